Source: an optimization exercise on an open RTL-to-GDS flow (aim: small area, a short achievable clock period and few clock cycles). Production flows keep margins and buffers that such runs may drop. Where RTL was checked, it was by simulation tests only, not by an equivalence proof against the original. The runs stand in the order in which they began. Some may have run side by side, so a run need not build on the results above it, and the first need not be the original design. Not every run is shown, and edits may drop behaviour that the tests do not exercise. The RTL of runs 2 to 9, 15 to 18, 21 to 29, 32 and 33 was laid out without a check of its function. No activity file was given, so power comes from the tool's default toggle rates.

==> design.v <==
package chirp_gen_pkg;
  localparam int CHIRP_TYPE_SIZE = 2;
  localparam logic [CHIRP_TYPE_SIZE-1:0] TYPE_UP    = 2'd0;
  localparam logic [CHIRP_TYPE_SIZE-1:0] TYPE_DOWN  = 2'd1;
  localparam logic [CHIRP_TYPE_SIZE-1:0] TYPE_QDOWN = 2'd2;
  typedef enum logic [1:0] {
    ST_IDLE = 2'd0,
    ST_LOAD = 2'd1,
    ST_RUN  = 2'd2
  } state_t;
endpackage
module chirp_freq_step #(
  parameter int PRECISION = 32
) (
  input  logic [PRECISION-1:0] freq,
  input  logic [PRECISION-1:0] phase_inc,
  input  logic [PRECISION-1:0] bw_sr,
  input  logic                 up,
  output logic [PRECISION-1:0] next_freq
);
  logic [PRECISION-1:0] half;
  logic [PRECISION-1:0] neg_half;
  logic [PRECISION-1:0] stepped;
  always_comb begin
    half      = bw_sr >> 1;
    neg_half  = '0 - half;
    stepped   = '0;
    next_freq = freq;
    if (up) begin
      stepped = freq + phase_inc;
      if ($signed(stepped) >= $signed(half)) next_freq = stepped - bw_sr;
      else                                   next_freq = stepped;
    end else begin
      stepped = freq - phase_inc;
      if ($signed(stepped) < $signed(neg_half)) next_freq = stepped + bw_sr;
      else                                      next_freq = stepped;
    end
  end
endmodule
import chirp_gen_pkg::*;
module chirp_gen #(
  parameter int PRECISION = 32,
  parameter int SYM_W     = 12
) (
  input  logic                       clk,
  input  logic                       rst,
  input  logic                       sym_valid,
  output logic                       sym_ready,
  input  logic [SYM_W-1:0]           sym_value,
  input  logic [CHIRP_TYPE_SIZE-1:0] chirp_type,
  input  logic [3:0]                 sf,
  input  logic [PRECISION-1:0]       bw_sr,
  input  logic [PRECISION-1:0]       phase_inc,
  input  logic [PRECISION-1:0]       symbol_size,
  output logic                       out_valid,
  input  logic                       out_ready,
  output logic [PRECISION-1:0]       phase_out,
  output logic [PRECISION-1:0]       freq_out,
  output logic                       sym_done
);
  chirp_gen_pkg::state_t      state;
  logic [SYM_W-1:0]           sym_r;
  logic [CHIRP_TYPE_SIZE-1:0] type_r;
  logic [3:0]                 sf_r;
  logic [PRECISION-1:0]       bw_r;
  logic [PRECISION-1:0]       inc_r;
  logic [PRECISION-1:0]       size_r;
  logic [PRECISION-1:0]       counter;
  logic                       is_up;
  logic [PRECISION-1:0]       half;
  logic [PRECISION-1:0]       sym_ext;
  logic [PRECISION-1:0]       offset;
  logic [PRECISION-1:0]       init_freq;
  logic [PRECISION-1:0]       next_freq;
  logic                       last_beat;
  always_comb begin
    is_up     = (type_r == TYPE_UP);
    half      = bw_r >> 1;
    sym_ext   = {{(PRECISION-SYM_W){1'b0}}, sym_r};
    offset    = sym_ext * (bw_r >> sf_r);
    init_freq = is_up ? (offset - half) : (half - inc_r);
    last_beat = (counter == size_r - PRECISION'(1));
  end
  chirp_freq_step #(
    .PRECISION (PRECISION)
  ) u_freq_step (
    .freq      (freq_out),
    .phase_inc (inc_r),
    .bw_sr     (bw_r),
    .up        (is_up),
    .next_freq (next_freq)
  );
  always_ff @(posedge clk or posedge rst) begin
    if (rst) begin
      state     <= ST_IDLE;
      sym_ready <= 1'b1;
      out_valid <= 1'b0;
      sym_done  <= 1'b0;
      phase_out <= '0;
      freq_out  <= '0;
      counter   <= '0;
      sym_r     <= '0;
      type_r    <= TYPE_UP;
      sf_r      <= '0;
      bw_r      <= '0;
      inc_r     <= '0;
      size_r    <= '0;
    end else begin
      sym_done <= 1'b0;
      case (state)
        ST_IDLE: begin
          if (sym_valid && sym_ready) begin
            sym_r     <= sym_value;
            type_r    <= chirp_type;
            sf_r      <= sf;
            bw_r      <= bw_sr;
            inc_r     <= phase_inc;
            size_r    <= symbol_size;
            sym_ready <= 1'b0;
            state     <= ST_LOAD;
          end
        end
        ST_LOAD: begin
          freq_out <= init_freq;
          counter  <= '0;
          if (size_r == '0) begin
            sym_done  <= 1'b1;
            sym_ready <= 1'b1;
            state     <= ST_IDLE;
          end else begin
            out_valid <= 1'b1;
            state     <= ST_RUN;
          end
        end
        ST_RUN: begin
          if (out_ready) begin
            phase_out <= phase_out + freq_out;
            freq_out  <= next_freq;
            counter   <= counter + PRECISION'(1);
            if (last_beat) begin
              out_valid <= 1'b0;
              sym_done  <= 1'b1;
              sym_ready <= 1'b1;
              state     <= ST_IDLE;
            end
          end
        end
        default: begin
          out_valid <= 1'b0;
          sym_ready <= 1'b1;
          state     <= ST_IDLE;
        end
      endcase
    end
  end
endmodule
==> run.sh <==
#!/bin/bash
# synth_recipe.tcl (not shown) runs the flow's synth.tcl, then flattens the netlist and writes it again
# the make line also repeats each setting of config.mk as NAME=value (left out here)
make -C /OpenROAD-flow-scripts/flow DESIGN_CONFIG=/design/flow/config.mk WORK_HOME=/design/flow/orfs CLKGATE_MAP_FILE= SYNTH_SCRIPT=/design/flow/synth_recipe.tcl finish
==> config.mk <==
export PLATFORM = sky130hd
export DESIGN_NAME = chirp_gen
export DESIGN_NICKNAME = chirp_gen
export VERILOG_FILES = /design/flow/design.v
export SDC_FILE = /design/flow/constraint.sdc
export NUM_CORES = 4
export LEC_CHECK = 0
export CAP_MARGIN = 20
export CORE_MARGIN = 2
export CORE_UTILIZATION = 40
export SLEW_MARGIN = 20
==> constraint.sdc <==
create_clock -name core_clock -period 9.0 [get_ports {clk}]
set_input_delay 1.8000 -clock core_clock [delete_from_list [all_inputs] [get_ports {clk}]]
set_output_delay 1.8000 -clock core_clock [all_outputs]
set_load 0.01 [all_outputs]
==> summary.txt, run 1 <==
Drt:
- Dividing the detail-routed via count by the number of cells gives ~5.7.
- The average routed wire per standard cell is approximately 21 um.
- The first routing iteration left approximately 2400 violations.
- The routed via count is 29300.
- The first TritonRoute pass finished after 6 iterations.
- The remaining number of nets flagged by the antenna check after routing is 0.
- The number of remaining DRC errors is 0.
- The routed design has about 110000 um of wire.

Yosys:
- For this run, asynchronously set or reset flops after synthesis account for 100%.
- The mapped netlist covers between 30000 and 40000 um^2.
- For this run, the leading register cell type out of synthesis is sky130_fd_sc_hd__dfrtp_1.
- The mean cell area of the mapped netlist is roughly 8.4 um^2.
- Ranked by total cell area, the synthesized netlist is headed by sky130_fd_sc_hd__fa_1 (16%), sky130_fd_sc_hd__dfrtp_1 (16%), sky130_fd_sc_hd__ha_1 (12%), sky130_fd_sc_hd__inv_1 (5.1%), sky130_fd_sc_hd__nand2_1 (4.7%).
- The number of nets handed over by synthesis was 4666.
- Counting flops with a built-in enable in the synthesized netlist gives 0.
- The portion of synthesized cell area occupied by the leading cell type is between 10% and 20%.
- The yosys synthesis warning count is 2.
- The share of the Yosys chip area taken by registers is between 10% and 20%.
- The cell accounting for the most synthesized area is sky130_fd_sc_hd__fa_1.
- The synthesized flop and latch total is about 220.
- Counting distinct cell types in the post-synthesis netlist gives 93.
- In the synthesized netlist, the number of instances is just under 4000.

Worst hold path:
- The worst min-delay path category is reg2reg.

Job:
- Across the run, the number of max-cap violations was 0.

STA:
- The final number of hold-violating endpoints is 0.
- At the pin with the least slew margin, the transition time is 1.13 ns.
- In this run the tightest slew margin relative to its limit is between 20% and 30%.
- For the final database, setup skew stands at ~0.032 ns.
- The highest clock rate is 125 MHz.
- Setup violations remaining at the end of the flow were counted as 0.
- Setup repair after global routing left no endpoint under its margin.
- The routed design could run at a clock period as short as between 8 and 9 ns.
- The worst path uses approximately nine tenths of the clock period.
- The max-slew violation count is 0.
- After routing, the total negative slack on setup checks comes to 0 ns.

Clocking:
- The tree is rooted in a sky130_fd_sc_hd__clkbuf_16.
- Post-CTS repair changed the size of 0 cells.
- The number of sinks handled by clock tree synthesis is about 220.
- The number of buffers inserted by post-CTS setup repair is 0.
- Counting the buffers created by CTS gives 30.
- CTS built an H-tree with a depth of 1.
- The number of hold-repair buffers added at the cts stage is 0.
- For the worst-skew pair, the clock arrives at the later sink with an insertion delay of 0.64 ns.
- The largest buffer count on any clock path is 3.
- The clock slew at the register clock pins of the worst setup and hold paths is 0.06 ns.
- TritonCTS built the clock tree.

Critical path:
- Walking the worst path, the cells encountered are mux2i_1, o22ai_1, mux2i_1, mux2i_1, nand2_1, fa_1, inv_1, fa_1, fa_1, fa_1, inv_1, fa_1, inv_1, ha_1, a21o_1, nor3_1, and2_1, a2111oi_0, buf_4, o221ai_1, o311ai_1, o41ai_1, xor2_1, a221oi_1.
- The cell seen most often among critical-path stages is sky130_fd_sc_hd__fa_1.
- The highest net fanout along the worst path is between 40 and 50.
- The register-to-register path setup slack is about 1.0 ns.
- The critical path contains buffers and inverters numbering 4 combined.
- The critical path class is reg2reg.
- For the worst setup path, the data required time is roughly 9.5 ns.
- At the worst endpoint, the arrival time is 8.53 ns.
- The delay of the slowest critical-path stage is roughly 1.0 ns.
- The slowest stage of the critical path belongs to the cell sky130_fd_sc_hd__dfrtp_2.
- STA classifies the critical path endpoint as a flip-flop.
- The category of cells accounting for the largest share of critical-path delay is adder cells.
- STA classifies the critical path startpoint as a flip-flop.

Die:
- The die footprint is between 80000 and 90000 um^2.
- The number of placement rows is approximately 110.
- The total area inside the core boundary comes to between 80000 and 90000 um^2.
- The starting density of the core is 40.5%.
- The die is between 200 and 300 um tall.
- The die extent in x is 293 um.
- The number of ports placed on the die boundary is between 150 and 200.

Final layout:
- The most common cell after layout, fill and taps aside is sky130_fd_sc_hd__inv_1.
- The ratio of cells with drive above 1 in the final layout is just over 7%.
- Relative to the synthesized area, the layout overhead comes to 12.3%.
- With fillers left out, the area of the finished cells amounts to between 30000 and 40000 um^2.
- In the layout the commonest cells are sky130_fd_sc_hd__inv_1 (453), sky130_fd_sc_hd__nand2_1 (419), sky130_fd_sc_hd__ha_1 (312).
- The net count of the finished layout is around 4800.
- The number of antenna diodes in the final layout is 0.

Power:
- The worst-case IR drop observed on VDD is around 0.00018 V.
- Power comes to ~0.0072 W.
- The total power density per cell area is 192 nW/um^2.
- The analysis attributes to cell leakage a power of 16.8 nW.

Outcome:
- The run finished with no timing, DRC or antenna violations.

Placed design:
- The sum of net half-perimeters after detailed placement is between 80000 and 90000 um.
- The last weighted congestion value of the routability-driven placer is between 0.9 and 1.
- Summing all placed instances gives a cell area of ~36000 um^2.
- The quantity of I/O buffers inserted on ports is approximately 180.

Global route:
- The global-route met3 utilization is 3.30%.
- The routing usage on met2 is around two fifths.
- Global routing used 35.3% of the available met1 tracks.
- The largest net degree at the start of global routing is about 120.
- The initial antenna violation count is 0.
- In the global route stage, overall resource usage came out at approximately a quarter.
- The first global-routing pass estimated around 170000 um of wire.
- The number of global-route vias before repair came to between 20000 and 30000.
- The global routing stage identified its most utilized layer as met2.
- The global-route congestion overflow total is 0.
==> per-stage QoR <==
| step | instances | hold WS (ns) | utilization, % | setup slack (ns) |
|---|---|---|---|---|
| CTS | 5153 | 0.477 | 45.5 | 0.997 |
| global route | 5155 | 0.510 | 45.5 | 0.295 |
| finish | 5155 | 0.471 | 45.5 | 0.996 |
| global placement | 5098 | 0.465 | 44.2 | 1.15 |
| detailed placement | 5098 | 0.469 | 44.2 | 1.02 |
| floorplan | 3962 | 0.478 | - | 1.21 |
==> synth_stat cells (38+ instances only) <==
cell and n:
sky130_fd_sc_hd__clkbuf_1 150, sky130_fd_sc_hd__dfrtp_1 214, sky130_fd_sc_hd__a21o_1 75, sky130_fd_sc_hd__nand2_1 420, sky130_fd_sc_hd__ha_1 312, sky130_fd_sc_hd__a211oi_1 55, sky130_fd_sc_hd__o21ai_1 44, sky130_fd_sc_hd__mux2_2 126
sky130_fd_sc_hd__nor2_1 204, sky130_fd_sc_hd__inv_1 454, sky130_fd_sc_hd__xor2_1 88, sky130_fd_sc_hd__a21oi_1 245, sky130_fd_sc_hd__nor3_1 62, sky130_fd_sc_hd__a31oi_1 40, sky130_fd_sc_hd__nand4_1 38, sky130_fd_sc_hd__o21ai_0 166
sky130_fd_sc_hd__xnor2_1 175, sky130_fd_sc_hd__and2_1 113, sky130_fd_sc_hd__nand3_1 73, sky130_fd_sc_hd__nor2b_1 39, sky130_fd_sc_hd__mux2i_1 76, sky130_fd_sc_hd__nand2b_1 46, sky130_fd_sc_hd__o21bai_1 40, sky130_fd_sc_hd__fa_1 274
==> state kept, by name, indices dropped and copies added, names as in the netlist <==
register   flops
bw_r          32
counter       32
freq_out      32
inc_r         32
out_valid      1
phase_out     32
sf_r           4
size_r        32
state          2
sym_done       1
sym_r         12
sym_ready      1
type_r         2
==> layout make-up <==
cell class                      instances  area (um^2)
Timing Repair Buffer                  243         2320
Clock buffer                           43          870
Clock inverter                         12          213
Fill cell                            8121        44800
Inverter                              458         1730
Sequential cell                       215         5380
Tap cell                             1070         1340
Multi-Input combinational cell       3114        25600
==> routing by layer <==
layer / routed length (um) / part of all wire [%]
met5: 0 / 0
met2: 47500 / 44
met3: 7120 / 6.6
met4: 3690 / 3.4
met1: 49500 / 46
==> logic make-up (layout without fill, tap and decap cells) <==
| group | count (synthesis) | after routing | share of synthesized area (%) |
|---|---|---|---|
| flops | 215 | 215 | 16.1 |
| buf+inv | 633 | 756 | 7.23 |
| fa+ha+maj | 586 | 586 | 28.2 |
| xor+xnor | 266 | 266 | 7.11 |
| compound gates | 897 | 897 | 17.2 |
| simple gates | 1154 | 1154 | 17.0 |
| mux | 211 | 211 | 7.11 |
==> where the power goes <==
part	internal, W	leakage [nW]	total (W)	switching (W)
combinational	0.00188	13.5	0.00454	0.00265
clock	0.000812	0.529	0.00133	0.000515
sequential	0.00110	2.84	0.00134	0.000239
total	0.00380	16.8	0.00720	0.00341
==> path summary, 6_finish.rpt <==
| check | end | from | cells past startpoint |
|---|---|---|---|
| setup / recovery | freq_out[30]$_DFFE_PP0P_ | sf_r[1]$_DFFE_PP0P_ | 24 |
| hold / removal | phase_out[31]$_DFFE_PP0P_ | phase_out[31]$_DFFE_PP0P_ | 1 |
| setup reg to reg | freq_out[30]$_DFFE_PP0P_ | sf_r[1]$_DFFE_PP0P_ | 24 |
| hold reg to reg | phase_out[31]$_DFFE_PP0P_ | phase_out[31]$_DFFE_PP0P_ | 1 |
| max in group asynchronous | inc_r[21]$_DFFE_PP0P_ | rst | 3 |
| min in group asynchronous | phase_out[9]$_DFFE_PP0P_ | rst | 2 |
Testbench counts, summed over its fixed seeds: cycles 64,968.
==> run 2: changes to the inputs <==
==> design.v (replaced) <==
package chirp_gen_pkg;
  localparam int CHIRP_TYPE_SIZE = 2;
  localparam logic [CHIRP_TYPE_SIZE-1:0] TYPE_UP    = 2'd0;
  localparam logic [CHIRP_TYPE_SIZE-1:0] TYPE_DOWN  = 2'd1;
  localparam logic [CHIRP_TYPE_SIZE-1:0] TYPE_QDOWN = 2'd2;
  typedef enum logic [1:0] {
    ST_IDLE = 2'd0,    
    ST_MUL  = 2'd1,    
    ST_SUB  = 2'd2,    
    ST_RUN  = 2'd3     
  } state_t;
endpackage
module chirp_freq_step #(
  parameter int PRECISION = 32
) (
  input  logic [PRECISION-1:0] freq,
  input  logic [PRECISION-1:0] phase_inc,
  input  logic [PRECISION-1:0] bw_sr,
  input  logic                 up,
  input  logic                 fold_en,
  output logic [PRECISION-1:0] next_freq
);
  logic              sub;
  logic [PRECISION-1:0] stepped;
  logic [PRECISION:0]   cmp;
  logic              fold;
  always_comb begin
    sub     = !up || !fold_en;
    stepped = freq + (sub ? ~phase_inc : phase_inc) + PRECISION'(sub);
    if (up) cmp = {stepped[PRECISION-1], stepped} - {2'b00, bw_sr[PRECISION-1:1]};
    else    cmp = {stepped[PRECISION-1], stepped} + {2'b00, bw_sr[PRECISION-1:1]};
    fold    = fold_en && (up ? !cmp[PRECISION] : cmp[PRECISION]);
    if (fold) next_freq = up ? (stepped - bw_sr) : (stepped + bw_sr);
    else      next_freq = stepped;
  end
endmodule
import chirp_gen_pkg::*;
module chirp_gen #(
  parameter int PRECISION = 32,
  parameter int SYM_W     = 12
) (
  input  logic                       clk,
  input  logic                       rst,
  input  logic                       sym_valid,
  output logic                       sym_ready,
  input  logic [SYM_W-1:0]           sym_value,
  input  logic [CHIRP_TYPE_SIZE-1:0] chirp_type,
  input  logic [3:0]                 sf,
  input  logic [PRECISION-1:0]       bw_sr,
  input  logic [PRECISION-1:0]       phase_inc,
  input  logic [PRECISION-1:0]       symbol_size,
  output logic                       out_valid,
  input  logic                       out_ready,
  output logic [PRECISION-1:0]       phase_out,
  output logic [PRECISION-1:0]       freq_out,
  output logic                       sym_done
);
  chirp_gen_pkg::state_t state;
  logic                  up_r;
  logic [PRECISION-1:0]  bw_r;
  logic [PRECISION-1:0]  inc_r;     
  logic [PRECISION-1:0]  cnt_r;     
  logic [PRECISION-1:0]  step_freq;
  logic [PRECISION-1:0]  mul_freq;
  logic                  cnt_hi0;
  logic                  cnt_zero;
  logic                  cnt_one;
  logic                  mul_last;
  logic                  size_zero;
  always_comb begin
    cnt_hi0   = (cnt_r[PRECISION-1:1] == '0);
    cnt_zero  = cnt_hi0 && !cnt_r[0];
    cnt_one   = cnt_hi0 && cnt_r[0];
    mul_last  = (inc_r[SYM_W-2:0] == '0);
    mul_freq  = {freq_out[PRECISION-2:0], 1'b0} + (inc_r[SYM_W] ? bw_r : '0);
    size_zero = (symbol_size == '0);
  end
  chirp_freq_step #(
    .PRECISION (PRECISION)
  ) u_freq_step (
    .freq      (freq_out),
    .phase_inc (inc_r),
    .bw_sr     (bw_r),
    .up        (up_r),
    .fold_en   (state == ST_RUN),
    .next_freq (step_freq)
  );
  always_ff @(posedge clk or posedge rst) begin
    if (rst) begin
      state     <= ST_IDLE;
      up_r      <= 1'b0;
      sym_ready <= 1'b0;
      out_valid <= 1'b0;
      sym_done  <= 1'b0;
      phase_out <= '0;
    end else begin
      sym_done <= 1'b0;
      case (state)
        ST_IDLE: begin
          if (sym_valid) begin
            up_r      <= (chirp_type == TYPE_UP);
            sym_ready <= (chirp_type != TYPE_UP);
            state     <= (chirp_type == TYPE_UP) ? ST_MUL : ST_SUB;
          end
        end
        ST_MUL: begin
          if (cnt_zero && mul_last) begin
            sym_ready <= 1'b1;
            state     <= ST_SUB;
          end
        end
        ST_SUB: begin
          if (sym_valid) begin
            sym_ready <= 1'b0;
            if (size_zero) begin
              sym_done <= 1'b1;
              state    <= ST_IDLE;
            end else begin
              out_valid <= 1'b1;
              state     <= ST_RUN;
            end
          end
        end
        default: begin
          if (out_ready) begin
            phase_out <= phase_out + freq_out;
            if (cnt_one) begin
              out_valid <= 1'b0;
              sym_done  <= 1'b1;
              state     <= ST_IDLE;
            end
          end
        end
      endcase
    end
  end
  always_ff @(posedge clk) begin
    case (state)
      ST_IDLE: begin
        if (sym_valid) begin
          bw_r  <= bw_sr;
          cnt_r <= {{(PRECISION-4){1'b0}}, sf};
          if (chirp_type == TYPE_UP) begin
            freq_out <= '0;
            inc_r    <= {{(PRECISION-SYM_W-1){1'b0}}, sym_value, 1'b1};
          end else begin
            freq_out <= {1'b0, bw_sr[PRECISION-1:1]};
            inc_r    <= phase_inc;
          end
        end
      end
      ST_MUL: begin
        if (!cnt_zero) begin
          bw_r  <= {1'b0, bw_r[PRECISION-1:1]};
          cnt_r <= cnt_r - PRECISION'(1);
          if (!inc_r[SYM_W] && !mul_last) inc_r <= {inc_r[PRECISION-2:0], 1'b0};
        end else begin
          freq_out <= mul_freq;
          if (mul_last) inc_r <= {1'b0, bw_sr[PRECISION-1:1]};
          else          inc_r <= {inc_r[PRECISION-2:0], 1'b0};
        end
      end
      ST_SUB: begin
        if (sym_valid) begin
          freq_out <= step_freq;
          bw_r     <= bw_sr;
          inc_r    <= phase_inc;
          cnt_r    <= symbol_size;
        end
      end
      default: begin
        if (out_ready) begin
          freq_out <= step_freq;
          cnt_r    <= cnt_r - PRECISION'(1);
        end
      end
    endcase
  end
endmodule
==> summary.txt, run 2 <==
Outcome:
- The run finished with no timing, DRC or antenna violations.

Critical path:
- The delay of the slowest critical-path stage was 0.73 ns (-0.29 ns).
- The worst reg2reg path endpoint is freq_out[17]$_DFFE_PP_.
- The worst endpoint data arrival time is 8.25 ns (-0.28 ns).
- The first element of the critical path is state[0]$_DFFE_PP0P_.
- The highest net fanout along the worst path is 32 (-27%).
- The startpoint identified for the worst register-to-register timing path is state[0]$_DFFE_PP0P_.
- The total number of cells along the worst setup path came to 26 (+8.3%).
- The worst endpoint required time is 9.21 ns (-0.31 ns).
- The critical path class is reg2reg.
- On the critical path the largest part of the delay comes from compound AO/OA/AOI/OAI gates.
- The capture point of the worst path is freq_out[17]$_DFFE_PP_.
- The logic depth of the worst register-to-register path is 26 (+8.3%).
- The cell type of the slowest stage on the worst timing path is sky130_fd_sc_hd__o41ai_1.
- The number of buffers and inverters on the critical path was 2 (-2).
- The register-to-register path setup slack is 0.96 ns (-0.03 ns).
- The cell seen most often among critical-path stages is sky130_fd_sc_hd__o21ai_0.
- The startpoint class of the critical path is a flip-flop.
- STA classifies the critical path endpoint as a flip-flop.

STA:
- The worst hold margin is 0.472 ns (+0.00130 ns).
- The final worst clock skew is 0.0140 ns (-0.0182 ns).
- The shortest clock period the worst path allows after layout is 8.04 ns (+0.0334 ns).
- The final number of hold-violating endpoints is 0 (unchanged).
- Setup repair after global routing left no endpoint under its margin.
- The max-slew violation count is 0 (unchanged).
- The highest clock rate is 124 MHz (-0.42%).
- The aggregate negative setup slack came to 0 ns (unchanged).
- The final worst-path cycle share is 89.3% (+0.37 points).
- The relative slew slack is 23.6% (-0.88 points).
- The number of setup violations in the final report is 0 (unchanged).
- The measured slew at the worst slew-check pin is 1.13 ns (-0.00157 ns).

Clocking:
- The number of levels in the clock H-tree is 4 (+3).
- The number of sinks handled by clock tree synthesis is 166 (-23%).
- The post-cts gate resize count is 0 (unchanged).
- The clock insertion delay at the later pin of the skew report is 0.46 ns (-0.18 ns).
- The clock slew at the register clock pins of the worst setup and hold paths came to 0.07 ns (about the same).
- The number of hold-repair buffers added at the cts stage is 0 (unchanged).
- The number of buffers inserted by post-CTS setup repair came to 0 (unchanged).
- The largest buffer count on any clock path is 2 (-1).
- The total CTS buffers came to 17 (-43%).
- The TritonCTS clock tree is done.
- The clock tree root driver cell is sky130_fd_sc_hd__clkbuf_16.

Yosys:
- The distinct cell type count of the synthesized netlist came to 82 (-12%).
- Of all cell types, the one taking the most synthesized area is sky130_fd_sc_hd__edfxtp_1.
- Sorting the synthesized cells by area gives the leading types as sky130_fd_sc_hd__edfxtp_1 (23%), sky130_fd_sc_hd__ha_1 (12%), sky130_fd_sc_hd__xnor2_1 (6.6%), sky130_fd_sc_hd__dfrtp_1 (5.8%), sky130_fd_sc_hd__nand2_1 (5.5%).
- The async set or reset register ratio after synthesis is 22.9% (-77 points).
- The net count after synthesis was 2220 (-52%).
- The mean cell area of the mapped netlist was 8.51 um^2 (+1.1%).
- The portion of synthesized cell area occupied by the leading cell type was 23.3% (+6.8 points).
- The post-synthesis cell area is 16500 um^2 (-50%).
- The synthesized flop and latch total was 166 (-23%).
- The most used flip-flop cell after synthesis is sky130_fd_sc_hd__edfxtp_1.
- The yosys synthesis warning count is 2 (unchanged).
- Counting instances in the post-synthesis netlist gives the leading cell types as sky130_fd_sc_hd__nand2_1 (243), sky130_fd_sc_hd__o21ai_0 (169), sky130_fd_sc_hd__ha_1 (157), sky130_fd_sc_hd__nor2_1 (138), sky130_fd_sc_hd__a21oi_1 (137).
- The number of synthesized flops with an enable pin is 128 (+128).
- The cell count after synthesis is 1941 (-51%).
- Among all cell types in the netlist, the one instantiated most often is sky130_fd_sc_hd__nand2_1.
- The sequential area share after synthesis is 29.0% (+13 points).

Drt:
- The violation count after the first detailed-routing iteration is 1205 (-49%).
- The count of TritonRoute iterations in the first routing pass is 6 (unchanged).
- The average via count per standard cell is 5.87 (+3.4%).
- The remaining number of nets flagged by the antenna check after routing is 0 (unchanged).
- The final wirelength is 56400 um (-48%).
- The number of remaining DRC errors was 0 (unchanged).
- The average routed wire per standard cell is 21.6 um (+3.0%).
- The routed via count is 15300 (-48%).

Die:
- The number of placement rows is 74 (-30%).
- The starting density of the core is 40.5% (-0.085 points).
- The number of ports placed on the die boundary was 185 (unchanged).
- The chip height is 207 um (-29%).
- The placeable core area is 40800 um^2 (-50%).
- The die footprint is 42900 um^2 (-50%).
- The die extent in x is 207 um (-29%).

Global route:
- The routing usage on met2 came to 39.3% (-0.31 points).
- The initial antenna violation count is 1 (+1).
- The global-route met3 utilization was 4.67% (+1.4 points).
- The global-route congestion overflow total was 0 (unchanged).
- The fraction of met1 tracks used by global routing is 36.1% (+0.84 points).
- met2 is the most crowded layer.
- The largest net degree at the start of global routing is 69 (-42%).
- The number of global-route vias before repair is 15000 (-49%).
- The first-pass GRT wire length is 85500 um (-49%).
- The overall fraction of global-route tracks in use is 25.8% (+0.79 points).

Worst hold path:
- The startpoint identified for the worst hold timing path is phase_out[31]$_DFFE_PP0P_.
- The path class of the tightest hold or removal check is reg2reg.

Placed design:
- The cell area after placement came to 18800 um^2 (-48%).
- The quantity of I/O buffers inserted on ports came to 184 (unchanged).
- The last weighted congestion value of the routability-driven placer is 0.979 (+2.0%).
- The sum of net half-perimeters after detailed placement is 43900 um (-49%).

Job:
- The number of violations of the max-capacitance limit is 0 (unchanged).

Final layout:
- Relative to the synthesized area, the layout overhead comes to 17.7%.
- The library cells used most frequently in the layout, excluding fill and tap cells, are sky130_fd_sc_hd__nand2_1 (240), sky130_fd_sc_hd__clkdlybuf4s50_1 (184), sky130_fd_sc_hd__o21ai_0 (169).
- The ratio of cells with drive above 1 in the final layout is 4.28% (-2.9 points).
- The total non-filler cell area in the finished layout is 19400 um^2 (-48%).
- The most common cell after layout, fill and taps aside is sky130_fd_sc_hd__nand2_1.
- The net count of the finished layout was 2347 (-51%).
## run 2: layout make-up
cell class	count	area, um^2
antenna	1	2.50
clock buffer	18	429
clock inverter	14	184
fill	3943	21400
inverter	42	158
multi-input combinational	1643	11200
sequential	166	4790
tap	532	666
timing repair buffer	198	1970
## run 2: cells by family after synthesis
kind of cell | share of synthesized area (%)
and+or+nand+nor | 18.0
AOI/OAI and AO/OA | 21.5
xor gates and xnor gates | 12.3
adders and majority gates | 12.7
DFF | 29.0
buffers and inverters | 3.26
muxes | 3.26
## run 2: worst min-delay path by stage
stage	endpoint	slack (ns)	cells after the start
4_1_cts	phase_out[31]$_DFFE_PP0P_	0.47	1
2_1_floorplan	phase_out[31]$_DFFE_PP0P_	0.50	1
6_report	phase_out[31]$_DFFE_PP0P_	0.47	1
3_5_place_dp	phase_out[31]$_DFFE_PP0P_	0.47	1
5_1_grt	phase_out[31]$_DFFE_PP0P_	0.50	1
3_3_place_gp	phase_out[31]$_DFFE_PP0P_	0.47	1
## run 2: routing by layer
metal  vias up  routed length, um
met5         -                 12
met4         2               1890
met3        97               4440
met2       633              24100
met1      7244              26000
li1       7366                  -
## run 2: metrics by stage
step,util [%],setup WS (ns),instances
after floorplan,-,2.47,1941
after global placement,46.0,1.15,2580
after detailed placement,46.1,1.10,2580
after CTS,47.6,1.05,2612
after global routing,47.6,0.246,2613
final,47.6,0.962,2614
Power of run 2 is left out: the tool's default activity adds up to more than one toggle a clock period on the data nets, which glitch-free logic cannot reach.
==> run 3: changes to the inputs <==
--- a/config.mk
+++ b/config.mk
@@ -7,2 +7,3 @@
 export LEC_CHECK = 0
+export ABC_CLOCK_PERIOD_IN_PS = 3000
 export CAP_MARGIN = 20
==> summary.txt, run 3 <==
Critical path:
- The logic depth of the worst register-to-register path was 26 (unchanged).
- STA classifies the critical path startpoint as a flip-flop.
- The worst endpoint data arrival time was 8.25 ns (about the same).
- The most critical setup path has its endpoint at freq_out[17]$_DFFE_PP_.
- The highest net fanout along the worst path is 32 (unchanged).
- The worst endpoint required time was 9.21 ns (about the same).
- The critical path in this run is classified as reg2reg.
- The worst register-to-register path ends at freq_out[17]$_DFFE_PP_.
- The type of element capturing the critical path is a flip-flop.
- The worst register-to-register path begins at state[0]$_DFFE_PP0P_.
- The first element of the critical path is state[0]$_DFFE_PP0P_.
- The register-to-register path setup slack was 0.96 ns (about the same).

Drt:
- The average via count per standard cell was 5.87 (unchanged).
- The number of remaining DRC errors is 0 (unchanged).
- The final wirelength is 56400 um (unchanged).
- The average routed wire per standard cell is 21.6 um (unchanged).
- The routed via count is 15300 (unchanged).
- The count of TritonRoute iterations in the first routing pass was 6 (unchanged).
- The violation count after the first detailed-routing iteration came to 1205 (unchanged).
- The remaining number of nets flagged by the antenna check after routing is 0 (unchanged).

STA:
- The shortest clock period the worst path allows after layout is 8.04 ns (unchanged).
- The aggregate negative setup slack is 0 ns (unchanged).
- Setup repair after global routing left no endpoint under its margin.
- The measured slew at the worst slew-check pin is 1.13 ns (unchanged).
- The worst hold margin is 0.472 ns (unchanged).
- The highest clock rate is 124 MHz (unchanged).
- The final number of hold-violating endpoints is 0 (unchanged).
- The relative slew slack came to 23.6% (unchanged).
- The max-slew violation count is 0 (unchanged).
- The number of setup violations in the final report is 0 (unchanged).
- The final worst-path cycle share is 89.3% (unchanged).
- The final worst clock skew is 0.0140 ns (unchanged).

Clocking:
- The clock insertion delay at the later pin of the skew report is 0.46 ns (about the same).
- TritonCTS built the clock tree.
- The clock slew at the register clock pins of the worst setup and hold paths came to 0.07 ns (about the same).
- The post-cts gate resize count is 0 (unchanged).
- The number of sinks handled by clock tree synthesis is 166 (unchanged).
- The number of hold-repair buffers added at the cts stage is 0 (unchanged).
- The largest buffer count on any clock path was 2 (unchanged).
- The clock tree root driver cell is sky130_fd_sc_hd__clkbuf_16.
- The number of levels in the clock H-tree is 4 (unchanged).
- The total CTS buffers was 17 (unchanged).
- The number of buffers inserted by post-CTS setup repair is 0 (unchanged).

Job:
- The number of violations of the max-capacitance limit is 0 (unchanged).

Final layout:
- The area occupied by multi-input gates was 11200 um^2 (unchanged).
- The ratio of cells with drive above 1 in the final layout is 4.28% (unchanged).
- The area taken by flip-flops and latches came to 4790 um^2 (unchanged).
- The fill cell instance count of the final layout is 3943 (unchanged).
- In the layout the commonest cells are sky130_fd_sc_hd__nand2_1 (240), sky130_fd_sc_hd__clkdlybuf4s50_1 (184), sky130_fd_sc_hd__o21ai_0 (169).
- The net count of the finished layout is 2347 (unchanged).
- The final standard cell count with taps included and fillers excluded is 2614 (unchanged).
- The total non-filler cell area in the finished layout is 19400 um^2 (unchanged).
- The area overhead of the layout relative to synthesis is 17.7% (unchanged).
- The library cell used most frequently in the layout, excluding fill and tap cells, is sky130_fd_sc_hd__nand2_1.

Yosys:
- The mean cell area of the mapped netlist is 8.51 um^2 (unchanged).
- The commonest cells after synthesis are sky130_fd_sc_hd__nand2_1 (243), sky130_fd_sc_hd__o21ai_0 (169), sky130_fd_sc_hd__ha_1 (157), sky130_fd_sc_hd__nor2_1 (138), sky130_fd_sc_hd__a21oi_1 (137).
- The synthesized flop and latch total is 166 (unchanged).
- The distinct cell type count of the synthesized netlist came to 82 (unchanged).
- The cell with the most instances after synthesis is sky130_fd_sc_hd__nand2_1.
- The async set or reset register ratio after synthesis is 22.9% (unchanged).
- Of all cell types, the one taking the most synthesized area is sky130_fd_sc_hd__edfxtp_1.
- The cell count after synthesis is 1941 (unchanged).
- The most frequently used flop master after synthesis is sky130_fd_sc_hd__edfxtp_1.
- The post-synthesis cell area is 16500 um^2 (unchanged).
- In the post-synthesis netlist, the biggest area contributors are sky130_fd_sc_hd__edfxtp_1 (23%), sky130_fd_sc_hd__ha_1 (12%), sky130_fd_sc_hd__xnor2_1 (6.6%), sky130_fd_sc_hd__dfrtp_1 (5.8%), sky130_fd_sc_hd__nand2_1 (5.5%).
- The net count after synthesis is 2220 (unchanged).
- The number of synthesized flops with an enable pin was 128 (unchanged).
- The sequential area share after synthesis is 29.0% (unchanged).
- The portion of synthesized cell area occupied by the leading cell type was 23.3% (unchanged).
- The yosys synthesis warning count is 2 (unchanged).

Outcome:
- The run finished with no timing, DRC or antenna violations.

Global route:
- The initial antenna violation count is 1 (unchanged).
- The global-route congestion overflow total came to 0 (unchanged).
- The largest net degree at the start of global routing is 69 (unchanged).
- The number of global-route vias before repair was 15000 (unchanged).
- The first-pass GRT wire length is 85500 um (unchanged).
- The overall fraction of global-route tracks in use is 25.8% (unchanged).

Die:
- The chip height is 207 um (unchanged).
- The die footprint is 42900 um^2 (unchanged).
- The starting density of the core is 40.5% (unchanged).
- The number of placement rows is 74 (unchanged).
- The placeable core area was 40800 um^2 (unchanged).
- The die extent in x was 207 um (unchanged).
- The number of ports placed on the die boundary came to 185 (unchanged).

Placed design:
- The sum of net half-perimeters after detailed placement is 43900 um (unchanged).
- The cell area after placement is 18800 um^2 (unchanged).
- The quantity of I/O buffers inserted on ports came to 184 (unchanged).
- The number of cells after detailed placement is 2580 (unchanged).
- The last weighted congestion value of the routability-driven placer is 0.979 (unchanged).

Worst hold path:
- The worst min-delay path category is reg2reg.
[run 3: cell counts after synthesis]
No cell type changed its count.
[run 3: cell type report]
cell class | count | area share (%)
antenna | 1 | 0.0129
clock buffer | 18 | 2.21
clock inverter | 14 | 0.946
inverter | 42 | 0.811
multi-input combinational | 1643 | 57.8
sequential | 166 | 24.7
tap | 532 | 3.42
timing repair buffer | 198 | 10.1
[run 3: worst min-delay path by stage]
| stage | start | to | slack (ns) | depth (start not counted) |
|---|---|---|---|---|
| after floorplan | phase_out[31]$_DFFE_PP0P_ | phase_out[31]$_DFFE_PP0P_ | 0.50 | 1 |
| after global placement | phase_out[31]$_DFFE_PP0P_ | phase_out[31]$_DFFE_PP0P_ | 0.47 | 1 |
| after detailed placement | phase_out[31]$_DFFE_PP0P_ | phase_out[31]$_DFFE_PP0P_ | 0.47 | 1 |
| after CTS | phase_out[31]$_DFFE_PP0P_ | phase_out[31]$_DFFE_PP0P_ | 0.47 | 1 |
| after global routing | phase_out[31]$_DFFE_PP0P_ | phase_out[31]$_DFFE_PP0P_ | 0.50 | 1 |
| final | phase_out[31]$_DFFE_PP0P_ | phase_out[31]$_DFFE_PP0P_ | 0.47 | 1 |
[run 3: stage by stage]
| step | setup WS (ns) | util (%) |
|---|---|---|
| after floorplan | 2.47 | - |
| after global placement | 1.15 | 46.0 |
| after detailed placement | 1.10 | 46.1 |
| after CTS | 1.05 | 47.6 |
| after global routing | 0.246 | 47.6 |
| final | 0.962 | 47.6 |
[run 3: cells by family after synthesis]
family / after synthesis / share of synthesized area, %
AO/OA/AOI/OAI: 563 / 21.5
XOR/XNOR: 230 / 12.3
adder cells (fa/ha/maj): 166 / 12.7
buffers and inverters: 132 / 3.26
flip-flops: 166 / 29.0
multiplexers: 53 / 3.26
AND/OR/NAND/NOR: 631 / 18.0
[run 3: critical path: stages, from the launching register on]
cell and delay [ns]:
sky130_fd_sc_hd__dfrtp_1 0.43, sky130_fd_sc_hd__ha_1 0.36, sky130_fd_sc_hd__nand2_2 0.37, sky130_fd_sc_hd__buf_4 0.44, sky130_fd_sc_hd__xor2_1 0.20, sky130_fd_sc_hd__ha_1 0.34
sky130_fd_sc_hd__inv_1 0.11, sky130_fd_sc_hd__nor2_1 0.06, sky130_fd_sc_hd__a2111oi_0 0.50, sky130_fd_sc_hd__o21ai_0 0.25, sky130_fd_sc_hd__o31a_1 0.30, sky130_fd_sc_hd__o41ai_1 0.73
sky130_fd_sc_hd__o21ai_0 0.26, sky130_fd_sc_hd__a31oi_1 0.24, sky130_fd_sc_hd__o21ai_0 0.12, sky130_fd_sc_hd__xor2_1 0.31, sky130_fd_sc_hd__ha_1 0.31, sky130_fd_sc_hd__nand4_1 0.10
sky130_fd_sc_hd__or2_2 0.13, sky130_fd_sc_hd__nor2_1 0.07, sky130_fd_sc_hd__a2111oi_0 0.39, sky130_fd_sc_hd__o21ai_0 0.24, sky130_fd_sc_hd__a31oi_4 0.22, sky130_fd_sc_hd__xnor3_1 0.32
sky130_fd_sc_hd__nand2_4 0.48, sky130_fd_sc_hd__nor2_1 0.10, sky130_fd_sc_hd__or3_1 0.38
[run 3: layer usage]
metal	vias up	share of wire [%]	track usage, %
met1	7244	46	36.1
met3	97	7.9	4.67
li1	7366	-	-
met5	-	0.021	0
met2	633	43	39.3
met4	2	3.4	10.1
Power of run 3 is left out for the same reason.
==> run 4: changes to the inputs <==
--- a/config.mk
+++ b/config.mk
@@ -7,3 +7,2 @@
 export LEC_CHECK = 0
-export ABC_CLOCK_PERIOD_IN_PS = 3000
 export CAP_MARGIN = 20
@@ -11,2 +10,3 @@
 export CORE_UTILIZATION = 40
+export SETUP_SLACK_MARGIN = 5
 export SLEW_MARGIN = 20
==> summary.txt, run 4 <==
Outcome:
- The flow ran to the end and the layout has no timing, DRC or antenna violations.

Global route:
- The number of global-route vias before repair is 15500 (+3.6%).
- The initial antenna violation count was 3 (+2).
- The overall fraction of global-route tracks in use came to 26.8% (+1.0 points).
- The global-route congestion overflow total is 0 (unchanged).
- The largest net degree at the start of global routing is 69 (unchanged).
- The first-pass GRT wire length was 89000 um (+4.1%).

Yosys:
- The yosys synthesis warning count was 2 (unchanged).
- The post-synthesis cell area is 16500 um^2 (unchanged).
- The number of synthesized flops with an enable pin is 128 (unchanged).
- By instance count, the leading cell after synthesis is sky130_fd_sc_hd__nand2_1.
- The mean cell area of the mapped netlist is 8.51 um^2 (unchanged).
- The portion of synthesized cell area occupied by the leading cell type came to 23.3% (unchanged).
- By count the netlist is led by sky130_fd_sc_hd__nand2_1 (243), sky130_fd_sc_hd__o21ai_0 (169), sky130_fd_sc_hd__ha_1 (157), sky130_fd_sc_hd__nor2_1 (138), sky130_fd_sc_hd__a21oi_1 (137).
- The sequential area share after synthesis is 29.0% (unchanged).
- The fraction of synthesized cell area in xor and xnor cells is 12.3% (unchanged).
- The area fraction in and, or, nand and nor cells after synthesis came to 18.0% (unchanged).
- The dominant combinational cell family by area after synthesis is compound AO/OA/AOI/OAI gates.
- The proportion of synthesized area in mux cells is 3.26% (unchanged).
- The distinct cell type count of the synthesized netlist came to 82 (unchanged).
- The synthesized-area fraction occupied by adder cells is 12.7% (unchanged).
- The synthesized flop and latch total came to 166 (unchanged).
- The compound-cell area share of the yosys netlist came to 21.5% (unchanged).
- In the post-synthesis netlist, the biggest area contributors are sky130_fd_sc_hd__edfxtp_1 (23%), sky130_fd_sc_hd__ha_1 (12%), sky130_fd_sc_hd__xnor2_1 (6.6%), sky130_fd_sc_hd__dfrtp_1 (5.8%), sky130_fd_sc_hd__nand2_1 (5.5%).
- The net count after synthesis is 2220 (unchanged).
- The async set or reset register ratio after synthesis is 22.9% (unchanged).
- The cell count after synthesis was 1941 (unchanged).
- Summed over all instances, the cell type with the most area after synthesis is sky130_fd_sc_hd__edfxtp_1.
- The most frequently used flop master after synthesis is sky130_fd_sc_hd__edfxtp_1.

Clocking:
- The clock tree root driver cell is sky130_fd_sc_hd__clkbuf_16.
- TritonCTS built the clock tree.
- The total CTS buffers came to 17 (unchanged).
- The clock insertion delay at the later pin of the skew report is 0.46 ns (about the same).
- The number of sinks handled by clock tree synthesis was 166 (unchanged).
- The clock slew at the register clock pins of the worst setup and hold paths was 0.06 ns (about the same).
- The number of levels in the clock H-tree came to 4 (unchanged).
- The largest buffer count on any clock path was 2 (unchanged).

Drt:
- The number of remaining DRC errors is 0 (unchanged).
- The met3 wire length is 4720 um (+6.3%).
- The final wirelength came to 59100 um (+4.8%).
- The detailed route wirelength on metal2 is 26300 um (+9.5%).
- The average via count per standard cell was 5.94 (+1.2%).
- The violation count after the first detailed-routing iteration is 1406 (+17%).
- The detailed router used layers up to and including met5.
- The routed via count is 15800 (+3.2%).
- The average routed wire per standard cell is 22.1 um (+2.7%).
- The remaining number of nets flagged by the antenna check after routing was 0 (unchanged).
- The sum of routed wire segments on met1 is 26000 um (+0.17%).
- The count of TritonRoute iterations in the first routing pass was 5 (-1).

Placed design:
- The quantity of I/O buffers inserted on ports is 184 (unchanged).
- The last weighted congestion value of the routability-driven placer is 0.962 (-1.7%).
- The sum of net half-perimeters after detailed placement was 44200 um (+0.65%).
- The cell area after placement came to 18900 um^2 (+0.51%).

STA:
- The number of setup violations in the final report was 0 (unchanged).
- The final worst-path cycle share came to 68.3% (-21 points).
- Setup repair after global routing could not meet its margin everywhere.
- The measured slew at the worst slew-check pin is 1.10 ns (-0.0290 ns).
- The highest clock rate is 163 MHz (+31%).
- The max-slew violation count came to 0 (unchanged).
- The shortest clock period the worst path allows after layout was 6.15 ns (-1.89 ns).
- The final worst clock skew came to 0.0118 ns (-0.00219 ns).
- The final number of hold-violating endpoints is 0 (unchanged).
- The aggregate negative setup slack came to 0 ns (unchanged).
- The relative slew slack is 26.3% (+2.8 points).

Critical path:
- The worst setup path is captured at a flip-flop.
- The cell seen most often among critical-path stages is sky130_fd_sc_hd__buf_4.
- The worst endpoint required time is 9.16 ns (-0.05 ns).
- The launching point of the worst reg2reg path is state[1]$_DFFE_PP0P_.
- The highest net fanout along the worst path is 8 (-75%).
- By startpoint and endpoint, the worst setup path is classified as reg2reg.
- The number of buffers and inverters on the critical path is 3 (+1).
- The startpoint class of the critical path is a flip-flop.
- The cell type of the slowest stage on the worst timing path is sky130_fd_sc_hd__xnor3_4.
- The delay of the slowest critical-path stage was 0.51 ns (-0.22 ns).
- The category of cells accounting for the largest share of critical-path delay is compound AO/OA/AOI/OAI gates.
- The worst endpoint data arrival time is 6.31 ns (-1.94 ns).
- The first element of the critical path is state[1]$_DFFE_PP0P_.

Final layout:
- The library cells used most frequently in the layout, excluding fill and tap cells, are sky130_fd_sc_hd__nand2_1 (239), sky130_fd_sc_hd__clkdlybuf4s50_1 (184), sky130_fd_sc_hd__o21ai_0 (149).
- The ratio of cells with drive above 1 in the final layout came to 10.5% (+6.3 points).
- The library cell used most frequently in the layout, excluding fill and tap cells, is sky130_fd_sc_hd__nand2_1.
- The net count of the finished layout is 2400 (+2.3%).
- The area overhead of the layout relative to synthesis is 24.7%.
- The total non-filler cell area in the finished layout is 20600 um^2 (+5.9%).

Die:
- The number of ports placed on the die boundary is 185 (unchanged).
- The die footprint is 42900 um^2 (unchanged).
- The chip height was 207 um (unchanged).
- The number of placement rows is 74 (unchanged).
- The placeable core area was 40800 um^2 (unchanged).
- The starting density of the core is 40.5% (unchanged).
- The die extent in x was 207 um (unchanged).

Worst hold path:
- In this run the most critical hold path is launched from phase_out[31]$_DFFE_PP0P_.
- The worst min-delay path category is reg2reg.

Job:
- The number of violations of the max-capacitance limit is 0 (unchanged).
## run 4: cell counts after synthesis
No cell type changed its count.
## run 4: logic make-up after synthesis
kind of cell	after synthesis
compound gates	563
xor+xnor	230
fa+ha+maj	166
buf+inv	132
flops	166
mux	53
simple gates	631
## run 4: final timing paths
path | to | slack, ns | cells after the start
setup / recovery | freq_out[13]$_DFFE_PP_ | 2.85 | 28
hold / removal | phase_out[31]$_DFFE_PP0P_ | 0.49 | 1
setup reg to reg | freq_out[13]$_DFFE_PP_ | 2.85 | 28
hold reg to reg | phase_out[31]$_DFFE_PP0P_ | 0.49 | 1
max in group asynchronous | state[1]$_DFFE_PP0P_ | 6.43 | 2
min in group asynchronous | phase_out[28]$_DFFE_PP0P_ | 1.88 | 2
## run 4: layout make-up
class,count,area (um^2)
antenna,1,2.50
clock buffer,19,433
clock inverter,13,158
fill,3872,20200
inverter,42,158
multi-input combinational,1648,12000
sequential,166,4800
tap,532,666
timing repair buffer,246,2360
## run 4: routing by layer
metal,vias to the layer above,GRT usage (%)
li1,7463,-
met1,7648,36.3
met2,621,42.2
met3,104,5.25
met4,2,10.0
met5,-,0
## run 4: per-stage QoR
step                      hold slack [ns]  utilization, %  setup slack (ns)  std cells
final                               0.486            50.4              2.85       2667
after global routing                0.510            50.4              2.62       2666
after CTS                           0.492            49.6              3.10       2647
after detailed placement            0.483            46.3              1.77       2581
after global placement              0.472            46.2              1.96       2579
after floorplan                     0.504               -              3.14       1941
## run 4: repair_timing
item	in CTS	in global routing
gates cloned	4	1
pin swaps	46	28
setup buffers	30	18
hold buffers	0	0
setup endpoints to repair	34	43
gates resized for setup	87	33
Power of run 4 is left out for the same reason.
==> run 5: changes to the inputs <==
==> design.v (replaced) <==
package chirp_gen_pkg;
  localparam int CHIRP_TYPE_SIZE = 2;
  localparam logic [CHIRP_TYPE_SIZE-1:0] TYPE_UP    = 2'd0;
  localparam logic [CHIRP_TYPE_SIZE-1:0] TYPE_DOWN  = 2'd1;
  localparam logic [CHIRP_TYPE_SIZE-1:0] TYPE_QDOWN = 2'd2;
endpackage
module chirp_freq_step #(
  parameter int PRECISION = 32
) (
  input  logic [PRECISION-1:0] freq,
  input  logic [PRECISION-1:0] d,
  input  logic [PRECISION-1:0] w,
  input  logic                 cin,
  input  logic                 k,
  input  logic                 up,
  input  logic                 use_test,    
  input  logic                 force_fold,  
  output logic [PRECISION-1:0] next_freq
);
  localparam int P = PRECISION;
  logic [P-1:0] s, t;
  logic [P-1:0] t_sum, t_car;
  logic [P:0]   x_a, x_b, x_c, x_sum, x_car, x;
  logic         ovf;
  logic         fold;
  always_comb begin
    s = freq + d + P'(cin);
    t_sum = freq ^ d ^ w;
    t_car = {(freq[P-2:0] & d[P-2:0]) | (freq[P-2:0] & w[P-2:0]) | (d[P-2:0] & w[P-2:0]), k};
    t     = t_sum + t_car;
    x_a   = {freq[P-1], freq};
    x_b   = {d[P-1], d};
    x_c   = {up, up, w[P-1:1]};
    x_sum = x_a ^ x_b ^ x_c;
    x_car = {(x_a[P-1:0] & x_b[P-1:0]) | (x_a[P-1:0] & x_c[P-1:0]) | (x_b[P-1:0] & x_c[P-1:0]), 1'b1};
    x     = x_sum + x_car;
    ovf  = (freq[P-1] == d[P-1]) && (s[P-1] != freq[P-1]);
    fold = use_test ? (up ^ x[P] ^ ovf) : force_fold;
    next_freq = fold ? t : s;
  end
endmodule
import chirp_gen_pkg::*;
module chirp_gen #(
  parameter int PRECISION = 32,
  parameter int SYM_W     = 12
) (
  input  logic                       clk,
  input  logic                       rst,
  input  logic                       sym_valid,
  output logic                       sym_ready,
  input  logic [SYM_W-1:0]           sym_value,
  input  logic [CHIRP_TYPE_SIZE-1:0] chirp_type,
  input  logic [3:0]                 sf,
  input  logic [PRECISION-1:0]       bw_sr,
  input  logic [PRECISION-1:0]       phase_inc,
  input  logic [PRECISION-1:0]       symbol_size,
  output logic                       out_valid,
  input  logic                       out_ready,
  output logic [PRECISION-1:0]       phase_out,
  output logic [PRECISION-1:0]       freq_out,
  output logic                       sym_done
);
  localparam int P  = PRECISION;
  localparam int MB = P - SYM_W - 1;   
  logic          st_mul;    
  logic          st_sub;    
  logic          st_run;    
  logic          up_r;      
  logic          cin_r;     
  logic [P-1:0]  w_r;       
  logic [P-1:0]  d_r;       
  logic [P-1:0]  cnt_r;     
  logic          shifting;
  logic          m_last;
  logic          cnt_one;
  logic          size_zero;
  logic          req_up;
  logic          beat;
  logic          start;
  logic          horner;
  logic          accept;
  logic [P-1:0]  next_freq;
  logic [P-1:0]  cnt_dec;
  always_comb begin
    shifting  = (cnt_r[3:0] != 4'd0);
    m_last    = (cnt_r[P-3:MB] == '0);
    cnt_one   = (cnt_r == P'(1));
    cnt_dec   = cnt_r - P'(1);
    size_zero = (symbol_size == '0);
    req_up    = (chirp_type == TYPE_UP);
    beat      = st_run && out_ready;
    start     = sym_valid && ((!st_mul && !st_sub && !st_run) || (beat && cnt_one));
    horner    = st_mul && !shifting;
    accept    = st_sub && sym_valid;
  end
  chirp_freq_step #(
    .PRECISION (P)
  ) u_freq_step (
    .freq       (freq_out),
    .d          (d_r),
    .w          (w_r),
    .cin        (cin_r),
    .k          (cin_r || up_r),
    .up         (up_r),
    .use_test   (st_run),
    .force_fold (st_mul && cnt_r[P-1]),
    .next_freq  (next_freq)
  );
  always_ff @(posedge clk or posedge rst) begin
    if (rst) begin
      st_mul    <= 1'b0;
      st_sub    <= 1'b0;
      st_run    <= 1'b0;
      up_r      <= 1'b0;
      cin_r     <= 1'b0;
      sym_ready <= 1'b0;
      out_valid <= 1'b0;
      sym_done  <= 1'b0;
      phase_out <= '0;
    end else begin
      sym_done <= 1'b0;
      if (beat) begin
        phase_out <= phase_out + freq_out;
        if (cnt_one) begin
          out_valid <= 1'b0;
          sym_done  <= 1'b1;
          st_run    <= 1'b0;
        end
      end
      if (start) begin
        up_r      <= 1'b0;
        cin_r     <= !req_up;
        sym_ready <= !req_up;
        st_mul    <= req_up;
        st_sub    <= !req_up;
      end
      if (horner && m_last) begin
        cin_r     <= 1'b1;
        sym_ready <= 1'b1;
        st_mul    <= 1'b0;
        st_sub    <= 1'b1;
      end
      if (accept) begin
        up_r      <= req_up;
        cin_r     <= !req_up;
        sym_ready <= 1'b0;
        st_sub    <= 1'b0;
        if (size_zero) begin
          sym_done  <= 1'b1;
        end else begin
          out_valid <= 1'b1;
          st_run    <= 1'b1;
        end
      end
    end
  end
  always_ff @(posedge clk) begin
    if (beat) begin
      freq_out <= next_freq;
      cnt_r    <= cnt_dec;
    end
    if (start) begin
      w_r   <= bw_sr;
      cnt_r <= {sym_value, 1'b1, {(MB-4){1'b0}}, sf};
      if (req_up) begin
        freq_out <= '0;
        d_r      <= '0;
      end else begin
        freq_out <= {1'b0, bw_sr[P-1:1]};
        d_r      <= ~phase_inc;
      end
    end
    if (st_mul) begin
      if (shifting) begin
        w_r        <= {1'b0, w_r[P-1:1]};
        cnt_r[3:0] <= cnt_dec[3:0];
        if (!cnt_r[P-1] && !m_last) cnt_r[P-1:MB] <= {cnt_r[P-2:MB], 1'b0};
      end else begin
        freq_out         <= next_freq;
        d_r              <= m_last ? ~{1'b0, bw_sr[P-1:1]} : next_freq;
        cnt_r[P-1:MB]    <= {cnt_r[P-2:MB], 1'b0};
      end
    end
    if (accept) begin
      freq_out <= next_freq;
      w_r      <= req_up ? ~bw_sr : bw_sr;
      d_r      <= req_up ? phase_inc : ~phase_inc;
      cnt_r    <= symbol_size;
    end
  end
endmodule
==> summary.txt, run 5 <==
Global route:
- The largest net degree at the start of global routing is 92 (+33%).
- The number of global-route vias before repair is 15300 (-1.5%).
- The initial antenna violation count is 1 (-2).
- The first-pass GRT wire length is 88300 um (-0.82%).
- The global-route congestion overflow total came to 0 (unchanged).
- The overall fraction of global-route tracks in use came to 27.5% (+0.69 points).

STA:
- Setup repair after global routing could not meet its margin everywhere.
- The final worst clock skew is 0.0135 ns (+0.00172 ns).
- The shortest clock period the worst path allows after layout came to 3.96 ns (-2.19 ns).
- The measured slew at the worst slew-check pin was 0.994 ns (-0.109 ns).
- The relative slew slack came to 33.8% (+7.4 points).
- The max-slew violation count is 0 (unchanged).
- The final worst-path cycle share is 44.0% (-24 points).
- The number of setup violations in the final report was 0 (unchanged).
- The aggregate negative setup slack is 0 ns (unchanged).
- The highest clock rate came to 253 MHz (+55%).
- The final number of hold-violating endpoints came to 0 (unchanged).

Yosys:
- The fraction of synthesized cell area in xor and xnor cells is 5.67% (-6.6 points).
- The synthesized-area fraction occupied by adder cells was 23.2% (+10 points).
- The cell count after synthesis was 1904 (-1.9%).
- By area the synthesized netlist is led by sky130_fd_sc_hd__ha_1 (15%), sky130_fd_sc_hd__dfxtp_1 (14%), sky130_fd_sc_hd__fa_1 (8.4%), sky130_fd_sc_hd__dfrtp_1 (6.1%), sky130_fd_sc_hd__nand2_1 (4.8%).
- After synthesis, the largest family of logic cells by area is compound AO/OA/AOI/OAI gates.
- The compound-cell area share of the yosys netlist is 25.2% (+3.7 points).
- After synthesis, the most frequently instantiated cells are sky130_fd_sc_hd__nand2_1 (206), sky130_fd_sc_hd__ha_1 (190), sky130_fd_sc_hd__inv_1 (135), sky130_fd_sc_hd__nor2_1 (131), sky130_fd_sc_hd__o21ai_0 (131).
- The post-synthesis cell area came to 16100 um^2 (-2.8%).
- The sequential area share after synthesis came to 23.0% (-6.1 points).
- The distinct cell type count of the synthesized netlist is 74 (-9.8%).
- The area fraction in and, or, nand and nor cells after synthesis is 14.0% (-4.0 points).
- The async set or reset register ratio after synthesis is 23.4% (+0.46 points).
- The yosys synthesis warning count came to 2 (unchanged).
- The mean cell area of the mapped netlist is 8.44 um^2 (-0.87%).
- The net count after synthesis is 2279 (+2.7%).
- The number of synthesized flops with an enable pin came to 15 (-88%).
- The cell accounting for the most synthesized area is sky130_fd_sc_hd__ha_1.
- The portion of synthesized cell area occupied by the leading cell type came to 14.8% (-8.5 points).
- The proportion of synthesized area in mux cells is 3.78% (+0.51 points).
- The synthesized flop and latch total is 167 (+0.60%).
- The most frequently used flop master after synthesis is sky130_fd_sc_hd__dfxtp_1.
- Yosys instantiated no cell more often than sky130_fd_sc_hd__nand2_1.

Die:
- The placeable core area was 39600 um^2 (-2.9%).
- The starting density of the core is 40.5% (+0.064 points).
- The number of ports placed on the die boundary is 185 (unchanged).
- The die footprint is 41800 um^2 (-2.7%).
- The chip height is 204 um (-1.4%).
- The number of placement rows is 73 (-1.4%).
- The die extent in x came to 204 um (-1.4%).

Clocking:
- The number of levels in the clock H-tree is 4 (unchanged).
- The clock insertion delay at the later pin of the skew report is 0.46 ns (about the same).
- The total CTS buffers was 17 (unchanged).
- The clock tree root driver cell is sky130_fd_sc_hd__clkbuf_16.
- The clock slew at the register clock pins of the worst setup and hold paths was 0.08 ns (+0.02 ns).
- The number of hold-repair buffers added at the cts stage was 0 (unchanged).
- The number of sinks handled by clock tree synthesis was 167 (+0.60%).
- The largest buffer count on any clock path is 2 (unchanged).
- TritonCTS built the clock tree.

Drt:
- The violation count after the first detailed-routing iteration is 1216 (-14%).
- The average via count per standard cell was 5.89 (-0.78%).
- The count of TritonRoute iterations in the first routing pass was 7 (+2).
- The number of remaining DRC errors is 0 (unchanged).
- The remaining number of nets flagged by the antenna check after routing is 0 (unchanged).
- The average routed wire per standard cell is 22.0 um (-0.87%).
- The final wirelength is 58100 um (-1.6%).
- The routed via count is 15600 (-1.6%).

Critical path:
- By startpoint and endpoint, the worst setup path is classified as reg2reg.
- The worst endpoint data arrival time is 4.26 ns (-2.05 ns).
- The slowest stage of the critical path belongs to the cell sky130_fd_sc_hd__fa_1.
- The highest net fanout along the worst path is 4 (-4).
- Walking the worst path, the cells encountered are inv_2, fa_1, inv_2, ha_4, nand4_1, nor4_4, buf_4, o2111ai_4, o21bai_4, xnor2_2, o2111a_1, a211oi_4, buf_6, bufbuf_16, buf_6, o22ai_4, xor2_2, a31oi_1.
- The worst endpoint required time was 9.30 ns (+0.14 ns).
- The type of element capturing the critical path is a flip-flop.
- The startpoint class of the critical path is a flip-flop.
- Among cell families on the critical path, the largest total delay comes from compound AO/OA/AOI/OAI gates.
- The number of buffers and inverters on the critical path is 6 (+3).
- In this run the worst setup path begins at w_r[28]$_DFF_P_.
- The delay of the slowest critical-path stage is 0.55 ns (+0.04 ns).
- The launching point of the worst reg2reg path is w_r[28]$_DFF_P_.

Final layout:
- The area overhead of the layout relative to synthesis is 27.1%.
- The net count of the finished layout is 2483 (+3.5%).
- The most common cell after layout, fill and taps aside is sky130_fd_sc_hd__nand2_1.
- The fill cell instance count of the final layout is 3755 (-3.0%).
- The area taken by flip-flops and latches is 3820 um^2 (-20%).
- The area occupied by multi-input gates is 12200 um^2 (+1.7%).
- The number of diodes added for antenna fixing is 0 (-1).
- In the layout the commonest cells are sky130_fd_sc_hd__nand2_1 (200), sky130_fd_sc_hd__clkdlybuf4s50_1 (183), sky130_fd_sc_hd__ha_1 (180).
- The ratio of cells with drive above 1 in the final layout was 13.3% (+2.8 points).
- The final standard cell count with taps included and fillers excluded is 2646 (-0.79%).

Job:
- The number of violations of the max-capacitance limit is 0 (unchanged).

Outcome:
- The run finished with no timing, DRC or antenna violations.

Worst hold path:
- The worst hold path begins at phase_out[14]$_DFFE_PP0P_.
- The worst min-delay path category is reg2reg.

Placed design:
- The quantity of I/O buffers inserted on ports was 184 (unchanged).
- The last weighted congestion value of the routability-driven placer is 0.916 (-4.8%).
- The sum of net half-perimeters after detailed placement is 39700 um (-10%).
- The number of cells after detailed placement is 2549 (-1.2%).
run 5: changes by cell type after synthesis, moves of 55 or more:
cell                       change
sky130_fd_sc_hd__dfxtp_1     +113
sky130_fd_sc_hd__edfxtp_1    -113
sky130_fd_sc_hd__inv_1        +93
sky130_fd_sc_hd__xnor2_1      -70
sky130_fd_sc_hd__fa_1         +63
sky130_fd_sc_hd__xor2_1       -55
run 5: cell type report:
cell class	count	share of cell area, %
clock inverter	14	0.656
clock buffer	18	2.10
multi-input combinational	1524	59.8
timing repair buffer	263	13.0
tap	525	3.22
sequential	167	18.7
inverter	135	2.49
run 5: logic make-up after synthesis:
kind of cell             Yosys count
AND/OR/NAND/NOR                  496
buffers and inverters            215
multiplexers                      60
XOR/XNOR                         104
adder cells (fa/ha/maj)          257
AO/OA/AOI/OAI                    605
flip-flops                       167
run 5: repair_timing:
action / in CTS / in global routing
pin swaps: 15 / 46
setup buffers: 25 / 32
resized for setup: 95 / 138
gates cloned: 6 / 2
setup endpoints to repair: 137 / 100
run 5: path summary, 6_finish.rpt:
path                       slack, ns                        end  depth (start not counted)
max                             5.04            d_r[31]$_DFF_P_                         18
min                             0.51  phase_out[14]$_DFFE_PP0P_                          2
max reg2reg                     5.04            d_r[31]$_DFF_P_                         18
min reg2reg                     0.51  phase_out[14]$_DFFE_PP0P_                          2
max in group asynchronous       6.68   phase_out[0]$_DFFE_PP0P_                          2
min in group asynchronous       1.80  phase_out[19]$_DFFE_PP0P_                          2
run 5: worst register-to-register path, cell delays in order, from the launching register on:
cell                        delay [ns]
sky130_fd_sc_hd__dfxtp_4          0.37
sky130_fd_sc_hd__inv_2            0.04
sky130_fd_sc_hd__fa_1             0.55
sky130_fd_sc_hd__inv_2            0.05
sky130_fd_sc_hd__ha_4             0.26
sky130_fd_sc_hd__nand4_1          0.24
sky130_fd_sc_hd__nor4_4           0.34
sky130_fd_sc_hd__buf_4            0.19
sky130_fd_sc_hd__o2111ai_4        0.11
sky130_fd_sc_hd__o21bai_4         0.18
sky130_fd_sc_hd__xnor2_2          0.15
sky130_fd_sc_hd__o2111a_1         0.28
sky130_fd_sc_hd__a211oi_4         0.05
sky130_fd_sc_hd__buf_6            0.15
sky130_fd_sc_hd__bufbuf_16        0.27
sky130_fd_sc_hd__buf_6            0.13
sky130_fd_sc_hd__o22ai_4          0.16
sky130_fd_sc_hd__xor2_2           0.18
sky130_fd_sc_hd__a31oi_1          0.11
run 5: through the flow:
step	cell area [um^2]	hold WS (ns)	worst slack, ns	util (%)
finish	20400	0.508	5.04	51.5
global placement	18400	0.490	3.28	46.4
global route	20400	0.528	4.88	51.5
floorplan	16100	0.496	5.05	-
CTS	19700	0.509	4.88	49.6
detailed placement	18400	0.493	3.30	46.4
run 5: per-layer routing:
metal / part of all wire [%] / up-vias / track usage [%]
met3: 6.6 / 94 / 4.61
li1: - / 7391 / -
met1: 44 / 7505 / 37.0
met4: 2.9 / 2 / 9.08
met2: 46 / 598 / 44.6
met5: 0.012 / - / 0
Power of run 5 is left out for the same reason.
==> run 6: changes to the inputs <==
--- a/config.mk
+++ b/config.mk
@@ -9,3 +9,3 @@
 export CORE_MARGIN = 2
-export CORE_UTILIZATION = 40
+export CORE_UTILIZATION = 60
 export SETUP_SLACK_MARGIN = 5
==> summary.txt, run 6 <==
Outcome:
- The flow ran to the end and the layout has no timing, DRC or antenna violations.

STA:
- The final number of hold-violating endpoints is 0 (unchanged).
- The highest clock rate came to 244 MHz (-3.5%).
- The relative slew slack came to 14.4% (-19 points).
- The worst hold margin is 0.478 ns (-0.0300 ns).
- The final worst-path cycle share came to 45.5% (+1.6 points).
- The setup slack of the critical path after layout is 4.90 ns (-0.142 ns).
- The aggregate negative setup slack is 0 ns (unchanged).
- The shortest clock period the worst path allows after layout is 4.10 ns (+0.142 ns).
- Setup repair after global routing could not meet its margin everywhere.
- The final worst clock skew was 0.0206 ns (+0.00704 ns).
- The measured slew at the worst slew-check pin is 1.28 ns (+0.287 ns).
- The max-slew violation count is 0 (unchanged).
- The number of setup violations in the final report came to 0 (unchanged).

Yosys:
- The mean cell area of the mapped netlist is 8.44 um^2 (unchanged).
- The distinct cell type count of the synthesized netlist is 74 (unchanged).
- The async set or reset register ratio after synthesis is 23.4% (unchanged).
- The yosys synthesis warning count is 2 (unchanged).
- By count the netlist is led by sky130_fd_sc_hd__nand2_1 (206), sky130_fd_sc_hd__ha_1 (190), sky130_fd_sc_hd__inv_1 (135), sky130_fd_sc_hd__nor2_1 (131), sky130_fd_sc_hd__o21ai_0 (131).
- Summed over all instances, the cell type with the most area after synthesis is sky130_fd_sc_hd__ha_1.
- The number of synthesized flops with an enable pin is 15 (unchanged).
- The synthesized flop and latch total is 167 (unchanged).
- Sorting the synthesized cells by area gives the leading types as sky130_fd_sc_hd__ha_1 (15%), sky130_fd_sc_hd__dfxtp_1 (14%), sky130_fd_sc_hd__fa_1 (8.4%), sky130_fd_sc_hd__dfrtp_1 (6.1%), sky130_fd_sc_hd__nand2_1 (4.8%).
- The most frequently used flop master after synthesis is sky130_fd_sc_hd__dfxtp_1.
- Among all cell types in the netlist, the one instantiated most often is sky130_fd_sc_hd__nand2_1.
- The portion of synthesized cell area occupied by the leading cell type came to 14.8% (unchanged).
- The net count after synthesis is 2279 (unchanged).
- The sequential area share after synthesis was 23.0% (unchanged).
- The post-synthesis cell area is 16100 um^2 (unchanged).
- The cell count after synthesis is 1904 (unchanged).

Worst hold path:
- The worst min-delay path category is reg2reg.

Clocking:
- Clock tree synthesis selected as its root buffer the cell sky130_fd_sc_hd__clkbuf_16.
- The clock insertion delay at the later pin of the skew report is 0.45 ns (about the same).
- The number of levels in the clock H-tree is 4 (unchanged).
- The largest buffer count on any clock path is 2 (unchanged).
- The number of sinks handled by clock tree synthesis is 167 (unchanged).
- The total CTS buffers is 17 (unchanged).
- The clock slew at the register clock pins of the worst setup and hold paths is 0.08 ns (about the same).
- TritonCTS built the clock tree.
- The number of hold-repair buffers added at the cts stage is 0 (unchanged).

Drt:
- The routed via count came to 16400 (+5.1%).
- The violation count after the first detailed-routing iteration was 1861 (+53%).
- The count of TritonRoute iterations in the first routing pass came to 9 (+2).
- The final wirelength was 55400 um (-4.6%).
- The remaining number of nets flagged by the antenna check after routing is 0 (unchanged).
- The average routed wire per standard cell is 22.6 um (+3.0%).
- The number of remaining DRC errors was 0 (unchanged).
- The average via count per standard cell is 6.69 (+13%).

Critical path:
- The number of buffers and inverters on the critical path is 3 (-3).
- The cell seen most often among critical-path stages is sky130_fd_sc_hd__buf_12.
- The cell type of the slowest stage on the worst timing path is sky130_fd_sc_hd__dfxtp_1.
- The highest net fanout along the worst path is 6 (+2).
- STA classifies the critical path endpoint as a flip-flop.
- The critical path goes through fa_1, ha_1, nand4_1, nor4_4, a22oi_2, o221ai_2, o21bai_4, xnor2_4, o2111a_1, a211oi_4, buf_12, buf_12, buf_12, mux2i_4, a222oi_1, a21o_1.
- The worst endpoint data arrival time is 4.49 ns (+0.23 ns).
- The category of cells accounting for the largest share of critical-path delay is compound AO/OA/AOI/OAI gates.
- The delay of the slowest critical-path stage came to 0.51 ns (-0.04 ns).
- The worst endpoint required time is 9.39 ns (+0.09 ns).
- The critical path in this run is classified as reg2reg.
- The register-to-register path setup slack is 4.90 ns (-0.14 ns).
- The startpoint class of the critical path is a flip-flop.

Final layout:
- Leaving out fill and tap cells, the most frequent cell in the layout is sky130_fd_sc_hd__nand2_1.
- The area growth from synthesis to layout is 26.5%.
- The net count of the finished layout is 2477 (-0.24%).
- The top cell types in the final layout, fill and taps aside, are sky130_fd_sc_hd__nand2_1 (201), sky130_fd_sc_hd__clkdlybuf4s50_1 (183), sky130_fd_sc_hd__ha_1 (179).
- The total non-filler cell area in the finished layout was 20300 um^2 (-0.47%).
- The ratio of cells with drive above 1 in the final layout is 13.4% (+0.038 points).

Die:
- The die footprint came to 28100 um^2 (-33%).
- The placeable core area came to 26200 um^2 (-34%).
- The number of placement rows is 59 (-19%).
- The die extent in x was 168 um (-18%).
- The number of ports placed on the die boundary is 185 (unchanged).
- The starting density of the core was 61.3% (+21 points).
- The chip height is 168 um (-18%).

Global route:
- The overall fraction of global-route tracks in use is 37.9% (+10 points).
- The first-pass GRT wire length came to 83500 um (-5.4%).
- The largest net degree at the start of global routing is 92 (unchanged).
- The global-route congestion overflow total was 0 (unchanged).
- The initial antenna violation count is 1 (unchanged).
- The number of global-route vias before repair came to 15400 (+0.76%).

Placed design:
- The setup slack at placement is 3.49 ns (+0.191 ns).
- The cell area after placement is 18100 um^2 (-1.4%).
- The sum of net half-perimeters after detailed placement is 36400 um (-8.2%).
- The quantity of I/O buffers inserted on ports came to 184 (unchanged).
- The last weighted congestion value of the routability-driven placer was 0.938 (+2.4%).

Job:
- The number of violations of the max-capacitance limit is 0 (unchanged).
-- run 6: cell counts after synthesis --
Identical to the previous run, type by type.
-- run 6: through the flow --
| stage | util (%) | cells |
|---|---|---|
| after floorplan | - | 1904 |
| after global placement | 69.2 | 2356 |
| after detailed placement | 69.2 | 2356 |
| after CTS | 74.7 | 2422 |
| after global routing | 77.6 | 2451 |
| final | 77.6 | 2451 |
-- run 6: area by class of cell --
type / count / area, um^2
Clock buffer: 17 / 425
Clock inverter: 15 / 180
Fill cell: 1860 / 5880
Timing Repair Buffer: 257 / 2700
Antenna cell: 1 / 2.50
Inverter: 135 / 509
Multi-Input combinational cell: 1524 / 12300
Sequential cell: 167 / 3830
Tap cell: 335 / 419
-- run 6: cells by family (layout without fill, tap and decap cells) --
kind of cell,count (synthesis),count (layout),synth area share [%]
multiplexers,60,60,3.78
adder cells (fa/ha/maj),257,257,23.2
AND/OR/NAND/NOR,496,497,14.0
other,0,1,0
buffers and inverters,215,424,5.28
AO/OA/AOI/OAI,605,606,25.2
flip-flops,167,167,23.0
XOR/XNOR,104,104,5.67
-- run 6: worst register-to-register path: cells and delay by family, from the launching register on --
kind	cells	cell delay (ns)
DFF	1	0.51
AOI/OAI and AO/OA	7	1.30
buffers and inverters	3	0.45
adders and majority gates	2	0.83
xor gates and xnor gates	1	0.17
and+or+nand+nor	2	0.61
muxes	1	0.18
-- run 6: what timing repair did --
action	4_1_cts	5_1_grt
pin swaps	25	32
setup buffers	26	26
hold endpoints to repair	0	0
gates cloned	8	1
gates resized for setup	117	111
setup endpoints to repair	123	116
-- run 6: final timing paths --
path	from	to	depth (start not counted)
max in group asynchronous	rst	phase_out[23]$_DFFE_PP0P_	3
worst max-delay path	w_r[21]$_DFF_P_	d_r[13]$_DFF_P_	16
worst min register to register	phase_out[31]$_DFFE_PP0P_	phase_out[31]$_DFFE_PP0P_	1
worst max register to register	w_r[21]$_DFF_P_	d_r[13]$_DFF_P_	16
min in group asynchronous	rst	phase_out[7]$_DFFE_PP0P_	2
worst min-delay path	phase_out[31]$_DFFE_PP0P_	phase_out[31]$_DFFE_PP0P_	1
-- run 6: layer usage --
| metal | vias up | GRT usage, % | share of wire [%] | wire, um |
|---|---|---|---|---|
| li1 | 7360 | - | - | - |
| met1 | 7823 | 48.1 | 39 | 21600 |
| met2 | 987 | 63.2 | 46 | 25700 |
| met3 | 217 | 6.59 | 9.3 | 5180 |
| met4 | 0 | 17.4 | 5.5 | 3050 |
| met5 | - | 0 | 0 | 0 |
Power of run 6 is left out for the same reason.
==> run 7: changes to the inputs <==
--- a/config.mk
+++ b/config.mk
@@ -9,3 +9,3 @@
 export CORE_MARGIN = 2
-export CORE_UTILIZATION = 60
+export CORE_UTILIZATION = 75
 export SETUP_SLACK_MARGIN = 5
==> summary.txt, run 7 <==
Outcome:
- The run stopped with a tool error.
- It got as far as global routing (5_1_grt) and failed there.
- The first error in the log reads "[ERROR GRT-0232] Routing congestion too high. Check the congestion heatmap in the GUI".

Clocking:
- The number of sinks handled by clock tree synthesis is 167 (unchanged).
- The largest buffer count on any clock path came to 2 (unchanged).
- The total CTS buffers was 17 (unchanged).
- The number of levels in the clock H-tree is 4 (unchanged).
- Clock tree synthesis selected as its root buffer the cell sky130_fd_sc_hd__clkbuf_16.

STA:
- The type of pin the worst path ends at is a register data pin.
- When the last timing repair stopped, the worst path ended at d_r[25]$_DFF_P_/D.

Placed design:
- The quantity of I/O buffers inserted on ports was 184 (unchanged).
- The sum of net half-perimeters after detailed placement came to 38300 um (+5.0%).
- The last weighted congestion value of the routability-driven placer is 1.04 (+11%).
- The number of cells after detailed placement is 2296 (-2.5%).

Die:
- The number of placement rows was 53 (-10%).
- The number of ports placed on the die boundary came to 185 (unchanged).
- The chip height came to 150 um (-10%).
- The starting density of the core is 76.4% (+15 points).
- The die extent in x was 150 um (-10%).

Yosys:
- The distinct cell type count of the synthesized netlist is 74 (unchanged).
- The portion of synthesized cell area occupied by the leading cell type is 14.8% (unchanged).
- By area the synthesized netlist is led by sky130_fd_sc_hd__ha_1 (15%), sky130_fd_sc_hd__dfxtp_1 (14%), sky130_fd_sc_hd__fa_1 (8.4%), sky130_fd_sc_hd__dfrtp_1 (6.1%), sky130_fd_sc_hd__nand2_1 (4.8%).
- The commonest cells after synthesis are sky130_fd_sc_hd__nand2_1 (206), sky130_fd_sc_hd__ha_1 (190), sky130_fd_sc_hd__inv_1 (135), sky130_fd_sc_hd__nor2_1 (131), sky130_fd_sc_hd__o21ai_0 (131).
- The post-synthesis cell area was 16100 um^2 (unchanged).
- The number of synthesized flops with an enable pin was 15 (unchanged).
- The synthesized flop and latch total was 167 (unchanged).
- By instance count, the leading cell after synthesis is sky130_fd_sc_hd__nand2_1.
- The yosys synthesis warning count is 2 (unchanged).
- The cell count after synthesis is 1904 (unchanged).
- The net count after synthesis was 2279 (unchanged).
- The biggest area contributor in the post-synthesis netlist is sky130_fd_sc_hd__ha_1.
- The async set or reset register ratio after synthesis was 23.4% (unchanged).
- The most frequently used flop master after synthesis is sky130_fd_sc_hd__dfxtp_1.
- The sequential area share after synthesis came to 23.0% (unchanged).
- The mean cell area of the mapped netlist is 8.44 um^2 (unchanged).

Global route:
- After global routing the overflow that remains totals approximately 330.
- The largest net degree at the start of global routing is 93.
- The overall fraction of global-route tracks in use is around 87%.
[run 7: timing repair]
action,4_1_cts
hold buffers,0
pin swaps,15
endpoints found under the setup margin,133
gates resized for setup,91
setup buffers,20
cloned,7
[run 7: worst min-delay path by stage]
| stage | from | end | slack (ns) | cells past startpoint |
|---|---|---|---|---|
| 3_3_place_gp | phase_out[31]$_DFFE_PP0P_ | phase_out[31]$_DFFE_PP0P_ | 0.46 | 1 |
| 4_1_cts | phase_out[31]$_DFFE_PP0P_ | phase_out[31]$_DFFE_PP0P_ | 0.48 | 1 |
| 3_5_place_dp | phase_out[31]$_DFFE_PP0P_ | phase_out[31]$_DFFE_PP0P_ | 0.46 | 1 |
| 2_1_floorplan | w_r[10]$_DFF_P_ | w_r[10]$_DFF_P_ | 0.50 | 2 |
[run 7: cell families after synthesis]
| kind of cell | after synthesis | share of synthesized area [%] |
|---|---|---|
| fa+ha+maj | 257 | 23.2 |
| simple gates | 496 | 14.0 |
| mux | 60 | 3.78 |
| flops | 167 | 23.0 |
| compound gates | 605 | 25.2 |
| xor+xnor | 104 | 5.67 |
| buf+inv | 215 | 5.28 |
[run 7: through the flow]
stage	setup slack (ns)	hold WS, ns	area, um^2
floorplan	5.05	0.496	16100
global placement	3.55	0.462	18000
detailed placement	3.32	0.462	18000
CTS	4.93	0.483	19200
[run 7: layer usage]
layer  GRT usage (%)  overflow
met1            84.9        14
met4            90.0       109
met2             100       184
met3            76.8        19
met5            57.5         1
==> run 8: changes to the inputs <==
--- a/design.v
+++ b/design.v
@@ -6,2 +6,30 @@
 endpackage
+module chirp_add #(
+  parameter int W = 32
+) (
+  input  logic [W-1:0] a,
+  input  logic [W-1:0] b,
+  input  logic         ci,
+  output logic [W-1:0] s
+);
+  logic [W-1:0] p0, g, p, gn, pn;
+  always_comb begin
+    p0 = a ^ b;
+    g  = a & b;
+    p  = p0;
+    g[0] = g[0] | (p[0] & ci);
+    for (int l = 1; l < W; l = l * 2) begin
+      gn = g;
+      pn = p;
+      for (int i = 0; i < W; i++)
+        if ((i / l) % 2 == 1) begin
+          gn[i] = g[i] | (p[i] & g[(i / l) * l - 1]);
+          pn[i] = p[i] & p[(i / l) * l - 1];
+        end
+      g = gn;
+      p = pn;
+    end
+    s = p0 ^ {g[W-2:0], ci};
+  end
+endmodule
 module chirp_freq_step #(
@@ -26,6 +54,4 @@
   always_comb begin
-    s = freq + d + P'(cin);
     t_sum = freq ^ d ^ w;
     t_car = {(freq[P-2:0] & d[P-2:0]) | (freq[P-2:0] & w[P-2:0]) | (d[P-2:0] & w[P-2:0]), k};
-    t     = t_sum + t_car;
     x_a   = {freq[P-1], freq};
@@ -35,3 +61,7 @@
     x_car = {(x_a[P-1:0] & x_b[P-1:0]) | (x_a[P-1:0] & x_c[P-1:0]) | (x_b[P-1:0] & x_c[P-1:0]), 1'b1};
-    x     = x_sum + x_car;
+  end
+  chirp_add #(.W(P))   u_s (.a(freq),  .b(d),     .ci(cin),  .s(s));
+  chirp_add #(.W(P))   u_t (.a(t_sum), .b(t_car), .ci(1'b0), .s(t));
+  chirp_add #(.W(P+1)) u_x (.a(x_sum), .b(x_car), .ci(1'b0), .s(x));
+  always_comb begin
     ovf  = (freq[P-1] == d[P-1]) && (s[P-1] != freq[P-1]);
@@ -83,2 +113,5 @@
   logic [P-1:0]  cnt_dec;
+  logic [P-1:0]  phase_sum;
+  chirp_add #(.W(P)) u_phase (.a(phase_out), .b(freq_out), .ci(1'b0), .s(phase_sum));
+  chirp_add #(.W(P)) u_cnt   (.a(cnt_r), .b('1), .ci(1'b0), .s(cnt_dec));
   always_comb begin
@@ -87,3 +120,2 @@
     cnt_one   = (cnt_r == P'(1));
-    cnt_dec   = cnt_r - P'(1);
     size_zero = (symbol_size == '0);
@@ -122,3 +154,3 @@
       if (beat) begin
-        phase_out <= phase_out + freq_out;
+        phase_out <= phase_sum;
         if (cnt_one) begin
==> flow/run.sh (new file) <==
#!/bin/bash
# Standard layout, with plain buf_1 cells as the port buffers.
export BUFFER_PORTS_ARGS="-buffer_cell sky130_fd_sc_hd__buf_1"
bash standard.sh > standard.log 2>&1
==> standard.sh (new file) <==
#!/bin/bash
# synth_recipe.tcl (not shown) runs the flow's synth.tcl, then flattens the netlist and writes it again
# the make line also repeats each setting of config.mk as NAME=value (left out here)
make -C /OpenROAD-flow-scripts/flow DESIGN_CONFIG=/design/flow/config.mk WORK_HOME=/design/flow/orfs CLKGATE_MAP_FILE= SYNTH_SCRIPT=/design/flow/synth_recipe.tcl "${@:-finish}"
--- a/config.mk
+++ b/config.mk
@@ -9,3 +9,3 @@
 export CORE_MARGIN = 2
-export CORE_UTILIZATION = 75
+export CORE_UTILIZATION = 50
 export SETUP_SLACK_MARGIN = 5
removed: run.sh
==> summary.txt, run 8 <==
Yosys:
- The synthesized flop and latch total was 167 (unchanged).
- sky130_fd_sc_hd__nand2_1 is the most common cell in the netlist.
- The portion of synthesized cell area occupied by the leading cell type is 15.5% (+0.72 points).
- The cell count after synthesis came to 1807 (-5.1%).
- Sorting the synthesized cells by how often they occur yields sky130_fd_sc_hd__nand2_1 (222), sky130_fd_sc_hd__ha_1 (191), sky130_fd_sc_hd__inv_1 (134), sky130_fd_sc_hd__o21ai_0 (116), sky130_fd_sc_hd__dfxtp_1 (113).
- By area the synthesized netlist is led by sky130_fd_sc_hd__ha_1 (16%), sky130_fd_sc_hd__dfxtp_1 (15%), sky130_fd_sc_hd__fa_1 (10%), sky130_fd_sc_hd__dfrtp_1 (6.3%), sky130_fd_sc_hd__nand2_1 (5.4%).
- sky130_fd_sc_hd__ha_1 takes more of the synthesized area than any other cell.
- The number of synthesized flops with an enable pin was 15 (unchanged).
- The most frequently used flop master after synthesis is sky130_fd_sc_hd__dfxtp_1.
- The net count after synthesis was 2195 (-3.7%).
- The mean cell area of the mapped netlist is 8.52 um^2 (+1.0%).
- The post-synthesis cell area was 15400 um^2 (-4.1%).
- The async set or reset register ratio after synthesis is 23.4% (unchanged).
- The sequential area share after synthesis is 24.0% (+0.99 points).
- The distinct cell type count of the synthesized netlist is 66 (-11%).
- The yosys synthesis warning count is 4 (+2).

Drt:
- Summed over all layers, the routed wires come to approximately 50000 um.
- The pre-antenna-repair detailed-routing pass consisted of 7 iterations.
- The average via count per standard cell is just over 6.
- The remaining number of nets flagged by the antenna check after routing is 0.
- The violation count after the first detailed-routing iteration is between 900 and 1000.
- The routed via count is around 14000.
- For this run, design rule violations remaining after detail routing come to 0.
- Dividing the detail-routed wire length by the instance count gives a little over 20 um.

Final layout:
- The ratio of cells with drive above 1 in the final layout is around 6.6%.
- The most common cell after layout, fill and taps aside is sky130_fd_sc_hd__nand2_1.
- The total non-filler cell area in the finished layout is ~17000 um^2.
- The area growth from synthesis to layout is 12.3%.
- The utilization after layout is 56.9%.
- Leaving out fill and tap cells, the most frequent cells in the layout are sky130_fd_sc_hd__nand2_1 (218), sky130_fd_sc_hd__ha_1 (191), sky130_fd_sc_hd__buf_1 (184).
- The number of diodes added for antenna fixing is 0.
- The net count of the finished layout is 2332.

Worst hold path:
- The worst-case hold path end point is phase_out[1]$_DFFE_PP0P_.
- The worst min-delay path category is reg2reg.
- The startpoint identified for the worst hold timing path is phase_out[1]$_DFFE_PP0P_.
- Along the worst hold path, the cell count comes to 2.

Critical path:
- The delay of the slowest critical-path stage is about 0.55 ns.
- In this run the critical register-to-register path is launched from freq_out[2]$_DFF_P_.
- The worst endpoint required time is 9.30 ns.
- The worst reg2reg path endpoint is d_r[0]$_DFF_P_.
- The critical path is of the reg2reg type.
- The highest net fanout along the worst path is 9.
- For this design, the slowest cell found on the critical path is sky130_fd_sc_hd__fa_1.
- Together, buffers and inverters on the worst path number 3.
- The category of cells accounting for the largest share of critical-path delay is compound AO/OA/AOI/OAI gates.
- The startpoint class of the critical path is a flip-flop.
- The logic depth of the worst register-to-register path is 15.
- The worst endpoint data arrival time is 4.26 ns.
- The type of element capturing the critical path is a flip-flop.
- The cell seen most often among critical-path stages is sky130_fd_sc_hd__inv_1.
- Setup slack on the worst reg-to-reg path comes out at 5.04 ns.
- Walking the worst path, the cells encountered are inv_1, fa_1, inv_1, ha_1, nand2_1, o21ai_0, a32oi_2, a31oi_2, a21oi_1, xor2_1, xnor2_2, a21oi_4, buf_4, mux2i_1, o221ai_1.

Job:
- Across the run, the number of max-cap violations was 0.

Placed design:
- The sum of net half-perimeters after detailed placement came to 33800 um (-12%).
- The quantity of I/O buffers inserted on ports is 184 (unchanged).
- The last weighted congestion value of the routability-driven placer is 0.887 (-15%).
- The cell area after placement is 16400 um^2 (-9.2%).

Clocking:
- The number of sinks handled by clock tree synthesis is 167 (unchanged).
- The number of levels in the clock H-tree was 4 (unchanged).
- The clock insertion delay at the later pin of the skew report is approximately 0.46 ns.
- The number of hold-repair buffers added at the cts stage is 0 (unchanged).
- The largest buffer count on any clock path came to 2 (unchanged).
- After clock tree synthesis, the clock-pin slew on the worst setup and hold paths is 0.08 ns.
- The clock tree root driver cell is sky130_fd_sc_hd__clkbuf_16.
- The total CTS buffers is 17 (unchanged).
- The TritonCTS clock tree is done.

Die:
- The chip height is 179 um (+19%).
- The starting density of the core is 50.6% (-26 points).
- The number of ports placed on the die boundary came to 185 (unchanged).
- The floorplan step defined a core boundary enclosing 30400 um^2.
- The die extent in x was 179 um (+19%).
- The number of placement rows is 64 (+21%).
- The die covers 32200 um^2.

STA:
- The max-slew violation count is 0.
- The worst hold margin is ~0.51 ns.
- Between clock sinks in the finished design, the worst skew comes to around 0.011 ns.
- The relative slew slack is 32.3%.
- The shortest clock period the worst path allows after layout is 3.96 ns.
- Setup repair after global routing could not meet its margin everywhere.
- The number of setup violations in the final report is 0.
- For the pin with the worst max-slew slack, the measured transition is around 1.0 ns.
- For the final routed database, the setup TNS stands at 0 ns.
- The highest clock rate is approximately 250 MHz.
- The final worst-path cycle share is 44.0%.
- The final number of hold-violating endpoints is 0.

Global route:
- Entering global routing, the biggest net connects 95 pins.
- The global-route congestion overflow total is 0.
- After global routing, the most crowded layer is met2.
- Global routing consumed, on the met1 layer, ~41% of the routing resources.
- For this run, global-route usage on met3 was measured as 3.89%.
- The number of global-route vias before repair came to ~14000.
- The first-pass GRT wire length is approximately 77000 um.
- In the global route stage, met2 resource usage came out at about 50%.
- The initial antenna violation count is 0.
- The overall fraction of global-route tracks in use is between 30% and 40%.

Outcome:
- The flow ran to the end and the layout has no timing, DRC or antenna violations.
## run 8: worst max path at each step
stage,depth (start not counted),to,start
after floorplan,7,d_r[23]$_DFF_P_,chirp_type[1]
after global placement,10,d_r[23]$_DFF_P_,cnt_r[25]$_DFF_P_
after detailed placement,15,d_r[21]$_DFF_P_,freq_out[18]$_DFF_P_
after CTS,15,d_r[21]$_DFF_P_,freq_out[18]$_DFF_P_
after global routing,15,d_r[21]$_DFF_P_,freq_out[2]$_DFF_P_
final,15,d_r[0]$_DFF_P_,freq_out[2]$_DFF_P_
## run 8: area by class of cell
type,count,area (um^2)
Fill cell,2890,13100
Tap cell,396,495
Timing Repair Buffer,207,941
Clock inverter,13,148
Sequential cell,167,3710
Clock buffer,19,443
Multi-Input combinational cell,1417,11100
Inverter,134,503
## run 8: routing by layer
| metal | part of all wire [%] | vias up | wire (um) |
|---|---|---|---|
| met5 | 0 | - | 0 |
| met4 | 2.4 | 0 | 1180 |
| met3 | 6.6 | 83 | 3240 |
| met2 | 47 | 513 | 22800 |
| met1 | 44 | 6794 | 21600 |
| li1 | - | 6823 | - |
## run 8: cells by family after synthesis
| group | count (synthesis) | synth area share [%] |
|---|---|---|
| buffers and inverters | 226 | 5.86 |
| adders and majority gates | 270 | 25.8 |
| and+or+nand+nor | 493 | 14.6 |
| AOI/OAI and AO/OA | 525 | 22.3 |
| muxes | 37 | 2.41 |
| DFF | 167 | 24.0 |
| xor gates and xnor gates | 89 | 5.06 |
## run 8: what timing repair did
item                       in CTS  in global routing
setup buffers                   1                  2
resized for setup              26                 34
pin swaps                       2                  7
cloned                          3                  1
setup endpoints to repair     126                 73
## run 8: tightest hold or removal path, stage by stage (launching register included)
cell and delay (ns):
sky130_fd_sc_hd__dfrtp_1 0.36, sky130_fd_sc_hd__nand2_1 0.05, sky130_fd_sc_hd__o21ai_0 0.06
## run 8: through the flow
step / std cells / setup slack [ns]
floorplan: 1807 / 5.22
global placement: 2313 / 4.44
detailed placement: 2313 / 4.32
CTS: 2349 / 4.91
global route: 2353 / 4.89
finish: 2353 / 5.04
Power of run 8 is left out for the same reason.
==> run 9: changes to the inputs <==
==> flow/run.sh (replaced) <==
#!/bin/bash
# Standard layout, with plain buf_1 cells as the port buffers and timing
# repair aiming 6 ns below the clock period.
export BUFFER_PORTS_ARGS="-buffer_cell sky130_fd_sc_hd__buf_1"
bash standard.sh SETUP_SLACK_MARGIN=6 finish > standard.log 2>&1
==> summary.txt, run 9 <==
Outcome:
- The run finished with no timing, DRC or antenna violations.

Yosys:
- The number of synthesized flops with an enable pin is 15 (unchanged).
- The net count after synthesis was 2195 (unchanged).
- The yosys synthesis warning count is 4 (unchanged).
- The portion of synthesized cell area occupied by the leading cell type is 15.5% (unchanged).
- The cell count after synthesis is 1807 (unchanged).
- The most frequently used flop master after synthesis is sky130_fd_sc_hd__dfxtp_1.
- The distinct cell type count of the synthesized netlist is 66 (unchanged).
- The cell with the most instances after synthesis is sky130_fd_sc_hd__nand2_1.
- By count the netlist is led by sky130_fd_sc_hd__nand2_1 (222), sky130_fd_sc_hd__ha_1 (191), sky130_fd_sc_hd__inv_1 (134), sky130_fd_sc_hd__o21ai_0 (116), sky130_fd_sc_hd__dfxtp_1 (113).
- The mean cell area of the mapped netlist is 8.52 um^2 (unchanged).
- The async set or reset register ratio after synthesis is 23.4% (unchanged).
- The post-synthesis cell area is 15400 um^2 (unchanged).
- The sequential area share after synthesis was 24.0% (unchanged).
- The synthesized flop and latch total is 167 (unchanged).
- By area the synthesized netlist is led by sky130_fd_sc_hd__ha_1 (16%), sky130_fd_sc_hd__dfxtp_1 (15%), sky130_fd_sc_hd__fa_1 (10%), sky130_fd_sc_hd__dfrtp_1 (6.3%), sky130_fd_sc_hd__nand2_1 (5.4%).
- The cell accounting for the most synthesized area is sky130_fd_sc_hd__ha_1.

Job:
- The number of violations of the max-capacitance limit was 0 (unchanged).

Global route:
- The first-pass GRT wire length is 90500 um (+17%).
- The global-route congestion overflow total was 0 (unchanged).
- The number of global-route vias before repair is 15600 (+11%).
- The largest net degree at the start of global routing is 93 (-2.1%).
- The overall fraction of global-route tracks in use was 36.2% (+6.1 points).
- The initial antenna violation count is 1 (+1).

STA:
- The final worst-path cycle share is 41.5% (-2.5 points).
- The measured slew at the worst slew-check pin is 1.15 ns (+0.134 ns).
- The highest clock rate is 268 MHz (+5.9%).
- The relative slew slack was 23.1% (-9.2 points).
- The setup slack of the critical path after layout is 5.27 ns (+0.222 ns).
- Setup repair after global routing could not meet its margin everywhere.
- The final worst clock skew came to 0.0160 ns (+0.00489 ns).
- The aggregate negative setup slack is 0 ns (unchanged).
- The number of setup violations in the final report came to 0 (unchanged).
- The shortest clock period the worst path allows after layout is 3.73 ns (-0.222 ns).
- The max-slew violation count is 0 (unchanged).
- The final number of hold-violating endpoints is 0 (unchanged).

Clocking:
- The number of sinks handled by clock tree synthesis is 167 (unchanged).
- The clock insertion delay at the later pin of the skew report is 0.47 ns (about the same).
- The clock tree root driver cell is sky130_fd_sc_hd__clkbuf_16.
- The largest buffer count on any clock path was 2 (unchanged).
- The number of levels in the clock H-tree is 4 (unchanged).
- The clock slew at the register clock pins of the worst setup and hold paths is 0.08 ns (about the same).
- The total CTS buffers is 17 (unchanged).
- The TritonCTS clock tree is done.
- The number of hold-repair buffers added at the cts stage is 0 (unchanged).

Placed design:
- The quantity of I/O buffers inserted on ports is 184 (unchanged).
- The cell area after placement came to 16600 um^2 (+1.3%).
- The last weighted congestion value of the routability-driven placer came to 0.860 (-3.0%).
- The sum of net half-perimeters after detailed placement is 34500 um (+2.1%).
- The setup slack at placement came to 4.26 ns (-0.0532 ns).

Drt:
- The count of TritonRoute iterations in the first routing pass is 5 (-2).
- The average via count per standard cell was 6.36 (+5.3%).
- The violation count after the first detailed-routing iteration is 1370 (+44%).
- The number of remaining DRC errors came to 0 (unchanged).
- The remaining number of nets flagged by the antenna check after routing is 0 (unchanged).
- The average routed wire per standard cell is 24.5 um (+18%).
- The final wirelength is 60700 um (+24%).
- The routed via count is 15800 (+11%).

Critical path:
- STA classifies the critical path endpoint as a flip-flop.
- The critical path class is reg2reg.
- The worst endpoint required time was 9.37 ns (+0.07 ns).
- The startpoint class of the critical path is a flip-flop.
- The worst endpoint data arrival time is 4.10 ns (-0.16 ns).
- The highest net fanout along the worst path came to 5 (-4).

Die:
- The die footprint is 32200 um^2 (unchanged).
- The starting density of the core came to 50.6% (unchanged).
- The number of placement rows is 64 (unchanged).
- The placeable core area was 30400 um^2 (unchanged).
- The chip height is 179 um (unchanged).
- The number of ports placed on the die boundary is 185 (unchanged).
- The die extent in x is 179 um (unchanged).

Final layout:
- The number of diodes added for antenna fixing is 0 (unchanged).
- The area occupied by multi-input gates is 12700 um^2 (+15%).
- The area overhead of the layout relative to synthesis is 34.7%.
- The total non-filler cell area in the finished layout is 20700 um^2 (+20%).
- The area taken by flip-flops and latches is 3810 um^2 (+2.8%).
- The top cell types in the final layout, fill and taps aside, are sky130_fd_sc_hd__ha_1 (181), sky130_fd_sc_hd__buf_1 (181), sky130_fd_sc_hd__nand2_1 (176).
- The fill cell instance count of the final layout is 2441 (-16%).
- The ratio of cells with drive above 1 in the final layout is 25.3% (+19 points).
- The net count of the finished layout came to 2455 (+5.3%).

Worst hold path:
- The path class of the tightest hold or removal check is reg2reg.
[run 9: cell types whose count changed in the layout (fill, tap and decap cells not counted), sizes merged, moves of 2 or more]
cell	previous run	this run
bufinv	2	0
buf	206	322
and2	7	9
clkinv	4	2
inv	137	143
[run 9: routing by layer]
| layer | track usage, % | part of all wire, % | up-vias |
|---|---|---|---|
| met4 | 17.7 | 5.2 | 2 |
| met2 | 56.9 | 45 | 783 |
| met5 | 0 | 0.020 | - |
| met1 | 48.4 | 41 | 7657 |
| met3 | 6.16 | 8.7 | 201 |
| li1 | - | - | 7113 |
[run 9: path summary, 6_finish.rpt]
path	start	end	slack, ns	cells past startpoint
max in group asynchronous	rst	st_sub$_DFFE_PP0P_	6.94	2
hold reg to reg	phase_out[6]$_DFFE_PP0P_	phase_out[6]$_DFFE_PP0P_	0.51	2
hold / removal	phase_out[6]$_DFFE_PP0P_	phase_out[6]$_DFFE_PP0P_	0.51	2
setup / recovery	cin_r$_DFFE_PP0P_	d_r[11]$_DFF_P_	5.27	17
setup reg to reg	cin_r$_DFFE_PP0P_	d_r[11]$_DFF_P_	5.27	17
min in group asynchronous	rst	phase_out[15]$_DFFE_PP0P_	1.48	2
[run 9: layout make-up]
| cell class | count | share of cell area (%) |
|---|---|---|
| multi-input cells | 1421 | 61.1 |
| flip-flops and latches | 167 | 18.4 |
| repair buffers | 325 | 12.9 |
| inverters | 134 | 2.45 |
| well taps | 396 | 2.39 |
| clock buffers | 17 | 2.05 |
| clock inverters | 15 | 0.651 |
| repair inverters | 1 | 0.0362 |
[run 9: timing repair]
action | CTS | global route
gates resized for setup | 309 | 202
pin swaps | 72 | 74
cloned | 31 | 2
setup buffers | 79 | 23
endpoints found under the setup margin | 182 | 162
[run 9: metrics by stage]
step | hold WS, ns | std cells | util [%]
CTS | 0.521 | 2451 | 64.5
global route | 0.538 | 2476 | 68.2
finish | 0.513 | 2476 | 68.2
global placement | 0.490 | 2309 | 54.5
floorplan | 0.515 | 1807 | -
detailed placement | 0.505 | 2309 | 54.5
[run 9: cells by family after synthesis]
logic type                 count (synthesis)  share of synthesized area [%]
AOI/OAI and AO/OA                        525                           22.3
and+or+nand+nor                          493                           14.6
adders and majority gates                270                           25.8
buffers and inverters                    226                           5.86
DFF                                      167                           24.0
xor gates and xnor gates                  89                           5.06
muxes                                     37                           2.41
[run 9: worst max-delay path, cell delays in order (launching register included)]
cell and delay (ns):
sky130_fd_sc_hd__dfrtp_1 0.42, sky130_fd_sc_hd__inv_2 0.07, sky130_fd_sc_hd__fa_2 0.21, sky130_fd_sc_hd__inv_2 0.05
sky130_fd_sc_hd__fa_2 0.38, sky130_fd_sc_hd__a211oi_2 0.18, sky130_fd_sc_hd__nor2_1 0.08, sky130_fd_sc_hd__a41o_2 0.26
sky130_fd_sc_hd__a32o_2 0.28, sky130_fd_sc_hd__o21a_1 0.20, sky130_fd_sc_hd__a311oi_2 0.28, sky130_fd_sc_hd__xnor2_2 0.20
sky130_fd_sc_hd__a21oi_4 0.10, sky130_fd_sc_hd__buf_12 0.18, sky130_fd_sc_hd__buf_12 0.14, sky130_fd_sc_hd__buf_16 0.16
sky130_fd_sc_hd__mux2i_4 0.20, sky130_fd_sc_hd__a221oi_2 0.26
Power of run 9 is left out for the same reason.
==> run 10: changes to the inputs <==
--- a/design.v
+++ b/design.v
@@ -163,3 +163,3 @@
         up_r      <= 1'b0;
-        cin_r     <= !req_up;
+        cin_r     <= 1'b1;
         sym_ready <= !req_up;
@@ -168,2 +168,3 @@
       end
+      if (horner) cin_r <= 1'b0;
       if (horner && m_last) begin
@@ -194,11 +195,6 @@
     if (start) begin
-      w_r   <= bw_sr;
-      cnt_r <= {sym_value, 1'b1, {(MB-4){1'b0}}, sf};
-      if (req_up) begin
-        freq_out <= '0;
-        d_r      <= '0;
-      end else begin
-        freq_out <= {1'b0, bw_sr[P-1:1]};
-        d_r      <= ~phase_inc;
-      end
+      freq_out <= {1'b0, bw_sr[P-1:1]};
+      w_r      <= bw_sr;
+      cnt_r    <= {sym_value, 1'b1, {(MB-4){1'b0}}, sf};
+      d_r      <= req_up ? ~{1'b0, bw_sr[P-1:1]} : ~phase_inc;
     end
@@ -210,5 +206,5 @@
       end else begin
-        freq_out         <= next_freq;
-        d_r              <= m_last ? ~{1'b0, bw_sr[P-1:1]} : next_freq;
-        cnt_r[P-1:MB]    <= {cnt_r[P-2:MB], 1'b0};
+        freq_out      <= next_freq;
+        d_r           <= m_last ? ~{1'b0, bw_sr[P-1:1]} : next_freq;
+        cnt_r[P-1:MB] <= {cnt_r[P-2:MB], 1'b0};
       end
@@ -217,5 +213,7 @@
       freq_out <= next_freq;
-      w_r      <= req_up ? ~bw_sr : bw_sr;
-      d_r      <= req_up ? phase_inc : ~phase_inc;
       cnt_r    <= symbol_size;
+      if (req_up) begin
+        w_r <= ~bw_sr;
+        d_r <= phase_inc;
+      end
     end
==> flow/run.sh (replaced) <==
#!/bin/bash
# Standard layout, with plain buf_1 cells as the port buffers.
export BUFFER_PORTS_ARGS="-buffer_cell sky130_fd_sc_hd__buf_1"
bash standard.sh > standard.log 2>&1
==> summary.txt, run 10 <==
Global route:
- The overall fraction of global-route tracks in use came to 32.5% (-3.8 points).
- The global-route congestion overflow total is 0 (unchanged).
- The initial antenna violation count was 0 (-1).
- The number of global-route vias before repair was 14000 (-10%).
- The first-pass GRT wire length is 77900 um (-14%).
- The largest net degree at the start of global routing is 72 (-23%).

Critical path:
- The worst endpoint required time is 9.35 ns (-0.02 ns).
- In this run the critical register-to-register path is launched from freq_out[0]$_DFF_P_.
- The delay of the slowest critical-path stage is 0.48 ns (+0.06 ns).
- The worst endpoint data arrival time came to 4.39 ns (+0.29 ns).
- The register-to-register path setup slack is 4.95 ns (-0.31 ns).
- The highest net fanout along the worst path is 6 (+1).
- The critical path goes through fa_1, ha_1, fa_1, a211oi_2, o211ai_1, nand4_1, buf_4, a21boi_2, or2_2, fa_1, xor2_1, a21oi_2, nor3_2, o32a_1.
- The critical path is of the reg2reg type.
- The cell seen most often among critical-path stages is sky130_fd_sc_hd__fa_1.
- The worst setup path is launched from a flip-flop.
- The logic depth of the worst register-to-register path was 14 (-3).
- The cell type of the slowest stage on the worst timing path is sky130_fd_sc_hd__fa_1.
- The endpoint identified for the worst register-to-register timing path is d_r[17]$_DFF_P_.
- STA classifies the critical path endpoint as a flip-flop.

Placed design:
- The quantity of I/O buffers inserted on ports is 184 (unchanged).
- The sum of net half-perimeters after detailed placement is 35100 um (+1.8%).
- The last weighted congestion value of the routability-driven placer is 0.900 (+4.7%).
- The number of cells after detailed placement is 2292 (-0.74%).

Final layout:
- In the layout the commonest cells are sky130_fd_sc_hd__nand2_1 (252), sky130_fd_sc_hd__a21oi_1 (214), sky130_fd_sc_hd__buf_1 (184).
- The final standard cell count with taps included and fillers excluded came to 2334 (-5.7%).
- The net count of the finished layout is 2262 (-7.9%).
- The number of diodes added for antenna fixing is 0 (unchanged).
- Leaving out fill and tap cells, the most frequent cell in the layout is sky130_fd_sc_hd__nand2_1.
- The ratio of cells with drive above 1 in the final layout is 7.90% (-17 points).
- The area overhead of the layout relative to synthesis is 12.9%.
- The fill cell instance count of the final layout was 2776 (+14%).

Clocking:
- The largest buffer count on any clock path is 2 (unchanged).
- The number of sinks handled by clock tree synthesis was 167 (unchanged).
- The number of levels in the clock H-tree is 4 (unchanged).
- TritonCTS built the clock tree.
- The clock slew at the register clock pins of the worst setup and hold paths came to 0.08 ns (about the same).
- The clock tree root driver cell is sky130_fd_sc_hd__clkbuf_16.
- The total CTS buffers is 17 (unchanged).
- The clock insertion delay at the later pin of the skew report is 0.46 ns (about the same).

STA:
- The aggregate negative setup slack is 0 ns (unchanged).
- The measured slew at the worst slew-check pin is 0.998 ns (-0.151 ns).
- The final number of hold-violating endpoints was 0 (unchanged).
- The final worst clock skew is 0.0118 ns (-0.00417 ns).
- The relative slew slack is 33.3% (+10 points).
- Setup repair after global routing could not meet its margin everywhere.
- The worst hold margin came to 0.484 ns (-0.0291 ns).
- The highest clock rate is 247 MHz (-7.7%).
- The final worst-path cycle share is 44.9% (+3.5 points).
- The shortest clock period the worst path allows after layout is 4.05 ns (+0.311 ns).
- The number of setup violations in the final report is 0 (unchanged).
- The max-slew violation count was 0 (unchanged).

Drt:
- The remaining number of nets flagged by the antenna check after routing is 0 (unchanged).
- The average via count per standard cell came to 6.17 (-3.0%).
- The final wirelength is 49800 um (-18%).
- The routed via count was 14400 (-8.6%).
- The number of remaining DRC errors was 0 (unchanged).
- The average routed wire per standard cell is 21.3 um (-13%).
- The violation count after the first detailed-routing iteration came to 1181 (-14%).
- The count of TritonRoute iterations in the first routing pass is 6 (+1).

Yosys:
- The synthesized design spends more area on one cell type than any other, namely sky130_fd_sc_hd__dfxtp_1.
- The mean cell area of the mapped netlist came to 8.24 um^2 (-3.3%).
- The most used flip-flop cell after synthesis is sky130_fd_sc_hd__dfxtp_1.
- The post-synthesis cell area came to 14800 um^2 (-4.0%).
- The cell count after synthesis is 1794 (-0.72%).
- The async set or reset register ratio after synthesis is 23.4% (unchanged).
- By area the synthesized netlist is led by sky130_fd_sc_hd__dfxtp_1 (15%), sky130_fd_sc_hd__ha_1 (11%), sky130_fd_sc_hd__fa_1 (11%), sky130_fd_sc_hd__a21oi_1 (7.3%), sky130_fd_sc_hd__dfrtp_1 (6.6%).
- The distinct cell type count of the synthesized netlist is 79 (+20%).
- By count the netlist is led by sky130_fd_sc_hd__nand2_1 (257), sky130_fd_sc_hd__a21oi_1 (216), sky130_fd_sc_hd__ha_1 (128), sky130_fd_sc_hd__dfxtp_1 (113), sky130_fd_sc_hd__o21ai_0 (112).
- The number of synthesized flops with an enable pin came to 15 (unchanged).
- The sequential area share after synthesis came to 25.0% (+1.0 points).
- The portion of synthesized cell area occupied by the leading cell type was 15.3% (-0.21 points).
- The net count after synthesis is 2119 (-3.5%).
- The cell with the most instances after synthesis is sky130_fd_sc_hd__nand2_1.
- The yosys synthesis warning count was 4 (unchanged).
- The synthesized flop and latch total is 167 (unchanged).

Worst hold path:
- The worst hold path terminates at phase_out[31]$_DFFE_PP0P_.
- The cell depth of the worst hold path is 1 (-1).
- The startpoint of the tightest hold check path is phase_out[31]$_DFFE_PP0P_.
- The min-delay analysis places its worst path in the category reg2reg.

Die:
- The number of ports placed on the die boundary is 185 (unchanged).
- The starting density of the core was 51.1% (+0.48 points).
- The placeable core area is 28900 um^2 (-4.9%).
- The die extent in x is 176 um (-2.0%).
- The die footprint is 31000 um^2 (-3.9%).
- The number of placement rows is 62 (-3.1%).
- The chip height was 176 um (-2.0%).

Job:
- The number of violations of the max-capacitance limit is 0 (unchanged).

Outcome:
- The flow ran to the end and the layout has no timing, DRC or antenna violations.
run 10: final cells by class:
class	count	area [um^2]	area share (%)
Clock buffer	19	475	2.85
Sequential cell	167	3730	22.3
Inverter	111	418	2.50
Tap cell	384	480	2.88
Multi-Input combinational cell	1432	10500	63.2
Timing Repair Buffer	208	897	5.37
Clock inverter	13	154	0.922
run 10: cells by family after synthesis:
kind of cell | Yosys count | synth area share [%]
AND/OR/NAND/NOR | 492 | 15.0
adder cells (fa/ha/maj) | 207 | 21.5
AO/OA/AOI/OAI | 616 | 26.1
multiplexers | 22 | 1.55
buffers and inverters | 196 | 5.20
flip-flops | 167 | 25.0
XOR/XNOR | 94 | 5.62
run 10: per-stage QoR:
stage,utilization (%),instance area [um^2],worst slack [ns]
2_1_floorplan,-,14800,5.18
3_3_place_gp,54.5,15800,4.31
3_5_place_dp,54.5,15800,4.28
4_1_cts,57.0,16500,4.97
5_1_grt,57.7,16700,4.81
6_report,57.7,16700,4.95
run 10: worst max-delay path: cells and delay by family, from the launching register on:
family | cells | cell delay (ns)
compound gates | 5 | 1.07
xor+xnor | 1 | 0.16
fa+ha+maj | 4 | 1.51
buf+inv | 1 | 0.16
flops | 1 | 0.38
simple gates | 3 | 0.65
run 10: timing repair:
action / in CTS / in global routing
cloned: 0 / 1
gates resized for setup: 24 / 49
pin swaps: 0 / 3
endpoints found under the hold margin: 0 / 0
hold buffers: 0 / 0
endpoints found under the setup margin: 82 / 73
setup buffers: 2 / 7
run 10: per-layer routing:
layer | up-vias | track usage [%] | wire length, um | share of wire (%)
met2 | 578 | 51.9 | 22800 | 46
met4 | 0 | 13.4 | 1630 | 3.3
li1 | 6771 | - | - | -
met5 | - | 0 | 0 | 0
met3 | 90 | 5.23 | 3610 | 7.2
met1 | 6965 | 43.9 | 21800 | 44
run 10: worst max path at each step:
stage                     slack, ns                  end           startpoint
after floorplan                5.18  cnt_r[10]$_DFFE_PP_            out_ready
after global placement         4.31  cnt_r[13]$_DFFE_PP_            out_ready
after detailed placement       4.28  cnt_r[12]$_DFFE_PP_            out_ready
after CTS                      4.97  freq_out[1]$_DFF_P_  freq_out[8]$_DFF_P_
after global routing           4.81      d_r[17]$_DFF_P_  freq_out[0]$_DFF_P_
final                          4.95      d_r[17]$_DFF_P_  freq_out[0]$_DFF_P_
Testbench counts for the RTL of run 10, summed over its fixed seeds: cycles 66,537.
Power of run 10 is left out for the same reason.
==> run 11: changes to the inputs <==
--- a/config.mk
+++ b/config.mk
@@ -10,2 +10,3 @@
 export CORE_UTILIZATION = 50
+export CTS_BUF_LIST = sky130_fd_sc_hd__clkbuf_4 sky130_fd_sc_hd__clkbuf_8
 export SETUP_SLACK_MARGIN = 5
==> summary.txt, run 11 <==
Critical path:
- The delay of the slowest critical-path stage is 0.64 ns (+0.16 ns).
- The category of cells accounting for the largest share of critical-path delay is compound AO/OA/AOI/OAI gates.
- The register-to-register path setup slack is 5.08 ns (+0.13 ns).
- The worst setup path is captured at a flip-flop.
- The number of buffers and inverters on the critical path is 0 (-1).
- The logic depth of the worst register-to-register path came to 12 (-2).
- Walking the worst path, the cells encountered are fa_1, ha_1, nand2_1, nor3_2, a221oi_2, o21ai_2, mux2i_2, or4_1, mux2_4, a22o_1, o211a_1, o32a_1.
- The worst reg2reg path endpoint is d_r[26]$_DFF_P_.
- The cell type of the slowest stage on the worst timing path is sky130_fd_sc_hd__dfxtp_1.
- In this run the critical register-to-register path is launched from freq_out[30]$_DFF_P_.
- The critical path class is reg2reg.
- The highest net fanout along the worst path came to 6 (unchanged).
- The worst endpoint required time is 9.40 ns (+0.05 ns).
- The startpoint class of the critical path is a flip-flop.
- The worst endpoint data arrival time is 4.32 ns (-0.07 ns).

Drt:
- The average via count per standard cell is 6.16 (-0.16%).
- The routed via count is 14400 (-0.37%).
- The remaining number of nets flagged by the antenna check after routing is 0 (unchanged).
- The violation count after the first detailed-routing iteration is 1121 (-5.1%).
- The count of TritonRoute iterations in the first routing pass was 5 (-1).
- The final wirelength is 49700 um (-0.15%).
- The number of remaining DRC errors is 0 (unchanged).
- The average routed wire per standard cell is 21.4 um (about the same).

Worst hold path:
- The startpoint of the tightest hold check path is phase_out[31]$_DFFE_PP0P_.
- The cell depth of the worst hold path came to 1 (unchanged).
- The worst min-delay path category is reg2reg.
- The worst hold path terminates at phase_out[31]$_DFFE_PP0P_.

Yosys:
- The portion of synthesized cell area occupied by the leading cell type was 15.3% (unchanged).
- The mean cell area of the mapped netlist was 8.24 um^2 (unchanged).
- The distinct cell type count of the synthesized netlist is 79 (unchanged).
- In the synthesized netlist the dominant register cell turns out to be sky130_fd_sc_hd__dfxtp_1.
- The cell count after synthesis is 1794 (unchanged).
- Sorting the synthesized cells by area gives the leading types as sky130_fd_sc_hd__dfxtp_1 (15%), sky130_fd_sc_hd__ha_1 (11%), sky130_fd_sc_hd__fa_1 (11%), sky130_fd_sc_hd__a21oi_1 (7.3%), sky130_fd_sc_hd__dfrtp_1 (6.6%).
- The cell with the most instances after synthesis is sky130_fd_sc_hd__nand2_1.
- The sequential area share after synthesis is 25.0% (unchanged).
- The number of synthesized flops with an enable pin is 15 (unchanged).
- The net count after synthesis was 2119 (unchanged).
- The post-synthesis cell area is 14800 um^2 (unchanged).
- The async set or reset register ratio after synthesis is 23.4% (unchanged).
- After synthesis, the most frequently instantiated cells are sky130_fd_sc_hd__nand2_1 (257), sky130_fd_sc_hd__a21oi_1 (216), sky130_fd_sc_hd__ha_1 (128), sky130_fd_sc_hd__dfxtp_1 (113), sky130_fd_sc_hd__o21ai_0 (112).
- The yosys synthesis warning count is 4 (unchanged).
- The largest total area in the synthesized netlist belongs to sky130_fd_sc_hd__dfxtp_1.
- The synthesized flop and latch total is 167 (unchanged).

Global route:
- The largest net degree at the start of global routing is 72 (unchanged).
- The initial antenna violation count is 0 (unchanged).
- The first-pass GRT wire length is 77800 um (about the same).
- The global-route congestion overflow total is 0 (unchanged).
- The number of global-route vias before repair is 13900 (-0.63%).
- The overall fraction of global-route tracks in use is 32.4% (about the same).

STA:
- The final worst-path cycle share is 43.5% (-1.4 points).
- The shortest clock period the worst path allows after layout is 3.92 ns (-0.126 ns).
- The final number of hold-violating endpoints came to 0 (unchanged).
- The relative slew slack is 23.6% (-9.7 points).
- The aggregate negative setup slack is 0 ns (unchanged).
- The measured slew at the worst slew-check pin is 1.15 ns (+0.148 ns).
- Setup repair after global routing could not meet its margin everywhere.
- The number of setup violations in the final report was 0 (unchanged).
- The highest clock rate came to 255 MHz (+3.2%).
- The final worst clock skew is 0.0157 ns (+0.00391 ns).
- The max-slew violation count was 0 (unchanged).

Die:
- The chip height is 176 um (unchanged).
- The die extent in x is 176 um (unchanged).
- The placeable core area is 28900 um^2 (unchanged).
- The number of placement rows came to 62 (unchanged).
- The number of ports placed on the die boundary is 185 (unchanged).
- The die footprint is 31000 um^2 (unchanged).
- The starting density of the core came to 51.1% (unchanged).

Placed design:
- The last weighted congestion value of the routability-driven placer is 0.900 (unchanged).
- The sum of net half-perimeters after detailed placement is 35100 um (unchanged).
- The quantity of I/O buffers inserted on ports is 184 (unchanged).

Final layout:
- The area overhead of the layout relative to synthesis is 11.5%.
- The net count of the finished layout came to 2257 (-0.22%).
- Leaving out fill and tap cells, the most frequent cells in the layout are sky130_fd_sc_hd__nand2_1 (252), sky130_fd_sc_hd__a21oi_1 (214), sky130_fd_sc_hd__buf_1 (184).
- The library cell used most frequently in the layout, excluding fill and tap cells, is sky130_fd_sc_hd__nand2_1.
- The ratio of cells with drive above 1 in the final layout is 8.17% (+0.28 points).
- The number of diodes added for antenna fixing was 0 (unchanged).

Clocking:
- The largest buffer count on any clock path was 2 (unchanged).
- The clock insertion delay at the later pin of the skew report is 0.51 ns (+0.05 ns).
- TritonCTS built the clock tree.
- The total CTS buffers is 17 (unchanged).
- The number of sinks handled by clock tree synthesis was 167 (unchanged).
- The clock tree root driver cell is sky130_fd_sc_hd__clkbuf_8.
- The number of hold-repair buffers added at the cts stage is 0 (unchanged).
- The number of levels in the clock H-tree is 4 (unchanged).
- The clock slew at the register clock pins of the worst setup and hold paths came to 0.11 ns (+0.03 ns).

Job:
- The number of violations of the max-capacitance limit was 0 (unchanged).

Outcome:
- The flow ran to the end and the layout has no timing, DRC or antenna violations.
run 11: cell type report:
| type | instances | area, um^2 |
|---|---|---|
| clock buffer | 17 | 234 |
| clock inverter | 15 | 214 |
| fill | 2794 | 12500 |
| inverter | 111 | 418 |
| multi-input combinational | 1431 | 10500 |
| sequential | 167 | 3750 |
| tap | 384 | 480 |
| timing repair buffer | 204 | 862 |
run 11: logic make-up (layout without fill, tap and decap cells):
family | after synthesis | in the layout | synth area share, %
compound gates | 616 | 616 | 26.1
flops | 167 | 167 | 25.0
simple gates | 492 | 492 | 15.0
buf+inv | 196 | 347 | 5.20
xor+xnor | 94 | 94 | 5.62
mux | 22 | 22 | 1.55
fa+ha+maj | 207 | 207 | 21.5
run 11: worst max path at each step:
stage | from | cells past startpoint | to
after global routing | freq_out[18]$_DFF_P_ | 14 | d_r[26]$_DFF_P_
after detailed placement | out_ready | 7 | cnt_r[12]$_DFFE_PP_
after global placement | out_ready | 7 | cnt_r[13]$_DFFE_PP_
after floorplan | out_ready | 8 | cnt_r[10]$_DFFE_PP_
final | freq_out[30]$_DFF_P_ | 12 | d_r[26]$_DFF_P_
after CTS | freq_out[21]$_DFF_P_ | 12 | d_r[26]$_DFF_P_
run 11: through the flow:
stage	hold slack (ns)	cell area, um^2	instances	setup slack (ns)	utilization, %
5_1_grt	0.536	16500	2329	4.92	57.0
6_report	0.483	16500	2329	5.08	57.0
4_1_cts	0.490	16300	2326	4.99	56.4
2_1_floorplan	0.507	14800	1794	5.18	-
3_5_place_dp	0.473	15800	2292	4.28	54.5
3_3_place_gp	0.465	15800	2292	4.31	54.5
run 11: repair_timing:
action | CTS | global route
pin swaps | 0 | 4
cloned | 0 | 0
setup endpoints to repair | 81 | 66
resized for setup | 28 | 56
setup buffers | 2 | 3
run 11: metal layers:
metal / GRT usage (%) / vias to the layer above / share of wire [%]
met1: 44.0 / 6933 / 44
li1: - / 6763 / -
met2: 52.1 / 571 / 46
met5: 0 / - / 0
met3: 5.32 / 83 / 7.0
met4: 12.5 / 0 / 3.1
run 11: worst register-to-register path: cells and delay by family (launching register included):
family	cells	cell delay, ns
mux	2	0.55
compound gates	5	1.10
flops	1	0.64
simple gates	3	0.72
fa+ha+maj	2	0.80
Power of run 11 is left out for the same reason.
==> run 12: changes to the inputs <==
--- a/design.v
+++ b/design.v
@@ -93,3 +93,3 @@
   localparam int P  = PRECISION;
-  localparam int MB = P - SYM_W - 1;   
+  localparam int MB = P - SYM_W;    
   logic          st_mul;    
@@ -109,3 +109,3 @@
   logic          start;
-  logic          horner;
+  logic          mult;
   logic          accept;
@@ -118,3 +118,3 @@
     shifting  = (cnt_r[3:0] != 4'd0);
-    m_last    = (cnt_r[P-3:MB] == '0);
+    m_last    = (cnt_r[P-1:MB+1] == '0);
     cnt_one   = (cnt_r == P'(1));
@@ -124,3 +124,3 @@
     start     = sym_valid && ((!st_mul && !st_sub && !st_run) || (beat && cnt_one));
-    horner    = st_mul && !shifting;
+    mult      = st_mul && !shifting;
     accept    = st_sub && sym_valid;
@@ -137,3 +137,3 @@
     .use_test   (st_run),
-    .force_fold (st_mul && cnt_r[P-1]),
+    .force_fold (st_mul && cnt_r[MB]),
     .next_freq  (next_freq)
@@ -163,3 +163,3 @@
         up_r      <= 1'b0;
-        cin_r     <= 1'b1;
+        cin_r     <= !req_up;
         sym_ready <= !req_up;
@@ -168,4 +168,3 @@
       end
-      if (horner) cin_r <= 1'b0;
-      if (horner && m_last) begin
+      if (mult && m_last) begin
         cin_r     <= 1'b1;
@@ -195,6 +194,11 @@
     if (start) begin
-      freq_out <= {1'b0, bw_sr[P-1:1]};
-      w_r      <= bw_sr;
-      cnt_r    <= {sym_value, 1'b1, {(MB-4){1'b0}}, sf};
-      d_r      <= req_up ? ~{1'b0, bw_sr[P-1:1]} : ~phase_inc;
+      w_r   <= bw_sr;
+      cnt_r <= {sym_value, {(MB-4){1'b0}}, sf};
+      if (req_up) begin
+        freq_out <= '0;
+        d_r      <= '0;
+      end else begin
+        freq_out <= {1'b0, bw_sr[P-1:1]};
+        d_r      <= ~phase_inc;
+      end
     end
@@ -204,7 +208,7 @@
         cnt_r[3:0] <= cnt_dec[3:0];
-        if (!cnt_r[P-1] && !m_last) cnt_r[P-1:MB] <= {cnt_r[P-2:MB], 1'b0};
       end else begin
-        freq_out      <= next_freq;
-        d_r           <= m_last ? ~{1'b0, bw_sr[P-1:1]} : next_freq;
-        cnt_r[P-1:MB] <= {cnt_r[P-2:MB], 1'b0};
+        freq_out       <= next_freq;
+        w_r            <= {w_r[P-2:0], 1'b0};
+        cnt_r[P-1:MB]  <= {1'b0, cnt_r[P-1:MB+1]};
+        if (m_last) d_r <= ~{1'b0, bw_sr[P-1:1]};
       end
==> flow/run.sh (replaced) <==
#!/bin/bash
# Standard layout, with plain buf_1 cells as the port buffers and timing
# repair aiming 5.5 ns below the clock period.
export BUFFER_PORTS_ARGS="-buffer_cell sky130_fd_sc_hd__buf_1"
bash standard.sh SETUP_SLACK_MARGIN=5.5 finish > standard.log 2>&1
==> summary.txt, run 12 <==
Outcome:
- The flow ran to the end and the layout has no timing, DRC or antenna violations.

Die:
- The placeable core area is 28600 um^2 (-1.1%).
- The die footprint was 30400 um^2 (-1.7%).
- The number of placement rows is 62 (unchanged).
- The chip height is 174 um (-0.87%).
- The starting density of the core is 50.7% (-0.36 points).
- The die extent in x is 174 um (-0.87%).
- The number of ports placed on the die boundary came to 185 (unchanged).

STA:
- The setup slack of the critical path after layout was 5.29 ns (+0.212 ns).
- The number of setup violations in the final report came to 0 (unchanged).
- The max-slew violation count was 0 (unchanged).
- The final number of hold-violating endpoints came to 0 (unchanged).
- The shortest clock period the worst path allows after layout is 3.71 ns (-0.212 ns).
- The final worst clock skew came to 0.0145 ns (-0.00124 ns).
- The final worst-path cycle share came to 41.2% (-2.4 points).
- The relative slew slack is 36.3% (+13 points).
- The aggregate negative setup slack is 0 ns (unchanged).
- Setup repair after global routing could not meet its margin everywhere.
- The measured slew at the worst slew-check pin was 0.956 ns (-0.190 ns).
- The highest clock rate is 270 MHz (+5.7%).

Drt:
- The count of TritonRoute iterations in the first routing pass came to 5 (unchanged).
- The routed via count came to 14000 (-2.3%).
- The remaining number of nets flagged by the antenna check after routing is 0 (unchanged).
- The violation count after the first detailed-routing iteration was 972 (-13%).
- The average via count per standard cell came to 6.05 (-1.7%).
- The average routed wire per standard cell was 20.5 um (-4.0%).
- The number of remaining DRC errors is 0 (unchanged).
- The final wirelength is 47500 um (-4.5%).

Clocking:
- The number of hold-repair buffers added at the cts stage is 0 (unchanged).
- The clock slew at the register clock pins of the worst setup and hold paths is 0.10 ns (about the same).
- The largest buffer count on any clock path was 2 (unchanged).
- The TritonCTS clock tree is done.
- The number of sinks handled by clock tree synthesis came to 167 (unchanged).
- The total CTS buffers came to 17 (unchanged).
- The clock tree root driver cell is sky130_fd_sc_hd__clkbuf_8.
- The clock insertion delay at the later pin of the skew report is 0.52 ns (about the same).
- The number of levels in the clock H-tree came to 4 (unchanged).

Critical path:
- The total number of cells along the worst setup path is 12 (unchanged).
- The worst endpoint data arrival time came to 4.06 ns (-0.26 ns).
- The number of buffers and inverters on the critical path is 1 (+1).
- Walking the worst path, the cells encountered are fa_1, ha_1, nand4_1, nor3_1, a22oi_1, a21boi_2, or3_1, a22o_4, a31o_4, buf_16, a211oi_2, a31oi_1.
- The endpoint identified for the worst register-to-register timing path is freq_out[8]$_DFF_P_.
- The first element of the critical path is freq_out[11]$_DFF_P_.
- The logic depth of the worst register-to-register path is 12 (unchanged).
- The cell family contributing the most delay on the critical path is compound AO/OA/AOI/OAI gates.
- The launching point of the worst reg2reg path is freq_out[11]$_DFF_P_.
- The cell type of the slowest stage on the worst timing path is sky130_fd_sc_hd__dfxtp_1.
- The register-to-register path setup slack was 5.29 ns (+0.21 ns).
- The delay of the slowest critical-path stage is 0.58 ns (-0.06 ns).
- The type of element capturing the critical path is a flip-flop.
- The highest net fanout along the worst path is 11 (+5).
- The critical path is of the reg2reg type.
- In this run the worst setup path terminates at freq_out[8]$_DFF_P_.
- The startpoint class of the critical path is a flip-flop.
- The worst endpoint required time was 9.36 ns (-0.04 ns).

Global route:
- The overall fraction of global-route tracks in use came to 30.4% (-2.0 points).
- The number of global-route vias before repair is 13400 (-3.4%).
- The largest net degree at the start of global routing is 125 (+74%).
- The global-route congestion overflow total is 0 (unchanged).
- The initial antenna violation count is 1 (+1).
- The first-pass GRT wire length is 72800 um (-6.5%).

Yosys:
- The distinct cell type count of the synthesized netlist was 67 (-15%).
- By instance count, the leading cell after synthesis is sky130_fd_sc_hd__nand2_1.
- By count the netlist is led by sky130_fd_sc_hd__nand2_1 (183), sky130_fd_sc_hd__nor2_1 (180), sky130_fd_sc_hd__o21ai_0 (167), sky130_fd_sc_hd__ha_1 (128), sky130_fd_sc_hd__a21oi_1 (127).
- The cell count after synthesis is 1758 (-2.0%).
- The sequential area share after synthesis was 25.5% (+0.52 points).
- The cell accounting for the most synthesized area is sky130_fd_sc_hd__dfxtp_1.
- The net count after synthesis is 2083 (-1.7%).
- The number of synthesized flops with an enable pin is 16 (+1).
- The async set or reset register ratio after synthesis is 23.4% (unchanged).
- The yosys synthesis warning count was 4 (unchanged).
- The portion of synthesized cell area occupied by the leading cell type was 15.4% (+0.14 points).
- For this run, the leading register cell type out of synthesis is sky130_fd_sc_hd__dfxtp_1.
- In the post-synthesis netlist, the biggest area contributors are sky130_fd_sc_hd__dfxtp_1 (15%), sky130_fd_sc_hd__ha_1 (11%), sky130_fd_sc_hd__fa_1 (11%), sky130_fd_sc_hd__dfrtp_1 (6.7%), sky130_fd_sc_hd__o21ai_0 (5.8%).
- The synthesized flop and latch total is 167 (unchanged).
- The mean cell area of the mapped netlist is 8.26 um^2 (+0.24%).
- The post-synthesis cell area came to 14500 um^2 (-1.8%).

Placed design:
- The last weighted congestion value of the routability-driven placer came to 0.869 (-3.5%).
- The setup slack at placement is 4.50 ns (+0.222 ns).
- The sum of net half-perimeters after detailed placement is 31800 um (-9.6%).
- The quantity of I/O buffers inserted on ports is 184 (unchanged).
- The number of cells after detailed placement is 2242 (-2.2%).

Final layout:
- The area overhead of the layout relative to synthesis is 16.3%.
- The top cell types in the final layout, fill and taps aside, are sky130_fd_sc_hd__buf_1 (184), sky130_fd_sc_hd__nand2_1 (180), sky130_fd_sc_hd__nor2_1 (166).
- The net count of the finished layout is 2242 (-0.66%).
- Leaving out fill and tap cells, the most frequent cell in the layout is sky130_fd_sc_hd__buf_1.
- The utilization after layout is 59.0% (+2.0 points).
- The final standard cell count with taps included and fillers excluded is 2315 (-0.60%).
- The fill cell instance count of the final layout came to 2698 (-3.4%).
- The ratio of cells with drive above 1 in the final layout is 11.4% (+3.2 points).

Job:
- The number of violations of the max-capacitance limit came to 0 (unchanged).

Worst hold path:
- The worst min-delay path category is reg2reg.
-- run 12: cell count changes after synthesis, moves of 22 or more --
cell                      previous run  this run
sky130_fd_sc_hd__and3_1             31         6
sky130_fd_sc_hd__a32oi_1             0        22
sky130_fd_sc_hd__a21oi_1           216       127
sky130_fd_sc_hd__nor2_1             79       180
sky130_fd_sc_hd__a21o_1             24        50
sky130_fd_sc_hd__nand2_1           257       183
sky130_fd_sc_hd__o22ai_1            41         9
sky130_fd_sc_hd__o21ai_0           112       167
-- run 12: through the flow --
stage,cell area (um^2),hold WS (ns)
2_1_floorplan,14500,0.524
3_3_place_gp,15500,0.495
3_5_place_dp,15500,0.503
4_1_cts,16500,0.525
5_1_grt,16900,0.559
6_report,16900,0.521
-- run 12: area by class of cell --
| type | count | area (um^2) | area share, % |
|---|---|---|---|
| diodes | 1 | 2.50 | 0.0148 |
| clock buffers | 17 | 234 | 1.39 |
| clock inverters | 15 | 191 | 1.13 |
| inverters | 96 | 360 | 2.13 |
| multi-input cells | 1399 | 10600 | 62.5 |
| flip-flops and latches | 167 | 3780 | 22.4 |
| well taps | 384 | 480 | 2.85 |
| repair buffers | 236 | 1280 | 7.58 |
-- run 12: worst min path at each step --
stage / start / to / slack [ns] / cells past startpoint
floorplan: cnt_r[31]$_DFF_P_ / cnt_r[30]$_DFF_P_ / 0.52 / 2
global placement: phase_out[0]$_DFFE_PP0P_ / phase_out[0]$_DFFE_PP0P_ / 0.49 / 2
finish: phase_out[0]$_DFFE_PP0P_ / phase_out[0]$_DFFE_PP0P_ / 0.52 / 2
detailed placement: phase_out[0]$_DFFE_PP0P_ / phase_out[0]$_DFFE_PP0P_ / 0.50 / 2
CTS: phase_out[23]$_DFFE_PP0P_ / phase_out[23]$_DFFE_PP0P_ / 0.53 / 2
global route: phase_out[12]$_DFFE_PP0P_ / phase_out[12]$_DFFE_PP0P_ / 0.56 / 2
-- run 12: routing by layer --
metal  part of all wire, %  GRT usage (%)  wire (um)  up-vias
met3                   6.4           5.01       3020       84
met5                     0              0          0        -
li1                      -              -          -     6670
met4                   3.7           11.9       1750        0
met2                    48           50.7      22700      494
met1                    42           39.5      20000     6767
-- run 12: logic make-up after synthesis --
kind of cell	count (synthesis)	synth area share [%]
AO/OA/AOI/OAI	588	26.0
AND/OR/NAND/NOR	508	15.6
buffers and inverters	193	5.26
XOR/XNOR	90	5.43
adder cells (fa/ha/maj)	207	21.9
multiplexers	5	0.345
flip-flops	167	25.5
-- run 12: what timing repair did --
item                                    in CTS  in global routing
gates resized for setup                    107                 60
cloned                                       4                  4
endpoints found under the setup margin     134                 68
pin swaps                                   18                 32
setup buffers                               18                 14
-- run 12: tightest hold or removal path, delay by kind of cell (launching register included) --
kind	cells	cell delay, ns
DFF	1	0.37
and+or+nand+nor	2	0.12
Testbench counts for the RTL of run 12, summed over its fixed seeds: cycles 66,504.
Power of run 12 is left out for the same reason.
==> run 13: changes to the inputs <==
==> flow/run.sh (replaced) <==
#!/bin/bash
# Standard layout, with plain buf_1 cells as the port buffers.
export BUFFER_PORTS_ARGS="-buffer_cell sky130_fd_sc_hd__buf_1"
bash standard.sh > standard.log 2>&1
==> summary.txt, run 13 <==
Yosys:
- The number of synthesized flops with an enable pin was 16 (unchanged).
- The yosys synthesis warning count is 4 (unchanged).
- The async set or reset register ratio after synthesis is 23.4% (unchanged).
- By area the synthesized netlist is led by sky130_fd_sc_hd__dfxtp_1 (15%), sky130_fd_sc_hd__ha_1 (11%), sky130_fd_sc_hd__fa_1 (11%), sky130_fd_sc_hd__dfrtp_1 (6.7%), sky130_fd_sc_hd__o21ai_0 (5.8%).
- Sorting the synthesized cells by how often they occur yields sky130_fd_sc_hd__nand2_1 (183), sky130_fd_sc_hd__nor2_1 (180), sky130_fd_sc_hd__o21ai_0 (167), sky130_fd_sc_hd__ha_1 (128), sky130_fd_sc_hd__a21oi_1 (127).
- The net count after synthesis is 2083 (unchanged).
- The cell with the most instances after synthesis is sky130_fd_sc_hd__nand2_1.
- The most used flip-flop cell after synthesis is sky130_fd_sc_hd__dfxtp_1.
- The portion of synthesized cell area occupied by the leading cell type is 15.4% (unchanged).
- The mean cell area of the mapped netlist is 8.26 um^2 (unchanged).
- The synthesized flop and latch total came to 167 (unchanged).
- The distinct cell type count of the synthesized netlist is 67 (unchanged).
- The sequential area share after synthesis is 25.5% (unchanged).
- The cell count after synthesis is 1758 (unchanged).
- The post-synthesis cell area is 14500 um^2 (unchanged).
- The synthesized design spends more area on one cell type than any other, namely sky130_fd_sc_hd__dfxtp_1.

Final layout:
- The ratio of cells with drive above 1 in the final layout is 5.27% (-6.1 points).
- In the layout the commonest cells are sky130_fd_sc_hd__buf_1 (184), sky130_fd_sc_hd__nand2_1 (180), sky130_fd_sc_hd__nor2_1 (177).
- The area occupied by multi-input gates was 10200 um^2 (-3.5%).
- Compared with the post-synthesis result, the final layout area differs by 10.1%.
- The area taken by flip-flops and latches came to 3720 um^2 (-1.5%).
- The most common cell after layout, fill and taps aside is sky130_fd_sc_hd__buf_1.
- The net count of the finished layout was 2209 (-1.5%).
- The fill cell instance count of the final layout is 2800 (+3.8%).

Die:
- The starting density of the core is 50.7% (unchanged).
- The number of placement rows is 62 (unchanged).
- The die extent in x is 174 um (unchanged).
- The placeable core area was 28600 um^2 (unchanged).
- The die footprint is 30400 um^2 (unchanged).
- The chip height is 174 um (unchanged).
- The number of ports placed on the die boundary is 185 (unchanged).

Drt:
- The final wirelength is 44000 um (-7.3%).
- The count of TritonRoute iterations in the first routing pass is 5 (unchanged).
- The routed via count is 13500 (-3.8%).
- The violation count after the first detailed-routing iteration is 959 (-1.3%).
- The remaining number of nets flagged by the antenna check after routing is 0 (unchanged).
- The average routed wire per standard cell is 19.3 um (-6.0%).
- The number of remaining DRC errors is 0 (unchanged).
- The average via count per standard cell is 5.91 (-2.4%).

Critical path:
- The worst reg2reg path endpoint is freq_out[2]$_DFF_P_.
- The slowest stage of the critical path belongs to the cell sky130_fd_sc_hd__fa_1.
- The critical path class is reg2reg.
- The critical path goes through inv_1, fa_1, inv_1, ha_1, and4_1, o211ai_1, a2111oi_1, a21boi_1, o21ai_0, a22o_1, a31o_4, buf_8, a211oi_1, a31oi_1.
- The worst endpoint required time is 9.33 ns (-0.03 ns).
- The type of element capturing the critical path is a flip-flop.
- The cell seen most often among critical-path stages is sky130_fd_sc_hd__inv_1.
- The delay of the slowest critical-path stage is 0.53 ns (-0.05 ns).
- The register-to-register path setup slack came to 5.15 ns (-0.15 ns).
- The worst endpoint data arrival time is 4.18 ns (+0.12 ns).
- STA classifies the critical path startpoint as a flip-flop.
- The launching point of the worst reg2reg path is freq_out[22]$_DFF_P_.
- The highest net fanout along the worst path is 30 (+19).
- The logic depth of the worst register-to-register path was 14 (+2).

Placed design:
- The sum of net half-perimeters after detailed placement is 32500 um (+2.3%).
- The last weighted congestion value of the routability-driven placer is 0.880 (+1.3%).
- The quantity of I/O buffers inserted on ports came to 184 (unchanged).

STA:
- The max-slew violation count is 0 (unchanged).
- The aggregate negative setup slack came to 0 ns (unchanged).
- The worst hold margin was 0.516 ns (-0.00569 ns).
- Setup repair after global routing left no endpoint under its margin.
- The shortest clock period the worst path allows after layout is 3.85 ns (+0.147 ns).
- The final worst-path cycle share is 42.8% (+1.6 points).
- The number of setup violations in the final report is 0 (unchanged).
- The final number of hold-violating endpoints was 0 (unchanged).
- The highest clock rate came to 260 MHz (-3.8%).
- The final worst clock skew is 0.0239 ns (+0.00936 ns).
- The relative slew slack is 34.9% (-1.4 points).
- The measured slew at the worst slew-check pin is 0.977 ns (+0.0212 ns).

Worst hold path:
- The worst hold path terminates at phase_out[20]$_DFFE_PP0P_.
- The path class of the tightest hold or removal check is reg2reg.
- The worst hold path begins at phase_out[20]$_DFFE_PP0P_.
- The cell depth of the worst hold path is 2 (unchanged).

Clocking:
- The TritonCTS clock tree is done.
- The clock slew at the register clock pins of the worst setup and hold paths was 0.11 ns (about the same).
- The number of levels in the clock H-tree is 4 (unchanged).
- The clock insertion delay at the later pin of the skew report came to 0.50 ns (-0.02 ns).
- The root buffer cell chosen for the clock tree is sky130_fd_sc_hd__clkbuf_8.
- The total CTS buffers is 17 (unchanged).
- The number of sinks handled by clock tree synthesis is 167 (unchanged).
- The number of hold-repair buffers added at the cts stage is 0 (unchanged).
- The largest buffer count on any clock path was 2 (unchanged).

Global route:
- The number of global-route vias before repair is 13100 (-2.1%).
- The largest net degree at the start of global routing is 144 (+15%).
- The first-pass GRT wire length is 70400 um (-3.3%).
- The routing usage on met2 is 48.5% (-2.1 points).
- The initial antenna violation count came to 2 (+1).
- The overall fraction of global-route tracks in use is 29.2% (-1.2 points).
- The fraction of met1 tracks used by global routing came to 38.9% (-0.57 points).
- The layer with the highest usage is met2.
- The global-route congestion overflow total is 0 (unchanged).
- The global-route met3 utilization is 4.11% (-0.90 points).

Outcome:
- The run finished with no timing, DRC or antenna violations.

Job:
- The number of violations of the max-capacitance limit is 0 (unchanged).
==> run 13: cell counts after synthesis <==
Identical to the previous run, type by type.
==> run 13: what timing repair did <==
action,4_1_cts,5_1_grt
endpoints found under the setup margin,32,36
gates resized for setup,18,20
pin swaps,2,2
setup buffers,3,4
==> run 13: per-stage QoR <==
step | setup slack [ns] | instance area [um^2] | std cells | utilization [%]
finish | 5.15 | 16000 | 2282 | 55.9
CTS | 5.00 | 15900 | 2277 | 55.6
floorplan | 5.22 | 14500 | 1758 | -
detailed placement | 4.30 | 15400 | 2242 | 53.9
global placement | 4.36 | 15400 | 2242 | 53.9
global route | 5.00 | 16000 | 2282 | 55.9
==> run 13: worst max-delay path: cells and delay by family, from the launching register on <==
family	cells	cell delay, ns
buffers and inverters	3	0.31
AO/OA/AOI/OAI	8	1.84
AND/OR/NAND/NOR	1	0.23
flip-flops	1	0.46
adder cells (fa/ha/maj)	2	0.83
==> run 13: kinds of logic (layout without fill, tap and decap cells) <==
logic type                 after synthesis  after routing  share of synthesized area (%)
AOI/OAI and AO/OA                      588            588                           26.0
xor gates and xnor gates                90             90                           5.43
and+or+nand+nor                        508            508                           15.6
muxes                                    5              5                          0.345
adders and majority gates              207            207                           21.9
buffers and inverters                  193            332                           5.26
other                                    0              1                              0
DFF                                    167            167                           25.5
==> run 13: layout make-up <==
class,count,share of cell area [%]
clock buffer,17,1.46
multi-input combinational,1398,63.7
clock inverter,15,0.822
inverter,96,2.25
sequential,167,23.3
tap,384,3.01
antenna,1,0.0157
timing repair buffer,204,5.46
==> run 13: worst max path at each step <==
stage / startpoint / to / slack (ns) / cells after the start
2_1_floorplan: freq_out[0]$_DFF_P_ / freq_out[22]$_DFF_P_ / 5.22 / 13
3_3_place_gp: freq_out[10]$_DFF_P_ / freq_out[26]$_DFF_P_ / 4.36 / 14
3_5_place_dp: freq_out[10]$_DFF_P_ / freq_out[1]$_DFF_P_ / 4.30 / 14
4_1_cts: freq_out[0]$_DFF_P_ / freq_out[1]$_DFF_P_ / 5.00 / 15
5_1_grt: d_r[0]$_DFF_P_ / freq_out[22]$_DFF_P_ / 5.00 / 13
6_report: freq_out[22]$_DFF_P_ / freq_out[2]$_DFF_P_ / 5.15 / 14
==> run 13: per-layer routing <==
layer | vias up | wire length, um | part of all wire, %
met5 | - | 12 | 0.027
met4 | 2 | 1420 | 3.2
met3 | 76 | 2310 | 5.2
met2 | 386 | 20900 | 47
met1 | 6417 | 19400 | 44
li1 | 6596 | - | -
Power of run 13 is not shown: the default activity estimate is doubtful for this run.
==> run 14: changes to the inputs <==
--- a/config.mk
+++ b/config.mk
@@ -11,2 +11,3 @@
 export CTS_BUF_LIST = sky130_fd_sc_hd__clkbuf_4 sky130_fd_sc_hd__clkbuf_8
+export PLACE_DENSITY = 0.75
 export SETUP_SLACK_MARGIN = 5
==> summary.txt, run 14 <==
Yosys:
- The net count after synthesis is 2083 (unchanged).
- The cell with the most instances after synthesis is sky130_fd_sc_hd__nand2_1.
- In the synthesized netlist the dominant register cell turns out to be sky130_fd_sc_hd__dfxtp_1.
- The mean cell area of the mapped netlist was 8.26 um^2 (unchanged).
- The async set or reset register ratio after synthesis was 23.4% (unchanged).
- The post-synthesis cell area was 14500 um^2 (unchanged).
- The synthesized flop and latch total is 167 (unchanged).
- Sorting the synthesized cells by how often they occur yields sky130_fd_sc_hd__nand2_1 (183), sky130_fd_sc_hd__nor2_1 (180), sky130_fd_sc_hd__o21ai_0 (167), sky130_fd_sc_hd__ha_1 (128), sky130_fd_sc_hd__a21oi_1 (127).
- The portion of synthesized cell area occupied by the leading cell type was 15.4% (unchanged).
- The yosys synthesis warning count came to 4 (unchanged).
- Sorting the synthesized cells by area gives the leading types as sky130_fd_sc_hd__dfxtp_1 (15%), sky130_fd_sc_hd__ha_1 (11%), sky130_fd_sc_hd__fa_1 (11%), sky130_fd_sc_hd__dfrtp_1 (6.7%), sky130_fd_sc_hd__o21ai_0 (5.8%).
- The cell count after synthesis is 1758 (unchanged).
- The cell accounting for the most synthesized area is sky130_fd_sc_hd__dfxtp_1.
- The distinct cell type count of the synthesized netlist is 67 (unchanged).
- The number of synthesized flops with an enable pin came to 16 (unchanged).
- The sequential area share after synthesis was 25.5% (unchanged).

STA:
- The final number of hold-violating endpoints is 0 (unchanged).
- The final worst-path cycle share is 43.4% (+0.55 points).
- Setup repair after global routing could not meet its margin everywhere.
- The number of setup violations in the final report was 0 (unchanged).
- The max-slew violation count came to 0 (unchanged).
- The measured slew at the worst slew-check pin is 0.956 ns (-0.0209 ns).
- The final worst clock skew is 0.0255 ns (+0.00166 ns).
- The shortest clock period the worst path allows after layout came to 3.90 ns (+0.0491 ns).
- The highest clock rate was 256 MHz (-1.3%).
- The relative slew slack was 36.3% (+1.4 points).
- The aggregate negative setup slack was 0 ns (unchanged).
- The worst hold margin was 0.522 ns (+0.00582 ns).
- The setup slack of the critical path after layout is 5.10 ns (-0.0491 ns).

Die:
- The starting density of the core is 50.7% (unchanged).
- The placeable core area is 28600 um^2 (unchanged).
- The chip height was 174 um (unchanged).
- The die footprint was 30400 um^2 (unchanged).
- The die extent in x came to 174 um (unchanged).
- The number of ports placed on the die boundary came to 185 (unchanged).
- The number of placement rows is 62 (unchanged).

Global route:
- The initial antenna violation count is 2 (unchanged).
- The first-pass GRT wire length was 68600 um (-2.5%).
- The largest net degree at the start of global routing came to 125 (-13%).
- The global-route congestion overflow total came to 0 (unchanged).
- The number of global-route vias before repair is 13300 (+1.2%).
- The overall fraction of global-route tracks in use is 27.9% (-1.3 points).

Final layout:
- The top cell types in the final layout, fill and taps aside, are sky130_fd_sc_hd__buf_1 (184), sky130_fd_sc_hd__nand2_1 (181), sky130_fd_sc_hd__nor2_1 (177).
- The net count of the finished layout is 2212 (+0.14%).
- The ratio of cells with drive above 1 in the final layout was 5.63% (+0.36 points).
- The area overhead of the layout relative to synthesis is 10.8%.
- The library cell used most frequently in the layout, excluding fill and tap cells, is sky130_fd_sc_hd__buf_1.
- The total non-filler cell area in the finished layout is 16100 um^2 (+0.63%).

Critical path:
- The critical path class is reg2reg.
- STA classifies the critical path startpoint as a flip-flop.
- The register-to-register path setup slack is 5.10 ns (-0.05 ns).
- The highest net fanout along the worst path is 39 (+30%).
- The logic depth of the worst register-to-register path came to 14 (unchanged).
- The worst endpoint required time is 9.36 ns (+0.03 ns).
- The worst endpoint data arrival time is 4.26 ns (+0.08 ns).
- The launching point of the worst reg2reg path is d_r[10]$_DFF_P_.
- In this run the critical register-to-register path is captured at freq_out[8]$_DFF_P_.
- The worst setup path is captured at a flip-flop.

Drt:
- The met3 wire length is 3240 um (+40%).
- The remaining number of nets flagged by the antenna check after routing is 0 (unchanged).
- The number of remaining DRC errors came to 0 (unchanged).
- The routed via count is 13900 (+3.1%).
- The violation count after the first detailed-routing iteration is 1336 (+39%).
- Signal routing reaches up to met4.
- The sum of routed wire segments on met1 is 18800 um (-3.2%).
- The detailed route wirelength on metal2 is 19800 um (-5.4%).
- The final wirelength is 42700 um (-3.1%).
- The count of TritonRoute iterations in the first routing pass is 5 (unchanged).
- The average via count per standard cell was 6.08 (+2.9%).
- The average routed wire per standard cell came to 18.7 um (-3.2%).

Outcome:
- The run finished with no timing, DRC or antenna violations.

Clocking:
- The number of levels in the clock H-tree was 4 (unchanged).
- The TritonCTS clock tree is done.
- The total CTS buffers is 17 (unchanged).
- The clock slew at the register clock pins of the worst setup and hold paths is 0.12 ns (about the same).
- The largest buffer count on any clock path is 2 (unchanged).
- The number of sinks handled by clock tree synthesis came to 167 (unchanged).
- The clock tree root driver cell is sky130_fd_sc_hd__clkbuf_8.
- The clock insertion delay at the later pin of the skew report is 0.50 ns (about the same).
- The number of hold-repair buffers added at the cts stage came to 0 (unchanged).

Placed design:
- The quantity of I/O buffers inserted on ports is 184 (unchanged).
- The setup slack at placement was 4.46 ns (+0.163 ns).
- The cell area after placement is 15400 um^2 (about the same).
- The sum of net half-perimeters after detailed placement is 31000 um (-4.6%).
- The last weighted congestion value of the routability-driven placer is 0.913 (+3.7%).

Worst hold path:
- The cell depth of the worst hold path is 2 (unchanged).
- The worst-case hold path end point is phase_out[6]$_DFFE_PP0P_.
- The worst min-delay path category is reg2reg.
- In this run the most critical hold path is launched from phase_out[6]$_DFFE_PP0P_.

Job:
- The number of violations of the max-capacitance limit is 0 (unchanged).
run 14: cell counts after synthesis:
Identical to the previous run, type by type.
run 14: stage by stage:
| step | std cells | util [%] |
|---|---|---|
| final | 2286 | 56.2 |
| after global routing | 2284 | 56.2 |
| after CTS | 2277 | 55.6 |
| after detailed placement | 2243 | 53.9 |
| after global placement | 2243 | 53.9 |
| after floorplan | 1758 | - |
run 14: worst max path at each step:
| stage | startpoint | endpoint | slack (ns) | depth (start not counted) |
|---|---|---|---|---|
| final | d_r[10]$_DFF_P_ | freq_out[8]$_DFF_P_ | 5.10 | 14 |
| after CTS | cnt_r[22]$_DFF_P_ | freq_out[9]$_DFF_P_ | 5.02 | 10 |
| after global placement | out_ready | cnt_r[14]$_DFFE_PP_ | 4.67 | 6 |
| after detailed placement | freq_out[20]$_DFF_P_ | freq_out[31]$_DFF_P_ | 4.46 | 14 |
| after floorplan | freq_out[0]$_DFF_P_ | freq_out[22]$_DFF_P_ | 5.22 | 13 |
| after global routing | d_r[14]$_DFF_P_ | freq_out[2]$_DFF_P_ | 4.90 | 14 |
run 14: final cells by class:
| type | count | area (um^2) |
|---|---|---|
| clock buffers | 17 | 234 |
| clock inverters | 15 | 181 |
| fillers | 2663 | 12500 |
| inverters | 96 | 360 |
| repair buffers | 206 | 897 |
| diodes | 2 | 5.00 |
| flip-flops and latches | 167 | 3730 |
| well taps | 384 | 480 |
| multi-input cells | 1399 | 10200 |
run 14: logic make-up (layout without fill, tap and decap cells):
group	count (synthesis)	in the layout	synth area share [%]
multiplexers	5	5	0.345
buffers and inverters	193	334	5.26
AND/OR/NAND/NOR	508	509	15.6
XOR/XNOR	90	90	5.43
AO/OA/AOI/OAI	588	588	26.0
other	0	2	0
flip-flops	167	167	25.5
adder cells (fa/ha/maj)	207	207	21.9
run 14: worst max-delay path, stage by stage (launching register included):
cell	delay, ns
sky130_fd_sc_hd__dfxtp_2	0.40
sky130_fd_sc_hd__inv_1	0.09
sky130_fd_sc_hd__fa_1	0.51
sky130_fd_sc_hd__inv_1	0.05
sky130_fd_sc_hd__ha_1	0.32
sky130_fd_sc_hd__a21oi_1	0.16
sky130_fd_sc_hd__nand2_1	0.11
sky130_fd_sc_hd__a2111oi_2	0.45
sky130_fd_sc_hd__a21boi_2	0.13
sky130_fd_sc_hd__or3_1	0.40
sky130_fd_sc_hd__a22o_1	0.30
sky130_fd_sc_hd__a31o_4	0.31
sky130_fd_sc_hd__buf_12	0.19
sky130_fd_sc_hd__a211oi_1	0.26
sky130_fd_sc_hd__a31oi_1	0.06
run 14: timing repair:
| action | in CTS | in global routing |
|---|---|---|
| endpoints found under the setup margin | 31 | 61 |
| gates resized for setup | 16 | 30 |
| cloned | 0 | 1 |
| pin swaps | 2 | 3 |
| setup buffers | 2 | 5 |
run 14: routing by layer:
layer	vias up	track usage (%)
met5	-	0
met4	0	8.54
met3	77	4.37
met2	570	45.5
met1	6640	38.2
li1	6603	-
Power of run 14 is not shown: default switching activity piles up to over one toggle a cycle in this logic, so the estimate is an artifact.
==> run 15: changes to the inputs <==
--- a/design.v
+++ b/design.v
@@ -122,2 +122,4 @@
     req_up    = (chirp_type == TYPE_UP);
+    out_valid = st_run;
+    sym_ready = st_sub;
     beat      = st_run && out_ready;
@@ -137,3 +139,3 @@
     .use_test   (st_run),
-    .force_fold (st_mul && cnt_r[MB]),
+    .force_fold (1'b0),
     .next_freq  (next_freq)
@@ -147,4 +149,2 @@
       cin_r     <= 1'b0;
-      sym_ready <= 1'b0;
-      out_valid <= 1'b0;
       sym_done  <= 1'b0;
@@ -156,3 +156,2 @@
         if (cnt_one) begin
-          out_valid <= 1'b0;
           sym_done  <= 1'b1;
@@ -164,3 +163,2 @@
         cin_r     <= !req_up;
-        sym_ready <= !req_up;
         st_mul    <= req_up;
@@ -170,3 +168,2 @@
         cin_r     <= 1'b1;
-        sym_ready <= 1'b1;
         st_mul    <= 1'b0;
@@ -177,3 +174,2 @@
         cin_r     <= !req_up;
-        sym_ready <= 1'b0;
         st_sub    <= 1'b0;
@@ -182,3 +178,2 @@
         end else begin
-          out_valid <= 1'b1;
           st_run    <= 1'b1;
@@ -194,3 +189,3 @@
     if (start) begin
-      w_r   <= bw_sr;
+      w_r   <= req_up ? ~bw_sr : bw_sr;
       cnt_r <= {sym_value, {(MB-4){1'b0}}, sf};
@@ -198,3 +193,3 @@
         freq_out <= '0;
-        d_r      <= '0;
+        d_r      <= bw_sr;
       end else begin
@@ -206,9 +201,8 @@
       if (shifting) begin
-        w_r        <= {1'b0, w_r[P-1:1]};
+        d_r        <= {1'b0, d_r[P-1:1]};
         cnt_r[3:0] <= cnt_dec[3:0];
       end else begin
-        freq_out       <= next_freq;
-        w_r            <= {w_r[P-2:0], 1'b0};
-        cnt_r[P-1:MB]  <= {1'b0, cnt_r[P-1:MB+1]};
-        if (m_last) d_r <= ~{1'b0, bw_sr[P-1:1]};
+        if (cnt_r[MB]) freq_out <= next_freq;
+        d_r           <= m_last ? ~{1'b0, bw_sr[P-1:1]} : {d_r[P-2:0], 1'b0};
+        cnt_r[P-1:MB] <= {1'b0, cnt_r[P-1:MB+1]};
       end
@@ -218,6 +212,3 @@
       cnt_r    <= symbol_size;
-      if (req_up) begin
-        w_r <= ~bw_sr;
-        d_r <= phase_inc;
-      end
+      if (req_up) d_r <= phase_inc;
     end
--- a/config.mk
+++ b/config.mk
@@ -11,3 +11,2 @@
 export CTS_BUF_LIST = sky130_fd_sc_hd__clkbuf_4 sky130_fd_sc_hd__clkbuf_8
-export PLACE_DENSITY = 0.75
 export SETUP_SLACK_MARGIN = 5
==> summary.txt, run 15 <==
Outcome:
- The flow ran to the end and the layout has no timing, DRC or antenna violations.

Yosys:
- The post-synthesis cell area came to 14700 um^2 (+1.1%).
- The area fraction in and, or, nand and nor cells after synthesis is 13.5% (-2.0 points).
- The cell count after synthesis is 1674 (-4.8%).
- The net count after synthesis was 2030 (-2.5%).
- By count the netlist is led by sky130_fd_sc_hd__nand2_1 (203), sky130_fd_sc_hd__a21oi_1 (165), sky130_fd_sc_hd__ha_1 (159), sky130_fd_sc_hd__inv_1 (134), sky130_fd_sc_hd__o21ai_0 (101).
- The async set or reset register ratio after synthesis is 22.9% (-0.46 points).
- The synthesized flop and latch total was 166 (-0.60%).
- The cell accounting for the most synthesized area is sky130_fd_sc_hd__ha_1.
- The proportion of synthesized area in mux cells is 2.29% (+1.9 points).
- The number of synthesized flops with an enable pin is 48 (+32).
- The mean cell area of the mapped netlist came to 8.77 um^2 (+6.1%).
- By area the synthesized netlist is led by sky130_fd_sc_hd__ha_1 (14%), sky130_fd_sc_hd__dfxtp_1 (11%), sky130_fd_sc_hd__fa_1 (11%), sky130_fd_sc_hd__edfxtp_1 (9.8%), sky130_fd_sc_hd__dfrtp_1 (6.5%).
- The yosys synthesis warning count is 4 (unchanged).
- The synthesized-area fraction occupied by adder cells was 24.3% (+2.4 points).
- The fraction of synthesized cell area in xor and xnor cells came to 5.43% (about the same).
- The distinct cell type count of the synthesized netlist is 72 (+7.5%).
- The sequential area share after synthesis came to 27.2% (+1.7 points).
- The portion of synthesized cell area occupied by the leading cell type is 13.6% (-1.9 points).
- By instance count, the leading cell after synthesis is sky130_fd_sc_hd__nand2_1.
- After synthesis, the largest family of logic cells by area is adder cells.
- The compound-cell area share of the yosys netlist is 21.6% (-4.4 points).
- Among all flip-flop cells after synthesis, the most frequent one is sky130_fd_sc_hd__dfxtp_1.

Critical path:
- The category of cells accounting for the largest share of critical-path delay is simple AND/OR/NAND/NOR gates.
- The delay of the slowest critical-path stage is 0.72 ns (+0.21 ns).
- The highest net fanout along the worst path came to 70 (+79%).
- The type of element capturing the critical path is a flip-flop.
- The number of buffers and inverters on the critical path is 2 (-1).
- The cell type of the slowest stage on the worst timing path is sky130_fd_sc_hd__nor2_2.
- The critical path goes through buf_1, nand2_2, nor4_2, o21ai_4, buf_4, nand2_1, nor2_2, a22oi_1, o21ai_1.
- STA classifies the critical path startpoint as an input port.
- The worst endpoint required time is 9.44 ns (+0.08 ns).
- The critical path class is in2reg.
- The worst endpoint data arrival time is 4.33 ns (+0.07 ns).

Global route:
- The largest net degree at the start of global routing came to 71 (-43%).
- The global-route congestion overflow total is 0 (unchanged).
- The initial antenna violation count is 0 (-2).
- The overall fraction of global-route tracks in use is 28.7% (+0.75 points).
- The number of global-route vias before repair is 12800 (-3.3%).
- The first-pass GRT wire length is 69400 um (+1.2%).

Worst hold path:
- The worst min-delay path category is reg2reg.

Clocking:
- The number of hold-repair buffers added at the cts stage came to 0 (unchanged).
- The number of levels in the clock H-tree is 4 (unchanged).
- The clock slew at the register clock pins of the worst setup and hold paths came to 0.10 ns (-0.02 ns).
- The total CTS buffers is 17 (unchanged).
- TritonCTS built the clock tree.
- The tree is rooted in a sky130_fd_sc_hd__clkbuf_8.
- The number of sinks handled by clock tree synthesis is 166 (-0.60%).
- The clock insertion delay at the later pin of the skew report is 0.50 ns (about the same).
- The largest buffer count on any clock path was 2 (unchanged).

STA:
- The measured slew at the worst slew-check pin is 1.02 ns (+0.0635 ns).
- The aggregate negative setup slack is 0 ns (unchanged).
- The final worst clock skew is 0.0192 ns (-0.00629 ns).
- The number of setup violations in the final report was 0 (unchanged).
- The max-slew violation count is 0 (unchanged).
- Setup repair after global routing could not meet its margin everywhere.
- The final number of hold-violating endpoints is 0 (unchanged).
- The worst hold margin was 0.494 ns (-0.0275 ns).
- The relative slew slack is 32.0% (-4.2 points).
- The highest clock rate is 257 MHz (+0.34%).
- The shortest clock period the worst path allows after layout is 3.89 ns (-0.0131 ns).
- The final worst-path cycle share came to 43.2% (-0.15 points).

Placed design:
- The number of cells after detailed placement is 2180 (-2.8%).
- The cell area after placement was 15700 um^2 (+1.5%).
- The last weighted congestion value of the routability-driven placer is 0.887 (-2.9%).
- The sum of net half-perimeters after detailed placement came to 31600 um (+2.0%).
- The quantity of I/O buffers inserted on ports is 184 (unchanged).

Final layout:
- The final standard cell count with taps included and fillers excluded came to 2223 (-2.8%).
- The most common cell after layout, fill and taps aside is sky130_fd_sc_hd__nand2_1.
- The area overhead of the layout relative to synthesis is 11.1%.
- Leaving out fill and tap cells, the most frequent cells in the layout are sky130_fd_sc_hd__nand2_1 (200), sky130_fd_sc_hd__buf_1 (184), sky130_fd_sc_hd__a21oi_1 (163).
- The fill cell instance count of the final layout came to 2720 (+2.1%).
- The net count of the finished layout was 2182 (-1.4%).
- The ratio of cells with drive above 1 in the final layout is 7.07% (+1.4 points).
- The total non-filler cell area in the finished layout is 16300 um^2 (+1.3%).
- The number of diodes added for antenna fixing was 0 (-2).

Job:
- The number of violations of the max-capacitance limit came to 0 (unchanged).

Die:
- The starting density of the core is 51.0% (+0.26 points).
- The die extent in x is 175 um (+0.51%).
- The number of ports placed on the die boundary is 185 (unchanged).
- The die footprint was 30700 um^2 (+1.0%).
- The number of placement rows is 62 (unchanged).
- The placeable core area is 28800 um^2 (+0.54%).
- The chip height is 175 um (+0.51%).

Drt:
- The sum of routed wire segments on met1 is 19700 um (+5.1%).
- The count of TritonRoute iterations in the first routing pass is 5 (unchanged).
- The met3 wire length is 2240 um (-31%).
- The highest layer used for signal routing is met4.
- The remaining number of nets flagged by the antenna check after routing is 0 (unchanged).
- The final wirelength came to 43500 um (+1.9%).
- The average routed wire per standard cell is 19.6 um (+4.7%).
- The detailed route wirelength on metal2 came to 20700 um (+4.7%).
- The routed via count is 13100 (-5.5%).
- The average via count per standard cell is 5.91 (-2.8%).
- The violation count after the first detailed-routing iteration was 943 (-29%).
- The number of remaining DRC errors is 0 (unchanged).
-- run 15: cell types whose count changed after synthesis, sizes merged, moves of 27 or more --
cell	change
nor2	-83
ha	+31
a21oi	+38
edfxtp	+32
clkbuf	-32
dfxtp	-32
o21ai	-58
mux2i	+27
o211ai	+29
inv	+40
-- run 15: stage by stage --
stage | utilization [%] | setup slack (ns)
floorplan | - | 5.14
detailed placement | 54.4 | 3.97
CTS | 55.9 | 4.94
finish | 56.6 | 5.11
global placement | 54.4 | 4.03
global route | 56.6 | 4.97
-- run 15: final cells by class --
cell class                 count  area [um^2]  share of cell area, %
multi-input combinational   1299        10000                   61.3
sequential                   166         4030                   24.7
timing repair buffer         206          902                   5.54
inverter                     136          514                   3.16
tap                          384          480                   2.95
clock buffer                  17          234                   1.44
clock inverter                15          143                  0.875
-- run 15: worst paths after layout --
kind | slack (ns) | to | startpoint | cells after the start
max in group asynchronous | 7.08 | phase_out[15]$_DFFE_PP0P_ | rst | 2
setup reg to reg | 5.14 | freq_out[1]$_DFF_P_ | freq_out[26]$_DFF_P_ | 16
setup / recovery | 5.11 | freq_out[24]$_DFF_P_ | out_ready | 9
min in group asynchronous | 1.39 | phase_out[4]$_DFFE_PP0P_ | rst | 2
hold / removal | 0.49 | phase_out[31]$_DFFE_PP0P_ | phase_out[31]$_DFFE_PP0P_ | 1
hold reg to reg | 0.49 | phase_out[31]$_DFFE_PP0P_ | phase_out[31]$_DFFE_PP0P_ | 1
-- run 15: kinds of logic after synthesis --
| kind of cell | after synthesis |
|---|---|
| buffers and inverters | 209 |
| adder cells (fa/ha/maj) | 238 |
| multiplexers | 33 |
| AO/OA/AOI/OAI | 511 |
| flip-flops | 166 |
| XOR/XNOR | 91 |
| AND/OR/NAND/NOR | 426 |
-- run 15: per-layer routing --
layer	vias up	global-route usage, %
met5	-	0
met4	0	7.29
met3	48	4.18
met2	386	47.7
met1	6390	39.3
li1	6303	-
-- run 15: repair_timing --
action | in CTS | in global routing
setup buffers | 1 | 9
endpoints found under the setup margin | 35 | 38
gates resized for setup | 23 | 29
pin swaps | 0 | 7
cloned | 0 | 1
Power of run 15 is not shown: the default activity estimate is doubtful for this run.
==> run 16: changes to the inputs <==
--- a/design.v
+++ b/design.v
@@ -139,3 +139,3 @@
     .use_test   (st_run),
-    .force_fold (1'b0),
+    .force_fold (st_mul && cnt_r[MB]),
     .next_freq  (next_freq)
@@ -189,3 +189,3 @@
     if (start) begin
-      w_r   <= req_up ? ~bw_sr : bw_sr;
+      w_r   <= bw_sr;
       cnt_r <= {sym_value, {(MB-4){1'b0}}, sf};
@@ -193,3 +193,3 @@
         freq_out <= '0;
-        d_r      <= bw_sr;
+        d_r      <= '0;
       end else begin
@@ -201,8 +201,9 @@
       if (shifting) begin
-        d_r        <= {1'b0, d_r[P-1:1]};
+        w_r        <= {1'b0, w_r[P-1:1]};
         cnt_r[3:0] <= cnt_dec[3:0];
       end else begin
-        if (cnt_r[MB]) freq_out <= next_freq;
-        d_r           <= m_last ? ~{1'b0, bw_sr[P-1:1]} : {d_r[P-2:0], 1'b0};
-        cnt_r[P-1:MB] <= {1'b0, cnt_r[P-1:MB+1]};
+        freq_out       <= next_freq;
+        w_r            <= {w_r[P-2:0], 1'b0};
+        cnt_r[P-1:MB]  <= {1'b0, cnt_r[P-1:MB+1]};
+        if (m_last) d_r <= ~{1'b0, bw_sr[P-1:1]};
       end
@@ -212,3 +213,6 @@
       cnt_r    <= symbol_size;
-      if (req_up) d_r <= phase_inc;
+      if (req_up) begin
+        w_r <= ~bw_sr;
+        d_r <= phase_inc;
+      end
     end
==> summary.txt, run 16 <==
Critical path:
- On the critical path, the stage with the largest delay is an instance of sky130_fd_sc_hd__or4_4.
- The highest net fanout along the worst path is 5 (-93%).
- STA classifies the critical path endpoint as a flip-flop.
- The number of buffers and inverters on the critical path came to 1 (-1).
- Walking the worst path, the cells encountered are fa_1, ha_1, nand4_1, or4_4, a211oi_4, nor4b_4, or4b_4, nand3_2, o211a_4, buf_4, mux2_1, o22ai_2.
- The startpoint class of the critical path is a flip-flop.
- The worst endpoint data arrival time came to 4.38 ns (+0.05 ns).
- The category of cells accounting for the largest share of critical-path delay is simple AND/OR/NAND/NOR gates.
- The delay of the slowest critical-path stage came to 0.60 ns (-0.12 ns).
- The worst endpoint required time is 9.41 ns (-0.03 ns).
- By startpoint and endpoint, the worst setup path is classified as reg2reg.

Die:
- The chip height is 175 um (-0.42%).
- The placeable core area came to 28700 um^2 (-0.27%).
- The die footprint is 30500 um^2 (-0.84%).
- The number of placement rows came to 62 (unchanged).
- The die extent in x is 175 um (-0.42%).
- The starting density of the core is 50.7% (-0.30 points).
- The number of ports placed on the die boundary is 185 (unchanged).

Placed design:
- The cell area after placement is 15500 um^2 (-0.94%).
- The sum of net half-perimeters after detailed placement was 32500 um (+2.8%).
- The last weighted congestion value of the routability-driven placer is 0.888 (+0.15%).
- The quantity of I/O buffers inserted on ports is 184 (unchanged).

Yosys:
- The cell count after synthesis is 1729 (+3.3%).
- Among all flip-flop cells after synthesis, the most frequent one is sky130_fd_sc_hd__dfxtp_1.
- The synthesized design spends more area on one cell type than any other, namely sky130_fd_sc_hd__dfxtp_1.
- Counting instances in the post-synthesis netlist gives the leading cell types as sky130_fd_sc_hd__nand2_1 (171), sky130_fd_sc_hd__nor2_1 (164), sky130_fd_sc_hd__o21ai_0 (135), sky130_fd_sc_hd__ha_1 (128), sky130_fd_sc_hd__dfxtp_1 (112).
- The yosys synthesis warning count came to 4 (unchanged).
- The proportion of synthesized area in mux cells came to 2.37% (+0.080 points).
- The synthesized flop and latch total is 166 (unchanged).
- The cell with the most instances after synthesis is sky130_fd_sc_hd__nand2_1.
- The net count after synthesis is 2054 (+1.2%).
- The compound-cell area share of the yosys netlist is 24.8% (+3.2 points).
- The portion of synthesized cell area occupied by the leading cell type is 15.4% (+1.9 points).
- The sequential area share after synthesis came to 25.3% (-2.0 points).
- The area fraction in and, or, nand and nor cells after synthesis was 14.9% (+1.3 points).
- The mean cell area of the mapped netlist is 8.41 um^2 (-4.0%).
- The synthesized-area fraction occupied by adder cells was 21.9% (-2.5 points).
- The dominant combinational cell family by area after synthesis is compound AO/OA/AOI/OAI gates.
- The number of synthesized flops with an enable pin is 16 (-67%).
- The async set or reset register ratio after synthesis came to 22.9% (unchanged).
- Sorting the synthesized cells by area gives the leading types as sky130_fd_sc_hd__dfxtp_1 (15%), sky130_fd_sc_hd__ha_1 (11%), sky130_fd_sc_hd__fa_1 (11%), sky130_fd_sc_hd__dfrtp_1 (6.5%), sky130_fd_sc_hd__o21ai_0 (4.6%).
- The fraction of synthesized cell area in xor and xnor cells is 5.78% (+0.35 points).
- The post-synthesis cell area was 14500 um^2 (-0.86%).
- The distinct cell type count of the synthesized netlist came to 74 (+2.8%).

STA:
- The final worst-path cycle share came to 44.1% (+0.91 points).
- The max-slew violation count was 0 (unchanged).
- The final number of hold-violating endpoints came to 0 (unchanged).
- The number of setup violations in the final report was 0 (unchanged).
- The aggregate negative setup slack came to 0 ns (unchanged).
- The final worst clock skew is 0.0257 ns (+0.00648 ns).
- The shortest clock period the worst path allows after layout is 3.97 ns (+0.0816 ns).
- The relative slew slack is 37.1% (+5.0 points).
- The measured slew at the worst slew-check pin was 0.942 ns (-0.0777 ns).
- Setup repair after global routing could not meet its margin everywhere.
- The highest clock rate came to 252 MHz (-2.1%).
- The worst hold margin was 0.522 ns (+0.0282 ns).

Global route:
- The initial antenna violation count is 1 (+1).
- The overall fraction of global-route tracks in use is 29.9% (+1.2 points).
- The largest net degree at the start of global routing came to 70 (-1.4%).
- The number of global-route vias before repair was 13400 (+4.2%).
- The global-route congestion overflow total is 0 (unchanged).
- The first-pass GRT wire length is 72300 um (+4.2%).

Final layout:
- The total non-filler cell area in the finished layout is 16200 um^2 (-0.67%).
- The most common cell after layout, fill and taps aside is sky130_fd_sc_hd__buf_1.
- The net count of the finished layout is 2191 (+0.41%).
- The fill cell instance count of the final layout came to 2755 (+1.3%).
- The area overhead of the layout relative to synthesis is 11.3%.
- The library cells used most frequently in the layout, excluding fill and tap cells, are sky130_fd_sc_hd__buf_1 (184), sky130_fd_sc_hd__nand2_1 (169), sky130_fd_sc_hd__nor2_1 (161).
- The utilization after layout was 56.4% (-0.23 points).
- The ratio of cells with drive above 1 in the final layout was 7.03% (-0.044 points).

Clocking:
- Clock tree synthesis selected as its root buffer the cell sky130_fd_sc_hd__clkbuf_8.
- The clock insertion delay at the later pin of the skew report was 0.51 ns (about the same).
- The number of sinks handled by clock tree synthesis was 166 (unchanged).
- The TritonCTS clock tree is done.
- The largest buffer count on any clock path came to 2 (unchanged).
- The total CTS buffers came to 17 (unchanged).
- The number of levels in the clock H-tree is 4 (unchanged).
- The clock slew at the register clock pins of the worst setup and hold paths is 0.10 ns (about the same).

Drt:
- The routed via count is 13500 (+3.2%).
- The average via count per standard cell is 5.98 (+1.3%).
- The final wirelength was 45100 um (+3.8%).
- The remaining number of nets flagged by the antenna check after routing is 0 (unchanged).
- The average routed wire per standard cell came to 19.9 um (+1.9%).
- The count of TritonRoute iterations in the first routing pass is 8 (+3).
- The number of remaining DRC errors is 0 (unchanged).
- The violation count after the first detailed-routing iteration came to 964 (+2.2%).

Job:
- The number of violations of the max-capacitance limit is 0 (unchanged).

Outcome:
- The run finished with no timing, DRC or antenna violations.

Worst hold path:
- The path class of the tightest hold or removal check is reg2reg.
run 16: cell count changes in the layout (fill, tap and decap cells not counted), moves of 31 or more:
cell / delta
sky130_fd_sc_hd__edfxtp_1: -32
sky130_fd_sc_hd__o21ai_0: +37
sky130_fd_sc_hd__a21oi_1: -57
sky130_fd_sc_hd__nand2_1: -31
sky130_fd_sc_hd__nor2_1: +68
sky130_fd_sc_hd__ha_1: -33
sky130_fd_sc_hd__inv_1: -38
sky130_fd_sc_hd__a22oi_1: +43
run 16: routing by layer:
layer / track usage [%] / wire length [um] / vias to the layer above / part of all wire, %
li1: - / - / 6530 / -
met1: 41.4 / 20700 / 6541 / 46
met2: 48.1 / 20800 / 406 / 46
met3: 4.83 / 2650 / 67 / 5.9
met4: 8.82 / 1010 / 0 / 2.2
met5: 0 / 0 / - / 0
run 16: worst paths after layout:
check	slack, ns	startpoint	to	depth (start not counted)
max in group asynchronous	7.19	rst	phase_out[19]$_DFFE_PP0P_	3
min	0.52	phase_out[19]$_DFFE_PP0P_	phase_out[19]$_DFFE_PP0P_	2
min reg2reg	0.52	phase_out[19]$_DFFE_PP0P_	phase_out[19]$_DFFE_PP0P_	2
max reg2reg	5.03	w_r[30]$_DFF_P_	freq_out[25]$_DFF_P_	12
max	5.03	w_r[30]$_DFF_P_	freq_out[25]$_DFF_P_	12
min in group asynchronous	1.29	rst	phase_out[7]$_DFFE_PP0P_	2
run 16: final cells by class:
type	instances	area, um^2	area share (%)
inverter	96	360	2.23
sequential	166	3720	23.0
clock inverter	14	140	0.866
clock buffer	18	241	1.49
antenna	1	2.50	0.0155
multi-input combinational	1374	10300	63.8
tap	384	480	2.97
timing repair buffer	211	917	5.67
run 16: stage by stage:
| stage | instances | setup slack (ns) |
|---|---|---|
| final | 2264 | 5.03 |
| after global routing | 2264 | 4.87 |
| after CTS | 2257 | 5.01 |
| after detailed placement | 2219 | 3.86 |
| after global placement | 2219 | 3.95 |
| after floorplan | 1729 | 5.20 |
run 16: kinds of logic (layout without fill, tap and decap cells):
| logic type | Yosys count | after routing |
|---|---|---|
| other | 0 | 1 |
| DFF | 166 | 166 |
| and+or+nand+nor | 483 | 484 |
| AOI/OAI and AO/OA | 553 | 553 |
| muxes | 34 | 34 |
| adders and majority gates | 207 | 207 |
| buffers and inverters | 190 | 339 |
| xor gates and xnor gates | 96 | 96 |
run 16: what timing repair did:
action / CTS / global route
setup buffers: 6 / 4
cloned: 0 / 1
hold buffers: 0 / 0
gates resized for setup: 26 / 33
setup endpoints to repair: 33 / 32
pin swaps: 6 / 11
run 16: worst reg2reg max path, delay by kind of cell, from the launching register on:
kind                     cells  cell delay, ns
flip-flops                   1            0.51
adder cells (fa/ha/maj)      2            0.81
AND/OR/NAND/NOR              5            1.40
buffers and inverters        1            0.17
AO/OA/AOI/OAI                3            0.68
multiplexers                 1            0.32
Power of run 16 is not shown: the default activity estimate is doubtful for this run.
==> run 17: changes to the inputs <==
--- a/design.v
+++ b/design.v
@@ -123,3 +123,2 @@
     out_valid = st_run;
-    sym_ready = st_sub;
     beat      = st_run && out_ready;
@@ -127,3 +126,4 @@
     mult      = st_mul && !shifting;
-    accept    = st_sub && sym_valid;
+    sym_ready = st_sub || (mult && m_last);
+    accept    = sym_ready && sym_valid;
   end
@@ -162,3 +162,3 @@
         up_r      <= 1'b0;
-        cin_r     <= !req_up;
+        cin_r     <= 1'b1;
         st_mul    <= req_up;
@@ -166,6 +166,5 @@
       end
-      if (mult && m_last) begin
-        cin_r     <= 1'b1;
-        st_mul    <= 1'b0;
-        st_sub    <= 1'b1;
+      if (mult) begin
+        cin_r     <= 1'b0;
+        if (m_last) st_mul <= 1'b0;
       end
@@ -174,2 +173,3 @@
         cin_r     <= !req_up;
+        st_mul    <= 1'b0;
         st_sub    <= 1'b0;
@@ -192,3 +192,3 @@
       if (req_up) begin
-        freq_out <= '0;
+        freq_out <= ~{1'b0, bw_sr[P-1:1]};
         d_r      <= '0;
@@ -207,3 +207,2 @@
         cnt_r[P-1:MB]  <= {1'b0, cnt_r[P-1:MB+1]};
-        if (m_last) d_r <= ~{1'b0, bw_sr[P-1:1]};
       end
==> summary.txt, run 17 <==
Critical path:
- The worst setup path is of the in2reg kind.
- The number of buffers and inverters on the critical path is 3 (+2).
- The delay of the slowest critical-path stage is 0.38 ns (-0.22 ns).
- Traced cell by cell, the critical path runs through buf_1, and3_1, nand4_1, o31ai_4, and2_4, buf_8, nor2_4, buf_4, a221o_1.
- The highest net fanout along the worst path is 61 (+56).
- The worst endpoint required time came to 9.37 ns (-0.04 ns).
- The startpoint class of the critical path is an input port.
- The category of cells accounting for the largest share of critical-path delay is simple AND/OR/NAND/NOR gates.
- The worst endpoint data arrival time is 4.31 ns (-0.07 ns).
- The type of element capturing the critical path is a flip-flop.
- The cell type of the slowest stage on the worst timing path is sky130_fd_sc_hd__a221o_1.

Drt:
- The average routed wire per standard cell came to 20.3 um (+1.8%).
- The violation count after the first detailed-routing iteration is 1009 (+4.7%).
- The detailed route wirelength on metal2 is 20800 um (+0.19%).
- The met3 wire length is 3140 um (+19%).
- The routed via count is 13700 (+1.5%).
- The final wirelength is 46600 um (+3.3%).
- The count of TritonRoute iterations in the first routing pass came to 6 (-2).
- The number of remaining DRC errors is 0 (unchanged).
- The highest layer used for signal routing is met4.
- The average via count per standard cell is 5.99 (about the same).
- The remaining number of nets flagged by the antenna check after routing is 0 (unchanged).
- The sum of routed wire segments on met1 was 21800 um (+5.7%).

Yosys:
- The net count after synthesis is 2075 (+1.0%).
- The number of synthesized flops with an enable pin is 16 (unchanged).
- The cell accounting for the most synthesized area is sky130_fd_sc_hd__dfxtp_1.
- Yosys instantiated no cell more often than sky130_fd_sc_hd__nor2_1.
- The portion of synthesized cell area occupied by the leading cell type came to 15.3% (-0.13 points).
- The yosys synthesis warning count is 4 (unchanged).
- The async set or reset register ratio after synthesis is 22.9% (unchanged).
- The sequential area share after synthesis is 25.0% (-0.22 points).
- The commonest cells after synthesis are sky130_fd_sc_hd__nor2_1 (215), sky130_fd_sc_hd__nand2_1 (168), sky130_fd_sc_hd__ha_1 (128), sky130_fd_sc_hd__o21ai_0 (117), sky130_fd_sc_hd__dfxtp_1 (112).
- The distinct cell type count of the synthesized netlist is 77 (+4.1%).
- The post-synthesis cell area came to 14700 um^2 (+0.86%).
- The cell count after synthesis is 1750 (+1.2%).
- By area the synthesized netlist is led by sky130_fd_sc_hd__dfxtp_1 (15%), sky130_fd_sc_hd__ha_1 (11%), sky130_fd_sc_hd__fa_1 (11%), sky130_fd_sc_hd__dfrtp_1 (6.5%), sky130_fd_sc_hd__nor2_1 (5.5%).
- The most frequently used flop master after synthesis is sky130_fd_sc_hd__dfxtp_1.
- The synthesized flop and latch total came to 166 (unchanged).
- The mean cell area of the mapped netlist is 8.38 um^2 (-0.35%).

STA:
- The final worst-path cycle share is 43.8% (-0.35 points).
- The max-slew violation count is 0 (unchanged).
- The final worst clock skew was 0.0324 ns (+0.00668 ns).
- The relative slew slack is 29.5% (-7.6 points).
- The number of setup violations in the final report was 0 (unchanged).
- The aggregate negative setup slack is 0 ns (unchanged).
- The measured slew at the worst slew-check pin is 1.05 ns (+0.109 ns).
- The shortest clock period the worst path allows after layout is 3.94 ns (-0.0318 ns).
- The highest clock rate is 254 MHz (+0.81%).
- The final number of hold-violating endpoints is 0 (unchanged).
- Setup repair after global routing could not meet its margin everywhere.

Clocking:
- The largest buffer count on any clock path is 2 (unchanged).
- The number of hold-repair buffers added at the cts stage is 0 (unchanged).
- The number of levels in the clock H-tree is 4 (unchanged).
- The total CTS buffers came to 17 (unchanged).
- The clock insertion delay at the later pin of the skew report was 0.51 ns (about the same).
- The clock slew at the register clock pins of the worst setup and hold paths is 0.10 ns (about the same).
- The TritonCTS clock tree is done.
- In this run the clock root is driven by a sky130_fd_sc_hd__clkbuf_8.
- The number of sinks handled by clock tree synthesis is 166 (unchanged).

Die:
- The number of placement rows is 62 (unchanged).
- The number of ports placed on the die boundary came to 185 (unchanged).
- The die footprint is 30700 um^2 (+0.84%).
- The die extent in x is 175 um (+0.42%).
- The starting density of the core is 51.0% (+0.30 points).
- The chip height is 175 um (+0.42%).
- The placeable core area is 28800 um^2 (+0.27%).

Job:
- The number of violations of the max-capacitance limit is 0 (unchanged).

Final layout:
- In the layout the commonest cells are sky130_fd_sc_hd__nor2_1 (213), sky130_fd_sc_hd__buf_1 (183), sky130_fd_sc_hd__nand2_1 (166).
- The ratio of cells with drive above 1 in the final layout came to 10.4% (+3.3 points).
- The area overhead of the layout relative to synthesis is 13.8%.
- The final standard cell count with taps included and fillers excluded is 2297 (+1.5%).
- The number of diodes added for antenna fixing is 0 (-1).
- The utilization after layout is 58.0% (+1.6 points).
- The library cell used most frequently in the layout, excluding fill and tap cells, is sky130_fd_sc_hd__nor2_1.
- The net count of the finished layout was 2225 (+1.6%).
- The fill cell instance count of the final layout was 2729 (-0.94%).

Placed design:
- The quantity of I/O buffers inserted on ports is 184 (unchanged).
- The last weighted congestion value of the routability-driven placer is 0.880 (-0.91%).
- The sum of net half-perimeters after detailed placement was 32500 um (+0.25%).
- The number of cells after detailed placement is 2234 (+0.68%).

Global route:
- The initial antenna violation count was 0 (-1).
- The overall fraction of global-route tracks in use was 29.6% (-0.26 points).
- The number of global-route vias before repair is 12800 (-4.5%).
- The global-route congestion overflow total is 0 (unchanged).
- The largest net degree at the start of global routing came to 93 (+33%).
- The first-pass GRT wire length came to 71400 um (-1.2%).

Outcome:
- The flow ran to the end and the layout has no timing, DRC or antenna violations.

Worst hold path:
- The worst min-delay path category is reg2reg.
-- run 17: cell count changes after synthesis, moves of 19 or more --
cell | before | now
sky130_fd_sc_hd__xnor2_1 | 58 | 89
sky130_fd_sc_hd__a31oi_1 | 10 | 29
sky130_fd_sc_hd__nor2_1 | 164 | 215
sky130_fd_sc_hd__nor3_1 | 23 | 43
sky130_fd_sc_hd__a22oi_1 | 55 | 31
-- run 17: worst paths after layout --
| path | cells after the start | slack, ns | startpoint | to |
|---|---|---|---|---|
| hold reg to reg | 2 | 0.51 | phase_out[10]$_DFFE_PP0P_ | phase_out[10]$_DFFE_PP0P_ |
| min in group asynchronous | 3 | 1.40 | rst | phase_out[11]$_DFFE_PP0P_ |
| max in group asynchronous | 3 | 7.18 | rst | st_mul$_DFF_PP0_ |
| setup / recovery | 9 | 5.06 | out_ready | d_r[31]$_DFF_P_ |
| setup reg to reg | 16 | 5.10 | freq_out[13]$_DFF_P_ | freq_out[1]$_DFF_P_ |
| hold / removal | 2 | 0.51 | phase_out[10]$_DFFE_PP0P_ | phase_out[10]$_DFFE_PP0P_ |
-- run 17: area by class of cell --
| class | count | area, um^2 | area share (%) |
|---|---|---|---|
| Clock buffer | 18 | 241 | 1.45 |
| Multi-Input combinational cell | 1391 | 10500 | 62.9 |
| Timing Repair Buffer | 226 | 1170 | 7.02 |
| Inverter | 98 | 368 | 2.20 |
| Sequential cell | 166 | 3770 | 22.6 |
| Clock inverter | 14 | 164 | 0.982 |
| Tap cell | 384 | 480 | 2.88 |
-- run 17: kinds of logic after synthesis --
| logic type | share of synthesized area (%) |
|---|---|
| flops | 25.0 |
| simple gates | 16.5 |
| mux | 1.67 |
| compound gates | 22.5 |
| buf+inv | 5.33 |
| xor+xnor | 7.28 |
| fa+ha+maj | 21.7 |
-- run 17: tightest hold or removal path: cells and delay by family (launching register included) --
kind            cells  cell delay (ns)
compound gates      1             0.06
flops               1             0.37
simple gates        1             0.05
-- run 17: what timing repair did --
action,CTS,global route
resized for setup,61,66
setup buffers,12,10
cloned,4,4
setup endpoints to repair,72,69
pin swaps,11,23
-- run 17: layer usage --
| metal | up-vias | GRT usage, % |
|---|---|---|
| met4 | 0 | 7.26 |
| met5 | - | 0 |
| met2 | 469 | 45.9 |
| met3 | 58 | 5.24 |
| li1 | 6576 | - |
| met1 | 6645 | 42.9 |
-- run 17: stage by stage --
step	setup slack, ns	area (um^2)	hold slack [ns]
4_1_cts	4.93	16300	0.522
2_1_floorplan	5.25	14700	0.501
5_1_grt	4.95	16700	0.543
3_5_place_dp	4.07	15600	0.497
6_report	5.06	16700	0.515
3_3_place_gp	4.16	15600	0.495
Power of run 17 is left out: the tool's default activity adds up to more than one toggle a clock period on the data nets, which glitch-free logic cannot reach.
==> run 18: changes to the inputs <==
--- a/config.mk
+++ b/config.mk
@@ -9,3 +9,3 @@
 export CORE_MARGIN = 2
-export CORE_UTILIZATION = 50
+export CORE_UTILIZATION = 45
 export CTS_BUF_LIST = sky130_fd_sc_hd__clkbuf_4 sky130_fd_sc_hd__clkbuf_8
==> summary.txt, run 18 <==
Yosys:
- The synthesized flop and latch total is 166 (unchanged).
- The post-synthesis cell area was 14700 um^2 (unchanged).
- The proportion of synthesized area in mux cells was 1.67% (unchanged).
- The number of synthesized flops with an enable pin is 16 (unchanged).
- The distinct cell type count of the synthesized netlist is 77 (unchanged).
- The compound-cell area share of the yosys netlist is 22.5% (unchanged).
- The area fraction in and, or, nand and nor cells after synthesis is 16.5% (unchanged).
- The yosys synthesis warning count is 4 (unchanged).
- The fraction of synthesized cell area in xor and xnor cells was 7.28% (unchanged).
- The commonest cells after synthesis are sky130_fd_sc_hd__nor2_1 (215), sky130_fd_sc_hd__nand2_1 (168), sky130_fd_sc_hd__ha_1 (128), sky130_fd_sc_hd__o21ai_0 (117), sky130_fd_sc_hd__dfxtp_1 (112).
- The async set or reset register ratio after synthesis came to 22.9% (unchanged).
- The synthesized-area fraction occupied by adder cells is 21.7% (unchanged).
- The mean cell area of the mapped netlist came to 8.38 um^2 (unchanged).
- In the post-synthesis netlist, the biggest area contributors are sky130_fd_sc_hd__dfxtp_1 (15%), sky130_fd_sc_hd__ha_1 (11%), sky130_fd_sc_hd__fa_1 (11%), sky130_fd_sc_hd__dfrtp_1 (6.5%), sky130_fd_sc_hd__nor2_1 (5.5%).
- The net count after synthesis was 2075 (unchanged).
- The sequential area share after synthesis is 25.0% (unchanged).
- After synthesis, the largest family of logic cells by area is compound AO/OA/AOI/OAI gates.
- The cell with the most instances after synthesis is sky130_fd_sc_hd__nor2_1.
- The most frequently used flop master after synthesis is sky130_fd_sc_hd__dfxtp_1.
- The cell accounting for the most synthesized area is sky130_fd_sc_hd__dfxtp_1.
- The portion of synthesized cell area occupied by the leading cell type is 15.3% (unchanged).
- The cell count after synthesis is 1750 (unchanged).

Global route:
- The largest net degree at the start of global routing is 93 (unchanged).
- The initial antenna violation count is 0 (unchanged).
- The global-route congestion overflow total was 0 (unchanged).
- The overall fraction of global-route tracks in use is 27.9% (-1.7 points).
- The number of global-route vias before repair is 12900 (+1.3%).
- The first-pass GRT wire length came to 73000 um (+2.2%).

Clocking:
- The largest buffer count on any clock path is 2 (unchanged).
- TritonCTS built the clock tree.
- The number of sinks handled by clock tree synthesis is 166 (unchanged).
- The clock slew at the register clock pins of the worst setup and hold paths is 0.09 ns (about the same).
- The cell sitting at the root of the clock tree is a sky130_fd_sc_hd__clkbuf_8.
- The total CTS buffers is 17 (unchanged).
- The number of levels in the clock H-tree is 4 (unchanged).
- The clock insertion delay at the later pin of the skew report is 0.51 ns (about the same).

Critical path:
- Following the worst setup path forward leads to its endpoint at sym_ready.
- The worst setup path is captured at an output port.
- The worst endpoint data arrival time is 2.14 ns (-2.17 ns).
- The startpoint class of the critical path is a flip-flop.
- The register-to-register path setup slack is 5.06 ns (-0.04 ns).
- The logic depth of the worst register-to-register path is 15 (-1).
- The worst reg2reg path endpoint is freq_out[11]$_DFF_P_.
- The first element of the critical path is cnt_r[25]$_DFF_P_.
- The worst setup path is of the reg2out kind.
- The highest net fanout along the worst path is 3 (-95%).
- The launching point of the worst reg2reg path is freq_out[7]$_DFF_P_.
- The worst endpoint required time is 7.20 ns (-2.17 ns).

Final layout:
- Leaving out fill and tap cells, the most frequent cells in the layout are sky130_fd_sc_hd__nor2_1 (213), sky130_fd_sc_hd__buf_1 (183), sky130_fd_sc_hd__nand2_1 (166).
- The most common cell after layout, fill and taps aside is sky130_fd_sc_hd__nor2_1.
- The number of diodes added for antenna fixing was 0 (unchanged).
- The area overhead of the layout relative to synthesis is 14.4%.
- The ratio of cells with drive above 1 in the final layout is 9.88% (-0.47 points).
- The net count of the finished layout is 2225 (unchanged).

Die:
- The die footprint is 34100 um^2 (+11%).
- The chip height is 185 um (+5.3%).
- The number of placement rows was 66 (+6.5%).
- The starting density of the core was 45.4% (-5.5 points).
- The placeable core area is 32300 um^2 (+12%).
- The die extent in x is 185 um (+5.3%).
- The number of ports placed on the die boundary was 185 (unchanged).

STA:
- The max-slew violation count is 0 (unchanged).
- The final worst clock skew is 0.0218 ns (-0.0105 ns).
- Setup repair after global routing could not meet its margin everywhere.
- The highest clock rate is 254 MHz (about the same).
- The final worst-path cycle share is 43.8% (about the same).
- The final number of hold-violating endpoints came to 0 (unchanged).
- The relative slew slack came to 31.7% (+2.2 points).
- The measured slew at the worst slew-check pin is 1.02 ns (-0.0265 ns).
- The aggregate negative setup slack is 0 ns (unchanged).
- The number of setup violations in the final report is 0 (unchanged).
- The shortest clock period the worst path allows after layout is 3.94 ns (+0.00316 ns).

Placed design:
- The sum of net half-perimeters after detailed placement is 33300 um (+2.4%).
- The last weighted congestion value of the routability-driven placer is 0.857 (-2.6%).
- The quantity of I/O buffers inserted on ports is 184 (unchanged).

Drt:
- The average via count per standard cell was 5.90 (-1.4%).
- The remaining number of nets flagged by the antenna check after routing is 0 (unchanged).
- The average routed wire per standard cell is 20.3 um (+0.25%).
- The count of TritonRoute iterations in the first routing pass came to 5 (-1).
- The final wirelength is 47900 um (+2.8%).
- The routed via count is 13900 (+1.1%).
- The violation count after the first detailed-routing iteration is 1115 (+11%).
- The number of remaining DRC errors came to 0 (unchanged).

Job:
- The number of violations of the max-capacitance limit came to 0 (unchanged).

Outcome:
- The run finished with no timing, DRC or antenna violations.

Worst hold path:
- The worst min-delay path category is reg2reg.
==> run 18: kinds of logic after synthesis <==
group | Yosys count
buffers and inverters | 196
adder cells (fa/ha/maj) | 207
flip-flops | 166
AO/OA/AOI/OAI | 495
XOR/XNOR | 122
multiplexers | 23
AND/OR/NAND/NOR | 541
==> run 18: what timing repair did <==
item,CTS,global route
hold buffers,0,0
gates cloned,5,5
setup buffers,10,10
resized for setup,50,62
pin swaps,9,29
endpoints found under the setup margin,66,42
==> run 18: final cells by class <==
type,count,area [um^2]
flip-flops and latches,166,3750
fillers,3148,15500
well taps,442,553
multi-input cells,1392,10500
clock buffers,20,256
repair buffers,225,1170
inverters,98,368
clock inverters,12,176
==> run 18: how the worst min path moves through the flow <==
stage / start / end / slack (ns) / cells after the start
2_1_floorplan: cnt_r[27]$_DFF_P_ / cnt_r[26]$_DFF_P_ / 0.50 / 2
6_report: phase_out[18]$_DFFE_PP0P_ / phase_out[18]$_DFFE_PP0P_ / 0.52 / 2
3_5_place_dp: phase_out[19]$_DFFE_PP0P_ / phase_out[19]$_DFFE_PP0P_ / 0.51 / 2
5_1_grt: phase_out[25]$_DFFE_PP0P_ / phase_out[25]$_DFFE_PP0P_ / 0.53 / 2
4_1_cts: phase_out[19]$_DFFE_PP0P_ / phase_out[19]$_DFFE_PP0P_ / 0.53 / 2
3_3_place_gp: phase_out[0]$_DFFE_PP0P_ / phase_out[0]$_DFFE_PP0P_ / 0.49 / 2
==> run 18: worst max-delay path, stage by stage, from the launching register on <==
cell                      delay [ns]
sky130_fd_sc_hd__dfxtp_2        0.33
sky130_fd_sc_hd__or4_4          0.56
sky130_fd_sc_hd__nor4_4         0.25
sky130_fd_sc_hd__and3_4         0.26
sky130_fd_sc_hd__or2_4          0.12
sky130_fd_sc_hd__buf_6          0.10
==> run 18: layer usage <==
metal	vias to the layer above	GRT usage [%]	part of all wire [%]
met5	-	0	0
met4	0	9.92	3.3
met3	103	5.57	8.0
met2	524	42.0	43
met1	6671	39.6	45
li1	6597	-	-
==> run 18: per-stage QoR <==
step | utilization [%] | hold WS, ns | area (um^2) | worst slack (ns) | cells
global route | 52.0 | 0.535 | 16800 | 4.89 | 2355
global placement | 48.5 | 0.489 | 15600 | 4.28 | 2292
floorplan | - | 0.501 | 14700 | 5.25 | 1750
detailed placement | 48.5 | 0.506 | 15700 | 4.18 | 2292
CTS | 50.8 | 0.527 | 16400 | 4.93 | 2339
finish | 52.0 | 0.517 | 16800 | 5.06 | 2355
Power of run 18 is left out for the same reason.
==> run 19: changes to the inputs <==
--- a/design.v
+++ b/design.v
@@ -122,3 +122,2 @@
     req_up    = (chirp_type == TYPE_UP);
-    out_valid = st_run;
     beat      = st_run && out_ready;
@@ -126,4 +125,3 @@
     mult      = st_mul && !shifting;
-    sym_ready = st_sub || (mult && m_last);
-    accept    = sym_ready && sym_valid;
+    accept    = st_sub && sym_valid;
   end
@@ -149,2 +147,4 @@
       cin_r     <= 1'b0;
+      sym_ready <= 1'b0;
+      out_valid <= 1'b0;
       sym_done  <= 1'b0;
@@ -156,2 +156,3 @@
         if (cnt_one) begin
+          out_valid <= 1'b0;
           sym_done  <= 1'b1;
@@ -162,3 +163,4 @@
         up_r      <= 1'b0;
-        cin_r     <= 1'b1;
+        cin_r     <= !req_up;
+        sym_ready <= !req_up;
         st_mul    <= req_up;
@@ -166,5 +168,7 @@
       end
-      if (mult) begin
-        cin_r     <= 1'b0;
-        if (m_last) st_mul <= 1'b0;
+      if (mult && m_last) begin
+        cin_r     <= 1'b1;
+        sym_ready <= 1'b1;
+        st_mul    <= 1'b0;
+        st_sub    <= 1'b1;
       end
@@ -173,3 +177,3 @@
         cin_r     <= !req_up;
-        st_mul    <= 1'b0;
+        sym_ready <= 1'b0;
         st_sub    <= 1'b0;
@@ -178,2 +182,3 @@
         end else begin
+          out_valid <= 1'b1;
           st_run    <= 1'b1;
@@ -192,3 +197,3 @@
       if (req_up) begin
-        freq_out <= ~{1'b0, bw_sr[P-1:1]};
+        freq_out <= '0;
         d_r      <= '0;
@@ -207,2 +212,3 @@
         cnt_r[P-1:MB]  <= {1'b0, cnt_r[P-1:MB+1]};
+        if (m_last) d_r <= ~{1'b0, bw_sr[P-1:1]};
       end
==> summary.txt, run 19 <==
Yosys:
- The distinct cell type count of the synthesized netlist is 67 (-13%).
- The async set or reset register ratio after synthesis was 23.4% (+0.46 points).
- The largest total area in the synthesized netlist belongs to sky130_fd_sc_hd__dfxtp_1.
- The net count after synthesis is 2083 (+0.39%).
- The cell with the most instances after synthesis is sky130_fd_sc_hd__nand2_1.
- After synthesis, the cell types taking the most area are sky130_fd_sc_hd__dfxtp_1 (15%), sky130_fd_sc_hd__ha_1 (11%), sky130_fd_sc_hd__fa_1 (11%), sky130_fd_sc_hd__dfrtp_1 (6.7%), sky130_fd_sc_hd__o21ai_0 (5.8%).
- The number of synthesized flops with an enable pin is 16 (unchanged).
- The post-synthesis cell area is 14500 um^2 (-1.0%).
- By count the netlist is led by sky130_fd_sc_hd__nand2_1 (183), sky130_fd_sc_hd__nor2_1 (180), sky130_fd_sc_hd__o21ai_0 (167), sky130_fd_sc_hd__ha_1 (128), sky130_fd_sc_hd__a21oi_1 (127).
- The mean cell area of the mapped netlist was 8.26 um^2 (-1.5%).
- The sequential area share after synthesis is 25.5% (+0.43 points).
- The yosys synthesis warning count is 4 (unchanged).
- The most frequently used flop master after synthesis is sky130_fd_sc_hd__dfxtp_1.
- The cell count after synthesis came to 1758 (+0.46%).
- The synthesized flop and latch total is 167 (+0.60%).
- The portion of synthesized cell area occupied by the leading cell type was 15.4% (+0.16 points).

Global route:
- The number of global-route vias before repair is 13300 (+2.4%).
- The global-route congestion overflow total is 0 (unchanged).
- The first-pass GRT wire length is 71600 um (-1.9%).
- The initial antenna violation count is 1 (+1).
- The overall fraction of global-route tracks in use is 26.9% (-1.0 points).
- The largest net degree at the start of global routing came to 77 (-17%).

STA:
- The final number of hold-violating endpoints is 0 (unchanged).
- The number of setup violations in the final report is 0 (unchanged).
- The highest clock rate is 258 MHz (+1.5%).
- The measured slew at the worst slew-check pin came to 0.949 ns (-0.0753 ns).
- The max-slew violation count is 0 (unchanged).
- The aggregate negative setup slack is 0 ns (unchanged).
- The final worst clock skew is 0.0261 ns (+0.00422 ns).
- The shortest clock period the worst path allows after layout is 3.88 ns (-0.0600 ns).
- The final worst-path cycle share is 43.1% (-0.67 points).
- Setup repair after global routing left no endpoint under its margin.
- The worst hold margin came to 0.519 ns (+0.00204 ns).
- The relative slew slack is 36.7% (+5.0 points).

Die:
- The die footprint is 33700 um^2 (-1.0%).
- The die extent in x is 184 um (-0.51%).
- The chip height is 184 um (-0.51%).
- The starting density of the core is 45.9% (+0.46 points).
- The placeable core area was 31600 um^2 (-2.0%).
- The number of ports placed on the die boundary is 185 (unchanged).
- The number of placement rows was 65 (-1.5%).

Critical path:
- The delay of the slowest critical-path stage is 0.57 ns (about the same).
- The largest individual stage delay along the critical path comes from the cell sky130_fd_sc_hd__a221oi_1.
- The register-to-register path setup slack is 5.12 ns (+0.06 ns).
- The capture point of the worst path is freq_out[31]$_DFF_P_.
- The worst setup path is launched from a flip-flop.
- The launching point of the worst reg2reg path is freq_out[21]$_DFF_P_.
- The cell seen most often among critical-path stages is sky130_fd_sc_hd__a21o_1.
- The worst endpoint required time was 9.38 ns (+2.18 ns).
- The logic depth of the worst register-to-register path came to 12 (-3).
- The worst endpoint data arrival time came to 4.26 ns (+2.12 ns).
- The critical path goes through fa_1, ha_1, a21o_1, a221o_1, a31o_2, a221oi_1, a21o_1, a21oi_1, o211ai_1, mux2i_1, xnor2_1, o22ai_1.
- The highest net fanout along the worst path is 6 (+3).
- The worst setup path is captured at a flip-flop.
- The critical path starts at freq_out[21]$_DFF_P_.
- The critical path class is reg2reg.
- In this run the critical register-to-register path is captured at freq_out[31]$_DFF_P_.

Clocking:
- The tree is rooted in a sky130_fd_sc_hd__clkbuf_8.
- The largest buffer count on any clock path is 2 (unchanged).
- The clock insertion delay at the later pin of the skew report is 0.52 ns (about the same).
- The number of hold-repair buffers added at the cts stage is 0 (unchanged).
- The number of sinks handled by clock tree synthesis was 167 (+0.60%).
- The clock slew at the register clock pins of the worst setup and hold paths is 0.11 ns (+0.02 ns).
- The total CTS buffers is 17 (unchanged).
- TritonCTS built the clock tree.
- The number of levels in the clock H-tree is 4 (unchanged).

Drt:
- The count of TritonRoute iterations in the first routing pass is 5 (unchanged).
- The remaining number of nets flagged by the antenna check after routing was 0 (unchanged).
- The number of remaining DRC errors is 0 (unchanged).
- The violation count after the first detailed-routing iteration is 948 (-15%).
- The final wirelength is 44400 um (-7.3%).
- The routed via count is 13600 (-2.4%).
- The average via count per standard cell was 5.89 (-0.16%).
- The average routed wire per standard cell is 19.3 um (-5.1%).

Final layout:
- Leaving out fill and tap cells, the most frequent cells in the layout are sky130_fd_sc_hd__buf_1 (184), sky130_fd_sc_hd__nand2_1 (180), sky130_fd_sc_hd__nor2_1 (177).
- The number of diodes added for antenna fixing came to 0 (unchanged).
- The fill cell instance count of the final layout is 3077 (-2.3%).
- From synthesis to final layout, the design area changed by 10.9%.
- The area occupied by multi-input gates is 10200 um^2 (-2.7%).
- The area taken by flip-flops and latches is 3730 um^2 (-0.63%).
- The net count of the finished layout is 2212 (-0.58%).
- The most common cell after layout, fill and taps aside is sky130_fd_sc_hd__buf_1.
- The ratio of cells with drive above 1 in the final layout came to 5.79% (-4.1 points).
- The total non-filler cell area in the finished layout came to 16100 um^2 (-4.0%).

Worst hold path:
- The tightest min-delay check is of the reg2reg type.

Placed design:
- The sum of net half-perimeters after detailed placement came to 32200 um (-3.4%).
- The cell area after placement is 15500 um^2 (-1.2%).
- The quantity of I/O buffers inserted on ports was 184 (unchanged).
- The last weighted congestion value of the routability-driven placer is 0.858 (+0.11%).

Job:
- The number of violations of the max-capacitance limit is 0 (unchanged).

Outcome:
- The flow ran to the end and the layout has no timing, DRC or antenna violations.
==> run 19: changes by cell type after synthesis, sizes merged, moves of 20 or more <==
cell    delta
xnor2     -35
a31oi     -20
clkbuf    +21
a32oi     +21
buf       -22
nor2      -35
o21ai     +52
a21oi     +37
a21o      +21
==> run 19: cell type report <==
cell class | count | share of cell area (%)
timing repair buffer | 207 | 5.56
sequential | 167 | 23.1
multi-input combinational | 1398 | 63.5
tap | 402 | 3.12
clock inverter | 15 | 0.979
inverter | 96 | 2.24
clock buffer | 17 | 1.45
==> run 19: routing by layer <==
metal	part of all wire [%]	wire [um]	global-route usage, %
met1	47	20600	37.0
met2	45	20100	43.1
met3	6.2	2770	4.93
met4	2.0	892	7.87
met5	0.027	12	0
==> run 19: logic make-up (layout without fill, tap and decap cells) <==
kind of cell | count (synthesis) | count (layout) | share of synthesized area, %
compound gates | 588 | 588 | 26.0
xor+xnor | 90 | 90 | 5.43
simple gates | 508 | 508 | 15.6
buf+inv | 193 | 335 | 5.26
fa+ha+maj | 207 | 207 | 21.9
mux | 5 | 5 | 0.345
flops | 167 | 167 | 25.5
==> run 19: repair_timing <==
item,CTS,global route
endpoints found under the setup margin,40,39
hold endpoints to repair,0,0
setup buffers,4,1
pin swaps,2,4
gates resized for setup,28,24
==> run 19: worst max-delay path: cells and delay by family, from the launching register on <==
family                     cells  cell delay [ns]
AOI/OAI and AO/OA              8             2.10
adders and majority gates      2             0.83
DFF                            1             0.53
xor gates and xnor gates       1             0.15
muxes                          1             0.14
==> run 19: worst min path at each step <==
stage                         startpoint                        end  cells past startpoint
2_1_floorplan          cnt_r[31]$_DFF_P_          cnt_r[30]$_DFF_P_                      2
5_1_grt        phase_out[10]$_DFFE_PP0P_  phase_out[10]$_DFFE_PP0P_                      2
4_1_cts        phase_out[14]$_DFFE_PP0P_  phase_out[14]$_DFFE_PP0P_                      2
6_report       phase_out[24]$_DFFE_PP0P_  phase_out[24]$_DFFE_PP0P_                      2
3_3_place_gp   phase_out[13]$_DFFE_PP0P_  phase_out[13]$_DFFE_PP0P_                      2
3_5_place_dp   phase_out[24]$_DFFE_PP0P_  phase_out[24]$_DFFE_PP0P_                      2
==> run 19: metrics by stage <==
stage               setup WS [ns]  cells  util (%)
detailed placement           4.35   2264      48.9
finish                       5.12   2302      50.9
global route                 5.00   2302      50.9
global placement             4.39   2264      48.9
floorplan                    5.22   1758         -
CTS                          5.00   2300      50.6
Testbench counts for the RTL of run 19, summed over its fixed seeds: cycles 66,504.
Power of run 19 is not shown: the default activity estimate is doubtful for this run.
==> run 20: changes to the inputs <==
--- a/config.mk
+++ b/config.mk
@@ -9,3 +9,3 @@
 export CORE_MARGIN = 2
-export CORE_UTILIZATION = 45
+export CORE_UTILIZATION = 55
 export CTS_BUF_LIST = sky130_fd_sc_hd__clkbuf_4 sky130_fd_sc_hd__clkbuf_8
==> summary.txt, run 20 <==
Outcome:
- The flow ran to the end and the layout has no timing, DRC or antenna violations.

Critical path:
- Traced cell by cell, the critical path runs through buf_1, nand2_1, nand2_2, buf_4, a21oi_1, o22ai_1.
- The cell type of the slowest stage on the worst timing path is sky130_fd_sc_hd__a21oi_1.
- The highest net fanout along the worst path is 20 (+14).
- The startpoint class of the critical path is an input port.
- The worst endpoint required time is 9.36 ns (-0.02 ns).
- The logic depth of the worst register-to-register path is 13 (+1).
- The delay of the slowest critical-path stage is 0.61 ns (+0.04 ns).
- The worst endpoint data arrival time is 4.22 ns (-0.04 ns).
- The register-to-register path setup slack is 5.17 ns (+0.05 ns).
- The critical path class is in2reg.
- The worst setup path is captured at a flip-flop.
- The worst reg2reg path endpoint is freq_out[22]$_DFF_P_.
- In this run the critical register-to-register path is launched from freq_out[0]$_DFF_P_.

Global route:
- The number of global-route vias before repair is 12900 (-2.4%).
- The global-route congestion overflow total is 0 (unchanged).
- The first-pass GRT wire length is 69900 um (-2.4%).
- The overall fraction of global-route tracks in use is 31.3% (+4.4 points).
- The largest net degree at the start of global routing is 89 (+16%).
- The initial antenna violation count is 1 (unchanged).

Yosys:
- The number of synthesized flops with an enable pin is 16 (unchanged).
- The mean cell area of the mapped netlist is 8.26 um^2 (unchanged).
- The yosys synthesis warning count is 4 (unchanged).
- Yosys instantiated no cell more often than sky130_fd_sc_hd__nand2_1.
- The synthesized flop and latch total came to 167 (unchanged).
- The net count after synthesis came to 2083 (unchanged).
- Yosys attributes the largest share of cell area to sky130_fd_sc_hd__dfxtp_1 (15%), sky130_fd_sc_hd__ha_1 (11%), sky130_fd_sc_hd__fa_1 (11%), sky130_fd_sc_hd__dfrtp_1 (6.7%), sky130_fd_sc_hd__o21ai_0 (5.8%).
- The async set or reset register ratio after synthesis came to 23.4% (unchanged).
- The distinct cell type count of the synthesized netlist came to 67 (unchanged).
- The portion of synthesized cell area occupied by the leading cell type is 15.4% (unchanged).
- The most frequently used flop master after synthesis is sky130_fd_sc_hd__dfxtp_1.
- The cell accounting for the most synthesized area is sky130_fd_sc_hd__dfxtp_1.
- The cell count after synthesis was 1758 (unchanged).
- The sequential area share after synthesis is 25.5% (unchanged).
- The post-synthesis cell area is 14500 um^2 (unchanged).
- The commonest cells after synthesis are sky130_fd_sc_hd__nand2_1 (183), sky130_fd_sc_hd__nor2_1 (180), sky130_fd_sc_hd__o21ai_0 (167), sky130_fd_sc_hd__ha_1 (128), sky130_fd_sc_hd__a21oi_1 (127).

Worst hold path:
- The worst-case hold path end point is phase_out[18]$_DFFE_PP0P_.
- The worst min-delay path category is reg2reg.
- The startpoint of the tightest hold check path is phase_out[18]$_DFFE_PP0P_.
- The cell depth of the worst hold path is 2 (unchanged).

Clocking:
- The number of hold-repair buffers added at the cts stage was 0 (unchanged).
- The largest buffer count on any clock path is 2 (unchanged).
- The clock slew at the register clock pins of the worst setup and hold paths is 0.11 ns (about the same).
- The total CTS buffers is 17 (unchanged).
- The number of sinks handled by clock tree synthesis came to 167 (unchanged).
- The number of levels in the clock H-tree is 4 (unchanged).
- The clock insertion delay at the later pin of the skew report is 0.50 ns (-0.02 ns).
- TritonCTS built the clock tree.
- The tree is rooted in a sky130_fd_sc_hd__clkbuf_8.

STA:
- The relative slew slack is 34.8% (-1.9 points).
- The measured slew at the worst slew-check pin is 0.978 ns (+0.0293 ns).
- The final worst-path cycle share was 42.9% (-0.27 points).
- The final number of hold-violating endpoints is 0 (unchanged).
- The setup slack of the critical path after layout was 5.14 ns (+0.0239 ns).
- The aggregate negative setup slack is 0 ns (unchanged).
- The highest clock rate is 259 MHz (+0.62%).
- Setup repair after global routing left no endpoint under its margin.
- The number of setup violations in the final report is 0 (unchanged).
- The shortest clock period the worst path allows after layout came to 3.86 ns (-0.0239 ns).
- The final worst clock skew was 0.0270 ns (+0.000955 ns).
- The max-slew violation count is 0 (unchanged).

Die:
- The placeable core area came to 26000 um^2 (-18%).
- The starting density of the core is 55.9% (+10 points).
- The chip height was 166 um (-9.3%).
- The number of ports placed on the die boundary was 185 (unchanged).
- The number of placement rows is 59 (-9.2%).
- The die footprint is 27700 um^2 (-18%).
- The die extent in x is 166 um (-9.3%).

Final layout:
- The library cell used most frequently in the layout, excluding fill and tap cells, is sky130_fd_sc_hd__buf_1.
- The number of diodes added for antenna fixing is 0 (unchanged).
- The fill cell instance count of the final layout is 2394 (-22%).
- The area growth from synthesis to layout is 10.3%.
- In the layout the commonest cells are sky130_fd_sc_hd__buf_1 (184), sky130_fd_sc_hd__nand2_1 (180), sky130_fd_sc_hd__nor2_1 (177).
- The ratio of cells with drive above 1 in the final layout is 6.00% (+0.21 points).
- The net count of the finished layout is 2212 (unchanged).
- The total non-filler cell area in the finished layout is 16000 um^2 (-0.57%).

Placed design:
- The last weighted congestion value of the routability-driven placer is 0.871 (+1.5%).
- The sum of net half-perimeters after detailed placement is 31300 um (-2.7%).
- The cell area after placement is 15400 um^2 (-0.58%).
- The setup slack at placement was 4.07 ns (-0.283 ns).
- The quantity of I/O buffers inserted on ports came to 184 (unchanged).

Drt:
- The remaining number of nets flagged by the antenna check after routing came to 0 (unchanged).
- The violation count after the first detailed-routing iteration is 1157 (+22%).
- The routed via count is 13700 (+0.67%).
- The final wirelength is 43700 um (-1.5%).
- The average via count per standard cell is 6.11 (+3.7%).
- The average routed wire per standard cell came to 19.6 um (+1.5%).
- The count of TritonRoute iterations in the first routing pass is 6 (+1).
- The number of remaining DRC errors came to 0 (unchanged).

Job:
- The number of violations of the max-capacitance limit is 0 (unchanged).
run 20: cell counts after synthesis:
No cell type changed its count.
run 20: timing repair:
| item | CTS | global route |
|---|---|---|
| pin swaps | 3 | 4 |
| gates resized for setup | 20 | 31 |
| cloned | 1 | 0 |
| setup endpoints to repair | 50 | 43 |
| setup buffers | 4 | 2 |
run 20: how the worst max path moves through the flow:
stage	start	end	slack (ns)	cells past startpoint
floorplan	freq_out[0]$_DFF_P_	freq_out[22]$_DFF_P_	5.22	13
global placement	freq_out[10]$_DFF_P_	freq_out[21]$_DFF_P_	4.18	15
detailed placement	freq_out[10]$_DFF_P_	freq_out[19]$_DFF_P_	4.07	15
CTS	freq_out[22]$_DFF_P_	freq_out[19]$_DFF_P_	4.99	15
global route	d_r[0]$_DFF_P_	freq_out[22]$_DFF_P_	5.00	13
finish	sym_valid	freq_out[25]$_DFF_P_	5.14	6
run 20: metrics by stage:
stage / hold slack (ns) / instances / utilization [%]
after floorplan: 0.524 / 1758 / -
after global placement: 0.495 / 2196 / 59.2
after detailed placement: 0.502 / 2196 / 59.2
after CTS: 0.527 / 2233 / 61.2
after global routing: 0.561 / 2235 / 61.6
final: 0.524 / 2235 / 61.6
run 20: layout make-up:
class,instances,area [um^2],area share (%)
flip-flops and latches,167,3730,23.3
clock inverters,15,174,1.09
repair buffers,206,887,5.54
well taps,335,419,2.62
inverters,96,360,2.25
multi-input cells,1399,10200,63.8
clock buffers,17,234,1.46
run 20: kinds of logic (layout without fill, tap and decap cells):
| family | Yosys count | after routing | synth area share [%] |
|---|---|---|---|
| flip-flops | 167 | 167 | 25.5 |
| buffers and inverters | 193 | 334 | 5.26 |
| XOR/XNOR | 90 | 90 | 5.43 |
| multiplexers | 5 | 5 | 0.345 |
| adder cells (fa/ha/maj) | 207 | 207 | 21.9 |
| AO/OA/AOI/OAI | 588 | 589 | 26.0 |
| AND/OR/NAND/NOR | 508 | 508 | 15.6 |
run 20: routing by layer:
layer | GRT usage [%] | part of all wire (%)
met4 | 10.8 | 3.1
met1 | 42.9 | 44
met2 | 51.5 | 48
met5 | 0 | 0
met3 | 3.73 | 5.3
run 20: critical path: cells and delay by family:
kind | cells | cell delay, ns
AOI/OAI and AO/OA | 2 | 0.80
and+or+nand+nor | 2 | 1.07
buffers and inverters | 2 | 0.53
Power of run 20 is not shown: default switching activity piles up to over one toggle a cycle in this logic, so the estimate is an artifact.
==> run 21: changes to the inputs <==
--- a/design.v
+++ b/design.v
@@ -122,2 +122,3 @@
     req_up    = (chirp_type == TYPE_UP);
+    out_valid = st_run;
     beat      = st_run && out_ready;
@@ -125,3 +126,4 @@
     mult      = st_mul && !shifting;
-    accept    = st_sub && sym_valid;
+    sym_ready = st_sub || (mult && m_last);
+    accept    = sym_ready && sym_valid;
   end
@@ -147,4 +149,2 @@
       cin_r     <= 1'b0;
-      sym_ready <= 1'b0;
-      out_valid <= 1'b0;
       sym_done  <= 1'b0;
@@ -156,3 +156,2 @@
         if (cnt_one) begin
-          out_valid <= 1'b0;
           sym_done  <= 1'b1;
@@ -163,4 +162,3 @@
         up_r      <= 1'b0;
-        cin_r     <= !req_up;
-        sym_ready <= !req_up;
+        cin_r     <= 1'b1;
         st_mul    <= req_up;
@@ -168,7 +166,5 @@
       end
-      if (mult && m_last) begin
-        cin_r     <= 1'b1;
-        sym_ready <= 1'b1;
-        st_mul    <= 1'b0;
-        st_sub    <= 1'b1;
+      if (mult) begin
+        cin_r     <= 1'b0;
+        if (m_last) st_mul <= 1'b0;
       end
@@ -177,3 +173,3 @@
         cin_r     <= !req_up;
-        sym_ready <= 1'b0;
+        st_mul    <= 1'b0;
         st_sub    <= 1'b0;
@@ -182,3 +178,2 @@
         end else begin
-          out_valid <= 1'b1;
           st_run    <= 1'b1;
@@ -197,3 +192,3 @@
       if (req_up) begin
-        freq_out <= '0;
+        freq_out <= ~{1'b0, bw_sr[P-1:1]};
         d_r      <= '0;
@@ -212,3 +207,2 @@
         cnt_r[P-1:MB]  <= {1'b0, cnt_r[P-1:MB+1]};
-        if (m_last) d_r <= ~{1'b0, bw_sr[P-1:1]};
       end
==> summary.txt, run 21 <==
Placed design:
- The sum of net half-perimeters after detailed placement was 32500 um (+3.8%).
- The last weighted congestion value of the routability-driven placer was 0.910 (+4.5%).
- The quantity of I/O buffers inserted on ports was 184 (unchanged).
- The cell area after placement is 15500 um^2 (+0.98%).

Final layout:
- The utilization after layout was 62.6% (+0.97 points).
- The top cell types in the final layout, fill and taps aside, are sky130_fd_sc_hd__nor2_1 (213), sky130_fd_sc_hd__buf_1 (183), sky130_fd_sc_hd__nand2_1 (165).
- The library cell used most frequently in the layout, excluding fill and tap cells, is sky130_fd_sc_hd__nor2_1.
- The total non-filler cell area in the finished layout is 16400 um^2 (+2.1%).
- The fill cell instance count of the final layout is 2404 (+0.42%).
- The area overhead of the layout relative to synthesis is 11.5%.
- The net count of the finished layout came to 2223 (+0.50%).
- The ratio of cells with drive above 1 in the final layout is 9.11% (+3.1 points).

Die:
- The chip height is 167 um (+0.51%).
- The die footprint was 28000 um^2 (+1.0%).
- The placeable core area is 26100 um^2 (+0.57%).
- The number of placement rows came to 59 (unchanged).
- The starting density of the core is 56.1% (+0.26 points).
- The number of ports placed on the die boundary came to 185 (unchanged).
- The die extent in x is 167 um (+0.51%).

Critical path:
- The worst setup path is launched from an input port.
- On the critical path the largest part of the delay comes from simple AND/OR/NAND/NOR gates.
- The highest net fanout along the worst path is 54 (+170%).
- The delay of the slowest critical-path stage was 0.37 ns (-0.24 ns).
- The type of element capturing the critical path is a flip-flop.
- The register-to-register path setup slack is 5.10 ns (-0.07 ns).
- The launching point of the worst reg2reg path is freq_out[0]$_DFF_P_.
- The worst register-to-register path ends at freq_out[19]$_DFF_P_.
- The cell type of the slowest stage on the worst timing path is sky130_fd_sc_hd__clkbuf_8.
- The worst endpoint data arrival time was 4.29 ns (+0.07 ns).
- Walking the worst path, the cells encountered are buf_1, and3_1, nand4_1, o31ai_1, and2_4, clkbuf_8, nor2_2, buf_4, a221o_1.
- The logic depth of the worst register-to-register path is 15 (+2).
- The worst endpoint required time is 9.37 ns (about the same).
- The number of buffers and inverters on the critical path was 3 (+1).
- The worst setup path is of the in2reg kind.

STA:
- The final worst-path cycle share is 43.6% (+0.74 points).
- The max-slew violation count came to 0 (unchanged).
- The highest clock rate was 255 MHz (-1.7%).
- The final worst clock skew came to 0.0180 ns (-0.00900 ns).
- The aggregate negative setup slack came to 0 ns (unchanged).
- The measured slew at the worst slew-check pin is 1.06 ns (+0.0822 ns).
- The relative slew slack was 28.7% (-6.1 points).
- The shortest clock period the worst path allows after layout is 3.92 ns (+0.0663 ns).
- Setup repair after global routing could not meet its margin everywhere.
- The number of setup violations in the final report is 0 (unchanged).
- The final number of hold-violating endpoints was 0 (unchanged).

Clocking:
- The clock insertion delay at the later pin of the skew report is 0.49 ns (about the same).
- The number of sinks handled by clock tree synthesis is 166 (-0.60%).
- The root buffer cell chosen for the clock tree is sky130_fd_sc_hd__clkbuf_8.
- The clock slew at the register clock pins of the worst setup and hold paths is 0.09 ns (-0.02 ns).
- The number of levels in the clock H-tree came to 4 (unchanged).
- TritonCTS built the clock tree.
- The largest buffer count on any clock path was 2 (unchanged).
- The total CTS buffers was 17 (unchanged).

Yosys:
- The async set or reset register ratio after synthesis is 22.9% (-0.46 points).
- The portion of synthesized cell area occupied by the leading cell type is 15.3% (-0.16 points).
- The cell accounting for the most synthesized area is sky130_fd_sc_hd__dfxtp_1.
- The commonest cells after synthesis are sky130_fd_sc_hd__nor2_1 (215), sky130_fd_sc_hd__nand2_1 (168), sky130_fd_sc_hd__ha_1 (128), sky130_fd_sc_hd__o21ai_0 (117), sky130_fd_sc_hd__dfxtp_1 (112).
- The net count after synthesis is 2075 (-0.38%).
- By area the synthesized netlist is led by sky130_fd_sc_hd__dfxtp_1 (15%), sky130_fd_sc_hd__ha_1 (11%), sky130_fd_sc_hd__fa_1 (11%), sky130_fd_sc_hd__dfrtp_1 (6.5%), sky130_fd_sc_hd__nor2_1 (5.5%).
- By instance count, the leading cell after synthesis is sky130_fd_sc_hd__nor2_1.
- The number of synthesized flops with an enable pin is 16 (unchanged).
- The sequential area share after synthesis is 25.0% (-0.43 points).
- The most frequently used flop master after synthesis is sky130_fd_sc_hd__dfxtp_1.
- The mean cell area of the mapped netlist is 8.38 um^2 (+1.5%).
- The cell count after synthesis is 1750 (-0.46%).
- The distinct cell type count of the synthesized netlist is 77 (+15%).
- The synthesized flop and latch total was 166 (-0.60%).
- The yosys synthesis warning count was 4 (unchanged).
- The post-synthesis cell area was 14700 um^2 (+1.0%).

Global route:
- The initial antenna violation count is 3 (+2).
- The number of global-route vias before repair is 12900 (+0.062%).
- The first-pass GRT wire length is 71100 um (+1.8%).
- The overall fraction of global-route tracks in use was 32.1% (+0.76 points).
- The global-route congestion overflow total is 0 (unchanged).
- The largest net degree at the start of global routing came to 84 (-5.6%).

Drt:
- The average routed wire per standard cell is 20.1 um (+2.6%).
- The violation count after the first detailed-routing iteration is 1221 (+5.5%).
- The number of remaining DRC errors was 0 (unchanged).
- The routed via count is 13800 (+1.2%).
- The count of TritonRoute iterations in the first routing pass came to 18 (+12).
- The remaining number of nets flagged by the antenna check after routing is 0 (unchanged).
- The final wirelength was 45100 um (+3.2%).
- The average via count per standard cell is 6.15 (+0.64%).

Worst hold path:
- The cell depth of the worst hold path was 2 (unchanged).
- The path class of the tightest hold or removal check is reg2reg.
- The worst hold path begins at phase_out[22]$_DFFE_PP0P_.
- The worst-case hold path end point is phase_out[22]$_DFFE_PP0P_.

Job:
- The number of violations of the max-capacitance limit came to 0 (unchanged).

Outcome:
- The run finished with no timing, DRC or antenna violations.
-- run 21: metal layers --
metal / track usage, % / vias up / routed length (um)
li1: - / 6580 / -
met1: 45.7 / 6588 / 19900
met2: 50.0 / 579 / 20000
met3: 5.91 / 70 / 4170
met4: 9.11 / 2 / 1020
met5: 0 / - / 13
-- run 21: worst min-delay path: cells and delay by family, from the launching register on --
family / cells / cell delay, ns
DFF: 1 / 0.37
AOI/OAI and AO/OA: 1 / 0.06
and+or+nand+nor: 1 / 0.05
-- run 21: what timing repair did --
action,in CTS,in global routing
setup buffers,9,13
hold buffers,0,0
pin swaps,7,14
resized for setup,52,35
cloned,3,1
endpoints found under the setup margin,66,60
-- run 21: how the worst max path moves through the flow --
| stage | startpoint | to | slack, ns | cells after the start |
|---|---|---|---|---|
| 5_1_grt | freq_out[0]$_DFF_P_ | freq_out[19]$_DFF_P_ | 4.98 | 15 |
| 4_1_cts | out_ready | d_r[23]$_DFF_P_ | 4.90 | 9 |
| 6_report | out_ready | d_r[23]$_DFF_P_ | 5.08 | 9 |
| 2_1_floorplan | out_ready | cnt_r[26]$_DFF_P_ | 5.25 | 11 |
| 3_3_place_gp | out_ready | d_r[29]$_DFF_P_ | 4.27 | 9 |
| 3_5_place_dp | out_ready | d_r[28]$_DFF_P_ | 4.24 | 9 |
-- run 21: final cells by class --
type / count / area (um^2) / share of cell area [%]
antenna: 2 / 5.00 / 0.0306
clock buffer: 18 / 241 / 1.48
clock inverter: 14 / 126 / 0.772
inverter: 98 / 368 / 2.25
multi-input combinational: 1391 / 10400 / 63.7
sequential: 166 / 3730 / 22.8
tap: 335 / 419 / 2.56
timing repair buffer: 224 / 1050 / 6.42
-- run 21: through the flow --
stage / hold WS [ns] / worst slack (ns) / std cells
2_1_floorplan: 0.501 / 5.25 / 1750
3_3_place_gp: 0.493 / 4.27 / 2188
3_5_place_dp: 0.504 / 4.24 / 2188
4_1_cts: 0.525 / 4.90 / 2232
5_1_grt: 0.549 / 4.98 / 2247
6_report: 0.517 / 5.08 / 2248
-- run 21: kinds of logic after synthesis --
family,Yosys count,synth area share (%)
adders and majority gates,207,21.7
and+or+nand+nor,541,16.5
AOI/OAI and AO/OA,495,22.5
buffers and inverters,196,5.33
xor gates and xnor gates,122,7.28
DFF,166,25.0
muxes,23,1.67
Power of run 21 is left out for the same reason.
==> run 22: changes to the inputs <==
--- a/design.v
+++ b/design.v
@@ -122,3 +122,2 @@
     req_up    = (chirp_type == TYPE_UP);
-    out_valid = st_run;
     beat      = st_run && out_ready;
@@ -126,4 +125,3 @@
     mult      = st_mul && !shifting;
-    sym_ready = st_sub || (mult && m_last);
-    accept    = sym_ready && sym_valid;
+    accept    = st_sub && sym_valid;
   end
@@ -149,2 +147,4 @@
       cin_r     <= 1'b0;
+      sym_ready <= 1'b0;
+      out_valid <= 1'b0;
       sym_done  <= 1'b0;
@@ -156,2 +156,3 @@
         if (cnt_one) begin
+          out_valid <= 1'b0;
           sym_done  <= 1'b1;
@@ -162,3 +163,4 @@
         up_r      <= 1'b0;
-        cin_r     <= 1'b1;
+        cin_r     <= !req_up;
+        sym_ready <= !req_up;
         st_mul    <= req_up;
@@ -166,5 +168,7 @@
       end
-      if (mult) begin
-        cin_r     <= 1'b0;
-        if (m_last) st_mul <= 1'b0;
+      if (mult && m_last) begin
+        cin_r     <= 1'b1;
+        sym_ready <= 1'b1;
+        st_mul    <= 1'b0;
+        st_sub    <= 1'b1;
       end
@@ -173,3 +177,3 @@
         cin_r     <= !req_up;
-        st_mul    <= 1'b0;
+        sym_ready <= 1'b0;
         st_sub    <= 1'b0;
@@ -178,2 +182,3 @@
         end else begin
+          out_valid <= 1'b1;
           st_run    <= 1'b1;
@@ -183,36 +188,36 @@
   end
+  logic          s_start, s_beat, s_shift, s_mult, s_acc, s_acc_up;
+  logic [P-1:0]  half_in;
+  logic [P-1:0]  freq_d, d_d, w_d, cnt_d;
+  always_comb begin
+    s_start  = start;
+    s_beat   = beat && !start;
+    s_shift  = st_mul && shifting;
+    s_mult   = mult;
+    s_acc    = accept;
+    s_acc_up = accept && req_up;
+    half_in  = {1'b0, bw_sr[P-1:1]};
+    freq_d = ({P{s_start && !req_up}} & half_in)
+           | ({P{s_beat || s_mult || s_acc}} & next_freq)
+           | ({P{!(s_start || s_beat || s_mult || s_acc)}} & freq_out);
+    d_d    = ({P{s_start && !req_up}} & ~phase_inc)
+           | ({P{s_mult && m_last}} & ~half_in)
+           | ({P{s_acc_up}} & phase_inc)
+           | ({P{!(s_start || (s_mult && m_last) || s_acc_up)}} & d_r);
+    w_d    = ({P{s_start || s_acc_up}} & (bw_sr ^ {P{s_acc_up}}))
+           | ({P{s_shift}} & {1'b0, w_r[P-1:1]})
+           | ({P{s_mult}} & {w_r[P-2:0], 1'b0})
+           | ({P{!(s_start || s_acc_up || s_shift || s_mult)}} & w_r);
+    cnt_d  = ({P{s_start}} & {sym_value, {(MB-4){1'b0}}, sf})
+           | ({P{s_beat}} & cnt_dec)
+           | ({P{s_shift}} & {cnt_r[P-1:4], cnt_dec[3:0]})
+           | ({P{s_mult}} & {1'b0, cnt_r[P-1:MB+1], cnt_r[MB-1:0]})
+           | ({P{s_acc}} & symbol_size)
+           | ({P{!(s_start || s_beat || s_shift || s_mult || s_acc)}} & cnt_r);
+  end
   always_ff @(posedge clk) begin
-    if (beat) begin
-      freq_out <= next_freq;
-      cnt_r    <= cnt_dec;
-    end
-    if (start) begin
-      w_r   <= bw_sr;
-      cnt_r <= {sym_value, {(MB-4){1'b0}}, sf};
-      if (req_up) begin
-        freq_out <= ~{1'b0, bw_sr[P-1:1]};
-        d_r      <= '0;
-      end else begin
-        freq_out <= {1'b0, bw_sr[P-1:1]};
-        d_r      <= ~phase_inc;
-      end
-    end
-    if (st_mul) begin
-      if (shifting) begin
-        w_r        <= {1'b0, w_r[P-1:1]};
-        cnt_r[3:0] <= cnt_dec[3:0];
-      end else begin
-        freq_out       <= next_freq;
-        w_r            <= {w_r[P-2:0], 1'b0};
-        cnt_r[P-1:MB]  <= {1'b0, cnt_r[P-1:MB+1]};
-      end
-    end
-    if (accept) begin
-      freq_out <= next_freq;
-      cnt_r    <= symbol_size;
-      if (req_up) begin
-        w_r <= ~bw_sr;
-        d_r <= phase_inc;
-      end
-    end
+    freq_out <= freq_d;
+    d_r      <= d_d;
+    w_r      <= w_d;
+    cnt_r    <= cnt_d;
   end
--- a/config.mk
+++ b/config.mk
@@ -9,3 +9,3 @@
 export CORE_MARGIN = 2
-export CORE_UTILIZATION = 55
+export CORE_UTILIZATION = 45
 export CTS_BUF_LIST = sky130_fd_sc_hd__clkbuf_4 sky130_fd_sc_hd__clkbuf_8
==> summary.txt, run 22 <==
Job:
- The number of violations of the max-capacitance limit is 0 (unchanged).

STA:
- The final worst-path cycle share is 43.0% (-0.60 points).
- The shortest clock period the worst path allows after layout is 3.87 ns (-0.0540 ns).
- The max-slew violation count is 0 (unchanged).
- The number of setup violations in the final report is 0 (unchanged).
- The final worst clock skew is 0.0152 ns (-0.00282 ns).
- The final number of hold-violating endpoints came to 0 (unchanged).
- Setup repair after global routing could not meet its margin everywhere.
- The aggregate negative setup slack came to 0 ns (unchanged).
- The highest clock rate is 258 MHz (+1.4%).
- The measured slew at the worst slew-check pin was 0.990 ns (-0.0705 ns).
- The relative slew slack is 34.0% (+5.3 points).

Yosys:
- The yosys synthesis warning count is 4 (unchanged).
- By count the netlist is led by sky130_fd_sc_hd__nand2_1 (304), sky130_fd_sc_hd__dfxtp_1 (128), sky130_fd_sc_hd__ha_1 (128), sky130_fd_sc_hd__inv_1 (106), sky130_fd_sc_hd__a21oi_1 (99).
- The cell with the most instances after synthesis is sky130_fd_sc_hd__nand2_1.
- By area the synthesized netlist is led by sky130_fd_sc_hd__dfxtp_1 (18%), sky130_fd_sc_hd__ha_1 (11%), sky130_fd_sc_hd__fa_1 (11%), sky130_fd_sc_hd__nand2_1 (8.0%), sky130_fd_sc_hd__dfrtp_1 (6.8%).
- The net count after synthesis was 2055 (-0.96%).
- The post-synthesis cell area came to 14300 um^2 (-2.3%).
- The number of synthesized flops with an enable pin is 0 (-16).
- The async set or reset register ratio after synthesis came to 23.4% (+0.46 points).
- The distinct cell type count of the synthesized netlist was 77 (unchanged).
- The synthesized flop and latch total is 167 (+0.60%).
- For this run, the leading register cell type out of synthesis is sky130_fd_sc_hd__dfxtp_1.
- The mean cell area of the mapped netlist is 8.28 um^2 (-1.2%).
- The cell count after synthesis is 1730 (-1.1%).
- The sequential area share after synthesis is 24.7% (-0.34 points).
- The biggest area contributor in the post-synthesis netlist is sky130_fd_sc_hd__dfxtp_1.
- The portion of synthesized cell area occupied by the leading cell type is 17.9% (+2.6 points).

Die:
- The starting density of the core is 45.5% (-11 points).
- The number of placement rows is 65 (+10%).
- The placeable core area came to 31500 um^2 (+20%).
- The number of ports placed on the die boundary is 185 (unchanged).
- The die footprint was 33300 um^2 (+19%).
- The die extent in x was 182 um (+9.0%).
- The chip height was 182 um (+9.0%).

Final layout:
- Compared with the post-synthesis result, the final layout area differs by 12.5%.
- The ratio of cells with drive above 1 in the final layout is 7.33% (-1.8 points).
- The net count of the finished layout is 2208 (-0.67%).
- In the layout the commonest cells are sky130_fd_sc_hd__nand2_1 (301), sky130_fd_sc_hd__buf_1 (184), sky130_fd_sc_hd__ha_1 (128).
- The number of diodes added for antenna fixing came to 0 (-2).
- The total non-filler cell area in the finished layout is 16100 um^2 (-1.5%).
- The most common cell after layout, fill and taps aside is sky130_fd_sc_hd__nand2_1.
- The utilization after layout is 51.2% (-11 points).

Drt:
- The number of remaining DRC errors was 0 (unchanged).
- The routed via count came to 13300 (-3.4%).
- The average via count per standard cell is 5.81 (-5.5%).
- The count of TritonRoute iterations in the first routing pass is 6 (-12).
- The violation count after the first detailed-routing iteration is 931 (-24%).
- The final wirelength is 45400 um (+0.72%).
- The average routed wire per standard cell came to 19.8 um (-1.5%).
- The remaining number of nets flagged by the antenna check after routing was 0 (unchanged).

Outcome:
- The flow ran to the end and the layout has no timing, DRC or antenna violations.

Global route:
- The largest net degree at the start of global routing came to 66 (-21%).
- The first-pass GRT wire length was 72000 um (+1.2%).
- The number of global-route vias before repair is 13000 (+0.70%).
- The initial antenna violation count is 0 (-3).
- The overall fraction of global-route tracks in use was 27.8% (-4.3 points).
- The global-route congestion overflow total came to 0 (unchanged).

Clocking:
- The clock tree root driver cell is sky130_fd_sc_hd__clkbuf_8.
- The number of levels in the clock H-tree is 4 (unchanged).
- The clock slew at the register clock pins of the worst setup and hold paths is 0.10 ns (about the same).
- The number of sinks handled by clock tree synthesis is 167 (+0.60%).
- The number of hold-repair buffers added at the cts stage was 0 (unchanged).
- The clock insertion delay at the later pin of the skew report is 0.50 ns (about the same).
- The largest buffer count on any clock path is 2 (unchanged).
- TritonCTS built the clock tree.
- The total CTS buffers came to 17 (unchanged).

Critical path:
- STA classifies the critical path startpoint as a flip-flop.
- The highest net fanout along the worst path came to 10 (-81%).
- The critical path class is reg2reg.
- The launching point of the worst reg2reg path is w_r[18]$_DFF_P_.
- The first element of the critical path is w_r[18]$_DFF_P_.
- The worst setup path is captured at a flip-flop.
- The worst endpoint data arrival time is 4.31 ns (+0.02 ns).
- The worst endpoint required time is 9.44 ns (+0.07 ns).

Placed design:
- The sum of net half-perimeters after detailed placement is 33400 um (+2.6%).
- The cell area after placement is 15400 um^2 (-0.81%).
- The last weighted congestion value of the routability-driven placer is 0.882 (-3.1%).
- The quantity of I/O buffers inserted on ports is 184 (unchanged).

Worst hold path:
- The startpoint identified for the worst hold timing path is phase_out[31]$_DFFE_PP0P_.
- The worst min-delay path category is reg2reg.
[run 22: final timing paths]
path / to / slack (ns) / depth (start not counted)
worst max-delay path: freq_out[1]$_DFF_P_ / 5.13 / 14
worst min-delay path: phase_out[31]$_DFFE_PP0P_ / 0.47 / 1
worst max register to register: freq_out[1]$_DFF_P_ / 5.13 / 14
worst min register to register: phase_out[31]$_DFFE_PP0P_ / 0.47 / 1
max in group asynchronous: st_mul$_DFFE_PP0P_ / 7.15 / 3
min in group asynchronous: phase_out[9]$_DFFE_PP0P_ / 1.40 / 3
[run 22: layer usage]
layer	vias to the layer above	global-route usage (%)	share of wire [%]
li1	6529	-	-
met1	6350	37.4	45
met2	413	45.6	46
met3	54	4.93	5.9
met4	0	8.39	2.4
met5	-	0	0
[run 22: timing repair]
item / in CTS / in global routing
resized for setup: 6 / 46
pin swaps: 1 / 2
setup endpoints to repair: 30 / 36
gates cloned: 1 / 0
setup buffers: 1 / 2
[run 22: layout make-up]
class	count	area (um^2)
clock buffer	22	290
clock inverter	10	168
fill	3095	15400
inverter	106	398
multi-input combinational	1380	10200
sequential	167	3570
tap	402	503
timing repair buffer	211	940
[run 22: logic make-up (layout without fill, tap and decap cells)]
group           count (synthesis)  after routing  synth area share [%]
simple gates                  587            587                  18.4
compound gates                485            486                  23.3
fa+ha+maj                     207            207                  22.2
buf+inv                       184            349                  5.04
flops                         167            167                  24.7
xor+xnor                       72             72                  4.40
mux                            28             28                  2.02
[run 22: critical path, stage by stage (launching register included)]
cell and delay [ns]:
sky130_fd_sc_hd__dfxtp_1 0.50, sky130_fd_sc_hd__fa_1 0.47, sky130_fd_sc_hd__ha_1 0.32, sky130_fd_sc_hd__a21oi_1 0.15, sky130_fd_sc_hd__o21ai_0 0.23, sky130_fd_sc_hd__a221oi_1 0.28, sky130_fd_sc_hd__o21ai_1 0.17, sky130_fd_sc_hd__a31oi_2 0.27
sky130_fd_sc_hd__xor2_2 0.27, sky130_fd_sc_hd__o2111ai_4 0.20, sky130_fd_sc_hd__o221ai_4 0.15, sky130_fd_sc_hd__buf_4 0.17, sky130_fd_sc_hd__buf_8 0.16, sky130_fd_sc_hd__mux2_2 0.36, sky130_fd_sc_hd__o21ai_1 0.11
[run 22: metrics by stage]
| step | worst slack, ns | std cells | hold WS (ns) |
|---|---|---|---|
| 2_1_floorplan | 5.44 | 1730 | 0.450 |
| 3_3_place_gp | 4.52 | 2261 | 0.453 |
| 3_5_place_dp | 4.38 | 2261 | 0.464 |
| 4_1_cts | 4.91 | 2295 | 0.478 |
| 5_1_grt | 4.94 | 2298 | 0.495 |
| 6_report | 5.13 | 2298 | 0.475 |
Power of run 22 is left out for the same reason.
==> run 23: changes to the inputs <==
--- a/design.v
+++ b/design.v
@@ -122,2 +122,3 @@
     req_up    = (chirp_type == TYPE_UP);
+    out_valid = st_run;
     beat      = st_run && out_ready;
@@ -125,3 +126,4 @@
     mult      = st_mul && !shifting;
-    accept    = st_sub && sym_valid;
+    sym_ready = st_sub || (mult && m_last);
+    accept    = sym_ready && sym_valid;
   end
@@ -147,4 +149,2 @@
       cin_r     <= 1'b0;
-      sym_ready <= 1'b0;
-      out_valid <= 1'b0;
       sym_done  <= 1'b0;
@@ -156,3 +156,2 @@
         if (cnt_one) begin
-          out_valid <= 1'b0;
           sym_done  <= 1'b1;
@@ -163,4 +162,3 @@
         up_r      <= 1'b0;
-        cin_r     <= !req_up;
-        sym_ready <= !req_up;
+        cin_r     <= 1'b1;
         st_mul    <= req_up;
@@ -168,7 +166,5 @@
       end
-      if (mult && m_last) begin
-        cin_r     <= 1'b1;
-        sym_ready <= 1'b1;
-        st_mul    <= 1'b0;
-        st_sub    <= 1'b1;
+      if (mult) begin
+        cin_r     <= 1'b0;
+        if (m_last) st_mul <= 1'b0;
       end
@@ -177,3 +173,3 @@
         cin_r     <= !req_up;
-        sym_ready <= 1'b0;
+        st_mul    <= 1'b0;
         st_sub    <= 1'b0;
@@ -182,3 +178,2 @@
         end else begin
-          out_valid <= 1'b1;
           st_run    <= 1'b1;
@@ -195,3 +190,3 @@
     s_shift  = st_mul && shifting;
-    s_mult   = mult;
+    s_mult   = mult && !accept;
     s_acc    = accept;
@@ -199,9 +194,8 @@
     half_in  = {1'b0, bw_sr[P-1:1]};
-    freq_d = ({P{s_start && !req_up}} & half_in)
-           | ({P{s_beat || s_mult || s_acc}} & next_freq)
-           | ({P{!(s_start || s_beat || s_mult || s_acc)}} & freq_out);
+    freq_d = ({P{s_start}} & (half_in ^ {P{req_up}}))
+           | ({P{s_beat || mult || s_acc}} & next_freq)
+           | ({P{!(s_start || s_beat || mult || s_acc)}} & freq_out);
     d_d    = ({P{s_start && !req_up}} & ~phase_inc)
-           | ({P{s_mult && m_last}} & ~half_in)
            | ({P{s_acc_up}} & phase_inc)
-           | ({P{!(s_start || (s_mult && m_last) || s_acc_up)}} & d_r);
+           | ({P{!(s_start || s_acc_up)}} & d_r);
     w_d    = ({P{s_start || s_acc_up}} & (bw_sr ^ {P{s_acc_up}}))
==> summary.txt, run 23 <==
Worst hold path:
- The path with the worst hold slack has its endpoint at cnt_r[18]$_DFF_P_.
- The startpoint identified for the worst hold timing path is cnt_r[18]$_DFF_P_.
- The cell depth of the worst hold path is 2 (+1).
- In this run the worst hold path is classified as reg2reg.

Final layout:
- The top cell types in the final layout, fill and taps aside, are sky130_fd_sc_hd__buf_1 (184), sky130_fd_sc_hd__nand2_1 (173), sky130_fd_sc_hd__ha_1 (128).
- The number of diodes added for antenna fixing is 0 (unchanged).
- The most common cell after layout, fill and taps aside is sky130_fd_sc_hd__buf_1.
- The ratio of cells with drive above 1 in the final layout is 7.73% (+0.40 points).
- The net count of the finished layout is 2085 (-5.6%).
- The area overhead of the layout relative to synthesis is 12.5% (about the same).

Die:
- The die extent in x was 181 um (-0.86%).
- The number of placement rows is 64 (-1.5%).
- The die footprint came to 32700 um^2 (-1.7%).
- The chip height is 181 um (-0.86%).
- The number of ports placed on the die boundary was 185 (unchanged).
- The placeable core area is 30700 um^2 (-2.6%).
- The starting density of the core came to 45.9% (+0.37 points).

Critical path:
- The worst endpoint required time came to 9.36 ns (-0.08 ns).
- The number of buffers and inverters on the critical path is 1 (-1).
- The critical path class is in2reg.
- The launching point of the worst reg2reg path is freq_out[8]$_DFF_P_.
- The type of element capturing the critical path is a flip-flop.
- The startpoint class of the critical path is an input port.
- The signal on the critical path passes through buf_1, nor4bb_1, nand4_1, nor3_2, a21o_4, nand3_2, and3_1, a222oi_1, o311ai_0.
- The worst reg2reg path endpoint is freq_out[23]$_DFF_P_.
- Among all stages on the critical path, the largest delay is contributed by sky130_fd_sc_hd__and3_1.
- The worst endpoint data arrival time is 4.26 ns (-0.05 ns).
- The logic depth of the worst register-to-register path is 16 (+2).
- The cell family contributing the most delay on the critical path is simple AND/OR/NAND/NOR gates.
- The register-to-register path setup slack is 5.11 ns (-0.02 ns).
- The highest net fanout along the worst path is 23 (+13).
- The delay of the slowest critical-path stage is 0.34 ns (-0.16 ns).

STA:
- The final worst-path cycle share came to 43.3% (+0.33 points).
- The highest clock rate came to 256 MHz (-0.76%).
- Setup repair after global routing could not meet its margin everywhere.
- The max-slew violation count came to 0 (unchanged).
- The shortest clock period the worst path allows after layout came to 3.90 ns (+0.0298 ns).
- The aggregate negative setup slack is 0 ns (unchanged).
- The final worst clock skew came to 0.0225 ns (+0.00727 ns).
- The final number of hold-violating endpoints is 0 (unchanged).
- The measured slew at the worst slew-check pin came to 0.826 ns (-0.164 ns).
- The number of setup violations in the final report was 0 (unchanged).
- The relative slew slack is 44.5% (+11 points).

Placed design:
- The quantity of I/O buffers inserted on ports is 184 (unchanged).
- The last weighted congestion value of the routability-driven placer is 0.855 (-3.0%).
- The sum of net half-perimeters after detailed placement came to 31300 um (-6.2%).

Global route:
- The largest net degree at the start of global routing was 68 (+3.0%).
- The number of global-route vias before repair came to 12700 (-2.4%).
- The overall fraction of global-route tracks in use is 26.7% (-1.1 points).
- The initial antenna violation count is 0 (unchanged).
- The first-pass GRT wire length is 69400 um (-3.6%).
- The global-route congestion overflow total came to 0 (unchanged).

Yosys:
- The number of synthesized flops with an enable pin is 0 (unchanged).
- The net count after synthesis is 1925 (-6.3%).
- The yosys synthesis warning count is 4 (unchanged).
- The sequential area share after synthesis is 25.0% (+0.26 points).
- The cell accounting for the most synthesized area is sky130_fd_sc_hd__dfxtp_1.
- By area the synthesized netlist is led by sky130_fd_sc_hd__dfxtp_1 (18%), sky130_fd_sc_hd__ha_1 (11%), sky130_fd_sc_hd__fa_1 (11%), sky130_fd_sc_hd__dfrtp_1 (6.8%), sky130_fd_sc_hd__nand2_1 (4.7%).
- The mean cell area of the mapped netlist is 8.80 um^2 (+6.2%).
- The portion of synthesized cell area occupied by the leading cell type is 18.2% (+0.32 points).
- The cell with the most instances after synthesis is sky130_fd_sc_hd__nand2_1.
- The distinct cell type count of the synthesized netlist is 71 (-7.8%).
- The post-synthesis cell area came to 14100 um^2 (-1.8%).
- The commonest cells after synthesis are sky130_fd_sc_hd__nand2_1 (175), sky130_fd_sc_hd__dfxtp_1 (128), sky130_fd_sc_hd__ha_1 (128), sky130_fd_sc_hd__o21ai_0 (111), sky130_fd_sc_hd__inv_1 (102).
- The cell count after synthesis is 1600 (-7.5%).
- The most frequently used flop master after synthesis is sky130_fd_sc_hd__dfxtp_1.
- The async set or reset register ratio after synthesis is 22.9% (-0.46 points).
- The synthesized flop and latch total came to 166 (-0.60%).

Drt:
- The average via count per standard cell was 6.01 (+3.5%).
- The final wirelength is 43700 um (-3.8%).
- The violation count after the first detailed-routing iteration is 1179 (+27%).
- The average routed wire per standard cell is 20.1 um (+1.9%).
- The number of remaining DRC errors was 0 (unchanged).
- The count of TritonRoute iterations in the first routing pass was 8 (+2).
- The routed via count is 13000 (-2.3%).
- The remaining number of nets flagged by the antenna check after routing was 0 (unchanged).

Job:
- The number of violations of the max-capacitance limit is 0 (unchanged).

Clocking:
- The number of hold-repair buffers added at the cts stage came to 0 (unchanged).
- The clock slew at the register clock pins of the worst setup and hold paths is 0.10 ns (about the same).
- The largest buffer count on any clock path was 2 (unchanged).
- The number of sinks handled by clock tree synthesis was 166 (-0.60%).
- The cell sitting at the root of the clock tree is a sky130_fd_sc_hd__clkbuf_8.
- The number of levels in the clock H-tree is 4 (unchanged).
- The TritonCTS clock tree is done.
- The clock insertion delay at the later pin of the skew report is 0.51 ns (about the same).
- The total CTS buffers is 17 (unchanged).

Outcome:
- The flow ran to the end and the layout has no timing, DRC or antenna violations.
## run 23: cell count changes in the layout (fill, tap and decap cells not counted), sizes merged, moves of 12 or more
cell	before	now
xnor2	39	71
nand2b	32	16
nand3	51	32
a222oi	9	22
o311ai	32	11
o211ai	58	30
a221o	15	49
nand2	305	175
and3	6	23
a21oi	102	70
nor3	29	41
a221oi	7	25
## run 23: layer usage
layer / up-vias / share of wire [%] / track usage [%] / routed length [um]
met1: 6383 / 46 / 37.4 / 20300
met5: - / 0 / 0 / 0
met3: 43 / 6.7 / 4.68 / 2920
li1: 6202 / - / - / -
met4: 0 / 1.6 / 6.68 / 703
met2: 414 / 45 / 42.7 / 19800
## run 23: how the worst max path moves through the flow
stage                     from              endpoint  slack (ns)  depth (start not counted)
2_1_floorplan        out_ready     cnt_r[19]$_DFF_P_        5.18                         12
3_3_place_gp         out_ready      cnt_r[9]$_DFF_P_        4.13                         10
3_5_place_dp         out_ready      cnt_r[9]$_DFF_P_        3.99                         10
4_1_cts              out_ready  freq_out[22]$_DFF_P_        5.01                          9
5_1_grt        d_r[15]$_DFF_P_   freq_out[1]$_DFF_P_        4.98                         13
6_report             out_ready  freq_out[22]$_DFF_P_        5.10                          9
## run 23: final cells by class
cell class | count | area, um^2
tap | 396 | 495
multi-input combinational | 1258 | 10100
inverter | 102 | 383
sequential | 166 | 3540
timing repair buffer | 215 | 986
fill | 2939 | 14800
clock buffer | 17 | 234
clock inverter | 15 | 135
## run 23: cells by family after synthesis
| group | count (synthesis) | share of synthesized area, % |
|---|---|---|
| AOI/OAI and AO/OA | 473 | 23.7 |
| xor gates and xnor gates | 107 | 6.71 |
| muxes | 29 | 2.14 |
| buffers and inverters | 178 | 5.04 |
| DFF | 166 | 25.0 |
| adders and majority gates | 207 | 22.6 |
| and+or+nand+nor | 440 | 14.8 |
## run 23: repair_timing
item                       4_1_cts  5_1_grt
resized for setup               20       35
setup buffers                    5        8
setup endpoints to repair      103       52
gates cloned                     2        1
pin swaps                        2        8
## run 23: tightest hold or removal path, cell delays in order, from the launching register on
cell                      delay [ns]
sky130_fd_sc_hd__dfxtp_1        0.34
sky130_fd_sc_hd__nand2_1        0.06
sky130_fd_sc_hd__nand3_1        0.07
## run 23: metrics by stage
| stage | hold slack [ns] | util [%] | cells | area (um^2) | worst slack, ns |
|---|---|---|---|---|---|
| finish | 0.506 | 51.6 | 2169 | 15800 | 5.10 |
| global route | 0.518 | 51.6 | 2169 | 15800 | 4.98 |
| CTS | 0.507 | 51.0 | 2159 | 15600 | 5.01 |
| detailed placement | 0.472 | 49.3 | 2120 | 15100 | 3.99 |
| global placement | 0.471 | 49.3 | 2120 | 15100 | 4.13 |
| floorplan | 0.452 | - | 1600 | 14100 | 5.18 |
Power of run 23 is not shown: the default activity estimate is doubtful for this run.
==> run 24: changes to the inputs <==
--- a/design.v
+++ b/design.v
@@ -122,3 +122,2 @@
     req_up    = (chirp_type == TYPE_UP);
-    out_valid = st_run;
     beat      = st_run && out_ready;
@@ -126,4 +125,3 @@
     mult      = st_mul && !shifting;
-    sym_ready = st_sub || (mult && m_last);
-    accept    = sym_ready && sym_valid;
+    accept    = st_sub && sym_valid;
   end
@@ -149,2 +147,4 @@
       cin_r     <= 1'b0;
+      sym_ready <= 1'b0;
+      out_valid <= 1'b0;
       sym_done  <= 1'b0;
@@ -156,2 +156,3 @@
         if (cnt_one) begin
+          out_valid <= 1'b0;
           sym_done  <= 1'b1;
@@ -162,3 +163,4 @@
         up_r      <= 1'b0;
-        cin_r     <= 1'b1;
+        cin_r     <= !req_up;
+        sym_ready <= !req_up;
         st_mul    <= req_up;
@@ -166,5 +168,7 @@
       end
-      if (mult) begin
-        cin_r     <= 1'b0;
-        if (m_last) st_mul <= 1'b0;
+      if (mult && m_last) begin
+        cin_r     <= 1'b1;
+        sym_ready <= 1'b1;
+        st_mul    <= 1'b0;
+        st_sub    <= 1'b1;
       end
@@ -173,3 +177,3 @@
         cin_r     <= !req_up;
-        st_mul    <= 1'b0;
+        sym_ready <= 1'b0;
         st_sub    <= 1'b0;
@@ -178,2 +182,3 @@
         end else begin
+          out_valid <= 1'b1;
           st_run    <= 1'b1;
@@ -190,3 +195,3 @@
     s_shift  = st_mul && shifting;
-    s_mult   = mult && !accept;
+    s_mult   = mult;
     s_acc    = accept;
@@ -194,8 +199,9 @@
     half_in  = {1'b0, bw_sr[P-1:1]};
-    freq_d = ({P{s_start}} & (half_in ^ {P{req_up}}))
-           | ({P{s_beat || mult || s_acc}} & next_freq)
-           | ({P{!(s_start || s_beat || mult || s_acc)}} & freq_out);
+    freq_d = ({P{s_start && !req_up}} & half_in)
+           | ({P{s_beat || s_mult || s_acc}} & next_freq)
+           | ({P{!(s_start || s_beat || s_mult || s_acc)}} & freq_out);
     d_d    = ({P{s_start && !req_up}} & ~phase_inc)
+           | ({P{s_mult && m_last}} & ~half_in)
            | ({P{s_acc_up}} & phase_inc)
-           | ({P{!(s_start || s_acc_up)}} & d_r);
+           | ({P{!(s_start || (s_mult && m_last) || s_acc_up)}} & d_r);
     w_d    = ({P{s_start || s_acc_up}} & (bw_sr ^ {P{s_acc_up}}))
--- a/config.mk
+++ b/config.mk
@@ -9,3 +9,3 @@
 export CORE_MARGIN = 2
-export CORE_UTILIZATION = 45
+export CORE_UTILIZATION = 50
 export CTS_BUF_LIST = sky130_fd_sc_hd__clkbuf_4 sky130_fd_sc_hd__clkbuf_8
==> summary.txt, run 24 <==
Die:
- The placeable core area is 28000 um^2 (-8.7%).
- The starting density of the core came to 51.2% (+5.3 points).
- The number of placement rows is 61 (-4.7%).
- The die extent in x came to 173 um (-4.2%).
- The die footprint is 30000 um^2 (-8.2%).
- The number of ports placed on the die boundary is 185 (unchanged).
- The chip height is 173 um (-4.2%).

Global route:
- The overall fraction of global-route tracks in use is 29.8% (+3.1 points).
- The first-pass GRT wire length was 70800 um (+1.9%).
- The initial antenna violation count came to 0 (unchanged).
- The number of global-route vias before repair is 12800 (+0.24%).
- The global-route congestion overflow total came to 0 (unchanged).
- The largest net degree at the start of global routing is 96 (+41%).

Yosys:
- The most frequently used flop master after synthesis is sky130_fd_sc_hd__dfxtp_1.
- The cell count after synthesis is 1730 (+8.1%).
- The mean cell area of the mapped netlist is 8.28 um^2 (-5.9%).
- The synthesized flop and latch total was 167 (+0.60%).
- The post-synthesis cell area came to 14300 um^2 (+1.8%).
- The number of synthesized flops with an enable pin is 0 (unchanged).
- The distinct cell type count of the synthesized netlist is 77 (+8.5%).
- The yosys synthesis warning count is 4 (unchanged).
- Ranked by total cell area, the synthesized netlist is headed by sky130_fd_sc_hd__dfxtp_1 (18%), sky130_fd_sc_hd__ha_1 (11%), sky130_fd_sc_hd__fa_1 (11%), sky130_fd_sc_hd__nand2_1 (8.0%), sky130_fd_sc_hd__dfrtp_1 (6.8%).
- The sequential area share after synthesis was 24.7% (-0.26 points).
- In the synthesized netlist, the cells that appear most often are sky130_fd_sc_hd__nand2_1 (304), sky130_fd_sc_hd__dfxtp_1 (128), sky130_fd_sc_hd__ha_1 (128), sky130_fd_sc_hd__inv_1 (106), sky130_fd_sc_hd__a21oi_1 (99).
- The net count after synthesis was 2055 (+6.8%).
- The portion of synthesized cell area occupied by the leading cell type is 17.9% (-0.32 points).
- The async set or reset register ratio after synthesis is 23.4% (+0.46 points).
- The cell accounting for the most synthesized area is sky130_fd_sc_hd__dfxtp_1.
- By instance count, the leading cell after synthesis is sky130_fd_sc_hd__nand2_1.

Drt:
- The average via count per standard cell came to 5.90 (-1.9%).
- The violation count after the first detailed-routing iteration came to 1072 (-9.1%).
- After detailed routing, no signal wire sits above met4.
- The detailed route wirelength on metal2 is 20300 um (+2.8%).
- The count of TritonRoute iterations in the first routing pass is 6 (-2).
- The sum of routed wire segments on met1 is 20400 um (+0.51%).
- The routed via count is 13400 (+2.8%).
- The average routed wire per standard cell is 19.6 um (-2.9%).
- The number of remaining DRC errors is 0 (unchanged).
- The met3 wire length came to 2660 um (-8.9%).
- The final wirelength is 44400 um (+1.7%).
- The remaining number of nets flagged by the antenna check after routing is 0 (unchanged).

Placed design:
- The sum of net half-perimeters after detailed placement came to 32600 um (+4.1%).
- The last weighted congestion value of the routability-driven placer is 0.895 (+4.7%).
- The quantity of I/O buffers inserted on ports is 184 (unchanged).

Critical path:
- The cell type of the slowest stage on the worst timing path is sky130_fd_sc_hd__nor3_4.
- The logic depth of the worst register-to-register path was 13 (-3).
- The worst reg2reg path endpoint is freq_out[16]$_DFF_P_.
- The startpoint class of the critical path is an input port.
- The critical path goes through buf_1, nand3_1, nor4_4, a21oi_1, buf_4, nor3_4, buf_4, nor3_1, a31oi_1, o21bai_1.
- The delay of the slowest critical-path stage is 0.49 ns (+0.15 ns).
- By instance count, the cell type seen most on the critical path is sky130_fd_sc_hd__buf_4.
- The worst endpoint data arrival time is 4.25 ns (about the same).
- The launching point of the worst reg2reg path is w_r[30]$_DFF_P_.
- The worst setup path is captured at a flip-flop.
- The highest net fanout along the worst path is 23 (unchanged).
- The worst endpoint required time was 9.40 ns (+0.04 ns).
- The critical path class is in2reg.
- The register-to-register path setup slack came to 5.17 ns (+0.06 ns).

Outcome:
- The run finished with no timing, DRC or antenna violations.

STA:
- The final number of hold-violating endpoints is 0 (unchanged).
- The relative slew slack is 31.7% (-13 points).
- The final worst-path cycle share is 42.8% (-0.57 points).
- The highest clock rate is 260 MHz (+1.3%).
- The final worst clock skew was 0.0173 ns (-0.00522 ns).
- Setup repair after global routing left no endpoint under its margin.
- The max-slew violation count is 0 (unchanged).
- The aggregate negative setup slack is 0 ns (unchanged).
- The number of setup violations in the final report is 0 (unchanged).
- The shortest clock period the worst path allows after layout was 3.85 ns (-0.0513 ns).
- The measured slew at the worst slew-check pin is 1.03 ns (+0.199 ns).

Clocking:
- The clock tree root driver cell is sky130_fd_sc_hd__clkbuf_8.
- The clock insertion delay at the later pin of the skew report is 0.50 ns (about the same).
- The largest buffer count on any clock path is 2 (unchanged).
- The clock slew at the register clock pins of the worst setup and hold paths came to 0.11 ns (about the same).
- The number of levels in the clock H-tree is 4 (unchanged).
- The number of sinks handled by clock tree synthesis came to 167 (+0.60%).
- The TritonCTS clock tree is done.
- The total CTS buffers is 17 (unchanged).

Final layout:
- Relative to the synthesized area, the layout overhead comes to 11.0%.
- The number of diodes added for antenna fixing is 0 (unchanged).
- The top cell types in the final layout, fill and taps aside, are sky130_fd_sc_hd__nand2_1 (301), sky130_fd_sc_hd__buf_1 (184), sky130_fd_sc_hd__ha_1 (128).
- The net count of the finished layout is 2206 (+5.8%).
- The fill cell instance count of the final layout came to 2712 (-7.7%).
- The ratio of cells with drive above 1 in the final layout is 7.13% (-0.60 points).
- Leaving out fill and tap cells, the most frequent cell in the layout is sky130_fd_sc_hd__nand2_1.

Worst hold path:
- In this run the worst hold path is classified as reg2reg.
- The startpoint of the tightest hold check path is phase_out[31]$_DFFE_PP0P_.
- The worst-case hold path end point is phase_out[31]$_DFFE_PP0P_.
- The cell depth of the worst hold path is 1 (-1).

Job:
- The number of violations of the max-capacitance limit is 0 (unchanged).
## run 24: cell count changes in the layout (fill, tap and decap cells not counted), sizes merged, moves of 21 or more
cell / before / now
a221o: 49 / 15
a21oi: 70 / 102
nand2: 175 / 305
o311ai: 11 / 32
xnor2: 71 / 39
o211ai: 30 / 58
## run 24: area by class of cell
cell class	instances	area (um^2)	share of cell area, %
clock buffer	18	248	1.56
tap	378	473	2.97
clock inverter	14	113	0.708
timing repair buffer	210	913	5.74
multi-input combinational	1379	10200	64.1
inverter	106	398	2.50
sequential	167	3570	22.4
## run 24: per-stage QoR
step	instances	hold slack (ns)	instance area (um^2)	setup slack, ns	utilization (%)
CTS	2270	0.483	15800	5.00	56.3
global route	2272	0.500	15900	5.00	56.8
floorplan	1730	0.450	14300	5.44	-
global placement	2236	0.458	15400	4.47	54.9
finish	2272	0.475	15900	5.15	56.8
detailed placement	2236	0.459	15400	4.33	54.9
## run 24: logic make-up after synthesis
| logic type | count (synthesis) | share of synthesized area [%] |
|---|---|---|
| multiplexers | 28 | 2.02 |
| flip-flops | 167 | 24.7 |
| XOR/XNOR | 72 | 4.40 |
| AND/OR/NAND/NOR | 587 | 18.4 |
| adder cells (fa/ha/maj) | 207 | 22.2 |
| AO/OA/AOI/OAI | 485 | 23.3 |
| buffers and inverters | 184 | 5.04 |
## run 24: how the worst max path moves through the flow
| stage | start | end | slack, ns | cells after the start |
|---|---|---|---|---|
| finish | out_ready | freq_out[26]$_DFF_P_ | 5.15 | 10 |
| global route | freq_out[18]$_DFF_P_ | freq_out[1]$_DFF_P_ | 5.00 | 15 |
| CTS | freq_out[26]$_DFF_P_ | freq_out[1]$_DFF_P_ | 5.00 | 14 |
| detailed placement | out_ready | freq_out[26]$_DFF_P_ | 4.33 | 11 |
| global placement | out_ready | freq_out[26]$_DFF_P_ | 4.47 | 11 |
| floorplan | freq_out[0]$_DFF_P_ | freq_out[31]$_DFF_P_ | 5.44 | 13 |
## run 24: timing repair
item | 4_1_cts | 5_1_grt
setup buffers | 2 | 2
setup endpoints to repair | 31 | 51
pin swaps | 2 | 3
hold buffers | 0 | 0
resized for setup | 8 | 40
hold endpoints to repair | 0 | 0
## run 24: routing by layer
layer  vias up  GRT usage [%]
li1       6512              -
met1      6373           41.6
met2       457           47.3
met3        61           4.98
met4         0           9.32
met5         -              0
## run 24: worst max-delay path: cells and delay by family
family | cells | cell delay, ns
and+or+nand+nor | 4 | 1.18
buffers and inverters | 3 | 0.89
AOI/OAI and AO/OA | 3 | 0.36
Power of run 24 is not shown: default switching activity piles up to over one toggle a cycle in this logic, so the estimate is an artifact.
==> run 25: changes to the inputs <==
--- a/design.v
+++ b/design.v
@@ -122,2 +122,3 @@
     req_up    = (chirp_type == TYPE_UP);
+    out_valid = st_run;
     beat      = st_run && out_ready;
@@ -125,3 +126,4 @@
     mult      = st_mul && !shifting;
-    accept    = st_sub && sym_valid;
+    sym_ready = st_sub || (mult && m_last);
+    accept    = sym_ready && sym_valid;
   end
@@ -147,4 +149,2 @@
       cin_r     <= 1'b0;
-      sym_ready <= 1'b0;
-      out_valid <= 1'b0;
       sym_done  <= 1'b0;
@@ -156,3 +156,2 @@
         if (cnt_one) begin
-          out_valid <= 1'b0;
           sym_done  <= 1'b1;
@@ -163,4 +162,3 @@
         up_r      <= 1'b0;
-        cin_r     <= !req_up;
-        sym_ready <= !req_up;
+        cin_r     <= 1'b1;
         st_mul    <= req_up;
@@ -168,7 +166,5 @@
       end
-      if (mult && m_last) begin
-        cin_r     <= 1'b1;
-        sym_ready <= 1'b1;
-        st_mul    <= 1'b0;
-        st_sub    <= 1'b1;
+      if (mult) begin
+        cin_r     <= 1'b0;
+        if (m_last) st_mul <= 1'b0;
       end
@@ -177,3 +173,3 @@
         cin_r     <= !req_up;
-        sym_ready <= 1'b0;
+        st_mul    <= 1'b0;
         st_sub    <= 1'b0;
@@ -182,3 +178,2 @@
         end else begin
-          out_valid <= 1'b1;
           st_run    <= 1'b1;
@@ -195,3 +190,3 @@
     s_shift  = st_mul && shifting;
-    s_mult   = mult;
+    s_mult   = mult && !accept;
     s_acc    = accept;
@@ -199,9 +194,8 @@
     half_in  = {1'b0, bw_sr[P-1:1]};
-    freq_d = ({P{s_start && !req_up}} & half_in)
-           | ({P{s_beat || s_mult || s_acc}} & next_freq)
-           | ({P{!(s_start || s_beat || s_mult || s_acc)}} & freq_out);
+    freq_d = ({P{s_start}} & (half_in ^ {P{req_up}}))
+           | ({P{s_beat || mult || s_acc}} & next_freq)
+           | ({P{!(s_start || s_beat || mult || s_acc)}} & freq_out);
     d_d    = ({P{s_start && !req_up}} & ~phase_inc)
-           | ({P{s_mult && m_last}} & ~half_in)
            | ({P{s_acc_up}} & phase_inc)
-           | ({P{!(s_start || (s_mult && m_last) || s_acc_up)}} & d_r);
+           | ({P{!(s_start || s_acc_up)}} & d_r);
     w_d    = ({P{s_start || s_acc_up}} & (bw_sr ^ {P{s_acc_up}}))
--- a/config.mk
+++ b/config.mk
@@ -10,3 +10,3 @@
 export CORE_UTILIZATION = 50
-export CTS_BUF_LIST = sky130_fd_sc_hd__clkbuf_4 sky130_fd_sc_hd__clkbuf_8
+export CTS_BUF_LIST = sky130_fd_sc_hd__clkbuf_4 sky130_fd_sc_hd__clkbuf_8 sky130_fd_sc_hd__clkbuf_16
 export SETUP_SLACK_MARGIN = 5
==> summary.txt, run 25 <==
Final layout:
- The net count of the finished layout is 2081 (-5.7%).
- The most common cell after layout, fill and taps aside is sky130_fd_sc_hd__buf_1.
- The area overhead of the layout relative to synthesis is 13.7%.
- The total non-filler cell area in the finished layout is 16000 um^2 (+0.65%).
- The top cell types in the final layout, fill and taps aside, are sky130_fd_sc_hd__buf_1 (184), sky130_fd_sc_hd__nand2_1 (173), sky130_fd_sc_hd__ha_1 (128).
- The ratio of cells with drive above 1 in the final layout is 7.35% (+0.22 points).
- The number of diodes added for antenna fixing was 0 (unchanged).
- The utilization after layout was 57.6% (+0.84 points).

Critical path:
- The worst setup path is of the in2reg kind.
- The worst setup path is captured at a flip-flop.
- The highest net fanout along the worst path was 23 (unchanged).
- The worst endpoint data arrival time is 4.25 ns (about the same).
- STA classifies the critical path startpoint as an input port.
- The worst endpoint required time was 9.30 ns (-0.10 ns).
- The register-to-register path setup slack was 5.08 ns (-0.09 ns).

Drt:
- The final wirelength was 42900 um (-3.5%).
- The count of TritonRoute iterations in the first routing pass is 6 (unchanged).
- The violation count after the first detailed-routing iteration is 1198 (+12%).
- The remaining number of nets flagged by the antenna check after routing is 0 (unchanged).
- The average via count per standard cell is 6.04 (+2.4%).
- The number of remaining DRC errors is 0 (unchanged).
- The routed via count came to 13000 (-3.2%).
- The average routed wire per standard cell was 20.0 um (+2.1%).

Global route:
- The number of global-route vias before repair is 12300 (-3.8%).
- The initial antenna violation count is 0 (unchanged).
- The largest net degree at the start of global routing is 68 (-29%).
- The first-pass GRT wire length is 67100 um (-5.2%).
- The fraction of met1 tracks used by global routing was 42.1% (+0.53 points).
- The layer with the highest usage is met2.
- The global-route met3 utilization is 4.03% (-0.95 points).
- The global-route congestion overflow total came to 0 (unchanged).
- The overall fraction of global-route tracks in use is 29.2% (-0.62 points).
- The routing usage on met2 is 45.7% (-1.6 points).

Yosys:
- By area the synthesized netlist is led by sky130_fd_sc_hd__dfxtp_1 (18%), sky130_fd_sc_hd__ha_1 (11%), sky130_fd_sc_hd__fa_1 (11%), sky130_fd_sc_hd__dfrtp_1 (6.8%), sky130_fd_sc_hd__nand2_1 (4.7%).
- The mean cell area of the mapped netlist is 8.80 um^2 (+6.2%).
- The post-synthesis cell area came to 14100 um^2 (-1.8%).
- The yosys synthesis warning count is 4 (unchanged).
- Ranked by instance count, the synthesized netlist is headed by sky130_fd_sc_hd__nand2_1 (175), sky130_fd_sc_hd__dfxtp_1 (128), sky130_fd_sc_hd__ha_1 (128), sky130_fd_sc_hd__o21ai_0 (111), sky130_fd_sc_hd__inv_1 (102).
- The number of synthesized flops with an enable pin is 0 (unchanged).
- The net count after synthesis is 1925 (-6.3%).
- The most frequently used flop master after synthesis is sky130_fd_sc_hd__dfxtp_1.
- The distinct cell type count of the synthesized netlist is 71 (-7.8%).
- The cell count after synthesis was 1600 (-7.5%).
- The sequential area share after synthesis came to 25.0% (+0.26 points).
- The cell accounting for the most synthesized area is sky130_fd_sc_hd__dfxtp_1.
- The synthesized flop and latch total is 166 (-0.60%).
- The async set or reset register ratio after synthesis is 22.9% (-0.46 points).
- The most common cell in the synthesized netlist is sky130_fd_sc_hd__nand2_1.
- The portion of synthesized cell area occupied by the leading cell type is 18.2% (+0.32 points).

Die:
- The die footprint is 29500 um^2 (-1.7%).
- The placeable core area is 27800 um^2 (-0.82%).
- The number of ports placed on the die boundary is 185 (unchanged).
- The chip height came to 172 um (-0.86%).
- The starting density of the core is 50.7% (-0.48 points).
- The die extent in x is 172 um (-0.86%).
- The number of placement rows came to 61 (unchanged).

STA:
- The final worst-path cycle share was 43.9% (+1.1 points).
- Setup repair after global routing could not meet its margin everywhere.
- The aggregate negative setup slack is 0 ns (unchanged).
- The max-slew violation count was 0 (unchanged).
- The final worst clock skew is 0.0159 ns (-0.00138 ns).
- The relative slew slack came to 47.9% (+16 points).
- The measured slew at the worst slew-check pin is 0.782 ns (-0.244 ns).
- The shortest clock period the worst path allows after layout is 3.95 ns (+0.101 ns).
- The highest clock rate was 253 MHz (-2.6%).
- The final number of hold-violating endpoints came to 0 (unchanged).
- The worst hold margin came to 0.494 ns (+0.0186 ns).
- The number of setup violations in the final report was 0 (unchanged).

Clocking:
- The clock slew at the register clock pins of the worst setup and hold paths is 0.08 ns (-0.03 ns).
- TritonCTS built the clock tree.
- The largest buffer count on any clock path is 2 (unchanged).
- The tree is rooted in a sky130_fd_sc_hd__clkbuf_16.
- The total CTS buffers is 17 (unchanged).
- The number of levels in the clock H-tree is 4 (unchanged).
- The number of sinks handled by clock tree synthesis is 166 (-0.60%).
- The clock insertion delay at the later pin of the skew report is 0.45 ns (-0.05 ns).

Placed design:
- The last weighted congestion value of the routability-driven placer was 0.865 (-3.4%).
- The quantity of I/O buffers inserted on ports is 184 (unchanged).
- The cell area after placement is 15100 um^2 (-1.7%).
- The sum of net half-perimeters after detailed placement is 30600 um (-6.2%).

Worst hold path:
- The worst min-delay path category is reg2reg.

Outcome:
- The run finished with no timing, DRC or antenna violations.

Job:
- The number of violations of the max-capacitance limit is 0 (unchanged).
==> run 25: cell type report <==
cell class | count | area, um^2
inverters | 102 | 383
repair buffers | 213 | 971
multi-input cells | 1256 | 10000
clock buffers | 17 | 425
flip-flops and latches | 166 | 3530
fillers | 2594 | 11800
well taps | 378 | 473
clock inverters | 15 | 179
==> run 25: worst max-delay path, stage by stage <==
cell and delay [ns]:
sky130_fd_sc_hd__buf_1 0.13, sky130_fd_sc_hd__nor4bb_1 0.27, sky130_fd_sc_hd__nand4_1 0.21, sky130_fd_sc_hd__nor3_1 0.38, sky130_fd_sc_hd__a21o_4 0.35, sky130_fd_sc_hd__nand3_2 0.32, sky130_fd_sc_hd__and3_1 0.34, sky130_fd_sc_hd__a222oi_1 0.27
sky130_fd_sc_hd__o311ai_0 0.17
==> run 25: layer usage <==
metal  routed length, um  share of wire, %
met5                   0                 0
met4                 787               1.8
met3                2720               6.3
met2               19300                45
met1               20100                47
==> run 25: path summary, 6_finish.rpt <==
kind | cells past startpoint | end | start
max | 9 | freq_out[22]$_DFF_P_ | out_ready
min | 1 | cnt_r[1]$_DFF_P_ | cnt_r[1]$_DFF_P_
max reg2reg | 15 | freq_out[1]$_DFF_P_ | w_r[15]$_DFF_P_
min reg2reg | 1 | cnt_r[1]$_DFF_P_ | cnt_r[1]$_DFF_P_
max in group asynchronous | 3 | phase_out[5]$_DFFE_PP0P_ | rst
min in group asynchronous | 2 | phase_out[14]$_DFFE_PP0P_ | rst
==> run 25: timing repair <==
item,CTS,global route
setup endpoints to repair,105,65
cloned,0,1
hold buffers,0,0
setup buffers,7,4
pin swaps,4,8
resized for setup,21,26
==> run 25: through the flow <==
stage                     instances  worst slack (ns)
after floorplan                1600              5.18
after CTS                      2141              4.95
after global routing           2147              4.91
after detailed placement       2102              3.94
final                          2147              5.05
after global placement         2102              4.16
==> run 25: cell families after synthesis <==
group                      share of synthesized area (%)
DFF                                                 25.0
muxes                                               2.14
adders and majority gates                           22.6
xor gates and xnor gates                            6.71
buffers and inverters                               5.04
and+or+nand+nor                                     14.8
AOI/OAI and AO/OA                                   23.7
Power of run 25 is not shown: the default activity estimate is doubtful for this run.
==> run 26: changes to the inputs <==
--- a/config.mk
+++ b/config.mk
@@ -9,3 +9,3 @@
 export CORE_MARGIN = 2
-export CORE_UTILIZATION = 50
+export CORE_UTILIZATION = 45
 export CTS_BUF_LIST = sky130_fd_sc_hd__clkbuf_4 sky130_fd_sc_hd__clkbuf_8 sky130_fd_sc_hd__clkbuf_16
==> summary.txt, run 26 <==
Critical path:
- Walking the worst path, the cells encountered are buf_1, nor4bb_2, nand4_1, nor4_4, o21a_4, nor2_4, and3_4, nor3_4, buf_12, o21ai_0, a221o_1.
- The worst endpoint data arrival time is 4.29 ns (+0.04 ns).
- STA classifies the critical path startpoint as an input port.
- The worst endpoint required time is 9.34 ns (+0.04 ns).
- The category of cells accounting for the largest share of critical-path delay is simple AND/OR/NAND/NOR gates.
- The type of element capturing the critical path is a flip-flop.
- On the critical path, the stage with the largest delay is an instance of sky130_fd_sc_hd__and3_4.
- The critical path in this run is classified as in2reg.
- The highest net fanout along the worst path is 35 (+52%).
- The delay of the slowest critical-path stage was 0.37 ns (about the same).
- The number of buffers and inverters on the critical path is 2 (+1).

Final layout:
- The area occupied by multi-input gates is 10100 um^2 (+0.14%).
- The fill cell instance count of the final layout was 2921 (+13%).
- The ratio of cells with drive above 1 in the final layout is 7.84% (+0.49 points).
- The number of diodes added for antenna fixing is 0 (unchanged).
- The library cell used most frequently in the layout, excluding fill and tap cells, is sky130_fd_sc_hd__buf_1.
- The final standard cell count with taps included and fillers excluded was 2170 (+1.1%).
- The area taken by flip-flops and latches is 3540 um^2 (+0.25%).
- In the layout the commonest cells are sky130_fd_sc_hd__buf_1 (184), sky130_fd_sc_hd__nand2_1 (173), sky130_fd_sc_hd__ha_1 (128).
- The net count of the finished layout is 2086 (+0.24%).
- The area overhead of the layout relative to synthesis is 14.1%.

Yosys:
- The cell count after synthesis is 1600 (unchanged).
- The distinct cell type count of the synthesized netlist is 71 (unchanged).
- The cell with the most instances after synthesis is sky130_fd_sc_hd__nand2_1.
- The number of synthesized flops with an enable pin came to 0 (unchanged).
- The post-synthesis cell area is 14100 um^2 (unchanged).
- Sorting the synthesized cells by area gives the leading types as sky130_fd_sc_hd__dfxtp_1 (18%), sky130_fd_sc_hd__ha_1 (11%), sky130_fd_sc_hd__fa_1 (11%), sky130_fd_sc_hd__dfrtp_1 (6.8%), sky130_fd_sc_hd__nand2_1 (4.7%).
- The portion of synthesized cell area occupied by the leading cell type was 18.2% (unchanged).
- Among all flip-flop cells after synthesis, the most frequent one is sky130_fd_sc_hd__dfxtp_1.
- The synthesized flop and latch total is 166 (unchanged).
- Counting instances in the post-synthesis netlist gives the leading cell types as sky130_fd_sc_hd__nand2_1 (175), sky130_fd_sc_hd__dfxtp_1 (128), sky130_fd_sc_hd__ha_1 (128), sky130_fd_sc_hd__o21ai_0 (111), sky130_fd_sc_hd__inv_1 (102).
- The cell accounting for the most synthesized area is sky130_fd_sc_hd__dfxtp_1.
- The async set or reset register ratio after synthesis is 22.9% (unchanged).
- The net count after synthesis is 1925 (unchanged).
- The mean cell area of the mapped netlist came to 8.80 um^2 (unchanged).
- The yosys synthesis warning count is 4 (unchanged).
- The sequential area share after synthesis is 25.0% (unchanged).

Global route:
- The overall fraction of global-route tracks in use is 26.8% (-2.4 points).
- The first-pass GRT wire length is 69600 um (+3.7%).
- The initial antenna violation count is 0 (unchanged).
- The largest net degree at the start of global routing is 68 (unchanged).
- The number of global-route vias before repair is 12700 (+3.9%).
- The global-route congestion overflow total came to 0 (unchanged).

Die:
- The placeable core area is 30700 um^2 (+10%).
- The chip height is 181 um (+5.3%).
- The number of ports placed on the die boundary is 185 (unchanged).
- The number of placement rows is 64 (+4.9%).
- The die extent in x is 181 um (+5.3%).
- The starting density of the core is 45.9% (-4.8 points).
- The die footprint was 32700 um^2 (+11%).

Placed design:
- The number of cells after detailed placement is 2120 (+0.86%).
- The sum of net half-perimeters after detailed placement is 31300 um (+2.4%).
- The quantity of I/O buffers inserted on ports is 184 (unchanged).
- The last weighted congestion value of the routability-driven placer is 0.855 (-1.1%).

STA:
- The aggregate negative setup slack is 0 ns (unchanged).
- The measured slew at the worst slew-check pin was 0.803 ns (+0.0210 ns).
- The max-slew violation count is 0 (unchanged).
- The highest clock rate is 253 MHz (about the same).
- The relative slew slack was 46.1% (-1.8 points).
- The shortest clock period the worst path allows after layout is 3.95 ns (+0.0000500 ns).
- Setup repair after global routing could not meet its margin everywhere.
- The final worst clock skew is 0.0138 ns (-0.00205 ns).
- The final number of hold-violating endpoints is 0 (unchanged).
- The number of setup violations in the final report was 0 (unchanged).
- The final worst-path cycle share is 43.9% (about the same).

Drt:
- The violation count after the first detailed-routing iteration is 1169 (-2.4%).
- The number of remaining DRC errors is 0 (unchanged).
- The remaining number of nets flagged by the antenna check after routing is 0 (unchanged).
- The average routed wire per standard cell is 20.2 um (+1.1%).
- The count of TritonRoute iterations in the first routing pass is 6 (unchanged).
- The routed via count came to 13100 (+0.72%).
- The final wirelength came to 43800 um (+2.2%).
- The average via count per standard cell is 6.02 (-0.34%).

Clocking:
- The clock slew at the register clock pins of the worst setup and hold paths was 0.08 ns (about the same).
- The number of levels in the clock H-tree is 4 (unchanged).
- The clock tree root driver cell is sky130_fd_sc_hd__clkbuf_16.
- The largest buffer count on any clock path is 2 (unchanged).
- The number of sinks handled by clock tree synthesis is 166 (unchanged).
- TritonCTS built the clock tree.
- The clock insertion delay at the later pin of the skew report is 0.46 ns (about the same).
- The number of hold-repair buffers added at the cts stage is 0 (unchanged).
- The total CTS buffers was 17 (unchanged).

Job:
- The number of violations of the max-capacitance limit was 0 (unchanged).

Worst hold path:
- The worst min-delay path category is reg2reg.

Outcome:
- The flow ran to the end and the layout has no timing, DRC or antenna violations.
run 26: changes by cell type in the layout (fill, tap and decap cells not counted), sizes merged:
cell      previous run  this run
clkinv               7         3
buf                212       214
o21a                12        14
inv                110       112
clkinvlp             0         2
clkbuf              18        19
run 26: final timing paths:
| path | startpoint | endpoint | slack (ns) | depth (start not counted) |
|---|---|---|---|---|
| setup / recovery | out_ready | cnt_r[9]$_DFF_P_ | 5.05 | 11 |
| hold / removal | cnt_r[1]$_DFF_P_ | cnt_r[1]$_DFF_P_ | 0.50 | 1 |
| setup reg to reg | d_r[18]$_DFF_P_ | freq_out[25]$_DFF_P_ | 5.09 | 16 |
| hold reg to reg | cnt_r[1]$_DFF_P_ | cnt_r[1]$_DFF_P_ | 0.50 | 1 |
| max in group asynchronous | rst | cin_r$_DFFE_PP0P_ | 7.16 | 3 |
| min in group asynchronous | rst | phase_out[14]$_DFFE_PP0P_ | 1.33 | 2 |
run 26: kinds of logic (layout without fill, tap and decap cells):
family                   count (synthesis)  after routing  share of synthesized area, %
AO/OA/AOI/OAI                          473            475                          23.7
buffers and inverters                  178            350                          5.04
AND/OR/NAND/NOR                        440            440                          14.8
multiplexers                            29             29                          2.14
XOR/XNOR                               107            107                          6.71
adder cells (fa/ha/maj)                207            207                          22.6
flip-flops                             166            166                          25.0
run 26: worst register-to-register path: cells and delay by family, from the launching register on:
kind / cells / cell delay (ns)
xor+xnor: 2 / 0.33
simple gates: 3 / 0.42
compound gates: 5 / 1.39
fa+ha+maj: 2 / 0.80
flops: 1 / 0.39
buf+inv: 4 / 0.43
run 26: per-stage QoR:
stage          cell area (um^2)  setup slack, ns  hold slack, ns  utilization (%)
2_1_floorplan             14100             5.18           0.452                -
3_3_place_gp              15100             4.13           0.471             49.3
3_5_place_dp              15100             3.99           0.472             49.3
4_1_cts                   15800             4.95           0.499             51.6
5_1_grt                   16100             4.94           0.508             52.4
6_report                  16100             5.05           0.502             52.4
run 26: timing repair:
action                     CTS  global route
pin swaps                    4             7
setup endpoints to repair  103            53
gates resized for setup     20            38
setup buffers                6             7
cloned                       2             2
run 26: layer usage:
metal  up-vias  global-route usage [%]  wire, um
met2       441                    42.8     19900
met1      6367                    37.4     20200
met5         -                       0         0
li1       6210                       -         -
met3        47                    4.74      3030
met4         0                    6.74       714
run 26: area by class of cell:
cell class                 instances  area share (%)
multi-input combinational       1258            62.6
sequential                       166            22.1
timing repair buffer             216            6.42
tap                              396            3.08
clock buffer                      17            2.65
inverter                         102            2.38
clock inverter                    15           0.841
Power of run 26 is not shown: the default activity estimate is doubtful for this run.
==> run 27: changes to the inputs <==
--- a/design.v
+++ b/design.v
@@ -122,3 +122,2 @@
     req_up    = (chirp_type == TYPE_UP);
-    out_valid = st_run;
     beat      = st_run && out_ready;
@@ -126,4 +125,3 @@
     mult      = st_mul && !shifting;
-    sym_ready = st_sub || (mult && m_last);
-    accept    = sym_ready && sym_valid;
+    accept    = st_sub && sym_valid;
   end
@@ -149,2 +147,4 @@
       cin_r     <= 1'b0;
+      sym_ready <= 1'b0;
+      out_valid <= 1'b0;
       sym_done  <= 1'b0;
@@ -156,2 +156,3 @@
         if (cnt_one) begin
+          out_valid <= 1'b0;
           sym_done  <= 1'b1;
@@ -162,3 +163,4 @@
         up_r      <= 1'b0;
-        cin_r     <= 1'b1;
+        cin_r     <= !req_up;
+        sym_ready <= !req_up;
         st_mul    <= req_up;
@@ -166,5 +168,7 @@
       end
-      if (mult) begin
-        cin_r     <= 1'b0;
-        if (m_last) st_mul <= 1'b0;
+      if (mult && m_last) begin
+        cin_r     <= 1'b1;
+        sym_ready <= 1'b1;
+        st_mul    <= 1'b0;
+        st_sub    <= 1'b1;
       end
@@ -173,3 +177,3 @@
         cin_r     <= !req_up;
-        st_mul    <= 1'b0;
+        sym_ready <= 1'b0;
         st_sub    <= 1'b0;
@@ -178,2 +182,3 @@
         end else begin
+          out_valid <= 1'b1;
           st_run    <= 1'b1;
@@ -190,3 +195,3 @@
     s_shift  = st_mul && shifting;
-    s_mult   = mult && !accept;
+    s_mult   = mult;
     s_acc    = accept;
@@ -194,8 +199,9 @@
     half_in  = {1'b0, bw_sr[P-1:1]};
-    freq_d = ({P{s_start}} & (half_in ^ {P{req_up}}))
-           | ({P{s_beat || mult || s_acc}} & next_freq)
-           | ({P{!(s_start || s_beat || mult || s_acc)}} & freq_out);
+    freq_d = ({P{s_start && !req_up}} & half_in)
+           | ({P{s_beat || s_mult || s_acc}} & next_freq)
+           | ({P{!(s_start || s_beat || s_mult || s_acc)}} & freq_out);
     d_d    = ({P{s_start && !req_up}} & ~phase_inc)
+           | ({P{s_mult && m_last}} & ~half_in)
            | ({P{s_acc_up}} & phase_inc)
-           | ({P{!(s_start || s_acc_up)}} & d_r);
+           | ({P{!(s_start || (s_mult && m_last) || s_acc_up)}} & d_r);
     w_d    = ({P{s_start || s_acc_up}} & (bw_sr ^ {P{s_acc_up}}))
--- a/config.mk
+++ b/config.mk
@@ -9,3 +9,3 @@
 export CORE_MARGIN = 2
-export CORE_UTILIZATION = 45
+export CORE_UTILIZATION = 50
 export CTS_BUF_LIST = sky130_fd_sc_hd__clkbuf_4 sky130_fd_sc_hd__clkbuf_8 sky130_fd_sc_hd__clkbuf_16
==> summary.txt, run 27 <==
Outcome:
- The run finished with no timing, DRC or antenna violations.

Clocking:
- The largest buffer count on any clock path is 2 (unchanged).
- The number of hold-repair buffers added at the cts stage is 0 (unchanged).
- The total CTS buffers is 17 (unchanged).
- The clock insertion delay at the later pin of the skew report is 0.45 ns (about the same).
- The number of sinks handled by clock tree synthesis is 167 (+0.60%).
- The TritonCTS clock tree is done.
- The number of levels in the clock H-tree is 4 (unchanged).
- The clock slew at the register clock pins of the worst setup and hold paths is 0.07 ns (about the same).
- In this run the clock root is driven by a sky130_fd_sc_hd__clkbuf_16.

Drt:
- The number of remaining DRC errors is 0 (unchanged).
- The met3 wire length is 2840 um (-6.2%).
- The routed via count was 13400 (+2.3%).
- The count of TritonRoute iterations in the first routing pass is 9 (+3).
- The highest layer used for signal routing is met4.
- The average via count per standard cell was 5.88 (-2.3%).
- The remaining number of nets flagged by the antenna check after routing was 0 (unchanged).
- The sum of routed wire segments on met1 is 20400 um (+0.72%).
- The final wirelength is 44600 um (+1.8%).
- The violation count after the first detailed-routing iteration was 1098 (-6.1%).
- The detailed route wirelength on metal2 was 20500 um (+3.2%).
- The average routed wire per standard cell is 19.6 um (-2.8%).

Global route:
- The largest net degree at the start of global routing is 96 (+41%).
- The first-pass GRT wire length is 71000 um (+2.0%).
- The global-route congestion overflow total is 0 (unchanged).
- The initial antenna violation count came to 0 (unchanged).
- The overall fraction of global-route tracks in use is 29.9% (+3.1 points).
- The number of global-route vias before repair came to 12800 (+0.17%).

Yosys:
- The post-synthesis cell area is 14300 um^2 (+1.8%).
- The cell count after synthesis came to 1730 (+8.1%).
- Ranked by instance count, the synthesized netlist is headed by sky130_fd_sc_hd__nand2_1 (304), sky130_fd_sc_hd__dfxtp_1 (128), sky130_fd_sc_hd__ha_1 (128), sky130_fd_sc_hd__inv_1 (106), sky130_fd_sc_hd__a21oi_1 (99).
- The synthesized flop and latch total is 167 (+0.60%).
- The most frequently used flop master after synthesis is sky130_fd_sc_hd__dfxtp_1.
- The yosys synthesis warning count came to 4 (unchanged).
- The sequential area share after synthesis is 24.7% (-0.26 points).
- In the post-synthesis netlist, the biggest area contributors are sky130_fd_sc_hd__dfxtp_1 (18%), sky130_fd_sc_hd__ha_1 (11%), sky130_fd_sc_hd__fa_1 (11%), sky130_fd_sc_hd__nand2_1 (8.0%), sky130_fd_sc_hd__dfrtp_1 (6.8%).
- The mean cell area of the mapped netlist came to 8.28 um^2 (-5.9%).
- The portion of synthesized cell area occupied by the leading cell type came to 17.9% (-0.32 points).
- The cell with the most instances after synthesis is sky130_fd_sc_hd__nand2_1.
- The distinct cell type count of the synthesized netlist is 77 (+8.5%).
- The async set or reset register ratio after synthesis is 23.4% (+0.46 points).
- Of all cell types, the one taking the most synthesized area is sky130_fd_sc_hd__dfxtp_1.
- The number of synthesized flops with an enable pin is 0 (unchanged).
- The net count after synthesis is 2055 (+6.8%).

Worst hold path:
- The cell depth of the worst hold path is 1 (unchanged).
- The worst hold path belongs to the class reg2reg.
- The worst-case hold path end point is phase_out[31]$_DFFE_PP0P_.
- The startpoint of the tightest hold check path is phase_out[31]$_DFFE_PP0P_.

STA:
- The final number of hold-violating endpoints is 0 (unchanged).
- The setup slack of the critical path after layout is 5.15 ns (+0.101 ns).
- The final worst-path cycle share was 42.8% (-1.1 points).
- The relative slew slack is 31.4% (-15 points).
- The shortest clock period the worst path allows after layout is 3.85 ns (-0.101 ns).
- The aggregate negative setup slack is 0 ns (unchanged).
- The highest clock rate is 260 MHz (+2.6%).
- The number of setup violations in the final report is 0 (unchanged).
- The final worst clock skew came to 0.0123 ns (-0.00150 ns).
- Setup repair after global routing left no endpoint under its margin.
- The measured slew at the worst slew-check pin is 1.03 ns (+0.227 ns).
- The max-slew violation count is 0 (unchanged).

Final layout:
- The ratio of cells with drive above 1 in the final layout is 7.07% (-0.76 points).
- The top cell types in the final layout, fill and taps aside, are sky130_fd_sc_hd__nand2_1 (300), sky130_fd_sc_hd__buf_1 (184), sky130_fd_sc_hd__ha_1 (128).
- The library cell used most frequently in the layout, excluding fill and tap cells, is sky130_fd_sc_hd__nand2_1.
- The number of diodes added for antenna fixing is 0 (unchanged).
- The utilization after layout is 57.5% (+5.1 points).
- The area growth from synthesis to layout is 12.3%.
- The net count of the finished layout is 2206 (+5.8%).

Critical path:
- The kind of cell with the highest combined delay along the critical path is compound AO/OA/AOI/OAI gates.
- The critical path class is in2reg.
- The worst setup path is captured at a flip-flop.
- The worst endpoint data arrival time is 4.19 ns (-0.10 ns).
- Walking the worst path, the cells encountered are buf_1, nand3_1, nor4_4, nand2_2, a21bo_2, buf_8, a31o_2, nand2_2, o21ai_1, a221o_1.
- The startpoint class of the critical path is an input port.
- The number of buffers and inverters on the critical path is 2 (unchanged).
- The logic depth of the worst register-to-register path was 13 (-3).
- Among the stages of the critical path, the cell type that occurs most often is sky130_fd_sc_hd__nand2_2.
- The cell type of the slowest stage on the worst timing path is sky130_fd_sc_hd__nor4_4.
- The worst endpoint required time is 9.34 ns (about the same).
- The highest net fanout along the worst path is 66 (+89%).
- The launching point of the worst reg2reg path is w_r[30]$_DFF_P_.
- The delay of the slowest critical-path stage was 0.40 ns (+0.03 ns).
- The register-to-register path setup slack is 5.15 ns (+0.06 ns).
- The worst reg2reg path endpoint is freq_out[16]$_DFF_P_.

Die:
- The number of ports placed on the die boundary is 185 (unchanged).
- The starting density of the core is 51.2% (+5.3 points).
- The die extent in x came to 173 um (-4.2%).
- The placeable core area came to 28000 um^2 (-8.7%).
- The number of placement rows was 61 (-4.7%).
- The die footprint is 30000 um^2 (-8.2%).
- The chip height was 173 um (-4.2%).

Placed design:
- The quantity of I/O buffers inserted on ports is 184 (unchanged).
- The sum of net half-perimeters after detailed placement is 32600 um (+4.1%).
- The last weighted congestion value of the routability-driven placer is 0.895 (+4.7%).
- The setup slack at placement came to 4.33 ns (+0.342 ns).

Job:
- The number of violations of the max-capacitance limit was 0 (unchanged).
## run 27: cell types whose count changed after synthesis, moves of 21 or more
cell	before	now
sky130_fd_sc_hd__o311ai_0	11	32
sky130_fd_sc_hd__nand2_1	175	304
sky130_fd_sc_hd__xnor2_1	70	39
sky130_fd_sc_hd__o211ai_1	30	58
sky130_fd_sc_hd__a221o_1	49	15
sky130_fd_sc_hd__a21oi_1	68	99
## run 27: worst reg2reg max path: stages, from the launching register on
cell,delay (ns)
sky130_fd_sc_hd__dfxtp_1,0.48
sky130_fd_sc_hd__fa_1,0.48
sky130_fd_sc_hd__ha_1,0.35
sky130_fd_sc_hd__a21o_1,0.20
sky130_fd_sc_hd__a21o_1,0.17
sky130_fd_sc_hd__a221oi_1,0.27
sky130_fd_sc_hd__o21ai_1,0.16
sky130_fd_sc_hd__a31oi_2,0.29
sky130_fd_sc_hd__xor2_2,0.27
sky130_fd_sc_hd__o2111ai_2,0.20
sky130_fd_sc_hd__o221ai_4,0.15
sky130_fd_sc_hd__buf_8,0.24
sky130_fd_sc_hd__mux2_2,0.35
sky130_fd_sc_hd__o21ai_0,0.14
## run 27: cells by family after synthesis
| family | synth area share (%) |
|---|---|
| and+or+nand+nor | 18.4 |
| muxes | 2.02 |
| DFF | 24.7 |
| AOI/OAI and AO/OA | 23.3 |
| xor gates and xnor gates | 4.40 |
| adders and majority gates | 22.2 |
| buffers and inverters | 5.04 |
## run 27: cell type report
class	count	area [um^2]
Inverter	106	398
Clock buffer	18	439
Fill cell	2696	11900
Tap cell	378	473
Timing Repair Buffer	210	912
Sequential cell	167	3560
Clock inverter	14	113
Multi-Input combinational cell	1379	10200
## run 27: through the flow
stage | hold slack [ns] | area, um^2 | cells
2_1_floorplan | 0.450 | 14300 | 1730
3_3_place_gp | 0.458 | 15400 | 2236
3_5_place_dp | 0.459 | 15400 | 2236
4_1_cts | 0.479 | 16000 | 2270
5_1_grt | 0.495 | 16100 | 2272
6_report | 0.472 | 16100 | 2272
## run 27: worst max-delay path by stage
stage	start	endpoint	slack (ns)	cells after the start
floorplan	freq_out[0]$_DFF_P_	freq_out[31]$_DFF_P_	5.44	13
global placement	out_ready	freq_out[26]$_DFF_P_	4.47	11
detailed placement	out_ready	freq_out[26]$_DFF_P_	4.33	11
CTS	freq_out[26]$_DFF_P_	freq_out[1]$_DFF_P_	5.00	14
global route	w_r[30]$_DFF_P_	freq_out[16]$_DFF_P_	5.01	13
finish	out_ready	cnt_r[31]$_DFF_P_	5.15	10
## run 27: per-layer routing
layer | up-vias | global-route usage [%]
li1 | 6503 | -
met1 | 6358 | 41.8
met2 | 455 | 48.1
met3 | 53 | 4.98
met4 | 0 | 7.73
met5 | - | 0
## run 27: repair_timing
action | CTS | global route
setup buffers | 2 | 2
setup endpoints to repair | 33 | 59
resized for setup | 9 | 38
pin swaps | 2 | 4
Power of run 27 is not shown: default switching activity piles up to over one toggle a cycle in this logic, so the estimate is an artifact.
==> run 28: changes to the inputs <==
--- a/design.v
+++ b/design.v
@@ -122,2 +122,3 @@
     req_up    = (chirp_type == TYPE_UP);
+    out_valid = st_run;
     beat      = st_run && out_ready;
@@ -125,3 +126,4 @@
     mult      = st_mul && !shifting;
-    accept    = st_sub && sym_valid;
+    sym_ready = st_sub || (mult && m_last);
+    accept    = sym_ready && sym_valid;
   end
@@ -147,4 +149,2 @@
       cin_r     <= 1'b0;
-      sym_ready <= 1'b0;
-      out_valid <= 1'b0;
       sym_done  <= 1'b0;
@@ -156,3 +156,2 @@
         if (cnt_one) begin
-          out_valid <= 1'b0;
           sym_done  <= 1'b1;
@@ -163,4 +162,3 @@
         up_r      <= 1'b0;
-        cin_r     <= !req_up;
-        sym_ready <= !req_up;
+        cin_r     <= 1'b1;
         st_mul    <= req_up;
@@ -168,7 +166,5 @@
       end
-      if (mult && m_last) begin
-        cin_r     <= 1'b1;
-        sym_ready <= 1'b1;
-        st_mul    <= 1'b0;
-        st_sub    <= 1'b1;
+      if (mult) begin
+        cin_r     <= 1'b0;
+        if (m_last) st_mul <= 1'b0;
       end
@@ -177,3 +173,3 @@
         cin_r     <= !req_up;
-        sym_ready <= 1'b0;
+        st_mul    <= 1'b0;
         st_sub    <= 1'b0;
@@ -182,3 +178,2 @@
         end else begin
-          out_valid <= 1'b1;
           st_run    <= 1'b1;
@@ -195,3 +190,3 @@
     s_shift  = st_mul && shifting;
-    s_mult   = mult;
+    s_mult   = mult && !accept;
     s_acc    = accept;
@@ -199,9 +194,8 @@
     half_in  = {1'b0, bw_sr[P-1:1]};
-    freq_d = ({P{s_start && !req_up}} & half_in)
-           | ({P{s_beat || s_mult || s_acc}} & next_freq)
-           | ({P{!(s_start || s_beat || s_mult || s_acc)}} & freq_out);
+    freq_d = ({P{s_start}} & (half_in ^ {P{req_up}}))
+           | ({P{s_beat || mult || s_acc}} & next_freq)
+           | ({P{!(s_start || s_beat || mult || s_acc)}} & freq_out);
     d_d    = ({P{s_start && !req_up}} & ~phase_inc)
-           | ({P{s_mult && m_last}} & ~half_in)
            | ({P{s_acc_up}} & phase_inc)
-           | ({P{!(s_start || (s_mult && m_last) || s_acc_up)}} & d_r);
+           | ({P{!(s_start || s_acc_up)}} & d_r);
     w_d    = ({P{s_start || s_acc_up}} & (bw_sr ^ {P{s_acc_up}}))
--- a/config.mk
+++ b/config.mk
@@ -9,3 +9,3 @@
 export CORE_MARGIN = 2
-export CORE_UTILIZATION = 50
+export CORE_UTILIZATION = 55
 export CTS_BUF_LIST = sky130_fd_sc_hd__clkbuf_4 sky130_fd_sc_hd__clkbuf_8 sky130_fd_sc_hd__clkbuf_16
==> summary.txt, run 28 <==
Placed design:
- The sum of net half-perimeters after detailed placement is 30200 um (-7.4%).
- The number of cells after detailed placement is 2054 (-8.1%).
- The cell area after placement was 15000 um^2 (-2.1%).
- The last weighted congestion value of the routability-driven placer is 0.878 (-2.0%).
- The quantity of I/O buffers inserted on ports came to 184 (unchanged).

Critical path:
- The number of buffers and inverters on the critical path is 3 (+1).
- Walking the worst path, the cells encountered are inv_1, fa_1, inv_1, ha_1, nand4_1, nor3_2, o21ai_0, a31oi_2, nor3_1, xnor2_2, xnor2_2, a21oi_4, buf_12, mux2_2, o21ai_1.
- The type of element capturing the critical path is a flip-flop.
- The category of cells accounting for the largest share of critical-path delay is adder cells.
- The critical path class is reg2reg.
- The worst endpoint required time came to 9.37 ns (+0.03 ns).
- The worst endpoint data arrival time is 4.23 ns (+0.04 ns).
- The delay of the slowest critical-path stage came to 0.55 ns (+0.15 ns).
- The largest individual stage delay along the critical path comes from the cell sky130_fd_sc_hd__dfxtp_1.
- The startpoint class of the critical path is a flip-flop.
- The highest net fanout along the worst path is 10 (-85%).

Die:
- The chip height is 164 um (-5.4%).
- The starting density of the core is 55.9% (+4.7 points).
- The number of ports placed on the die boundary is 185 (unchanged).
- The die footprint is 26900 um^2 (-10%).
- The number of placement rows is 58 (-4.9%).
- The placeable core area is 25200 um^2 (-10%).
- The die extent in x is 164 um (-5.4%).

Drt:
- The remaining number of nets flagged by the antenna check after routing is 0 (unchanged).
- The number of remaining DRC errors is 0 (unchanged).
- The violation count after the first detailed-routing iteration was 1128 (+2.7%).
- The final wirelength is 42600 um (-4.5%).
- The average routed wire per standard cell came to 20.2 um (+3.0%).
- The count of TritonRoute iterations in the first routing pass is 7 (-2).
- The routed via count is 13000 (-2.5%).
- The average via count per standard cell was 6.19 (+5.2%).

Global route:
- The number of global-route vias before repair is 12400 (-2.5%).
- The global-route congestion overflow total is 0 (unchanged).
- The first-pass GRT wire length is 67300 um (-5.1%).
- The overall fraction of global-route tracks in use is 32.1% (+2.2 points).
- The initial antenna violation count is 0 (unchanged).
- The largest net degree at the start of global routing is 68 (-29%).

Yosys:
- The cell with the most instances after synthesis is sky130_fd_sc_hd__nand2_1.
- The yosys synthesis warning count is 4 (unchanged).
- Ranked by instance count, the synthesized netlist is headed by sky130_fd_sc_hd__nand2_1 (175), sky130_fd_sc_hd__dfxtp_1 (128), sky130_fd_sc_hd__ha_1 (128), sky130_fd_sc_hd__o21ai_0 (111), sky130_fd_sc_hd__inv_1 (102).
- Ranked by total cell area, the synthesized netlist is headed by sky130_fd_sc_hd__dfxtp_1 (18%), sky130_fd_sc_hd__ha_1 (11%), sky130_fd_sc_hd__fa_1 (11%), sky130_fd_sc_hd__dfrtp_1 (6.8%), sky130_fd_sc_hd__nand2_1 (4.7%).
- The post-synthesis cell area is 14100 um^2 (-1.8%).
- The net count after synthesis was 1925 (-6.3%).
- The cell count after synthesis is 1600 (-7.5%).
- The mean cell area of the mapped netlist was 8.80 um^2 (+6.2%).
- The sequential area share after synthesis is 25.0% (+0.26 points).
- The cell accounting for the most synthesized area is sky130_fd_sc_hd__dfxtp_1.
- The distinct cell type count of the synthesized netlist is 71 (-7.8%).
- The portion of synthesized cell area occupied by the leading cell type was 18.2% (+0.32 points).
- The async set or reset register ratio after synthesis came to 22.9% (-0.46 points).
- The number of synthesized flops with an enable pin came to 0 (unchanged).
- The synthesized flop and latch total is 166 (-0.60%).
- In the synthesized netlist the dominant register cell turns out to be sky130_fd_sc_hd__dfxtp_1.

Clocking:
- The number of levels in the clock H-tree is 4 (unchanged).
- The total CTS buffers is 17 (unchanged).
- The clock slew at the register clock pins of the worst setup and hold paths is 0.07 ns (about the same).
- The number of hold-repair buffers added at the cts stage is 0 (unchanged).
- TritonCTS built the clock tree.
- The clock insertion delay at the later pin of the skew report is 0.45 ns (about the same).
- The tree is rooted in a sky130_fd_sc_hd__clkbuf_16.
- The number of sinks handled by clock tree synthesis is 166 (-0.60%).
- The largest buffer count on any clock path is 2 (unchanged).

STA:
- The relative slew slack is 41.7% (+10 points).
- The final number of hold-violating endpoints was 0 (unchanged).
- The max-slew violation count is 0 (unchanged).
- The worst hold margin is 0.497 ns (+0.0255 ns).
- The aggregate negative setup slack came to 0 ns (unchanged).
- The number of setup violations in the final report is 0 (unchanged).
- The shortest clock period the worst path allows after layout is 3.85 ns (+0.00138 ns).
- The highest clock rate came to 260 MHz (about the same).
- The final worst clock skew is 0.0166 ns (+0.00427 ns).
- The measured slew at the worst slew-check pin is 0.874 ns (-0.155 ns).
- The final worst-path cycle share is 42.8% (about the same).
- Setup repair after global routing could not meet its margin everywhere.

Worst hold path:
- The worst min-delay path category is reg2reg.

Final layout:
- The top cell types in the final layout, fill and taps aside, are sky130_fd_sc_hd__buf_1 (183), sky130_fd_sc_hd__nand2_1 (173), sky130_fd_sc_hd__ha_1 (128).
- The ratio of cells with drive above 1 in the final layout is 7.77% (+0.70 points).
- The final standard cell count with taps included and fillers excluded is 2105 (-7.4%).
- The area taken by flip-flops and latches is 3540 um^2 (-0.67%).
- The number of diodes added for antenna fixing is 0 (unchanged).
- The fill cell instance count of the final layout is 2222 (-18%).
- Leaving out fill and tap cells, the most frequent cell in the layout is sky130_fd_sc_hd__buf_1.
- The total non-filler cell area in the finished layout is 16000 um^2 (-0.70%).
- The net count of the finished layout is 2087 (-5.4%).
- The area occupied by multi-input gates is 10000 um^2 (-1.5%).
- The area overhead of the layout relative to synthesis is 13.5%.

Outcome:
- The flow ran to the end and the layout has no timing, DRC or antenna violations.

Job:
- The number of violations of the max-capacitance limit is 0 (unchanged).
-- run 28: metrics by stage --
stage	setup slack [ns]	utilization [%]
floorplan	5.18	-
global placement	3.99	59.8
global route	4.95	63.5
detailed placement	3.91	59.8
CTS	5.01	62.6
finish	5.15	63.5
-- run 28: what timing repair did --
item                                   CTS  global route
gates cloned                             1             2
setup endpoints to repair               87            89
endpoints found under the hold margin    0             0
pin swaps                                2            10
setup buffers                            5            11
gates resized for setup                 23            32
-- run 28: layout make-up --
type / instances / area share (%)
clock buffers: 18 / 2.71
multi-input cells: 1257 / 62.8
clock inverters: 14 / 0.853
flip-flops and latches: 166 / 22.1
inverters: 102 / 2.40
well taps: 330 / 2.58
repair buffers: 218 / 6.48
-- run 28: logic make-up after synthesis --
kind of cell	synth area share (%)
AO/OA/AOI/OAI	23.7
XOR/XNOR	6.71
adder cells (fa/ha/maj)	22.6
buffers and inverters	5.04
flip-flops	25.0
multiplexers	2.14
AND/OR/NAND/NOR	14.8
-- run 28: per-layer routing --
| metal | GRT usage [%] | up-vias | share of wire (%) |
|---|---|---|---|
| met1 | 45.0 | 6284 | 46 |
| met5 | 0 | - | 0 |
| met2 | 52.2 | 484 | 46 |
| met3 | 4.92 | 51 | 6.8 |
| met4 | 7.42 | 0 | 1.4 |
| li1 | - | 6212 | - |
-- run 28: path summary, 6_finish.rpt --
path	start	to	slack (ns)	cells after the start
setup / recovery	freq_out[22]$_DFF_P_	freq_out[1]$_DFF_P_	5.15	15
hold / removal	cnt_r[1]$_DFF_P_	cnt_r[1]$_DFF_P_	0.50	1
setup reg to reg	freq_out[22]$_DFF_P_	freq_out[1]$_DFF_P_	5.15	15
hold reg to reg	cnt_r[1]$_DFF_P_	cnt_r[1]$_DFF_P_	0.50	1
max in group asynchronous	rst	phase_out[24]$_DFFE_PP0P_	6.99	2
min in group asynchronous	rst	phase_out[19]$_DFFE_PP0P_	1.46	2
Power of run 28 is not shown: the default activity estimate is doubtful for this run.
==> run 29: changes to the inputs <==
--- a/design.v
+++ b/design.v
@@ -122,3 +122,2 @@
     req_up    = (chirp_type == TYPE_UP);
-    out_valid = st_run;
     beat      = st_run && out_ready;
@@ -126,4 +125,3 @@
     mult      = st_mul && !shifting;
-    sym_ready = st_sub || (mult && m_last);
-    accept    = sym_ready && sym_valid;
+    accept    = st_sub && sym_valid;
   end
@@ -149,2 +147,4 @@
       cin_r     <= 1'b0;
+      sym_ready <= 1'b0;
+      out_valid <= 1'b0;
       sym_done  <= 1'b0;
@@ -156,2 +156,3 @@
         if (cnt_one) begin
+          out_valid <= 1'b0;
           sym_done  <= 1'b1;
@@ -162,3 +163,4 @@
         up_r      <= 1'b0;
-        cin_r     <= 1'b1;
+        cin_r     <= !req_up;
+        sym_ready <= !req_up;
         st_mul    <= req_up;
@@ -166,5 +168,7 @@
       end
-      if (mult) begin
-        cin_r     <= 1'b0;
-        if (m_last) st_mul <= 1'b0;
+      if (mult && m_last) begin
+        cin_r     <= 1'b1;
+        sym_ready <= 1'b1;
+        st_mul    <= 1'b0;
+        st_sub    <= 1'b1;
       end
@@ -173,3 +177,3 @@
         cin_r     <= !req_up;
-        st_mul    <= 1'b0;
+        sym_ready <= 1'b0;
         st_sub    <= 1'b0;
@@ -178,2 +182,3 @@
         end else begin
+          out_valid <= 1'b1;
           st_run    <= 1'b1;
@@ -190,3 +195,3 @@
     s_shift  = st_mul && shifting;
-    s_mult   = mult && !accept;
+    s_mult   = mult;
     s_acc    = accept;
@@ -194,8 +199,9 @@
     half_in  = {1'b0, bw_sr[P-1:1]};
-    freq_d = ({P{s_start}} & (half_in ^ {P{req_up}}))
-           | ({P{s_beat || mult || s_acc}} & next_freq)
-           | ({P{!(s_start || s_beat || mult || s_acc)}} & freq_out);
+    freq_d = ({P{s_start && !req_up}} & half_in)
+           | ({P{s_beat || s_mult || s_acc}} & next_freq)
+           | ({P{!(s_start || s_beat || s_mult || s_acc)}} & freq_out);
     d_d    = ({P{s_start && !req_up}} & ~phase_inc)
+           | ({P{s_mult && m_last}} & ~half_in)
            | ({P{s_acc_up}} & phase_inc)
-           | ({P{!(s_start || s_acc_up)}} & d_r);
+           | ({P{!(s_start || (s_mult && m_last) || s_acc_up)}} & d_r);
     w_d    = ({P{s_start || s_acc_up}} & (bw_sr ^ {P{s_acc_up}}))
--- a/config.mk
+++ b/config.mk
@@ -9,3 +9,3 @@
 export CORE_MARGIN = 2
-export CORE_UTILIZATION = 55
+export CORE_UTILIZATION = 45
 export CTS_BUF_LIST = sky130_fd_sc_hd__clkbuf_4 sky130_fd_sc_hd__clkbuf_8 sky130_fd_sc_hd__clkbuf_16
==> summary.txt, run 29 <==
Clocking:
- The number of levels in the clock H-tree is 4 (unchanged).
- The clock insertion delay at the later pin of the skew report is 0.46 ns (about the same).
- The total CTS buffers is 17 (unchanged).
- The TritonCTS clock tree is done.
- The largest buffer count on any clock path is 2 (unchanged).
- The clock slew at the register clock pins of the worst setup and hold paths came to 0.07 ns (about the same).
- The number of hold-repair buffers added at the cts stage is 0 (unchanged).
- Clock tree synthesis selected as its root buffer the cell sky130_fd_sc_hd__clkbuf_16.
- The number of sinks handled by clock tree synthesis came to 167 (+0.60%).

Worst hold path:
- The startpoint identified for the worst hold timing path is phase_out[31]$_DFFE_PP0P_.
- The worst min-delay path category is reg2reg.

Placed design:
- The last weighted congestion value of the routability-driven placer is 0.882 (+0.49%).
- The sum of net half-perimeters after detailed placement is 33400 um (+11%).
- The quantity of I/O buffers inserted on ports was 184 (unchanged).

Global route:
- The largest net degree at the start of global routing is 66 (-2.9%).
- The global-route congestion overflow total is 0 (unchanged).
- The overall fraction of global-route tracks in use is 27.8% (-4.2 points).
- The initial antenna violation count came to 0 (unchanged).
- The number of global-route vias before repair came to 13000 (+4.6%).
- The first-pass GRT wire length is 72200 um (+7.2%).

Outcome:
- The flow ran to the end and the layout has no timing, DRC or antenna violations.

Critical path:
- The startpoint class of the critical path is a flip-flop.
- The first element of the critical path is freq_out[29]$_DFF_P_.
- The worst endpoint data arrival time is 4.24 ns (about the same).
- The delay of the slowest critical-path stage was 0.58 ns (+0.03 ns).
- The critical path is of the reg2reg type.
- The register-to-register path setup slack is 5.13 ns (about the same).
- The slowest stage of the critical path belongs to the cell sky130_fd_sc_hd__dfxtp_1.
- The worst endpoint required time is 9.38 ns (about the same).
- In this design, the critical path's most frequently occurring cell is sky130_fd_sc_hd__a21o_1.
- The critical path goes through fa_1, ha_1, a21o_1, a21o_1, a221oi_1, o21ai_1, a31oi_2, xor2_2, o2111ai_4, o221ai_4, buf_12, mux2_2, o21ai_0.
- The type of element capturing the critical path is a flip-flop.
- The highest net fanout along the worst path is 16 (+6).
- The launching point of the worst reg2reg path is freq_out[29]$_DFF_P_.

Die:
- The die footprint is 33300 um^2 (+24%).
- The number of ports placed on the die boundary is 185 (unchanged).
- The die extent in x is 182 um (+11%).
- The starting density of the core is 45.5% (-10 points).
- The number of placement rows came to 65 (+12%).
- The placeable core area is 31500 um^2 (+25%).
- The chip height is 182 um (+11%).

Yosys:
- The post-synthesis cell area is 14300 um^2 (+1.8%).
- The number of synthesized flops with an enable pin was 0 (unchanged).
- The sequential area share after synthesis is 24.7% (-0.26 points).
- Sorting the synthesized cells by how often they occur yields sky130_fd_sc_hd__nand2_1 (304), sky130_fd_sc_hd__dfxtp_1 (128), sky130_fd_sc_hd__ha_1 (128), sky130_fd_sc_hd__inv_1 (106), sky130_fd_sc_hd__a21oi_1 (99).
- The most frequently used flop master after synthesis is sky130_fd_sc_hd__dfxtp_1.
- The distinct cell type count of the synthesized netlist was 77 (+8.5%).
- The mean cell area of the mapped netlist is 8.28 um^2 (-5.9%).
- The cell with the most instances after synthesis is sky130_fd_sc_hd__nand2_1.
- The yosys synthesis warning count is 4 (unchanged).
- The cell accounting for the most synthesized area is sky130_fd_sc_hd__dfxtp_1.
- The async set or reset register ratio after synthesis is 23.4% (+0.46 points).
- By area the synthesized netlist is led by sky130_fd_sc_hd__dfxtp_1 (18%), sky130_fd_sc_hd__ha_1 (11%), sky130_fd_sc_hd__fa_1 (11%), sky130_fd_sc_hd__nand2_1 (8.0%), sky130_fd_sc_hd__dfrtp_1 (6.8%).
- The synthesized flop and latch total is 167 (+0.60%).
- The net count after synthesis is 2055 (+6.8%).
- The cell count after synthesis is 1730 (+8.1%).
- The portion of synthesized cell area occupied by the leading cell type was 17.9% (-0.32 points).

Final layout:
- The net count of the finished layout was 2207 (+5.7%).
- Leaving out fill and tap cells, the most frequent cell in the layout is sky130_fd_sc_hd__nand2_1.
- The area taken by flip-flops and latches is 3560 um^2 (+0.60%).
- The fill cell instance count of the final layout came to 3082 (+39%).
- The area occupied by multi-input gates is 10200 um^2 (+2.0%).
- The ratio of cells with drive above 1 in the final layout came to 7.02% (-0.76 points).
- Leaving out fill and tap cells, the most frequent cells in the layout are sky130_fd_sc_hd__nand2_1 (301), sky130_fd_sc_hd__buf_1 (184), sky130_fd_sc_hd__ha_1 (128).
- The area overhead of the layout relative to synthesis is 13.7%.
- The number of diodes added for antenna fixing is 0 (unchanged).

STA:
- The highest clock rate was 259 MHz (-0.38%).
- The measured slew at the worst slew-check pin is 1.06 ns (+0.189 ns).
- The final worst-path cycle share was 43.0% (+0.16 points).
- The final number of hold-violating endpoints is 0 (unchanged).
- The relative slew slack is 29.1% (-13 points).
- The final worst clock skew came to 0.0124 ns (-0.00418 ns).
- The aggregate negative setup slack is 0 ns (unchanged).
- The number of setup violations in the final report is 0 (unchanged).
- The max-slew violation count is 0 (unchanged).
- Setup repair after global routing could not meet its margin everywhere.
- The shortest clock period the worst path allows after layout is 3.87 ns (+0.0148 ns).

Drt:
- The remaining number of nets flagged by the antenna check after routing is 0 (unchanged).
- The final wirelength is 45500 um (+7.0%).
- The routed via count is 13400 (+3.0%).
- The number of remaining DRC errors is 0 (unchanged).
- The average routed wire per standard cell came to 19.8 um (-2.0%).
- The average via count per standard cell is 5.84 (-5.6%).
- The violation count after the first detailed-routing iteration is 1008 (-11%).
- The count of TritonRoute iterations in the first routing pass is 5 (-2).

Job:
- The number of violations of the max-capacitance limit was 0 (unchanged).
==> run 29: worst paths after layout <==
kind	end	cells after the start
max in group asynchronous	st_mul$_DFFE_PP0P_	3
min in group asynchronous	phase_out[11]$_DFFE_PP0P_	3
max reg2reg	freq_out[16]$_DFF_P_	13
max	freq_out[16]$_DFF_P_	13
min reg2reg	phase_out[31]$_DFFE_PP0P_	1
min	phase_out[31]$_DFFE_PP0P_	1
==> run 29: layer usage <==
| metal | routed length (um) | GRT usage [%] | vias up | part of all wire [%] |
|---|---|---|---|---|
| met5 | 0 | 0 | - | 0 |
| met3 | 2750 | 4.77 | 53 | 6.0 |
| met4 | 973 | 7.65 | 0 | 2.1 |
| li1 | - | - | 6533 | - |
| met2 | 21100 | 45.9 | 415 | 46 |
| met1 | 20700 | 37.7 | 6422 | 45 |
==> run 29: cell type report <==
| class | count | area share [%] |
|---|---|---|
| clock buffers | 22 | 2.96 |
| clock inverters | 10 | 1.03 |
| inverters | 106 | 2.44 |
| multi-input cells | 1380 | 62.9 |
| flip-flops and latches | 167 | 21.9 |
| well taps | 402 | 3.09 |
| repair buffers | 210 | 5.75 |
==> run 29: cells by family (layout without fill, tap and decap cells) <==
family	count (synthesis)	in the layout	synth area share (%)
flip-flops	167	167	24.7
multiplexers	28	28	2.02
XOR/XNOR	72	72	4.40
adder cells (fa/ha/maj)	207	207	22.2
AO/OA/AOI/OAI	485	486	23.3
buffers and inverters	184	348	5.04
AND/OR/NAND/NOR	587	587	18.4
==> run 29: critical path, delay by kind of cell, from the launching register on <==
kind / cells / cell delay (ns)
flip-flops: 1 / 0.58
adder cells (fa/ha/maj): 2 / 0.80
multiplexers: 1 / 0.34
XOR/XNOR: 1 / 0.27
AO/OA/AOI/OAI: 8 / 1.57
buffers and inverters: 1 / 0.22
==> run 29: timing repair <==
action / in CTS / in global routing
resized for setup: 8 / 38
pin swaps: 1 / 2
cloned: 1 / 0
endpoints found under the hold margin: 0 / 0
setup buffers: 1 / 1
endpoints found under the setup margin: 31 / 35
==> run 29: per-stage QoR <==
stage | utilization (%) | worst slack (ns) | hold WS, ns | instances | area [um^2]
final | 51.7 | 5.13 | 0.470 | 2297 | 16300
after global placement | 49.0 | 4.52 | 0.453 | 2261 | 15400
after CTS | 51.2 | 4.99 | 0.474 | 2295 | 16100
after detailed placement | 49.0 | 4.38 | 0.464 | 2261 | 15400
after floorplan | - | 5.44 | 0.450 | 1730 | 14300
after global routing | 51.7 | 4.95 | 0.491 | 2297 | 16300
Power of run 29 is not shown: default switching activity piles up to over one toggle a cycle in this logic, so the estimate is an artifact.
==> run 30: changes to the inputs <==
--- a/design.v
+++ b/design.v
@@ -125,3 +125,3 @@
     mult      = st_mul && !shifting;
-    accept    = st_sub && sym_valid;
+    accept    = st_sub;
   end
--- a/config.mk
+++ b/config.mk
@@ -10,3 +10,3 @@
 export CORE_UTILIZATION = 45
-export CTS_BUF_LIST = sky130_fd_sc_hd__clkbuf_4 sky130_fd_sc_hd__clkbuf_8 sky130_fd_sc_hd__clkbuf_16
+export CTS_BUF_LIST = sky130_fd_sc_hd__clkbuf_4 sky130_fd_sc_hd__clkbuf_8
 export SETUP_SLACK_MARGIN = 5
==> summary.txt, run 30 <==
Final layout:
- The number of diodes added for antenna fixing came to 0 (unchanged).
- The utilization after layout is 51.0% (-0.74 points).
- In the layout the commonest cells are sky130_fd_sc_hd__buf_1 (184), sky130_fd_sc_hd__nand2_1 (183), sky130_fd_sc_hd__ha_1 (128).
- The area taken by flip-flops and latches is 3600 um^2 (+1.1%).
- The most common cell after layout, fill and taps aside is sky130_fd_sc_hd__buf_1.
- The ratio of cells with drive above 1 in the final layout is 8.35% (+1.3 points).
- The area overhead of the layout relative to synthesis is 12.0%.
- The fill cell instance count of the final layout is 2875 (-6.7%).
- The area occupied by multi-input gates is 9790 um^2 (-4.4%).
- The net count of the finished layout came to 2049 (-7.2%).

Critical path:
- The worst endpoint data arrival time is 4.36 ns (+0.12 ns).
- The critical path goes through fa_1, ha_1, a21o_1, o21bai_1, a221oi_2, a211oi_2, o211ai_1, nand2_1, or4_1, a31o_2, xnor2_1, a221o_1.
- The total number of cells along the worst setup path is 12 (-1).
- The cell type of the slowest stage on the worst timing path is sky130_fd_sc_hd__dfxtp_2.
- The highest net fanout along the worst path is 6 (-10).
- The logic depth of the worst register-to-register path was 12 (-1).
- The most critical setup path has its startpoint at freq_out[11]$_DFF_P_.
- The delay of the slowest critical-path stage is 0.48 ns (-0.10 ns).
- The number of buffers and inverters on the critical path is 0 (-1).
- The category of cells accounting for the largest share of critical-path delay is compound AO/OA/AOI/OAI gates.
- The worst endpoint required time is 9.40 ns (+0.02 ns).
- STA classifies the critical path startpoint as a flip-flop.
- The register-to-register path setup slack is 5.05 ns (-0.09 ns).
- The critical path is of the reg2reg type.
- In this run the critical register-to-register path is launched from freq_out[11]$_DFF_P_.
- The type of element capturing the critical path is a flip-flop.

Yosys:
- The distinct cell type count of the synthesized netlist was 79 (+2.6%).
- The sequential area share after synthesis is 25.7% (+0.96 points).
- The cell accounting for the most synthesized area is sky130_fd_sc_hd__dfxtp_1.
- The synthesized flop and latch total is 168 (+0.60%).
- The mean cell area of the mapped netlist was 8.86 um^2 (+7.0%).
- The yosys synthesis warning count is 4 (unchanged).
- The cell count after synthesis was 1568 (-9.4%).
- The async set or reset register ratio after synthesis is 23.8% (+0.46 points).
- Yosys instantiated no cell more often than sky130_fd_sc_hd__nand2_1.
- The portion of synthesized cell area occupied by the leading cell type is 18.4% (+0.56 points).
- The most frequently used flop master after synthesis is sky130_fd_sc_hd__dfxtp_1.
- The number of synthesized flops with an enable pin is 0 (unchanged).
- Yosys attributes the largest share of cell area to sky130_fd_sc_hd__dfxtp_1 (18%), sky130_fd_sc_hd__ha_1 (12%), sky130_fd_sc_hd__fa_1 (11%), sky130_fd_sc_hd__dfrtp_1 (7.2%), sky130_fd_sc_hd__nand2_1 (5.0%).
- The post-synthesis cell area came to 13900 um^2 (-3.0%).
- The net count after synthesis is 1893 (-7.9%).
- Sorting the synthesized cells by how often they occur yields sky130_fd_sc_hd__nand2_1 (186), sky130_fd_sc_hd__dfxtp_1 (128), sky130_fd_sc_hd__ha_1 (128), sky130_fd_sc_hd__inv_1 (106), sky130_fd_sc_hd__a21oi_1 (98).

Drt:
- The count of TritonRoute iterations in the first routing pass is 7 (+2).
- The final wirelength came to 42400 um (-7.0%).
- The number of remaining DRC errors is 0 (unchanged).
- The average via count per standard cell is 5.90 (+0.98%).
- The violation count after the first detailed-routing iteration is 890 (-12%).
- The routed via count is 12600 (-6.2%).
- The remaining number of nets flagged by the antenna check after routing is 0 (unchanged).
- The average routed wire per standard cell is 19.9 um (+0.19%).

Clocking:
- The largest buffer count on any clock path was 2 (unchanged).
- The clock slew at the register clock pins of the worst setup and hold paths is 0.11 ns (+0.04 ns).
- The clock insertion delay at the later pin of the skew report came to 0.51 ns (+0.05 ns).
- TritonCTS built the clock tree.
- The number of sinks handled by clock tree synthesis came to 168 (+0.60%).
- In this run the clock root is driven by a sky130_fd_sc_hd__clkbuf_8.
- The total CTS buffers is 17 (unchanged).
- The number of levels in the clock H-tree is 4 (unchanged).

STA:
- The max-slew violation count is 0 (unchanged).
- The final worst clock skew is 0.0276 ns (+0.0152 ns).
- The worst hold margin came to 0.481 ns (+0.0102 ns).
- The number of setup violations in the final report is 0 (unchanged).
- The final worst-path cycle share is 43.9% (+0.99 points).
- The relative slew slack was 40.4% (+11 points).
- The final number of hold-violating endpoints came to 0 (unchanged).
- The measured slew at the worst slew-check pin is 0.893 ns (-0.170 ns).
- Setup repair after global routing could not meet its margin everywhere.
- The aggregate negative setup slack is 0 ns (unchanged).
- The setup slack of the critical path after layout is 5.05 ns (-0.0887 ns).
- The highest clock rate is 253 MHz (-2.2%).
- The shortest clock period the worst path allows after layout is 3.95 ns (+0.0887 ns).

Placed design:
- The last weighted congestion value of the routability-driven placer is 0.887 (+0.54%).
- The quantity of I/O buffers inserted on ports is 184 (unchanged).
- The sum of net half-perimeters after detailed placement was 31300 um (-6.3%).
- The setup slack at placement came to 3.88 ns (-0.497 ns).

Global route:
- The largest net degree at the start of global routing is 73 (+11%).
- The first-pass GRT wire length was 67600 um (-6.4%).
- The number of global-route vias before repair is 12200 (-6.0%).
- The initial antenna violation count came to 2 (+2).
- The global-route congestion overflow total is 0 (unchanged).
- The overall fraction of global-route tracks in use was 26.2% (-1.6 points).

Die:
- The chip height is 180 um (-1.5%).
- The starting density of the core is 45.5% (about the same).
- The number of ports placed on the die boundary is 185 (unchanged).
- The die extent in x came to 180 um (-1.5%).
- The placeable core area is 30500 um^2 (-3.1%).
- The number of placement rows is 64 (-1.5%).
- The die footprint was 32300 um^2 (-3.0%).

Outcome:
- The run finished with no timing, DRC or antenna violations.

Worst hold path:
- The worst min-delay path category is reg2reg.
- The startpoint of the tightest hold check path is cnt_r[7]$_DFF_P_.
- The cell depth of the worst hold path is 2 (+1).

Job:
- The number of violations of the max-capacitance limit is 0 (unchanged).
-- run 30: cell types whose count changed after synthesis, sizes merged, moves of 10 or more --
| cell | before | now |
|---|---|---|
| a211oi | 11 | 24 |
| a221o | 15 | 32 |
| a221oi | 7 | 19 |
| buf | 5 | 15 |
| clkbuf | 73 | 57 |
| mux2i | 21 | 8 |
| nand2 | 305 | 186 |
| nand2b | 32 | 15 |
| nand3 | 51 | 19 |
| nor2 | 90 | 77 |
| nor3b | 6 | 26 |
| o211ai | 58 | 45 |
| o221ai | 4 | 25 |
| o311ai | 32 | 2 |
-- run 30: area by class of cell --
cell class / count / area share (%)
multi-input combinational: 1225 / 62.9
inverter: 106 / 2.56
timing repair buffer: 206 / 5.60
tap: 396 / 3.18
sequential: 168 / 23.1
clock inverter: 14 / 1.03
clock buffer: 18 / 1.59
-- run 30: cells by family (layout without fill, tap and decap cells) --
kind of cell             after synthesis  count (layout)  share of synthesized area, %
XOR/XNOR                              74              74                          4.86
buffers and inverters                178             344                          5.01
multiplexers                           8               8                         0.667
flip-flops                           168             168                          25.7
AND/OR/NAND/NOR                      430             432                          14.6
AO/OA/AOI/OAI                        503             504                          26.3
adder cells (fa/ha/maj)              207             207                          22.9
-- run 30: per-layer routing --
| layer | global-route usage, % | vias up | share of wire [%] |
|---|---|---|---|
| met5 | 0 | - | 0.057 |
| met4 | 7.90 | 4 | 2.4 |
| met3 | 5.31 | 55 | 6.5 |
| met2 | 43.7 | 434 | 47 |
| met1 | 34.3 | 5991 | 44 |
| li1 | - | 6103 | - |
-- run 30: worst paths after layout --
path / endpoint
worst min register to register: cnt_r[7]$_DFF_P_
worst max-delay path: freq_out[31]$_DFF_P_
worst min-delay path: cnt_r[7]$_DFF_P_
min in group asynchronous: phase_out[30]$_DFFE_PP0P_
worst max register to register: freq_out[31]$_DFF_P_
max in group asynchronous: phase_out[12]$_DFFE_PP0P_
-- run 30: timing repair --
item                       4_1_cts  5_1_grt
gates resized for setup         26       23
setup buffers                    6        6
gates cloned                     2        1
setup endpoints to repair       70       47
pin swaps                        4        5
hold buffers                     0        0
-- run 30: through the flow --
stage | instance area [um^2] | std cells
2_1_floorplan | 13900 | 1568
3_5_place_dp | 14900 | 2086
5_1_grt | 15600 | 2133
4_1_cts | 15400 | 2126
6_report | 15600 | 2133
3_3_place_gp | 14900 | 2086
-- run 30: worst min-delay path, cell delays in order (launching register included) --
cell and delay, ns:
sky130_fd_sc_hd__dfxtp_1 0.34, sky130_fd_sc_hd__a222oi_1 0.07, sky130_fd_sc_hd__inv_1 0.05
Testbench counts for the RTL of run 30, summed over its fixed seeds: cycles 66,504.
Power of run 30 is left out for the same reason.
==> run 31: changes to the inputs <==
--- a/config.mk
+++ b/config.mk
@@ -9,3 +9,3 @@
 export CORE_MARGIN = 2
-export CORE_UTILIZATION = 45
+export CORE_UTILIZATION = 50
 export CTS_BUF_LIST = sky130_fd_sc_hd__clkbuf_4 sky130_fd_sc_hd__clkbuf_8
==> summary.txt, run 31 <==
Die:
- The die extent in x came to 171 um (-5.0%).
- The starting density of the core is 50.4% (+4.9 points).
- The die footprint was 29100 um^2 (-9.8%).
- The placeable core area is 27600 um^2 (-9.7%).
- The number of ports placed on the die boundary was 185 (unchanged).
- The number of placement rows is 61 (-4.7%).
- The chip height came to 171 um (-5.0%).

Yosys:
- The yosys synthesis warning count is 4 (unchanged).
- By instance count, the leading cell after synthesis is sky130_fd_sc_hd__nand2_1.
- In the synthesized netlist, the cells that appear most often are sky130_fd_sc_hd__nand2_1 (186), sky130_fd_sc_hd__dfxtp_1 (128), sky130_fd_sc_hd__ha_1 (128), sky130_fd_sc_hd__inv_1 (106), sky130_fd_sc_hd__a21oi_1 (98).
- The post-synthesis cell area was 13900 um^2 (unchanged).
- The synthesized design spends more area on one cell type than any other, namely sky130_fd_sc_hd__dfxtp_1.
- The portion of synthesized cell area occupied by the leading cell type is 18.4% (unchanged).
- The synthesized flop and latch total is 168 (unchanged).
- The distinct cell type count of the synthesized netlist is 79 (unchanged).
- The sequential area share after synthesis is 25.7% (unchanged).
- The most frequently used flop master after synthesis is sky130_fd_sc_hd__dfxtp_1.
- The net count after synthesis was 1893 (unchanged).
- The mean cell area of the mapped netlist is 8.86 um^2 (unchanged).
- The number of synthesized flops with an enable pin is 0 (unchanged).
- The async set or reset register ratio after synthesis is 23.8% (unchanged).
- The cell count after synthesis is 1568 (unchanged).
- By area the synthesized netlist is led by sky130_fd_sc_hd__dfxtp_1 (18%), sky130_fd_sc_hd__ha_1 (12%), sky130_fd_sc_hd__fa_1 (11%), sky130_fd_sc_hd__dfrtp_1 (7.2%), sky130_fd_sc_hd__nand2_1 (5.0%).

STA:
- The final worst clock skew is 0.0160 ns (-0.0116 ns).
- The measured slew at the worst slew-check pin is 0.929 ns (+0.0359 ns).
- The shortest clock period the worst path allows after layout was 3.93 ns (-0.0207 ns).
- The setup slack of the critical path after layout was 5.07 ns (+0.0207 ns).
- The aggregate negative setup slack is 0 ns (unchanged).
- The highest clock rate is 254 MHz (+0.53%).
- The max-slew violation count came to 0 (unchanged).
- The final worst-path cycle share is 43.7% (-0.23 points).
- The number of setup violations in the final report is 0 (unchanged).
- The final number of hold-violating endpoints came to 0 (unchanged).
- Setup repair after global routing could not meet its margin everywhere.
- The relative slew slack is 37.9% (-2.5 points).

Critical path:
- The type of element capturing the critical path is a flip-flop.
- The worst endpoint required time is 9.37 ns (-0.03 ns).
- The worst register-to-register path ends at freq_out[31]$_DFF_P_.
- The logic depth of the worst register-to-register path is 12 (unchanged).
- The register-to-register path setup slack came to 5.07 ns (+0.02 ns).
- The critical path class is reg2reg.
- The launching point of the worst reg2reg path is freq_out[11]$_DFF_P_.
- The worst endpoint data arrival time is 4.30 ns (-0.06 ns).
- The highest net fanout along the worst path is 6 (unchanged).
- The startpoint class of the critical path is a flip-flop.

Final layout:
- The fill cell instance count of the final layout was 2618 (-8.9%).
- The net count of the finished layout is 2050 (+0.049%).
- The ratio of cells with drive above 1 in the final layout came to 8.63% (+0.28 points).
- Leaving out fill and tap cells, the most frequent cells in the layout are sky130_fd_sc_hd__nand2_1 (184), sky130_fd_sc_hd__buf_1 (184), sky130_fd_sc_hd__ha_1 (127).
- The area overhead of the layout relative to synthesis is 12.6%.

Clocking:
- The total CTS buffers came to 17 (unchanged).
- The number of levels in the clock H-tree came to 4 (unchanged).
- The clock slew at the register clock pins of the worst setup and hold paths came to 0.09 ns (-0.02 ns).
- The cell sitting at the root of the clock tree is a sky130_fd_sc_hd__clkbuf_8.
- The largest buffer count on any clock path is 2 (unchanged).
- The clock insertion delay at the later pin of the skew report is 0.48 ns (-0.03 ns).
- The TritonCTS clock tree is done.
- The number of sinks handled by clock tree synthesis came to 168 (unchanged).

Drt:
- The remaining number of nets flagged by the antenna check after routing was 0 (unchanged).
- The count of TritonRoute iterations in the first routing pass was 7 (unchanged).
- The number of remaining DRC errors was 0 (unchanged).
- The violation count after the first detailed-routing iteration is 980 (+10%).
- The final wirelength is 42200 um (-0.38%).
- The average routed wire per standard cell was 19.9 um (+0.37%).
- The routed via count came to 12500 (-0.34%).
- The average via count per standard cell is 5.93 (+0.41%).

Worst hold path:
- The path with the worst hold slack has its endpoint at cnt_r[6]$_DFF_P_.
- The cell depth of the worst hold path is 2 (unchanged).
- The startpoint of the tightest hold check path is cnt_r[6]$_DFF_P_.
- The worst min-delay path category is reg2reg.

Global route:
- The number of global-route vias before repair is 12000 (-2.2%).
- The first-pass GRT wire length came to 66200 um (-2.0%).
- The global-route congestion overflow total was 0 (unchanged).
- The initial antenna violation count is 1 (-1).
- The overall fraction of global-route tracks in use is 29.3% (+3.1 points).
- The largest net degree at the start of global routing came to 65 (-11%).

Placed design:
- The quantity of I/O buffers inserted on ports is 184 (unchanged).
- The last weighted congestion value of the routability-driven placer is 0.889 (+0.21%).
- The sum of net half-perimeters after detailed placement came to 31000 um (-0.82%).
- The setup slack at placement is 3.99 ns (+0.111 ns).

Outcome:
- The run finished with no timing, DRC or antenna violations.

Job:
- The number of violations of the max-capacitance limit is 0 (unchanged).
run 31: cell counts after synthesis:
No cell type changed its count.
run 31: cell families (layout without fill, tap and decap cells):
group           after synthesis  in the layout  synth area share, %
compound gates              503            503                 26.3
simple gates                430            432                 14.6
fa+ha+maj                   207            207                 22.9
buf+inv                     178            346                 5.01
flops                       168            168                 25.7
xor+xnor                     74             74                 4.86
mux                           8              8                0.667
other cells                   0              1                    0
run 31: worst max path at each step:
stage                            to  cells after the start                 start  slack (ns)
2_1_floorplan   freq_out[0]$_DFF_P_                      8             out_ready        5.38
3_3_place_gp   freq_out[26]$_DFF_P_                     10             out_ready        4.11
3_5_place_dp    freq_out[7]$_DFF_P_                      9             out_ready        3.99
4_1_cts        freq_out[31]$_DFF_P_                     12  freq_out[11]$_DFF_P_        5.02
5_1_grt        freq_out[26]$_DFF_P_                     14   freq_out[8]$_DFF_P_        4.94
6_report       freq_out[31]$_DFF_P_                     12  freq_out[11]$_DFF_P_        5.07
run 31: layout make-up:
class                           count  area [um^2]  share of cell area, %
Antenna cell                        1         2.50                 0.0160
Clock buffer                       21          270                   1.73
Clock inverter                     11          171                   1.10
Inverter                          106          398                   2.54
Multi-Input combinational cell   1224         9800                   62.6
Sequential cell                   168         3600                   23.0
Tap cell                          378          473                   3.02
Timing Repair Buffer              208          932                   5.96
run 31: routing by layer:
layer | GRT usage (%) | part of all wire (%) | vias to the layer above
met5 | 0 | 0 | -
met4 | 7.92 | 2.4 | 0
met3 | 5.16 | 6.1 | 41
met2 | 49.6 | 48 | 393
met1 | 38.6 | 44 | 6017
li1 | - | - | 6093
run 31: worst max-delay path: stages (launching register included):
cell and delay (ns):
sky130_fd_sc_hd__dfxtp_4 0.40, sky130_fd_sc_hd__fa_2 0.62, sky130_fd_sc_hd__ha_4 0.22, sky130_fd_sc_hd__a21o_1 0.18
sky130_fd_sc_hd__o21bai_1 0.18, sky130_fd_sc_hd__a221oi_2 0.41, sky130_fd_sc_hd__a211oi_2 0.17, sky130_fd_sc_hd__o211ai_1 0.31
sky130_fd_sc_hd__nand2_1 0.16, sky130_fd_sc_hd__or4_4 0.44, sky130_fd_sc_hd__a31o_2 0.25, sky130_fd_sc_hd__xnor2_1 0.17
sky130_fd_sc_hd__a221o_1 0.30
run 31: through the flow:
step                utilization (%)  std cells  instance area, um^2  hold WS, ns
finish                         56.8       2117                15600        0.488
global route                   56.8       2116                15600        0.507
CTS                            56.2       2108                15500        0.490
detailed placement             54.1       2071                14900        0.464
global placement               54.1       2071                14900        0.457
floorplan                         -       1568                13900        0.437
run 31: repair_timing:
action / in CTS / in global routing
setup buffers: 3 / 7
setup endpoints to repair: 60 / 37
hold buffers: 0 / 0
gates resized for setup: 33 / 25
cloned: 2 / 1
pin swaps: 4 / 8
Power of run 31 is left out for the same reason.
==> run 32: changes to the inputs <==
--- a/design.v
+++ b/design.v
@@ -163,3 +163,3 @@
         up_r      <= 1'b0;
-        cin_r     <= !req_up;
+        cin_r     <= 1'b1;
         sym_ready <= !req_up;
@@ -168,4 +168,4 @@
       end
+      if (mult) cin_r <= 1'b0;
       if (mult && m_last) begin
-        cin_r     <= 1'b1;
         sym_ready <= 1'b1;
@@ -199,9 +199,8 @@
     half_in  = {1'b0, bw_sr[P-1:1]};
-    freq_d = ({P{s_start && !req_up}} & half_in)
+    freq_d = ({P{s_start}} & half_in)
            | ({P{s_beat || s_mult || s_acc}} & next_freq)
            | ({P{!(s_start || s_beat || s_mult || s_acc)}} & freq_out);
-    d_d    = ({P{s_start && !req_up}} & ~phase_inc)
-           | ({P{s_mult && m_last}} & ~half_in)
+    d_d    = ({P{s_start}} & (req_up ? {~bw_sr[P-1:1], 1'b1} : ~phase_inc))
            | ({P{s_acc_up}} & phase_inc)
-           | ({P{!(s_start || (s_mult && m_last) || s_acc_up)}} & d_r);
+           | ({P{!(s_start || (s_mult && cin_r) || s_acc_up)}} & d_r);
     w_d    = ({P{s_start || s_acc_up}} & (bw_sr ^ {P{s_acc_up}}))
--- a/config.mk
+++ b/config.mk
@@ -9,3 +9,3 @@
 export CORE_MARGIN = 2
-export CORE_UTILIZATION = 50
+export CORE_UTILIZATION = 45
 export CTS_BUF_LIST = sky130_fd_sc_hd__clkbuf_4 sky130_fd_sc_hd__clkbuf_8
==> summary.txt, run 32 <==
Yosys:
- The most used flip-flop cell after synthesis is sky130_fd_sc_hd__dfxtp_1.
- The post-synthesis cell area is 14000 um^2 (+0.44%).
- The cell with the most instances after synthesis is sky130_fd_sc_hd__nand2_1.
- The sequential area share after synthesis is 25.5% (-0.11 points).
- The net count after synthesis is 1968 (+4.0%).
- The number of synthesized flops with an enable pin came to 0 (unchanged).
- The mean cell area of the mapped netlist is 8.49 um^2 (-4.1%).
- The distinct cell type count of the synthesized netlist is 67 (-15%).
- Counting instances in the post-synthesis netlist gives the leading cell types as sky130_fd_sc_hd__nand2_1 (179), sky130_fd_sc_hd__o21ai_0 (145), sky130_fd_sc_hd__a21oi_1 (143), sky130_fd_sc_hd__dfxtp_1 (128), sky130_fd_sc_hd__ha_1 (128).
- Of all cell types, the one taking the most synthesized area is sky130_fd_sc_hd__dfxtp_1.
- The portion of synthesized cell area occupied by the leading cell type came to 18.4% (-0.081 points).
- The yosys synthesis warning count was 4 (unchanged).
- The synthesized flop and latch total was 168 (unchanged).
- By area the synthesized netlist is led by sky130_fd_sc_hd__dfxtp_1 (18%), sky130_fd_sc_hd__ha_1 (11%), sky130_fd_sc_hd__fa_1 (11%), sky130_fd_sc_hd__dfrtp_1 (7.2%), sky130_fd_sc_hd__o21ai_0 (5.2%).
- The async set or reset register ratio after synthesis is 23.8% (unchanged).
- The cell count after synthesis is 1643 (+4.8%).

Drt:
- The routed via count was 13200 (+5.2%).
- The remaining number of nets flagged by the antenna check after routing is 0 (unchanged).
- The number of remaining DRC errors is 0 (unchanged).
- The average routed wire per standard cell came to 20.0 um (+0.12%).
- The count of TritonRoute iterations in the first routing pass is 6 (-1).
- The violation count after the first detailed-routing iteration came to 1072 (+9.4%).
- The average via count per standard cell was 5.93 (about the same).
- The final wirelength is 44400 um (+5.3%).

STA:
- The relative slew slack is 34.7% (-3.2 points).
- Setup repair after global routing could not meet its margin everywhere.
- The highest clock rate came to 250 MHz (-1.6%).
- The max-slew violation count is 0 (unchanged).
- The final number of hold-violating endpoints was 0 (unchanged).
- The final worst-path cycle share is 44.4% (+0.72 points).
- The final worst clock skew was 0.0202 ns (+0.00426 ns).
- The shortest clock period the worst path allows after layout is 4.00 ns (+0.0649 ns).
- The aggregate negative setup slack is 0 ns (unchanged).
- The measured slew at the worst slew-check pin is 0.980 ns (+0.0505 ns).
- The number of setup violations in the final report is 0 (unchanged).

Critical path:
- Walking the worst path, the cells encountered are inv_4, fa_1, inv_2, ha_4, and4_4, nand3_2, or4b_4, a31o_1, a211oi_4, nand4b_4, o221ai_4, buf_12, buf_12, buf_12, nor3_4, a221oi_2, o21ai_1.
- The number of buffers and inverters on the critical path is 5 (+5).
- The highest net fanout along the worst path is 5 (-1).
- The delay of the slowest critical-path stage is 0.60 ns (-0.02 ns).
- Grouping stages by cell kind, the critical path spends the most delay in simple AND/OR/NAND/NOR gates.
- The critical path class is reg2reg.
- The worst reg2reg path endpoint is freq_out[21]$_DFF_P_.
- STA classifies the critical path startpoint as a flip-flop.
- The worst setup path is captured at a flip-flop.
- The cell seen most often among critical-path stages is sky130_fd_sc_hd__buf_12.
- The cell type of the slowest stage on the worst timing path is sky130_fd_sc_hd__or4b_4.
- The logic depth of the worst register-to-register path is 17 (+5).
- The worst endpoint data arrival time is 4.38 ns (+0.08 ns).
- The worst endpoint required time is 9.38 ns (about the same).
- The register-to-register path setup slack came to 5.00 ns (-0.06 ns).
- In this run the critical register-to-register path is launched from w_r[15]$_DFF_P_.

Die:
- The chip height was 180 um (+5.5%).
- The die footprint is 32400 um^2 (+11%).
- The die extent in x is 180 um (+5.5%).
- The number of placement rows is 64 (+4.9%).
- The number of ports placed on the die boundary is 185 (unchanged).
- The starting density of the core is 45.6% (-4.8 points).
- The placeable core area is 30600 um^2 (+11%).

Final layout:
- The net count of the finished layout is 2141 (+4.4%).
- The area taken by flip-flops and latches was 3630 um^2 (+0.77%).
- The ratio of cells with drive above 1 in the final layout is 8.86% (+0.23 points).
- The area occupied by multi-input gates is 9880 um^2 (+0.88%).
- The top cell types in the final layout, fill and taps aside, are sky130_fd_sc_hd__buf_1 (184), sky130_fd_sc_hd__nand2_1 (178), sky130_fd_sc_hd__a21oi_1 (143).
- The total non-filler cell area in the finished layout is 16000 um^2 (+2.1%).
- The fill cell instance count of the final layout was 2965 (+13%).
- The library cell used most frequently in the layout, excluding fill and tap cells, is sky130_fd_sc_hd__buf_1.
- The area overhead of the layout relative to synthesis is 14.5%.

Clocking:
- The TritonCTS clock tree is done.
- The total CTS buffers is 17 (unchanged).
- The number of levels in the clock H-tree is 4 (unchanged).
- The largest buffer count on any clock path is 2 (unchanged).
- The clock insertion delay at the later pin of the skew report is 0.50 ns (+0.02 ns).
- The clock slew at the register clock pins of the worst setup and hold paths is 0.10 ns (about the same).
- The clock tree root driver cell is sky130_fd_sc_hd__clkbuf_8.
- The number of sinks handled by clock tree synthesis is 168 (unchanged).
- The number of hold-repair buffers added at the cts stage is 0 (unchanged).

Worst hold path:
- The cell depth of the worst hold path is 1 (-1).
- The startpoint of the tightest hold check path is phase_out[31]$_DFFE_PP0P_.
- The worst-case hold path end point is phase_out[31]$_DFFE_PP0P_.
- The worst hold path belongs to the class reg2reg.

Placed design:
- The cell area after placement was 15000 um^2 (+0.67%).
- The quantity of I/O buffers inserted on ports came to 184 (unchanged).
- The sum of net half-perimeters after detailed placement came to 32000 um (+3.0%).
- The last weighted congestion value of the routability-driven placer is 0.861 (-3.2%).

Global route:
- The global-route congestion overflow total came to 0 (unchanged).
- The overall fraction of global-route tracks in use is 27.3% (-2.0 points).
- The initial antenna violation count was 1 (unchanged).
- The largest net degree at the start of global routing was 78 (+20%).
- The number of global-route vias before repair came to 12800 (+7.2%).
- The first-pass GRT wire length is 70700 um (+6.7%).

Job:
- The number of violations of the max-capacitance limit is 0 (unchanged).

Outcome:
- The run finished with no timing, DRC or antenna violations.
==> run 32: cell count changes in the layout (fill, tap and decap cells not counted), moves of 23 or more <==
cell | before | now
sky130_fd_sc_hd__o211ai_1 | 45 | 9
sky130_fd_sc_hd__a221o_1 | 32 | 9
sky130_fd_sc_hd__nor3b_1 | 25 | 1
sky130_fd_sc_hd__a21oi_1 | 96 | 143
sky130_fd_sc_hd__mux2i_1 | 7 | 35
sky130_fd_sc_hd__nor2_1 | 74 | 103
sky130_fd_sc_hd__o21ai_1 | 70 | 13
sky130_fd_sc_hd__o21ai_0 | 44 | 140
sky130_fd_sc_hd__o221ai_1 | 5 | 34
==> run 32: layout make-up <==
class	count	area share (%)
Inverter	107	2.54
Tap cell	396	3.10
Antenna cell	1	0.0157
Timing Repair Buffer	230	7.10
Multi-Input combinational cell	1292	61.9
Clock inverter	15	1.21
Clock buffer	17	1.46
Sequential cell	168	22.7
==> run 32: cell families (layout without fill, tap and decap cells) <==
kind of cell / after synthesis / in the layout / synth area share [%]
multiplexers: 42 / 42 / 3.08
flip-flops: 168 / 168 / 25.5
adder cells (fa/ha/maj): 207 / 207 / 22.8
buffers and inverters: 183 / 369 / 5.13
other: 0 / 1 / 0
AO/OA/AOI/OAI: 521 / 521 / 23.9
XOR/XNOR: 80 / 80 / 5.02
AND/OR/NAND/NOR: 442 / 442 / 14.5
==> run 32: per-layer routing <==
layer | GRT usage, % | share of wire (%) | vias up
met2 | 44.8 | 47 | 409
met1 | 37.2 | 46 | 6391
met3 | 4.24 | 5.2 | 65
met4 | 7.94 | 2.0 | 0
li1 | - | - | 6332
met5 | 0 | 0 | -
==> run 32: worst register-to-register path, stage by stage, from the launching register on <==
cell	delay (ns)
sky130_fd_sc_hd__dfxtp_4	0.39
sky130_fd_sc_hd__inv_4	0.04
sky130_fd_sc_hd__fa_1	0.55
sky130_fd_sc_hd__inv_2	0.05
sky130_fd_sc_hd__ha_4	0.27
sky130_fd_sc_hd__and4_4	0.24
sky130_fd_sc_hd__nand3_2	0.08
sky130_fd_sc_hd__or4b_4	0.60
sky130_fd_sc_hd__a31o_1	0.23
sky130_fd_sc_hd__a211oi_4	0.30
sky130_fd_sc_hd__nand4b_4	0.16
sky130_fd_sc_hd__o221ai_4	0.32
sky130_fd_sc_hd__buf_12	0.17
sky130_fd_sc_hd__buf_12	0.11
sky130_fd_sc_hd__buf_12	0.11
sky130_fd_sc_hd__nor3_4	0.04
sky130_fd_sc_hd__a221oi_2	0.17
sky130_fd_sc_hd__o21ai_1	0.09
==> run 32: worst max-delay path by stage <==
stage,from,to,slack (ns),cells after the start
floorplan,freq_out[14]$_DFF_P_,freq_out[21]$_DFF_P_,5.26,16
global placement,out_ready,freq_out[12]$_DFF_P_,3.86,10
detailed placement,out_ready,freq_out[12]$_DFF_P_,3.70,10
CTS,freq_out[10]$_DFF_P_,freq_out[18]$_DFF_P_,5.00,15
global route,w_r[15]$_DFF_P_,freq_out[21]$_DFF_P_,4.89,17
finish,w_r[15]$_DFF_P_,freq_out[21]$_DFF_P_,5.00,17
==> run 32: metrics by stage <==
step	instances	hold WS (ns)	utilization (%)	setup slack, ns
final	2226	0.471	52.2	5.00
after global routing	2226	0.493	52.2	4.89
after CTS	2207	0.475	51.3	5.00
after detailed placement	2165	0.455	49.0	3.70
after global placement	2165	0.450	49.0	3.86
after floorplan	1643	0.432	-	5.26
==> run 32: repair_timing <==
item,in CTS,in global routing
gates cloned,1,1
gates resized for setup,50,39
setup buffers,9,17
setup endpoints to repair,115,39
pin swaps,6,18
Power of run 32 is not shown: the default activity estimate is doubtful for this run.
==> run 33: changes to the inputs <==
--- a/config.mk
+++ b/config.mk
@@ -9,3 +9,3 @@
 export CORE_MARGIN = 2
-export CORE_UTILIZATION = 45
+export CORE_UTILIZATION = 50
 export CTS_BUF_LIST = sky130_fd_sc_hd__clkbuf_4 sky130_fd_sc_hd__clkbuf_8
==> summary.txt, run 33 <==
Outcome:
- The flow ran to the end and the layout has no timing, DRC or antenna violations.

Final layout:
- The number of diodes added for antenna fixing came to 0 (-1).
- The ratio of cells with drive above 1 in the final layout is 8.91% (+0.055 points).
- Leaving out fill and tap cells, the most frequent cells in the layout are sky130_fd_sc_hd__buf_1 (184), sky130_fd_sc_hd__nand2_1 (177), sky130_fd_sc_hd__a21oi_1 (142).
- The fill cell instance count of the final layout came to 2650 (-11%).
- The utilization after layout is 57.5% (+5.2 points).
- From synthesis to final layout, the design area changed by 13.8%.
- The area taken by flip-flops and latches is 3630 um^2 (about the same).
- Leaving out fill and tap cells, the most frequent cell in the layout is sky130_fd_sc_hd__buf_1.
- The total non-filler cell area in the finished layout came to 15900 um^2 (-0.62%).
- The area occupied by multi-input gates came to 9880 um^2 (about the same).
- The net count of the finished layout is 2141 (unchanged).

Drt:
- The number of remaining DRC errors came to 0 (unchanged).
- The remaining number of nets flagged by the antenna check after routing was 0 (unchanged).
- The average routed wire per standard cell is 20.1 um (+0.53%).
- The average via count per standard cell was 6.02 (+1.5%).
- The count of TritonRoute iterations in the first routing pass is 6 (unchanged).
- The routed via count is 13300 (+0.64%).
- The violation count after the first detailed-routing iteration came to 985 (-8.1%).
- The final wirelength is 44300 um (-0.32%).

Yosys:
- The distinct cell type count of the synthesized netlist is 67 (unchanged).
- The mean cell area of the mapped netlist is 8.49 um^2 (unchanged).
- The async set or reset register ratio after synthesis was 23.8% (unchanged).
- The largest total area in the synthesized netlist belongs to sky130_fd_sc_hd__dfxtp_1.
- The net count after synthesis came to 1968 (unchanged).
- The post-synthesis cell area is 14000 um^2 (unchanged).
- The sequential area share after synthesis is 25.5% (unchanged).
- By instance count, the leading cell after synthesis is sky130_fd_sc_hd__nand2_1.
- The portion of synthesized cell area occupied by the leading cell type was 18.4% (unchanged).
- The cell count after synthesis came to 1643 (unchanged).
- By area the synthesized netlist is led by sky130_fd_sc_hd__dfxtp_1 (18%), sky130_fd_sc_hd__ha_1 (11%), sky130_fd_sc_hd__fa_1 (11%), sky130_fd_sc_hd__dfrtp_1 (7.2%), sky130_fd_sc_hd__o21ai_0 (5.2%).
- The synthesized flop and latch total is 168 (unchanged).
- The most frequently used flop master after synthesis is sky130_fd_sc_hd__dfxtp_1.
- By count the netlist is led by sky130_fd_sc_hd__nand2_1 (179), sky130_fd_sc_hd__o21ai_0 (145), sky130_fd_sc_hd__a21oi_1 (143), sky130_fd_sc_hd__dfxtp_1 (128), sky130_fd_sc_hd__ha_1 (128).
- The yosys synthesis warning count came to 4 (unchanged).
- The number of synthesized flops with an enable pin is 0 (unchanged).

Clocking:
- The largest buffer count on any clock path is 2 (unchanged).
- The number of hold-repair buffers added at the cts stage is 0 (unchanged).
- The clock slew at the register clock pins of the worst setup and hold paths was 0.10 ns (about the same).
- The clock insertion delay at the later pin of the skew report is 0.50 ns (about the same).
- The clock tree root driver cell is sky130_fd_sc_hd__clkbuf_8.
- The number of levels in the clock H-tree is 4 (unchanged).
- The number of sinks handled by clock tree synthesis is 168 (unchanged).
- The TritonCTS clock tree is done.
- The total CTS buffers is 17 (unchanged).

STA:
- The measured slew at the worst slew-check pin is 0.979 ns (-0.000648 ns).
- Setup repair after global routing could not meet its margin everywhere.
- The relative slew slack is 34.7% (+0.043 points).
- The final number of hold-violating endpoints is 0 (unchanged).
- The highest clock rate is 254 MHz (+1.5%).
- The setup slack of the critical path after layout is 5.06 ns (+0.0572 ns).
- The final worst-path cycle share is 43.8% (-0.64 points).
- The max-slew violation count is 0 (unchanged).
- The shortest clock period the worst path allows after layout came to 3.94 ns (-0.0572 ns).
- The number of setup violations in the final report was 0 (unchanged).
- The final worst clock skew is 0.0196 ns (-0.000647 ns).
- The aggregate negative setup slack is 0 ns (unchanged).

Die:
- The chip height came to 171 um (-5.0%).
- The placeable core area is 27600 um^2 (-9.7%).
- The starting density of the core came to 50.5% (+4.9 points).
- The die footprint is 29300 um^2 (-9.8%).
- The number of ports placed on the die boundary was 185 (unchanged).
- The die extent in x is 171 um (-5.0%).
- The number of placement rows came to 61 (-4.7%).

Critical path:
- The highest net fanout along the worst path is 8 (+3).
- The number of buffers and inverters on the critical path was 1 (-4).
- STA classifies the critical path startpoint as a flip-flop.
- Walking the worst path, the cells encountered are fa_1, ha_1, a21oi_1, o21ai_2, or4b_4, a31o_1, a211oi_4, or3_4, o221ai_4, buf_12, and2_4, a222oi_1, o21ai_1.
- The worst endpoint data arrival time is 4.32 ns (-0.06 ns).
- The category of cells accounting for the largest share of critical-path delay is compound AO/OA/AOI/OAI gates.
- The worst endpoint required time is 9.38 ns (about the same).
- The setup path with the least slack is of type reg2reg.
- The cell type of the slowest stage on the worst timing path is sky130_fd_sc_hd__or4b_4.
- The delay of the slowest critical-path stage was 0.51 ns (-0.09 ns).
- The type of element capturing the critical path is a flip-flop.

Global route:
- The largest net degree at the start of global routing came to 78 (unchanged).
- The overall fraction of global-route tracks in use is 30.8% (+3.6 points).
- The first-pass GRT wire length is 70100 um (-0.84%).
- The number of global-route vias before repair came to 12700 (-1.1%).
- The initial antenna violation count is 0 (-1).
- The global-route congestion overflow total is 0 (unchanged).

Placed design:
- The setup slack at placement is 4.05 ns (+0.343 ns).
- The cell area after placement is 15000 um^2 (about the same).
- The last weighted congestion value of the routability-driven placer is 0.867 (+0.74%).
- The quantity of I/O buffers inserted on ports is 184 (unchanged).
- The sum of net half-perimeters after detailed placement is 31900 um (-0.17%).

Worst hold path:
- The worst min-delay path category is reg2reg.

Job:
- The number of violations of the max-capacitance limit was 0 (unchanged).
-- run 33: cell types whose count changed in the layout (fill, tap and decap cells not counted), sizes merged --
cell / change
clkinvlp: +3
clkinv: -2
clkbuf: +1
inv: -2
bufinv: -1
diode: -1
bufbuf: +1
buf: -1
nand2: +1
-- run 33: path summary, 6_finish.rpt --
| kind | start | end | slack (ns) | depth (start not counted) |
|---|---|---|---|---|
| hold / removal | phase_out[31]$_DFFE_PP0P_ | phase_out[31]$_DFFE_PP0P_ | 0.48 | 1 |
| setup / recovery | w_r[2]$_DFF_P_ | freq_out[23]$_DFF_P_ | 5.06 | 13 |
| max in group asynchronous | rst | st_sub$_DFF_PP0_ | 7.02 | 2 |
| setup reg to reg | w_r[2]$_DFF_P_ | freq_out[23]$_DFF_P_ | 5.06 | 13 |
| hold reg to reg | phase_out[31]$_DFFE_PP0P_ | phase_out[31]$_DFFE_PP0P_ | 0.48 | 1 |
| min in group asynchronous | rst | phase_out[13]$_DFFE_PP0P_ | 1.41 | 2 |
-- run 33: layout make-up --
class                   instances  share of cell area, %
multi-input cells            1293                   62.2
flip-flops and latches        168                   22.9
repair buffers                229                   6.84
well taps                     378                   2.98
inverters                     107                   2.54
clock buffers                  19                   1.65
clock inverters                13                  0.914
-- run 33: logic make-up (layout without fill, tap and decap cells) --
group | after synthesis | count (layout) | share of synthesized area [%]
muxes | 42 | 42 | 3.08
and+or+nand+nor | 442 | 443 | 14.5
adders and majority gates | 207 | 207 | 22.8
AOI/OAI and AO/OA | 521 | 521 | 23.9
DFF | 168 | 168 | 25.5
xor gates and xnor gates | 80 | 80 | 5.02
buffers and inverters | 183 | 368 | 5.13
-- run 33: per-layer routing --
layer | track usage, % | routed length (um) | vias up | share of wire [%]
met5 | 0 | 0 | - | 0
met4 | 8.44 | 811 | 0 | 1.8
met3 | 5.11 | 2450 | 54 | 5.5
met2 | 50.8 | 20900 | 423 | 47
met1 | 41.9 | 20200 | 6475 | 45
li1 | - | - | 6329 | -
-- run 33: repair_timing --
action                     CTS  global route
resized for setup           30            52
setup endpoints to repair   90            74
setup buffers                3            21
gates cloned                 1             1
pin swaps                    1            12
-- run 33: stage by stage --
| stage | hold WS (ns) | cells |
|---|---|---|
| floorplan | 0.432 | 1643 |
| global placement | 0.446 | 2149 |
| detailed placement | 0.463 | 2149 |
| CTS | 0.479 | 2185 |
| global route | 0.510 | 2207 |
| finish | 0.478 | 2207 |
Power of run 33 is not shown: the default activity estimate is doubtful for this run.

[what the ideal ports hide]
In the flow no input, the clock included, has a driving cell. The finished layouts below were timed again as built, in two steps.
Step 1: set_driving_cell puts a clkbuf_16 on clk and a buf_2 on each other input, an assumption about the parent block.
Step 2, shift: input delay + t, output delay - t, t = (earliest + latest rising clock arrival at the registers) / 2. This alone moves slack from input paths to output paths.
Slacks: ideal ports / drivers / drivers and shift; pairs: ideal ports / drivers.
run | t (ns) | setup WS [ns] | slew at the worst register clock pin (ns) | pins driven straight from the clock port
run 1 | 0.698 | 0.996 / 0.996 / 0.996 | 0.07 / 0.07 | 1
run 2 | 0.507 | 0.962 / 0.962 / 0.962 | 0.07 / 0.07 | 1
run 3 | 0.507 | 0.962 / 0.962 / 0.962 | 0.07 / 0.07 | 1
run 4 | 0.513 | 2.850 / 2.850 / 2.850 | 0.07 / 0.07 | 1
run 5 | 0.510 | 5.042 / 5.042 / 4.617 | 0.08 / 0.08 | 1
run 6 | 0.493 | 4.901 / 4.901 / 4.534 | 0.09 / 0.09 | 1
run 8 | 0.506 | 5.044 / 5.044 / 4.847 | 0.08 / 0.08 | 1
run 9 | 0.514 | 5.266 / 5.266 / 4.916 | 0.09 / 0.09 | 1
run 10 | 0.505 | 4.955 / 4.955 / 4.724 | 0.08 / 0.08 | 1
run 11 | 0.555 | 5.081 / 5.081 / 4.604 | 0.11 / 0.11 | 1
run 12 | 0.562 | 5.293 / 5.293 / 4.927 | 0.11 / 0.11 | 1
run 13 | 0.534 | 5.147 / 5.147 / 4.763 | 0.12 / 0.12 | 1
run 14 | 0.536 | 5.097 / 5.097 / 4.738 | 0.13 / 0.13 | 1
run 15 | 0.546 | 5.111 / 5.139 / 4.594 | 0.11 / 0.11 | 1
run 16 | 0.544 | 5.029 / 5.029 / 4.541 | 0.11 / 0.11 | 1
run 17 | 0.540 | 5.061 / 5.034 / 4.541 | 0.12 / 0.12 | 1
run 18 | 0.550 | 5.058 / 5.011 / 4.584 | 0.11 / 0.11 | 1
run 19 | 0.561 | 5.118 / 5.118 / 4.743 | 0.12 / 0.12 | 1
run 20 | 0.538 | 5.142 / 5.167 / 4.630 | 0.13 / 0.13 | 1
run 21 | 0.527 | 5.075 / 5.028 / 4.547 | 0.11 / 0.11 | 1
run 22 | 0.544 | 5.129 / 5.129 / 4.634 | 0.10 / 0.10 | 1
run 23 | 0.553 | 5.099 / 5.109 / 4.565 | 0.12 / 0.12 | 1
run 24 | 0.542 | 5.151 / 5.167 / 4.635 | 0.11 / 0.11 | 1
run 25 | 0.491 | 5.050 / 5.072 / 4.581 | 0.09 / 0.09 | 1
run 26 | 0.507 | 5.050 / 5.074 / 4.567 | 0.08 / 0.08 | 1
run 27 | 0.498 | 5.150 / 5.153 / 4.684 | 0.08 / 0.08 | 1
run 28 | 0.491 | 5.149 / 5.112 / 4.688 | 0.08 / 0.08 | 1
run 29 | 0.501 | 5.134 / 5.134 / 4.667 | 0.07 / 0.07 | 1
run 30 | 0.549 | 5.046 / 5.046 / 4.608 | 0.11 / 0.11 | 1
run 31 | 0.519 | 5.066 / 5.066 / 4.623 | 0.10 / 0.10 | 1
run 32 | 0.538 | 5.001 / 5.001 / 4.611 | 0.11 / 0.11 | 1
run 33 | 0.540 | 5.059 / 5.059 / 4.733 | 0.11 / 0.11 | 1
After both steps setup and hold are still met in every run listed. The setup slack of run 23, which loses most, moves by +0.010 ns with the drivers and by -0.534 ns with both steps.
